Background: an optimization exercise with open tools, aiming at small area, a short achievable clock period and few clock cycles per item. Do not read the settings as production practice. At most, simulation tests tie the RTL to the original design; equivalence was not proved. Order is by start time. A run may have started before the one above it ended, and the first run may already hold edits. Not every run is shown, and edits may drop behaviour that the tests do not exercise. Only the layout flow was run in runs 2 to 5, 8, 13, 17, 22, 24 to 28, 31, 32 and 37; the RTL was not checked for function there. No activity file was given, so power comes from the tool's default toggle rates.

==> flow/design.v <==
package slam_pkg;
  localparam int RSA_DW = 32;
  localparam int ROW_LEN = 10;
  localparam int PLB_AW = 32;
  localparam int PLB_RD_LATENCY = 1;
  typedef logic signed [RSA_DW-1:0] slam_word_t;
  typedef enum logic [2:0] {
    STAGE_IDLE = 3'd0,
    STAGE_PRD  = 3'd1,
    STAGE_NEW  = 3'd2,
    STAGE_UPD  = 3'd3
  } stage_code_t;
  localparam logic [PLB_AW-1:0] POSE_BASE  = 32'd0;
  localparam logic [PLB_AW-1:0] LM_BASE    = 32'd3;
  localparam logic [PLB_AW-1:0] INNOV_BASE = 32'd1020;
  function automatic [PLB_AW-1:0] lm_addr(input [ROW_LEN-1:0] l_k);
    lm_addr = LM_BASE + {{(PLB_AW-ROW_LEN-1){1'b0}}, l_k, 1'b0};
  endfunction
  typedef struct packed {
    stage_code_t            stage;
    logic [ROW_LEN-1:0]     l_k;
    slam_word_t             rk;
    slam_word_t             phi;
  } stage_cmd_t;
  typedef struct packed {
    slam_word_t x;
    slam_word_t y;
    slam_word_t theta;
    slam_word_t lx;
    slam_word_t ly;
  } nl_operand_t;
  typedef struct packed {
    slam_word_t result_0;
    slam_word_t result_1;
    slam_word_t result_2;
    slam_word_t result_3;
    slam_word_t result_4;
    slam_word_t result_5;
  } nl_raw_t;
  typedef struct packed {
    slam_word_t rsv_0;
    slam_word_t d_theta;
    slam_word_t d_x;
    slam_word_t d_y;
    slam_word_t rsv_4;
    slam_word_t rsv_5;
  } nl_prd_view_t;
  typedef struct packed {
    slam_word_t rsv_0;
    slam_word_t rsv_1;
    slam_word_t off_y;
    slam_word_t off_x;
    slam_word_t rsv_4;
    slam_word_t rsv_5;
  } nl_new_view_t;
  typedef struct packed {
    slam_word_t pred_range;
    slam_word_t pred_bearing;
    slam_word_t rsv_2;
    slam_word_t rsv_3;
    slam_word_t rsv_4;
    slam_word_t rsv_5;
  } nl_upd_view_t;
  typedef union packed {
    nl_raw_t      raw;
    nl_prd_view_t prd;
    nl_new_view_t newlm;
    nl_upd_view_t upd;
  } nl_result_u;
  typedef struct packed {
    slam_word_t [2:0]     words;
    logic [PLB_AW-1:0]    base;
    logic [1:0]           cnt;
  } est_bundle_t;
endpackage
`timescale 1ns/1ps
module ekf_slam_core (
  input  logic          clk,
  input  logic          sys_rst,
  input  logic          i_stage_valid,
  input  logic [76:0]   i_stage_cmd,
  input  logic [31:0]   i_plb_dout,
  input  logic          i_nl_done,
  input  logic [191:0]  i_nl_result,
  output logic          o_stage_ready,
  output logic          o_plb_en,
  output logic          o_plb_we,
  output logic [31:0]   o_plb_addr,
  output logic [31:0]   o_plb_din,
  output logic          o_nl_init,
  output logic [2:0]    o_nl_stage,
  output logic [159:0]  o_nl_operand
);
  localparam logic [2:0] RD_X  = 3'd0;
  localparam logic [2:0] RD_Y  = 3'd1;
  localparam logic [2:0] RD_T  = 3'd2;
  localparam logic [2:0] RD_LX = 3'd3;
  localparam logic [2:0] RD_LY = 3'd4;
  logic [2:0]  in_stage;
  logic [9:0]  in_lk;
  logic [31:0] in_rk, in_phi;
  assign in_stage = i_stage_cmd[76:74];
  assign in_lk    = i_stage_cmd[73:64];
  assign in_rk    = i_stage_cmd[63:32];
  assign in_phi   = i_stage_cmd[31:0];
  logic in_prd, in_new, in_upd, in_legal;
  assign in_prd   = (in_stage == 3'd1);
  assign in_new   = (in_stage == 3'd2);
  assign in_upd   = (in_stage == 3'd3);
  assign in_legal = in_prd | in_new | in_upd;
  logic [31:0] r0, r1, r2, r3;
  assign r0 = i_nl_result[191:160];
  assign r1 = i_nl_result[159:128];
  assign r2 = i_nl_result[127:96];
  assign r3 = i_nl_result[95:64];
  logic        nl_busy;
  logic        c_prd, c_upd;
  logic [9:0]  c_lk;
  logic [31:0] c_rk, c_phi;
  logic [31:0] px, py, pt;
  logic        pv;
  logic [1:0]  pp;
  logic [31:0] lx, ly;
  logic [9:0]  tag;
  logic        lxv, lyv;
  logic        rq_v;
  logic [2:0]  rq_w;
  logic [1:0]  pw;
  logic [1:0]  ww;
  logic        w_upd;
  logic [9:0]  w_lk;
  logic m_done, all_done, idle;
  assign m_done   = nl_busy & i_nl_done;
  assign all_done = ~nl_busy & (pw == 2'd0) & (ww == 2'd0);
  assign idle     = all_done & ~i_stage_valid;
  logic wr_ww, wr_pw;
  assign wr_ww = (ww != 2'd0);
  assign wr_pw = ~wr_ww & (pw != 2'd0);
  logic w_ovl, l_haz, snoop;
  assign w_ovl = w_upd ? (tag[9:1] == 9'd254) : (w_lk == tag);
  assign l_haz = wr_ww & w_ovl;
  assign snoop = wr_ww & w_ovl;
  logic lk_match, ly_now, l_ok;
  assign lk_match = (in_lk == tag);
  assign ly_now   = rq_v & (rq_w == RD_LY);
  assign l_ok     = lk_match & lxv & (lyv | ly_now) & ~l_haz;
  logic [2:0] pend;
  logic go_prd, go_new, go_upd, go;
  assign pend   = {1'b0, pw} + {1'b0, ww};
  assign go_prd = ~nl_busy ? (pend <= 3'd2) : (i_nl_done & ~c_prd & (pend <= 3'd1));
  assign go_new = ~nl_busy;
  assign go_upd = ~nl_busy & (ww <= 2'd1) & l_ok;
  assign go     = pv & ((in_prd & go_prd) | (in_new & go_new) | (in_upd & go_upd));
  logic accept;
  assign accept = i_stage_valid & go;
  assign o_stage_ready = i_stage_valid ? (go | ~in_legal) : all_done;
  assign o_nl_init     = accept;
  assign o_nl_stage    = in_stage;
  assign o_nl_operand  = {px, py, pt, lx, (ly_now ? i_plb_dout : ly)};
  logic want_l, tag_sw, rd_pose, rd_lx, rd_ly, rd;
  assign want_l  = i_stage_valid & in_upd;
  assign tag_sw  = want_l & ~lk_match;
  assign rd_pose = i_stage_valid & ~pv & (pp != 2'd3) & ~wr_ww & ~wr_pw;
  assign rd_lx   = want_l & ~rd_pose & ~wr_ww & ~wr_pw & ~snoop &
                   (tag_sw | (~lxv & ~(rq_v & (rq_w == RD_LX))));
  assign rd_ly   = want_l & ~tag_sw & ~rd_pose & ~wr_ww & ~wr_pw & ~snoop &
                   lxv & ~lyv & ~ly_now;
  assign rd      = rd_pose | rd_lx | rd_ly;
  logic [10:0] lk_p1, lk_p2, in_p1;
  assign lk_p1 = {1'b0, w_lk} + 11'd1;
  assign lk_p2 = {1'b0, w_lk} + 11'd2;
  assign in_p1 = {1'b0, in_lk} + 11'd1;
  logic [10:0] tag_p2;
  assign tag_p2 = {1'b0, tag} + 11'd2;
  logic [11:0] wr_addr, rd_addr;
  always_comb begin
    if (wr_ww) begin
      if (ww == 2'd2) wr_addr = w_upd ? 12'd1020 : {lk_p1, 1'b1};
      else            wr_addr = w_upd ? 12'd1021 : {lk_p2, 1'b0};
    end else begin
      wr_addr = {10'd0, ~pw};
    end
  end
  always_comb begin
    if (rd_pose)    rd_addr = {10'd0, pp};
    else if (rd_lx) rd_addr = {in_p1, 1'b1};
    else            rd_addr = {tag_p2, 1'b0};
  end
  always_comb begin
    if (wr_ww)          o_plb_din = (ww == 2'd2) ? c_rk : c_phi;
    else if (pw == 2'd3) o_plb_din = px;
    else if (pw == 2'd2) o_plb_din = py;
    else                 o_plb_din = pt;
  end
  assign o_plb_en   = wr_ww | wr_pw | rd;
  assign o_plb_we   = wr_ww | wr_pw;
  assign o_plb_addr = {20'd0, (wr_ww | wr_pw) ? wr_addr : rd_addr};
  always_ff @(posedge clk) begin
    if (sys_rst) begin
      nl_busy <= 1'b0;
      pw      <= 2'd0;
      ww      <= 2'd0;
      pv      <= 1'b0;
      pp      <= 2'd0;
      lxv     <= 1'b0;
      lyv     <= 1'b0;
      rq_v    <= 1'b0;
    end else begin
      if (accept)      nl_busy <= 1'b1;
      else if (m_done) nl_busy <= 1'b0;
      if (m_done & c_prd) pw <= 2'd3;
      else if (wr_pw)     pw <= pw - 2'd1;
      if (m_done & ~c_prd) ww <= 2'd2;
      else if (wr_ww)      ww <= ww - 2'd1;
      rq_v <= rd;
      if (rd_pose) pp <= pp + 2'd1;
      if (idle) begin
        pv   <= 1'b0;
        pp   <= 2'd0;
        lxv  <= 1'b0;
        lyv  <= 1'b0;
        rq_v <= 1'b0;
      end else begin
        if (rq_v && rq_w == RD_T) pv <= 1'b1;
        if (tag_sw || snoop) begin
          lxv <= 1'b0;
          lyv <= 1'b0;
        end else begin
          if (rq_v && rq_w == RD_LX) lxv <= 1'b1;
          if (ly_now) lyv <= 1'b1;
        end
      end
    end
  end
  always_ff @(posedge clk) begin
    if (rd_pose)    rq_w <= {1'b0, pp};
    else if (rd_lx) rq_w <= RD_LX;
    else            rq_w <= RD_LY;
    if (tag_sw) tag <= in_lk;
  end
  always_ff @(posedge clk) begin
    if (rq_v && rq_w == RD_X)  px <= i_plb_dout;
    if (rq_v && rq_w == RD_Y)  py <= i_plb_dout;
    if (rq_v && rq_w == RD_T)  pt <= i_plb_dout;
    if (rq_v && rq_w == RD_LX) lx <= i_plb_dout;
    if (ly_now)                ly <= i_plb_dout;
    if (m_done && c_prd) begin
      px <= px + r2;
      py <= py + r3;
      pt <= pt + r1;
    end
    if (accept) begin
      c_prd <= in_prd;
      c_upd <= in_upd;
      c_lk  <= in_lk;
    end
    if (accept && in_upd) begin
      c_rk  <= in_rk;
      c_phi <= in_phi;
    end else if (m_done && !c_prd) begin
      c_rk  <= c_upd ? c_rk - r0 : px + r3;
      c_phi <= c_upd ? c_phi - r1 : py + r2;
    end
    if (m_done && !c_prd) begin
      w_upd <= c_upd;
      w_lk  <= c_lk;
    end
  end
endmodule
==> flow/run.sh <==
#!/bin/bash
# synth_recipe.tcl (not shown) runs the flow's synth.tcl, then flattens the netlist and writes it again
# the make line also repeats each setting of config.mk as NAME=value (left out here)
make -C /OpenROAD-flow-scripts/flow DESIGN_CONFIG=/design/flow/config.mk WORK_HOME=/design/flow/orfs CLKGATE_MAP_FILE= SYNTH_SCRIPT=/design/flow/synth_recipe.tcl finish
==> flow/config.mk <==
export PLATFORM = sky130hd
export DESIGN_NAME = ekf_slam_core
export DESIGN_NICKNAME = ekf_slam_core
export VERILOG_FILES = /design/flow/design.v
export SDC_FILE = /design/flow/constraint.sdc
export NUM_CORES = 4
export LEC_CHECK = 0
export CAP_MARGIN = 20
export CORE_MARGIN = 2
export CORE_UTILIZATION = 40
export SLEW_MARGIN = 20
==> flow/constraint.sdc <==
create_clock -name core_clock -period 5.0 [get_ports {clk}]
set_input_delay 1.0000 -clock core_clock [delete_from_list [all_inputs] [get_ports {clk}]]
set_output_delay 1.0000 -clock core_clock [all_outputs]
set_load 0.01 [all_outputs]
==> results.yml, run 1 <==
global_routing:
  antenna_found_initial: 6
  grt_use_total_pct: 30.9
  globalRoute.totalOverflow: 0
  grt_pass1_wl_um: 142000
  grt_max_degree: 85
  grt_pass1_vias: 22053
synthesis:
  synth_area_mm2: 0.0238
  synthAdderAreaFrac_pct: 12.6
  synth_flop_cell: "edfxtp_1"
  ys_seq_area_share_pct: 32.3
  syn-mean-instance-area_um2: 8.64
  synth_comb_area_leader: "compound AO/OA/AOI/OAI gates"
  syn_inst: 2756
  synthSimpleGateAreaFrac_pct: 14.9
  synth_compound_area_share_pct: 23.9
  synth_xor_area_share_pct: 8.50
  synth_edf_count: 225
  synthDistinctLibCells: 77
  ys_async_sr_fraction_pct: 0
  yosysWarnings: 1
  synth-seq-cells: 271
  muxShareOfSynthArea_pct: 3.41
cells_and_area:
  nets: 3755
  drive_above_1_share_pct: 6.26
  syn2layout_area_growth_pct: 29.2
  final_util_pct: 52.2
  final_area_mm2: 0.0308
pwr:
  ir_drop_v: 0.000296
  power.density_mw_per_mm2: 278
  p_switching_mw: 2.84
  p_sw_share_pct: 33.2
  combPwrFrac_pct: 35.6
  p_clk_share_pct: 32.7
  p_seq_share_pct: 31.8
  p_leak_nw: 12.3
  p_int_mw: 5.72
setup_path:
  worst_setup_path_end_kind: "output pin"
  worstSetupPathType: "in2out"
  worst-path-max-fanout: 12
  cp.arrival_ns: 3.77
  crit_required_ns: 4.00
  cp-start-kind: "input pin"
floorplanning:
  initial_utilization_pct: 40.4
  fp.dieArea_mm2: 0.0615
  ioPinCount: 536
  core_mm2: 0.0589
  fp-row-count: 89
  die_w_um: 248
  dieHeight_um: 248
place:
  place_congestion: 0.972
  place_area_mm2: 0.0295
  port_buffers: 451
  dpl.hpwl_um: 78500
route:
  avgViaCountPerCell: 5.81
  drt-pass1-iter-count: 8
  wire_per_inst_um: 24.3
  wl_um: 97900
  drc_errors: 0
  postRouteAntennaNets: 0
  via_count: 23374
  initialDrtViolationCount: 2092
cts:
  cts_buffers: 37
  clock_latency_ns: 0.57
  clk_pin_slew_ns: 0.06
  cts_max_level: 2
  clock_path_buffers: 3
  cts_tree: "done"
  root_buffer: "clkbuf_16"
  cts-hold-fix-buffers: 0
  cts_setup_buffers: 0
  clock-sinks: 271
timing:
  fmax_ghz: 0.210
  rsz0062_at_grt: "false"
  finalClockSkew_ns: 0.0212
  final-setup-viol-count: 0
  finalCriticalPeriod_ns: 4.77
  finalCritPeriodShare_pct: 95.4
  worst_slew_pin_slew_ns: 1.05
  fin_setup_tns_ns: 0
  slew_headroom_pct: 29.8
  hold_viol_final: 0
  maxSlewViolCount: 0
worst_hold_path:
  hp-class: "reg2reg"
run:
  cap_violations: 0
run_status:
  status: "finished clean"
[cell usage in the layout (no fill, tap or decap), types with 9 or more instances in the layout]
| cell type | n |
|---|---|
| conb_1 | 20 |
| nor2_1 | 231 |
| nor2b_1 | 32 |
| a31oi_1 | 30 |
| ha_1 | 225 |
| and2_1 | 10 |
| o21bai_1 | 23 |
| nand4_1 | 32 |
| xor2_1 | 94 |
| o21ai_0 | 261 |
| mux2i_1 | 44 |
| dfxtp_1 | 44 |
| clkbuf_16 | 40 |
| a21o_1 | 92 |
| inv_1 | 133 |
| clkdlybuf4s50_1 | 451 |
| nand2b_1 | 37 |
| o31ai_1 | 15 |
| nor3_1 | 37 |
| a211oi_1 | 29 |
| nand3_1 | 47 |
| a21oi_1 | 300 |
| a211o_1 | 9 |
| nand2_1 | 234 |
| o211ai_1 | 24 |
| edfxtp_1 | 225 |
| xnor2_1 | 137 |
| buf_4 | 68 |
| o22ai_1 | 13 |
| mux2_2 | 33 |
| and3_1 | 31 |
| o21a_1 | 29 |
| or3_1 | 14 |
[per-stage QoR]
step,power [mW],hold WS (ns),setup WS [ns],std cells
6_report,8.55,0.417,0.232,4023
5_1_grt,8.93,0.434,0.0341,4023
4_1_cts,8.56,0.418,0.114,4017
3_5_place_dp,5.75,0.405,0.134,3949
3_3_place_gp,5.72,0.402,0.111,3949
2_1_floorplan,4.34,0.400,1.02,2775
[final cells by class]
cell class / count / area (um2)
multi-input combinational: 2251 / 15300
tap: 773 / 967
sequential: 271 / 7680
clock inverter: 22 / 231
timing repair buffer: 521 / 5060
clock buffer: 46 / 1030
inverter: 133 / 499
fill: 5523 / 28200
antenna: 6 / 15.0
[registers in the layout, summed over array words and instances (netlist names), 2 cells and up]
register and count:
px 32, c_lk 10, rq_w 3, pp 2, pt 32, c_phi 32, ly 32, py 32
pw 2, tag 10, lx 32, w_lk 10, ww 2, c_rk 32
[kinds of logic (layout without fill, tap and decap cells)]
logic type	count (synthesis)	count (layout)
AOI/OAI and AO/OA	927	927
and+or+nand+nor	761	761
DFF	271	271
buffers and inverters	253	722
adders and majority gates	235	235
xor gates and xnor gates	231	231
muxes	77	77
other	1	26
[synthesized netlist by cell type (24+ instances only)]
library cell | count | area, um2
inv_1 | 133 | 499
nor2b_1 | 32 | 200
nand3_1 | 48 | 240
xnor2_1 | 137 | 1200
mux2i_1 | 44 | 440
dfxtp_1 | 46 | 921
clkbuf_1 | 84 | 315
a21o_1 | 92 | 691
nor2_1 | 233 | 875
nor3_1 | 38 | 190
ha_1 | 227 | 2840
nand2_1 | 234 | 878
nand2b_1 | 37 | 231
mux2_2 | 33 | 372
o21a_1 | 29 | 218
a31oi_1 | 30 | 188
o211ai_1 | 24 | 180
and3_1 | 31 | 194
a21oi_1 | 300 | 1500
a211oi_1 | 29 | 218
nand4_1 | 32 | 200
o21ai_0 | 265 | 1330
xor2_1 | 94 | 823
edfxtp_1 | 225 | 6760
[worst max-delay path, stage by stage]
cell,delay [ns]
clkdlybuf4s50_1,0.44
xnor2_1,0.28
nand4_1,0.16
nor4_2,0.34
nor2b_1,0.27
nor3_4,0.12
nor4_1,0.31
a41oi_1,0.07
o21ai_0,0.21
clkdlybuf4s50_1,0.57
[what timing repair did]
item,in CTS,in global routing
gates resized for setup,0,2
endpoints found under the setup margin,0,4
endpoints found under the hold margin,0,0
[routing by layer]
layer / GRT usage, % / up-vias / wire length [um]
li1: - / 11042 / -
met1: 45.9 / 11175 / 45100
met2: 45.9 / 1039 / 41800
met3: 4.97 / 118 / 8440
met4: 8.47 / 0 / 2490
met5: 0 / - / 0
[path summary, 6_finish.rpt]
path / start / to / slack, ns / cells past startpoint
worst min register to register: c_lk[6] / w_lk[6] / 0.42 / 0
worst max register to register: tag[3] / c_rk[16] / 1.08 / 10
worst min-delay path: c_lk[6] / w_lk[6] / 0.42 / 0
worst max-delay path: i_stage_cmd[68] / o_plb_addr[11] / 0.23 / 10
[power by group through the flow]
stage | clock [mW] | combinational (mW) | sequential, mW
4_1_cts | 2.83 | 3.01 | 2.72
2_1_floorplan | 0 | 1.61 | 2.74
5_1_grt | 2.93 | 3.27 | 2.73
3_5_place_dp | 0 | 2.99 | 2.76
3_3_place_gp | 0 | 2.97 | 2.76
6_report | 2.80 | 3.04 | 2.72
Testbench counts, summed over its fixed seeds: cycles 11,719, commands 1,920.
==> inputs of run 2 (changes only) <==
--- a/flow/design.v
+++ b/flow/design.v
@@ -240,2 +240,9 @@
   end
+  logic [31:0] add0_a, add0_b, add1_a, add1_b, sum0, sum1;
+  assign add0_a = c_upd ? c_rk  : px;
+  assign add1_a = c_upd ? c_phi : py;
+  assign add0_b = c_upd ? ~r0 : (c_prd ? r2 : r3);
+  assign add1_b = c_upd ? ~r1 : (c_prd ? r3 : r2);
+  assign sum0   = add0_a + add0_b + {31'd0, c_upd};
+  assign sum1   = add1_a + add1_b + {31'd0, c_upd};
   always_ff @(posedge clk) begin
@@ -247,4 +254,4 @@
     if (m_done && c_prd) begin
-      px <= px + r2;
-      py <= py + r3;
+      px <= sum0;
+      py <= sum1;
       pt <= pt + r1;
@@ -260,4 +267,4 @@
     end else if (m_done && !c_prd) begin
-      c_rk  <= c_upd ? c_rk - r0 : px + r3;
-      c_phi <= c_upd ? c_phi - r1 : py + r2;
+      c_rk  <= sum0;
+      c_phi <= sum1;
     end
==> run 2 against run 1 <==
  * Design area shrank 16%
  * Combinational power decreased by 25%
  * Sequential power barely moved
  * First-iteration DRC count shrank 38%
  * Highest routed layer is now met5
  * Core utilization is 2.2 points higher
  * Still clean
  * Critical path type unchanged
  * Clock power is 16% lower
  * Non-clock buffer count up 28
  * Power is 14% lower
  * Maximum frequency decreased by 1.9%
  * Cell count shrank 21%
  * Register-to-register slack worse by 0.56 ns
  * Critical endpoint is now o_nl_init
  * Critical path depth is 1 lower
==> results.yml, run 2 <==
run_status:
  status: "finished clean"
cts:
  cts_tree: "done"
  cts_setup_buffers: 0
  clock_latency_ns: 0.56
  clock_path_buffers: 3
  clk_pin_slew_ns: 0.06
  cts-hold-fix-buffers: 0
  root_buffer: "clkbuf_16"
  clock-sinks: 271
  cts_buffers: 34
  cts_max_level: 2
synthesis:
  ys_seq_area_share_pct: 40.1
  synth_flop_cell: "edfxtp_1"
  yosysMostFrequentCell: "edfxtp_1"
  synthDistinctLibCells: 85
  synth_top_area_share_pct: 35.3
  synth_area_mm2: 0.0192
  syn-mean-instance-area_um2: 9.32
  synth-seq-cells: 271
  yosysWarnings: 1
  yosysTopAreaCell: "edfxtp_1"
  synth_edf_count: 225
  ys_async_sr_fraction_pct: 0
  syn_inst: 2056
  netlist_top_cells_area: "edfxtp_1 35%, ha_1 6.6%, a21oi_1 5.6%"
  yosys-top-cells-count: "225 x edfxtp_1, 214 x a21oi_1, 212 x o21ai_0"
setup_path:
  reg2regPathDepth: 17
  r2r_setup_slack_ns: 0.52
  r2r-start: "c_prd"
  r2r-end: "c_rk[30]"
  startpoint: "i_stage_cmd[70]"
  worst-path-max-fanout: 3
  cp.arrival_ns: 3.86
  crit_required_ns: 4.00
  endpoint: "o_nl_init"
  worstSetupPathType: "in2out"
  cp-start-kind: "input pin"
  worst_setup_path_end_kind: "output pin"
floorplanning:
  fp-row-count: 80
  ioPinCount: 536
  fp.dieArea_mm2: 0.0497
  core_mm2: 0.0475
  die_w_um: 223
  dieHeight_um: 223
  initial_utilization_pct: 40.3
place:
  port_buffers: 451
  dpl.hpwl_um: 56500
  place_congestion: 0.933
  placed_cells: 3108
  place_area_mm2: 0.0248
worst_hold_path:
  hp-class: "reg2reg"
  hold_depth: 0
route:
  wl_um: 74200
  drt-pass1-iter-count: 5
  postRouteAntennaNets: 0
  via_count: 18075
  initialDrtViolationCount: 1290
  drc_errors: 0
  avgViaCountPerCell: 5.70
  wire_per_inst_um: 23.4
cells_and_area:
  layout_common_cells: "444 x clkdlybuf4s50_1, 225 x edfxtp_1, 213 x a21oi_1"
  drive_above_1_share_pct: 10.9
  nets: 2941
  layout_commonest_cell: "clkdlybuf4s50_1"
  stdcell_count: 3171
  final_area_mm2: 0.0259
  syn2layout_area_growth_pct: 35.1
global_routing:
  grt_pass1_vias: 17936
  globalRoute.totalOverflow: 0
  grt_pass1_wl_um: 111000
  grt_max_degree: 79
  antenna_found_initial: 2
  grt_use_total_pct: 29.3
timing:
  maxSlewViolCount: 0
  finalClockSkew_ns: 0.0175
  worst_slew_pin_slew_ns: 0.985
  final-setup-viol-count: 0
  hold_viol_final: 0
  finalCriticalPeriod_ns: 4.86
  fin_setup_tns_ns: 0
  fmax_ghz: 0.206
  finalCritPeriodShare_pct: 97.2
  rsz0062_at_grt: "false"
  slew_headroom_pct: 34.1
run:
  cap_violations: 0
pwr:
  p_total_mw: 7.32
  ir_drop_v: 0.000222
  p_leak_nw: 9.70
  power.density_mw_per_mm2: 283
[run 2: changes by cell type after synthesis, sizes merged, moves of 21 or more]
cell	change
nand4	-21
nand2	-32
a21oi	-86
o21ai	-34
a21o	-45
xor2	-31
nor2b	+34
a211oi	+42
xnor2	-74
nand2b	-29
ha	-126
inv	-94
mux2	+66
nor2	-77
[run 2: worst min path at each step]
stage | from | endpoint | slack, ns
after floorplan | c_lk[0] | w_lk[0] | 0.40
after global placement | c_lk[0] | w_lk[0] | 0.40
after detailed placement | c_lk[6] | w_lk[6] | 0.41
after CTS | c_lk[6] | w_lk[6] | 0.42
after global routing | c_lk[1] | w_lk[1] | 0.43
final | c_lk[6] | w_lk[6] | 0.42
[run 2: area by class of cell]
cell class,instances,area (um2)
diodes,2,5.00
clock buffers,46,957
clock inverters,15,78.8
fillers,4355,21700
inverters,39,146
multi-input cells,1634,10900
flip-flops and latches,271,7680
well taps,615,769
repair buffers,549,5390
[run 2: worst max-delay path, cell delays in order]
cell             delay [ns]
clkdlybuf4s50_1        0.47
xor2_1                 0.17
nor4_2                 0.43
buf_4                  0.19
nand4_1                0.14
a2111oi_2              0.44
o21ai_2                0.13
nor2_1                 0.28
clkdlybuf4s50_1        0.61
[run 2: layer usage]
layer  global-route usage, %  part of all wire, %
met1                    38.8                   43
met5                       0                0.044
met3                    6.11                  7.5
met2                    48.8                   47
met4                    7.79                  2.4
[run 2: per-stage QoR]
step | util (%) | worst slack (ns) | hold WS (ns)
6_report | 54.4 | 0.139 | 0.418
5_1_grt | 54.4 | 0.0186 | 0.425
4_1_cts | 54.4 | 0.00551 | 0.419
3_5_place_dp | 52.2 | -0.117 | 0.405
3_3_place_gp | 52.2 | -0.107 | 0.401
2_1_floorplan | - | 0.685 | 0.400
[run 2: where the power goes]
part	internal (mW)	switching [mW]	leakage, nW
clock	1.34	1.01	0.512
sequential	2.63	0.0713	2.41
combinational	1.17	1.10	6.78
[run 2: cells by family (layout without fill, tap and decap cells)]
family	Yosys count	in the layout	share of synthesized area, %
AOI/OAI and AO/OA	684	684	21.5
other	1	22	0.0196
xor gates and xnor gates	126	126	5.76
and+or+nand+nor	556	556	13.4
muxes	141	141	8.01
buffers and inverters	170	649	4.00
DFF	271	271	40.1
adders and majority gates	107	107	7.22
[run 2: timing repair]
action,in CTS,in global routing
resized for setup,3,10
setup endpoints to repair,1,8
pin swaps,1,2
cloned,0,0
==> inputs of run 3 (changes only) <==
--- a/flow/config.mk
+++ b/flow/config.mk
@@ -10,2 +10,3 @@
 export CORE_UTILIZATION = 40
+export SETUP_SLACK_MARGIN = 1.5
 export SLEW_MARGIN = 20
==> run 3 against run 2 <==
  * Register-to-register slack gained 0.50 ns
  * Die area did not move
  * Global-route usage up 2.6 points
  * Sequential power barely moved
  * Sequential cell count unchanged
  * First-iteration DRC count up 31%
  * Maximum frequency up 22%
  * Design area increased by 13%
  * Synthesized cell count unchanged
  * Combinational power grew 12%
  * Critical path depth grew 3
  * Clock power rose by 18%
  * Critical path type unchanged
  * Largest power group is now clock
  * Highest routed layer unchanged
==> results.yml, run 3 <==
synthesis:
  yosys-top-cells-count: "225 x edfxtp_1, 214 x a21oi_1, 212 x o21ai_0"
  synthAdderAreaFrac_pct: 7.22
  netlist_top_cells_area: "edfxtp_1 35%, ha_1 6.6%, a21oi_1 5.6%"
  synth-seq-cells: 271
  synth_xor_area_share_pct: 5.76
  muxShareOfSynthArea_pct: 8.01
  synthDistinctLibCells: 85
  synth_flop_cell: "edfxtp_1"
  syn-mean-instance-area_um2: 9.32
  yosysMostFrequentCell: "edfxtp_1"
  yosysWarnings: 1
  yosysTopAreaCell: "edfxtp_1"
  synthSimpleGateAreaFrac_pct: 13.4
  syn_inst: 2056
  synth_top_area_share_pct: 35.3
  synth_edf_count: 225
  synth_compound_area_share_pct: 21.5
  synth_comb_area_leader: "compound AO/OA/AOI/OAI gates"
  ys_seq_area_share_pct: 40.1
  ys_async_sr_fraction_pct: 0
  synth_area_mm2: 0.0192
cts:
  cts_buffers: 36
  clock_path_buffers: 3
  clk_pin_slew_ns: 0.06
  clock-sinks: 271
  root_buffer: "clkbuf_16"
  clock_latency_ns: 0.56
  cts_max_level: 2
  cts_tree: "done"
floorplanning:
  fp.dieArea_mm2: 0.0497
  die_w_um: 223
  dieHeight_um: 223
  ioPinCount: 536
  fp-row-count: 80
  core_mm2: 0.0475
  initial_utilization_pct: 40.3
timing:
  finalCritPeriodShare_pct: 79.9
  fmax_ghz: 0.250
  rsz0062_at_grt: "true"
  finalCriticalPeriod_ns: 3.99
  fin_setup_tns_ns: 0
  worst_slew_pin_slew_ns: 1.11
  maxSlewViolCount: 0
  finalClockSkew_ns: 0.0257
  hold_viol_final: 0
  slew_headroom_pct: 26.0
  final-setup-viol-count: 0
pwr:
  ir_drop_v: 0.000207
  p_leak_nw: 11.1
  power.density_mw_per_mm2: 274
route:
  initialDrtViolationCount: 1691
  drc_errors: 0
  drt-pass1-iter-count: 6
  avgViaCountPerCell: 5.78
  wl_um: 83700
  via_count: 19186
  wire_per_inst_um: 25.2
  postRouteAntennaNets: 0
setup_path:
  worstSetupPathType: "in2out"
  crit_chain: "buf_6 -> xor2_1 -> nor4_2 -> buf_4 -> buf_6 -> a31oi_4 -> nor2_2 -> nor3_2 -> or4_1 -> o31a_1 -> o21ai_1 -> buf_2"
  worst_setup_path_end_kind: "output pin"
  cp_num_buf_inv: 4
  cp.arrival_ns: 2.99
  crit_required_ns: 4.00
  critPathSlowestCell: "or4_1"
  slowest_delay_ns: 0.39
  worst-path-max-fanout: 4
  path_delay_family: "simple AND/OR/NAND/NOR gates"
  cpMostUsedCell: "buf_6"
  cp-start-kind: "input pin"
global_routing:
  grt_pass1_wl_um: 119000
  globalRoute.totalOverflow: 0
  grt_use_total_pct: 32.0
  grt_pass1_vias: 18801
  busiest_layer: "met2"
  use_met1_pct: 41.2
  met3_usage_pct: 7.00
  grt_max_degree: 65
  met2_usage_pct: 52.5
  antenna_found_initial: 10
run:
  cap_violations: 0
cells_and_area:
  syn2layout_area_growth_pct: 53.3
  layout_commonest_cell: "clkdlybuf4s50_1"
  layout_common_cells: "356 x clkdlybuf4s50_1, 225 x edfxtp_1, 194 x nand2_1"
  nets: 3080
  drive_above_1_share_pct: 27.1
  final_util_pct: 61.8
worst_hold_path:
  hp-class: "reg2reg"
place:
  dpl.hpwl_um: 57400
  place_congestion: 0.946
  port_buffers: 451
run_status:
  status: "finished clean"
-- run 3: cell counts after synthesis --
No cell type changed its count.
-- run 3: repair_timing --
action	CTS	global route
resized for setup	430	253
pin swaps	152	101
endpoints found under the setup margin	189	184
hold buffers	0	0
gates cloned	7	4
setup buffers	100	44
-- run 3: kinds of logic (layout without fill, tap and decap cells) --
family / Yosys count / count (layout)
buffers and inverters: 170 / 789
AO/OA/AOI/OAI: 684 / 684
AND/OR/NAND/NOR: 556 / 556
flip-flops: 271 / 271
adder cells (fa/ha/maj): 107 / 107
multiplexers: 141 / 141
other: 1 / 29
XOR/XNOR: 126 / 126
-- run 3: layout make-up --
class | instances | area (um2)
Antenna cell | 9 | 22.5
Clock buffer | 47 | 1060
Clock inverter | 17 | 188
Fill cell | 3991 | 18200
Inverter | 39 | 149
Multi-Input combinational cell | 1634 | 12800
Sequential cell | 271 | 7700
Tap cell | 615 | 769
Timing Repair Buffer | 686 | 6710
-- run 3: metrics by stage --
stage / total power, mW / setup WS (ns) / instances / instance area, um2 / hold WS [ns]
2_1_floorplan: 3.85 / 1.14 / 2075 / 19400 / 0.400
3_3_place_gp: 4.98 / 0.124 / 3089 / 24800 / 0.401
3_5_place_dp: 5.01 / 0.125 / 3090 / 24800 / 0.407
4_1_cts: 7.93 / 0.989 / 3261 / 28200 / 0.419
5_1_grt: 8.32 / 0.900 / 3315 / 29400 / 0.429
6_report: 8.04 / 1.01 / 3318 / 29400 / 0.419
-- run 3: path summary, 6_finish.rpt --
kind | slack [ns] | startpoint | depth (start not counted) | endpoint
min | 0.42 | c_lk[5] | 0 | w_lk[5]
max reg2reg | 1.02 | c_prd | 15 | py[31]
min reg2reg | 0.42 | c_lk[5] | 0 | w_lk[5]
max | 1.01 | i_stage_cmd[65] | 12 | o_plb_addr[11]
-- run 3: worst register-to-register path, stage by stage (launching register included) --
cell and delay, ns:
edfxtp_1 0.45, buf_4 0.21, buf_16 0.21, a211oi_1 0.47, a21oi_1 0.13, ha_1 0.36
and3_1 0.23, nand2_1 0.12, nor2_4 0.06, a21oi_4 0.30, o41ai_4 0.11, buf_4 0.16
or4_4 0.43, a31oi_4 0.20, xnor2_2 0.16, a21oi_1 0.09
-- run 3: metal layers --
metal  wire length, um  part of all wire [%]  vias to the layer above
li1                  -                     -                     8796
met1             33700                    40                     9327
met2             39900                    48                      908
met3              7100                   8.5                      153
met4              3030                   3.6                        2
met5                12                 0.014                        -
-- run 3: report_power, final --
group	internal, mW	switching (mW)
Combinational	1.28	1.27
Clock	1.70	1.07
Sequential	2.63	0.0770
Total	5.62	2.42
==> inputs of run 4 (changes only) <==
--- a/flow/config.mk
+++ b/flow/config.mk
@@ -10,3 +10,3 @@
 export CORE_UTILIZATION = 40
-export SETUP_SLACK_MARGIN = 1.5
+export SETUP_SLACK_MARGIN = 2.5
 export SLEW_MARGIN = 20
==> run 4 against run 3 <==
  * Still clean on timing, DRC and antenna
  * Clock skew shrank 0.0054 ns
  * Global-route usage grew 1.7 points
  * Via count grew 8.2%
  * First-iteration DRC count grew 13%
  * Sequential share of layout area shrank 2.4 points
  * Hold slack lost 0.0018 ns
  * Largest power group is now combinational cells
==> results.yml, run 4 <==
setup_path:
  reg2regPathDepth: 16
  cp-start-kind: "flop"
  slowest_delay_ns: 0.53
  critPathSlowestCell: "or4_4"
  worst_setup_path_end_kind: "flop"
  r2r-start: "c_upd"
  worst-path-max-fanout: 41
  crit_required_ns: 5.26
  path_delay_family: "compound AO/OA/AOI/OAI gates"
  cp.arrival_ns: 4.37
  crit_chain: "buf_12 -> buf_12 -> mux2_2 -> ha_1 -> a21oi_2 -> a21o_1 -> nor2_2 -> a21oi_4 -> buf_6 -> o41ai_2 -> buf_4 -> or4_4 -> a31oi_4 -> buf_6 -> xnor2_2 -> a21oi_1"
  r2r-end: "py[31]"
  worstSetupPathType: "reg2reg"
  r2r_setup_slack_ns: 0.89
  cp_num_buf_inv: 5
pwr:
  combPwrFrac_pct: 36.9
  p_clk_share_pct: 31.5
  ir_drop_v: 0.000214
  p_seq_share_pct: 31.7
  p_switching_mw: 2.64
  power.density_mw_per_mm2: 265
  p_leak_nw: 12.6
  p_total_mw: 8.56
  p_int_mw: 5.92
  p_sw_share_pct: 30.9
cells_and_area:
  nets: 3241
  layout_commonest_cell: "edfxtp_1"
  stdcell_count: 3473
  fillCellCount: 3594
  drive_above_1_share_pct: 38.0
  seqCellArea_mm2: 0.00769
  syn2layout_area_growth_pct: 68.5
  layout_common_cells: "225 x edfxtp_1, 220 x buf_4, 208 x clkdlybuf4s50_1"
  multi_input_area_mm2: 0.0138
route:
  drt-pass1-iter-count: 6
  wl_met2_um: 43100
  avgViaCountPerCell: 5.98
  via_count: 20755
  initialDrtViolationCount: 1904
  wl_met1_um: 35700
  drc_errors: 0
  postRouteAntennaNets: 0
  top_layer_used: "met5"
  wl_um: 92200
  met3_length_um: 9020
  wire_per_inst_um: 26.5
synthesis:
  synthDistinctLibCells: 85
  yosysWarnings: 1
  synth_top_area_share_pct: 35.3
  syn_inst: 2056
  synth_edf_count: 225
  synth_flop_cell: "edfxtp_1"
  yosys-top-cells-count: "225 x edfxtp_1, 214 x a21oi_1, 212 x o21ai_0"
  ys_async_sr_fraction_pct: 0
  synth_area_mm2: 0.0192
  yosysTopAreaCell: "edfxtp_1"
  yosysMostFrequentCell: "edfxtp_1"
  netlist_top_cells_area: "edfxtp_1 35%, ha_1 6.6%, a21oi_1 5.6%"
  synth-seq-cells: 271
  ys_seq_area_share_pct: 40.1
  syn-mean-instance-area_um2: 9.32
run:
  cap_violations: 0
place:
  dpl.hpwl_um: 55300
  place_congestion: 0.916
  placed_cells: 3083
  port_buffers: 451
floorplanning:
  dieHeight_um: 223
  fp-row-count: 80
  die_w_um: 223
  core_mm2: 0.0475
  initial_utilization_pct: 40.3
  fp.dieArea_mm2: 0.0497
  ioPinCount: 536
cts:
  clock_path_buffers: 3
  clk_pin_slew_ns: 0.06
  clock-sinks: 271
  cts_tree: "done"
  root_buffer: "clkbuf_16"
  cts-hold-fix-buffers: 0
  clock_latency_ns: 0.56
  cts_buffers: 35
  cts_max_level: 2
timing:
  finalCritPeriodShare_pct: 82.1
  fin_hold_ws_ns: 0.417
  finalCriticalPeriod_ns: 4.11
  slew_headroom_pct: 32.6
  fmax_ghz: 0.244
  finalClockSkew_ns: 0.0203
  hold_viol_final: 0
  final-setup-viol-count: 0
  worst_slew_pin_slew_ns: 1.01
  maxSlewViolCount: 0
  rsz0062_at_grt: "true"
global_routing:
  grt_max_degree: 65
  globalRoute.totalOverflow: 0
  grt_pass1_wl_um: 125000
  grt_pass1_vias: 19489
  grt_use_total_pct: 33.7
  antenna_found_initial: 5
worst_hold_path:
  hp-class: "reg2reg"
  holdPathEnd: "w_lk[6]"
  min-delay-start: "c_lk[6]"
  hold_depth: 0
run_status:
  status: "finished clean"
==> run 4: cell counts after synthesis <==
Identical to the previous run, type by type.
==> run 4: cell type report <==
class	instances	area share, %
inverters	39	0.461
flip-flops and latches	271	23.8
well taps	615	2.38
multi-input cells	1635	42.8
repair buffers	847	26.9
clock buffers	51	3.28
clock inverters	12	0.415
diodes	3	0.0233
==> run 4: how the worst max path moves through the flow <==
stage                    startpoint      to  depth (start not counted)  slack [ns]
floorplan           i_nl_result[72]  px[31]                         13        1.17
global placement    i_nl_result[97]  py[31]                         17       -0.04
detailed placement  i_nl_result[97]  py[31]                         17      -0.002
CTS                           c_upd  px[31]                         14        1.03
global route                  c_upd  px[31]                         13        0.81
finish                        c_upd  py[31]                         16        0.89
==> run 4: power by group through the flow <==
| stage | Sequential [mW] | Combinational (mW) | Clock (mW) |
|---|---|---|---|
| 4_1_cts | 2.71 | 2.92 | 2.70 |
| 5_1_grt | 2.73 | 3.30 | 2.78 |
| 2_1_floorplan | 2.73 | 1.17 | 0 |
| 6_report | 2.71 | 3.16 | 2.69 |
| 3_5_place_dp | 2.75 | 2.27 | 0 |
| 3_3_place_gp | 2.74 | 2.24 | 0 |
==> run 4: worst reg2reg max path: cells and delay by family (launching register included) <==
kind | cells | cell delay, ns
muxes | 1 | 0.45
buffers and inverters | 5 | 0.89
and+or+nand+nor | 2 | 0.60
xor gates and xnor gates | 1 | 0.11
DFF | 1 | 0.39
AOI/OAI and AO/OA | 6 | 1.06
adders and majority gates | 1 | 0.33
==> run 4: cells by family after synthesis <==
group,synth area share [%]
flops,40.1
compound gates,21.5
simple gates,13.4
other cells,0.0196
mux,8.01
fa+ha+maj,7.22
xor+xnor,5.76
buf+inv,4.00
==> run 4: per-layer routing <==
metal	global-route usage [%]	vias to the layer above
met4	12.7	6
met5	0	-
met1	43.1	10109
met3	7.33	258
li1	-	9117
met2	55.8	1265
==> run 4: stage by stage <==
stage	area, um2	setup TNS, ns	util (%)	setup slack, ns
after detailed placement	25100	-0.00162	52.8	-0.00162
after floorplan	19900	0	-	1.17
after global routing	32300	0	67.9	0.813
final	32300	0	67.9	0.893
after global placement	25100	-0.0531	52.8	-0.0371
after CTS	29900	0	63.0	1.03
==> run 4: repair_timing <==
item,in CTS,in global routing
cloned,26,11
endpoints found under the setup margin,433,336
gates resized for setup,978,337
pin swaps,164,154
setup buffers,184,103
==> inputs of run 5 (changes only) <==
--- a/flow/config.mk
+++ b/flow/config.mk
@@ -7,2 +7,3 @@
 export LEC_CHECK = 0
+export ABC_CLOCK_PERIOD_IN_PS = 3000
 export CAP_MARGIN = 20
@@ -10,3 +11,3 @@
 export CORE_UTILIZATION = 40
-export SETUP_SLACK_MARGIN = 2.5
+export SETUP_SLACK_MARGIN = 1.5
 export SLEW_MARGIN = 20
==> run 5 against run 4 <==
  * Sequential cell count is the same
  * Via count fell by 7.6%
  * Cell count is 4.5% lower
  * Register-to-register slack improved by 0.13 ns
  * Maximum frequency rose by 2.8%
  * Non-clock buffer count decreased by 161
  * Clock skew rose by 0.0054 ns
  * Clock-buffer cell count down 4
  * Power fell by 6.1%
==> results.yml, run 5 <==
global_routing:
  grt_use_total_pct: 32.0
  antenna_found_initial: 10
  globalRoute.totalOverflow: 0
  grt_max_degree: 65
  grt_pass1_vias: 18801
  grt_pass1_wl_um: 119000
cts:
  cts-hold-fix-buffers: 0
  cts_max_level: 2
  root_buffer: "clkbuf_16"
  clk_pin_slew_ns: 0.06
  clock-sinks: 271
  cts_tree: "done"
  clock_latency_ns: 0.56
  cts_buffers: 36
  clock_path_buffers: 3
synthesis:
  yosysWarnings: 1
  synth_top_area_share_pct: 35.3
  yosysTopAreaCell: "edfxtp_1"
  netlist_top_cells_area: "edfxtp_1 35%, ha_1 6.6%, a21oi_1 5.6%"
  synth_flop_cell: "edfxtp_1"
  synth_edf_count: 225
  ys_async_sr_fraction_pct: 0
  syn-mean-instance-area_um2: 9.32
  ys_seq_area_share_pct: 40.1
  synth-seq-cells: 271
  synthDistinctLibCells: 85
  synth_area_mm2: 0.0192
  yosysMostFrequentCell: "edfxtp_1"
  yosys-top-cells-count: "225 x edfxtp_1, 214 x a21oi_1, 212 x o21ai_0"
  syn_inst: 2056
setup_path:
  r2r-start: "c_prd"
  worstSetupPathDepth: 12
  worst_setup_path_end_kind: "output pin"
  startpoint: "i_stage_cmd[65]"
  worstSetupPathType: "in2out"
  worst-path-max-fanout: 4
  cp-start-kind: "input pin"
  reg2regPathDepth: 15
  crit_required_ns: 4.00
  path_delay_family: "simple AND/OR/NAND/NOR gates"
  cp.arrival_ns: 2.99
  crit_chain: "buf_6 -> xor2_1 -> nor4_2 -> buf_4 -> buf_6 -> a31oi_4 -> nor2_2 -> nor3_2 -> or4_1 -> o31a_1 -> o21ai_1 -> buf_2"
  slowest_delay_ns: 0.39
  cp_num_buf_inv: 4
  critPathSlowestCell: "or4_1"
  cpMostUsedCell: "buf_6"
route:
  wl_um: 83700
  postRouteAntennaNets: 0
  wire_per_inst_um: 25.2
  via_count: 19186
  drt-pass1-iter-count: 6
  initialDrtViolationCount: 1691
  drc_errors: 0
  avgViaCountPerCell: 5.78
timing:
  fmax_ghz: 0.250
  finalClockSkew_ns: 0.0257
  setup_slack_ns: 1.01
  finalCritPeriodShare_pct: 79.9
  worst_slew_pin_slew_ns: 1.11
  finalCriticalPeriod_ns: 3.99
  slew_headroom_pct: 26.0
  maxSlewViolCount: 0
  hold_viol_final: 0
  rsz0062_at_grt: "true"
  fin_setup_tns_ns: 0
  final-setup-viol-count: 0
  fin_hold_ws_ns: 0.419
run_status:
  status: "finished clean"
pwr:
  p_sw_share_pct: 30.1
  ir_drop_v: 0.000207
  p_leak_nw: 11.1
  p_clk_share_pct: 34.6
  p_int_mw: 5.62
  combPwrFrac_pct: 31.7
  p_switching_mw: 2.42
  power.density_mw_per_mm2: 274
  p_seq_share_pct: 33.7
cells_and_area:
  seqCellArea_mm2: 0.00770
  multi_input_area_mm2: 0.0128
  layout_common_cells: "356 x clkdlybuf4s50_1, 225 x edfxtp_1, 194 x nand2_1"
  fillCellCount: 3991
  nets: 3080
  layout_commonest_cell: "clkdlybuf4s50_1"
  drive_above_1_share_pct: 27.1
  syn2layout_area_growth_pct: 53.3
floorplanning:
  initial_utilization_pct: 40.3
  dieHeight_um: 223
  die_w_um: 223
  ioPinCount: 536
  fp.dieArea_mm2: 0.0497
  fp-row-count: 80
  core_mm2: 0.0475
worst_hold_path:
  hp-class: "reg2reg"
  min-delay-start: "c_lk[5]"
  hold_depth: 0
run:
  cap_violations: 0
place:
  dpl.hpwl_um: 57400
  place_congestion: 0.946
  port_buffers: 451
  preCtsSetupSlack_ns: 0.125
-- run 5: cells by family (layout without fill, tap and decap cells) --
group / Yosys count / after routing / synth area share [%]
muxes: 141 / 141 / 8.01
other: 1 / 29 / 0.0196
buffers and inverters: 170 / 789 / 4.00
and+or+nand+nor: 556 / 556 / 13.4
adders and majority gates: 107 / 107 / 7.22
DFF: 271 / 271 / 40.1
xor gates and xnor gates: 126 / 126 / 5.76
AOI/OAI and AO/OA: 684 / 684 / 21.5
-- run 5: worst reg2reg max path, delay by kind of cell (launching register included) --
kind / cells / cell delay (ns)
AOI/OAI and AO/OA: 6 / 1.30
and+or+nand+nor: 4 / 0.84
buffers and inverters: 3 / 0.58
DFF: 1 / 0.45
adders and majority gates: 1 / 0.36
xor gates and xnor gates: 1 / 0.16
-- run 5: metal layers --
layer	share of wire (%)	vias to the layer above	GRT usage [%]
li1	-	8796	-
met1	40	9327	41.2
met2	48	908	52.5
met3	8.5	153	7.00
met4	3.6	2	12.2
met5	0.014	-	0
-- run 5: cell type report --
type	count	share of cell area (%)
multi-input cells	1634	43.5
flip-flops and latches	271	26.2
repair buffers	686	22.9
well taps	615	2.62
inverters	39	0.507
clock buffers	47	3.63
diodes	9	0.0767
clock inverters	17	0.639
-- run 5: final timing paths --
| path | endpoint | slack (ns) |
|---|---|---|
| worst min-delay path | w_lk[5] | 0.42 |
| worst max-delay path | o_plb_addr[11] | 1.01 |
| worst min register to register | w_lk[5] | 0.42 |
| worst max register to register | py[31] | 1.02 |
-- run 5: power groups by stage --
stage	clock, mW	sequential [mW]	combinational, mW
6_report	2.78	2.71	2.55
5_1_grt	2.89	2.72	2.71
4_1_cts	2.81	2.71	2.42
3_3_place_gp	0	2.74	2.24
3_5_place_dp	0	2.75	2.26
2_1_floorplan	0	2.73	1.12
-- run 5: what timing repair did --
action / in CTS / in global routing
cloned: 7 / 4
setup endpoints to repair: 189 / 184
resized for setup: 430 / 253
pin swaps: 152 / 101
setup buffers: 100 / 44
-- run 5: per-stage QoR --
stage,power [mW],cell area [um2],utilization [%],cells
4_1_cts,7.93,28200,59.3,3261
6_report,8.04,29400,61.8,3318
3_5_place_dp,5.01,24800,52.2,3090
5_1_grt,8.32,29400,61.7,3315
3_3_place_gp,4.98,24800,52.2,3089
2_1_floorplan,3.85,19400,-,2075
==> inputs of run 6 (changes only) <==
--- a/flow/design.v
+++ b/flow/design.v
@@ -116,3 +116,3 @@
   logic        nl_busy;
-  logic        c_prd, c_upd;
+  logic        c_prd, c_new, c_upd;
   logic [9:0]  c_lk;
@@ -125,2 +125,3 @@
   logic        lxv, lyv;
+  logic        lw_q;
   logic        rq_v;
@@ -131,3 +132,5 @@
   logic [9:0]  w_lk;
-  logic m_done, all_done, idle;
+  logic busy_prd, busy_nu, m_done, all_done, idle;
+  assign busy_prd = nl_busy & c_prd;
+  assign busy_nu  = nl_busy & ~c_prd;
   assign m_done   = nl_busy & i_nl_done;
@@ -135,19 +138,26 @@
   assign idle     = all_done & ~i_stage_valid;
-  logic wr_ww, wr_pw;
-  assign wr_ww = (ww != 2'd0);
-  assign wr_pw = ~wr_ww & (pw != 2'd0);
+  logic lx_fly, ly_fly, rd_pose, rd_lx, rd_ly, rd_any;
+  assign lx_fly  = rq_v & (rq_w == RD_LX);
+  assign ly_fly  = rq_v & (rq_w == RD_LY);
+  assign rd_pose = ~pv & (pp != 2'd3);
+  assign rd_lx   = ~rd_pose & lw_q & ~lxv & ~lx_fly;
+  assign rd_ly   = ~rd_pose & ~rd_lx & lw_q & ~lyv & ~ly_fly;
+  assign rd_any  = rd_pose | rd_lx | rd_ly;
+  logic dl_w, wr_ww, wr_pw, rd;
+  assign dl_w  = (busy_prd & (pw != 2'd0)) | (busy_nu & (ww != 2'd0));
+  assign wr_ww = dl_w ? busy_nu  : (~rd_any & (ww != 2'd0));
+  assign wr_pw = dl_w ? busy_prd : (~rd_any & (ww == 2'd0) & (pw != 2'd0));
+  assign rd    = ~dl_w & rd_any;
   logic w_ovl, l_haz, snoop;
   assign w_ovl = w_upd ? (tag[9:1] == 9'd254) : (w_lk == tag);
-  assign l_haz = wr_ww & w_ovl;
+  assign l_haz = (ww != 2'd0) & w_ovl;
   assign snoop = wr_ww & w_ovl;
-  logic lk_match, ly_now, l_ok;
+  logic lk_match, l_ok;
   assign lk_match = (in_lk == tag);
-  assign ly_now   = rq_v & (rq_w == RD_LY);
-  assign l_ok     = lk_match & lxv & (lyv | ly_now) & ~l_haz;
-  logic [2:0] pend;
-  logic go_prd, go_new, go_upd, go;
-  assign pend   = {1'b0, pw} + {1'b0, ww};
-  assign go_prd = ~nl_busy ? (pend <= 3'd2) : (i_nl_done & ~c_prd & (pend <= 3'd1));
-  assign go_new = ~nl_busy;
-  assign go_upd = ~nl_busy & (ww <= 2'd1) & l_ok;
+  assign l_ok     = lk_match & lxv & (lyv | ly_fly) & ~l_haz;
+  logic pw_ok, go_prd, go_new, go_upd, go;
+  assign pw_ok  = (pw[1] == 1'b0) | ((pw == 2'd2) & (ww == 2'd0) & ~rd_any);
+  assign go_prd = pw_ok & (~nl_busy | (i_nl_done & ~c_prd));
+  assign go_new = ~nl_busy & (~ww[1] | ~rd_any);
+  assign go_upd = ~nl_busy & ~ww[1] & l_ok;
   assign go     = pv & ((in_prd & go_prd) | (in_new & go_new) | (in_upd & go_upd));
@@ -158,25 +168,21 @@
   assign o_nl_stage    = in_stage;
-  assign o_nl_operand  = {px, py, pt, lx, (ly_now ? i_plb_dout : ly)};
-  logic want_l, tag_sw, rd_pose, rd_lx, rd_ly, rd;
-  assign want_l  = i_stage_valid & in_upd;
-  assign tag_sw  = want_l & ~lk_match;
-  assign rd_pose = i_stage_valid & ~pv & (pp != 2'd3) & ~wr_ww & ~wr_pw;
-  assign rd_lx   = want_l & ~rd_pose & ~wr_ww & ~wr_pw & ~snoop &
-                   (tag_sw | (~lxv & ~(rq_v & (rq_w == RD_LX))));
-  assign rd_ly   = want_l & ~tag_sw & ~rd_pose & ~wr_ww & ~wr_pw & ~snoop &
-                   lxv & ~lyv & ~ly_now;
-  assign rd      = rd_pose | rd_lx | rd_ly;
-  logic [10:0] lk_p1, lk_p2, in_p1;
-  assign lk_p1 = {1'b0, w_lk} + 11'd1;
-  assign lk_p2 = {1'b0, w_lk} + 11'd2;
-  assign in_p1 = {1'b0, in_lk} + 11'd1;
-  logic [10:0] tag_p2;
-  assign tag_p2 = {1'b0, tag} + 11'd2;
-  logic [11:0] wr_addr, rd_addr;
+  assign o_nl_operand  = {px, py, pt, lx, (ly_fly ? i_plb_dout : ly)};
+  logic [10:0] w_p1, w_p2, t_p1, t_p2;
+  assign w_p1 = {1'b0, w_lk} + 11'd1;
+  assign w_p2 = {1'b0, w_lk} + 11'd2;
+  assign t_p1 = {1'b0, tag} + 11'd1;
+  assign t_p2 = {1'b0, tag} + 11'd2;
+  logic [11:0] addr;
   always_comb begin
     if (wr_ww) begin
-      if (ww == 2'd2) wr_addr = w_upd ? 12'd1020 : {lk_p1, 1'b1};
-      else            wr_addr = w_upd ? 12'd1021 : {lk_p2, 1'b0};
+      if (ww[1]) addr = w_upd ? 12'd1020 : {w_p1, 1'b1};
+      else       addr = w_upd ? 12'd1021 : {w_p2, 1'b0};
+    end else if (wr_pw) begin
+      addr = {10'd0, ~pw};
+    end else if (rd_pose) begin
+      addr = {10'd0, pp};
+    end else if (rd_lx) begin
+      addr = {t_p1, 1'b1};
     end else begin
-      wr_addr = {10'd0, ~pw};
+      addr = {t_p2, 1'b0};
     end
@@ -184,8 +190,3 @@
   always_comb begin
-    if (rd_pose)    rd_addr = {10'd0, pp};
-    else if (rd_lx) rd_addr = {in_p1, 1'b1};
-    else            rd_addr = {tag_p2, 1'b0};
-  end
-  always_comb begin
-    if (wr_ww)          o_plb_din = (ww == 2'd2) ? c_rk : c_phi;
+    if (wr_ww)           o_plb_din = ww[1] ? c_rk : c_phi;
     else if (pw == 2'd3) o_plb_din = px;
@@ -194,5 +195,17 @@
   end
-  assign o_plb_en   = wr_ww | wr_pw | rd;
+  assign o_plb_en   = wr_ww | wr_pw | (rd & i_stage_valid);
   assign o_plb_we   = wr_ww | wr_pw;
-  assign o_plb_addr = {20'd0, (wr_ww | wr_pw) ? wr_addr : rd_addr};
+  assign o_plb_addr = {20'd0, addr};
+  logic [31:0] a0, b0, a1, b1, sum0, sum1;
+  logic [32:0] s0w, s1w;
+  assign a0   = c_upd ? c_rk  : px;
+  assign a1   = c_upd ? c_phi : py;
+  assign b0   = ({32{c_prd}} & r2) | ({32{c_new}} & r3) | ({32{c_upd}} & ~r0);
+  assign b1   = ({32{c_prd}} & r3) | ({32{c_new}} & r2) | ({32{c_upd}} & ~r1);
+  assign s0w  = {a0, 1'b1} + {b0, c_upd};
+  assign s1w  = {a1, 1'b1} + {b1, c_upd};
+  assign sum0 = s0w[32:1];
+  assign sum1 = s1w[32:1];
+  logic kill_l;
+  assign kill_l = (i_stage_valid & in_upd & ~lk_match) | snoop;
   always_ff @(posedge clk) begin
@@ -207,2 +220,3 @@
       rq_v    <= 1'b0;
+      lw_q    <= 1'b0;
     end else begin
@@ -214,4 +228,3 @@
       else if (wr_ww)      ww <= ww - 2'd1;
-      rq_v <= rd;
-      if (rd_pose) pp <= pp + 2'd1;
+      lw_q <= i_stage_valid & in_upd;
       if (idle) begin
@@ -223,4 +236,6 @@
       end else begin
+        rq_v <= rd & i_stage_valid & ~(kill_l & ~rd_pose);
+        if (rd & i_stage_valid & rd_pose) pp <= pp + 2'd1;
         if (rq_v && rq_w == RD_T) pv <= 1'b1;
-        if (tag_sw || snoop) begin
+        if (kill_l) begin
           lxv <= 1'b0;
@@ -228,4 +243,4 @@
         end else begin
-          if (rq_v && rq_w == RD_LX) lxv <= 1'b1;
-          if (ly_now) lyv <= 1'b1;
+          if (lx_fly) lxv <= 1'b1;
+          if (ly_fly) lyv <= 1'b1;
         end
@@ -238,11 +253,4 @@
     else            rq_w <= RD_LY;
-    if (tag_sw) tag <= in_lk;
-  end
-  logic [31:0] add0_a, add0_b, add1_a, add1_b, sum0, sum1;
-  assign add0_a = c_upd ? c_rk  : px;
-  assign add1_a = c_upd ? c_phi : py;
-  assign add0_b = c_upd ? ~r0 : (c_prd ? r2 : r3);
-  assign add1_b = c_upd ? ~r1 : (c_prd ? r3 : r2);
-  assign sum0   = add0_a + add0_b + {31'd0, c_upd};
-  assign sum1   = add1_a + add1_b + {31'd0, c_upd};
+    if (i_stage_valid & in_upd & ~lk_match) tag <= in_lk;
+  end
   always_ff @(posedge clk) begin
@@ -251,4 +259,4 @@
     if (rq_v && rq_w == RD_T)  pt <= i_plb_dout;
-    if (rq_v && rq_w == RD_LX) lx <= i_plb_dout;
-    if (ly_now)                ly <= i_plb_dout;
+    if (lx_fly)                lx <= i_plb_dout;
+    if (ly_fly)                ly <= i_plb_dout;
     if (m_done && c_prd) begin
@@ -258,4 +266,5 @@
     end
-    if (accept) begin
+    if (~nl_busy | i_nl_done) begin
       c_prd <= in_prd;
+      c_new <= in_new;
       c_upd <= in_upd;
@@ -263,8 +272,8 @@
     end
-    if (accept && in_upd) begin
+    if (m_done && !c_prd) begin
+      c_rk  <= sum0;
+      c_phi <= sum1;
+    end else if (~busy_nu & ((ww == 2'd0) | ((ww == 2'd1) & wr_ww))) begin
       c_rk  <= in_rk;
       c_phi <= in_phi;
-    end else if (m_done && !c_prd) begin
-      c_rk  <= sum0;
-      c_phi <= sum1;
     end
--- a/flow/config.mk
+++ b/flow/config.mk
@@ -7,3 +7,2 @@
 export LEC_CHECK = 0
-export ABC_CLOCK_PERIOD_IN_PS = 3000
 export CAP_MARGIN = 20
==> run 6 against run 5 <==
  * Routed wire length is 0.77% higher
  * Still clean on timing, DRC and antenna
  * Synthesized area is 2.3% lower
  * Power is 16% lower
  * Non-clock buffer count is 39 higher
  * Global-route usage is 0.22 points lower
  * First-iteration DRC count is 1.7% higher
  * Clock skew is 0.011 ns lower
  * Via count is 0.20% lower
  * Maximum frequency is 3.4% higher
  * Highest routed layer is now met4
  * Register-to-register slack better by 0.23 ns
==> results.yml, run 6 <==
synthesis:
  synth_edf_count: 226
  syn-mean-instance-area_um2: 9.66
  yosysWarnings: 1
  yosysTopAreaCell: "edfxtp_1"
  netlist_top_cells_area: "edfxtp_1 36%, o21ai_0 7.4%, ha_1 7.0%"
  synth_top_area_share_pct: 36.3
  synth_flop_cell: "edfxtp_1"
  syn_inst: 1937
  synth_area_mm2: 0.0187
  ys_seq_area_share_pct: 41.3
  synth-seq-cells: 273
  ys_async_sr_fraction_pct: 0
  yosys-top-cells-count: "276 x o21ai_0, 226 x edfxtp_1, 180 x nand2_1"
  synthDistinctLibCells: 81
  yosysMostFrequentCell: "o21ai_0"
floorplanning:
  die_w_um: 220
  initial_utilization_pct: 40.4
  dieHeight_um: 220
  fp.dieArea_mm2: 0.0485
  ioPinCount: 536
  core_mm2: 0.0464
  fp-row-count: 79
cells_and_area:
  syn2layout_area_growth_pct: 59.4
  stdcell_count: 3237
  final_util_pct: 64.3
  drive_above_1_share_pct: 30.9
  layout_commonest_cell: "clkdlybuf4s50_1"
  seqCellArea_mm2: 0.00775
  layout_common_cells: "359 x clkdlybuf4s50_1, 226 x edfxtp_1, 174 x nand2_1"
  nets: 3009
  fillCellCount: 3703
  multi_input_area_mm2: 0.0125
place:
  placed_cells: 2932
  place_congestion: 1.03
  port_buffers: 451
  dpl.hpwl_um: 53900
global_routing:
  grt_pass1_vias: 18223
  grt_pass1_wl_um: 115000
  antenna_found_initial: 6
  globalRoute.totalOverflow: 0
  grt_max_degree: 65
  grt_use_total_pct: 31.8
timing:
  slew_headroom_pct: 25.5
  final-setup-viol-count: 0
  fmax_ghz: 0.259
  finalClockSkew_ns: 0.0144
  fin_setup_tns_ns: 0
  finalCritPeriodShare_pct: 77.3
  worst_slew_pin_slew_ns: 1.11
  hold_viol_final: 0
  finalCriticalPeriod_ns: 3.86
  maxSlewViolCount: 0
  rsz0062_at_grt: "true"
cts:
  clock_path_buffers: 3
  cts_max_level: 2
  clock-sinks: 273
  cts_tree: "done"
  clock_latency_ns: 0.56
  root_buffer: "clkbuf_16"
  clk_pin_slew_ns: 0.06
  cts_buffers: 36
run:
  cap_violations: 0
setup_path:
  crit_chain: "nor2b_4 -> a31oi_4 -> and2_4 -> a211oi_4 -> o21ai_4 -> a21oi_4 -> buf_12 -> buf_12 -> buf_16 -> buf_6 -> a211oi_4 -> a21oi_2 -> buf_2"
  crit_required_ns: 4.00
  cp.arrival_ns: 2.86
  critPathSlowestCell: "dfxtp_2"
  cp-start-kind: "flop"
  slowest_delay_ns: 0.36
  worst-path-max-fanout: 7
  worstSetupPathType: "reg2out"
  worst_setup_path_end_kind: "output pin"
pwr:
  power.density_mw_per_mm2: 226
  p_leak_nw: 11.5
  ir_drop_v: 0.000242
route:
  wire_per_inst_um: 26.1
  avgViaCountPerCell: 5.92
  drc_errors: 0
  wl_um: 84400
  drt-pass1-iter-count: 5
  postRouteAntennaNets: 0
  via_count: 19148
  initialDrtViolationCount: 1719
run_status:
  status: "finished clean"
worst_hold_path:
  hp-class: "reg2reg"
-- run 6: cell count changes after synthesis, sizes merged, moves of 43 or more --
cell,delta
nor2,-43
nor2b,-55
a21oi,-77
o21ai,+53
a22oi,+64
-- run 6: routing by layer --
metal | wire length, um | track usage, % | vias up
met5 | 0 | 0 | -
met4 | 3160 | 10.6 | 0
met3 | 7780 | 5.66 | 171
met2 | 39400 | 51.8 | 1000
met1 | 34100 | 42.6 | 9419
li1 | - | - | 8558
-- run 6: timing repair --
item,4_1_cts,5_1_grt
pin swaps,149,157
hold endpoints to repair,0,0
setup endpoints to repair,180,167
gates cloned,15,7
resized for setup,566,319
setup buffers,126,86
hold buffers,0,0
-- run 6: critical path, delay by kind of cell, from the launching register on --
family,cells,cell delay (ns)
buffers and inverters,5,0.69
DFF,1,0.36
and+or+nand+nor,2,0.34
AOI/OAI and AO/OA,6,0.90
-- run 6: final cells by class --
type                            count  share of cell area, %
Timing Repair Buffer              725                   24.8
Clock inverter                     14                  0.474
Clock buffer                       50                   3.47
Sequential cell                   273                   26.0
Tap cell                          607                   2.55
Multi-Input combinational cell   1512                   42.0
Antenna cell                        7                 0.0587
Inverter                           49                  0.625
-- run 6: power by group --
group | internal (mW) | switching [mW] | leakage, nW | total, mW
logic | 0.753 | 0.769 | 8.36 | 1.52
registers | 2.51 | 0.0404 | 2.55 | 2.56
clock network | 1.59 | 1.08 | 0.577 | 2.67
-- run 6: path summary, 6_finish.rpt --
kind / start / end / slack (ns) / cells past startpoint
setup reg to reg: c_prd / c_rk[23] / 1.25 / 16
setup / recovery: rq_v / o_plb_din[10] / 1.14 / 13
hold reg to reg: c_lk[5] / w_lk[5] / 0.42 / 0
hold / removal: c_lk[5] / w_lk[5] / 0.42 / 0
-- run 6: through the flow --
step	worst slack (ns)	hold slack (ns)	area [um2]	power (mW)
floorplan	1.42	0.400	18800	3.21
global placement	0.235	0.401	24000	3.66
detailed placement	0.181	0.405	24000	3.68
CTS	1.22	0.418	27600	6.52
global route	1.02	0.431	29800	6.95
finish	1.14	0.416	29800	6.75
-- run 6: logic make-up (layout without fill, tap and decap cells) --
kind of cell | count (synthesis) | count (layout) | share of synthesized area [%]
xor gates and xnor gates | 121 | 121 | 5.66
and+or+nand+nor | 420 | 420 | 10.1
other | 1 | 27 | 0.0200
DFF | 273 | 273 | 41.3
adders and majority gates | 107 | 107 | 7.28
muxes | 168 | 168 | 9.64
buffers and inverters | 173 | 838 | 4.03
AOI/OAI and AO/OA | 674 | 676 | 21.9
Testbench counts for the RTL of run 6, summed over its fixed seeds: cycles 11,050, commands 1,920.
==> inputs of run 7 (changes only) <==
==> flow/flow/run.sh (new file) <==
#!/bin/bash
# Standard layout, with plain buffers (buf_1) on the ports in place of the
# delay buffers buffer_ports picks by default.
set -euo pipefail
export BUFFER_PORTS_ARGS="-buffer_cell sky130_fd_sc_hd__buf_1"
bash standard.sh > standard.log 2>&1
==> flow/standard.sh (new file) <==
#!/bin/bash
# synth_recipe.tcl (not shown) runs the flow's synth.tcl, then flattens the netlist and writes it again
# the make line also repeats each setting of config.mk as NAME=value (left out here)
make -C /OpenROAD-flow-scripts/flow DESIGN_CONFIG=/design/flow/config.mk WORK_HOME=/design/flow/orfs CLKGATE_MAP_FILE= SYNTH_SCRIPT=/design/flow/synth_recipe.tcl "${@:-finish}"
removed: flow/run.sh
==> run 7 against run 6 <==
  * Still clean
  * Design area is 10% lower
  * Hold slack worse by 0.0041 ns
  * Power is 1.6% lower
  * Critical path type unchanged
  * Highest routed layer unchanged
==> results.yml, run 7 <==
worst_hold_path:
  holdPathEnd: "w_lk[6]"
  min-delay-start: "c_lk[6]"
  hold_depth: 0
  hp-class: "reg2reg"
timing:
  maxSlewViolCount: 0
  worst_slew_pin_slew_ns: 1.16
  slew_headroom_pct: 22.3
  fmax_ghz: 0.262
  fin_setup_tns_ns: 0
  rsz0062_at_grt: "true"
  setup_slack_ns: 1.19
  final-setup-viol-count: 0
  finalClockSkew_ns: 0.0242
  finalCriticalPeriod_ns: 3.81
  finalCritPeriodShare_pct: 76.3
  hold_viol_final: 0
setup_path:
  cpMostUsedCell: "buf_6"
  slowest_delay_ns: 0.33
  cp_num_buf_inv: 6
  r2r-end: "px[30]"
  crit_required_ns: 4.00
  crit_chain: "nor2b_4 -> a31oi_4 -> and2_4 -> a211oi_4 -> o21ai_2 -> a21oi_4 -> buf_6 -> buf_8 -> buf_6 -> buf_12 -> buf_16 -> a211oi_2 -> a21oi_1 -> buf_2"
  cp-start-kind: "flop"
  reg2regPathDepth: 16
  r2r-start: "c_upd"
  worstSetupPathType: "reg2out"
  worst-path-max-fanout: 5
  cp.arrival_ns: 2.81
  r2r_setup_slack_ns: 1.23
  critPathSlowestCell: "dfxtp_2"
  worst_setup_path_end_kind: "output pin"
  path_delay_family: "compound AO/OA/AOI/OAI gates"
run:
  cap_violations: 0
place:
  preCtsSetupSlack_ns: 0.305
  place_area_mm2: 0.0211
  port_buffers: 451
  placed_cells: 2927
  place_congestion: 0.925
  dpl.hpwl_um: 51700
cells_and_area:
  layout_common_cells: "400 x buf_1, 226 x edfxtp_1, 171 x nand2_1"
  syn2layout_area_growth_pct: 43.1
  final_area_mm2: 0.0268
  drive_above_1_share_pct: 29.0
  layout_commonest_cell: "buf_1"
  nets: 2976
  fillCellCount: 3995
  stdcell_count: 3198
synthesis:
  synth_area_mm2: 0.0187
  yosysTopAreaCell: "edfxtp_1"
  synth-seq-cells: 273
  synthDistinctLibCells: 81
  netlist_top_cells_area: "edfxtp_1 36%, o21ai_0 7.4%, ha_1 7.0%"
  yosysWarnings: 1
  ys_async_sr_fraction_pct: 0
  ys_seq_area_share_pct: 41.3
  yosys-top-cells-count: "276 x o21ai_0, 226 x edfxtp_1, 180 x nand2_1"
  synth_top_area_share_pct: 36.3
  synth_edf_count: 226
  syn_inst: 1937
  synth_flop_cell: "edfxtp_1"
  yosysMostFrequentCell: "o21ai_0"
  syn-mean-instance-area_um2: 9.66
global_routing:
  grt_use_total_pct: 30.9
  grt_pass1_wl_um: 112000
  antenna_found_initial: 2
  globalRoute.totalOverflow: 0
  grt_max_degree: 71
  grt_pass1_vias: 18099
cts:
  cts_tree: "done"
  clk_pin_slew_ns: 0.07
  clock-sinks: 273
  clock_path_buffers: 3
  cts_buffers: 36
  clock_latency_ns: 0.56
  cts_max_level: 2
  root_buffer: "clkbuf_16"
floorplanning:
  fp.dieArea_mm2: 0.0485
  ioPinCount: 536
  dieHeight_um: 220
  die_w_um: 220
  core_mm2: 0.0464
  fp-row-count: 79
  initial_utilization_pct: 40.4
route:
  drc_errors: 0
  drt-pass1-iter-count: 6
  postRouteAntennaNets: 0
  via_count: 19071
  wire_per_inst_um: 25.0
  avgViaCountPerCell: 5.96
  initialDrtViolationCount: 1975
  wl_um: 79800
pwr:
  ir_drop_v: 0.000246
  power.density_mw_per_mm2: 248
  p_leak_nw: 10.1
run_status:
  status: "finished clean"
## run 7: changes by cell type in the layout (fill, tap and decap cells not counted), sizes merged, moves of 4 or more
cell	change
clkinv	-4
clkdlybuf4s50	-359
buf	+368
dlygate4sd2	-27
dlymetal6s2s	-8
clkbuf	-6
diode	-5
## run 7: where the power goes
part           switching (mW)  leakage, nW  internal [mW]
clock                    1.08        0.575           1.64
sequential             0.0384         2.55           2.52
combinational           0.767         6.94          0.600
total                    1.89         10.1           4.75
## run 7: how the worst max path moves through the flow
stage / start / endpoint / slack, ns / depth (start not counted)
2_1_floorplan: c_upd / py[27] / 1.42 / 14
3_3_place_gp: i_nl_result[96] / py[29] / 0.32 / 13
3_5_place_dp: i_nl_result[96] / py[29] / 0.30 / 13
4_1_cts: tag[2] / o_stage_ready / 1.15 / 10
5_1_grt: tag[8] / o_stage_ready / 1.07 / 10
6_report: rq_v / o_plb_din[6] / 1.19 / 14
## run 7: cell type report
type	count	area, um2	share of cell area, %
inverters	49	196	0.734
clock buffers	49	981	3.66
clock inverters	14	208	0.776
diodes	2	5.00	0.0187
flip-flops and latches	273	7740	28.9
well taps	607	759	2.84
repair buffers	693	4640	17.3
multi-input cells	1511	12200	45.7
## run 7: cell families after synthesis
group / synth area share, %
adder cells (fa/ha/maj): 7.28
AND/OR/NAND/NOR: 10.1
flip-flops: 41.3
buffers and inverters: 4.03
multiplexers: 9.64
other: 0.0200
XOR/XNOR: 5.66
AO/OA/AOI/OAI: 21.9
## run 7: worst register-to-register path: cells and delay by family (launching register included)
family / cells / cell delay [ns]
simple gates: 1 / 0.38
buf+inv: 5 / 0.76
flops: 1 / 0.42
compound gates: 8 / 1.46
mux: 1 / 0.32
fa+ha+maj: 1 / 0.29
## run 7: layer usage
metal  vias up  global-route usage (%)  share of wire (%)
li1       8477                       -                  -
met1      9400                    42.1                 42
met2      1045                    49.4                 46
met3       149                    6.09                9.0
met4         0                    10.1                3.0
met5         -                       0                  0
## run 7: what timing repair did
action                     CTS  global route
setup buffers              120            64
hold buffers                 0             0
setup endpoints to repair  145           120
gates cloned                21             1
resized for setup          386           271
pin swaps                  126           141
## run 7: metrics by stage
| step | hold slack [ns] | power (mW) | util, % |
|---|---|---|---|
| after floorplan | 0.400 | 3.21 | - |
| after global placement | 0.401 | 3.51 | 45.4 |
| after detailed placement | 0.405 | 3.53 | 45.5 |
| after CTS | 0.415 | 6.42 | 54.1 |
| after global routing | 0.428 | 6.83 | 57.8 |
| final | 0.412 | 6.64 | 57.8 |
==> inputs of run 8 (changes only) <==
--- a/flow/design.v
+++ b/flow/design.v
@@ -93,7 +93,2 @@
 );
-  localparam logic [2:0] RD_X  = 3'd0;
-  localparam logic [2:0] RD_Y  = 3'd1;
-  localparam logic [2:0] RD_T  = 3'd2;
-  localparam logic [2:0] RD_LX = 3'd3;
-  localparam logic [2:0] RD_LY = 3'd4;
   logic [2:0]  in_stage;
@@ -126,4 +121,3 @@
   logic        lw_q;
-  logic        rq_v;
-  logic [2:0]  rq_w;
+  logic        rq_x, rq_y, rq_t, rq_lx, rq_ly;
   logic [1:0]  pw;
@@ -139,4 +133,4 @@
   logic lx_fly, ly_fly, rd_pose, rd_lx, rd_ly, rd_any;
-  assign lx_fly  = rq_v & (rq_w == RD_LX);
-  assign ly_fly  = rq_v & (rq_w == RD_LY);
+  assign lx_fly  = rq_lx;
+  assign ly_fly  = rq_ly;
   assign rd_pose = ~pv & (pp != 2'd3);
@@ -174,19 +168,19 @@
   assign t_p2 = {1'b0, tag} + 11'd2;
-  logic [11:0] addr;
+  logic din_ww;
+  assign din_ww = (ww != 2'd0) & ~(busy_prd & (pw != 2'd0));
+  logic [11:0] waddr, raddr, addr;
   always_comb begin
-    if (wr_ww) begin
-      if (ww[1]) addr = w_upd ? 12'd1020 : {w_p1, 1'b1};
-      else       addr = w_upd ? 12'd1021 : {w_p2, 1'b0};
-    end else if (wr_pw) begin
-      addr = {10'd0, ~pw};
-    end else if (rd_pose) begin
-      addr = {10'd0, pp};
-    end else if (rd_lx) begin
-      addr = {t_p1, 1'b1};
+    if (din_ww) begin
+      if (ww[1]) waddr = w_upd ? 12'd1020 : {w_p1, 1'b1};
+      else       waddr = w_upd ? 12'd1021 : {w_p2, 1'b0};
     end else begin
-      addr = {t_p2, 1'b0};
-    end
-  end
+      waddr = {10'd0, ~pw};
+    end
+    if (rd_pose)    raddr = {10'd0, pp};
+    else if (rd_lx) raddr = {t_p1, 1'b1};
+    else            raddr = {t_p2, 1'b0};
+  end
+  assign addr = (wr_ww | wr_pw) ? waddr : raddr;
   always_comb begin
-    if (wr_ww)           o_plb_din = ww[1] ? c_rk : c_phi;
+    if (din_ww)          o_plb_din = ww[1] ? c_rk : c_phi;
     else if (pw == 2'd3) o_plb_din = px;
@@ -219,3 +213,7 @@
       lyv     <= 1'b0;
-      rq_v    <= 1'b0;
+      rq_x    <= 1'b0;
+      rq_y    <= 1'b0;
+      rq_t    <= 1'b0;
+      rq_lx   <= 1'b0;
+      rq_ly   <= 1'b0;
       lw_q    <= 1'b0;
@@ -234,7 +232,15 @@
         lyv  <= 1'b0;
-        rq_v <= 1'b0;
+        rq_x <= 1'b0;
+        rq_y <= 1'b0;
+        rq_t <= 1'b0;
+        rq_lx <= 1'b0;
+        rq_ly <= 1'b0;
       end else begin
-        rq_v <= rd & i_stage_valid & ~(kill_l & ~rd_pose);
+        rq_x  <= rd & i_stage_valid & rd_pose & (pp == 2'd0);
+        rq_y  <= rd & i_stage_valid & rd_pose & (pp == 2'd1);
+        rq_t  <= rd & i_stage_valid & rd_pose & (pp == 2'd2);
+        rq_lx <= rd & i_stage_valid & rd_lx & ~kill_l;
+        rq_ly <= rd & i_stage_valid & rd_ly & ~kill_l;
         if (rd & i_stage_valid & rd_pose) pp <= pp + 2'd1;
-        if (rq_v && rq_w == RD_T) pv <= 1'b1;
+        if (rq_t) pv <= 1'b1;
         if (kill_l) begin
@@ -250,5 +256,2 @@
   always_ff @(posedge clk) begin
-    if (rd_pose)    rq_w <= {1'b0, pp};
-    else if (rd_lx) rq_w <= RD_LX;
-    else            rq_w <= RD_LY;
     if (i_stage_valid & in_upd & ~lk_match) tag <= in_lk;
@@ -256,5 +259,5 @@
   always_ff @(posedge clk) begin
-    if (rq_v && rq_w == RD_X)  px <= i_plb_dout;
-    if (rq_v && rq_w == RD_Y)  py <= i_plb_dout;
-    if (rq_v && rq_w == RD_T)  pt <= i_plb_dout;
+    if (rq_x)                  px <= i_plb_dout;
+    if (rq_y)                  py <= i_plb_dout;
+    if (rq_t)                  pt <= i_plb_dout;
     if (lx_fly)                lx <= i_plb_dout;
==> run 8 against run 7 <==
  * Still clean on timing, DRC and antenna
  * Synthesized area is 1.7% higher
  * Global-route usage fell by 1.9 points
  * Cell count up 0.91%
  * Design area shrank 3.2%
  * Combinational power barely moved
  * Largest power group unchanged
==> results.yml, run 8 <==
run_status:
  status: "finished clean"
synthesis:
  ys_seq_area_share_pct: 40.7
  synth_area_mm2: 0.0190
  synth-seq-cells: 274
  syn-mean-instance-area_um2: 9.53
  yosysMostFrequentCell: "o21ai_0"
  ys_async_sr_fraction_pct: 0
  synth_flop_cell: "edfxtp_1"
  syn_inst: 1996
  yosys-top-cells-count: "308 x o21ai_0, 243 x nand2_1, 226 x edfxtp_1"
  synth_top_area_share_pct: 35.7
  netlist_top_cells_area: "edfxtp_1 36%, o21ai_0 8.1%, ha_1 7.0%"
  synthDistinctLibCells: 82
  yosysTopAreaCell: "edfxtp_1"
  yosysWarnings: 1
  synth_edf_count: 226
global_routing:
  globalRoute.totalOverflow: 0
  grt_pass1_vias: 18482
  grt_pass1_wl_um: 110000
  antenna_found_initial: 0
  grt_use_total_pct: 29.0
  grt_max_degree: 73
cells_and_area:
  syn2layout_area_growth_pct: 36.2
  nets: 3008
  n_antenna_cell: 0
  layout_common_cells: "444 x buf_1, 229 x nand2_1, 226 x edfxtp_1"
  layout_commonest_cell: "buf_1"
  drive_above_1_share_pct: 23.8
setup_path:
  slowest_delay_ns: 0.43
  cp_num_buf_inv: 2
  critPathSlowestCell: "edfxtp_1"
  cp-start-kind: "flop"
  worst_setup_path_end_kind: "output pin"
  crit_required_ns: 4.00
  worstSetupPathType: "reg2out"
  crit_chain: "buf_4 -> xnor2_1 -> nand4_1 -> nor4_4 -> o2111ai_2 -> a21oi_2 -> o211ai_1 -> o311ai_1 -> buf_2"
  path_delay_family: "compound AO/OA/AOI/OAI gates"
  cp.arrival_ns: 2.72
  worst-path-max-fanout: 3
cts:
  clk_pin_slew_ns: 0.06
  cts_buffers: 35
  clock_path_buffers: 3
  clock_latency_ns: 0.56
  cts_tree: "done"
  cts-hold-fix-buffers: 0
  root_buffer: "clkbuf_16"
  cts_max_level: 2
  clock-sinks: 274
timing:
  hold_viol_final: 0
  worst_slew_pin_slew_ns: 0.858
  fin_hold_ws_ns: 0.417
  finalCritPeriodShare_pct: 74.3
  rsz0062_at_grt: "true"
  fin_setup_tns_ns: 0
  slew_headroom_pct: 42.8
  finalClockSkew_ns: 0.0189
  maxSlewViolCount: 0
  fmax_ghz: 0.269
  final-setup-viol-count: 0
  finalCriticalPeriod_ns: 3.72
route:
  drt-pass1-iter-count: 5
  via_count: 18974
  avgViaCountPerCell: 5.88
  postRouteAntennaNets: 0
  initialDrtViolationCount: 1767
  wl_um: 77600
  drc_errors: 0
  wire_per_inst_um: 24.0
worst_hold_path:
  hp-class: "reg2reg"
floorplanning:
  dieHeight_um: 222
  ioPinCount: 536
  die_w_um: 222
  fp.dieArea_mm2: 0.0493
  core_mm2: 0.0468
  initial_utilization_pct: 40.7
  fp-row-count: 79
pwr:
  p_leak_nw: 9.78
  power.density_mw_per_mm2: 252
  ir_drop_v: 0.000224
place:
  port_buffers: 451
  dpl.hpwl_um: 51900
  place_congestion: 0.953
run:
  cap_violations: 0
run 8: timing repair:
| action | in CTS | in global routing |
|---|---|---|
| resized for setup | 222 | 218 |
| setup buffers | 104 | 66 |
| gates cloned | 7 | 4 |
| setup endpoints to repair | 139 | 129 |
| endpoints found under the hold margin | 0 | 0 |
| pin swaps | 87 | 97 |
run 8: cells by family (layout without fill, tap and decap cells):
family	Yosys count	count (layout)	synth area share [%]
other	1	20	0.0197
AOI/OAI and AO/OA	674	674	21.4
muxes	166	166	9.36
DFF	274	274	40.7
and+or+nand+nor	480	480	11.6
adders and majority gates	110	110	7.35
xor gates and xnor gates	123	123	5.66
buffers and inverters	168	773	3.83
run 8: path summary, 6_finish.rpt:
kind	from	endpoint	slack [ns]	cells past startpoint
min	c_lk[0]	w_lk[0]	0.42	0
min reg2reg	c_lk[0]	w_lk[0]	0.42	0
max	tag[2]	o_stage_ready	1.28	9
max reg2reg	c_prd	c_rk[29]	1.32	15
run 8: power breakdown:
| part | switching, mW | internal (mW) |
|---|---|---|
| sequential | 0.0319 | 2.52 |
| clock | 1.06 | 1.56 |
| combinational | 0.749 | 0.594 |
run 8: through the flow:
step	worst slack (ns)	power [mW]	cells	cell area (um2)	utilization [%]
3_3_place_gp	0.434	3.53	2980	21300	45.6
5_1_grt	1.15	6.73	3227	25900	55.4
4_1_cts	1.38	6.35	3155	24400	52.3
6_report	1.28	6.52	3227	25900	55.4
3_5_place_dp	0.415	3.54	2980	21300	45.6
2_1_floorplan	1.48	3.22	2015	19200	-
run 8: area by class of cell:
| cell class | count | area [um2] |
|---|---|---|
| clock buffers | 43 | 946 |
| inverters | 37 | 155 |
| clock inverters | 21 | 218 |
| flip-flops and latches | 274 | 7760 |
| multi-input cells | 1573 | 12100 |
| repair buffers | 672 | 3990 |
| well taps | 607 | 759 |
| fillers | 4176 | 20800 |
run 8: layer usage:
metal  vias up  track usage (%)  wire (um)  part of all wire [%]
met5         -                0          0                     0
met4         0             11.5       3420                   4.4
met3       188             3.76       6000                   7.7
met2       978             48.1      36500                    47
met1      9211             38.5      31700                    41
li1       8597                -          -                     -
==> inputs of run 9 (changes only) <==
--- a/flow/design.v
+++ b/flow/design.v
@@ -150,3 +150,3 @@
   assign lk_match = (in_lk == tag);
-  assign l_ok     = lk_match & lxv & (lyv | ly_fly) & ~l_haz;
+  assign l_ok     = lk_match & lxv & lyv & ~l_haz;
   logic pw_ok, go_prd, go_new, go_upd, go;
@@ -162,8 +162,6 @@
   assign o_nl_stage    = in_stage;
-  assign o_nl_operand  = {px, py, pt, lx, (ly_fly ? i_plb_dout : ly)};
-  logic [10:0] w_p1, w_p2, t_p1, t_p2;
-  assign w_p1 = {1'b0, w_lk} + 11'd1;
-  assign w_p2 = {1'b0, w_lk} + 11'd2;
-  assign t_p1 = {1'b0, tag} + 11'd1;
-  assign t_p2 = {1'b0, tag} + 11'd2;
+  assign o_nl_operand  = {px, py, pt, lx, ly};
+  logic [11:0] w_la, t_la;
+  assign w_la = {1'b0, w_lk, 1'b1} + {10'd0, 1'b1, ~ww[1]};
+  assign t_la = {1'b0, tag, 1'b1} + {10'd0, 1'b1, ~rd_lx};
   logic din_ww;
@@ -173,4 +171,3 @@
     if (din_ww) begin
-      if (ww[1]) waddr = w_upd ? 12'd1020 : {w_p1, 1'b1};
-      else       waddr = w_upd ? 12'd1021 : {w_p2, 1'b0};
+      waddr = w_upd ? {11'd510, ~ww[1]} : w_la;
     end else begin
@@ -179,4 +176,3 @@
     if (rd_pose)    raddr = {10'd0, pp};
-    else if (rd_lx) raddr = {t_p1, 1'b1};
-    else            raddr = {t_p2, 1'b0};
+    else            raddr = t_la;
   end
--- a/flow/config.mk
+++ b/flow/config.mk
@@ -10,3 +10,3 @@
 export CORE_UTILIZATION = 40
-export SETUP_SLACK_MARGIN = 1.5
+export SETUP_SLACK_MARGIN = 2.0
 export SLEW_MARGIN = 20
==> run 9 against run 8 <==
  * Non-clock buffer count grew 42
  * Still clean on timing, DRC and antenna
  * Sequential cell count is the same
  * Clock power shrank 7%
  * Maximum frequency grew 1.1%
  * Cell count shrank 0.25%
  * Highest routed layer is now met5
  * Largest power group is now registers
  * Design area grew 6.5%
  * Power shrank 1.9%
  * Combinational power grew 3%
  * Register-to-register slack is essentially flat
==> results.yml, run 9 <==
run_status:
  status: "finished clean"
synthesis:
  synth_top_area_share_pct: 41.3
  syn-mean-instance-area_um2: 9.72
  synth_edf_count: 258
  netlist_top_cells_area: "edfxtp_1 41%, o21ai_0 7.8%, ha_1 6.9%"
  synth_flop_cell: "edfxtp_1"
  yosysWarnings: 1
  synth_area_mm2: 0.0188
  yosys-top-cells-count: "294 x o21ai_0, 258 x edfxtp_1, 234 x nand2_1"
  syn_inst: 1930
  synth-seq-cells: 274
  yosysTopAreaCell: "edfxtp_1"
  yosysMostFrequentCell: "o21ai_0"
  ys_seq_area_share_pct: 43.0
  ys_async_sr_fraction_pct: 0
  synthDistinctLibCells: 74
timing:
  final-setup-viol-count: 0
  finalCritPeriodShare_pct: 73.5
  fin_setup_tns_ns: 0
  finalCriticalPeriod_ns: 3.68
  fmax_ghz: 0.272
  finalClockSkew_ns: 0.0301
  worst_slew_pin_slew_ns: 0.936
  hold_viol_final: 0
  maxSlewViolCount: 0
  slew_headroom_pct: 37.6
  rsz0062_at_grt: "true"
route:
  via_count: 19234
  postRouteAntennaNets: 0
  wl_um: 81700
  drt-pass1-iter-count: 5
  wire_per_inst_um: 25.4
  initialDrtViolationCount: 1702
  avgViaCountPerCell: 5.98
  drc_errors: 0
setup_path:
  r2r-end: "c_phi[28]"
  crit_required_ns: 5.42
  r2r_setup_slack_ns: 1.32
  slowest_delay_ns: 0.45
  critPathSlowestCell: "edfxtp_1"
  path_delay_family: "buffers and inverters"
  crit_chain: "buf_6 -> buf_12 -> buf_16 -> mux2_4 -> ha_4 -> nand4_4 -> buf_4 -> nor2_2 -> a31oi_2 -> buf_4 -> a21oi_4 -> a211oi_4 -> buf_6 -> buf_4 -> o311a_4 -> or4_1 -> nand3_1"
  worstSetupPathDepth: 17
  r2r-start: "c_upd"
  worst-path-max-fanout: 7
  cp-start-kind: "flop"
  cp.arrival_ns: 4.10
  endpoint: "c_phi[28]"
  worstSetupPathType: "reg2reg"
  worst_setup_path_end_kind: "flop"
  cp_num_buf_inv: 7
  cpMostUsedCell: "buf_4"
  reg2regPathDepth: 17
  startpoint: "c_upd"
worst_hold_path:
  hold_depth: 0
  hp-class: "reg2reg"
floorplanning:
  die_w_um: 221
  core_mm2: 0.0465
  fp.dieArea_mm2: 0.0486
  fp-row-count: 79
  initial_utilization_pct: 40.4
  dieHeight_um: 221
  ioPinCount: 536
cells_and_area:
  nets: 2995
  seqCellArea_mm2: 0.00809
  layout_commonest_cell: "buf_1"
  drive_above_1_share_pct: 30.8
  final_util_pct: 59.4
  layout_common_cells: "395 x buf_1, 258 x edfxtp_1, 198 x nand2_1"
  stdcell_count: 3219
  final_area_mm2: 0.0276
  fillCellCount: 3902
  syn2layout_area_growth_pct: 47.1
  multi_input_area_mm2: 0.0126
cts:
  root_buffer: "clkbuf_16"
  cts-hold-fix-buffers: 0
  cts_max_level: 2
  clock_latency_ns: 0.56
  clk_pin_slew_ns: 0.06
  clock-sinks: 274
  cts_buffers: 34
  cts_tree: "done"
  clock_path_buffers: 3
global_routing:
  grt_use_total_pct: 31.1
  grt_max_degree: 73
  globalRoute.totalOverflow: 0
  grt_pass1_vias: 17905
  antenna_found_initial: 5
  grt_pass1_wl_um: 112000
pwr:
  p_leak_nw: 10.2
  power.density_mw_per_mm2: 232
  ir_drop_v: 0.000234
place:
  place_area_mm2: 0.0214
  place_congestion: 0.884
  dpl.hpwl_um: 51700
  placed_cells: 2921
  port_buffers: 451
run:
  cap_violations: 0
[run 9: cell types whose count changed after synthesis, moves of 8 or more]
cell | before | now
nand2_1 | 243 | 234
a21oi_1 | 112 | 85
o21bai_1 | 19 | 7
nor2_1 | 79 | 87
o31ai_1 | 3 | 20
o21ai_0 | 308 | 294
o21ai_1 | 12 | 4
dfxtp_1 | 48 | 16
mux2_2 | 95 | 62
o211ai_1 | 14 | 22
edfxtp_1 | 226 | 258
[run 9: stage by stage]
stage | hold WS [ns] | worst slack [ns] | power, mW
6_report | 0.415 | 1.32 | 6.40
5_1_grt | 0.420 | 1.22 | 6.60
4_1_cts | 0.419 | 1.43 | 6.24
3_5_place_dp | 0.406 | 0.639 | 3.59
3_3_place_gp | 0.400 | 0.725 | 3.57
2_1_floorplan | 0.400 | 1.62 | 3.28
[run 9: layout make-up]
class | instances | area share [%]
inverters | 42 | 0.676
clock buffers | 41 | 3.41
diodes | 3 | 0.0272
repair buffers | 714 | 17.8
flip-flops and latches | 274 | 29.3
well taps | 607 | 2.75
multi-input cells | 1517 | 45.6
clock inverters | 21 | 0.431
[run 9: logic make-up after synthesis]
kind of cell / Yosys count / synth area share (%)
other: 1 / 0.0200
muxes: 132 / 7.46
xor gates and xnor gates: 118 / 5.51
DFF: 274 / 43.0
and+or+nand+nor: 488 / 11.9
buffers and inverters: 159 / 3.66
adders and majority gates: 107 / 7.26
AOI/OAI and AO/OA: 651 / 21.2
[run 9: how the worst min path moves through the flow]
stage                       start      end  slack, ns
final                     c_lk[7]  w_lk[7]       0.42
after global routing      c_lk[7]  w_lk[7]       0.42
after CTS                 c_lk[4]  w_lk[4]       0.42
after detailed placement  c_lk[4]  w_lk[4]       0.41
after global placement    c_lk[5]  w_lk[5]       0.40
after floorplan           c_lk[0]  w_lk[0]       0.40
[run 9: metal layers]
| metal | vias to the layer above | routed length [um] | track usage, % |
|---|---|---|---|
| li1 | 8544 | - | - |
| met1 | 9443 | 32700 | 41.5 |
| met2 | 1064 | 38800 | 51.2 |
| met3 | 179 | 6940 | 4.73 |
| met4 | 4 | 3230 | 11.6 |
| met5 | - | 27 | 0 |
[run 9: timing repair]
| item | 4_1_cts | 5_1_grt |
|---|---|---|
| gates resized for setup | 461 | 256 |
| hold endpoints to repair | 0 | 0 |
| pin swaps | 110 | 141 |
| endpoints found under the setup margin | 215 | 217 |
| gates cloned | 15 | 6 |
| setup buffers | 158 | 54 |
[run 9: where the power goes]
| part | switching [mW] | internal [mW] | leakage (nW) |
|---|---|---|---|
| Clock | 1.04 | 1.39 | 0.524 |
| Combinational | 0.766 | 0.616 | 7.12 |
| Sequential | 0.0321 | 2.56 | 2.59 |
[run 9: worst reg2reg max path, cell delays in order (launching register included)]
cell and delay (ns):
edfxtp_1 0.45, buf_6 0.17, buf_12 0.14, buf_16 0.16, mux2_4 0.32, ha_4 0.29, nand4_4 0.13, buf_4 0.17
nor2_2 0.08, a31oi_2 0.09, buf_4 0.16, a21oi_4 0.23, a211oi_4 0.10, buf_6 0.14, buf_4 0.13, o311a_4 0.32
or4_1 0.40, nand3_1 0.08
Testbench counts for the RTL of run 9, summed over its fixed seeds: cycles 11,126, commands 1,920.
==> inputs of run 10 (changes only) <==
--- a/flow/config.mk
+++ b/flow/config.mk
@@ -10,3 +10,3 @@
 export CORE_UTILIZATION = 40
-export SETUP_SLACK_MARGIN = 2.0
+export SETUP_SLACK_MARGIN = 1.5
 export SLEW_MARGIN = 20
==> run 10 against run 9 <==
  * Die area unchanged
  * Maximum frequency is 0.86% lower
  * Power shrank 0.38%
  * Critical path depth down 8
  * Non-clock buffer count is 104 lower
  * Hold slack improved by 0.0057 ns
  * Design area fell by 9.4%
  * Clock power is 4% higher
  * Via count down 3.8%
  * Sequential share of layout area up 3.0 points
  * Synthesized cell count did not move
  * Clock skew down 0.011 ns
==> results.yml, run 10 <==
cts:
  clock_latency_ns: 0.55
  clock_path_buffers: 3
  cts_max_level: 2
  cts_tree: "done"
  root_buffer: "clkbuf_16"
  clock-sinks: 274
  clk_pin_slew_ns: 0.06
  cts_buffers: 35
place:
  preCtsSetupSlack_ns: 0.497
  place_area_mm2: 0.0211
  port_buffers: 451
  place_congestion: 0.949
  dpl.hpwl_um: 51800
synthesis:
  ys_async_sr_fraction_pct: 0
  synth_top_area_share_pct: 41.3
  synthDistinctLibCells: 74
  yosys-top-cells-count: "294 x o21ai_0, 258 x edfxtp_1, 234 x nand2_1"
  synth-seq-cells: 274
  synth_edf_count: 258
  yosysTopAreaCell: "edfxtp_1"
  synth_area_mm2: 0.0188
  synth_flop_cell: "edfxtp_1"
  ys_seq_area_share_pct: 43.0
  yosysWarnings: 1
  syn-mean-instance-area_um2: 9.72
  syn_inst: 1930
  netlist_top_cells_area: "edfxtp_1 41%, o21ai_0 7.8%, ha_1 6.9%"
  yosysMostFrequentCell: "o21ai_0"
route:
  wl_um: 75400
  wire_per_inst_um: 24.2
  drc_errors: 0
  avgViaCountPerCell: 5.95
  postRouteAntennaNets: 0
  via_count: 18507
  initialDrtViolationCount: 1649
  drt-pass1-iter-count: 5
worst_hold_path:
  hp-class: "reg2reg"
timing:
  finalCritPeriodShare_pct: 74.2
  finalClockSkew_ns: 0.0193
  worst_slew_pin_slew_ns: 1.12
  setup_slack_ns: 1.29
  maxSlewViolCount: 0
  fin_setup_tns_ns: 0
  slew_headroom_pct: 25.1
  hold_viol_final: 0
  final-setup-viol-count: 0
  finalCriticalPeriod_ns: 3.71
  rsz0062_at_grt: "true"
  fin_hold_ws_ns: 0.421
  fmax_ghz: 0.270
cells_and_area:
  nets: 2891
  syn2layout_area_growth_pct: 33.3
  layout_commonest_cell: "buf_1"
  drive_above_1_share_pct: 19.6
  final_area_mm2: 0.0250
  layout_common_cells: "439 x buf_1, 258 x edfxtp_1, 235 x o21ai_0"
setup_path:
  worst-path-max-fanout: 4
  cp-start-kind: "flop"
  worstSetupPathType: "reg2out"
  crit_required_ns: 4.00
  worst_setup_path_end_kind: "output pin"
  cp.arrival_ns: 2.71
global_routing:
  globalRoute.totalOverflow: 0
  grt_use_total_pct: 28.6
  grt_max_degree: 65
  grt_pass1_wl_um: 104000
  antenna_found_initial: 2
  grt_pass1_vias: 17149
pwr:
  ir_drop_v: 0.000229
  p_leak_nw: 9.22
  p_total_mw: 6.37
  power.density_mw_per_mm2: 255
floorplanning:
  ioPinCount: 536
  core_mm2: 0.0465
  fp.dieArea_mm2: 0.0486
  die_w_um: 221
  initial_utilization_pct: 40.4
  fp-row-count: 79
  dieHeight_um: 221
run_status:
  status: "finished clean"
run:
  cap_violations: 0
[run 10: cell count changes in the layout (fill, tap and decap cells not counted), sizes merged]
cell,previous run,this run
clkinv,20,12
nand2,235,234
clkbuf,46,54
diode,3,1
buf,705,603
bufinv,1,2
bufbuf,4,3
inv,41,40
[run 10: final timing paths]
kind,start,end,slack (ns),cells after the start
setup / recovery,ww[1],o_plb_addr[11],1.29,9
hold / removal,c_lk[6],w_lk[6],0.42,0
setup reg to reg,c_upd,px[30],1.33,15
hold reg to reg,c_lk[6],w_lk[6],0.42,0
[run 10: layer usage]
layer,up-vias,track usage [%],part of all wire (%)
met2,1011,47.8,48
met3,143,4.05,8.4
met4,0,9.07,3.1
met1,9027,38.2,41
li1,8326,-,-
met5,-,0,0
[run 10: worst max-delay path, cell delays in order, from the launching register on]
cell,delay (ns)
dfxtp_2,0.36
clkinvlp_4,0.13
ha_4,0.20
inv_4,0.07
o211ai_1,0.10
a21boi_4,0.21
or3_4,0.35
or4_4,0.53
o21ai_2,0.08
buf_2,0.14
[run 10: area by class of cell]
type	count	area [um2]
fill	4235	21500
clock buffer	50	995
tap	607	759
antenna	1	2.50
multi-input combinational	1516	11500
clock inverter	13	110
sequential	274	8080
timing repair buffer	610	3350
inverter	42	179
[run 10: cell families after synthesis]
kind of cell / Yosys count / share of synthesized area (%)
AO/OA/AOI/OAI: 651 / 21.2
AND/OR/NAND/NOR: 488 / 11.9
flip-flops: 274 / 43.0
buffers and inverters: 159 / 3.66
multiplexers: 132 / 7.46
XOR/XNOR: 118 / 5.51
adder cells (fa/ha/maj): 107 / 7.26
other: 1 / 0.0200
[run 10: repair_timing]
item	CTS	global route
setup endpoints to repair	194	91
hold buffers	0	0
cloned	7	2
pin swaps	82	72
gates resized for setup	230	125
setup buffers	66	54
[run 10: through the flow]
step	util [%]	std cells
after CTS	51.6	3056
after floorplan	-	1949
after global routing	53.8	3112
after detailed placement	45.5	2920
after global placement	45.5	2920
final	53.8	3113
[run 10: power by group]
group	internal, mW	leakage, nW	switching, mW
Sequential	2.56	2.59	0.0315
Clock	1.49	0.545	1.04
Combinational	0.546	6.09	0.709
==> inputs of run 11 (changes only) <==
--- a/flow/config.mk
+++ b/flow/config.mk
@@ -10,3 +10,3 @@
 export CORE_UTILIZATION = 40
-export SETUP_SLACK_MARGIN = 1.5
+export SETUP_SLACK_MARGIN = 1.2
 export SLEW_MARGIN = 20
==> run 11 against run 10 <==
  * Clock power shrank 6%
  * Sequential power is essentially flat
  * Critical path depth is the same
  * Still clean
==> results.yml, run 11 <==
cells_and_area:
  fillCellCount: 4447
  syn2layout_area_growth_pct: 23.0
  seqCellArea_mm2: 0.00808
  drive_above_1_share_pct: 11.9
  final_area_mm2: 0.0231
  stdcell_count: 3030
  layout_common_cells: "446 x buf_1, 278 x o21ai_0, 258 x edfxtp_1"
  layout_commonest_cell: "buf_1"
  multi_input_area_mm2: 0.0105
  nets: 2811
route:
  postRouteAntennaNets: 0
  drt-pass1-iter-count: 6
  avgViaCountPerCell: 5.89
  wire_per_inst_um: 24.2
  via_count: 17832
  initialDrtViolationCount: 1340
  wl_um: 73400
  drc_errors: 0
setup_path:
  cp-start-kind: "flop"
  worst_setup_path_end_kind: "output pin"
  crit_required_ns: 4.00
  worst-path-max-fanout: 13
  worstSetupPathType: "reg2out"
  cp.arrival_ns: 2.81
synthesis:
  ys_async_sr_fraction_pct: 0
  synthSimpleGateAreaFrac_pct: 11.9
  synth-seq-cells: 274
  yosysTopAreaCell: "edfxtp_1"
  synth_top_area_share_pct: 41.3
  synthAdderAreaFrac_pct: 7.26
  yosysMostFrequentCell: "o21ai_0"
  synth_xor_area_share_pct: 5.51
  synth_flop_cell: "edfxtp_1"
  synth_edf_count: 258
  synth_area_mm2: 0.0188
  syn-mean-instance-area_um2: 9.72
  yosysWarnings: 1
  synthDistinctLibCells: 74
  synth_comb_area_leader: "compound AO/OA/AOI/OAI gates"
  synth_compound_area_share_pct: 21.2
  netlist_top_cells_area: "edfxtp_1 41%, o21ai_0 7.8%, ha_1 6.9%"
  ys_seq_area_share_pct: 43.0
  yosys-top-cells-count: "294 x o21ai_0, 258 x edfxtp_1, 234 x nand2_1"
  syn_inst: 1930
  muxShareOfSynthArea_pct: 7.46
run:
  cap_violations: 0
cts:
  cts-hold-fix-buffers: 0
  clk_pin_slew_ns: 0.06
  cts_buffers: 34
  cts_tree: "done"
  clock_latency_ns: 0.55
  root_buffer: "clkbuf_16"
  cts_max_level: 2
  clock-sinks: 274
  clock_path_buffers: 3
run_status:
  status: "finished clean"
floorplanning:
  fp-row-count: 79
  core_mm2: 0.0465
  fp.dieArea_mm2: 0.0486
  dieHeight_um: 221
  die_w_um: 221
  ioPinCount: 536
  initial_utilization_pct: 40.4
pwr:
  p_switching_mw: 1.65
  power.density_mw_per_mm2: 259
  ir_drop_v: 0.000226
  p_int_mw: 4.33
  p_clk_share_pct: 39.6
  p_seq_share_pct: 43.3
  p_sw_share_pct: 27.7
  combPwrFrac_pct: 17.2
  p_leak_nw: 8.41
timing:
  hold_viol_final: 0
  finalClockSkew_ns: 0.0177
  final-setup-viol-count: 0
  worst_slew_pin_slew_ns: 1.11
  fin_setup_tns_ns: 0
  finalCritPeriodShare_pct: 76.3
  rsz0062_at_grt: "true"
  slew_headroom_pct: 25.8
  maxSlewViolCount: 0
  fmax_ghz: 0.262
  finalCriticalPeriod_ns: 3.81
place:
  dpl.hpwl_um: 53100
  place_congestion: 0.901
  placed_cells: 2925
  place_area_mm2: 0.0211
  port_buffers: 451
global_routing:
  grt_use_total_pct: 28.5
  grt_max_degree: 58
  antenna_found_initial: 1
  grt_pass1_vias: 16810
  globalRoute.totalOverflow: 0
  grt_pass1_wl_um: 103000
worst_hold_path:
  hp-class: "reg2reg"
[run 11: cell count changes in the layout (fill, tap and decap cells not counted), sizes merged, moves of 2 or more]
cell	delta
bufbuf	-2
clkinv	-2
clkbuf	-4
buf	-79
diode	+2
[run 11: final timing paths]
path	startpoint	endpoint	slack (ns)	depth (start not counted)
worst max-delay path	c_prd	o_plb_addr[11]	1.19	9
worst min-delay path	c_lk[8]	w_lk[8]	0.42	0
worst max register to register	c_upd	py[28]	1.23	14
worst min register to register	c_lk[8]	w_lk[8]	0.42	0
[run 11: cell type report]
| type | instances | share of cell area [%] |
|---|---|---|
| diodes | 3 | 0.0325 |
| clock buffers | 45 | 4.05 |
| repair buffers | 530 | 10.8 |
| flip-flops and latches | 274 | 35.0 |
| inverters | 42 | 0.759 |
| well taps | 607 | 3.29 |
| multi-input cells | 1517 | 45.7 |
| clock inverters | 12 | 0.385 |
[run 11: metrics by stage]
stage / hold slack [ns] / total power [mW] / util [%] / setup slack (ns)
after floorplan: 0.400 / 3.23 / - / 1.21
after global placement: 0.401 / 3.54 / 45.4 / 0.418
after detailed placement: 0.405 / 3.55 / 45.4 / 0.377
after CTS: 0.418 / 5.94 / 48.5 / 1.18
after global routing: 0.421 / 6.18 / 49.6 / 1.11
final: 0.417 / 5.99 / 49.7 / 1.19
[run 11: repair_timing]
item,4_1_cts,5_1_grt
gates cloned,2,2
endpoints found under the setup margin,120,89
resized for setup,64,77
pin swaps,10,19
setup buffers,18,23
[run 11: worst max-delay path: stages (launching register included)]
cell      delay, ns
edfxtp_1       0.44
buf_12         0.19
nand2_1        0.08
o211ai_1       0.12
a21boi_1       0.17
buf_4          0.17
or3_4          0.35
or4_4          0.52
o21ai_2        0.08
buf_2          0.15
[run 11: power by group through the flow]
| stage | Sequential (mW) | Clock (mW) | Combinational [mW] |
|---|---|---|---|
| 3_3_place_gp | 2.64 | 0 | 0.900 |
| 2_1_floorplan | 2.63 | 0 | 0.605 |
| 5_1_grt | 2.59 | 2.47 | 1.12 |
| 6_report | 2.59 | 2.37 | 1.03 |
| 3_5_place_dp | 2.64 | 0 | 0.915 |
| 4_1_cts | 2.59 | 2.40 | 0.950 |
[run 11: cell families (layout without fill, tap and decap cells)]
| family | count (synthesis) | in the layout |
|---|---|---|
| buf+inv | 159 | 629 |
| compound gates | 651 | 652 |
| xor+xnor | 118 | 118 |
| mux | 132 | 132 |
| fa+ha+maj | 107 | 107 |
| simple gates | 488 | 488 |
| other cells | 1 | 23 |
| flops | 274 | 274 |
[run 11: layer usage]
layer / vias up / track usage (%) / share of wire (%)
met5: - / 0 / 0
met4: 0 / 10.4 / 2.8
met3: 120 / 3.75 / 7.5
met2: 877 / 47.0 / 48
met1: 8675 / 38.3 / 42
li1: 8160 / - / -
==> inputs of run 12 (changes only) <==
--- a/flow/config.mk
+++ b/flow/config.mk
@@ -10,3 +10,4 @@
 export CORE_UTILIZATION = 40
-export SETUP_SLACK_MARGIN = 1.2
+export CTS_BUF_LIST = sky130_fd_sc_hd__clkbuf_4 sky130_fd_sc_hd__clkbuf_8
+export SETUP_SLACK_MARGIN = 1.5
 export SLEW_MARGIN = 20
==> run 12 against run 11 <==
  * Hold slack got worse by 0.0033 ns
  * Cell count rose by 4.6%
  * Sequential power barely moved
  * Maximum frequency rose by 1.2%
  * Non-clock buffer count rose by 103
  * Sequential share of layout area fell by 3.5 points
  * Critical path depth did not move
  * Clock skew rose by 0.013 ns
  * Largest power group unchanged
  * Highest routed layer unchanged
==> results.yml, run 12 <==
route:
  wl_um: 77300
  avgViaCountPerCell: 5.94
  initialDrtViolationCount: 1690
  postRouteAntennaNets: 0
  wire_per_inst_um: 24.4
  drt-pass1-iter-count: 8
  via_count: 18811
  drc_errors: 0
cells_and_area:
  nets: 2931
  seqCellArea_mm2: 0.00809
  final_area_mm2: 0.0257
  final_util_pct: 55.2
  drive_above_1_share_pct: 23.9
  multi_input_area_mm2: 0.0119
  layout_common_cells: "436 x buf_1, 258 x edfxtp_1, 225 x nand2_1"
  fillCellCount: 4130
  syn2layout_area_growth_pct: 36.8
  layout_commonest_cell: "buf_1"
cts:
  cts-hold-fix-buffers: 0
  clock-sinks: 274
  clk_pin_slew_ns: 0.07
  root_buffer: "clkbuf_8"
  cts_tree: "done"
  clock_path_buffers: 3
  cts_max_level: 2
  cts_buffers: 51
  clock_latency_ns: 0.65
timing:
  worst_slew_pin_slew_ns: 1.10
  maxSlewViolCount: 0
  finalCriticalPeriod_ns: 3.77
  final-setup-viol-count: 0
  setup_slack_ns: 1.23
  fmax_ghz: 0.265
  slew_headroom_pct: 26.4
  finalClockSkew_ns: 0.0311
  hold_viol_final: 0
  fin_setup_tns_ns: 0
  rsz0062_at_grt: "true"
  finalCritPeriodShare_pct: 75.4
place:
  place_congestion: 0.949
  dpl.hpwl_um: 51800
  place_area_mm2: 0.0211
  preCtsSetupSlack_ns: 0.497
  port_buffers: 451
pwr:
  ir_drop_v: 0.000171
  p_clk_share_pct: 36.6
  p_switching_mw: 1.83
  p_seq_share_pct: 42.2
  p_total_mw: 6.13
  p_sw_share_pct: 29.8
  power.density_mw_per_mm2: 239
  combPwrFrac_pct: 21.3
  p_leak_nw: 9.45
  p_int_mw: 4.31
synthesis:
  ys_seq_area_share_pct: 43.0
  yosysMostFrequentCell: "o21ai_0"
  synth_area_mm2: 0.0188
  synth_top_area_share_pct: 41.3
  yosys-top-cells-count: "294 x o21ai_0, 258 x edfxtp_1, 234 x nand2_1"
  ys_async_sr_fraction_pct: 0
  yosysWarnings: 1
  synth_edf_count: 258
  netlist_top_cells_area: "edfxtp_1 41%, o21ai_0 7.8%, ha_1 6.9%"
  syn-mean-instance-area_um2: 9.72
  synthDistinctLibCells: 74
  yosysTopAreaCell: "edfxtp_1"
  syn_inst: 1930
  synth-seq-cells: 274
  synth_flop_cell: "edfxtp_1"
global_routing:
  grt_pass1_vias: 17729
  grt_pass1_wl_um: 108000
  antenna_found_initial: 1
  grt_use_total_pct: 29.7
  globalRoute.totalOverflow: 0
  grt_max_degree: 65
floorplanning:
  die_w_um: 221
  dieHeight_um: 221
  ioPinCount: 536
  fp.dieArea_mm2: 0.0486
  core_mm2: 0.0465
  initial_utilization_pct: 40.4
  fp-row-count: 79
setup_path:
  worst-path-max-fanout: 3
  worstSetupPathType: "reg2out"
  cp.arrival_ns: 2.77
  cp-start-kind: "flop"
  r2r-end: "px[27]"
  reg2regPathDepth: 18
  startpoint: "ww[1]"
  r2r_setup_slack_ns: 1.31
  r2r-start: "c_prd"
  crit_required_ns: 4.00
  worst_setup_path_end_kind: "output pin"
worst_hold_path:
  holdPathEnd: "w_lk[4]"
  hold_depth: 0
  hp-class: "reg2reg"
  min-delay-start: "c_lk[4]"
run:
  cap_violations: 0
run_status:
  status: "finished clean"
==> run 12: cell counts after synthesis <==
Identical to the previous run, type by type.
==> run 12: final cells by class <==
type	count	area share [%]
antenna	1	0.00976
clock buffer	67	3.20
clock inverter	28	0.717
inverter	42	0.688
multi-input combinational	1517	46.5
sequential	274	31.5
tap	607	2.96
timing repair buffer	633	14.4
==> run 12: logic make-up after synthesis <==
group,synth area share (%)
AO/OA/AOI/OAI,21.2
XOR/XNOR,5.51
adder cells (fa/ha/maj),7.26
buffers and inverters,3.66
flip-flops,43.0
multiplexers,7.46
other,0.0200
AND/OR/NAND/NOR,11.9
==> run 12: worst max path at each step <==
stage | endpoint | slack [ns]
3_3_place_gp | c_phi[31] | 0.54
5_1_grt | o_plb_addr[11] | 1.18
2_1_floorplan | py[28] | 1.52
3_5_place_dp | py[30] | 0.50
4_1_cts | o_plb_addr[11] | 1.17
6_report | o_plb_addr[11] | 1.23
==> run 12: power groups by stage <==
stage	Combinational, mW	Sequential (mW)	Clock [mW]
6_report	1.30	2.59	2.24
5_1_grt	1.39	2.59	2.36
4_1_cts	1.15	2.59	2.26
3_5_place_dp	0.907	2.64	0
3_3_place_gp	0.892	2.64	0
2_1_floorplan	0.611	2.63	0
==> run 12: per-stage QoR <==
| stage | std cells | hold slack, ns |
|---|---|---|
| after floorplan | 1949 | 0.400 |
| after global placement | 2920 | 0.401 |
| after detailed placement | 2920 | 0.406 |
| after CTS | 3120 | 0.415 |
| after global routing | 3168 | 0.419 |
| final | 3169 | 0.414 |
==> run 12: worst max-delay path: stages, from the launching register on <==
cell and delay [ns]:
dfxtp_4 0.37, clkinvlp_4 0.11, ha_4 0.19, inv_4 0.07
o211ai_1 0.13, a21boi_4 0.20, or3_4 0.35, or4_4 0.50
o21ai_2 0.08, buf_2 0.14
==> run 12: repair_timing <==
item | in CTS | in global routing
setup endpoints to repair | 194 | 104
gates resized for setup | 276 | 209
setup buffers | 95 | 46
gates cloned | 10 | 2
pin swaps | 96 | 86
endpoints found under the hold margin | 0 | 0
==> run 12: per-layer routing <==
layer  vias up  GRT usage [%]  share of wire (%)
met5         -              0                  0
met4         0           10.8                3.6
met3       189           5.06                9.0
met2      1109           48.5                 47
met1      9094           39.7                 41
li1       8419              -                  -
==> inputs of run 13 (changes only) <==
--- a/flow/design.v
+++ b/flow/design.v
@@ -163,5 +163,7 @@
   assign o_nl_operand  = {px, py, pt, lx, ly};
-  logic [11:0] w_la, t_la;
+  logic [11:0] w_la;
+  logic [10:0] t_p1, t_p2;
   assign w_la = {1'b0, w_lk, 1'b1} + {10'd0, 1'b1, ~ww[1]};
-  assign t_la = {1'b0, tag, 1'b1} + {10'd0, 1'b1, ~rd_lx};
+  assign t_p1 = {1'b0, tag} + 11'd1;
+  assign t_p2 = {1'b0, tag} + 11'd2;
   logic din_ww;
@@ -176,3 +178,4 @@
     if (rd_pose)    raddr = {10'd0, pp};
-    else            raddr = t_la;
+    else if (rd_lx) raddr = {t_p1, 1'b1};
+    else            raddr = {t_p2, 1'b0};
   end
--- a/flow/config.mk
+++ b/flow/config.mk
@@ -10,4 +10,3 @@
 export CORE_UTILIZATION = 40
-export CTS_BUF_LIST = sky130_fd_sc_hd__clkbuf_4 sky130_fd_sc_hd__clkbuf_8
-export SETUP_SLACK_MARGIN = 1.5
+export SETUP_SLACK_MARGIN = 1.0
 export SLEW_MARGIN = 20
==> run 13 against run 12 <==
  * Synthesized cell count shrank 1.4%
  * Die area down 0.24%
  * Synthesized area decreased by 0.24%
  * Highest routed layer unchanged
==> results.yml, run 13 <==
synthesis:
  ys_async_sr_fraction_pct: 0
  yosys-top-cells-count: "258 x edfxtp_1, 225 x o21ai_0, 175 x nand2_1"
  yosysMostFrequentCell: "edfxtp_1"
  synth-seq-cells: 274
  synth_area_mm2: 0.0187
  yosysTopAreaCell: "edfxtp_1"
  ys_seq_area_share_pct: 43.1
  synthDistinctLibCells: 73
  synth_edf_count: 258
  synth_top_area_share_pct: 41.4
  syn-mean-instance-area_um2: 9.83
  syn_inst: 1903
  netlist_top_cells_area: "edfxtp_1 41%, ha_1 7.1%, o21ai_0 6.0%"
  synth_flop_cell: "edfxtp_1"
  yosysWarnings: 1
timing:
  finalClockSkew_ns: 0.0157
  fmax_ghz: 0.254
  slew_headroom_pct: 30.0
  maxSlewViolCount: 0
  fin_setup_tns_ns: 0
  hold_viol_final: 0
  finalCritPeriodShare_pct: 78.7
  fin_hold_ws_ns: 0.412
  rsz0062_at_grt: "true"
  setup_slack_ns: 1.07
  worst_slew_pin_slew_ns: 1.05
  finalCriticalPeriod_ns: 3.93
  final-setup-viol-count: 0
place:
  dpl.hpwl_um: 49800
  place_congestion: 0.897
  port_buffers: 451
  placed_cells: 2899
  place_area_mm2: 0.0211
  preCtsSetupSlack_ns: 0.254
pwr:
  p_clk_share_pct: 40.8
  combPwrFrac_pct: 17.2
  p_leak_nw: 8.46
  p_sw_share_pct: 27.0
  ir_drop_v: 0.000263
  p_int_mw: 4.50
  p_switching_mw: 1.66
  p_total_mw: 6.17
  power.density_mw_per_mm2: 265
  p_seq_share_pct: 42.0
setup_path:
  worst-path-max-fanout: 5
  critPathSlowestCell: "edfxtp_1"
  crit_required_ns: 5.29
  r2r_setup_slack_ns: 1.07
  path_delay_family: "compound AO/OA/AOI/OAI gates"
  slowest_delay_ns: 0.47
  worst_setup_path_end_kind: "flop"
  crit_chain: "buf_6 -> buf_12 -> mux2_4 -> fa_2 -> a211oi_4 -> o21ai_2 -> a21oi_2 -> buf_4 -> o21ai_2 -> nor4b_4 -> buf_4 -> or2_4 -> a211o_1 -> mux2_4 -> a311o_1"
  cp_num_buf_inv: 4
  cp-start-kind: "flop"
  worstSetupPathType: "reg2reg"
  cp.arrival_ns: 4.22
floorplanning:
  dieHeight_um: 220
  ioPinCount: 536
  fp.dieArea_mm2: 0.0485
  fp-row-count: 79
  core_mm2: 0.0464
  initial_utilization_pct: 40.4
  die_w_um: 220
global_routing:
  antenna_found_initial: 2
  grt_max_degree: 78
  grt_use_total_pct: 27.0
  globalRoute.totalOverflow: 0
  grt_pass1_vias: 16341
  grt_pass1_wl_um: 98200
route:
  drt-pass1-iter-count: 6
  wire_per_inst_um: 23.0
  initialDrtViolationCount: 1351
  via_count: 17412
  wl_um: 69100
  drc_errors: 0
  avgViaCountPerCell: 5.80
  postRouteAntennaNets: 0
cts:
  cts-hold-fix-buffers: 0
  clock_latency_ns: 0.55
  cts_buffers: 34
  cts_max_level: 2
  clock_path_buffers: 3
  root_buffer: "clkbuf_16"
  clk_pin_slew_ns: 0.06
  cts_tree: "done"
  clock-sinks: 274
cells_and_area:
  layout_commonest_cell: "buf_1"
  stdcell_count: 3004
  drive_above_1_share_pct: 11.7
  nets: 2788
  fillCellCount: 4316
  final_util_pct: 50.2
  syn2layout_area_growth_pct: 24.4
  layout_common_cells: "451 x buf_1, 258 x edfxtp_1, 202 x o21ai_0"
  final_area_mm2: 0.0233
run_status:
  status: "finished clean"
run:
  cap_violations: 0
worst_hold_path:
  hp-class: "reg2reg"
[run 13: cell types whose count changed in the layout (fill, tap and decap cells not counted), moves of 20 or more]
cell,previous run,this run
a22oi_1,39,61
buf_6,29,8
buf_4,125,62
nor2_1,77,113
ha_1,68,88
a22oi_2,26,4
a21oi_1,69,118
nand2_1,225,174
a211oi_1,4,46
clkbuf_16,0,40
clkbuf_8,51,1
[run 13: path summary, 6_finish.rpt]
| kind | from | to | cells past startpoint |
|---|---|---|---|
| setup / recovery | c_upd | c_phi[29] | 15 |
| hold / removal | c_lk[4] | w_lk[4] | 0 |
| setup reg to reg | c_upd | c_phi[29] | 15 |
| hold reg to reg | c_lk[4] | w_lk[4] | 0 |
[run 13: what timing repair did]
item	CTS	global route
endpoints found under the setup margin	55	45
pin swaps	24	40
gates cloned	3	3
setup buffers	19	21
resized for setup	55	66
[run 13: worst register-to-register path: stages (launching register included)]
cell and delay, ns:
edfxtp_1 0.47, buf_6 0.16, buf_12 0.12, mux2_4 0.33, fa_2 0.40, a211oi_4 0.28
o21ai_2 0.13, a21oi_2 0.12, buf_4 0.15, o21ai_2 0.07, nor4b_4 0.14, buf_4 0.17
or2_4 0.24, a211o_1 0.32, mux2_4 0.31, a311o_1 0.27
[run 13: cell type report]
class / instances / area, um2 / share of cell area (%)
clock buffer: 44 / 962 / 4.13
sequential: 274 / 8070 / 34.7
clock inverter: 14 / 136 / 0.586
timing repair buffer: 539 / 2650 / 11.4
tap: 607 / 759 / 3.26
inverter: 40 / 158 / 0.677
multi-input combinational: 1485 / 10500 / 45.3
antenna: 1 / 2.50 / 0.0108
[run 13: kinds of logic after synthesis]
family / after synthesis / share of synthesized area (%)
flops: 274 / 43.1
xor+xnor: 116 / 5.43
simple gates: 444 / 10.9
buf+inv: 163 / 3.75
mux: 136 / 7.70
fa+ha+maj: 109 / 7.41
other cells: 1 / 0.0200
compound gates: 660 / 21.7
[run 13: power groups by stage]
stage | Combinational [mW] | Clock, mW | Sequential [mW]
2_1_floorplan | 0.611 | 0 | 2.63
3_3_place_gp | 0.902 | 0 | 2.64
3_5_place_dp | 0.918 | 0 | 2.64
4_1_cts | 0.985 | 2.55 | 2.59
5_1_grt | 1.16 | 2.63 | 2.60
6_report | 1.06 | 2.51 | 2.59
[run 13: routing by layer]
metal / up-vias / global-route usage [%] / share of wire, %
li1: 8114 / - / -
met1: 8497 / 36.3 / 43
met2: 692 / 44.9 / 48
met3: 109 / 3.29 / 6.3
met4: 0 / 9.42 / 3.0
met5: - / 0 / 0
==> inputs of run 14 (changes only) <==
--- a/flow/design.v
+++ b/flow/design.v
@@ -192,3 +192,3 @@
   logic [31:0] a0, b0, a1, b1, sum0, sum1;
-  logic [32:0] s0w, s1w;
+  logic [31:0] sum2;
   assign a0   = c_upd ? c_rk  : px;
@@ -197,6 +197,5 @@
   assign b1   = ({32{c_prd}} & r3) | ({32{c_new}} & r2) | ({32{c_upd}} & ~r1);
-  assign s0w  = {a0, 1'b1} + {b0, c_upd};
-  assign s1w  = {a1, 1'b1} + {b1, c_upd};
-  assign sum0 = s0w[32:1];
-  assign sum1 = s1w[32:1];
+  ekf_add u_add0 (.a(a0), .b(b0), .ci(c_upd), .s(sum0));
+  ekf_add u_add1 (.a(a1), .b(b1), .ci(c_upd), .s(sum1));
+  ekf_add u_add2 (.a(pt), .b(r1), .ci(1'b0),  .s(sum2));
   logic kill_l;
@@ -266,3 +265,3 @@
       py <= sum1;
-      pt <= pt + r1;
+      pt <= sum2;
     end
@@ -287 +286,27 @@
 endmodule
+module ekf_add (
+  input  logic [31:0] a,
+  input  logic [31:0] b,
+  input  logic        ci,
+  output logic [31:0] s
+);
+  logic [31:0] g [0:5];
+  logic [31:0] p [0:5];
+  logic [31:0] h;
+  assign h    = a ^ b;
+  assign g[0] = (a & b) | {31'd0, h[0] & ci};
+  assign p[0] = h;
+  for (genvar l = 0; l < 5; l++) begin : lv
+    for (genvar i = 0; i < 32; i++) begin : bt
+      if (((i >> l) & 1) == 1) begin : c
+        localparam int J = ((i >> l) << l) - 1;
+        assign g[l+1][i] = g[l][i] | (p[l][i] & g[l][J]);
+        assign p[l+1][i] = p[l][i] & p[l][J];
+      end else begin : n
+        assign g[l+1][i] = g[l][i];
+        assign p[l+1][i] = p[l][i];
+      end
+    end
+  end
+  assign s = h ^ {g[5][30:0], ci};
+endmodule
--- a/flow/config.mk
+++ b/flow/config.mk
@@ -10,3 +10,3 @@
 export CORE_UTILIZATION = 40
-export SETUP_SLACK_MARGIN = 1.0
+export SETUP_SLACK_MARGIN = 1.5
 export SLEW_MARGIN = 20
==> run 14 against run 13 <==
  * Combinational power decreased by 8%
  * Critical endpoint is now py[22]
  * Via count decreased by 7.0%
  * Core utilization increased by 2.4 points
  * Worst setup slack improved by 0.41 ns
  * Routed wire length decreased by 2.5%
  * Hold slack improved by 0.0056 ns
  * Synthesized area decreased by 5.0%
==> results.yml, run 14 <==
cts:
  clock_path_buffers: 3
  cts_max_level: 2
  cts_tree: "done"
  clk_pin_slew_ns: 0.06
  clock-sinks: 274
  root_buffer: "clkbuf_16"
  cts_buffers: 34
  clock_latency_ns: 0.54
synthesis:
  yosysTopAreaCell: "edfxtp_1"
  synth_top_area_share_pct: 43.6
  yosys-top-cells-count: "258 x edfxtp_1, 191 x o21ai_0, 176 x nand2_1"
  yosysWarnings: 4
  synth_edf_count: 258
  netlist_top_cells_area: "edfxtp_1 44%, ha_1 7.1%, o21ai_0 5.4%"
  ys_seq_area_share_pct: 45.4
  yosysMostFrequentCell: "edfxtp_1"
  ys_async_sr_fraction_pct: 0
  syn-mean-instance-area_um2: 10.4
  syn_inst: 1704
  synth_flop_cell: "edfxtp_1"
  synth-seq-cells: 274
  synth_area_mm2: 0.0178
  synthDistinctLibCells: 83
floorplanning:
  fp.dieArea_mm2: 0.0462
  dieHeight_um: 215
  initial_utilization_pct: 40.4
  die_w_um: 215
  core_mm2: 0.0440
  fp-row-count: 77
  ioPinCount: 536
route:
  avgViaCountPerCell: 5.67
  drt-pass1-iter-count: 7
  postRouteAntennaNets: 0
  wire_per_inst_um: 23.6
  initialDrtViolationCount: 1110
  drc_errors: 0
  via_count: 16201
  wl_um: 67300
timing:
  maxSlewViolCount: 0
  finalCriticalPeriod_ns: 3.52
  slew_headroom_pct: 39.7
  hold_viol_final: 0
  final-setup-viol-count: 0
  fmax_ghz: 0.284
  fin_setup_tns_ns: 0
  finalCritPeriodShare_pct: 70.4
  worst_slew_pin_slew_ns: 0.902
  finalClockSkew_ns: 0.0130
  rsz0062_at_grt: "true"
  setup_slack_ns: 1.48
pwr:
  p_leak_nw: 8.50
  ir_drop_v: 0.000234
  power.density_mw_per_mm2: 260
worst_hold_path:
  hp-class: "reg2reg"
global_routing:
  antenna_found_initial: 4
  globalRoute.totalOverflow: 0
  grt_pass1_wl_um: 95300
  grt_use_total_pct: 27.2
  grt_pass1_vias: 15925
  use_met1_pct: 34.8
  busiest_layer: "met2"
  grt_max_degree: 74
  met2_usage_pct: 45.6
  met3_usage_pct: 4.57
setup_path:
  reg2regPathDepth: 16
  worstSetupPathType: "reg2reg"
  crit_required_ns: 5.36
  startpoint: "c_upd"
  endpoint: "py[22]"
  r2r-start: "c_upd"
  cp.arrival_ns: 3.89
  worst_setup_path_end_kind: "flop"
  r2r-end: "py[22]"
  cp-start-kind: "flop"
  worst-path-max-fanout: 5
  r2r_setup_slack_ns: 1.48
cells_and_area:
  syn2layout_area_growth_pct: 30.3
  stdcell_count: 2858
  drive_above_1_share_pct: 18.9
  layout_commonest_cell: "buf_1"
  layout_common_cells: "439 x buf_1, 258 x edfxtp_1, 172 x nand2_1"
  nets: 2663
  fillCellCount: 4094
place:
  preCtsSetupSlack_ns: 0.473
  place_congestion: 0.898
  port_buffers: 451
  placed_cells: 2684
  dpl.hpwl_um: 45200
run_status:
  status: "finished clean"
run:
  cap_violations: 0
## run 14: worst min path at each step
stage,from,end,slack [ns],cells past startpoint
after global routing,c_lk[6],w_lk[6],0.42,0
final,c_lk[4],w_lk[4],0.42,0
after global placement,c_lk[2],w_lk[2],0.40,0
after floorplan,c_lk[0],w_lk[0],0.40,0
after detailed placement,c_lk[4],w_lk[4],0.40,0
after CTS,c_lk[9],w_lk[9],0.42,0
## run 14: area by class of cell
| class | count | area [um2] | share of cell area [%] |
|---|---|---|---|
| Sequential cell | 274 | 8090 | 34.9 |
| Tap cell | 592 | 741 | 3.20 |
| Multi-Input combinational cell | 1299 | 9890 | 42.7 |
| Timing Repair Buffer | 591 | 3200 | 13.8 |
| Clock inverter | 14 | 101 | 0.437 |
| Inverter | 40 | 156 | 0.675 |
| Antenna cell | 1 | 2.50 | 0.0108 |
| Clock buffer | 47 | 995 | 4.29 |
## run 14: cell families (layout without fill, tap and decap cells)
logic type / Yosys count / after routing / share of synthesized area (%)
AOI/OAI and AO/OA: 514 / 514 / 18.5
buffers and inverters: 151 / 692 / 3.68
and+or+nand+nor: 413 / 414 / 10.6
muxes: 130 / 130 / 7.73
DFF: 274 / 274 / 45.4
adders and majority gates: 118 / 118 / 9.02
xor gates and xnor gates: 103 / 103 / 5.07
other: 1 / 21 / 0.0211
## run 14: power by group
part / switching [mW] / internal (mW)
logic: 0.548 / 0.426
registers: 0.0318 / 2.56
clock network: 1.02 / 1.45
total: 1.59 / 4.43
## run 14: per-stage QoR
stage | total power, mW | instance area [um2] | hold slack, ns | util [%]
final | 6.02 | 23200 | 0.418 | 52.6
after CTS | 5.95 | 22300 | 0.419 | 50.7
after detailed placement | 3.42 | 20100 | 0.405 | 45.6
after global placement | 3.40 | 20100 | 0.401 | 45.6
after floorplan | 3.15 | 17900 | 0.400 | -
after global routing | 6.23 | 23200 | 0.425 | 52.6
## run 14: repair_timing
item,CTS,global route
resized for setup,123,134
hold buffers,0,0
cloned,9,2
setup endpoints to repair,125,92
pin swaps,50,78
hold endpoints to repair,0,0
setup buffers,55,46
## run 14: layer usage
metal  vias to the layer above  routed length, um
met5                         -                 41
met4                         6               2950
met3                       172               4730
met2                       734              32200
met1                      7890              27400
li1                       7399                  -
## run 14: worst max-delay path, cell delays in order, from the launching register on
cell	delay [ns]
edfxtp_1	0.38
buf_6	0.15
buf_12	0.13
mux2_4	0.30
fa_2	0.40
inv_2	0.08
fa_2	0.22
nand2b_4	0.16
a21oi_4	0.07
o211ai_1	0.17
buf_4	0.21
buf_6	0.13
a211oi_4	0.07
o21a_1	0.21
o21a_1	0.23
o21a_1	0.22
o31ai_1	0.24
Testbench counts for the RTL of run 14, summed over its fixed seeds: cycles 11,126, commands 1,920.
==> inputs of run 15 (changes only) <==
--- a/flow/config.mk
+++ b/flow/config.mk
@@ -10,3 +10,3 @@
 export CORE_UTILIZATION = 40
-export SETUP_SLACK_MARGIN = 1.5
+export SETUP_SLACK_MARGIN = 1.2
 export SLEW_MARGIN = 20
==> run 15 against run 14 <==
  * Still clean on timing, DRC and antenna
  * Critical path depth fell by 7
  * Hold slack got worse by 0.013 ns
  * Cell count fell by 2.9%
  * Largest cell class unchanged
==> results.yml, run 15 <==
floorplanning:
  ioPinCount: 536
  core_mm2: 0.0440
  fp.dieArea_mm2: 0.0462
  initial_utilization_pct: 40.4
  dieHeight_um: 215
  die_w_um: 215
  fp-row-count: 77
cts:
  clock_path_buffers: 3
  cts_max_level: 2
  cts_buffers: 34
  clk_pin_slew_ns: 0.06
  clock_latency_ns: 0.55
  clock-sinks: 274
  cts-hold-fix-buffers: 0
  root_buffer: "clkbuf_16"
  cts_tree: "done"
cells_and_area:
  layout_commonest_cell: "buf_1"
  syn2layout_area_growth_pct: 22.1
  layout_common_cells: "449 x buf_1, 258 x edfxtp_1, 186 x o21ai_0"
  stdcell_count: 2776
  fillCellCount: 4203
  nets: 2580
  drive_above_1_share_pct: 11.1
run:
  cap_violations: 0
timing:
  hold_viol_final: 0
  finalCriticalPeriod_ns: 3.72
  finalCritPeriodShare_pct: 74.5
  rsz0062_at_grt: "true"
  maxSlewViolCount: 0
  finalClockSkew_ns: 0.0185
  slew_headroom_pct: 34.6
  final-setup-viol-count: 0
  setup_slack_ns: 1.28
  worst_slew_pin_slew_ns: 0.977
  fin_hold_ws_ns: 0.404
  fmax_ghz: 0.269
  fin_setup_tns_ns: 0
route:
  initialDrtViolationCount: 1021
  drc_errors: 0
  avgViaCountPerCell: 5.61
  wire_per_inst_um: 22.9
  drt-pass1-iter-count: 6
  via_count: 15582
  wl_um: 63400
  postRouteAntennaNets: 0
pwr:
  p_leak_nw: 7.81
  combPwrFrac_pct: 14.2
  p_switching_mw: 1.55
  ir_drop_v: 0.000226
  power.density_mw_per_mm2: 271
  p_int_mw: 4.33
  p_seq_share_pct: 44.0
  p_clk_share_pct: 41.8
  p_sw_share_pct: 26.4
setup_path:
  worstSetupPathType: "reg2out"
  cp-start-kind: "flop"
  worst_setup_path_end_kind: "output pin"
  cp.arrival_ns: 2.72
  crit_required_ns: 4.00
  worst-path-max-fanout: 27
synthesis:
  yosysMostFrequentCell: "edfxtp_1"
  ys_async_sr_fraction_pct: 0
  synth-seq-cells: 274
  syn-mean-instance-area_um2: 10.4
  synth_edf_count: 258
  synth_flop_cell: "edfxtp_1"
  yosysWarnings: 4
  synth_top_area_share_pct: 43.6
  netlist_top_cells_area: "edfxtp_1 44%, ha_1 7.1%, o21ai_0 5.4%"
  yosysTopAreaCell: "edfxtp_1"
  synthDistinctLibCells: 83
  yosys-top-cells-count: "258 x edfxtp_1, 191 x o21ai_0, 176 x nand2_1"
  synth_area_mm2: 0.0178
  syn_inst: 1704
  ys_seq_area_share_pct: 45.4
global_routing:
  grt_pass1_vias: 15300
  grt_pass1_wl_um: 92700
  grt_max_degree: 69
  globalRoute.totalOverflow: 0
  antenna_found_initial: 5
  grt_use_total_pct: 26.5
place:
  placed_cells: 2682
  preCtsSetupSlack_ns: 0.378
  place_congestion: 0.909
  dpl.hpwl_um: 45900
  port_buffers: 451
run_status:
  status: "finished clean"
worst_hold_path:
  hp-class: "reg2reg"
## run 15: cell count changes in the layout (fill, tap and decap cells not counted), moves of 8 or more
cell	before	now
o21ai_0	140	186
o21ai_2	18	0
a22oi_1	50	59
buf_1	439	449
a21oi_1	86	98
buf_4	103	44
a21oi_2	14	2
a22oi_2	12	3
buf_6	15	5
o21ai_1	38	11
buf_2	8	0
## run 15: critical path, stage by stage, from the launching register on
cell      delay, ns
edfxtp_1       0.44
buf_12         0.21
nand2_1        0.14
nor2_2         0.17
nor2_4         0.05
a22oi_2        0.27
nand2b_2       0.15
or2_4          0.30
o22ai_1        0.25
buf_1          0.18
## run 15: path summary, 6_finish.rpt
kind	start	to	slack [ns]	depth (start not counted)
setup / recovery	c_prd	o_plb_addr[2]	1.28	9
hold / removal	c_lk[6]	w_lk[6]	0.40	0
setup reg to reg	c_upd	py[30]	1.33	15
hold reg to reg	c_lk[6]	w_lk[6]	0.40	0
## run 15: what timing repair did
item / in CTS / in global routing
setup buffers: 18 / 11
cloned: 2 / 0
hold endpoints to repair: 0 / 0
resized for setup: 23 / 42
pin swaps: 12 / 21
endpoints found under the setup margin: 117 / 70
## run 15: metal layers
metal / global-route usage, % / vias up / routed length, um
met5: 0 / - / 35
met4: 7.57 / 6 / 1590
met3: 4.97 / 107 / 4270
met2: 45.9 / 641 / 31200
met1: 33.8 / 7589 / 26300
li1: - / 7239 / -
## run 15: area by class of cell
cell class	instances	area [um2]	area share (%)
tap	592	741	3.41
timing repair buffer	509	2270	10.4
antenna	2	5.00	0.0231
clock buffer	44	898	4.14
sequential	274	8070	37.2
inverter	40	158	0.726
clock inverter	17	174	0.801
multi-input combinational	1298	9390	43.3
## run 15: kinds of logic after synthesis
logic type,after synthesis,synth area share [%]
compound gates,514,18.5
xor+xnor,103,5.07
fa+ha+maj,118,9.02
buf+inv,151,3.68
flops,274,45.4
mux,130,7.73
other cells,1,0.0211
simple gates,413,10.6
## run 15: power by group through the flow
stage	logic, mW	clock network [mW]	registers, mW
floorplan	0.518	0	2.63
CTS	0.809	2.50	2.59
finish	0.834	2.46	2.59
detailed placement	0.777	0	2.64
global placement	0.763	0	2.64
global route	0.920	2.57	2.60
## run 15: per-stage QoR
step / util (%) / instance area, um2 / power [mW]
floorplan: - / 17900 / 3.15
global placement: 45.6 / 20100 / 3.40
detailed placement: 45.6 / 20100 / 3.42
CTS: 48.7 / 21500 / 5.90
global route: 49.3 / 21700 / 6.09
finish: 49.3 / 21700 / 5.88
==> inputs of run 16 (changes only) <==
--- a/flow/config.mk
+++ b/flow/config.mk
@@ -10,3 +10,3 @@
 export CORE_UTILIZATION = 40
-export SETUP_SLACK_MARGIN = 1.2
+export SETUP_SLACK_MARGIN = 1.0
 export SLEW_MARGIN = 20
==> run 16 against run 15 <==
  * Still clean on timing, DRC and antenna
  * Worst setup slack got worse by 0.22 ns
  * Power shrank 0.17%
  * Core utilization decreased by 0.56 points
  * Register-to-register slack got worse by 0.23 ns
  * Synthesized area stayed put
  * Sequential cell count stayed put
  * Critical path depth is 1 lower
  * Maximum frequency fell by 5.5%
  * Clock-buffer cell count shrank 4
==> results.yml, run 16 <==
global_routing:
  antenna_found_initial: 2
  grt_pass1_vias: 15203
  grt_max_degree: 77
  grt_use_total_pct: 26.5
  globalRoute.totalOverflow: 0
  use_met1_pct: 35.2
  met3_usage_pct: 3.33
  met2_usage_pct: 44.9
  grt_pass1_wl_um: 92800
  busiest_layer: "met2"
place:
  placed_cells: 2685
  preCtsSetupSlack_ns: 0.474
  dpl.hpwl_um: 46100
  port_buffers: 451
  place_congestion: 0.893
cells_and_area:
  fillCellCount: 4278
  layout_common_cells: "451 x buf_1, 258 x edfxtp_1, 186 x o21ai_0"
  seqCellArea_mm2: 0.00807
  stdcell_count: 2765
  nets: 2569
  syn2layout_area_growth_pct: 20.7
  multi_input_area_mm2: 0.00925
  layout_commonest_cell: "buf_1"
  drive_above_1_share_pct: 9.77
route:
  via_count: 15585
  wl_um: 63400
  initialDrtViolationCount: 1076
  wire_per_inst_um: 22.9
  drt-pass1-iter-count: 5
  avgViaCountPerCell: 5.64
  drc_errors: 0
  postRouteAntennaNets: 0
pwr:
  p_leak_nw: 7.70
  ir_drop_v: 0.000230
  power.density_mw_per_mm2: 274
synthesis:
  yosysWarnings: 4
  yosysMostFrequentCell: "edfxtp_1"
  ys_async_sr_fraction_pct: 0
  syn-mean-instance-area_um2: 10.4
  synth_area_mm2: 0.0178
  synthDistinctLibCells: 83
  synth-seq-cells: 274
  synth_flop_cell: "edfxtp_1"
  yosysTopAreaCell: "edfxtp_1"
  ys_seq_area_share_pct: 45.4
  yosys-top-cells-count: "258 x edfxtp_1, 191 x o21ai_0, 176 x nand2_1"
  syn_inst: 1704
  netlist_top_cells_area: "edfxtp_1 44%, ha_1 7.1%, o21ai_0 5.4%"
  synth_top_area_share_pct: 43.6
  synth_edf_count: 258
run:
  cap_violations: 0
cts:
  clock_latency_ns: 0.55
  cts-hold-fix-buffers: 0
  clock_path_buffers: 3
  root_buffer: "clkbuf_16"
  clk_pin_slew_ns: 0.06
  cts_max_level: 2
  cts_buffers: 35
  cts_tree: "done"
  clock-sinks: 274
timing:
  fmax_ghz: 0.254
  finalCritPeriodShare_pct: 78.8
  fin_setup_tns_ns: 0
  slew_headroom_pct: 33.1
  worst_slew_pin_slew_ns: 1.00
  setup_slack_ns: 1.06
  finalClockSkew_ns: 0.0197
  maxSlewViolCount: 0
  finalCriticalPeriod_ns: 3.94
  hold_viol_final: 0
  rsz0062_at_grt: "true"
  final-setup-viol-count: 0
floorplanning:
  core_mm2: 0.0440
  initial_utilization_pct: 40.4
  dieHeight_um: 215
  fp-row-count: 77
  fp.dieArea_mm2: 0.0462
  die_w_um: 215
  ioPinCount: 536
setup_path:
  worst_setup_path_end_kind: "output pin"
  startpoint: "pp[0]"
  worstSetupPathDepth: 8
  critPathSlowestCell: "or4_1"
  crit_chain: "ha_1 -> nor2_2 -> a211oi_2 -> a22oi_2 -> buf_4 -> or4_1 -> o21ai_1 -> buf_1"
  reg2regPathDepth: 13
  r2r-start: "c_upd"
  r2r-end: "py[30]"
  r2r_setup_slack_ns: 1.10
  cp_num_buf_inv: 2
  slowest_delay_ns: 0.50
  endpoint: "o_plb_addr[11]"
  cp.arrival_ns: 2.94
  crit_required_ns: 4.00
  worstSetupPathType: "reg2out"
  path_delay_family: "compound AO/OA/AOI/OAI gates"
  worst-path-max-fanout: 15
  cp-start-kind: "flop"
run_status:
  status: "finished clean"
worst_hold_path:
  hp-class: "reg2reg"
-- run 16: cell counts after synthesis --
No cell type changed its count.
-- run 16: cell families (layout without fill, tap and decap cells) --
group	after synthesis	in the layout	synth area share (%)
AO/OA/AOI/OAI	514	514	18.5
adder cells (fa/ha/maj)	118	118	9.02
XOR/XNOR	103	103	5.07
buffers and inverters	151	599	3.68
AND/OR/NAND/NOR	413	413	10.6
multiplexers	130	130	7.73
flip-flops	274	274	45.4
other	1	22	0.0211
-- run 16: metrics by stage --
stage	cell area, um2	util (%)	hold slack, ns	power (mW)
2_1_floorplan	17900	-	0.400	3.15
3_3_place_gp	20100	45.6	0.400	3.40
3_5_place_dp	20100	45.6	0.405	3.42
4_1_cts	21300	48.3	0.419	5.90
5_1_grt	21500	48.7	0.425	6.08
6_report	21500	48.7	0.418	5.87
-- run 16: what timing repair did --
action                     4_1_cts  5_1_grt
gates resized for setup          6       19
pin swaps                        3        7
setup endpoints to repair       68       33
setup buffers                    4        9
cloned                           1        2
-- run 16: where the power goes --
part           leakage [nW]  internal (mW)  total, mW  switching [mW]
Sequential             2.58           2.56       2.59          0.0323
Clock                 0.522           1.44       2.47            1.03
Combinational          4.60          0.326      0.815           0.488
-- run 16: worst min path at each step --
stage                 start      end  slack [ns]  cells after the start
floorplan           c_lk[0]  w_lk[0]        0.40                      0
global placement    c_lk[2]  w_lk[2]        0.40                      0
detailed placement  c_lk[5]  w_lk[5]        0.40                      0
CTS                 c_lk[5]  w_lk[5]        0.42                      0
global route        c_lk[0]  w_lk[0]        0.43                      0
finish              c_lk[1]  w_lk[1]        0.42                      0
-- run 16: final cells by class --
| type | count | share of cell area (%) |
|---|---|---|
| tap | 592 | 3.45 |
| clock buffer | 40 | 4.17 |
| clock inverter | 22 | 0.916 |
| timing repair buffer | 497 | 10.0 |
| antenna | 2 | 0.0233 |
| inverter | 40 | 0.723 |
| multi-input combinational | 1298 | 43.1 |
| sequential | 274 | 37.6 |
-- run 16: worst reg2reg max path: stages, from the launching register on --
cell and delay, ns:
edfxtp_1 0.51, buf_4 0.20, clkbuf_16 0.22, mux2_2 0.37
ha_1 0.36, o211ai_1 0.17, a21oi_4 0.23, o211ai_1 0.11
buf_4 0.18, a21oi_4 0.24, o2111ai_4 0.22, a311oi_4 0.51
o21a_1 0.24, o31ai_2 0.08
-- run 16: routing by layer --
metal  vias to the layer above  part of all wire [%]
met3                       107                   6.2
met2                       679                    49
met4                         0                   2.9
met1                      7561                    42
met5                         -                     0
li1                       7238                     -
==> inputs of run 17 (changes only) <==
--- a/flow/design.v
+++ b/flow/design.v
@@ -117,5 +117,5 @@
   logic [1:0]  pp;
-  logic [31:0] lx, ly;
+  logic [31:0] lx;
   logic [9:0]  tag;
-  logic        lxv, lyv;
+  logic        lxv;
   logic        lw_q;
@@ -137,3 +137,4 @@
   assign rd_lx   = ~rd_pose & lw_q & ~lxv & ~lx_fly;
-  assign rd_ly   = ~rd_pose & ~rd_lx & lw_q & ~lyv & ~ly_fly;
+  assign rd_ly   = ~rd_pose & ~rd_lx & lw_q & (lxv | lx_fly) &
+                   ~(ly_fly & ((ww != 2'd0) | (pw != 2'd0)));
   assign rd_any  = rd_pose | rd_lx | rd_ly;
@@ -150,3 +151,3 @@
   assign lk_match = (in_lk == tag);
-  assign l_ok     = lk_match & lxv & lyv & ~l_haz;
+  assign l_ok     = lk_match & lxv & ly_fly & ~l_haz;
   logic pw_ok, go_prd, go_new, go_upd, go;
@@ -162,3 +163,3 @@
   assign o_nl_stage    = in_stage;
-  assign o_nl_operand  = {px, py, pt, lx, ly};
+  assign o_nl_operand  = {px, py, pt, lx, i_plb_dout};
   logic [11:0] w_la;
@@ -210,3 +211,2 @@
       lxv     <= 1'b0;
-      lyv     <= 1'b0;
       rq_x    <= 1'b0;
@@ -229,3 +229,2 @@
         lxv  <= 1'b0;
-        lyv  <= 1'b0;
         rq_x <= 1'b0;
@@ -243,9 +242,4 @@
         if (rq_t) pv <= 1'b1;
-        if (kill_l) begin
-          lxv <= 1'b0;
-          lyv <= 1'b0;
-        end else begin
-          if (lx_fly) lxv <= 1'b1;
-          if (ly_fly) lyv <= 1'b1;
-        end
+        if (kill_l)      lxv <= 1'b0;
+        else if (lx_fly) lxv <= 1'b1;
       end
@@ -261,3 +255,2 @@
     if (lx_fly)                lx <= i_plb_dout;
-    if (ly_fly)                ly <= i_plb_dout;
     if (m_done && c_prd) begin
--- a/flow/config.mk
+++ b/flow/config.mk
@@ -10,3 +10,3 @@
 export CORE_UTILIZATION = 40
-export SETUP_SLACK_MARGIN = 1.0
+export SETUP_SLACK_MARGIN = 1.2
 export SLEW_MARGIN = 20
==> run 17 against run 16 <==
  * Still clean
  * Sequential share of layout area fell by 4.3 points
  * Worst setup slack improved by 0.16 ns
  * Via count rose by 0.10%
  * Critical path depth rose by 10
  * Global-route usage rose by 0.94 points
  * Sequential cell count fell by 33
  * Register-to-register slack improved by 0.12 ns
  * Clock power fell by 13%
  * Clock-buffer cell count fell by 5
  * Core utilization rose by 2.3 points
  * Highest routed layer is now met5
==> results.yml, run 17 <==
run_status:
  status: "finished clean"
synthesis:
  ys_async_sr_fraction_pct: 0
  syn_inst: 1713
  synthSimpleGateAreaFrac_pct: 10.8
  synth_area_mm2: 0.0168
  synth_top_area_share_pct: 40.3
  muxShareOfSynthArea_pct: 8.17
  syn-mean-instance-area_um2: 9.83
  synthDistinctLibCells: 68
  synth_comb_area_leader: "compound AO/OA/AOI/OAI gates"
  synth_xor_area_share_pct: 5.88
  yosysWarnings: 4
  synthAdderAreaFrac_pct: 9.53
  yosysTopAreaCell: "edfxtp_1"
  synth_compound_area_share_pct: 18.1
  yosysMostFrequentCell: "o21ai_0"
  synth_flop_cell: "edfxtp_1"
  ys_seq_area_share_pct: 42.1
  netlist_top_cells_area: "edfxtp_1 40%, o21ai_0 7.7%, ha_1 7.5%"
  yosys-top-cells-count: "260 x o21ai_0, 239 x nand2_1, 226 x edfxtp_1"
  synth_edf_count: 226
  synth-seq-cells: 241
floorplanning:
  dieHeight_um: 209
  core_mm2: 0.0418
  die_w_um: 209
  fp.dieArea_mm2: 0.0437
  initial_utilization_pct: 40.3
  fp-row-count: 75
  ioPinCount: 536
route:
  initialDrtViolationCount: 1055
  drt-pass1-iter-count: 8
  postRouteAntennaNets: 0
  avgViaCountPerCell: 5.69
  via_count: 15601
  wl_um: 64300
  wire_per_inst_um: 23.4
  drc_errors: 0
timing:
  setup_slack_ns: 1.22
  finalCriticalPeriod_ns: 3.78
  fin_setup_tns_ns: 0
  worst_slew_pin_slew_ns: 0.806
  maxSlewViolCount: 0
  rsz0062_at_grt: "true"
  hold_viol_final: 0
  finalCritPeriodShare_pct: 75.7
  final-setup-viol-count: 0
  finalClockSkew_ns: 0.0195
  fmax_ghz: 0.264
  slew_headroom_pct: 46.2
  fin_hold_ws_ns: 0.413
place:
  preCtsSetupSlack_ns: 0.299
  dpl.hpwl_um: 44500
  placed_cells: 2605
  port_buffers: 451
  place_congestion: 0.913
cts:
  clk_pin_slew_ns: 0.06
  clock_path_buffers: 3
  clock_latency_ns: 0.58
  cts_tree: "done"
  cts_max_level: 1
  root_buffer: "clkbuf_16"
  clock-sinks: 241
  cts-hold-fix-buffers: 0
  cts_buffers: 30
cells_and_area:
  stdcell_count: 2743
  syn2layout_area_growth_pct: 26.5
  fillCellCount: 3938
  multi_input_area_mm2: 0.00960
  n_antenna_cell: 0
  layout_common_cells: "448 x buf_1, 235 x nand2_1, 226 x edfxtp_1"
  layout_commonest_cell: "buf_1"
  seqCellArea_mm2: 0.00710
  drive_above_1_share_pct: 15.7
  nets: 2604
setup_path:
  cp-start-kind: "flop"
  worst-path-max-fanout: 9
  worst_setup_path_end_kind: "flop"
  r2r_setup_slack_ns: 1.22
  crit_chain: "buf_6 -> buf_12 -> buf_6 -> a22oi_2 -> o21ai_0 -> ha_1 -> and4_4 -> o2111ai_2 -> a31oi_4 -> nor2_4 -> o31a_1 -> buf_6 -> buf_4 -> o31ai_4 -> buf_6 -> a21oi_2 -> xnor2_1 -> a21oi_1"
  cp.arrival_ns: 4.06
  worstSetupPathType: "reg2reg"
  slowest_delay_ns: 0.41
  critPathSlowestCell: "edfxtp_1"
  cpMostUsedCell: "buf_6"
  crit_required_ns: 5.28
global_routing:
  grt_use_total_pct: 27.4
  antenna_found_initial: 4
  grt_max_degree: 69
  grt_pass1_wl_um: 90500
  grt_pass1_vias: 14858
  globalRoute.totalOverflow: 0
worst_hold_path:
  hp-class: "reg2reg"
pwr:
  power.density_mw_per_mm2: 253
  ir_drop_v: 0.000244
  p_leak_nw: 7.89
run:
  cap_violations: 0
run 17: critical path: cells and delay by family, from the launching register on:
family	cells	cell delay, ns
xor+xnor	1	0.17
simple gates	2	0.34
flops	1	0.41
compound gates	8	1.34
fa+ha+maj	1	0.34
buf+inv	6	0.88
run 17: worst paths after layout:
kind | start | endpoint | cells past startpoint
worst max-delay path | c_prd | py[31] | 18
worst min-delay path | c_lk[3] | w_lk[3] | 0
worst max register to register | c_prd | py[31] | 18
worst min register to register | c_lk[3] | w_lk[3] | 0
run 17: layer usage:
layer  global-route usage (%)  vias to the layer above  share of wire (%)
met1                     35.1                     7594                 40
met2                     47.8                      705                 49
met4                     8.52                        6                3.3
li1                         -                     7162                  -
met5                        0                        -              0.070
met3                     3.94                      134                7.2
run 17: cells by family after synthesis:
kind of cell,count (synthesis)
multiplexers,130
flip-flops,241
XOR/XNOR,113
other,1
adder cells (fa/ha/maj),118
buffers and inverters,188
AND/OR/NAND/NOR,408
AO/OA/AOI/OAI,514
run 17: where the power goes:
group          internal (mW)  total, mW  switching [mW]
sequential              2.25       2.29          0.0318
clock                   1.23       2.14           0.910
combinational          0.408      0.961           0.553
run 17: per-stage QoR:
stage | cell area, um2 | total power, mW | util, %
4_1_cts | 20600 | 5.33 | 49.2
3_3_place_gp | 18800 | 3.11 | 45.1
6_report | 21300 | 5.38 | 51.0
3_5_place_dp | 18800 | 3.12 | 45.1
5_1_grt | 21300 | 5.58 | 51.0
2_1_floorplan | 17000 | 2.85 | -
run 17: repair_timing:
item / in CTS / in global routing
pin swaps: 43 / 62
cloned: 2 / 5
resized for setup: 110 / 102
setup endpoints to repair: 121 / 65
setup buffers: 39 / 37
run 17: cell type report:
class                           count  share of cell area, %
Clock buffer                       35                   3.71
Timing Repair Buffer              563                   13.2
Sequential cell                   241                   33.3
Inverter                           42                  0.787
Clock inverter                     20                  0.717
Multi-Input combinational cell   1303                   45.1
Tap cell                          539                   3.17
==> inputs of run 18 (changes only) <==
--- a/flow/design.v
+++ b/flow/design.v
@@ -117,5 +117,5 @@
   logic [1:0]  pp;
-  logic [31:0] lx;
+  logic [31:0] lx, ly;
   logic [9:0]  tag;
-  logic        lxv;
+  logic        lxv, lyv;
   logic        lw_q;
@@ -137,4 +137,3 @@
   assign rd_lx   = ~rd_pose & lw_q & ~lxv & ~lx_fly;
-  assign rd_ly   = ~rd_pose & ~rd_lx & lw_q & (lxv | lx_fly) &
-                   ~(ly_fly & ((ww != 2'd0) | (pw != 2'd0)));
+  assign rd_ly   = ~rd_pose & ~rd_lx & lw_q & ~lyv & ~ly_fly;
   assign rd_any  = rd_pose | rd_lx | rd_ly;
@@ -151,3 +150,3 @@
   assign lk_match = (in_lk == tag);
-  assign l_ok     = lk_match & lxv & ly_fly & ~l_haz;
+  assign l_ok     = lk_match & lxv & lyv & ~l_haz;
   logic pw_ok, go_prd, go_new, go_upd, go;
@@ -163,3 +162,3 @@
   assign o_nl_stage    = in_stage;
-  assign o_nl_operand  = {px, py, pt, lx, i_plb_dout};
+  assign o_nl_operand  = {px, py, pt, lx, ly};
   logic [11:0] w_la;
@@ -211,2 +210,3 @@
       lxv     <= 1'b0;
+      lyv     <= 1'b0;
       rq_x    <= 1'b0;
@@ -229,2 +229,3 @@
         lxv  <= 1'b0;
+        lyv  <= 1'b0;
         rq_x <= 1'b0;
@@ -242,4 +243,9 @@
         if (rq_t) pv <= 1'b1;
-        if (kill_l)      lxv <= 1'b0;
-        else if (lx_fly) lxv <= 1'b1;
+        if (kill_l) begin
+          lxv <= 1'b0;
+          lyv <= 1'b0;
+        end else begin
+          if (lx_fly) lxv <= 1'b1;
+          if (ly_fly) lyv <= 1'b1;
+        end
       end
@@ -255,2 +261,3 @@
     if (lx_fly)                lx <= i_plb_dout;
+    if (ly_fly)                ly <= i_plb_dout;
     if (m_done && c_prd) begin
--- a/flow/config.mk
+++ b/flow/config.mk
@@ -9,3 +9,3 @@
 export CORE_MARGIN = 2
-export CORE_UTILIZATION = 40
+export CORE_UTILIZATION = 60
 export SETUP_SLACK_MARGIN = 1.2
==> run 18 against run 17 <==
  * Maximum frequency grew 1.9%
  * Die area shrank 29%
  * Critical endpoint is now o_plb_addr[7]
  * Cell count shrank 6.5%
  * Still clean
==> results.yml, run 18 <==
global_routing:
  grt_pass1_vias: 14799
  grt_use_total_pct: 35.8
  globalRoute.totalOverflow: 0
  grt_pass1_wl_um: 84600
  grt_max_degree: 80
  antenna_found_initial: 9
synthesis:
  synth_flop_cell: "edfxtp_1"
  synth_edf_count: 258
  synthDistinctLibCells: 83
  syn_inst: 1704
  synth-seq-cells: 274
  syn-mean-instance-area_um2: 10.4
  yosys-top-cells-count: "258 x edfxtp_1, 191 x o21ai_0, 176 x nand2_1"
  netlist_top_cells_area: "edfxtp_1 44%, ha_1 7.1%, o21ai_0 5.4%"
  ys_seq_area_share_pct: 45.4
  synth_area_mm2: 0.0178
  yosysTopAreaCell: "edfxtp_1"
  yosysMostFrequentCell: "edfxtp_1"
  synth_top_area_share_pct: 43.6
  ys_async_sr_fraction_pct: 0
  yosysWarnings: 4
floorplanning:
  ioPinCount: 536
  fp-row-count: 63
  initial_utilization_pct: 60.5
  dieHeight_um: 176
  die_w_um: 176
  fp.dieArea_mm2: 0.0310
  core_mm2: 0.0294
setup_path:
  worstSetupPathType: "reg2out"
  cpMostUsedCell: "inv_1"
  slowest_delay_ns: 0.37
  worst_setup_path_end_kind: "output pin"
  crit_chain: "inv_1 -> ha_1 -> inv_1 -> a22oi_2 -> nand2b_2 -> or2_4 -> o22ai_1 -> buf_1"
  critPathSlowestCell: "ha_1"
  cp.arrival_ns: 2.71
  worst-path-max-fanout: 9
  crit_required_ns: 4.00
  cp-start-kind: "flop"
cts:
  root_buffer: "clkbuf_16"
  clock_latency_ns: 0.57
  cts_max_level: 1
  clock_path_buffers: 3
  cts_tree: "done"
  clk_pin_slew_ns: 0.06
  cts_buffers: 30
  clock-sinks: 274
  cts-hold-fix-buffers: 0
place:
  place_congestion: 0.946
  dpl.hpwl_um: 41400
  port_buffers: 451
  place_area_mm2: 0.0198
  placed_cells: 2475
route:
  postRouteAntennaNets: 0
  wl_met1_um: 22400
  wire_per_inst_um: 22.6
  top_layer_used: "met5"
  drc_errors: 0
  drt-pass1-iter-count: 5
  wl_met2_um: 27900
  via_count: 15821
  avgViaCountPerCell: 6.17
  met3_length_um: 5230
  initialDrtViolationCount: 1675
  wl_um: 58000
timing:
  finalCritPeriodShare_pct: 74.3
  finalCriticalPeriod_ns: 3.71
  fmax_ghz: 0.269
  hold_viol_final: 0
  final-setup-viol-count: 0
  finalClockSkew_ns: 0.0120
  fin_hold_ws_ns: 0.410
  fin_setup_tns_ns: 0
  maxSlewViolCount: 0
  worst_slew_pin_slew_ns: 1.09
  slew_headroom_pct: 27.1
  rsz0062_at_grt: "true"
cells_and_area:
  final_util_pct: 72.4
  multi_input_area_mm2: 0.00937
  layout_commonest_cell: "buf_1"
  seqCellArea_mm2: 0.00808
  layout_common_cells: "450 x buf_1, 258 x edfxtp_1, 186 x o21ai_0"
  syn2layout_area_growth_pct: 19.7
  fillCellCount: 2306
  nets: 2564
  stdcell_count: 2564
  final_area_mm2: 0.0213
  drive_above_1_share_pct: 10.5
run:
  cap_violations: 0
pwr:
  p_clk_share_pct: 40.9
  p_sw_share_pct: 25.2
  power.density_mw_per_mm2: 271
  p_switching_mw: 1.45
  p_int_mw: 4.31
  combPwrFrac_pct: 14.2
  p_seq_share_pct: 45.0
  ir_drop_v: 0.000287
  p_leak_nw: 7.72
worst_hold_path:
  hp-class: "reg2reg"
run_status:
  status: "finished clean"
run 18: changes by cell type after synthesis, moves of 15 or more:
cell,delta
buf_4,-32
o21ai_0,-69
a211oi_1,+32
a21oi_1,+27
edfxtp_1,+32
buf_1,+15
nor2_1,+48
clkbuf_1,-18
nand2_1,-63
run 18: path summary, 6_finish.rpt:
| path | cells after the start | start | slack, ns | to |
|---|---|---|---|---|
| worst max-delay path | 8 | ww[1] | 1.29 | o_plb_addr[7] |
| worst min-delay path | 0 | c_lk[2] | 0.41 | w_lk[2] |
| worst max register to register | 13 | c_upd | 1.30 | c_rk[18] |
| worst min register to register | 0 | c_lk[2] | 0.41 | w_lk[2] |
run 18: per-stage QoR:
| stage | worst slack, ns | power (mW) |
|---|---|---|
| after global placement | 0.738 | 3.38 |
| after global routing | 1.13 | 5.95 |
| after floorplan | 1.26 | 3.15 |
| after detailed placement | 0.635 | 3.40 |
| after CTS | 1.13 | 5.74 |
| final | 1.29 | 5.76 |
run 18: logic make-up (layout without fill, tap and decap cells):
| kind of cell | Yosys count | in the layout | synth area share [%] |
|---|---|---|---|
| mux | 130 | 130 | 7.73 |
| simple gates | 413 | 413 | 10.6 |
| xor+xnor | 103 | 103 | 5.07 |
| flops | 274 | 274 | 45.4 |
| compound gates | 514 | 514 | 18.5 |
| buf+inv | 151 | 593 | 3.68 |
| other cells | 1 | 29 | 0.0211 |
| fa+ha+maj | 118 | 118 | 9.02 |
run 18: final cells by class:
class                   count  share of cell area (%)
multi-input cells        1298                    44.0
clock buffers              41                    3.92
well taps                 390                    2.29
inverters                  40                   0.741
repair buffers            497                    10.0
diodes                      9                   0.106
clock inverters            15                   0.941
flip-flops and latches    274                    37.9
run 18: power groups by stage:
stage,registers (mW),clock network [mW],logic [mW]
final,2.59,2.35,0.816
after floorplan,2.63,0,0.518
after global placement,2.64,0,0.745
after CTS,2.59,2.36,0.784
after detailed placement,2.64,0,0.763
after global routing,2.60,2.46,0.892
run 18: timing repair:
action                     CTS  global route
cloned                       1             1
pin swaps                    7             9
gates resized for setup     20            41
setup endpoints to repair   86            81
setup buffers               11            11
run 18: critical path, delay by kind of cell, from the launching register on:
kind | cells | cell delay [ns]
AO/OA/AOI/OAI | 2 | 0.50
adder cells (fa/ha/maj) | 1 | 0.37
buffers and inverters | 3 | 0.50
flip-flops | 1 | 0.33
AND/OR/NAND/NOR | 2 | 0.45
run 18: metal layers:
layer | GRT usage, % | up-vias
li1 | - | 7222
met1 | 47.0 | 7593
met2 | 60.4 | 863
met3 | 4.41 | 139
met4 | 15.0 | 4
met5 | 0 | -
Testbench counts for the RTL of run 18, summed over its fixed seeds: cycles 11,126, commands 1,920.
==> inputs of run 19 (changes only) <==
--- a/flow/config.mk
+++ b/flow/config.mk
@@ -7,5 +7,6 @@
 export LEC_CHECK = 0
+export ABC_AREA = 1
 export CAP_MARGIN = 20
 export CORE_MARGIN = 2
-export CORE_UTILIZATION = 60
+export CORE_UTILIZATION = 40
 export SETUP_SLACK_MARGIN = 1.2
==> run 19 against run 18 <==
  * Die area up 57%
  * Clock-buffer cell count up 11
  * Maximum frequency up 1.5%
  * Combinational power up 2%
  * Sequential share of layout area down 2.0 points
  * Worst setup slack better by 0.055 ns
  * Global-route usage down 8.3 points
  * Design area up 5.6%
  * Synthesized cell count up 40%
  * Clock skew up 0.0093 ns
==> results.yml, run 19 <==
worst_hold_path:
  hp-class: "reg2reg"
timing:
  maxSlewViolCount: 0
  final-setup-viol-count: 0
  finalCriticalPeriod_ns: 3.66
  rsz0062_at_grt: "true"
  hold_viol_final: 0
  worst_slew_pin_slew_ns: 0.996
  slew_headroom_pct: 33.6
  finalCritPeriodShare_pct: 73.2
  fmax_ghz: 0.273
  fin_setup_tns_ns: 0
  finalClockSkew_ns: 0.0212
run:
  cap_violations: 0
pwr:
  ir_drop_v: 0.000222
  p_leak_nw: 9.57
  power.density_mw_per_mm2: 269
synthesis:
  syn-mean-instance-area_um2: 7.90
  yosys-top-cells-count: "819 x nand2_1, 258 x edfxtp_1, 219 x inv_1"
  synth_top_area_share_pct: 41.2
  synth_edf_count: 258
  synth_area_mm2: 0.0188
  syn_inst: 2380
  yosysWarnings: 4
  ys_seq_area_share_pct: 42.9
  synth-seq-cells: 274
  synth_flop_cell: "edfxtp_1"
  yosysTopAreaCell: "edfxtp_1"
  netlist_top_cells_area: "edfxtp_1 41%, nand2_1 16%, ha_1 6.7%"
  yosysMostFrequentCell: "nand2_1"
  synthDistinctLibCells: 47
  ys_async_sr_fraction_pct: 0
setup_path:
  critPathSlowestCell: "dfxtp_1"
  crit_required_ns: 4.00
  slowest_delay_ns: 0.46
  crit_chain: "inv_1 -> ha_1 -> nor2_2 -> nor2_4 -> buf_12 -> o21ai_0 -> nor2_1 -> a31oi_1 -> buf_1"
  worst_setup_path_end_kind: "output pin"
  worstSetupPathType: "reg2out"
  cp-start-kind: "flop"
  cp.arrival_ns: 2.66
  worst-path-max-fanout: 69
cts:
  clock_path_buffers: 3
  root_buffer: "clkbuf_16"
  clock-sinks: 274
  cts_buffers: 37
  cts-hold-fix-buffers: 0
  cts_tree: "done"
  clk_pin_slew_ns: 0.06
  cts_max_level: 2
  clock_latency_ns: 0.56
floorplanning:
  fp-row-count: 79
  dieHeight_um: 221
  ioPinCount: 536
  core_mm2: 0.0465
  die_w_um: 221
  initial_utilization_pct: 40.4
  fp.dieArea_mm2: 0.0487
place:
  port_buffers: 451
  place_congestion: 0.887
  dpl.hpwl_um: 50200
cells_and_area:
  final_util_pct: 48.4
  layout_commonest_cell: "nand2_1"
  syn2layout_area_growth_pct: 19.6
  nets: 3237
  layout_common_cells: "818 x nand2_1, 449 x buf_1, 258 x edfxtp_1"
  drive_above_1_share_pct: 5.32
global_routing:
  grt_max_degree: 73
  antenna_found_initial: 1
  grt_pass1_wl_um: 101000
  grt_pass1_vias: 17800
  grt_use_total_pct: 27.6
  globalRoute.totalOverflow: 0
route:
  avgViaCountPerCell: 5.45
  drc_errors: 0
  wl_um: 69900
  wire_per_inst_um: 20.3
  initialDrtViolationCount: 1500
  postRouteAntennaNets: 0
  via_count: 18790
  drt-pass1-iter-count: 6
run_status:
  status: "finished clean"
==> run 19: cell count changes in the layout (fill, tap and decap cells not counted), moves of 42 or more <==
cell	previous run	this run
a22oi_1	59	0
mux2_2	58	0
o21ai_0	186	126
inv_1	38	216
nor2_1	95	138
nand3_1	22	165
o211ai_1	11	65
nand2_1	175	818
xnor2_1	59	17
mux2i_1	70	3
==> run 19: what timing repair did <==
item	CTS	global route
setup buffers	6	4
pin swaps	1	3
endpoints found under the setup margin	50	83
gates resized for setup	10	22
==> run 19: final timing paths <==
check        startpoint            end  slack, ns  depth (start not counted)
min             c_lk[1]        w_lk[1]       0.42                          0
min reg2reg     c_lk[1]        w_lk[1]       0.42                          0
max               pw[1]  o_plb_addr[0]       1.34                          9
max reg2reg       c_prd      c_phi[27]       1.42                         15
==> run 19: logic make-up (layout without fill, tap and decap cells) <==
logic type      after synthesis  after routing  share of synthesized area (%)
compound gates              430            430                           14.1
xor+xnor                     33             33                           1.54
fa+ha+maj                   118            118                           8.54
buf+inv                     344            786                           7.40
flops                       274            274                           42.9
mux                           3              3                          0.160
other cells                   1             21                         0.0200
simple gates               1177           1177                           25.4
==> run 19: layer usage <==
layer  vias up  GRT usage [%]  wire [um]
met4         0           10.2       2260
met1      8936           37.0      29700
met2       819           45.4      33000
met3       130           3.70       4910
li1       8905              -          -
met5         -              0          0
==> run 19: worst max-delay path: cells and delay by family, from the launching register on <==
kind | cells | cell delay (ns)
AOI/OAI and AO/OA | 2 | 0.45
adders and majority gates | 1 | 0.22
buffers and inverters | 3 | 0.55
DFF | 1 | 0.46
and+or+nand+nor | 3 | 0.41
==> run 19: metrics by stage <==
step | std cells | power [mW] | setup WS, ns | hold WS, ns | area [um2]
after global routing | 3449 | 6.27 | 1.15 | 0.419 | 22500
final | 3449 | 6.04 | 1.34 | 0.418 | 22500
after detailed placement | 3372 | 3.44 | 0.893 | 0.407 | 21100
after CTS | 3444 | 6.06 | 1.22 | 0.419 | 22400
after global placement | 3372 | 3.42 | 0.983 | 0.401 | 21100
after floorplan | 2399 | 3.17 | 1.26 | 0.400 | 18900
==> run 19: final cells by class <==
class                      instances  area [um2]
fill                            4595       24000
multi-input combinational       1781        9520
sequential                       274        8070
timing repair buffer             494        2070
clock buffer                      52        1090
inverter                         226         857
tap                              607         759
clock inverter                    14         100
antenna                            1        2.50
==> run 19: report_power, final <==
| group | total [mW] | leakage, nW | internal, mW | switching, mW |
|---|---|---|---|---|
| sequential | 2.59 | 2.58 | 2.56 | 0.0290 |
| clock | 2.62 | 0.586 | 1.56 | 1.05 |
| combinational | 0.830 | 6.40 | 0.284 | 0.547 |
| total | 6.04 | 9.57 | 4.41 | 1.63 |
==> inputs of run 20 (changes only) <==
--- a/flow/config.mk
+++ b/flow/config.mk
@@ -7,3 +7,2 @@
 export LEC_CHECK = 0
-export ABC_AREA = 1
 export CAP_MARGIN = 20
@@ -11,2 +10,4 @@
 export CORE_UTILIZATION = 40
+export CTS_CLUSTER_DIAMETER = 80
+export CTS_CLUSTER_SIZE = 40
 export SETUP_SLACK_MARGIN = 1.2
==> run 20 against run 19 <==
  * Power shrank 11%
  * Die area shrank 5.3%
  * Largest power group is now registers
  * Design area shrank 3.8%
  * Cell count shrank 20%
  * Non-clock buffer count grew 30
  * Clock skew grew 0.0079 ns
  * Clock-buffer cell count shrank 31
  * Routed wire length shrank 9.9%
  * Highest routed layer is now met5
  * Worst setup slack lost 0.066 ns
  * Critical endpoint is now o_plb_addr[2]
  * Sequential share of layout area grew 1.4 points
==> results.yml, run 20 <==
run_status:
  status: "finished clean"
cells_and_area:
  nets: 2581
  layout_common_cells: "450 x buf_1, 258 x edfxtp_1, 183 x o21ai_0"
  stdcell_count: 2766
  syn2layout_area_growth_pct: 21.6
  layout_commonest_cell: "buf_1"
  drive_above_1_share_pct: 11.6
cts:
  cts_buffers: 20
  clk_pin_slew_ns: 0.11
  clock_latency_ns: 0.56
  clock-sinks: 274
  cts-hold-fix-buffers: 0
  root_buffer: "clkbuf_16"
  cts_max_level: 1
  clock_path_buffers: 3
  cts_tree: "done"
pwr:
  ir_drop_v: 0.000265
  p_seq_share_pct: 48.0
  p_switching_mw: 1.57
  combPwrFrac_pct: 15.8
  p_sw_share_pct: 29.1
  p_int_mw: 3.82
  p_leak_nw: 7.74
  p_total_mw: 5.39
  power.density_mw_per_mm2: 249
  p_clk_share_pct: 36.2
route:
  wl_um: 63000
  drc_errors: 0
  initialDrtViolationCount: 1066
  avgViaCountPerCell: 5.60
  wire_per_inst_um: 22.8
  postRouteAntennaNets: 0
  via_count: 15494
  drt-pass1-iter-count: 5
synthesis:
  synth_top_area_share_pct: 43.6
  syn-mean-instance-area_um2: 10.4
  netlist_top_cells_area: "edfxtp_1 44%, ha_1 7.1%, o21ai_0 5.4%"
  yosysMostFrequentCell: "edfxtp_1"
  ys_async_sr_fraction_pct: 0
  ys_seq_area_share_pct: 45.4
  yosysWarnings: 4
  synth-seq-cells: 274
  yosysTopAreaCell: "edfxtp_1"
  synthDistinctLibCells: 83
  synth_flop_cell: "edfxtp_1"
  syn_inst: 1704
  synth_edf_count: 258
  yosys-top-cells-count: "258 x edfxtp_1, 191 x o21ai_0, 176 x nand2_1"
  synth_area_mm2: 0.0178
worst_hold_path:
  hp-class: "reg2reg"
timing:
  worst_slew_pin_slew_ns: 0.898
  setup_slack_ns: 1.27
  fmax_ghz: 0.268
  fin_setup_tns_ns: 0
  rsz0062_at_grt: "true"
  finalClockSkew_ns: 0.0291
  final-setup-viol-count: 0
  maxSlewViolCount: 0
  finalCritPeriodShare_pct: 74.5
  finalCriticalPeriod_ns: 3.73
  hold_viol_final: 0
  fin_hold_ws_ns: 0.431
  slew_headroom_pct: 39.9
floorplanning:
  dieHeight_um: 215
  core_mm2: 0.0440
  ioPinCount: 536
  fp-row-count: 77
  die_w_um: 215
  fp.dieArea_mm2: 0.0462
  initial_utilization_pct: 40.4
global_routing:
  met3_usage_pct: 3.31
  antenna_found_initial: 5
  grt_use_total_pct: 26.1
  globalRoute.totalOverflow: 0
  met2_usage_pct: 45.9
  grt_max_degree: 69
  grt_pass1_vias: 15088
  busiest_layer: "met2"
  use_met1_pct: 34.1
  grt_pass1_wl_um: 91900
place:
  dpl.hpwl_um: 45900
  port_buffers: 451
  preCtsSetupSlack_ns: 0.378
  placed_cells: 2682
  place_congestion: 0.909
setup_path:
  worstSetupPathType: "reg2out"
  cp.arrival_ns: 2.73
  crit_chain: "buf_12 -> nand2_1 -> nor2_2 -> nor2_4 -> a22oi_2 -> nand2b_2 -> or2_4 -> o22ai_1 -> buf_1"
  crit_required_ns: 4.00
  cp-start-kind: "flop"
  worst_setup_path_end_kind: "output pin"
  slowest_delay_ns: 0.46
  critPathSlowestCell: "edfxtp_1"
  worst-path-max-fanout: 27
run:
  cap_violations: 0
[run 20: layout make-up]
type / count / area, um2
clock buffer: 21 / 526
tap: 592 / 741
sequential: 274 / 8070
fill: 4177 / 22400
multi-input combinational: 1298 / 9410
clock inverter: 15 / 265
inverter: 40 / 158
timing repair buffer: 524 / 2430
antenna: 2 / 5.00
[run 20: worst max-delay path: cells and delay by family (launching register included)]
family / cells / cell delay [ns]
AOI/OAI and AO/OA: 2 / 0.51
buffers and inverters: 2 / 0.39
DFF: 1 / 0.46
and+or+nand+nor: 5 / 0.79
[run 20: kinds of logic (layout without fill, tap and decap cells)]
logic type	Yosys count	after routing	synth area share (%)
multiplexers	130	130	7.73
flip-flops	274	274	45.4
buffers and inverters	151	600	3.68
other	1	22	0.0211
XOR/XNOR	103	103	5.07
AND/OR/NAND/NOR	413	413	10.6
adder cells (fa/ha/maj)	118	118	9.02
AO/OA/AOI/OAI	514	514	18.5
[run 20: stage by stage]
stage / util [%] / instance area (um2)
floorplan: - / 17900
global placement: 45.6 / 20100
detailed placement: 45.6 / 20100
CTS: 48.3 / 21300
global route: 49.1 / 21600
finish: 49.1 / 21600
[run 20: path summary, 6_finish.rpt]
kind              slack (ns)  cells after the start    start            end
hold / removal          0.43                      0  c_lk[0]        w_lk[0]
setup / recovery        1.27                      9    c_prd  o_plb_addr[2]
hold reg to reg         0.43                      0  c_lk[0]        w_lk[0]
setup reg to reg        1.32                     14    c_prd      c_phi[30]
[run 20: timing repair]
item,CTS,global route
pin swaps,12,25
gates cloned,3,0
setup buffers,21,22
gates resized for setup,29,44
endpoints found under the setup margin,117,61
[run 20: power by group through the flow]
stage | registers [mW] | logic (mW) | clock network (mW)
2_1_floorplan | 2.63 | 0.518 | 0
3_3_place_gp | 2.64 | 0.763 | 0
3_5_place_dp | 2.64 | 0.777 | 0
4_1_cts | 2.59 | 0.812 | 2.00
5_1_grt | 2.59 | 0.935 | 2.05
6_report | 2.59 | 0.849 | 1.95
[run 20: metal layers]
layer	routed length (um)	up-vias	share of wire, %
met5	40	-	0.064
met4	1390	6	2.2
met3	4210	86	6.7
met2	31300	638	50
met1	26100	7542	41
li1	-	7222	-
==> inputs of run 21 (changes only) <==
--- a/flow/config.mk
+++ b/flow/config.mk
@@ -7,8 +7,6 @@
 export LEC_CHECK = 0
-export CAP_MARGIN = 20
+export CAP_MARGIN = 0
 export CORE_MARGIN = 2
 export CORE_UTILIZATION = 40
-export CTS_CLUSTER_DIAMETER = 80
-export CTS_CLUSTER_SIZE = 40
 export SETUP_SLACK_MARGIN = 1.2
-export SLEW_MARGIN = 20
+export SLEW_MARGIN = 0
==> run 21 against run 20 <==
  * Still clean
  * Hold slack got worse by 0.024 ns
  * Core utilization grew 0.70 points
  * Clock skew fell by 0.0060 ns
  * Via count rose by 1.5%
  * Highest routed layer unchanged
  * Clock-buffer cell count is 25 higher
  * First-iteration DRC count grew 14%
  * Clock power is 29% higher
  * Critical path depth unchanged
  * Critical path type unchanged
  * Die area unchanged
  * Critical endpoint is now o_plb_addr[11]
  * Maximum frequency is essentially flat
  * Synthesized area is the same
  * Worst setup slack improved by 0.0026 ns
==> results.yml, run 21 <==
cells_and_area:
  nets: 2588
  seqCellArea_mm2: 0.00808
  syn2layout_area_growth_pct: 23.3
  fillCellCount: 4211
  final_util_pct: 49.8
  layout_commonest_cell: "buf_1"
  multi_input_area_mm2: 0.00948
  drive_above_1_share_pct: 12.4
  final_area_mm2: 0.0219
  layout_common_cells: "440 x buf_1, 258 x edfxtp_1, 176 x o21ai_0"
setup_path:
  cp.arrival_ns: 2.72
  critPathSlowestCell: "edfxtp_1"
  r2r_setup_slack_ns: 1.33
  r2r-end: "c_rk[31]"
  worst-path-max-fanout: 15
  cp-start-kind: "flop"
  cp_num_buf_inv: 3
  cpMostUsedCell: "nor2_4"
  path_delay_family: "simple AND/OR/NAND/NOR gates"
  reg2regPathDepth: 13
  worstSetupPathType: "reg2out"
  crit_chain: "buf_12 -> nand2_2 -> nor2_4 -> nor2_4 -> a22oi_2 -> buf_6 -> or4_1 -> o21ai_1 -> clkbuf_2"
  slowest_delay_ns: 0.53
  worst_setup_path_end_kind: "output pin"
  crit_required_ns: 4.00
  r2r-start: "c_prd"
pwr:
  power.density_mw_per_mm2: 272
  p_leak_nw: 7.91
  ir_drop_v: 0.000257
synthesis:
  ys_async_sr_fraction_pct: 0
  synth_top_area_share_pct: 43.6
  synth_flop_cell: "edfxtp_1"
  yosysMostFrequentCell: "edfxtp_1"
  syn-mean-instance-area_um2: 10.4
  synth-seq-cells: 274
  syn_inst: 1704
  synthDistinctLibCells: 83
  netlist_top_cells_area: "edfxtp_1 44%, ha_1 7.1%, o21ai_0 5.4%"
  yosysTopAreaCell: "edfxtp_1"
  synth_area_mm2: 0.0178
  synth_edf_count: 258
  yosysWarnings: 4
  yosys-top-cells-count: "258 x edfxtp_1, 191 x o21ai_0, 176 x nand2_1"
  ys_seq_area_share_pct: 45.4
global_routing:
  grt_pass1_wl_um: 92800
  grt_pass1_vias: 15317
  globalRoute.totalOverflow: 0
  grt_max_degree: 69
  antenna_found_initial: 5
  grt_use_total_pct: 26.6
cts:
  cts_buffers: 34
  cts_max_level: 2
  clock_path_buffers: 3
  clk_pin_slew_ns: 0.06
  cts-hold-fix-buffers: 0
  clock_latency_ns: 0.55
  cts_tree: "done"
  clock-sinks: 274
  root_buffer: "clkbuf_16"
floorplanning:
  initial_utilization_pct: 40.4
  die_w_um: 215
  core_mm2: 0.0440
  fp.dieArea_mm2: 0.0462
  fp-row-count: 77
  dieHeight_um: 215
  ioPinCount: 536
route:
  drt-pass1-iter-count: 6
  initialDrtViolationCount: 1211
  wire_per_inst_um: 23.2
  postRouteAntennaNets: 0
  via_count: 15724
  drc_errors: 0
  avgViaCountPerCell: 5.65
  wl_um: 64500
timing:
  fmax_ghz: 0.269
  hold_viol_final: 0
  maxSlewViolCount: 0
  fin_setup_tns_ns: 0
  finalClockSkew_ns: 0.0231
  worst_slew_pin_slew_ns: 1.18
  finalCritPeriodShare_pct: 74.5
  final-setup-viol-count: 0
  rsz0062_at_grt: "true"
  fin_hold_ws_ns: 0.407
  slew_headroom_pct: 21.2
  finalCriticalPeriod_ns: 3.72
worst_hold_path:
  min-delay-start: "c_lk[5]"
  hp-class: "reg2reg"
  hold_depth: 0
  holdPathEnd: "w_lk[5]"
run_status:
  status: "finished clean"
run:
  cap_violations: 0
place:
  place_congestion: 0.909
  port_buffers: 451
  place_area_mm2: 0.0201
  dpl.hpwl_um: 45800
-- run 21: cell count changes in the layout (fill, tap and decap cells not counted), sizes merged --
cell,previous run,this run
buf,522,506
bufbuf,1,0
bufinv,1,4
clkbuf,22,56
clkinv,6,5
clkinvlp,0,3
diode,2,1
inv,48,42
or2,12,13
-- run 21: area by class of cell --
type,instances,share of cell area [%]
clock buffer,46,4.13
inverter,40,0.719
timing repair buffer,516,10.8
clock inverter,14,0.873
multi-input combinational,1299,43.2
sequential,274,36.8
antenna,1,0.0114
tap,592,3.38
-- run 21: through the flow --
stage / power [mW] / setup WS, ns / cells
finish: 5.96 / 1.28 / 2782
global placement: 3.40 / 0.422 / 2681
floorplan: 3.15 / 1.26 / 1723
detailed placement: 3.42 / 0.416 / 2681
global route: 6.17 / 1.17 / 2782
CTS: 5.96 / 1.18 / 2763
-- run 21: cells by family (layout without fill, tap and decap cells) --
group	count (synthesis)	after routing	share of synthesized area, %
and+or+nand+nor	413	414	10.6
AOI/OAI and AO/OA	514	514	18.5
xor gates and xnor gates	103	103	5.07
muxes	130	130	7.73
other	1	21	0.0211
DFF	274	274	45.4
adders and majority gates	118	118	9.02
buffers and inverters	151	616	3.68
-- run 21: worst register-to-register path: cells and delay by family, from the launching register on --
| family | cells | cell delay [ns] |
|---|---|---|
| AOI/OAI and AO/OA | 7 | 1.45 |
| adders and majority gates | 1 | 0.38 |
| and+or+nand+nor | 2 | 0.46 |
| buffers and inverters | 2 | 0.40 |
| DFF | 1 | 0.53 |
| xor gates and xnor gates | 1 | 0.19 |
-- run 21: how the worst max path moves through the flow --
stage	start	endpoint	cells after the start
2_1_floorplan	c_upd	px[30]	13
3_3_place_gp	i_nl_result[96]	c_phi[30]	14
3_5_place_dp	i_nl_result[96]	c_phi[30]	14
4_1_cts	c_prd	o_plb_addr[2]	9
5_1_grt	c_prd	o_plb_addr[11]	9
6_report	c_prd	o_plb_addr[11]	9
-- run 21: repair_timing --
action | 4_1_cts | 5_1_grt
setup buffers | 20 | 16
pin swaps | 11 | 34
cloned | 2 | 2
endpoints found under the setup margin | 155 | 73
resized for setup | 28 | 76
-- run 21: report_power, final --
group | internal [mW] | switching [mW]
registers | 2.56 | 0.0321
logic | 0.352 | 0.505
clock network | 1.49 | 1.02
-- run 21: routing by layer --
layer / up-vias / routed length (um) / GRT usage, % / part of all wire (%)
li1: 7255 / - / - / -
met3: 127 / 4290 / 3.88 / 6.7
met5: - / 32 / 0 / 0.050
met1: 7649 / 26600 / 34.2 / 41
met2: 687 / 31400 / 45.5 / 49
met4: 6 / 2130 / 9.58 / 3.3
==> inputs of run 22 (changes only) <==
--- a/flow/design.v
+++ b/flow/design.v
@@ -111,2 +111,3 @@
   logic        nl_busy;
+  logic        def_pend;
   logic        c_prd, c_new, c_upd;
@@ -130,3 +131,3 @@
   assign m_done   = nl_busy & i_nl_done;
-  assign all_done = ~nl_busy & (pw == 2'd0) & (ww == 2'd0);
+  assign all_done = ~nl_busy & ~def_pend & (pw == 2'd0) & (ww == 2'd0);
   assign idle     = all_done & ~i_stage_valid;
@@ -136,4 +137,4 @@
   assign rd_pose = ~pv & (pp != 2'd3);
-  assign rd_lx   = ~rd_pose & lw_q & ~lxv & ~lx_fly;
-  assign rd_ly   = ~rd_pose & ~rd_lx & lw_q & ~lyv & ~ly_fly;
+  assign rd_lx   = ~rd_pose & (lw_q | def_pend) & ~lxv & ~lx_fly;
+  assign rd_ly   = ~rd_pose & ~rd_lx & (lw_q | def_pend) & ~lyv & ~ly_fly;
   assign rd_any  = rd_pose | rd_lx | rd_ly;
@@ -151,2 +152,4 @@
   assign l_ok     = lk_match & lxv & lyv & ~l_haz;
+  logic trk;
+  assign trk = ~nl_busy & ~def_pend & ((ww == 2'd0) | ((ww == 2'd1) & wr_ww));
   logic pw_ok, go_prd, go_new, go_upd, go;
@@ -155,9 +158,12 @@
   assign go_new = ~nl_busy & (~ww[1] | ~rd_any);
-  assign go_upd = ~nl_busy & ~ww[1] & l_ok;
-  assign go     = pv & ((in_prd & go_prd) | (in_new & go_new) | (in_upd & go_upd));
-  logic accept;
-  assign accept = i_stage_valid & go;
+  assign go_upd = trk;
+  assign go     = pv & ~def_pend & ((in_prd & go_prd) | (in_new & go_new) | (in_upd & go_upd));
+  logic accept, def_set, def_ok, init;
+  assign accept  = i_stage_valid & go;
+  assign def_set = accept & in_upd & ~l_ok;
+  assign def_ok  = def_pend & lxv & lyv & ~l_haz;
+  assign init    = (accept & ~def_set) | def_ok;
   assign o_stage_ready = i_stage_valid ? (go | ~in_legal) : all_done;
-  assign o_nl_init     = accept;
-  assign o_nl_stage    = in_stage;
+  assign o_nl_init     = init;
+  assign o_nl_stage    = def_pend ? 3'd3 : in_stage;
   assign o_nl_operand  = {px, py, pt, lx, ly};
@@ -188,3 +194,3 @@
   end
-  assign o_plb_en   = wr_ww | wr_pw | (rd & i_stage_valid);
+  assign o_plb_en   = wr_ww | wr_pw | (rd & ~idle);
   assign o_plb_we   = wr_ww | wr_pw;
@@ -200,4 +206,5 @@
   ekf_add u_add2 (.a(pt), .b(r1), .ci(1'b0),  .s(sum2));
-  logic kill_l;
-  assign kill_l = (i_stage_valid & in_upd & ~lk_match) | snoop;
+  logic tag_sw, kill_l;
+  assign tag_sw = i_stage_valid & in_upd & ~lk_match & ~def_pend;
+  assign kill_l = tag_sw | snoop;
   always_ff @(posedge clk) begin
@@ -205,2 +212,3 @@
       nl_busy <= 1'b0;
+      def_pend <= 1'b0;
       pw      <= 2'd0;
@@ -218,4 +226,6 @@
     end else begin
-      if (accept)      nl_busy <= 1'b1;
+      if (init)        nl_busy <= 1'b1;
       else if (m_done) nl_busy <= 1'b0;
+      if (def_set)     def_pend <= 1'b1;
+      else if (def_ok) def_pend <= 1'b0;
       if (m_done & c_prd) pw <= 2'd3;
@@ -236,8 +246,8 @@
       end else begin
-        rq_x  <= rd & i_stage_valid & rd_pose & (pp == 2'd0);
-        rq_y  <= rd & i_stage_valid & rd_pose & (pp == 2'd1);
-        rq_t  <= rd & i_stage_valid & rd_pose & (pp == 2'd2);
-        rq_lx <= rd & i_stage_valid & rd_lx & ~kill_l;
-        rq_ly <= rd & i_stage_valid & rd_ly & ~kill_l;
-        if (rd & i_stage_valid & rd_pose) pp <= pp + 2'd1;
+        rq_x  <= rd & ~idle & rd_pose & (pp == 2'd0);
+        rq_y  <= rd & ~idle & rd_pose & (pp == 2'd1);
+        rq_t  <= rd & ~idle & rd_pose & (pp == 2'd2);
+        rq_lx <= rd & ~idle & rd_lx & ~kill_l;
+        rq_ly <= rd & ~idle & rd_ly & ~kill_l;
+        if (rd & ~idle & rd_pose) pp <= pp + 2'd1;
         if (rq_t) pv <= 1'b1;
@@ -254,3 +264,3 @@
   always_ff @(posedge clk) begin
-    if (i_stage_valid & in_upd & ~lk_match) tag <= in_lk;
+    if (tag_sw) tag <= in_lk;
   end
@@ -267,3 +277,7 @@
     end
-    if (~nl_busy | i_nl_done) begin
+    if (def_pend) begin
+      c_prd <= 1'b0;
+      c_new <= 1'b0;
+      c_upd <= 1'b1;
+    end else if (~nl_busy | i_nl_done) begin
       c_prd <= in_prd;
@@ -276,3 +290,3 @@
       c_phi <= sum1;
-    end else if (~busy_nu & ((ww == 2'd0) | ((ww == 2'd1) & wr_ww))) begin
+    end else if (trk) begin
       c_rk  <= in_rk;
--- a/flow/config.mk
+++ b/flow/config.mk
@@ -7,3 +7,3 @@
 export LEC_CHECK = 0
-export CAP_MARGIN = 0
+export CAP_MARGIN = 20
 export CORE_MARGIN = 2
@@ -11,2 +11,2 @@
 export SETUP_SLACK_MARGIN = 1.2
-export SLEW_MARGIN = 0
+export SLEW_MARGIN = 20
==> run 22 against run 21 <==
  * Hold slack better by 0.0043 ns
  * Sequential power hardly changed
  * Power is 0.91% higher
  * Core utilization is 0.053 points lower
  * Synthesized cell count is 0.59% higher
  * Synthesized area is 0.42% lower
  * Clock skew is 0.010 ns lower
  * Critical path type is now reg2reg
  * Critical endpoint is now px[31]
  * Largest power group unchanged
==> results.yml, run 22 <==
floorplanning:
  fp.dieArea_mm2: 0.0460
  core_mm2: 0.0439
  fp-row-count: 77
  dieHeight_um: 214
  die_w_um: 214
  initial_utilization_pct: 40.3
  ioPinCount: 536
timing:
  rsz0062_at_grt: "true"
  worst_slew_pin_slew_ns: 1.08
  finalCriticalPeriod_ns: 3.77
  finalCritPeriodShare_pct: 75.5
  setup_slack_ns: 1.23
  fin_setup_tns_ns: 0
  fmax_ghz: 0.265
  slew_headroom_pct: 27.8
  finalClockSkew_ns: 0.0131
  hold_viol_final: 0
  maxSlewViolCount: 0
  final-setup-viol-count: 0
pwr:
  p_leak_nw: 7.92
  power.density_mw_per_mm2: 275
  ir_drop_v: 0.000256
  p_total_mw: 6.01
cts:
  cts_buffers: 35
  clock-sinks: 275
  cts_tree: "done"
  cts-hold-fix-buffers: 0
  clock_path_buffers: 3
  clock_latency_ns: 0.55
  cts_max_level: 2
  clk_pin_slew_ns: 0.06
  root_buffer: "clkbuf_16"
setup_path:
  worstSetupPathType: "reg2reg"
  critPathSlowestCell: "dfxtp_4"
  cp-start-kind: "flop"
  cp.arrival_ns: 4.03
  worst_setup_path_end_kind: "flop"
  slowest_delay_ns: 0.48
  crit_chain: "inv_4 -> buf_16 -> o21ai_1 -> ha_1 -> a21o_1 -> a21oi_4 -> o21ai_1 -> a21o_1 -> a22o_4 -> a2111oi_4 -> o31ai_4 -> xnor2_2 -> a21oi_1"
  worst-path-max-fanout: 21
  crit_required_ns: 5.25
synthesis:
  synth_top_area_share_pct: 43.2
  synth_xor_area_share_pct: 5.74
  ys_async_sr_fraction_pct: 0
  yosysWarnings: 4
  synth-seq-cells: 275
  synthDistinctLibCells: 75
  yosysTopAreaCell: "edfxtp_1"
  synth_area_mm2: 0.0177
  muxShareOfSynthArea_pct: 7.73
  synth_edf_count: 255
  ys_seq_area_share_pct: 45.5
  syn-mean-instance-area_um2: 10.3
  netlist_top_cells_area: "edfxtp_1 43%, ha_1 7.1%, o21ai_0 5.2%"
  synthAdderAreaFrac_pct: 9.06
  synth_compound_area_share_pct: 18.1
  synthSimpleGateAreaFrac_pct: 10.1
  yosys-top-cells-count: "255 x edfxtp_1, 184 x o21ai_0, 179 x nand2_1"
  syn_inst: 1714
  synth_flop_cell: "edfxtp_1"
  yosysMostFrequentCell: "edfxtp_1"
  synth_comb_area_leader: "compound AO/OA/AOI/OAI gates"
place:
  place_congestion: 0.931
  port_buffers: 451
  dpl.hpwl_um: 46100
  preCtsSetupSlack_ns: 0.404
route:
  postRouteAntennaNets: 0
  via_count: 15792
  initialDrtViolationCount: 1202
  drt-pass1-iter-count: 5
  wire_per_inst_um: 23.5
  wl_um: 65400
  drc_errors: 0
  avgViaCountPerCell: 5.68
cells_and_area:
  drive_above_1_share_pct: 11.5
  layout_commonest_cell: "buf_1"
  nets: 2584
  layout_common_cells: "450 x buf_1, 255 x edfxtp_1, 179 x nand2_1"
  syn2layout_area_growth_pct: 23.4
  final_util_pct: 49.7
  fillCellCount: 4194
worst_hold_path:
  hp-class: "reg2reg"
global_routing:
  grt_max_degree: 75
  grt_pass1_wl_um: 94600
  grt_pass1_vias: 15443
  antenna_found_initial: 2
  globalRoute.totalOverflow: 0
  grt_use_total_pct: 27.4
run:
  cap_violations: 0
run_status:
  status: "finished clean"
==> run 22: logic make-up after synthesis <==
group | Yosys count
compound gates | 515
xor+xnor | 116
fa+ha+maj | 118
buf+inv | 156
flops | 275
mux | 130
other cells | 1
simple gates | 403
==> run 22: final timing paths <==
path / start / endpoint / slack (ns) / cells after the start
worst min register to register: c_lk[1] / w_lk[1] / 0.41 / 0
worst max-delay path: c_upd / px[31] / 1.23 / 13
worst min-delay path: c_lk[1] / w_lk[1] / 0.41 / 0
worst max register to register: c_upd / px[31] / 1.23 / 13
==> run 22: power breakdown <==
group / internal, mW / switching, mW / leakage, nW
clock network: 1.54 / 1.01 / 0.548
registers: 2.56 / 0.0387 / 2.59
logic: 0.353 / 0.510 / 4.79
total: 4.45 / 1.56 / 7.92
==> run 22: through the flow <==
stage	instance area [um2]	std cells	hold WS, ns
4_1_cts	21500	2770	0.417
6_report	21900	2779	0.412
3_3_place_gp	20000	2691	0.404
2_1_floorplan	17800	1733	0.400
3_5_place_dp	20000	2691	0.405
5_1_grt	21900	2779	0.426
==> run 22: metal layers <==
metal / wire (um) / GRT usage [%] / vias up
met1: 26400 / 34.8 / 7629
met3: 4920 / 4.31 / 149
li1: - / - / 7229
met2: 31200 / 46.0 / 785
met5: 0 / 0 / -
met4: 2880 / 12.3 / 0
==> run 22: repair_timing <==
item | CTS | global route
setup endpoints to repair | 106 | 72
cloned | 2 | 1
resized for setup | 43 | 64
setup buffers | 15 | 7
endpoints found under the hold margin | 0 | 0
pin swaps | 19 | 31
==> run 22: critical path: cells and delay by family, from the launching register on <==
family | cells | cell delay, ns
adder cells (fa/ha/maj) | 1 | 0.36
AO/OA/AOI/OAI | 9 | 2.03
XOR/XNOR | 1 | 0.16
buffers and inverters | 2 | 0.38
flip-flops | 1 | 0.48
==> run 22: final cells by class <==
cell class	count	area, um2	area share (%)
Multi-Input combinational cell	1302	9450	43.2
Sequential cell	275	8090	37.0
Timing Repair Buffer	502	2280	10.4
Clock buffer	52	1000	4.59
Tap cell	592	741	3.39
Inverter	45	171	0.784
Clock inverter	10	121	0.555
Antenna cell	1	2.50	0.0115
==> inputs of run 23 (changes only) <==
==> flow/design.v: back to that of run 14 <==
--- a/flow/flow/run.sh
+++ b/flow/flow/run.sh
@@ -5,2 +5,3 @@
 export BUFFER_PORTS_ARGS="-buffer_cell sky130_fd_sc_hd__buf_1"
+export RECOVER_POWER=100
 bash standard.sh > standard.log 2>&1
==> run 23 against run 22 <==
  * Now fails the layout checks on max-capacitance violations, max-slew violations
  * Synthesized area is 0.42% higher
  * Sequential cell count is 1 lower
  * Clock skew rose by 0.0068 ns
  * Synthesized cell count fell by 0.58%
  * Critical path depth up 3
  * Via count shrank 1.2%
  * Critical endpoint is now py[31]
  * Largest cell class unchanged
  * Largest power group unchanged
==> results.yml, run 23 <==
synthesis:
  synthSimpleGateAreaFrac_pct: 10.6
  synth_comb_area_leader: "compound AO/OA/AOI/OAI gates"
  synth_area_mm2: 0.0178
  syn_inst: 1704
  yosysMostFrequentCell: "edfxtp_1"
  netlist_top_cells_area: "edfxtp_1 44%, ha_1 7.1%, o21ai_0 5.4%"
  synth_top_area_share_pct: 43.6
  yosysTopAreaCell: "edfxtp_1"
  synth_flop_cell: "edfxtp_1"
  syn-mean-instance-area_um2: 10.4
  synth_xor_area_share_pct: 5.07
  ys_seq_area_share_pct: 45.4
  synth-seq-cells: 274
  yosys-top-cells-count: "258 x edfxtp_1, 191 x o21ai_0, 176 x nand2_1"
  muxShareOfSynthArea_pct: 7.73
  yosysWarnings: 4
  synth_compound_area_share_pct: 18.5
  synthAdderAreaFrac_pct: 9.02
  synth_edf_count: 258
  ys_async_sr_fraction_pct: 0
  synthDistinctLibCells: 83
route:
  via_count: 15605
  wire_per_inst_um: 22.8
  initialDrtViolationCount: 1043
  avgViaCountPerCell: 5.62
  drc_errors: 0
  drt-pass1-iter-count: 6
  postRouteAntennaNets: 0
  wl_um: 63300
timing:
  fin_setup_tns_ns: 0
  finalCritPeriodShare_pct: 84.1
  finalCriticalPeriod_ns: 4.21
  finalClockSkew_ns: 0.0199
  rsz0062_at_grt: "true"
  setup_slack_ns: 0.794
  fmax_ghz: 0.238
  final-setup-viol-count: 0
  maxSlewViolCount: 133
  slew_headroom_pct: -88.0
  hold_viol_final: 0
  worst_slew_pin_slew_ns: 2.82
setup_path:
  crit_required_ns: 5.38
  startpoint: "c_upd"
  worstSetupPathType: "reg2reg"
  cp.arrival_ns: 4.59
  worst_setup_path_end_kind: "flop"
  worst-path-max-fanout: 18
  endpoint: "py[31]"
  cp-start-kind: "flop"
  r2r-end: "py[31]"
  reg2regPathDepth: 16
  r2r-start: "c_upd"
  r2r_setup_slack_ns: 0.79
cts:
  clk_pin_slew_ns: 0.06
  clock_path_buffers: 3
  cts_tree: "done"
  clock-sinks: 274
  clock_latency_ns: 0.55
  cts_max_level: 2
  cts_buffers: 34
  cts-hold-fix-buffers: 0
  root_buffer: "clkbuf_16"
floorplanning:
  die_w_um: 215
  ioPinCount: 536
  dieHeight_um: 215
  initial_utilization_pct: 40.4
  core_mm2: 0.0440
  fp-row-count: 77
  fp.dieArea_mm2: 0.0462
run:
  cap_violations: 5
run_status:
  status: "complete, but fails checks"
  so.violations: "max-capacitance violations, max-slew violations"
pwr:
  p_leak_nw: 7.71
  power.density_mw_per_mm2: 273
  combPwrFrac_pct: 14.0
  p_switching_mw: 1.54
  ir_drop_v: 0.000226
  p_seq_share_pct: 44.2
  p_int_mw: 4.32
  p_clk_share_pct: 41.8
  p_sw_share_pct: 26.3
worst_hold_path:
  hp-class: "reg2reg"
global_routing:
  grt_use_total_pct: 26.5
  antenna_found_initial: 5
  grt_pass1_wl_um: 92700
  globalRoute.totalOverflow: 0
  grt_pass1_vias: 15300
  grt_max_degree: 69
cells_and_area:
  final_area_mm2: 0.0214
  nets: 2580
  drive_above_1_share_pct: 8.98
  syn2layout_area_growth_pct: 20.6
  layout_commonest_cell: "buf_1"
  layout_common_cells: "447 x buf_1, 258 x edfxtp_1, 192 x o21ai_0"
place:
  place_congestion: 0.909
  port_buffers: 451
  place_area_mm2: 0.0201
  preCtsSetupSlack_ns: 0.378
  dpl.hpwl_um: 45900
-- run 23: cell types whose count changed in the layout (fill, tap and decap cells not counted), sizes merged, moves of 6 or more --
cell and delta:
o21ai -19, clkbuf +14, nor3 +14, buf -13, xor2 -12, o31ai +10
o21a +9, a22oi +6, and3 -6, nand2b -6
-- run 23: critical path, cell delays in order, from the launching register on --
cell and delay (ns):
edfxtp_1 0.34, clkbuf_1 0.20, buf_12 0.24, mux2_1 0.19, fa_1 0.21, inv_1 0.08, fa_1 0.38, nand2b_1 0.18
a21oi_1 0.48, o211ai_1 0.19, clkbuf_1 0.23, a21oi_4 0.26, o2111ai_4 0.17, a311oi_4 0.40, clkbuf_4 0.23, nor3_1 0.04
nor3_1 0.18
-- run 23: cell type report --
| cell class | instances | area (um2) |
|---|---|---|
| antenna | 2 | 5.00 |
| clock inverter | 17 | 174 |
| fill | 4237 | 22600 |
| multi-input combinational | 1298 | 9220 |
| sequential | 274 | 8070 |
| timing repair buffer | 509 | 2190 |
| tap | 592 | 741 |
| inverter | 40 | 158 |
| clock buffer | 44 | 898 |
-- run 23: cell families after synthesis --
logic type                 count (synthesis)
and+or+nand+nor                          413
buffers and inverters                    151
adders and majority gates                118
xor gates and xnor gates                 103
AOI/OAI and AO/OA                        514
other                                      1
DFF                                      274
muxes                                    130
-- run 23: metal layers --
| metal | vias to the layer above | share of wire, % | global-route usage (%) |
|---|---|---|---|
| met5 | - | 0.055 | 0 |
| met4 | 6 | 2.4 | 7.57 |
| met3 | 100 | 7.4 | 4.97 |
| met2 | 693 | 49 | 45.9 |
| met1 | 7565 | 41 | 33.8 |
| li1 | 7241 | - | - |
-- run 23: metrics by stage --
step / power [mW] / hold slack, ns / utilization [%] / cells
6_report: 5.86 / 0.403 / 48.7 / 2776
5_1_grt: 6.07 / 0.412 / 48.7 / 2775
4_1_cts: 5.90 / 0.407 / 48.7 / 2763
3_5_place_dp: 3.42 / 0.405 / 45.6 / 2682
3_3_place_gp: 3.40 / 0.401 / 45.6 / 2681
2_1_floorplan: 3.15 / 0.400 / - / 1723
-- run 23: how the worst min path moves through the flow --
stage / start / end / slack [ns] / cells past startpoint
2_1_floorplan: c_lk[0] / w_lk[0] / 0.40 / 0
3_3_place_gp: c_lk[5] / w_lk[5] / 0.40 / 0
3_5_place_dp: c_lk[5] / w_lk[5] / 0.40 / 0
4_1_cts: c_lk[5] / w_lk[5] / 0.41 / 0
5_1_grt: c_lk[6] / w_lk[6] / 0.41 / 0
6_report: c_lk[5] / w_lk[5] / 0.40 / 0
-- run 23: power by group through the flow --
stage	Combinational (mW)	Sequential, mW	Clock (mW)
after global placement	0.763	2.64	0
after detailed placement	0.777	2.64	0
after floorplan	0.518	2.63	0
final	0.820	2.59	2.45
after CTS	0.809	2.59	2.50
after global routing	0.905	2.60	2.57
-- run 23: repair_timing --
| action | 4_1_cts | 5_1_grt |
|---|---|---|
| gates resized for setup | 23 | 42 |
| endpoints found under the setup margin | 117 | 70 |
| gates cloned | 2 | 0 |
| setup buffers | 18 | 11 |
| pin swaps | 12 | 21 |
Testbench counts for the RTL of run 23, summed over its fixed seeds: cycles 11,126, commands 1,920.
==> inputs of run 24 (changes only) <==
--- a/flow/design.v
+++ b/flow/design.v
@@ -111,2 +111,3 @@
   logic        nl_busy;
+  logic        def_pend;
   logic        c_prd, c_new, c_upd;
@@ -130,3 +131,3 @@
   assign m_done   = nl_busy & i_nl_done;
-  assign all_done = ~nl_busy & (pw == 2'd0) & (ww == 2'd0);
+  assign all_done = ~nl_busy & ~def_pend & (pw == 2'd0) & (ww == 2'd0);
   assign idle     = all_done & ~i_stage_valid;
@@ -136,10 +137,11 @@
   assign rd_pose = ~pv & (pp != 2'd3);
-  assign rd_lx   = ~rd_pose & lw_q & ~lxv & ~lx_fly;
-  assign rd_ly   = ~rd_pose & ~rd_lx & lw_q & ~lyv & ~ly_fly;
+  assign rd_lx   = ~rd_pose & (lw_q | def_pend) & ~lxv & ~lx_fly;
+  assign rd_ly   = ~rd_pose & ~rd_lx & (lw_q | def_pend) & ~lyv & ~ly_fly;
   assign rd_any  = rd_pose | rd_lx | rd_ly;
-  logic dl_w, wr_ww, wr_pw, rd;
-  assign dl_w  = (busy_prd & (pw != 2'd0)) | (busy_nu & (ww != 2'd0));
-  assign wr_ww = dl_w ? busy_nu  : (~rd_any & (ww != 2'd0));
-  assign wr_pw = dl_w ? busy_prd : (~rd_any & (ww == 2'd0) & (pw != 2'd0));
-  assign rd    = ~dl_w & rd_any;
+  logic rd_q, rd_q2, rd_pri, dl_w, wr_ww, wr_pw, rd;
+  assign rd_pri = rd_any & ~(rd_q & rd_q2 & ((ww != 2'd0) | (pw != 2'd0)));
+  assign dl_w   = (busy_prd & (pw != 2'd0)) | (busy_nu & (ww != 2'd0));
+  assign wr_ww  = dl_w ? busy_nu  : (~rd_pri & (ww != 2'd0));
+  assign wr_pw  = dl_w ? busy_prd : (~rd_pri & (ww == 2'd0) & (pw != 2'd0));
+  assign rd     = ~dl_w & rd_pri;
   logic w_ovl, l_haz, snoop;
@@ -151,13 +153,18 @@
   assign l_ok     = lk_match & lxv & lyv & ~l_haz;
+  logic trk;
+  assign trk = ~nl_busy & ~def_pend & ((ww == 2'd0) | ((ww == 2'd1) & wr_ww));
   logic pw_ok, go_prd, go_new, go_upd, go;
-  assign pw_ok  = (pw[1] == 1'b0) | ((pw == 2'd2) & (ww == 2'd0) & ~rd_any);
+  assign pw_ok  = (pw[1] == 1'b0) | ((pw == 2'd2) & (ww == 2'd0) & ~rd_pri);
   assign go_prd = pw_ok & (~nl_busy | (i_nl_done & ~c_prd));
-  assign go_new = ~nl_busy & (~ww[1] | ~rd_any);
-  assign go_upd = ~nl_busy & ~ww[1] & l_ok;
-  assign go     = pv & ((in_prd & go_prd) | (in_new & go_new) | (in_upd & go_upd));
-  logic accept;
-  assign accept = i_stage_valid & go;
+  assign go_new = ~nl_busy & (~ww[1] | ~rd_pri);
+  assign go_upd = trk;
+  assign go     = pv & ~def_pend & ((in_prd & go_prd) | (in_new & go_new) | (in_upd & go_upd));
+  logic accept, def_set, def_ok, init;
+  assign accept  = i_stage_valid & go;
+  assign def_set = accept & in_upd & ~l_ok;
+  assign def_ok  = def_pend & lxv & lyv & ~l_haz;
+  assign init    = (accept & ~def_set) | def_ok;
   assign o_stage_ready = i_stage_valid ? (go | ~in_legal) : all_done;
-  assign o_nl_init     = accept;
-  assign o_nl_stage    = in_stage;
+  assign o_nl_init     = init;
+  assign o_nl_stage    = def_pend ? 3'd3 : in_stage;
   assign o_nl_operand  = {px, py, pt, lx, ly};
@@ -188,3 +195,3 @@
   end
-  assign o_plb_en   = wr_ww | wr_pw | (rd & i_stage_valid);
+  assign o_plb_en   = wr_ww | wr_pw | (rd & ~idle);
   assign o_plb_we   = wr_ww | wr_pw;
@@ -200,4 +207,5 @@
   ekf_add u_add2 (.a(pt), .b(r1), .ci(1'b0),  .s(sum2));
-  logic kill_l;
-  assign kill_l = (i_stage_valid & in_upd & ~lk_match) | snoop;
+  logic tag_sw, kill_l;
+  assign tag_sw = i_stage_valid & in_upd & ~lk_match & ~def_pend;
+  assign kill_l = tag_sw | snoop;
   always_ff @(posedge clk) begin
@@ -205,2 +213,3 @@
       nl_busy <= 1'b0;
+      def_pend <= 1'b0;
       pw      <= 2'd0;
@@ -217,5 +226,9 @@
       lw_q    <= 1'b0;
+      rd_q    <= 1'b0;
+      rd_q2   <= 1'b0;
     end else begin
-      if (accept)      nl_busy <= 1'b1;
+      if (init)        nl_busy <= 1'b1;
       else if (m_done) nl_busy <= 1'b0;
+      if (def_set)     def_pend <= 1'b1;
+      else if (def_ok) def_pend <= 1'b0;
       if (m_done & c_prd) pw <= 2'd3;
@@ -225,2 +238,4 @@
       lw_q <= i_stage_valid & in_upd;
+      rd_q  <= rd & ~idle;
+      rd_q2 <= rd_q;
       if (idle) begin
@@ -236,8 +251,8 @@
       end else begin
-        rq_x  <= rd & i_stage_valid & rd_pose & (pp == 2'd0);
-        rq_y  <= rd & i_stage_valid & rd_pose & (pp == 2'd1);
-        rq_t  <= rd & i_stage_valid & rd_pose & (pp == 2'd2);
-        rq_lx <= rd & i_stage_valid & rd_lx & ~kill_l;
-        rq_ly <= rd & i_stage_valid & rd_ly & ~kill_l;
-        if (rd & i_stage_valid & rd_pose) pp <= pp + 2'd1;
+        rq_x  <= rd & ~idle & rd_pose & (pp == 2'd0);
+        rq_y  <= rd & ~idle & rd_pose & (pp == 2'd1);
+        rq_t  <= rd & ~idle & rd_pose & (pp == 2'd2);
+        rq_lx <= rd & ~idle & rd_lx & ~kill_l;
+        rq_ly <= rd & ~idle & rd_ly & ~kill_l;
+        if (rd & ~idle & rd_pose) pp <= pp + 2'd1;
         if (rq_t) pv <= 1'b1;
@@ -254,3 +269,3 @@
   always_ff @(posedge clk) begin
-    if (i_stage_valid & in_upd & ~lk_match) tag <= in_lk;
+    if (tag_sw) tag <= in_lk;
   end
@@ -267,3 +282,7 @@
     end
-    if (~nl_busy | i_nl_done) begin
+    if (def_pend) begin
+      c_prd <= 1'b0;
+      c_new <= 1'b0;
+      c_upd <= 1'b1;
+    end else if (~nl_busy | i_nl_done) begin
       c_prd <= in_prd;
@@ -276,3 +295,3 @@
       c_phi <= sum1;
-    end else if (~busy_nu & ((ww == 2'd0) | ((ww == 2'd1) & wr_ww))) begin
+    end else if (trk) begin
       c_rk  <= in_rk;
--- a/flow/flow/run.sh
+++ b/flow/flow/run.sh
@@ -5,3 +5,2 @@
 export BUFFER_PORTS_ARGS="-buffer_cell sky130_fd_sc_hd__buf_1"
-export RECOVER_POWER=100
 bash standard.sh > standard.log 2>&1
==> run 24 against run 23 <==
  * The run now finishes clean
  * Power down 1.2%
  * Register-to-register slack gained 0.28 ns
  * Clock-buffer cell count is 4 lower
  * Synthesized cell count rose by 2.8%
  * Die area is 0.30% higher
  * Combinational power grew about 10%
  * Sequential power about the same
==> results.yml, run 24 <==
run_status:
  status: "finished clean"
floorplanning:
  initial_utilization_pct: 40.4
  ioPinCount: 536
  dieHeight_um: 215
  fp-row-count: 77
  die_w_um: 215
  core_mm2: 0.0441
  fp.dieArea_mm2: 0.0463
synthesis:
  yosysMostFrequentCell: "edfxtp_1"
  syn_inst: 1752
  synthDistinctLibCells: 66
  synth_edf_count: 255
  synth_area_mm2: 0.0178
  yosys-top-cells-count: "255 x edfxtp_1, 234 x o21ai_0, 175 x nand2_1"
  yosysWarnings: 4
  synth_top_area_share_pct: 42.9
  yosysTopAreaCell: "edfxtp_1"
  syn-mean-instance-area_um2: 10.2
  netlist_top_cells_area: "edfxtp_1 43%, ha_1 7.1%, o21ai_0 6.6%"
  synth_flop_cell: "edfxtp_1"
  ys_async_sr_fraction_pct: 0
  synth-seq-cells: 277
  ys_seq_area_share_pct: 45.4
timing:
  finalCriticalPeriod_ns: 3.93
  finalClockSkew_ns: 0.0206
  fin_setup_tns_ns: 0
  worst_slew_pin_slew_ns: 1.02
  final-setup-viol-count: 0
  hold_viol_final: 0
  rsz0062_at_grt: "true"
  maxSlewViolCount: 0
  finalCritPeriodShare_pct: 78.5
  fin_hold_ws_ns: 0.417
  slew_headroom_pct: 31.5
  fmax_ghz: 0.255
setup_path:
  cp_num_buf_inv: 1
  crit_required_ns: 5.40
  worstSetupPathDepth: 13
  slowest_delay_ns: 0.48
  reg2regPathDepth: 13
  path_delay_family: "compound AO/OA/AOI/OAI gates"
  worst-path-max-fanout: 7
  r2r-start: "c_upd"
  worstSetupPathType: "reg2reg"
  crit_chain: "mux2_4 -> fa_2 -> inv_2 -> fa_2 -> nor2b_4 -> o31a_1 -> o211a_1 -> a221o_1 -> a31o_4 -> and3b_1 -> o211a_1 -> or3_4 -> a31oi_1"
  cp-start-kind: "flop"
  r2r_setup_slack_ns: 1.07
  worst_setup_path_end_kind: "flop"
  cp.arrival_ns: 4.33
  startpoint: "c_upd"
  critPathSlowestCell: "dfxtp_4"
worst_hold_path:
  hp-class: "reg2reg"
  min-delay-start: "c_lk[3]"
  hold_depth: 0
route:
  avgViaCountPerCell: 5.72
  wire_per_inst_um: 23.0
  drt-pass1-iter-count: 5
  wl_um: 65500
  via_count: 16275
  initialDrtViolationCount: 1286
  postRouteAntennaNets: 0
  drc_errors: 0
cells_and_area:
  stdcell_count: 2845
  drive_above_1_share_pct: 14.0
  multi_input_area_mm2: 0.00980
  fillCellCount: 4155
  layout_common_cells: "448 x buf_1, 255 x edfxtp_1, 192 x o21ai_0"
  layout_commonest_cell: "buf_1"
  syn2layout_area_growth_pct: 25.6
  nets: 2649
  seqCellArea_mm2: 0.00813
place:
  placed_cells: 2736
  port_buffers: 451
  dpl.hpwl_um: 46700
  place_congestion: 0.952
cts:
  cts_tree: "done"
  root_buffer: "clkbuf_16"
  cts_buffers: 34
  clock_path_buffers: 3
  cts_max_level: 2
  cts-hold-fix-buffers: 0
  clock-sinks: 277
  clock_latency_ns: 0.56
  clk_pin_slew_ns: 0.06
global_routing:
  globalRoute.totalOverflow: 0
  grt_use_total_pct: 26.6
  grt_pass1_vias: 15631
  met3_usage_pct: 5.11
  antenna_found_initial: 6
  use_met1_pct: 34.6
  grt_max_degree: 64
  grt_pass1_wl_um: 93800
  met2_usage_pct: 44.2
  busiest_layer: "met2"
run:
  cap_violations: 0
pwr:
  p_leak_nw: 8.11
  p_total_mw: 5.80
  ir_drop_v: 0.000233
  power.density_mw_per_mm2: 259
-- run 24: logic make-up after synthesis --
kind of cell	count (synthesis)	synth area share (%)
AOI/OAI and AO/OA	530	17.9
muxes	132	7.79
xor gates and xnor gates	108	5.30
buffers and inverters	170	4.04
adders and majority gates	118	8.99
other	1	0.0210
and+or+nand+nor	416	10.6
DFF	277	45.4
-- run 24: worst reg2reg max path, delay by kind of cell (launching register included) --
family,cells,cell delay [ns]
and+or+nand+nor,3,0.63
AOI/OAI and AO/OA,6,1.69
adders and majority gates,2,0.58
DFF,1,0.48
buffers and inverters,1,0.06
muxes,1,0.34
-- run 24: per-stage QoR --
| stage | instance area [um2] | utilization (%) | worst slack [ns] |
|---|---|---|---|
| 6_report | 22400 | 50.8 | 1.07 |
| 5_1_grt | 22400 | 50.8 | 0.957 |
| 4_1_cts | 21900 | 49.5 | 1.03 |
| 3_5_place_dp | 20300 | 46.0 | 0.265 |
| 3_3_place_gp | 20300 | 46.0 | 0.290 |
| 2_1_floorplan | 18000 | - | 0.817 |
-- run 24: where the power goes --
group	switching [mW]	total, mW	internal [mW]
sequential	0.0377	2.61	2.58
combinational	0.523	0.902	0.379
clock	1.02	2.28	1.26
-- run 24: what timing repair did --
item | in CTS | in global routing
setup endpoints to repair | 97 | 91
resized for setup | 78 | 88
setup buffers | 26 | 16
cloned | 2 | 2
hold endpoints to repair | 0 | 0
pin swaps | 32 | 47
-- run 24: cell type report --
cell class | count | area share [%]
Tap cell | 592 | 3.31
Inverter | 56 | 0.960
Timing Repair Buffer | 533 | 11.2
Clock buffer | 40 | 3.90
Antenna cell | 4 | 0.0447
Clock inverter | 19 | 0.530
Sequential cell | 277 | 36.3
Multi-Input combinational cell | 1324 | 43.7
-- run 24: worst paths after layout --
path / end
setup / recovery: c_phi[31]
hold / removal: w_lk[3]
setup reg to reg: c_phi[31]
hold reg to reg: w_lk[3]
-- run 24: layer usage --
metal  up-vias  share of wire [%]
met3       130                7.3
li1       7425                  -
met2       726                 48
met4         4                3.3
met1      7990                 42
met5         -              0.044
==> inputs of run 25 (changes only) <==
--- a/flow/config.mk
+++ b/flow/config.mk
@@ -12 +12,2 @@
 export SLEW_MARGIN = 20
+export SYNTH_HIERARCHICAL = 1
==> run 25 against run 24 <==
  * Global-route usage grew 1.2 points
  * Highest routed layer unchanged
  * Worst setup slack gained 0.22 ns
  * Clock-buffer cell count grew 15
  * Sequential cell count is the same
  * Hold slack lost 0.0037 ns
==> results.yml, run 25 <==
run_status:
  status: "finished clean"
synthesis:
  synthSimpleGateAreaFrac_pct: 16.0
  syn_inst: 1982
  yosysWarnings: 10
  yosys-top-cells-count: "470 x nand2_1, 255 x edfxtp_1, 112 x o21ai_0"
  syn-mean-instance-area_um2: 9.62
  netlist_top_cells_area: "edfxtp_1 40%, nand2_1 9.2%, ha_1 6.6%"
  synth_area_mm2: 0.0191
  ys_seq_area_share_pct: 42.5
  yosysTopAreaCell: "edfxtp_1"
  synth_flop_cell: "edfxtp_1"
  ys_async_sr_fraction_pct: 0
  synth_top_area_share_pct: 40.1
  synth_compound_area_share_pct: 15.8
  synth_edf_count: 255
  synth-seq-cells: 277
  muxShareOfSynthArea_pct: 7.64
  synth_comb_area_leader: "simple AND/OR/NAND/NOR gates"
  yosysMostFrequentCell: "nand2_1"
  synth_xor_area_share_pct: 5.10
  synthDistinctLibCells: 74
  synthAdderAreaFrac_pct: 8.45
worst_hold_path:
  holdPathEnd: "w_lk[4]"
  hold_depth: 0
  hp-class: "reg2reg"
  min-delay-start: "c_lk[4]"
setup_path:
  cp.arrival_ns: 2.71
  path_delay_family: "compound AO/OA/AOI/OAI gates"
  reg2regPathDepth: 12
  worstSetupPathType: "reg2out"
  cp_num_buf_inv: 2
  slowest_delay_ns: 0.53
  critPathSlowestCell: "or4_4"
  worst-path-max-fanout: 7
  r2r-start: "c_prd"
  r2r-end: "py[26]"
  crit_required_ns: 4.00
  crit_chain: "inv_2 -> ha_4 -> nand2_2 -> a32o_2 -> o22ai_1 -> a211o_1 -> or4_4 -> o21ai_2 -> buf_2"
  r2r_setup_slack_ns: 1.34
  cp-start-kind: "flop"
  worst_setup_path_end_kind: "output pin"
cts:
  clock-sinks: 277
  cts_tree: "done"
  clock_latency_ns: 0.56
  cts_max_level: 2
  root_buffer: "clkbuf_16"
  clk_pin_slew_ns: 0.06
  cts_buffers: 36
  clock_path_buffers: 3
floorplanning:
  initial_utilization_pct: 40.2
  ioPinCount: 536
  fp-row-count: 80
  dieHeight_um: 222
  core_mm2: 0.0474
  fp.dieArea_mm2: 0.0494
  die_w_um: 222
route:
  initialDrtViolationCount: 1558
  postRouteAntennaNets: 0
  wire_per_inst_um: 23.3
  via_count: 17345
  avgViaCountPerCell: 5.65
  drt-pass1-iter-count: 6
  wl_um: 71600
  drc_errors: 0
pwr:
  ir_drop_v: 0.000248
  p_leak_nw: 8.57
  p_total_mw: 6.16
  power.density_mw_per_mm2: 270
global_routing:
  grt_use_total_pct: 27.9
  grt_pass1_vias: 17225
  globalRoute.totalOverflow: 0
  grt_pass1_wl_um: 104000
  antenna_found_initial: 4
  grt_max_degree: 65
timing:
  worst_slew_pin_slew_ns: 1.11
  hold_viol_final: 0
  setup_slack_ns: 1.29
  rsz0062_at_grt: "true"
  finalCritPeriodShare_pct: 74.2
  finalClockSkew_ns: 0.0251
  slew_headroom_pct: 26.0
  final-setup-viol-count: 0
  fmax_ghz: 0.270
  finalCriticalPeriod_ns: 3.71
  fin_setup_tns_ns: 0
  fin_hold_ws_ns: 0.413
  maxSlewViolCount: 0
cells_and_area:
  syn2layout_area_growth_pct: 19.9
  layout_common_cells: "469 x nand2_1, 447 x buf_1, 255 x edfxtp_1"
  nets: 2849
  layout_commonest_cell: "nand2_1"
  drive_above_1_share_pct: 10.7
  stdcell_count: 3069
run:
  cap_violations: 0
place:
  placed_cells: 2981
  place_congestion: 0.902
  preCtsSetupSlack_ns: 0.652
  dpl.hpwl_um: 52000
  port_buffers: 451
==> run 25: logic make-up (layout without fill, tap and decap cells) <==
logic type / Yosys count / in the layout
compound gates: 438 / 440
xor+xnor: 111 / 111
fa+ha+maj: 118 / 118
buf+inv: 188 / 635
flops: 277 / 277
mux: 137 / 137
other cells: 1 / 24
simple gates: 712 / 712
==> run 25: power by group <==
group          total [mW]  internal (mW)  switching, mW
Sequential           2.62           2.58         0.0403
Clock                2.56           1.53           1.04
Combinational       0.977          0.374          0.604
Total                6.16           4.48           1.68
==> run 25: worst max path at each step <==
stage	slack, ns	from	end	cells past startpoint
2_1_floorplan	1.23	c_upd	py[29]	15
3_3_place_gp	0.66	i_nl_result[64]	px[29]	15
3_5_place_dp	0.65	i_nl_result[64]	px[29]	15
4_1_cts	1.09	pp[0]	o_nl_init	9
5_1_grt	1.13	pp[0]	o_nl_init	9
6_report	1.29	pw[0]	o_plb_addr[11]	9
==> run 25: timing repair <==
action | 4_1_cts | 5_1_grt
setup endpoints to repair | 128 | 89
resized for setup | 34 | 27
pin swaps | 5 | 11
setup buffers | 6 | 12
gates cloned | 2 | 1
hold buffers | 0 | 0
==> run 25: layout make-up <==
cell class,count,area [um2]
clock buffers,55,1030
diodes,3,7.51
inverters,74,283
multi-input cells,1539,10400
well taps,615,769
fillers,4661,24600
repair buffers,498,2140
clock inverters,8,98.8
flip-flops and latches,277,8120
==> run 25: per-module statistics from Yosys, one instance, submodules excluded <==
module | times used | flops+latches | cells inside | cell area (um2)
ekf_slam_core | 1 | 277 | 1415 | 14600
ekf_add | 3 | 0 | 189 | 1500
==> run 25: metal layers <==
metal	share of wire, %	GRT usage, %
met5	0.015	0
met4	4.0	12.9
met3	7.5	5.28
met2	47	46.1
met1	41	35.3
==> run 25: metrics by stage <==
stage | instance area [um2] | util (%)
global placement | 21300 | 44.9
CTS | 22600 | 47.7
finish | 22900 | 48.2
floorplan | 19200 | -
global route | 22900 | 48.2
detailed placement | 21300 | 44.9
==> inputs of run 26 (changes only) <==
--- a/flow/config.mk
+++ b/flow/config.mk
@@ -10,4 +10,3 @@
 export CORE_UTILIZATION = 40
-export SETUP_SLACK_MARGIN = 1.2
+export SETUP_SLACK_MARGIN = 1.5
 export SLEW_MARGIN = 20
-export SYNTH_HIERARCHICAL = 1
==> run 26 against run 25 <==
  * Still clean
  * Maximum frequency fell by 6.8%
  * Combinational power rose by 6%
  * Hold slack improved by 0.0027 ns
  * Cell count fell by 4.4%
  * Synthesized cell count fell by 12%
  * Sequential power barely moved
  * Via count fell by 3.3%
  * Largest cell class unchanged
==> results.yml, run 26 <==
worst_hold_path:
  hold_depth: 0
  holdPathEnd: "w_lk[3]"
  hp-class: "reg2reg"
  min-delay-start: "c_lk[3]"
synthesis:
  synth-seq-cells: 277
  synth_area_mm2: 0.0178
  synthDistinctLibCells: 66
  yosysMostFrequentCell: "edfxtp_1"
  ys_async_sr_fraction_pct: 0
  ys_seq_area_share_pct: 45.4
  netlist_top_cells_area: "edfxtp_1 43%, ha_1 7.1%, o21ai_0 6.6%"
  syn-mean-instance-area_um2: 10.2
  yosysTopAreaCell: "edfxtp_1"
  synth_flop_cell: "edfxtp_1"
  synth_edf_count: 255
  syn_inst: 1752
  synth_top_area_share_pct: 42.9
  yosysWarnings: 4
  yosys-top-cells-count: "255 x edfxtp_1, 234 x o21ai_0, 175 x nand2_1"
route:
  drc_errors: 0
  drt-pass1-iter-count: 7
  avgViaCountPerCell: 5.72
  via_count: 16770
  wire_per_inst_um: 23.8
  top_layer_used: "met4"
  wl_met1_um: 28100
  postRouteAntennaNets: 0
  initialDrtViolationCount: 1343
  wl_met2_um: 32500
  met3_length_um: 5890
  wl_um: 69800
global_routing:
  grt_pass1_vias: 16232
  antenna_found_initial: 8
  grt_max_degree: 63
  grt_pass1_wl_um: 98800
  globalRoute.totalOverflow: 0
  grt_use_total_pct: 28.5
cells_and_area:
  nets: 2730
  layout_commonest_cell: "buf_1"
  layout_common_cells: "440 x buf_1, 255 x edfxtp_1, 170 x nand2_1"
  stdcell_count: 2934
  drive_above_1_share_pct: 20.0
  syn2layout_area_growth_pct: 34.9
timing:
  fin_setup_tns_ns: 0
  hold_viol_final: 0
  fmax_ghz: 0.251
  fin_hold_ws_ns: 0.416
  rsz0062_at_grt: "true"
  final-setup-viol-count: 0
  finalCritPeriodShare_pct: 79.6
  maxSlewViolCount: 0
  finalClockSkew_ns: 0.0234
  slew_headroom_pct: 35.4
  finalCriticalPeriod_ns: 3.98
  setup_slack_ns: 1.02
  worst_slew_pin_slew_ns: 0.965
floorplanning:
  ioPinCount: 536
  fp-row-count: 77
  core_mm2: 0.0441
  die_w_um: 215
  initial_utilization_pct: 40.4
  dieHeight_um: 215
  fp.dieArea_mm2: 0.0463
setup_path:
  critPathSlowestCell: "fa_2"
  r2r-end: "c_phi[30]"
  r2r_setup_slack_ns: 1.11
  crit_chain: "buf_6 -> buf_6 -> buf_6 -> buf_6 -> a22oi_2 -> o21ai_4 -> fa_2 -> inv_2 -> fa_2 -> nand2b_4 -> a21oi_4 -> o41ai_4 -> buf_6 -> buf_6 -> buf_6 -> a21oi_4 -> nor3_4 -> buf_4 -> nor3_4 -> a2111oi_4 -> xor2_1 -> buf_4 -> o21ai_1"
  worstSetupPathType: "in2reg"
  r2r-start: "c_upd"
  cp_num_buf_inv: 10
  worst-path-max-fanout: 3
  crit_required_ns: 5.29
  cp-start-kind: "input pin"
  reg2regPathDepth: 16
  slowest_delay_ns: 0.36
  cpMostUsedCell: "buf_6"
  cp.arrival_ns: 4.27
  path_delay_family: "buffers and inverters"
  worst_setup_path_end_kind: "flop"
run:
  cap_violations: 0
pwr:
  p_total_mw: 6.33
  p_leak_nw: 8.88
  ir_drop_v: 0.000227
  power.density_mw_per_mm2: 263
cts:
  clk_pin_slew_ns: 0.05
  root_buffer: "clkbuf_16"
  cts_tree: "done"
  cts-hold-fix-buffers: 0
  clock-sinks: 277
  cts_max_level: 2
  clock_path_buffers: 3
  cts_buffers: 36
  clock_latency_ns: 0.56
place:
  preCtsSetupSlack_ns: 0.163
  placed_cells: 2732
  port_buffers: 451
  place_congestion: 0.888
  dpl.hpwl_um: 46200
run_status:
  status: "finished clean"
==> run 26: cell count changes in the layout (fill, tap and decap cells not counted), sizes merged, moves of 13 or more <==
| cell | before | now |
|---|---|---|
| nand2b | 7 | 23 |
| inv | 76 | 57 |
| o21ai | 119 | 234 |
| buf | 495 | 602 |
| xnor2 | 78 | 62 |
| a21oi | 116 | 101 |
| nand2 | 470 | 175 |
| xor2 | 33 | 46 |
==> run 26: kinds of logic (layout without fill, tap and decap cells) <==
logic type | count (synthesis) | in the layout | share of synthesized area, %
XOR/XNOR | 108 | 108 | 5.30
flip-flops | 277 | 277 | 45.4
adder cells (fa/ha/maj) | 118 | 118 | 8.99
buffers and inverters | 170 | 732 | 4.04
AO/OA/AOI/OAI | 530 | 530 | 17.9
other | 1 | 28 | 0.0210
multiplexers | 132 | 132 | 7.79
AND/OR/NAND/NOR | 416 | 417 | 10.6
==> run 26: where the power goes <==
group	switching, mW	total [mW]	internal (mW)
combinational	0.576	1.04	0.464
clock	1.05	2.68	1.62
sequential	0.0345	2.61	2.58
total	1.66	6.33	4.66
==> run 26: metal layers <==
metal  track usage, %  vias to the layer above
li1                 -                     7601
met1             36.8                     8181
met2             45.5                      834
met3             5.68                      154
met4             14.5                        0
met5                0                        -
==> run 26: layout make-up <==
cell class / count / area (um2)
fill: 3993 / 20100
clock inverter: 17 / 189
tap: 592 / 741
timing repair buffer: 611 / 3450
sequential: 277 / 8130
clock buffer: 48 / 1010
multi-input combinational: 1325 / 10300
antenna: 8 / 20.0
inverter: 56 / 228
==> run 26: stage by stage <==
stage	instance area (um2)	util, %
floorplan	18100	-
global placement	20300	46.0
detailed placement	20300	46.0
CTS	23100	52.3
global route	24100	54.5
finish	24100	54.5
==> run 26: worst max-delay path by stage <==
stage                          from        end  slack, ns  depth (start not counted)
floorplan           i_nl_result[96]  c_phi[31]       0.82                         15
global placement    i_nl_result[96]  c_phi[31]       0.19                         15
detailed placement  i_nl_result[96]     py[31]       0.16                         15
CTS                 i_nl_result[96]     py[31]       1.08                         15
global route        i_nl_result[96]     px[22]       0.92                         23
finish              i_nl_result[96]     px[22]       1.02                         23
==> run 26: timing repair <==
action                                  4_1_cts  5_1_grt
gates cloned                                  7        2
endpoints found under the setup margin      138      135
pin swaps                                    75       69
setup buffers                                74       46
gates resized for setup                     200      119
==> inputs of run 27 (changes only) <==
--- a/flow/design.v
+++ b/flow/design.v
@@ -204,5 +204,8 @@
   assign b1   = ({32{c_prd}} & r3) | ({32{c_new}} & r2) | ({32{c_upd}} & ~r1);
-  ekf_add u_add0 (.a(a0), .b(b0), .ci(c_upd), .s(sum0));
-  ekf_add u_add1 (.a(a1), .b(b1), .ci(c_upd), .s(sum1));
-  ekf_add u_add2 (.a(pt), .b(r1), .ci(1'b0),  .s(sum2));
+  logic [32:0] s0w, s1w;
+  assign s0w  = {a0, 1'b1} + {b0, c_upd};
+  assign s1w  = {a1, 1'b1} + {b1, c_upd};
+  assign sum0 = s0w[32:1];
+  assign sum1 = s1w[32:1];
+  assign sum2 = pt + r1;
   logic tag_sw, kill_l;
@@ -305,27 +308 @@
 endmodule
-module ekf_add (
-  input  logic [31:0] a,
-  input  logic [31:0] b,
-  input  logic        ci,
-  output logic [31:0] s
-);
-  logic [31:0] g [0:5];
-  logic [31:0] p [0:5];
-  logic [31:0] h;
-  assign h    = a ^ b;
-  assign g[0] = (a & b) | {31'd0, h[0] & ci};
-  assign p[0] = h;
-  for (genvar l = 0; l < 5; l++) begin : lv
-    for (genvar i = 0; i < 32; i++) begin : bt
-      if (((i >> l) & 1) == 1) begin : c
-        localparam int J = ((i >> l) << l) - 1;
-        assign g[l+1][i] = g[l][i] | (p[l][i] & g[l][J]);
-        assign p[l+1][i] = p[l][i] & p[l][J];
-      end else begin : n
-        assign g[l+1][i] = g[l][i];
-        assign p[l+1][i] = p[l][i];
-      end
-    end
-  end
-  assign s = h ^ {g[5][30:0], ci};
-endmodule
--- a/flow/config.mk
+++ b/flow/config.mk
@@ -10,3 +10,3 @@
 export CORE_UTILIZATION = 40
-export SETUP_SLACK_MARGIN = 1.5
+export SETUP_SLACK_MARGIN = 1.2
 export SLEW_MARGIN = 20
==> run 27 against run 26 <==
  * First-iteration DRC count down 0.89%
  * Hold slack better by 0.0014 ns
  * Maximum frequency grew 6.6%
  * Worst setup slack better by 0.25 ns
  * Register-to-register slack better by 0.16 ns
  * Clock-buffer cell count is 4 lower
  * Critical path depth is 11 lower
  * Largest cell class unchanged
  * Largest power group is now registers
==> results.yml, run 27 <==
setup_path:
  worst_setup_path_end_kind: "flop"
  critPathSlowestCell: "fa_1"
  cp-start-kind: "flop"
  r2r-start: "c_upd"
  slowest_delay_ns: 0.46
  crit_chain: "buf_12 -> mux2_2 -> fa_1 -> a21oi_2 -> o211ai_1 -> nand3_2 -> nand4b_4 -> nand4_4 -> nand2_2 -> a211o_1 -> and4_4 -> or3_1"
  r2r-end: "py[29]"
  path_delay_family: "simple AND/OR/NAND/NOR gates"
  startpoint: "c_upd"
  r2r_setup_slack_ns: 1.27
  reg2regPathDepth: 12
  cp_num_buf_inv: 1
  cp.arrival_ns: 4.03
  crit_required_ns: 5.30
  worst-path-max-fanout: 7
  worstSetupPathType: "reg2reg"
  endpoint: "py[29]"
  worstSetupPathDepth: 12
cells_and_area:
  fillCellCount: 4488
  syn2layout_area_growth_pct: 23.0
  final_util_pct: 49.7
  final_area_mm2: 0.0231
  seqCellArea_mm2: 0.00812
  drive_above_1_share_pct: 11.5
  nets: 2798
  layout_common_cells: "451 x buf_1, 255 x edfxtp_1, 225 x o21ai_0"
  multi_input_area_mm2: 0.0105
  layout_commonest_cell: "buf_1"
cts:
  clock-sinks: 277
  root_buffer: "clkbuf_16"
  cts_tree: "done"
  cts_buffers: 35
  cts_max_level: 2
  clk_pin_slew_ns: 0.06
  clock_latency_ns: 0.56
  clock_path_buffers: 3
place:
  place_area_mm2: 0.0211
  port_buffers: 451
  dpl.hpwl_um: 50900
  place_congestion: 0.896
synthesis:
  synthDistinctLibCells: 81
  synth_edf_count: 255
  netlist_top_cells_area: "edfxtp_1 41%, ha_1 7.1%, o21ai_0 6.4%"
  yosysMostFrequentCell: "edfxtp_1"
  synth_top_area_share_pct: 40.8
  synth_flop_cell: "edfxtp_1"
  yosysWarnings: 1
  syn_inst: 1923
  synth_area_mm2: 0.0188
  yosys-top-cells-count: "255 x edfxtp_1, 241 x o21ai_0, 184 x nand2_1"
  synth-seq-cells: 277
  yosysTopAreaCell: "edfxtp_1"
  ys_async_sr_fraction_pct: 0
  ys_seq_area_share_pct: 43.1
  syn-mean-instance-area_um2: 9.76
timing:
  hold_viol_final: 0
  maxSlewViolCount: 0
  finalClockSkew_ns: 0.0242
  final-setup-viol-count: 0
  fin_setup_tns_ns: 0
  finalCritPeriodShare_pct: 74.6
  fin_hold_ws_ns: 0.417
  rsz0062_at_grt: "true"
  finalCriticalPeriod_ns: 3.73
  fmax_ghz: 0.268
  worst_slew_pin_slew_ns: 1.08
  slew_headroom_pct: 27.8
pwr:
  p_seq_share_pct: 42.8
  power.density_mw_per_mm2: 264
  p_clk_share_pct: 40.5
  p_switching_mw: 1.67
  p_sw_share_pct: 27.4
  combPwrFrac_pct: 16.7
  p_leak_nw: 8.39
  p_int_mw: 4.43
  ir_drop_v: 0.000204
route:
  drc_errors: 0
  wire_per_inst_um: 23.7
  via_count: 17687
  postRouteAntennaNets: 0
  initialDrtViolationCount: 1331
  drt-pass1-iter-count: 5
  avgViaCountPerCell: 5.86
  wl_um: 71600
floorplanning:
  initial_utilization_pct: 40.4
  ioPinCount: 536
  fp-row-count: 79
  core_mm2: 0.0465
  die_w_um: 221
  fp.dieArea_mm2: 0.0487
  dieHeight_um: 221
run_status:
  status: "finished clean"
global_routing:
  grt_use_total_pct: 27.6
  grt_pass1_vias: 16640
  antenna_found_initial: 3
  globalRoute.totalOverflow: 0
  grt_pass1_wl_um: 101000
  grt_max_degree: 71
run:
  cap_violations: 0
worst_hold_path:
  hp-class: "reg2reg"
## run 27: changes by cell type after synthesis, moves of 11 or more
cell     before  now
a21o_1       11   35
a21oi_1     101  142
fa_1         17    3
inv_1        55   44
mux2i_1      78   66
nor2_1      100  112
o21ai_1       0   34
## run 27: worst min path at each step
| stage | slack (ns) | to | depth (start not counted) | from |
|---|---|---|---|---|
| 3_5_place_dp | 0.41 | w_lk[1] | 0 | c_lk[1] |
| 6_report | 0.42 | w_lk[5] | 0 | c_lk[5] |
| 2_1_floorplan | 0.40 | w_lk[0] | 0 | c_lk[0] |
| 4_1_cts | 0.42 | w_lk[6] | 0 | c_lk[6] |
| 5_1_grt | 0.43 | w_lk[6] | 0 | c_lk[6] |
| 3_3_place_gp | 0.40 | w_lk[1] | 0 | c_lk[1] |
## run 27: final cells by class
cell class | count | area share, %
clock buffers | 44 | 4.12
clock inverters | 16 | 0.580
flip-flops and latches | 277 | 35.2
repair buffers | 518 | 10.6
diodes | 3 | 0.0325
inverters | 45 | 0.786
multi-input cells | 1507 | 45.5
well taps | 607 | 3.29
## run 27: layer usage
| metal | track usage, % | routed length (um) | vias up |
|---|---|---|---|
| met2 | 46.8 | 34200 | 804 |
| met4 | 11.6 | 2770 | 0 |
| met5 | 0 | 0 | - |
| li1 | - | - | 8120 |
| met3 | 3.75 | 5050 | 146 |
| met1 | 35.5 | 29500 | 8617 |
## run 27: cell families (layout without fill, tap and decap cells)
kind of cell / after synthesis / after routing / synth area share [%]
xor gates and xnor gates: 123 / 123 / 5.74
other: 1 / 23 / 0.0200
adders and majority gates: 109 / 109 / 7.39
and+or+nand+nor: 461 / 463 / 11.4
muxes: 129 / 129 / 7.30
AOI/OAI and AO/OA: 663 / 663 / 21.3
DFF: 277 / 277 / 43.1
buffers and inverters: 160 / 623 / 3.66
## run 27: power by group through the flow
| stage | Sequential (mW) | Combinational, mW | Clock [mW] |
|---|---|---|---|
| after floorplan | 2.65 | 0.608 | 0 |
| after global placement | 2.66 | 0.896 | 0 |
| after detailed placement | 2.67 | 0.909 | 0 |
| after CTS | 2.61 | 0.945 | 2.50 |
| after global routing | 2.62 | 1.11 | 2.58 |
| final | 2.61 | 1.02 | 2.47 |
## run 27: per-stage QoR
| stage | instances | setup slack [ns] | total power [mW] |
|---|---|---|---|
| 2_1_floorplan | 1942 | 1.17 | 3.26 |
| 3_3_place_gp | 2917 | 0.407 | 3.56 |
| 3_5_place_dp | 2917 | 0.362 | 3.58 |
| 4_1_cts | 2986 | 1.15 | 6.06 |
| 5_1_grt | 3017 | 1.14 | 6.31 |
| 6_report | 3017 | 1.27 | 6.10 |
## run 27: worst reg2reg max path: stages, from the launching register on
cell and delay [ns]:
dfxtp_4 0.42, buf_12 0.17, mux2_2 0.38, fa_1 0.46, a21oi_2 0.22, o211ai_1 0.25
nand3_2 0.23, nand4b_4 0.19, nand4_4 0.17, nand2_2 0.08, a211o_1 0.38, and4_4 0.20
or3_1 0.36
## run 27: what timing repair did
action | 4_1_cts | 5_1_grt
setup buffers | 6 | 26
endpoints found under the setup margin | 97 | 59
cloned | 3 | 1
resized for setup | 41 | 67
hold buffers | 0 | 0
pin swaps | 5 | 21
==> inputs of run 28 (changes only) <==
--- a/flow/design.v
+++ b/flow/design.v
@@ -198,14 +198,7 @@
   assign o_plb_addr = {20'd0, addr};
-  logic [31:0] a0, b0, a1, b1, sum0, sum1;
-  logic [31:0] sum2;
-  assign a0   = c_upd ? c_rk  : px;
-  assign a1   = c_upd ? c_phi : py;
-  assign b0   = ({32{c_prd}} & r2) | ({32{c_new}} & r3) | ({32{c_upd}} & ~r0);
-  assign b1   = ({32{c_prd}} & r3) | ({32{c_new}} & r2) | ({32{c_upd}} & ~r1);
-  logic [32:0] s0w, s1w;
-  assign s0w  = {a0, 1'b1} + {b0, c_upd};
-  assign s1w  = {a1, 1'b1} + {b1, c_upd};
-  assign sum0 = s0w[32:1];
-  assign sum1 = s1w[32:1];
-  assign sum2 = pt + r1;
+  logic [31:0] s_r0, s_r1, s_r2, s_r3;
+  ekf_add u_add0 (.a(c_rk),                   .b(~r0),                .ci(1'b1),  .s(s_r0));
+  ekf_add u_add1 (.a(c_upd ? c_phi : pt),     .b(r1 ^ {32{c_upd}}),   .ci(c_upd), .s(s_r1));
+  ekf_add u_add2 (.a(c_new ? py : px),        .b(r2),                 .ci(1'b0),  .s(s_r2));
+  ekf_add u_add3 (.a(c_new ? px : py),        .b(r3),                 .ci(1'b0),  .s(s_r3));
   logic tag_sw, kill_l;
@@ -281,5 +274,5 @@
     if (m_done && c_prd) begin
-      px <= sum0;
-      py <= sum1;
-      pt <= sum2;
+      px <= s_r2;
+      py <= s_r3;
+      pt <= s_r1;
     end
@@ -296,4 +289,4 @@
     if (m_done && !c_prd) begin
-      c_rk  <= sum0;
-      c_phi <= sum1;
+      c_rk  <= c_upd ? s_r0 : s_r3;
+      c_phi <= c_upd ? s_r1 : s_r2;
     end else if (trk) begin
@@ -308 +301,27 @@
 endmodule
+module ekf_add (
+  input  logic [31:0] a,
+  input  logic [31:0] b,
+  input  logic        ci,
+  output logic [31:0] s
+);
+  logic [31:0] g [0:5];
+  logic [31:0] p [0:5];
+  logic [31:0] h;
+  assign h    = a ^ b;
+  assign g[0] = (a & b) | {31'd0, h[0] & ci};
+  assign p[0] = h;
+  for (genvar l = 0; l < 5; l++) begin : lv
+    for (genvar i = 0; i < 32; i++) begin : bt
+      if (((i >> l) & 1) == 1) begin : c
+        localparam int J = ((i >> l) << l) - 1;
+        assign g[l+1][i] = g[l][i] | (p[l][i] & g[l][J]);
+        assign p[l+1][i] = p[l][i] & p[l][J];
+      end else begin : n
+        assign g[l+1][i] = g[l][i];
+        assign p[l+1][i] = p[l][i];
+      end
+    end
+  end
+  assign s = h ^ {g[5][30:0], ci};
+endmodule
==> run 28 against run 27 <==
  * Worst setup slack got worse by 0.12 ns
  * Routed wire length decreased by 0.24%
  * Maximum frequency decreased by 3.0%
  * Clock power increased by 4%
  * Critical path type unchanged
  * Largest cell class unchanged
  * Largest power group unchanged
==> results.yml, run 28 <==
synthesis:
  synth-seq-cells: 277
  yosysMostFrequentCell: "edfxtp_1"
  synth_top_area_share_pct: 39.2
  netlist_top_cells_area: "edfxtp_1 39%, ha_1 8.5%, mux2_2 5.0%"
  synthDistinctLibCells: 81
  synth_edf_count: 255
  ys_seq_area_share_pct: 41.4
  synth_flop_cell: "edfxtp_1"
  ys_async_sr_fraction_pct: 0
  yosys-top-cells-count: "255 x edfxtp_1, 215 x nand2_1, 156 x nor2_1"
  yosysTopAreaCell: "edfxtp_1"
  synth_area_mm2: 0.0195
  syn_inst: 1942
  syn-mean-instance-area_um2: 10.1
  yosysWarnings: 4
cells_and_area:
  drive_above_1_share_pct: 15.9
  syn2layout_area_growth_pct: 26.3
  nets: 2894
  layout_common_cells: "446 x buf_1, 255 x edfxtp_1, 214 x nand2_1"
  layout_commonest_cell: "buf_1"
  final_util_pct: 50.9
  fillCellCount: 4497
run_status:
  status: "finished clean"
cts:
  root_buffer: "clkbuf_16"
  cts_max_level: 2
  clock-sinks: 277
  cts-hold-fix-buffers: 0
  cts_tree: "done"
  clk_pin_slew_ns: 0.06
  clock_latency_ns: 0.54
  cts_buffers: 36
  clock_path_buffers: 3
global_routing:
  grt_max_degree: 65
  grt_pass1_vias: 16839
  globalRoute.totalOverflow: 0
  antenna_found_initial: 6
  grt_pass1_wl_um: 103000
  grt_use_total_pct: 27.2
route:
  drc_errors: 0
  via_count: 17438
  top_layer_used: "met5"
  wl_met2_um: 33700
  wl_met1_um: 29500
  initialDrtViolationCount: 1417
  wl_um: 71400
  wire_per_inst_um: 23.1
  postRouteAntennaNets: 0
  met3_length_um: 5400
  drt-pass1-iter-count: 6
  avgViaCountPerCell: 5.65
floorplanning:
  dieHeight_um: 225
  core_mm2: 0.0485
  initial_utilization_pct: 40.3
  fp.dieArea_mm2: 0.0506
  die_w_um: 225
  ioPinCount: 536
  fp-row-count: 81
place:
  port_buffers: 451
  dpl.hpwl_um: 51600
  place_congestion: 0.946
setup_path:
  cp.arrival_ns: 4.15
  worstSetupPathType: "reg2reg"
  worst_setup_path_end_kind: "flop"
  cp-start-kind: "flop"
  crit_required_ns: 5.30
  worst-path-max-fanout: 11
timing:
  rsz0062_at_grt: "true"
  slew_headroom_pct: 31.0
  finalClockSkew_ns: 0.0127
  fmax_ghz: 0.260
  fin_setup_tns_ns: 0
  hold_viol_final: 0
  finalCriticalPeriod_ns: 3.85
  worst_slew_pin_slew_ns: 1.03
  finalCritPeriodShare_pct: 77.0
  final-setup-viol-count: 0
  maxSlewViolCount: 0
pwr:
  power.density_mw_per_mm2: 261
  p_leak_nw: 9.38
  ir_drop_v: 0.000242
worst_hold_path:
  hp-class: "reg2reg"
run:
  cap_violations: 0
[run 28: cell count changes after synthesis, moves of 15 or more]
cell	previous run	this run
o21a_1	2	17
ha_1	106	132
a22oi_1	64	3
nand2_1	184	215
xor2_1	55	86
mux2_2	63	86
mux2i_1	66	87
o21ai_1	34	1
inv_1	44	85
fa_1	3	20
nor2_1	112	156
o21ai_0	241	130
[run 28: repair_timing]
action                                  CTS  global route
pin swaps                                45            44
cloned                                    3             0
gates resized for setup                 113            84
endpoints found under the setup margin  109            79
setup buffers                            35            27
[run 28: area by class of cell]
cell class,instances,area [um2],share of cell area (%)
tap,622,778,3.15
antenna,4,10.0,0.0405
timing repair buffer,548,2720,11.0
clock buffer,45,956,3.87
clock inverter,17,181,0.735
multi-input combinational,1488,11600,47.0
sequential,277,8120,32.9
inverter,86,323,1.31
[run 28: routing by layer]
layer / vias to the layer above / GRT usage, %
li1: 8021 / -
met1: 8457 / 35.4
met2: 812 / 44.9
met3: 146 / 4.65
met4: 2 / 10.9
met5: - / 0
[run 28: cell families after synthesis]
family	Yosys count	share of synthesized area, %
AOI/OAI and AO/OA	470	15.7
xor gates and xnor gates	164	7.35
adders and majority gates	152	10.5
buffers and inverters	196	4.17
DFF	277	41.4
muxes	173	9.41
other	1	0.0192
and+or+nand+nor	509	11.4
[run 28: where the power goes]
group	internal, mW	total, mW	switching (mW)
sequential	2.58	2.62	0.0431
clock	1.52	2.58	1.06
combinational	0.547	1.26	0.711
total	4.64	6.46	1.81
[run 28: through the flow]
stage | hold slack (ns) | setup slack [ns] | instances | area [um2] | total power [mW]
floorplan | 0.400 | 1.21 | 1961 | 19600 | 3.42
global placement | 0.402 | 0.195 | 2955 | 21900 | 3.74
detailed placement | 0.405 | 0.143 | 2955 | 21900 | 3.75
CTS | 0.413 | 1.09 | 3055 | 24100 | 6.43
global route | 0.416 | 1.03 | 3087 | 24700 | 6.70
finish | 0.412 | 1.15 | 3087 | 24700 | 6.46
[run 28: path summary, 6_finish.rpt]
path	slack (ns)	cells after the start	from	end
worst min-delay path	0.41	0	c_lk[9]	w_lk[9]
worst max-delay path	1.15	15	c_upd	c_phi[31]
worst max register to register	1.15	15	c_upd	c_phi[31]
worst min register to register	0.41	0	c_lk[9]	w_lk[9]
[run 28: critical path, cell delays in order, from the launching register on]
cell,delay (ns)
dfxtp_4,0.41
buf_4,0.17
bufbuf_16,0.29
xor2_1,0.18
ha_2,0.19
a21o_1,0.18
a21o_1,0.17
a21o_1,0.19
a221o_1,0.46
o21ai_2,0.22
a31oi_1,0.10
buf_4,0.17
a221o_1,0.34
xnor2_1,0.20
o21ai_0,0.10
o22a_1,0.21
==> inputs of run 29 (changes only) <==
--- a/flow/design.v
+++ b/flow/design.v
@@ -137,4 +137,4 @@
   assign rd_pose = ~pv & (pp != 2'd3);
-  assign rd_lx   = ~rd_pose & (lw_q | def_pend) & ~lxv & ~lx_fly;
-  assign rd_ly   = ~rd_pose & ~rd_lx & (lw_q | def_pend) & ~lyv & ~ly_fly;
+  assign rd_lx   = ~rd_pose & (lw_q | (def_pend & c_upd)) & ~lxv & ~lx_fly;
+  assign rd_ly   = ~rd_pose & ~rd_lx & (lw_q | (def_pend & c_upd)) & ~lyv & ~ly_fly;
   assign rd_any  = rd_pose | rd_lx | rd_ly;
@@ -160,7 +160,7 @@
   assign go_upd = trk;
-  assign go     = pv & ~def_pend & ((in_prd & go_prd) | (in_new & go_new) | (in_upd & go_upd));
+  assign go     = ~def_pend & ((in_prd & go_prd) | (in_new & go_new) | (in_upd & go_upd));
   logic accept, def_set, def_ok, init;
   assign accept  = i_stage_valid & go;
-  assign def_set = accept & in_upd & ~l_ok;
-  assign def_ok  = def_pend & lxv & lyv & ~l_haz;
+  assign def_set = accept & (~pv | (in_upd & ~l_ok));
+  assign def_ok  = def_pend & pv & (~c_upd | (lxv & lyv & ~l_haz));
   assign init    = (accept & ~def_set) | def_ok;
@@ -168,3 +168,3 @@
   assign o_nl_init     = init;
-  assign o_nl_stage    = def_pend ? 3'd3 : in_stage;
+  assign o_nl_stage    = def_pend ? {1'b0, c_new | c_upd, c_prd | c_upd} : in_stage;
   assign o_nl_operand  = {px, py, pt, lx, ly};
@@ -198,7 +198,11 @@
   assign o_plb_addr = {20'd0, addr};
-  logic [31:0] s_r0, s_r1, s_r2, s_r3;
-  ekf_add u_add0 (.a(c_rk),                   .b(~r0),                .ci(1'b1),  .s(s_r0));
-  ekf_add u_add1 (.a(c_upd ? c_phi : pt),     .b(r1 ^ {32{c_upd}}),   .ci(c_upd), .s(s_r1));
-  ekf_add u_add2 (.a(c_new ? py : px),        .b(r2),                 .ci(1'b0),  .s(s_r2));
-  ekf_add u_add3 (.a(c_new ? px : py),        .b(r3),                 .ci(1'b0),  .s(s_r3));
+  logic [31:0] a0, b0, a1, b1, sum0, sum1;
+  logic [31:0] sum2;
+  assign a0   = c_upd ? c_rk  : px;
+  assign a1   = c_upd ? c_phi : py;
+  assign b0   = ({32{c_prd}} & r2) | ({32{c_new}} & r3) | ({32{c_upd}} & ~r0);
+  assign b1   = ({32{c_prd}} & r3) | ({32{c_new}} & r2) | ({32{c_upd}} & ~r1);
+  ekf_add u_add0 (.a(a0), .b(b0), .ci(c_upd), .s(sum0));
+  ekf_add u_add1 (.a(a1), .b(b1), .ci(c_upd), .s(sum1));
+  ekf_add u_add2 (.a(pt), .b(r1), .ci(1'b0),  .s(sum2));
   logic tag_sw, kill_l;
@@ -274,11 +278,7 @@
     if (m_done && c_prd) begin
-      px <= s_r2;
-      py <= s_r3;
-      pt <= s_r1;
+      px <= sum0;
+      py <= sum1;
+      pt <= sum2;
     end
-    if (def_pend) begin
-      c_prd <= 1'b0;
-      c_new <= 1'b0;
-      c_upd <= 1'b1;
-    end else if (~nl_busy | i_nl_done) begin
+    if (~def_pend & (~nl_busy | i_nl_done)) begin
       c_prd <= in_prd;
@@ -289,4 +289,4 @@
     if (m_done && !c_prd) begin
-      c_rk  <= c_upd ? s_r0 : s_r3;
-      c_phi <= c_upd ? s_r1 : s_r2;
+      c_rk  <= sum0;
+      c_phi <= sum1;
     end else if (trk) begin
==> run 29 against run 28 <==
  * Routed wire length shrank 7.3%
  * Clock skew rose by 0.0062 ns
  * Critical path depth grew 8
  * First-iteration DRC count shrank 14%
  * Synthesized area shrank 9.3%
  * Cell count down 7.5%
  * Clock power up 3%
  * Synthesized cell count down 12%
  * Core utilization increased by 1.4 points
  * Hold slack improved by 0.0094 ns
  * Global-route usage about the same
  * Critical path type unchanged
  * Largest cell class unchanged
==> results.yml, run 29 <==
cells_and_area:
  final_area_mm2: 0.0230
  seqCellArea_mm2: 0.00813
  layout_commonest_cell: "buf_1"
  fillCellCount: 4031
  drive_above_1_share_pct: 16.0
  syn2layout_area_growth_pct: 29.9
  stdcell_count: 2854
  layout_common_cells: "445 x buf_1, 258 x edfxtp_1, 183 x o21ai_0"
  multi_input_area_mm2: 0.00978
  nets: 2657
cts:
  cts_max_level: 2
  clock-sinks: 277
  clock_path_buffers: 3
  cts-hold-fix-buffers: 0
  clk_pin_slew_ns: 0.05
  clock_latency_ns: 0.55
  cts_buffers: 35
  cts_tree: "done"
  root_buffer: "clkbuf_16"
synthesis:
  synth_edf_count: 258
  ys_seq_area_share_pct: 45.8
  synth_area_mm2: 0.0177
  synth-seq-cells: 277
  synth_flop_cell: "edfxtp_1"
  yosysMostFrequentCell: "edfxtp_1"
  synthDistinctLibCells: 62
  ys_async_sr_fraction_pct: 0
  netlist_top_cells_area: "edfxtp_1 44%, ha_1 7.1%, o21ai_0 6.2%"
  yosysTopAreaCell: "edfxtp_1"
  syn-mean-instance-area_um2: 10.3
  yosys-top-cells-count: "258 x edfxtp_1, 220 x o21ai_0, 180 x nand2_1"
  synth_top_area_share_pct: 43.7
  syn_inst: 1718
  yosysWarnings: 4
pwr:
  power.density_mw_per_mm2: 310
  p_leak_nw: 8.46
  p_total_mw: 7.14
  ir_drop_v: 0.000255
global_routing:
  grt_pass1_wl_um: 95000
  grt_max_degree: 73
  grt_use_total_pct: 27.2
  grt_pass1_vias: 15603
  antenna_found_initial: 5
  globalRoute.totalOverflow: 0
route:
  via_count: 16111
  avgViaCountPerCell: 5.65
  initialDrtViolationCount: 1218
  drt-pass1-iter-count: 6
  wl_um: 66200
  wire_per_inst_um: 23.2
  drc_errors: 0
  postRouteAntennaNets: 0
floorplanning:
  fp.dieArea_mm2: 0.0460
  fp-row-count: 77
  die_w_um: 215
  ioPinCount: 536
  dieHeight_um: 215
  core_mm2: 0.0440
  initial_utilization_pct: 40.3
place:
  place_area_mm2: 0.0201
  port_buffers: 451
  place_congestion: 0.908
  dpl.hpwl_um: 45600
  placed_cells: 2699
timing:
  fmax_ghz: 0.249
  finalCritPeriodShare_pct: 80.2
  rsz0062_at_grt: "true"
  fin_setup_tns_ns: 0
  final-setup-viol-count: 0
  maxSlewViolCount: 0
  finalCriticalPeriod_ns: 4.01
  finalClockSkew_ns: 0.0190
  hold_viol_final: 0
  slew_headroom_pct: 32.0
  worst_slew_pin_slew_ns: 1.02
setup_path:
  cp-start-kind: "flop"
  worst-path-max-fanout: 4
  cp.arrival_ns: 4.47
  worst_setup_path_end_kind: "flop"
  crit_required_ns: 5.47
  worstSetupPathType: "reg2reg"
worst_hold_path:
  hp-class: "reg2reg"
run:
  cap_violations: 0
run_status:
  status: "finished clean"
-- run 29: cell types whose count changed after synthesis, moves of 26 or more --
cell | before | now
o21ai_0 | 130 | 220
ha_1 | 132 | 101
nand2_1 | 215 | 180
a22oi_1 | 3 | 56
a21oi_1 | 134 | 108
mux2_2 | 86 | 54
inv_1 | 85 | 51
nor2_1 | 156 | 86
-- run 29: kinds of logic (layout without fill, tap and decap cells) --
kind of cell    Yosys count  after routing  synth area share, %
compound gates          520            521                 17.8
simple gates            392            392                 9.90
flops                   277            277                 45.8
buf+inv                 162            682                 3.85
mux                     129            129                 7.66
xor+xnor                119            119                 5.88
fa+ha+maj               118            118                 9.05
other cells               1             24               0.0212
-- run 29: worst paths after layout --
check                from      end  slack (ns)  cells past startpoint
setup / recovery    c_upd  nl_busy        0.99                     23
hold / removal    c_lk[8]  w_lk[8]        0.42                      0
setup reg to reg    c_upd  nl_busy        0.99                     23
hold reg to reg   c_lk[8]  w_lk[8]        0.42                      0
-- run 29: layout make-up --
cell class	instances	share of cell area (%)
clock inverters	19	0.951
multi-input cells	1299	42.5
diodes	4	0.0435
well taps	592	3.22
flip-flops and latches	277	35.3
clock buffers	42	4.19
repair inverters	1	0.0380
repair buffers	569	12.9
inverters	51	0.902
-- run 29: power breakdown --
group | total, mW | internal (mW) | switching, mW
clock network | 2.65 | 1.63 | 1.03
registers | 2.69 | 2.63 | 0.0572
logic | 1.79 | 0.778 | 1.02
total | 7.14 | 5.04 | 2.10
-- run 29: metal layers --
layer	wire [um]	global-route usage (%)	vias up
met5	12	0	-
met1	27500	35.9	7844
met3	4810	3.93	130
met2	31900	46.0	775
met4	2050	8.98	2
li1	-	-	7360
-- run 29: what timing repair did --
action,4_1_cts,5_1_grt
setup endpoints to repair,91,96
cloned,5,2
gates resized for setup,68,152
pin swaps,23,62
hold endpoints to repair,0,0
setup buffers,39,44
-- run 29: metrics by stage --
stage          utilization [%]  setup WS, ns  hold slack (ns)
3_5_place_dp              45.7         0.370            0.406
3_3_place_gp              45.7         0.368            0.402
4_1_cts                   50.0          1.12            0.420
6_report                  52.3         0.992            0.422
2_1_floorplan                -          1.20            0.400
5_1_grt                   52.3         0.895            0.416
-- run 29: worst max-delay path, stage by stage, from the launching register on --
cell and delay, ns:
edfxtp_1 0.49, buf_12 0.18, a21oi_4 0.17, nor3_4 0.06, o31a_1 0.34, o22ai_2 0.15, a21oi_4 0.09, or3_4 0.34
a21oi_4 0.20, nand3_2 0.13, buf_4 0.18, buf_4 0.12, buf_4 0.12, buf_4 0.12, buf_4 0.12, buf_4 0.12
buf_4 0.12, buf_4 0.12, buf_4 0.12, buf_4 0.12, buf_4 0.12, buf_4 0.12, buf_4 0.12, a31oi_1 0.14
Testbench counts for the RTL of run 29, summed over its fixed seeds: cycles 11,126, commands 1,920.
==> inputs of run 30 (changes only) <==
--- a/flow/config.mk
+++ b/flow/config.mk
@@ -10,3 +10,3 @@
 export CORE_UTILIZATION = 40
-export SETUP_SLACK_MARGIN = 1.2
+export SETUP_SLACK_MARGIN = 1.0
 export SLEW_MARGIN = 20
==> run 30 against run 29 <==
  * Synthesized area stayed put
  * Register-to-register slack improved by 0.08 ns
  * Global-route usage shrank 1.0 points
  * Synthesized cell count did not move
  * Clock-buffer cell count unchanged
  * Core utilization is 2.6 points lower
  * Die area did not move
  * Largest power group unchanged
==> results.yml, run 30 <==
setup_path:
  crit_required_ns: 4.00
  cp.arrival_ns: 3.03
  worst_setup_path_end_kind: "output pin"
  worstSetupPathType: "reg2out"
  worst-path-max-fanout: 6
  cp-start-kind: "flop"
timing:
  finalCritPeriodShare_pct: 80.5
  fin_setup_tns_ns: 0
  setup_slack_ns: 0.974
  hold_viol_final: 0
  maxSlewViolCount: 0
  fin_hold_ws_ns: 0.418
  fmax_ghz: 0.248
  rsz0062_at_grt: "true"
  slew_headroom_pct: 42.4
  finalCriticalPeriod_ns: 4.03
  final-setup-viol-count: 0
  worst_slew_pin_slew_ns: 0.864
  finalClockSkew_ns: 0.0193
synthesis:
  synth_top_area_share_pct: 43.7
  netlist_top_cells_area: "edfxtp_1 44%, ha_1 7.1%, o21ai_0 6.2%"
  yosysWarnings: 4
  ys_seq_area_share_pct: 45.8
  yosysTopAreaCell: "edfxtp_1"
  syn_inst: 1718
  yosysMostFrequentCell: "edfxtp_1"
  synth_flop_cell: "edfxtp_1"
  syn-mean-instance-area_um2: 10.3
  ys_async_sr_fraction_pct: 0
  yosys-top-cells-count: "258 x edfxtp_1, 220 x o21ai_0, 180 x nand2_1"
  synth_edf_count: 258
  synthDistinctLibCells: 62
  synth-seq-cells: 277
  synth_area_mm2: 0.0177
run_status:
  status: "finished clean"
pwr:
  p_clk_share_pct: 37.8
  p_sw_share_pct: 29.7
  ir_drop_v: 0.000233
  p_int_mw: 4.84
  p_leak_nw: 8.00
  p_seq_share_pct: 39.0
  p_switching_mw: 2.05
  combPwrFrac_pct: 23.2
  p_total_mw: 6.88
  power.density_mw_per_mm2: 314
cells_and_area:
  fillCellCount: 4203
  layout_commonest_cell: "buf_1"
  drive_above_1_share_pct: 11.4
  syn2layout_area_growth_pct: 23.5
  seqCellArea_mm2: 0.00813
  layout_common_cells: "449 x buf_1, 258 x edfxtp_1, 202 x o21ai_0"
  multi_input_area_mm2: 0.00937
  final_util_pct: 49.7
  nets: 2599
floorplanning:
  core_mm2: 0.0440
  die_w_um: 215
  dieHeight_um: 215
  initial_utilization_pct: 40.3
  ioPinCount: 536
  fp-row-count: 77
  fp.dieArea_mm2: 0.0460
run:
  cap_violations: 0
place:
  preCtsSetupSlack_ns: 0.222
  place_congestion: 0.904
  port_buffers: 451
  dpl.hpwl_um: 45400
cts:
  clock_latency_ns: 0.55
  cts_tree: "done"
  cts-hold-fix-buffers: 0
  cts_max_level: 2
  cts_buffers: 34
  clock_path_buffers: 3
  clock-sinks: 277
  root_buffer: "clkbuf_16"
  clk_pin_slew_ns: 0.06
global_routing:
  grt_max_degree: 74
  grt_pass1_wl_um: 92200
  grt_use_total_pct: 26.2
  globalRoute.totalOverflow: 0
  grt_pass1_vias: 15679
  antenna_found_initial: 2
route:
  drt-pass1-iter-count: 5
  drc_errors: 0
  via_count: 15557
  postRouteAntennaNets: 0
  wl_um: 62700
  avgViaCountPerCell: 5.56
  wire_per_inst_um: 22.4
  initialDrtViolationCount: 1197
worst_hold_path:
  hp-class: "reg2reg"
==> run 30: cell counts after synthesis <==
No cell type changed its count.
==> run 30: cell families after synthesis <==
group	share of synthesized area (%)
fa+ha+maj	9.05
mux	7.66
xor+xnor	5.88
flops	45.8
simple gates	9.90
buf+inv	3.85
other cells	0.0212
compound gates	17.8
==> run 30: layout make-up <==
| type | count | share of cell area (%) |
|---|---|---|
| Timing Repair Buffer | 514 | 10.6 |
| Multi-Input combinational cell | 1298 | 42.8 |
| Sequential cell | 277 | 37.1 |
| Tap cell | 592 | 3.38 |
| Clock buffer | 42 | 4.31 |
| Inverter | 51 | 0.874 |
| Antenna cell | 3 | 0.0343 |
| Clock inverter | 20 | 0.925 |
==> run 30: critical path: stages, from the launching register on <==
cell      delay, ns
edfxtp_1       0.49
buf_6          0.17
buf_12         0.12
a21oi_4        0.16
nor3_4         0.09
o31a_1         0.37
o22ai_2        0.13
a21oi_2        0.09
or3_1          0.33
a21oi_2        0.18
nand3_1        0.12
nand2_1        0.09
buf_2          0.13
==> run 30: power groups by stage <==
stage               Combinational, mW  Clock (mW)  Sequential, mW
floorplan                       0.960           0            2.72
global placement                 1.38           0            2.73
detailed placement               1.40           0            2.74
CTS                              1.48        2.63            2.68
global route                     1.74        2.71            2.70
finish                           1.60        2.60            2.69
==> run 30: worst paths after layout <==
kind	slack [ns]	to	cells after the start	start
max	0.97	o_nl_init	12	c_upd
min	0.42	w_lk[2]	0	c_lk[2]
max reg2reg	1.07	c_rk[24]	14	c_upd
min reg2reg	0.42	w_lk[2]	0	c_lk[2]
==> run 30: through the flow <==
step | cell area (um2) | cells
after detailed placement | 20100 | 2702
after floorplan | 17800 | 1737
final | 21900 | 2797
after global placement | 20100 | 2702
after CTS | 21500 | 2775
after global routing | 21900 | 2794
==> run 30: repair_timing <==
action / in CTS / in global routing
hold endpoints to repair: 0 / 0
gates resized for setup: 38 / 61
endpoints found under the setup margin: 88 / 59
pin swaps: 4 / 24
gates cloned: 0 / 2
setup buffers: 11 / 17
==> run 30: metal layers <==
layer	GRT usage [%]	up-vias	part of all wire, %
met4	8.15	0	2.5
met2	44.4	629	48
met3	4.23	84	6.6
met1	34.3	7601	43
met5	0	-	0
li1	-	7243	-
==> inputs of run 31 (changes only) <==
--- a/flow/design.v
+++ b/flow/design.v
@@ -140,4 +140,4 @@
   assign rd_any  = rd_pose | rd_lx | rd_ly;
-  logic rd_q, rd_q2, rd_pri, dl_w, wr_ww, wr_pw, rd;
-  assign rd_pri = rd_any & ~(rd_q & rd_q2 & ((ww != 2'd0) | (pw != 2'd0)));
+  logic rd_q, rd_2q, rd_pri, dl_w, wr_ww, wr_pw, rd;
+  assign rd_pri = rd_any & ~(rd_2q & ((ww != 2'd0) | (pw != 2'd0)));
   assign dl_w   = (busy_prd & (pw != 2'd0)) | (busy_nu & (ww != 2'd0));
@@ -147,3 +147,2 @@
   logic w_ovl, l_haz, snoop;
-  assign w_ovl = w_upd ? (tag[9:1] == 9'd254) : (w_lk == tag);
   assign l_haz = (ww != 2'd0) & w_ovl;
@@ -210,2 +209,8 @@
   assign kill_l = tag_sw | snoop;
+  logic       w_load, w_upd_n;
+  logic [9:0] w_lk_n, tag_n;
+  assign w_load  = m_done & ~c_prd;
+  assign w_upd_n = w_load ? c_upd : w_upd;
+  assign w_lk_n  = w_load ? c_lk  : w_lk;
+  assign tag_n   = tag_sw ? in_lk : tag;
   always_ff @(posedge clk) begin
@@ -227,3 +232,3 @@
       rd_q    <= 1'b0;
-      rd_q2   <= 1'b0;
+      rd_2q   <= 1'b0;
     end else begin
@@ -239,3 +244,3 @@
       rd_q  <= rd & ~idle;
-      rd_q2 <= rd_q;
+      rd_2q <= rd & ~idle & rd_q;
       if (idle) begin
@@ -270,2 +275,3 @@
     if (tag_sw) tag <= in_lk;
+    w_ovl <= w_upd_n ? (tag_n[9:1] == 9'd254) : (w_lk_n == tag_n);
   end
--- a/flow/config.mk
+++ b/flow/config.mk
@@ -10,3 +10,3 @@
 export CORE_UTILIZATION = 40
-export SETUP_SLACK_MARGIN = 1.0
+export SETUP_SLACK_MARGIN = 1.2
 export SLEW_MARGIN = 20
==> run 31 against run 30 <==
  * Critical path depth grew 4
  * Worst setup slack improved by 0.047 ns
  * Still clean on timing, DRC and antenna
  * Core utilization grew 2.0 points
  * Hold slack improved by 0.0039 ns
  * Combinational power rose by 17%
  * Power increased by 5.9%
  * Sequential power up 2%
  * Clock-buffer cell count shrank 2
  * First-iteration DRC count up 12%
  * Sequential share of layout area fell by 2.0 points
  * Sequential cell count up 1
  * Die area up 1.3%
==> results.yml, run 31 <==
setup_path:
  r2r_setup_slack_ns: 1.02
  reg2regPathDepth: 16
  crit_required_ns: 5.27
  worst-path-max-fanout: 5
  worstSetupPathType: "reg2reg"
  worst_setup_path_end_kind: "flop"
  r2r-end: "c_phi[31]"
  endpoint: "c_phi[31]"
  startpoint: "c_upd"
  cp.arrival_ns: 4.25
  r2r-start: "c_upd"
  cp-start-kind: "flop"
synthesis:
  yosysMostFrequentCell: "edfxtp_1"
  netlist_top_cells_area: "edfxtp_1 41%, ha_1 7.0%, o21ai_0 6.5%"
  ys_async_sr_fraction_pct: 0
  ys_seq_area_share_pct: 44.8
  yosysTopAreaCell: "edfxtp_1"
  synth_flop_cell: "edfxtp_1"
  yosys-top-cells-count: "248 x edfxtp_1, 235 x o21ai_0, 174 x nand2_1"
  yosysWarnings: 4
  synth_top_area_share_pct: 41.5
  synthDistinctLibCells: 68
  synth_edf_count: 248
  synth_area_mm2: 0.0180
  synth-seq-cells: 278
  syn_inst: 1755
  syn-mean-instance-area_um2: 10.2
place:
  dpl.hpwl_um: 46300
  port_buffers: 451
  preCtsSetupSlack_ns: 0.380
  place_area_mm2: 0.0204
  place_congestion: 0.905
route:
  initialDrtViolationCount: 1335
  wire_per_inst_um: 23.5
  wl_um: 67500
  via_count: 16408
  drt-pass1-iter-count: 6
  drc_errors: 0
  postRouteAntennaNets: 0
  avgViaCountPerCell: 5.72
floorplanning:
  fp.dieArea_mm2: 0.0466
  fp-row-count: 77
  ioPinCount: 536
  die_w_um: 216
  core_mm2: 0.0443
  dieHeight_um: 216
  initial_utilization_pct: 40.5
cts:
  cts_max_level: 2
  clock_path_buffers: 3
  cts_tree: "done"
  cts-hold-fix-buffers: 0
  clock-sinks: 278
  clk_pin_slew_ns: 0.06
  cts_buffers: 36
  root_buffer: "clkbuf_16"
  clock_latency_ns: 0.56
cells_and_area:
  layout_commonest_cell: "buf_1"
  layout_common_cells: "445 x buf_1, 248 x edfxtp_1, 199 x o21ai_0"
  final_util_pct: 51.7
  syn2layout_area_growth_pct: 27.6
  final_area_mm2: 0.0229
  nets: 2667
  drive_above_1_share_pct: 14.8
timing:
  finalCritPeriodShare_pct: 79.6
  final-setup-viol-count: 0
  finalCriticalPeriod_ns: 3.98
  worst_slew_pin_slew_ns: 0.897
  slew_headroom_pct: 39.6
  rsz0062_at_grt: "true"
  hold_viol_final: 0
  setup_slack_ns: 1.02
  maxSlewViolCount: 0
  finalClockSkew_ns: 0.0227
  fin_setup_tns_ns: 0
  fmax_ghz: 0.251
worst_hold_path:
  min-delay-start: "rd_q"
  hold_depth: 1
  hp-class: "reg2reg"
pwr:
  p_total_mw: 7.29
  ir_drop_v: 0.000253
  power.density_mw_per_mm2: 318
  p_leak_nw: 8.38
run_status:
  status: "finished clean"
global_routing:
  grt_pass1_wl_um: 94400
  grt_max_degree: 69
  antenna_found_initial: 6
  globalRoute.totalOverflow: 0
  grt_pass1_vias: 16023
  grt_use_total_pct: 26.8
run:
  cap_violations: 0
run 31: worst max-delay path, stage by stage (launching register included):
cell and delay (ns):
edfxtp_1 0.45, buf_6 0.18, buf_6 0.12, mux2_4 0.29, fa_2 0.34, inv_2 0.06, fa_2 0.24, nor2b_4 0.07
o311a_4 0.34, o221ai_2 0.18, buf_6 0.15, o21ai_4 0.11, a2111oi_4 0.42, nor3_2 0.12, a2111oi_4 0.33, xnor2_1 0.19
o21ai_1 0.08
run 31: layer usage:
| layer | global-route usage (%) | vias to the layer above | part of all wire, % |
|---|---|---|---|
| li1 | - | 7459 | - |
| met1 | 33.6 | 7930 | 40 |
| met2 | 45.6 | 846 | 48 |
| met3 | 4.51 | 169 | 8.0 |
| met4 | 11.4 | 4 | 4.2 |
| met5 | 0 | - | 0.044 |
run 31: kinds of logic (layout without fill, tap and decap cells):
group	Yosys count	count (layout)	synth area share [%]
AOI/OAI and AO/OA	530	530	18.1
xor gates and xnor gates	115	115	5.61
adders and majority gates	117	117	8.86
buffers and inverters	168	667	3.97
DFF	278	278	44.8
muxes	149	149	8.76
other	1	24	0.0209
and+or+nand+nor	397	397	9.94
run 31: metrics by stage:
stage	std cells	hold slack, ns
after CTS	2830	0.423
after floorplan	1774	0.406
final	2869	0.422
after global placement	2739	0.413
after global routing	2868	0.456
after detailed placement	2739	0.410
run 31: report_power, final:
part	switching [mW]	internal, mW
combinational	1.07	0.805
clock	1.07	1.61
sequential	0.0916	2.65
total	2.23	5.06
run 31: cell type report:
cell class | instances | area, um2
antenna | 4 | 10.0
clock inverter | 26 | 250
tap | 592 | 741
inverter | 57 | 221
timing repair buffer | 544 | 2660
multi-input combinational | 1328 | 10000
fill | 4118 | 21400
clock buffer | 40 | 937
sequential | 278 | 8060
run 31: how the worst min path moves through the flow:
stage / endpoint / slack [ns]
global route: w_lk[8] / 0.46
CTS: rd_2q / 0.42
detailed placement: rd_2q / 0.41
finish: rd_2q / 0.42
global placement: rd_2q / 0.41
floorplan: rd_2q / 0.41
run 31: repair_timing:
| item | in CTS | in global routing |
|---|---|---|
| resized for setup | 66 | 110 |
| gates cloned | 1 | 7 |
| hold endpoints to repair | 0 | 0 |
| pin swaps | 24 | 51 |
| endpoints found under the setup margin | 113 | 73 |
| setup buffers | 24 | 28 |
==> inputs of run 32 (changes only) <==
--- a/flow/config.mk
+++ b/flow/config.mk
@@ -12 +12,2 @@
 export SLEW_MARGIN = 20
+export SYNTH_HIERARCHICAL = 1
==> run 32 against run 31 <==
  * Still clean on timing, DRC and antenna
  * Core utilization down 2.4 points
  * Clock-buffer cell count up 3
  * Cell count up 8.7%
  * Critical endpoint is now o_plb_addr[8]
  * Highest routed layer is now met4
==> results.yml, run 32 <==
run_status:
  status: "finished clean"
global_routing:
  antenna_found_initial: 2
  globalRoute.totalOverflow: 0
  grt_use_total_pct: 27.3
  grt_pass1_vias: 17113
  grt_max_degree: 70
  grt_pass1_wl_um: 103000
cts:
  root_buffer: "clkbuf_16"
  cts_buffers: 36
  cts_tree: "done"
  clk_pin_slew_ns: 0.06
  clock-sinks: 278
  clock_path_buffers: 3
  cts_max_level: 2
  clock_latency_ns: 0.56
pwr:
  p_leak_nw: 8.80
  power.density_mw_per_mm2: 311
  p_total_mw: 7.31
  ir_drop_v: 0.000260
setup_path:
  reg2regPathDepth: 14
  cp.arrival_ns: 2.71
  crit_required_ns: 4.00
  r2r-end: "c_rk[31]"
  r2r_setup_slack_ns: 1.32
  worst-path-max-fanout: 8
  cp-start-kind: "flop"
  worstSetupPathType: "reg2out"
  r2r-start: "c_upd"
  worst_setup_path_end_kind: "output pin"
synthesis:
  synth-seq-cells: 278
  synth_area_mm2: 0.0193
  muxShareOfSynthArea_pct: 8.94
  ys_async_sr_fraction_pct: 0
  synth_top_area_share_pct: 38.6
  synthSimpleGateAreaFrac_pct: 16.0
  synthAdderAreaFrac_pct: 8.28
  yosysWarnings: 10
  yosys-top-cells-count: "465 x nand2_1, 248 x edfxtp_1, 110 x a21oi_1"
  yosysTopAreaCell: "edfxtp_1"
  ys_seq_area_share_pct: 41.7
  netlist_top_cells_area: "edfxtp_1 39%, nand2_1 9.0%, ha_1 6.4%"
  syn_inst: 2016
  synth_comb_area_leader: "simple AND/OR/NAND/NOR gates"
  synth_flop_cell: "edfxtp_1"
  yosysMostFrequentCell: "nand2_1"
  synth_xor_area_share_pct: 4.90
  synth_compound_area_share_pct: 15.9
  synthDistinctLibCells: 72
  synth_edf_count: 248
  syn-mean-instance-area_um2: 9.57
floorplanning:
  core_mm2: 0.0476
  fp.dieArea_mm2: 0.0500
  die_w_um: 224
  fp-row-count: 80
  dieHeight_um: 224
  ioPinCount: 536
  initial_utilization_pct: 40.5
timing:
  finalClockSkew_ns: 0.0210
  maxSlewViolCount: 0
  slew_headroom_pct: 33.5
  worst_slew_pin_slew_ns: 0.997
  finalCriticalPeriod_ns: 3.71
  hold_viol_final: 0
  fin_setup_tns_ns: 0
  final-setup-viol-count: 0
  rsz0062_at_grt: "true"
  finalCritPeriodShare_pct: 74.2
  fin_hold_ws_ns: 0.438
  fmax_ghz: 0.269
route:
  via_count: 17588
  wire_per_inst_um: 22.8
  initialDrtViolationCount: 1352
  wl_um: 71100
  postRouteAntennaNets: 0
  avgViaCountPerCell: 5.64
  drc_errors: 0
  drt-pass1-iter-count: 5
cells_and_area:
  layout_commonest_cell: "nand2_1"
  syn2layout_area_growth_pct: 21.6
  nets: 2901
  seqCellArea_mm2: 0.00806
  fillCellCount: 4602
  layout_common_cells: "464 x nand2_1, 446 x buf_1, 248 x edfxtp_1"
  multi_input_area_mm2: 0.0108
  drive_above_1_share_pct: 12.6
place:
  port_buffers: 451
  dpl.hpwl_um: 51700
  place_congestion: 0.898
worst_hold_path:
  hold_depth: 1
  min-delay-start: "rd_q"
  hp-class: "reg2reg"
  holdPathEnd: "rd_2q"
run:
  cap_violations: 0
[run 32: cell count changes after synthesis, moves of 11 or more]
| cell | before | now |
|---|---|---|
| o21ai_0 | 235 | 109 |
| xor2_1 | 54 | 43 |
| a211oi_2 | 1 | 12 |
| nand2_1 | 174 | 465 |
| a22oi_1 | 57 | 69 |
| nor3_1 | 9 | 23 |
| a21oi_1 | 94 | 110 |
| inv_1 | 56 | 69 |
| mux2_2 | 56 | 74 |
[run 32: where the power goes]
part	internal [mW]	switching [mW]
sequential	2.65	0.0981
combinational	0.815	1.20
clock	1.50	1.04
total	4.97	2.34
[run 32: worst max path at each step]
stage                    startpoint            end  slack, ns  depth (start not counted)
finish                        pw[1]  o_plb_addr[8]       1.29                         10
global route                  c_prd       c_rk[31]       1.16                         16
CTS                           pw[1]  o_stage_ready       1.18                         10
detailed placement  i_nl_result[64]      c_phi[31]       0.46                         15
global placement    i_nl_result[64]      c_phi[31]       0.48                         15
floorplan                     ww[1]       c_phi[0]       1.21                         10
[run 32: area by class of cell]
type,count,area share [%]
tap,615,3.28
timing repair buffer,522,10.2
clock inverter,17,0.725
clock buffer,43,4.04
multi-input combinational,1569,46.2
inverter,72,1.18
antenna,2,0.0213
sequential,278,34.3
[run 32: through the flow]
step / setup slack (ns) / utilization, % / std cells / area, um2
2_1_floorplan: 1.21 / - / 2036 / 19400
3_3_place_gp: 0.481 / 45.3 / 3016 / 21600
3_5_place_dp: 0.455 / 45.3 / 3016 / 21600
4_1_cts: 1.18 / 48.5 / 3098 / 23100
5_1_grt: 1.16 / 49.3 / 3117 / 23500
6_report: 1.29 / 49.3 / 3118 / 23500
[run 32: timing repair]
action | CTS | global route
setup buffers | 20 | 16
cloned | 2 | 2
setup endpoints to repair | 102 | 79
hold buffers | 0 | 0
gates resized for setup | 42 | 57
pin swaps | 13 | 21
[run 32: Yosys stat by module, one instance, submodules excluded]
| module | flops+latches | cell area [um2] |
|---|---|---|
| ekf_slam_core | 278 | 14800 |
| ekf_add | 0 | 1500 |
[run 32: cell families (layout without fill, tap and decap cells)]
| logic type | count (synthesis) | after routing |
|---|---|---|
| and+or+nand+nor | 719 | 719 |
| AOI/OAI and AO/OA | 442 | 442 |
| DFF | 278 | 278 |
| buffers and inverters | 189 | 654 |
| muxes | 162 | 162 |
| adders and majority gates | 117 | 117 |
| xor gates and xnor gates | 108 | 108 |
| other | 1 | 23 |
[run 32: layer usage]
layer  vias to the layer above  track usage (%)  part of all wire (%)
li1                       8144                -                     -
met1                      8519             36.0                    41
met2                       802             45.3                    47
met3                       123             4.66                   8.1
met4                         0             9.78                   3.4
met5                         -                0                     0
[run 32: worst max-delay path: stages (launching register included)]
cell,delay (ns)
dfxtp_2,0.36
inv_2,0.09
ha_4,0.17
nand2_1,0.07
and2_2,0.23
o21ai_1,0.18
a21oi_2,0.12
buf_4,0.15
or3_4,0.39
o21ai_1,0.21
clkbuf_2,0.17
==> inputs of run 33 (changes only) <==
--- a/flow/design.v
+++ b/flow/design.v
@@ -140,4 +140,4 @@
   assign rd_any  = rd_pose | rd_lx | rd_ly;
-  logic rd_q, rd_2q, rd_pri, dl_w, wr_ww, wr_pw, rd;
-  assign rd_pri = rd_any & ~(rd_2q & ((ww != 2'd0) | (pw != 2'd0)));
+  logic rd_q, rd_q2, rd_pri, dl_w, wr_ww, wr_pw, rd;
+  assign rd_pri = rd_any & ~(rd_q & rd_q2 & ((ww != 2'd0) | (pw != 2'd0)));
   assign dl_w   = (busy_prd & (pw != 2'd0)) | (busy_nu & (ww != 2'd0));
@@ -147,2 +147,3 @@
   logic w_ovl, l_haz, snoop;
+  assign w_ovl = w_upd ? (tag[9:1] == 9'd254) : (w_lk == tag);
   assign l_haz = (ww != 2'd0) & w_ovl;
@@ -209,8 +210,2 @@
   assign kill_l = tag_sw | snoop;
-  logic       w_load, w_upd_n;
-  logic [9:0] w_lk_n, tag_n;
-  assign w_load  = m_done & ~c_prd;
-  assign w_upd_n = w_load ? c_upd : w_upd;
-  assign w_lk_n  = w_load ? c_lk  : w_lk;
-  assign tag_n   = tag_sw ? in_lk : tag;
   always_ff @(posedge clk) begin
@@ -232,3 +227,3 @@
       rd_q    <= 1'b0;
-      rd_2q   <= 1'b0;
+      rd_q2   <= 1'b0;
     end else begin
@@ -244,3 +239,3 @@
       rd_q  <= rd & ~idle;
-      rd_2q <= rd & ~idle & rd_q;
+      rd_q2 <= rd_q;
       if (idle) begin
@@ -275,3 +270,2 @@
     if (tag_sw) tag <= in_lk;
-    w_ovl <= w_upd_n ? (tag_n[9:1] == 9'd254) : (w_lk_n == tag_n);
   end
==> run 33 against run 32 <==
  * Sequential cell count shrank 1
  * Sequential share of layout area grew 0.98 points
  * Critical path depth shrank 2
  * Maximum frequency shrank 2.7%
  * Clock power is essentially flat
  * Synthesized cell count shrank 0.45%
  * Via count shrank 1.7%
  * Core utilization grew 0.089 points
  * Combinational power shrank 6%
  * Power shrank 2.2%
  * Hold slack lost 0.023 ns
  * Largest cell class unchanged
  * Largest power group unchanged
==> results.yml, run 33 <==
synthesis:
  netlist_top_cells_area: "edfxtp_1 41%, nand2_1 11%, ha_1 6.6%"
  syn_inst: 2007
  synth_xor_area_share_pct: 5.07
  yosysWarnings: 10
  ys_seq_area_share_pct: 42.7
  synthSimpleGateAreaFrac_pct: 16.8
  synth_top_area_share_pct: 40.7
  synthAdderAreaFrac_pct: 8.47
  synth-seq-cells: 277
  ys_async_sr_fraction_pct: 0
  synth_compound_area_share_pct: 15.0
  syn-mean-instance-area_um2: 9.48
  synth_area_mm2: 0.0190
  yosys-top-cells-count: "534 x nand2_1, 258 x edfxtp_1, 157 x o21ai_0"
  synth_flop_cell: "edfxtp_1"
  synthDistinctLibCells: 65
  synth_comb_area_leader: "simple AND/OR/NAND/NOR gates"
  muxShareOfSynthArea_pct: 7.72
  yosysTopAreaCell: "edfxtp_1"
  yosysMostFrequentCell: "nand2_1"
  synth_edf_count: 258
run_status:
  status: "finished clean"
route:
  wire_per_inst_um: 22.4
  postRouteAntennaNets: 0
  wl_met1_um: 28900
  top_layer_used: "met4"
  drt-pass1-iter-count: 6
  via_count: 17283
  avgViaCountPerCell: 5.58
  initialDrtViolationCount: 1346
  drc_errors: 0
  wl_met2_um: 33300
  wl_um: 69300
  met3_length_um: 5040
setup_path:
  startpoint: "c_upd"
  reg2regPathDepth: 15
  worstSetupPathType: "reg2out"
  crit_required_ns: 4.00
  r2r-start: "c_upd"
  r2r-end: "py[31]"
  cp-start-kind: "flop"
  r2r_setup_slack_ns: 1.32
  worst-path-max-fanout: 4
  worst_setup_path_end_kind: "output pin"
  endpoint: "o_plb_addr[11]"
  cp.arrival_ns: 2.82
timing:
  finalCritPeriodShare_pct: 76.3
  slew_headroom_pct: 26.2
  finalClockSkew_ns: 0.0192
  hold_viol_final: 0
  fmax_ghz: 0.262
  fin_setup_tns_ns: 0
  finalCriticalPeriod_ns: 3.82
  worst_slew_pin_slew_ns: 1.11
  maxSlewViolCount: 0
  rsz0062_at_grt: "true"
  final-setup-viol-count: 0
pwr:
  ir_drop_v: 0.000214
  p_switching_mw: 2.25
  combPwrFrac_pct: 26.4
  p_clk_share_pct: 35.9
  p_leak_nw: 8.72
  power.density_mw_per_mm2: 310
  p_seq_share_pct: 37.7
  p_int_mw: 4.90
  p_sw_share_pct: 31.4
cells_and_area:
  nets: 2886
  drive_above_1_share_pct: 11.0
  fillCellCount: 4469
  final_util_pct: 49.4
  layout_common_cells: "531 x nand2_1, 450 x buf_1, 258 x edfxtp_1"
  syn2layout_area_growth_pct: 21.3
  layout_commonest_cell: "nand2_1"
worst_hold_path:
  hp-class: "reg2reg"
  min-delay-start: "c_lk[4]"
floorplanning:
  core_mm2: 0.0468
  ioPinCount: 536
  fp.dieArea_mm2: 0.0493
  fp-row-count: 79
  initial_utilization_pct: 40.7
  die_w_um: 222
  dieHeight_um: 222
global_routing:
  grt_max_degree: 70
  globalRoute.totalOverflow: 0
  grt_pass1_vias: 16858
  antenna_found_initial: 3
  grt_pass1_wl_um: 100000
  grt_use_total_pct: 26.9
place:
  dpl.hpwl_um: 50900
  place_congestion: 0.919
  port_buffers: 451
cts:
  cts_buffers: 36
  root_buffer: "clkbuf_16"
  clk_pin_slew_ns: 0.06
  clock_latency_ns: 0.55
  cts_max_level: 2
  clock-sinks: 277
  cts_tree: "done"
  cts-hold-fix-buffers: 0
  clock_path_buffers: 3
run:
  cap_violations: 0
==> run 33: cell count changes after synthesis, sizes merged, moves of 13 or more <==
cell,change
a211oi,-33
a21oi,-37
mux2i,-13
nand2,+69
nor2,-21
o21ai,+47
==> run 33: metrics by stage <==
step | setup WS [ns] | cell area (um2) | hold WS (ns) | total power [mW] | cells
after floorplan | 1.29 | 19100 | 0.400 | 3.96 | 2027
after global placement | 0.660 | 21300 | 0.402 | 4.43 | 3001
after detailed placement | 0.626 | 21300 | 0.407 | 4.48 | 3001
after CTS | 1.08 | 22800 | 0.418 | 7.15 | 3078
after global routing | 1.12 | 23100 | 0.419 | 7.45 | 3098
final | 1.18 | 23100 | 0.415 | 7.15 | 3098
==> run 33: repair_timing <==
| item | CTS | global route |
|---|---|---|
| pin swaps | 10 | 18 |
| endpoints found under the setup margin | 101 | 74 |
| gates resized for setup | 47 | 35 |
| gates cloned | 1 | 0 |
| setup buffers | 13 | 17 |
==> run 33: cell type report <==
cell class,instances,area [um2],area share [%]
multi-input cells,1562,10400,45.2
flip-flops and latches,277,8150,35.3
repair buffers,514,2310,10.0
clock buffers,45,966,4.19
well taps,607,759,3.29
inverters,72,273,1.18
clock inverters,18,173,0.748
diodes,3,7.51,0.0325
==> run 33: kinds of logic after synthesis <==
| kind of cell | count (synthesis) |
|---|---|
| AND/OR/NAND/NOR | 754 |
| AO/OA/AOI/OAI | 421 |
| flip-flops | 277 |
| buffers and inverters | 188 |
| multiplexers | 138 |
| adder cells (fa/ha/maj) | 118 |
| XOR/XNOR | 110 |
| other | 1 |
==> run 33: power by group through the flow <==
stage | Combinational [mW] | Clock, mW | Sequential (mW)
finish | 1.89 | 2.56 | 2.70
detailed placement | 1.73 | 0 | 2.75
global placement | 1.69 | 0 | 2.75
CTS | 1.83 | 2.62 | 2.70
floorplan | 1.23 | 0 | 2.73
global route | 2.05 | 2.69 | 2.71
==> run 33: Yosys stat by module (local to each module, per instance) <==
module         copies in the design  flip-flops and latches  area, um2  cells
ekf_add                           3                       0       1500    189
ekf_slam_core                     1                     277      14500   1440
==> run 33: critical path, stage by stage (launching register included) <==
cell and delay (ns):
edfxtp_1 0.45, buf_12 0.17, a21oi_4 0.22, nor4_4 0.06, mux2_4 0.22, or3b_4 0.38
or4_4 0.49, o21ai_2 0.11, buf_2 0.16
==> run 33: per-layer routing <==
| metal | GRT usage [%] | vias to the layer above |
|---|---|---|
| li1 | - | 8051 |
| met3 | 5.00 | 118 |
| met5 | 0 | - |
| met4 | 10.2 | 0 |
| met1 | 34.5 | 8358 |
| met2 | 45.1 | 756 |
==> run 33: worst min-delay path by stage <==
stage	slack (ns)	to	cells after the start
floorplan	0.40	w_lk[0]	0
global placement	0.40	w_lk[5]	0
detailed placement	0.41	w_lk[0]	0
CTS	0.42	w_lk[4]	0
global route	0.42	w_lk[4]	0
finish	0.42	w_lk[4]	0
Testbench counts for the RTL of run 33, summed over its fixed seeds: cycles 11,126, commands 1,920.
==> inputs of run 34 (changes only) <==
--- a/flow/config.mk
+++ b/flow/config.mk
@@ -9,3 +9,3 @@
 export CORE_MARGIN = 2
-export CORE_UTILIZATION = 40
+export CORE_UTILIZATION = 55
 export SETUP_SLACK_MARGIN = 1.2
==> run 34 against run 33 <==
  * Worst setup slack improved by 0.054 ns
  * Critical path depth unchanged
  * Via count increased by 1.3%
  * Critical endpoint unchanged
  * Largest power group is now clock
==> results.yml, run 34 <==
synthesis:
  yosys-top-cells-count: "534 x nand2_1, 258 x edfxtp_1, 157 x o21ai_0"
  syn-mean-instance-area_um2: 9.48
  netlist_top_cells_area: "edfxtp_1 41%, nand2_1 11%, ha_1 6.6%"
  synth_flop_cell: "edfxtp_1"
  yosysWarnings: 10
  synthDistinctLibCells: 65
  synth_area_mm2: 0.0190
  ys_seq_area_share_pct: 42.7
  yosysTopAreaCell: "edfxtp_1"
  yosysMostFrequentCell: "nand2_1"
  syn_inst: 2007
  synth_edf_count: 258
  ys_async_sr_fraction_pct: 0
  synth_top_area_share_pct: 40.7
  synth-seq-cells: 277
place:
  preCtsSetupSlack_ns: 0.871
  port_buffers: 451
  place_area_mm2: 0.0211
  place_congestion: 0.953
  dpl.hpwl_um: 45200
  placed_cells: 2839
pwr:
  p_seq_share_pct: 36.8
  ir_drop_v: 0.000319
  combPwrFrac_pct: 25.7
  p_total_mw: 7.33
  p_sw_share_pct: 30.4
  p_leak_nw: 8.74
  p_switching_mw: 2.23
  p_clk_share_pct: 37.5
  power.density_mw_per_mm2: 319
  p_int_mw: 5.11
route:
  wire_per_inst_um: 22.2
  drt-pass1-iter-count: 5
  initialDrtViolationCount: 1570
  drc_errors: 0
  postRouteAntennaNets: 0
  avgViaCountPerCell: 5.96
  wl_um: 65300
  via_count: 17507
floorplanning:
  fp.dieArea_mm2: 0.0361
  fp-row-count: 68
  core_mm2: 0.0343
  dieHeight_um: 190
  initial_utilization_pct: 55.5
  die_w_um: 190
  ioPinCount: 536
cells_and_area:
  syn2layout_area_growth_pct: 20.9
  final_util_pct: 67.0
  layout_common_cells: "531 x nand2_1, 449 x buf_1, 258 x edfxtp_1"
  stdcell_count: 2937
  fillCellCount: 2868
  final_area_mm2: 0.0230
  drive_above_1_share_pct: 11.0
  seqCellArea_mm2: 0.00815
  layout_commonest_cell: "nand2_1"
  nets: 2877
  multi_input_area_mm2: 0.0104
cts:
  clock_path_buffers: 3
  clk_pin_slew_ns: 0.06
  cts_max_level: 1
  cts-hold-fix-buffers: 0
  cts_buffers: 31
  root_buffer: "clkbuf_16"
  clock-sinks: 277
  clock_latency_ns: 0.59
  cts_tree: "done"
setup_path:
  r2r-start: "c_upd"
  slowest_delay_ns: 0.44
  worst_setup_path_end_kind: "output pin"
  cp.arrival_ns: 2.76
  worst-path-max-fanout: 4
  startpoint: "c_upd"
  critPathSlowestCell: "edfxtp_1"
  crit_required_ns: 4.00
  cp_num_buf_inv: 2
  crit_chain: "buf_12 -> a21oi_2 -> nor4_4 -> mux2_4 -> or3b_4 -> or4_1 -> o21ai_1 -> buf_2"
  path_delay_family: "simple AND/OR/NAND/NOR gates"
  worstSetupPathType: "reg2out"
  cp-start-kind: "flop"
global_routing:
  antenna_found_initial: 3
  globalRoute.totalOverflow: 0
  grt_pass1_vias: 16563
  grt_use_total_pct: 34.2
  grt_max_degree: 72
  grt_pass1_wl_um: 93600
worst_hold_path:
  min-delay-start: "c_lk[3]"
  hp-class: "reg2reg"
run_status:
  status: "finished clean"
timing:
  fmax_ghz: 0.266
  rsz0062_at_grt: "true"
  fin_setup_tns_ns: 0
  worst_slew_pin_slew_ns: 1.09
  finalClockSkew_ns: 0.00899
  fin_hold_ws_ns: 0.417
  final-setup-viol-count: 0
  finalCritPeriodShare_pct: 75.2
  maxSlewViolCount: 0
  setup_slack_ns: 1.24
  finalCriticalPeriod_ns: 3.76
  slew_headroom_pct: 27.5
  hold_viol_final: 0
run:
  cap_violations: 0
==> run 34: worst register-to-register path: cells and delay by family (launching register included) <==
kind | cells | cell delay (ns)
AND/OR/NAND/NOR | 3 | 0.33
XOR/XNOR | 1 | 0.18
buffers and inverters | 2 | 0.60
adder cells (fa/ha/maj) | 2 | 0.61
multiplexers | 1 | 0.39
flip-flops | 1 | 0.41
AO/OA/AOI/OAI | 3 | 0.98
==> run 34: power groups by stage <==
stage               Sequential [mW]  Combinational [mW]  Clock (mW)
global route                   2.70                2.04        2.84
floorplan                      2.73                1.23           0
global placement               2.74                1.66           0
detailed placement             2.74                1.70           0
finish                         2.70                1.89        2.75
CTS                            2.69                1.76        2.76
==> run 34: metal layers <==
layer  part of all wire (%)  global-route usage [%]  vias to the layer above
met5                      0                       0                        -
met4                    4.5                    15.7                        0
met3                    9.2                    4.89                      181
met2                     47                    56.4                      970
met1                     40                    44.8                     8313
li1                       -                       -                     8043
==> run 34: cells by family after synthesis <==
group	synth area share, %
muxes	7.72
and+or+nand+nor	16.8
other	0.0197
adders and majority gates	8.47
buffers and inverters	4.22
xor gates and xnor gates	5.07
DFF	42.7
AOI/OAI and AO/OA	15.0
==> run 34: final cells by class <==
| cell class | count | share of cell area (%) |
|---|---|---|
| Clock inverter | 23 | 1.81 |
| Multi-Input combinational cell | 1562 | 45.4 |
| Timing Repair Buffer | 510 | 10.1 |
| Inverter | 72 | 1.23 |
| Antenna cell | 3 | 0.0327 |
| Sequential cell | 277 | 35.4 |
| Tap cell | 455 | 2.48 |
| Clock buffer | 35 | 3.53 |
==> run 34: worst paths after layout <==
check,to,slack [ns],depth (start not counted)
min,w_lk[3],0.42,0
min reg2reg,w_lk[3],0.42,0
max reg2reg,py[17],1.25,12
max,o_plb_addr[11],1.24,8
==> run 34: timing repair <==
item | in CTS | in global routing
resized for setup | 30 | 54
pin swaps | 4 | 19
setup buffers | 6 | 26
gates cloned | 2 | 3
endpoints found under the setup margin | 63 | 65
==> run 34: modules after synthesis, one instance, submodules excluded <==
module	copies in the design	cell area [um2]	flops+latches
ekf_slam_core	1	14500	277
ekf_add	3	1500	0
==> inputs of run 35 (changes only) <==
--- a/flow/config.mk
+++ b/flow/config.mk
@@ -9,4 +9,4 @@
 export CORE_MARGIN = 2
-export CORE_UTILIZATION = 55
-export SETUP_SLACK_MARGIN = 1.2
+export CORE_UTILIZATION = 40
+export SETUP_SLACK_MARGIN = 1.35
 export SLEW_MARGIN = 20
==> run 35 against run 34 <==
  * Highest routed layer is now met5
  * Register-to-register slack better by 0.03 ns
  * Core utilization is 16 points lower
  * Hold slack worse by 0.00052 ns
  * Sequential power hardly changed
  * Critical path depth is 1 lower
  * Largest power group is now registers
  * Still clean
  * Clock skew is 0.010 ns higher
  * Die area is 37% higher
  * Combinational power is 8% higher
==> results.yml, run 35 <==
run_status:
  status: "finished clean"
synthesis:
  yosys-top-cells-count: "534 x nand2_1, 258 x edfxtp_1, 157 x o21ai_0"
  netlist_top_cells_area: "edfxtp_1 41%, nand2_1 11%, ha_1 6.6%"
  ys_async_sr_fraction_pct: 0
  syn-mean-instance-area_um2: 9.48
  ys_seq_area_share_pct: 42.7
  yosysMostFrequentCell: "nand2_1"
  yosysTopAreaCell: "edfxtp_1"
  yosysWarnings: 10
  synth_edf_count: 258
  synthDistinctLibCells: 65
  synth_flop_cell: "edfxtp_1"
  synth_top_area_share_pct: 40.7
  synth_area_mm2: 0.0190
  syn_inst: 2007
  synth-seq-cells: 277
route:
  avgViaCountPerCell: 5.63
  initialDrtViolationCount: 1428
  wl_um: 72100
  met3_length_um: 5320
  drt-pass1-iter-count: 6
  postRouteAntennaNets: 0
  top_layer_used: "met5"
  via_count: 17616
  drc_errors: 0
  wl_met1_um: 30600
  wl_met2_um: 34100
  wire_per_inst_um: 23.0
floorplanning:
  initial_utilization_pct: 40.7
  dieHeight_um: 222
  core_mm2: 0.0468
  ioPinCount: 536
  fp-row-count: 79
  die_w_um: 222
  fp.dieArea_mm2: 0.0493
cells_and_area:
  layout_common_cells: "526 x nand2_1, 448 x buf_1, 258 x edfxtp_1"
  final_area_mm2: 0.0237
  final_util_pct: 50.6
  drive_above_1_share_pct: 13.8
  nets: 2917
  layout_commonest_cell: "nand2_1"
  syn2layout_area_growth_pct: 24.5
  n_antenna_cell: 0
timing:
  fin_setup_tns_ns: 0
  finalCritPeriodShare_pct: 75.3
  rsz0062_at_grt: "true"
  finalClockSkew_ns: 0.0194
  hold_viol_final: 0
  slew_headroom_pct: 26.5
  fin_hold_ws_ns: 0.416
  final-setup-viol-count: 0
  worst_slew_pin_slew_ns: 1.10
  maxSlewViolCount: 0
  fmax_ghz: 0.266
  finalCriticalPeriod_ns: 3.76
pwr:
  power.density_mw_per_mm2: 312
  p_total_mw: 7.39
  p_leak_nw: 9.00
  ir_drop_v: 0.000239
place:
  place_congestion: 0.927
  port_buffers: 451
  dpl.hpwl_um: 51000
  place_area_mm2: 0.0213
cts:
  clk_pin_slew_ns: 0.06
  cts_buffers: 36
  clock_path_buffers: 3
  cts_max_level: 2
  root_buffer: "clkbuf_16"
  clock-sinks: 277
  clock_latency_ns: 0.55
  cts_tree: "done"
setup_path:
  startpoint: "def_pend"
  crit_required_ns: 4.00
  critPathSlowestCell: "dfxtp_2"
  cp_num_buf_inv: 1
  path_delay_family: "simple AND/OR/NAND/NOR gates"
  worst-path-max-fanout: 12
  worst_setup_path_end_kind: "output pin"
  cp-start-kind: "flop"
  worstSetupPathType: "reg2out"
  crit_chain: "a21oi_4 -> nor4_4 -> mux2_4 -> or3b_4 -> or4_4 -> o21ai_2 -> buf_2"
  slowest_delay_ns: 0.48
  r2r-start: "c_prd"
  cp.arrival_ns: 2.76
global_routing:
  grt_pass1_wl_um: 104000
  antenna_found_initial: 2
  grt_use_total_pct: 27.9
  grt_pass1_vias: 17258
  grt_max_degree: 65
  globalRoute.totalOverflow: 0
worst_hold_path:
  min-delay-start: "c_lk[6]"
  hp-class: "reg2reg"
run:
  cap_violations: 0
-- run 35: cell counts after synthesis --
Identical to the previous run, type by type.
-- run 35: report_power, final --
group | switching [mW] | internal (mW) | leakage [nW] | total [mW]
registers | 0.0587 | 2.64 | 2.60 | 2.70
clock network | 1.06 | 1.58 | 0.570 | 2.64
logic | 1.22 | 0.831 | 5.83 | 2.05
-- run 35: cells by family (layout without fill, tap and decap cells) --
group	count (synthesis)	in the layout	share of synthesized area (%)
adder cells (fa/ha/maj)	118	118	8.47
AO/OA/AOI/OAI	421	421	15.0
flip-flops	277	277	42.7
buffers and inverters	188	682	4.22
multiplexers	138	138	7.72
AND/OR/NAND/NOR	754	754	16.8
XOR/XNOR	110	110	5.07
other	1	21	0.0197
-- run 35: worst paths after layout --
path,to,slack (ns),cells after the start
max,o_plb_addr[11],1.24,7
min,w_lk[6],0.42,0
max reg2reg,py[26],1.28,15
min reg2reg,w_lk[6],0.42,0
-- run 35: cell type report --
class / count / area [um2]
clock inverters: 17 / 190
multi-input cells: 1562 / 10700
flip-flops and latches: 277 / 8140
repair buffers: 543 / 2650
clock buffers: 48 / 977
inverters: 72 / 285
repair inverters: 2 / 17.5
fillers: 4429 / 23100
well taps: 607 / 759
-- run 35: Yosys stat by module, one instance, submodules excluded --
module	times used	area [um2]
ekf_add	3	1500
ekf_slam_core	1	14500
-- run 35: per-layer routing --
| metal | GRT usage, % | vias to the layer above |
|---|---|---|
| li1 | - | 8106 |
| met1 | 36.5 | 8661 |
| met2 | 47.0 | 735 |
| met5 | 0 | - |
| met4 | 8.50 | 4 |
| met3 | 5.14 | 110 |
-- run 35: through the flow --
stage	worst slack, ns	std cells
floorplan	1.40	2027
global placement	0.688	3002
detailed placement	0.689	3002
CTS	1.21	3099
global route	1.13	3128
finish	1.24	3128
-- run 35: timing repair --
action / 4_1_cts / 5_1_grt
resized for setup: 73 / 88
pin swaps: 23 / 32
endpoints found under the setup margin: 132 / 95
setup buffers: 28 / 27
hold buffers: 0 / 0
gates cloned: 4 / 2
==> inputs of run 36 (changes only) <==
--- a/flow/config.mk
+++ b/flow/config.mk
@@ -10,4 +10,5 @@
 export CORE_UTILIZATION = 40
-export SETUP_SLACK_MARGIN = 1.35
+export SETUP_SLACK_MARGIN = 1.2
 export SLEW_MARGIN = 20
 export SYNTH_HIERARCHICAL = 1
+export TNS_END_PERCENT = 5
==> run 36 against run 35 <==
  * Still clean on timing, DRC and antenna
  * Register-to-register slack hardly changed
  * Hold slack about the same
  * Critical path depth up 1
  * Combinational power is 8% lower
  * Synthesized area stayed put
  * Synthesized cell count did not move
  * Sequential share of layout area up 1.0 points
  * Global-route usage fell by 1.0 points
  * Sequential power is essentially flat
  * Maximum frequency is 1.1% lower
  * Critical path type unchanged
  * Critical endpoint unchanged
  * Largest cell class unchanged
==> results.yml, run 36 <==
place:
  preCtsSetupSlack_ns: 0.626
  place_congestion: 0.919
  dpl.hpwl_um: 50900
  port_buffers: 451
global_routing:
  grt_max_degree: 70
  use_met1_pct: 34.4
  grt_pass1_vias: 16895
  met2_usage_pct: 44.9
  grt_use_total_pct: 26.9
  grt_pass1_wl_um: 100000
  globalRoute.totalOverflow: 0
  met3_usage_pct: 4.98
  antenna_found_initial: 3
  busiest_layer: "met2"
synthesis:
  synthDistinctLibCells: 65
  ys_async_sr_fraction_pct: 0
  netlist_top_cells_area: "edfxtp_1 41%, nand2_1 11%, ha_1 6.6%"
  synth_xor_area_share_pct: 5.07
  synth_area_mm2: 0.0190
  ys_seq_area_share_pct: 42.7
  synth_compound_area_share_pct: 15.0
  muxShareOfSynthArea_pct: 7.72
  synth_comb_area_leader: "simple AND/OR/NAND/NOR gates"
  syn_inst: 2007
  yosysMostFrequentCell: "nand2_1"
  synthAdderAreaFrac_pct: 8.47
  synth_flop_cell: "edfxtp_1"
  synth_top_area_share_pct: 40.7
  synthSimpleGateAreaFrac_pct: 16.8
  synth-seq-cells: 277
  synth_edf_count: 258
  yosysTopAreaCell: "edfxtp_1"
  yosysWarnings: 10
  syn-mean-instance-area_um2: 9.48
  yosys-top-cells-count: "534 x nand2_1, 258 x edfxtp_1, 157 x o21ai_0"
setup_path:
  r2r-start: "c_upd"
  r2r_setup_slack_ns: 1.27
  worst_setup_path_end_kind: "output pin"
  crit_required_ns: 4.00
  worst-path-max-fanout: 4
  cp.arrival_ns: 2.81
  r2r-end: "py[31]"
  worstSetupPathType: "reg2out"
  cp-start-kind: "flop"
  reg2regPathDepth: 15
cells_and_area:
  syn2layout_area_growth_pct: 21.0
  nets: 2881
  drive_above_1_share_pct: 10.6
  layout_commonest_cell: "nand2_1"
  layout_common_cells: "531 x nand2_1, 450 x buf_1, 258 x edfxtp_1"
  fillCellCount: 4479
timing:
  finalClockSkew_ns: 0.0208
  maxSlewViolCount: 0
  finalCritPeriodShare_pct: 76.1
  hold_viol_final: 0
  setup_slack_ns: 1.19
  finalCriticalPeriod_ns: 3.81
  fmax_ghz: 0.263
  slew_headroom_pct: 26.8
  rsz0062_at_grt: "true"
  fin_setup_tns_ns: 0
  worst_slew_pin_slew_ns: 1.10
  final-setup-viol-count: 0
worst_hold_path:
  hp-class: "reg2reg"
  min-delay-start: "c_lk[4]"
  holdPathEnd: "w_lk[4]"
  hold_depth: 0
route:
  wire_per_inst_um: 22.4
  postRouteAntennaNets: 0
  avgViaCountPerCell: 5.62
  initialDrtViolationCount: 1438
  drc_errors: 0
  drt-pass1-iter-count: 5
  via_count: 17369
  wl_um: 69200
floorplanning:
  dieHeight_um: 222
  fp.dieArea_mm2: 0.0493
  die_w_um: 222
  ioPinCount: 536
  fp-row-count: 79
  initial_utilization_pct: 40.7
  core_mm2: 0.0468
cts:
  root_buffer: "clkbuf_16"
  clock-sinks: 277
  cts_max_level: 2
  clock_latency_ns: 0.55
  clock_path_buffers: 3
  cts_buffers: 36
  cts_tree: "done"
  clk_pin_slew_ns: 0.06
pwr:
  p_leak_nw: 8.70
  p_total_mw: 7.14
  ir_drop_v: 0.000214
  power.density_mw_per_mm2: 310
run_status:
  status: "finished clean"
run:
  cap_violations: 0
-- run 36: cell counts after synthesis --
No cell type changed its count.
-- run 36: where the power goes --
group / leakage, nW / switching, mW / internal, mW / total (mW)
Combinational: 5.55 / 1.15 / 0.730 / 1.88
Clock: 0.560 / 1.04 / 1.52 / 2.57
Sequential: 2.60 / 0.0581 / 2.64 / 2.70
Total: 8.70 / 2.25 / 4.89 / 7.14
-- run 36: per-module statistics from Yosys, one instance, submodules excluded --
module,cells inside,times used
ekf_slam_core,1440,1
ekf_add,189,3
-- run 36: routing by layer --
metal  vias to the layer above  part of all wire, %
met5                         -                    0
li1                       8049                    -
met3                       123                  7.4
met4                         0                  3.3
met1                      8402                   42
met2                       795                   48
-- run 36: worst max-delay path by stage --
stage	from	end	slack (ns)	cells past startpoint
final	c_upd	o_plb_addr[11]	1.19	8
after global routing	pp[0]	o_plb_addr[11]	1.12	8
after CTS	c_upd	py[31]	1.07	14
after detailed placement	i_nl_result[64]	px[29]	0.63	15
after global placement	i_nl_result[64]	px[29]	0.66	15
after floorplan	c_upd	py[29]	1.29	15
-- run 36: cell families (layout without fill, tap and decap cells) --
family,Yosys count,count (layout)
AO/OA/AOI/OAI,421,421
multiplexers,138,138
flip-flops,277,277
XOR/XNOR,110,110
buffers and inverters,188,644
AND/OR/NAND/NOR,754,754
other,1,24
adder cells (fa/ha/maj),118,118
-- run 36: area by class of cell --
cell class | instances | area, um2 | share of cell area [%]
clock inverters | 18 | 173 | 0.750
inverters | 72 | 273 | 1.19
clock buffers | 45 | 966 | 4.20
diodes | 3 | 7.51 | 0.0326
well taps | 607 | 759 | 3.30
multi-input cells | 1562 | 10400 | 45.3
repair buffers | 509 | 2260 | 9.84
flip-flops and latches | 277 | 8140 | 35.4
-- run 36: what timing repair did --
action	in CTS	in global routing
hold endpoints to repair	0	0
setup buffers	13	12
gates resized for setup	33	45
pin swaps	8	17
hold buffers	0	0
gates cloned	1	0
setup endpoints to repair	101	114
-- run 36: worst max-delay path, stage by stage (launching register included) --
cell	delay [ns]
edfxtp_1	0.45
buf_12	0.17
a21oi_4	0.21
nor4_4	0.06
mux2_4	0.22
or3b_4	0.38
or4_4	0.49
o21ai_2	0.10
buf_2	0.16
-- run 36: metrics by stage --
step           util, %  hold WS, ns  instance area [um2]  std cells
3_3_place_gp      45.6        0.402                21300       3001
3_5_place_dp      45.6        0.407                21300       3001
6_report          49.2        0.416                23000       3093
4_1_cts           48.6        0.418                22700       3078
2_1_floorplan        -        0.400                19100       2027
5_1_grt           49.2        0.419                23000       3093
==> inputs of run 37 (changes only) <==
--- a/flow/design.v
+++ b/flow/design.v
@@ -117,3 +117,2 @@
   logic        pv;
-  logic [1:0]  pp;
   logic [31:0] lx, ly;
@@ -136,3 +135,3 @@
   assign ly_fly  = rq_ly;
-  assign rd_pose = ~pv & (pp != 2'd3);
+  assign rd_pose = ~pv & ~rq_t;
   assign rd_lx   = ~rd_pose & (lw_q | (def_pend & c_upd)) & ~lxv & ~lx_fly;
@@ -140,4 +139,4 @@
   assign rd_any  = rd_pose | rd_lx | rd_ly;
-  logic rd_q, rd_q2, rd_pri, dl_w, wr_ww, wr_pw, rd;
-  assign rd_pri = rd_any & ~(rd_q & rd_q2 & ((ww != 2'd0) | (pw != 2'd0)));
+  logic rd_q, rd_2q, rd_pri, dl_w, wr_ww, wr_pw, rd;
+  assign rd_pri = rd_any & ~(rd_2q & ((ww != 2'd0) | (pw != 2'd0)));
   assign dl_w   = (busy_prd & (pw != 2'd0)) | (busy_nu & (ww != 2'd0));
@@ -147,3 +146,2 @@
   logic w_ovl, l_haz, snoop;
-  assign w_ovl = w_upd ? (tag[9:1] == 9'd254) : (w_lk == tag);
   assign l_haz = (ww != 2'd0) & w_ovl;
@@ -184,3 +182,3 @@
     end
-    if (rd_pose)    raddr = {10'd0, pp};
+    if (rd_pose)    raddr = {10'd0, rq_y, rq_x};
     else if (rd_lx) raddr = {t_p1, 1'b1};
@@ -210,2 +208,8 @@
   assign kill_l = tag_sw | snoop;
+  logic       w_load, w_upd_n;
+  logic [9:0] w_lk_n, tag_n;
+  assign w_load  = m_done & ~c_prd;
+  assign w_upd_n = w_load ? c_upd : w_upd;
+  assign w_lk_n  = w_load ? c_lk  : w_lk;
+  assign tag_n   = tag_sw ? in_lk : tag;
   always_ff @(posedge clk) begin
@@ -217,3 +221,2 @@
       pv      <= 1'b0;
-      pp      <= 2'd0;
       lxv     <= 1'b0;
@@ -227,3 +230,3 @@
       rd_q    <= 1'b0;
-      rd_q2   <= 1'b0;
+      rd_2q   <= 1'b0;
     end else begin
@@ -239,6 +242,5 @@
       rd_q  <= rd & ~idle;
-      rd_q2 <= rd_q;
+      rd_2q <= rd & ~idle & rd_q;
       if (idle) begin
         pv   <= 1'b0;
-        pp   <= 2'd0;
         lxv  <= 1'b0;
@@ -251,8 +253,7 @@
       end else begin
-        rq_x  <= rd & ~idle & rd_pose & (pp == 2'd0);
-        rq_y  <= rd & ~idle & rd_pose & (pp == 2'd1);
-        rq_t  <= rd & ~idle & rd_pose & (pp == 2'd2);
+        rq_x  <= rd & ~idle & rd_pose & ~rq_x & ~rq_y;
+        rq_y  <= rd & ~idle & rd_pose & rq_x;
+        rq_t  <= rd & ~idle & rd_pose & rq_y;
         rq_lx <= rd & ~idle & rd_lx & ~kill_l;
         rq_ly <= rd & ~idle & rd_ly & ~kill_l;
-        if (rd & ~idle & rd_pose) pp <= pp + 2'd1;
         if (rq_t) pv <= 1'b1;
@@ -270,2 +271,3 @@
     if (tag_sw) tag <= in_lk;
+    w_ovl <= w_upd_n ? (tag_n[9:1] == 9'd254) : (w_lk_n == tag_n);
   end
--- a/flow/config.mk
+++ b/flow/config.mk
@@ -13,2 +13 @@
 export SYNTH_HIERARCHICAL = 1
-export TNS_END_PERCENT = 5
==> run 37 against run 36 <==
  * Still clean on timing, DRC and antenna
  * Global-route usage rose by 0.38 points
  * Cell count barely moved
  * Design area rose by 0.73%
  * Maximum frequency rose by 0.70%
  * Largest power group unchanged
  * Highest routed layer is now met5
==> results.yml, run 37 <==
run_status:
  status: "finished clean"
cells_and_area:
  stdcell_count: 3092
  multi_input_area_mm2: 0.0106
  final_area_mm2: 0.0232
  final_util_pct: 49.6
  drive_above_1_share_pct: 11.7
  fillCellCount: 4482
  layout_commonest_cell: "nand2_1"
  nets: 2872
  layout_common_cells: "467 x nand2_1, 449 x buf_1, 248 x edfxtp_1"
  seqCellArea_mm2: 0.00802
  syn2layout_area_growth_pct: 21.8
place:
  place_area_mm2: 0.0214
  place_congestion: 0.905
  port_buffers: 451
  placed_cells: 2990
  preCtsSetupSlack_ns: 0.727
  dpl.hpwl_um: 51100
setup_path:
  critPathSlowestCell: "edfxtp_1"
  worst-path-max-fanout: 7
  cp-start-kind: "flop"
  slowest_delay_ns: 0.51
  r2r-start: "c_prd"
  path_delay_family: "compound AO/OA/AOI/OAI gates"
  crit_required_ns: 5.29
  worst_setup_path_end_kind: "flop"
  crit_chain: "buf_6 -> buf_12 -> a22oi_2 -> o21ai_1 -> inv_1 -> fa_2 -> inv_2 -> fa_2 -> a211oi_4 -> o211ai_4 -> a211oi_4 -> a21oi_4 -> a221o_2 -> mux2i_2 -> nand2_1 -> nand2_1"
  cp.arrival_ns: 4.07
  cp_num_buf_inv: 4
  r2r-end: "px[31]"
  worstSetupPathType: "reg2reg"
  r2r_setup_slack_ns: 1.22
  reg2regPathDepth: 16
timing:
  worst_slew_pin_slew_ns: 0.998
  fin_setup_tns_ns: 0
  finalCriticalPeriod_ns: 3.78
  setup_slack_ns: 1.22
  fmax_ghz: 0.264
  finalClockSkew_ns: 0.0184
  maxSlewViolCount: 0
  finalCritPeriodShare_pct: 75.6
  hold_viol_final: 0
  slew_headroom_pct: 33.5
  final-setup-viol-count: 0
  rsz0062_at_grt: "true"
  fin_hold_ws_ns: 0.427
global_routing:
  grt_pass1_vias: 17195
  grt_use_total_pct: 27.3
  grt_pass1_wl_um: 102000
  grt_max_degree: 65
  globalRoute.totalOverflow: 0
  antenna_found_initial: 11
floorplanning:
  initial_utilization_pct: 40.7
  ioPinCount: 536
  die_w_um: 222
  fp.dieArea_mm2: 0.0494
  dieHeight_um: 222
  core_mm2: 0.0468
  fp-row-count: 79
synthesis:
  synth_edf_count: 248
  synthDistinctLibCells: 67
  muxShareOfSynthArea_pct: 8.85
  synth_xor_area_share_pct: 4.88
  synth_area_mm2: 0.0190
  synth_compound_area_share_pct: 16.1
  synth_flop_cell: "edfxtp_1"
  synth-seq-cells: 276
  syn_inst: 1990
  ys_async_sr_fraction_pct: 0
  synthAdderAreaFrac_pct: 8.14
  netlist_top_cells_area: "edfxtp_1 39%, nand2_1 9.3%, ha_1 6.2%"
  syn-mean-instance-area_um2: 9.57
  yosysWarnings: 10
  synth_comb_area_leader: "compound AO/OA/AOI/OAI gates"
  yosys-top-cells-count: "470 x nand2_1, 248 x edfxtp_1, 113 x o21ai_0"
  ys_seq_area_share_pct: 42.1
  synthSimpleGateAreaFrac_pct: 15.7
  synth_top_area_share_pct: 39.1
  yosysTopAreaCell: "edfxtp_1"
  yosysMostFrequentCell: "nand2_1"
route:
  wl_um: 70100
  wire_per_inst_um: 22.7
  drt-pass1-iter-count: 5
  drc_errors: 0
  via_count: 17363
  postRouteAntennaNets: 0
  initialDrtViolationCount: 1293
  avgViaCountPerCell: 5.62
pwr:
  p_leak_nw: 8.67
  p_total_mw: 7.15
  ir_drop_v: 0.000239
  power.density_mw_per_mm2: 309
cts:
  clock_path_buffers: 3
  root_buffer: "clkbuf_16"
  cts_tree: "done"
  clock_latency_ns: 0.55
  clock-sinks: 276
  clk_pin_slew_ns: 0.06
  cts_max_level: 2
  cts_buffers: 35
worst_hold_path:
  hold_depth: 1
  holdPathEnd: "rd_2q"
  min-delay-start: "rd_q"
  hp-class: "reg2reg"
run:
  cap_violations: 0
run 37: worst reg2reg max path, stage by stage (launching register included):
cell and delay (ns):
edfxtp_1 0.51, buf_6 0.18, buf_12 0.13, a22oi_2 0.14, o21ai_1 0.09, inv_1 0.07, fa_2 0.19, inv_2 0.04
fa_2 0.43, a211oi_4 0.32, o211ai_4 0.18, a211oi_4 0.38, a21oi_4 0.13, a221o_2 0.41, mux2i_2 0.18, nand2_1 0.07
nand2_1 0.05
run 37: power breakdown:
| group | switching, mW | internal, mW | total (mW) |
|---|---|---|---|
| combinational | 1.17 | 0.773 | 1.94 |
| clock | 1.04 | 1.45 | 2.49 |
| sequential | 0.0877 | 2.63 | 2.72 |
| total | 2.30 | 4.86 | 7.15 |
run 37: area by class of cell:
type / count / share of cell area (%)
antenna: 6 / 0.0648
multi-input combinational: 1545 / 45.6
sequential: 276 / 34.6
clock inverter: 20 / 0.675
inverter: 80 / 1.32
timing repair buffer: 516 / 10.4
clock buffer: 42 / 4.07
tap: 607 / 3.28
run 37: how the worst max path moves through the flow:
stage	from	end	slack [ns]	cells after the start
2_1_floorplan	ww[1]	c_phi[0]	1.27	10
4_1_cts	pw[1]	o_plb_addr[11]	1.16	11
3_3_place_gp	i_nl_result[64]	py[31]	0.73	15
5_1_grt	c_prd	px[31]	1.06	16
3_5_place_dp	i_nl_result[64]	py[31]	0.73	15
6_report	c_prd	px[31]	1.22	16
run 37: timing repair:
item | in CTS | in global routing
setup buffers | 11 | 20
endpoints found under the setup margin | 71 | 77
pin swaps | 11 | 19
hold buffers | 0 | 0
resized for setup | 36 | 51
gates cloned | 1 | 2
run 37: logic make-up (layout without fill, tap and decap cells):
kind of cell               Yosys count  in the layout
xor gates and xnor gates           106            106
adders and majority gates          113            113
muxes                              159            159
other                                1             27
AOI/OAI and AO/OA                  442            442
DFF                                276            276
and+or+nand+nor                    704            704
buffers and inverters              189            658
run 37: Yosys stat by module (local to each module, per instance):
module         flip-flops and latches  cells inside
ekf_add                             0           189
ekf_slam_core                     276          1423
run 37: metal layers:
layer / wire [um] / vias to the layer above / track usage, %
li1: - / 8089 / -
met1: 29300 / 8323 / 35.1
met3: 5110 / 155 / 5.57
met4: 2850 / 6 / 12.3
met5: 41 / - / 0
met2: 32800 / 790 / 44.3

-- afterwards: timing with drivers on the ports --
In the flow no input, the clock included, has a driving cell. The finished layouts below were timed again as built, in two steps. Step 1 sets driving cells, clkbuf_16 on the clock port and buf_2 on the other inputs (assumed; they add their load-dependent delay and slew). Step 2 also shifts input and output timing later by t, the mid clock arrival at the registers, as if the neighbouring blocks saw the same clock. a / b / c = ideal ports / drivers / drivers and shift; a / b = the first two.
run	t, ns	slack for setup (ns)	worst setup path at the end	latest minus earliest clock arrival (ns)
run 1	0.617	0.232 / 0.209 / 0.170	input to register	0.025 / 0.025
run 2	0.604	0.139 / 0.108 / -0.247	input to register	0.018 / 0.018
run 3	0.605	1.005 / 0.972 / 0.439	input to register	0.025 / 0.025
run 4	0.611	0.893 / 0.893 / 0.321	input to register	0.021 / 0.020
run 5	0.605	1.005 / 0.972 / 0.439	input to register	0.025 / 0.025
run 6	0.613	1.137 / 1.075 / 0.679	input to register	0.017 / 0.017
run 7	0.606	1.187 / 1.131 / 0.838	input to register	0.028 / 0.028
run 8	0.605	1.285 / 1.227 / 0.991	input to register	0.021 / 0.020
run 9	0.604	1.324 / 1.324 / 1.052	input to register	0.031 / 0.030
run 10	0.597	1.292 / 1.240 / 0.982	input to register	0.019 / 0.019
run 11	0.599	1.187 / 1.125 / 0.896	input to register	0.019 / 0.019
run 12	0.685	1.232 / 1.182 / 0.944	input to register	0.033 / 0.033
run 13	0.585	1.066 / 1.024 / 0.660	input to register	0.017 / 0.017
run 14	0.596	1.478 / 1.440 / 0.986	input to register	0.015 / 0.014
run 15	0.599	1.276 / 1.216 / 0.797	input to register	0.018 / 0.019
run 16	0.595	1.061 / 1.006 / 0.738	input to register	0.020 / 0.019
run 17	0.627	1.216 / 1.216 / 0.664	input to register	0.020 / 0.020
run 18	0.612	1.286 / 1.235 / 0.880	input to register	0.012 / 0.012
run 19	0.605	1.341 / 1.283 / 0.868	input to register	0.022 / 0.021
run 20	0.595	1.275 / 1.221 / 0.782	input to register	0.030 / 0.030
run 21	0.591	1.278 / 1.222 / 0.895	input to register	0.023 / 0.023
run 22	0.593	1.226 / 1.226 / 0.712	input to register	0.013 / 0.014
run 23	0.596	0.794 / 0.794 / 0.440	input to register	0.020 / 0.020
run 24	0.608	1.073 / 1.073 / 0.488	input to register	0.023 / 0.024
run 25	0.603	1.291 / 1.232 / 0.811	input to register	0.026 / 0.027
run 26	0.614	1.022 / 1.045 / 0.431	input to register	0.024 / 0.024
run 27	0.603	1.269 / 1.250 / 0.785	input to register	0.026 / 0.025
run 28	0.593	1.152 / 1.152 / 0.658	input to register	0.012 / 0.012
run 29	0.603	0.992 / 0.979 / 0.631	input to register	0.019 / 0.019
run 30	0.598	0.974 / 0.917 / 0.550	input to register	0.020 / 0.020
run 31	0.601	1.021 / 0.987 / 0.545	input to register	0.025 / 0.025
run 32	0.602	1.288 / 1.235 / 0.811	input to register	0.022 / 0.022
run 33	0.599	1.185 / 1.128 / 0.836	input to register	0.020 / 0.019
run 34	0.643	1.238 / 1.182 / 0.857	input to register	0.010 / 0.009
run 35	0.601	1.237 / 1.176 / 0.947	input to register	0.020 / 0.019
run 36	0.597	1.193 / 1.137 / 0.817	input to register	0.021 / 0.021
run 37	0.595	1.219 / 1.219 / 0.812	input to register	0.019 / 0.019
With both steps, setup timing fails in run 2, where it was met with ideal ports. The setup slack of run 26, which loses most, moves by +0.023 ns with the drivers and by -0.591 ns with both steps.
